From an optimization exercise on the open Yosys and OpenROAD flow, aimed at small area, a short achievable clock period and few clock cycles per item; shortcuts taken in it are not production practice.
Where RTL was checked, it was by simulation tests only, not by an equivalence proof against the original.
Runs are listed by start time; runs that overlapped did not see each other's results, and the first one shown may already differ from the original design.
Some runs may be left out. An edit can pass the tests and still lose a function that they never use.
Function not checked in runs 2 to 6, 8, 11 to 16, 18, 19, 30, 31, 33, 35 and 36: the RTL went through the layout flow alone.
Power figures rest on the tool's default switching activity, not on a simulated workload.

$ cat flow/run.sh
#!/bin/bash
# synth_recipe.tcl (not shown) runs the flow's synth.tcl, then flattens the netlist and writes it again
# the make line also repeats each setting of config.mk as NAME=value (left out here)
make -C /OpenROAD-flow-scripts/flow DESIGN_CONFIG=/design/flow/config.mk WORK_HOME=/design/flow/orfs CLKGATE_MAP_FILE= SYNTH_SCRIPT=/design/flow/synth_recipe.tcl finish
$ cat flow/config.mk
export PLATFORM = sky130hd
export DESIGN_NAME = div_cluster
export DESIGN_NICKNAME = div_cluster
export VERILOG_FILES = /design/flow/design.v
export SDC_FILE = /design/flow/constraint.sdc
export NUM_CORES = 4
export LEC_CHECK = 0
export CAP_MARGIN = 20
export CORE_MARGIN = 2
export CORE_UTILIZATION = 40
export SLEW_MARGIN = 20
$ cat flow/constraint.sdc
create_clock -name core_clock -period 5.0 [get_ports {clk}]
set_input_delay 1.0000 -clock core_clock [delete_from_list [all_inputs] [get_ports {clk}]]
set_output_delay 1.0000 -clock core_clock [all_outputs]
set_load 0.01 [all_outputs]
$ cat flow/design.v
package div_pkg;
  typedef logic [16-1:0] operand_t;
  typedef logic [4-1:0] tag_t;
  typedef logic [$clog2(16):0] count_t;
  typedef logic lane_t;
  typedef enum logic [3:0] {
    IDLE,
    INIT,
    LEFT_SHIFT,
    ADJ_ADD,
    ADJ_SUB,
    UPDATE_QUOTIENT,
    TEST_N,
    TEST_REMAINDER,
    ADJ_FINAL,
    DIV_DONE
  } div_state_t;
endpackage
`timescale 1ns/1ns
module divider_nr (
  input  logic              clk,
  input  logic              reset,
  input  logic              start,
  input  div_pkg::operand_t dividend,
  input  div_pkg::operand_t divisor,
  output logic              done,
  output div_pkg::operand_t quotient,
  output div_pkg::operand_t remainder
);
  localparam int REM_BITS = 16 + 2;
  div_pkg::div_state_t                  state;
  div_pkg::count_t                      num_bits;
  div_pkg::count_t                      num_bits_w;
  logic signed [REM_BITS-1:0]  int_remainder;
  logic signed [REM_BITS-1:0]  divisor_ext;
  function automatic [$clog2(16):0] sig_bits(input [16-1:0] value);
    sig_bits = '0;
    for (int i = 0; i < 16; i++) begin
      if (value[i]) begin
        sig_bits = i + 1;
      end
    end
  endfunction
  assign num_bits_w  = sig_bits(dividend);
  assign divisor_ext = $signed({2'b00, divisor});
  always_ff @(posedge clk) begin
    if (reset) begin
      state <= div_pkg::IDLE;
      done  <= 1'b0;
    end else begin
      done <= 1'b0;
      case (state)
        div_pkg::IDLE: begin
          if (start) begin
            state <= div_pkg::INIT;
          end
        end
        div_pkg::INIT: begin
          int_remainder <= '0;
          num_bits      <= num_bits_w;
          if (num_bits_w == '0) begin
            quotient <= '0;
            state    <= div_pkg::DIV_DONE;
          end else begin
            quotient <= dividend << (16 - num_bits_w);
            state    <= div_pkg::LEFT_SHIFT;
          end
        end
        div_pkg::LEFT_SHIFT: begin
          {int_remainder, quotient} <= {int_remainder, quotient} << 1;
          if (int_remainder[REM_BITS-1]) begin
            state <= div_pkg::ADJ_ADD;
          end else begin
            state <= div_pkg::ADJ_SUB;
          end
        end
        div_pkg::ADJ_ADD: begin
          int_remainder <= int_remainder + divisor_ext;
          state         <= div_pkg::UPDATE_QUOTIENT;
        end
        div_pkg::ADJ_SUB: begin
          int_remainder <= int_remainder - divisor_ext;
          state         <= div_pkg::UPDATE_QUOTIENT;
        end
        div_pkg::UPDATE_QUOTIENT: begin
          quotient[0] <= ~int_remainder[REM_BITS-1];
          num_bits    <= num_bits - 1'b1;
          state       <= div_pkg::TEST_N;
        end
        div_pkg::TEST_N: begin
          if (|num_bits) begin
            state <= div_pkg::LEFT_SHIFT;
          end else begin
            state <= div_pkg::TEST_REMAINDER;
          end
        end
        div_pkg::TEST_REMAINDER: begin
          if (int_remainder[REM_BITS-1]) begin
            state <= div_pkg::ADJ_FINAL;
          end else begin
            state <= div_pkg::DIV_DONE;
          end
        end
        div_pkg::ADJ_FINAL: begin
          int_remainder <= int_remainder + divisor_ext;
          state         <= div_pkg::DIV_DONE;
        end
        div_pkg::DIV_DONE: begin
          done  <= 1'b1;
          state <= div_pkg::IDLE;
        end
        default: state <= div_pkg::IDLE;
      endcase
    end
  end
  assign remainder = int_remainder[16-1:0];
endmodule
`timescale 1ns/1ns
module div_dispatch (
  input  logic              clk,
  input  logic              reset,
  input  logic              start,
  input  div_pkg::tag_t     tag,
  input  div_pkg::operand_t dividend,
  input  div_pkg::operand_t divisor,
  output logic              ready,
  output logic [1:0]        eng_start,
  output div_pkg::operand_t eng_dividend0,
  output div_pkg::operand_t eng_dividend1,
  output div_pkg::operand_t eng_divisor0,
  output div_pkg::operand_t eng_divisor1,
  input  logic [1:0]        eng_done,
  input  div_pkg::operand_t eng_quotient0,
  input  div_pkg::operand_t eng_quotient1,
  input  div_pkg::operand_t eng_remainder0,
  input  div_pkg::operand_t eng_remainder1,
  output logic              wr0_request,
  output div_pkg::tag_t     wr0_tag,
  output div_pkg::operand_t wr0_quotient,
  output div_pkg::operand_t wr0_remainder,
  input  logic              wr0_grant,
  output logic              wr1_request,
  output div_pkg::tag_t     wr1_tag,
  output div_pkg::operand_t wr1_quotient,
  output div_pkg::operand_t wr1_remainder,
  input  logic              wr1_grant
);
  logic [1:0] busy;
  logic [1:0] pending;
  logic [1:0] free;
  logic [1:0] grant;
  logic       accept;
  div_pkg::lane_t      sel;
  div_pkg::tag_t       lane_tag0;
  div_pkg::tag_t       lane_tag1;
  assign free   = ~busy & ~pending;
  assign ready  = |free;
  assign accept = start & ready;
  assign sel    = free[0] ? 1'b0 : 1'b1;
  assign grant  = {wr1_grant, wr0_grant};
  always_ff @(posedge clk) begin
    if (reset) begin
      busy      <= '0;
      pending   <= '0;
      eng_start <= '0;
    end else begin
      eng_start <= '0;
      if (accept) begin
        busy[sel]      <= 1'b1;
        eng_start[sel] <= 1'b1;
      end
      for (int i = 0; i < 2; i++) begin
        if (eng_done[i]) begin
          busy[i]    <= 1'b0;
          pending[i] <= 1'b1;
        end else if (pending[i] && grant[i]) begin
          pending[i] <= 1'b0;
        end
      end
    end
  end
  always_ff @(posedge clk) begin
    if (accept && !sel) begin
      lane_tag0     <= tag;
      eng_dividend0 <= dividend;
      eng_divisor0  <= divisor;
    end
    if (accept && sel) begin
      lane_tag1     <= tag;
      eng_dividend1 <= dividend;
      eng_divisor1  <= divisor;
    end
  end
  assign wr0_request   = pending[0];
  assign wr0_tag       = lane_tag0;
  assign wr0_quotient  = eng_quotient0;
  assign wr0_remainder = eng_remainder0;
  assign wr1_request   = pending[1];
  assign wr1_tag       = lane_tag1;
  assign wr1_quotient  = eng_quotient1;
  assign wr1_remainder = eng_remainder1;
endmodule
`timescale 1ns/1ns
module result_arbiter (
  input  logic              clk,
  input  logic              reset,
  input  logic              wr0_request,
  input  div_pkg::tag_t     wr0_tag,
  input  div_pkg::operand_t wr0_quotient,
  input  div_pkg::operand_t wr0_remainder,
  output logic              wr0_grant,
  input  logic              wr1_request,
  input  div_pkg::tag_t     wr1_tag,
  input  div_pkg::operand_t wr1_quotient,
  input  div_pkg::operand_t wr1_remainder,
  output logic              wr1_grant,
  output logic              mem_we,
  output div_pkg::tag_t     mem_tag,
  output div_pkg::operand_t mem_quotient,
  output div_pkg::operand_t mem_remainder
);
  logic [1:0] req;
  logic       any_req;
  div_pkg::lane_t      last;
  div_pkg::lane_t      winner;
  assign req     = {wr1_request, wr0_request};
  assign any_req = |req;
  always_comb begin
    if (&req) begin
      winner = ~last;
    end else if (req[1]) begin
      winner = 1'b1;
    end else begin
      winner = 1'b0;
    end
  end
  assign wr0_grant = any_req & (winner == 1'b0);
  assign wr1_grant = any_req & (winner == 1'b1);
  always_ff @(posedge clk) begin
    if (reset) begin
      last <= 1'b1;
    end else if (any_req) begin
      last <= winner;
    end
  end
  assign mem_we        = any_req;
  assign mem_tag       = winner ? wr1_tag : wr0_tag;
  assign mem_quotient  = winner ? wr1_quotient : wr0_quotient;
  assign mem_remainder = winner ? wr1_remainder : wr0_remainder;
endmodule
`timescale 1ns/1ns
module result_store (
  input  logic              clk,
  input  logic              reset,
  input  logic              we,
  input  div_pkg::tag_t     wr_tag,
  input  div_pkg::operand_t wr_quotient,
  input  div_pkg::operand_t wr_remainder,
  input  div_pkg::tag_t     rd_tag,
  output logic              rd_valid,
  output div_pkg::operand_t rd_quotient,
  output div_pkg::operand_t rd_remainder
);
  localparam int DEPTH = 1 << 4;
  logic [DEPTH-1:0] valid;
  div_pkg::operand_t         q_mem [DEPTH];
  div_pkg::operand_t         r_mem [DEPTH];
  always_ff @(posedge clk) begin
    if (reset) begin
      valid    <= '0;
      rd_valid <= 1'b0;
    end else begin
      if (we) begin
        valid[wr_tag] <= 1'b1;
      end
      rd_valid <= valid[rd_tag];
    end
  end
  always_ff @(posedge clk) begin
    if (we) begin
      q_mem[wr_tag] <= wr_quotient;
      r_mem[wr_tag] <= wr_remainder;
    end
    rd_quotient  <= q_mem[rd_tag];
    rd_remainder <= r_mem[rd_tag];
  end
endmodule
`timescale 1ns/1ns
module div_cluster (
  input  logic              clk,
  input  logic              reset,
  input  logic              start,
  input  div_pkg::tag_t     tag,
  input  div_pkg::operand_t dividend,
  input  div_pkg::operand_t divisor,
  input  div_pkg::tag_t     rd_tag,
  output logic              ready,
  output logic              complete,
  output div_pkg::tag_t     complete_tag,
  output logic              rd_valid,
  output div_pkg::operand_t rd_quotient,
  output div_pkg::operand_t rd_remainder
);
  logic [1:0] eng_start;
  logic [1:0] eng_done;
  div_pkg::operand_t   eng_dividend0, eng_dividend1;
  div_pkg::operand_t   eng_divisor0, eng_divisor1;
  div_pkg::operand_t   eng_quotient0, eng_quotient1;
  div_pkg::operand_t   eng_remainder0, eng_remainder1;
  div_pkg::operand_t   mem_quotient;
  div_pkg::operand_t   mem_remainder;
  logic       wr0_request, wr1_request;
  logic       wr0_grant, wr1_grant;
  div_pkg::tag_t       wr0_tag, wr1_tag;
  div_pkg::operand_t   wr0_quotient, wr1_quotient;
  div_pkg::operand_t   wr0_remainder, wr1_remainder;
  div_dispatch u_dispatch (
    .clk           (clk),
    .reset         (reset),
    .start         (start),
    .tag           (tag),
    .dividend      (dividend),
    .divisor       (divisor),
    .ready         (ready),
    .eng_start     (eng_start),
    .eng_dividend0  (eng_dividend0),
    .eng_dividend1  (eng_dividend1),
    .eng_divisor0   (eng_divisor0),
    .eng_divisor1   (eng_divisor1),
    .eng_done       (eng_done),
    .eng_quotient0  (eng_quotient0),
    .eng_quotient1  (eng_quotient1),
    .eng_remainder0 (eng_remainder0),
    .eng_remainder1 (eng_remainder1),
    .wr0_request    (wr0_request),
    .wr0_tag        (wr0_tag),
    .wr0_quotient   (wr0_quotient),
    .wr0_remainder  (wr0_remainder),
    .wr0_grant      (wr0_grant),
    .wr1_request    (wr1_request),
    .wr1_tag        (wr1_tag),
    .wr1_quotient   (wr1_quotient),
    .wr1_remainder  (wr1_remainder),
    .wr1_grant      (wr1_grant)
  );
  divider_nr u_div0 (
    .clk       (clk),
    .reset     (reset),
    .start     (eng_start[0]),
    .dividend  (eng_dividend0),
    .divisor   (eng_divisor0),
    .done      (eng_done[0]),
    .quotient  (eng_quotient0),
    .remainder (eng_remainder0)
  );
  divider_nr u_div1 (
    .clk       (clk),
    .reset     (reset),
    .start     (eng_start[1]),
    .dividend  (eng_dividend1),
    .divisor   (eng_divisor1),
    .done      (eng_done[1]),
    .quotient  (eng_quotient1),
    .remainder (eng_remainder1)
  );
  result_arbiter u_arbiter (
    .clk           (clk),
    .reset         (reset),
    .wr0_request   (wr0_request),
    .wr0_tag       (wr0_tag),
    .wr0_quotient  (wr0_quotient),
    .wr0_remainder (wr0_remainder),
    .wr0_grant     (wr0_grant),
    .wr1_request   (wr1_request),
    .wr1_tag       (wr1_tag),
    .wr1_quotient  (wr1_quotient),
    .wr1_remainder (wr1_remainder),
    .wr1_grant     (wr1_grant),
    .mem_we        (complete),
    .mem_tag       (complete_tag),
    .mem_quotient  (mem_quotient),
    .mem_remainder (mem_remainder)
  );
  result_store u_store (
    .clk          (clk),
    .reset        (reset),
    .we           (complete),
    .wr_tag       (complete_tag),
    .wr_quotient  (mem_quotient),
    .wr_remainder (mem_remainder),
    .rd_tag       (rd_tag),
    .rd_valid     (rd_valid),
    .rd_quotient  (rd_quotient),
    .rd_remainder (rd_remainder)
  );
endmodule
==> impl_metrics.env, run 1 <==
export IMPL_grt_max_degree=50
export IMPL_p_per_area_mw_per_mm2=371
export IMPL_cellLeakagePower_nw=11.8
export IMPL_rows=103
export IMPL_ys_warn_count=4
export IMPL_synth_top_flop_cell="edfxtp_1"
export IMPL_maxCapViolCount=0
export IMPL_grt_first_pass_wirelength_um=112000
export IMPL_status="finished clean"
export IMPL_synth_cell_area_mm2=0.0316
export IMPL_rsz0062_at_grt="false"
export IMPL_die_h_um=285
export IMPL_syn2layout_area_growth_pct=15.5
export IMPL_clk_pin_slew_ns=0.06
export IMPL_place_detailed_hpwl_um=47600
export IMPL_design_area_mm2=0.0365
export IMPL_tns_ns=0
export IMPL_critPathKind="register to register"
export IMPL_dieArea_mm2=0.0812
export IMPL_synth_edff_count=662
export IMPL_drt_wl_total_um=73000
export IMPL_met2_length_um=36100
export IMPL_finClkSkew_ns=0.0196
export IMPL_hold_path_class="register to register"
export IMPL_drive_above_1_share=0.199
export IMPL_highest_layer="met5"
export IMPL_ctsHtreeMaxLevel=3
export IMPL_synth_seq_cells=728
export IMPL_gp_congestion=0.882
export IMPL_port_buffers=81
export IMPL_dieWidth_um=285
export IMPL_first_iter_violations=1576
export IMPL_cp_max_fo=15
export IMPL_placed_cell_area_mm2=0.0339
export IMPL_clk_latency_ns=0.62
export IMPL_yosysSeqAreaShare=0.671
export IMPL_vias=17800
export IMPL_wl_per_cell_um=22.9
export IMPL_drt_met1_wl_um=31700
export IMPL_min_period_over_period=0.899
export IMPL_hold_viol_final=0
export IMPL_async_flop_share=0
export IMPL_met3_length_um=3860
export IMPL_clock_sinks=728
export IMPL_setup_violations=0
export IMPL_coreArea_mm2=0.0786
export IMPL_final_max_slew_viol_count=0
export IMPL_endpoint_kind="register"
export IMPL_initial_utilization=0.402
export IMPL_cts_hold_buf=0
export IMPL_clock_path_buffers=3
export IMPL_min_period_ns=4.49
export IMPL_grt_ovfl_total=0
export IMPL_arrival_ns=4.84
export IMPL_max_freq_ghz=0.223
export IMPL_antenna_found_initial=1
export IMPL_cp_required_ns=5.35
export IMPL_start_kind="register"
export IMPL_track_usage=0.181
export IMPL_synth_nets=2037
export IMPL_whs_ns=0.423
export IMPL_ctsRootBufferMaster="clkbuf_16"
export IMPL_io_pin_count=82
export IMPL_yosysUniqueCellTypes=86
export IMPL_relSlewSlack=0.376
export IMPL_antenna_cells=0
export IMPL_cts_inserted_buffers=77
export IMPL_drt_first_pass_iters=5
export IMPL_drcViolationCount=0
export IMPL_synth_avg_cell_area_um2=16.2
export IMPL_fin_util=0.464
export IMPL_finalNetCount=2159
export IMPL_worst_pin_slew_ns=0.934
export IMPL_cts_tree="done"
export IMPL_grt_pass1_vias=18200
export IMPL_synthCells=1946
export IMPL_vdd_drop_max_v=0.000229
export IMPL_ant_nets=0
export IMPL_vias_per_cell=5.58
==> critical path, cell delays in order (launching register included) <==
cell and delay [ns]:
dfxtp_1 0.60, clkinv_1 0.36, or3_1 0.42, a21oi_2 0.30, buf_4 0.26, a21oi_1 0.07, xor2_1 0.15, ha_1 0.33
o21ai_0 0.12, a21oi_1 0.25, a311oi_1 0.20, o41ai_2 0.50, a2111oi_1 0.16, o311ai_0 0.39, nand3_1 0.12
==> per-stage QoR <==
| stage | total power [mW] | cells | worst slack, ns |
|---|---|---|---|
| floorplan | 7.53 | 1946 | 1.02 |
| global placement | 7.85 | 3039 | 0.415 |
| detailed placement | 7.86 | 3039 | 0.309 |
| CTS | 13.7 | 3180 | 0.294 |
| global route | 14.0 | 3180 | 0.0700 |
| finish | 13.5 | 3180 | 0.506 |
==> final cells by class <==
cell class / instances / area (um2)
fillers: 6842 / 42100
flip-flops and latches: 728 / 21200
multi-input cells: 1086 / 10000
clock buffers: 103 / 2080
well taps: 1050 / 1310
repair buffers: 125 / 1160
clock inverters: 38 / 495
inverters: 50 / 188
==> cell families (layout without fill, tap and decap cells) <==
family | Yosys count | count (layout) | share of synthesized area
AO/OA/AOI/OAI | 330 | 330 | 0.0706
XOR/XNOR | 69 | 69 | 0.0199
adder cells (fa/ha/maj) | 48 | 48 | 0.0195
buffers and inverters | 132 | 316 | 0.0162
flip-flops | 728 | 728 | 0.671
multiplexers | 232 | 232 | 0.142
AND/OR/NAND/NOR | 407 | 407 | 0.0603
==> state kept, by name, indices dropped and copies added (netlist names), 18 cells and up <==
signal                flops
u_store.r_mem           256
u_div0.int_remainder     18
u_div1.int_remainder     18
u_store.q_mem           256
==> final timing paths <==
check / start / endpoint / cells past startpoint / slack [ns]
worst max-delay path: u_div0.state[1] / u_div0.int_remainder[16] / 14 / 0.51
worst min-delay path: u_div0.done / u_dispatch.busy[0] / 1 / 0.42
worst max register to register: u_div0.state[1] / u_div0.int_remainder[16] / 14 / 0.51
worst min register to register: u_div0.done / u_dispatch.busy[0] / 1 / 0.42
==> synth_stat cells, types with 28 or more instances <==
cell	n	share of area
a21oi_1	97	0.015
clkbuf_1	58	0.0069
dfxtp_1	66	0.042
edfxtp_1	662	0.63
ha_1	46	0.018
inv_1	48	0.0057
mux2_2	33	0.012
mux2i_1	29	0.0092
mux4_2	170	0.12
nand2_1	132	0.016
nor2_1	117	0.014
nor3_1	37	0.0059
o21ai_0	73	0.012
xnor2_1	28	0.0078
xor2_1	38	0.011
==> per-layer routing <==
| metal | vias to the layer above | global-route usage |
|---|---|---|
| met4 | 2 | 0.0461 |
| li1 | 8010 | - |
| met5 | - | 0 |
| met2 | 538 | 0.306 |
| met3 | 94 | 0.0258 |
| met1 | 9109 | 0.248 |
==> cell usage in the layout, fill, tap and decap left out, types with 9 or more instances in the layout <==
master and instances:
edfxtp_1 662, mux4_2 170, nand2_1 132, nor2_1 100, a21oi_1 95, clkbuf_16 79, clkdlybuf4s50_1 77, o21ai_0 73
dfxtp_1 66, inv_1 48, ha_1 46, buf_4 43, xor2_1 38, nor3_1 36, mux2_2 33, mux2i_1 29
xnor2_1 28, clkbuf_1 23, nand3_1 22, nor2b_1 16, a31oi_1 16, nor2_4 16, nand2b_1 15, a211oi_1 13
clkinv_2 12, a21o_1 10, o211ai_1 10, a2111oi_0 10, bufinv_16 10, or3_1 9, and3_1 9, o31ai_1 9
and2_1 9
==> power by group <==
| group | switching (mW) | internal (mW) | total, mW |
|---|---|---|---|
| sequential | 0.0753 | 6.71 | 6.78 |
| clock | 2.33 | 3.46 | 5.79 |
| combinational | 0.530 | 0.416 | 0.946 |
==> what timing repair did <==
| action | CTS | global route |
|---|---|---|
| setup buffers | 0 | 0 |
| hold endpoints to repair | 0 | 0 |
| endpoints found under the setup margin | 0 | 1 |
| gates resized for setup | 0 | 2 |
Testbench counts, summed over its fixed seeds: cycles 38,234, items 2,048.
==> inputs of run 2 (changes only) <==
==> flow/design.v (replaced) <==
package div_pkg;
  typedef logic [16-1:0] operand_t;
  typedef logic [4-1:0] tag_t;
endpackage
`timescale 1ns/1ns
module divider_nr (
  input  logic              clk,
  input  logic              reset,
  input  logic              load,
  input  logic              release_i,
  input  div_pkg::tag_t     ld_tag,
  input  div_pkg::operand_t ld_dividend,
  input  div_pkg::operand_t ld_divisor,    
  input  logic [16:0]       ld_q,          
  output logic              busy,
  output logic              done,
  output logic              finishing,
  output div_pkg::tag_t     tag,
  output div_pkg::operand_t quotient,
  output div_pkg::operand_t remainder
);
  logic [15:0] r, d;
  logic [16:0] q;
  logic [16:0] diff;
  assign diff = {1'b0, r} - {1'b0, d};
  always_ff @(posedge clk) begin
    if (reset) begin
      busy <= 1'b0;
    end else if (load) begin
      busy <= 1'b1;
    end else if (release_i) begin
      busy <= 1'b0;
    end
  end
  always_ff @(posedge clk) begin
    if (load) begin
      r   <= ld_dividend;
      d   <= ld_divisor;
      q   <= ld_q;
      tag <= ld_tag;
    end else if (!q[16]) begin
      if (!diff[16]) r <= diff[15:0];
      q <= {q[15:0], ~diff[16]};
      d <= d >> 1;
    end
  end
  assign done      = busy & q[16];
  assign finishing = busy & q[15] & ~q[16];
  assign quotient  = q[15:0];
  assign remainder = r;
endmodule
`timescale 1ns/1ns
module div_dispatch (
  input  logic              clk,
  input  logic              reset,
  input  logic              accept,
  input  div_pkg::tag_t     tag,
  input  div_pkg::operand_t dividend,
  input  div_pkg::operand_t divisor,
  input  logic              leave,
  output logic              s1_valid,
  output div_pkg::tag_t     s1_tag,
  output div_pkg::operand_t s1_dividend,
  output div_pkg::operand_t s1_divisor,
  output logic [3:0]        s1_shift,
  output logic              s1_bypass,
  output logic              s1_div0,
  output logic              in_bypass
);
  function automatic [4:0] sig_bits(input [15:0] value);
    sig_bits = '0;
    for (int i = 0; i < 16; i++) begin
      if (value[i]) sig_bits = 5'(i + 1);
    end
  endfunction
  logic [4:0] nd, nv;
  logic [4:0] diff;
  logic       in_div0;
  assign nd        = sig_bits(dividend);
  assign nv        = sig_bits(divisor);
  assign diff      = nd - nv;
  assign in_div0   = (divisor == '0);
  assign in_bypass = in_div0 | diff[4];
  always_ff @(posedge clk) begin
    if (reset) begin
      s1_valid <= 1'b0;
    end else if (accept) begin
      s1_valid <= 1'b1;
    end else if (leave) begin
      s1_valid <= 1'b0;
    end
  end
  always_ff @(posedge clk) begin
    if (accept) begin
      s1_tag      <= tag;
      s1_dividend <= dividend;
      s1_divisor  <= divisor;
      s1_shift    <= diff[3:0];
      s1_bypass   <= in_bypass;
      s1_div0     <= in_div0;
    end
  end
endmodule
`timescale 1ns/1ns
module result_arbiter #(parameter int N = 4) (
  input  logic         clk,
  input  logic         reset,
  input  logic [N-1:0] req,
  output logic [N-1:0] grant
);
  logic [N-1:0] last;    
  logic [N-1:0]   higher;   
  logic [N-1:0]   req_hi;
  always_comb begin
    higher = '0;
    for (int i = 0; i < N; i++) begin
      for (int j = 0; j < N; j++) begin
        if (j < i && last[j]) higher[i] = 1'b1;
      end
    end
  end
  assign req_hi = req & higher;
  always_comb begin
    grant = '0;
    if (|req_hi) begin
      for (int i = N - 1; i >= 0; i--) if (req_hi[i]) grant = N'(1) << i;
    end else begin
      for (int i = N - 1; i >= 0; i--) if (req[i]) grant = N'(1) << i;
    end
  end
  always_ff @(posedge clk) begin
    if (reset) begin
      last <= N'(1) << (N - 1);
    end else if (|req) begin
      last <= grant;
    end
  end
endmodule
`timescale 1ns/1ns
module result_store (
  input  logic              clk,
  input  logic              reset,
  input  logic              we,
  input  div_pkg::tag_t     wr_tag,
  input  div_pkg::operand_t wr_quotient,
  input  div_pkg::operand_t wr_remainder,
  input  div_pkg::tag_t     rd_tag,
  output logic              rd_valid,
  output div_pkg::operand_t rd_quotient,
  output div_pkg::operand_t rd_remainder
);
  localparam int DEPTH = 1 << 4;
  logic [DEPTH-1:0] valid;
  div_pkg::operand_t         q_mem [DEPTH];
  div_pkg::operand_t         r_mem [DEPTH];
  always_ff @(posedge clk) begin
    if (reset) begin
      valid    <= '0;
      rd_valid <= 1'b0;
    end else begin
      if (we) begin
        valid[wr_tag] <= 1'b1;
      end
      rd_valid <= valid[rd_tag];
    end
  end
  always_ff @(posedge clk) begin
    if (we) begin
      q_mem[wr_tag] <= wr_quotient;
      r_mem[wr_tag] <= wr_remainder;
    end
    rd_quotient  <= q_mem[rd_tag];
    rd_remainder <= r_mem[rd_tag];
  end
endmodule
`timescale 1ns/1ns
module div_cluster (
  input  logic              clk,
  input  logic              reset,
  input  logic              start,
  input  div_pkg::tag_t     tag,
  input  div_pkg::operand_t dividend,
  input  div_pkg::operand_t divisor,
  input  div_pkg::tag_t     rd_tag,
  output logic              ready,
  output logic              complete,
  output div_pkg::tag_t     complete_tag,
  output logic              rd_valid,
  output div_pkg::operand_t rd_quotient,
  output div_pkg::operand_t rd_remainder
);
  localparam int N = 5;
  logic              accept, leave;
  logic              s1_valid, s1_bypass, s1_div0, in_bypass;
  div_pkg::tag_t     s1_tag;
  div_pkg::operand_t s1_dividend, s1_divisor;
  logic [3:0]        s1_shift;
  logic [N-1:0]      busy, done, finishing, grant, eng_grant, avail, load;
  div_pkg::tag_t     e_tag [N];
  div_pkg::operand_t e_quo [N];
  div_pkg::operand_t e_rem [N];
  div_pkg::operand_t ld_divisor;
  logic [16:0]       ld_q;
  logic              any_done, byp_grant, eng_job;
  logic              we;
  div_pkg::tag_t     w_tag;
  div_pkg::operand_t w_quo, w_rem, byp_quo;
  assign accept = start & ready;
  div_dispatch u_dispatch (
    .clk         (clk),
    .reset       (reset),
    .accept      (accept),
    .tag         (tag),
    .dividend    (dividend),
    .divisor     (divisor),
    .leave       (leave),
    .s1_valid    (s1_valid),
    .s1_tag      (s1_tag),
    .s1_dividend (s1_dividend),
    .s1_divisor  (s1_divisor),
    .s1_shift    (s1_shift),
    .s1_bypass   (s1_bypass),
    .s1_div0     (s1_div0),
    .in_bypass   (in_bypass)
  );
  assign ld_divisor = s1_divisor << s1_shift;
  assign ld_q       = 17'(1) << (4'd15 - s1_shift);
  for (genvar i = 0; i < N; i++) begin : g_eng
    divider_nr u_div (
      .clk         (clk),
      .reset       (reset),
      .load        (load[i]),
      .release_i   (eng_grant[i]),
      .ld_tag      (s1_tag),
      .ld_dividend (s1_dividend),
      .ld_divisor  (ld_divisor),
      .ld_q        (ld_q),
      .busy        (busy[i]),
      .done        (done[i]),
      .finishing   (finishing[i]),
      .tag         (e_tag[i]),
      .quotient    (e_quo[i]),
      .remainder   (e_rem[i])
    );
  end
  result_arbiter #(.N(N)) u_arbiter (
    .clk   (clk),
    .reset (reset),
    .req   (done & {N{~byp_grant}}),
    .grant (grant)
  );
  assign any_done  = |done;
  logic [2:0] starve;
  logic       eng_first;
  assign eng_first = &starve;
  assign byp_grant = s1_valid & s1_bypass & ~(any_done & eng_first);
  assign eng_job   = s1_valid & ~s1_bypass;
  assign eng_grant = grant & {N{~byp_grant}};
  assign avail     = ~busy | eng_grant;
  always_comb begin
    load = '0;
    for (int i = N - 1; i >= 0; i--) begin
      if (avail[i]) load = N'(1) << i;
    end
    if (!eng_job) load = '0;
  end
  assign leave = byp_grant | (eng_job & |avail);
  always_comb begin
    byp_quo = '0;
    for (int i = 0; i < 16; i++) begin
      if ((s1_dividend >> i) != '0) byp_quo[i] = 1'b1;
    end
    if (!s1_div0) byp_quo = '0;
  end
  always_comb begin
    w_tag = '0;
    w_quo = '0;
    w_rem = '0;
    for (int i = 0; i < N; i++) begin
      w_tag = w_tag | (e_tag[i] & {4{eng_grant[i]}});
      w_quo = w_quo | (e_quo[i] & {16{eng_grant[i]}});
      w_rem = w_rem | (e_rem[i] & {16{eng_grant[i]}});
    end
    if (byp_grant) begin
      w_tag = s1_tag;
      w_quo = byp_quo;
      w_rem = s1_dividend;
    end
  end
  assign we = any_done | byp_grant;
  logic [N-1:0] avail_next, done_next;
  logic         s1v_next, byp_next;
  assign avail_next = ~load & (~busy | done | finishing);
  assign done_next  = ~load & busy & ~eng_grant & (done | finishing);
  logic [2:0] starve_next;
  always_comb begin
    starve_next = starve;
    if (byp_grant && any_done) starve_next = starve + 1'b1;
    else if (|eng_grant) starve_next = '0;
  end
  assign s1v_next   = accept | (s1_valid & ~leave);
  assign byp_next   = accept ? in_bypass : s1_bypass;
  always_ff @(posedge clk) begin
    if (reset) begin
      ready        <= 1'b1;
      starve       <= '0;
      complete     <= 1'b0;
      complete_tag <= '0;
    end else begin
      ready        <= ~s1v_next | (byp_next ? ~(|done_next & (&starve_next)) : |avail_next);
      starve       <= starve_next;
      complete     <= we;
      complete_tag <= w_tag;
    end
  end
  result_store u_store (
    .clk          (clk),
    .reset        (reset),
    .we           (we),
    .wr_tag       (w_tag),
    .wr_quotient  (w_quo),
    .wr_remainder (w_rem),
    .rd_tag       (rd_tag),
    .rd_valid     (rd_valid),
    .rd_quotient  (rd_quotient),
    .rd_remainder (rd_remainder)
  );
endmodule
==> run 2 against run 1 <==
Effect of this change: global-route usage up 1.1 points; still clean on timing, DRC and antenna; critical endpoint is now g_eng[4].u_div.r[3]; combinational power rose by 95%; setup slack improved by 0.10 ns.
==> impl_metrics.env, run 2 <==
export IMPL_status="finished clean"
export IMPL_drive_above_1_share=0.146
export IMPL_vdd_drop_max_v=0.000259
export IMPL_drt_first_pass_iters=7
export IMPL_synth_seq_cells=887
export IMPL_final_common_cell="edfxtp_1"
export IMPL_cts_hold_buf=0
export IMPL_tns_ns=0
export IMPL_fin_util=0.464
export IMPL_clk_pin_slew_ns=0.06
export IMPL_hp_start="u_store.valid[0]"
export IMPL_first_iter_violations=2524
export IMPL_dieArea_mm2=0.102
export IMPL_stdcell_count=4258
export IMPL_cts_inserted_buffers=92
export IMPL_max_freq_ghz=0.228
export IMPL_start_kind="register"
export IMPL_initial_utilization=0.404
export IMPL_rsz0062_at_grt="false"
export IMPL_cts_tree="done"
export IMPL_place_detailed_hpwl_um=63000
export IMPL_final_cell_mix="813 x edfxtp_1, 210 x nand2_1, 200 x o21ai_0"
export IMPL_clk_latency_ns=0.67
export IMPL_drt_wl_total_um=99000
export IMPL_synth_avg_cell_area_um2=14.3
export IMPL_reg_top3="u_store.q_mem: 256 flops, u_store.r_mem: 256 flops, g_eng.u_div.q: 85 flops"
export IMPL_synthMuxAreaShare=0.0991
export IMPL_reg2regPathDepth=10
export IMPL_grt_ovfl_total=0
export IMPL_min_period_over_period=0.878
export IMPL_cp_required_ns=5.34
export IMPL_critPathKind="register to register"
export IMPL_multi_input_area_mm2=0.0131
export IMPL_port_buffers=81
export IMPL_io_pin_count=82
export IMPL_syn2layout_area_growth_pct=14.6
export IMPL_yosysSeqAreaShare=0.650
export IMPL_n_fill_cell=8496
export IMPL_worst_pin_slew_ns=1.04
export IMPL_ctsRootBufferMaster="clkbuf_16"
export IMPL_arrival_ns=4.73
export IMPL_antenna_cells=0
export IMPL_setup_violations=0
export IMPL_yosys_area_top_type="edfxtp_1"
export IMPL_hold_depth=2
export IMPL_grt_max_degree=85
export IMPL_clock_sinks=887
export IMPL_worst_path_stages=10
export IMPL_slowest_delay_ns=0.78
export IMPL_cp_cell_sequence="a222oi_1 -> a41o_1 -> buf_4 -> nor2_1 -> a31oi_4 -> nand2_2 -> or4_4 -> buf_4 -> nand2_1 -> buf_4"
export IMPL_vias_per_cell=5.75
export IMPL_synth_edff_count=813
export IMPL_rows=115
export IMPL_synth_comb_area_leader="multiplexers"
export IMPL_whs_ns=0.440
export IMPL_synth_top_area_frac=0.612
export IMPL_grt_pass1_vias=24900
export IMPL_cellLeakagePower_nw=15.6
export IMPL_cts_resized=0
export IMPL_synthSimpleGateAreaFrac=0.0883
export IMPL_synth_most_common_cell="edfxtp_1"
export IMPL_async_flop_share=0
export IMPL_yosysUniqueCellTypes=82
export IMPL_ctsHtreeMaxLevel=3
export IMPL_cp_top_family="compound AO/OA/AOI/OAI gates"
export IMPL_min_period_ns=4.39
export IMPL_track_usage=0.193
export IMPL_clock_path_buffers=3
export IMPL_finClkSkew_ns=0.0386
export IMPL_hold_viol_final=0
export IMPL_finalNetCount=3033
export IMPL_antenna_found_initial=2
export IMPL_synth_nets=2931
export IMPL_cp_max_fo=35
export IMPL_synth_compound_area_frac=0.0903
export IMPL_die_h_um=320
export IMPL_p_per_area_mw_per_mm2=381
export IMPL_cts_setup_buffers=0
export IMPL_synth_xor_area_frac=0.0147
export IMPL_dieWidth_um=320
export IMPL_wl_per_cell_um=23.2
export IMPL_gp_congestion=0.857
export IMPL_coreArea_mm2=0.0986
export IMPL_final_max_slew_viol_count=0
export IMPL_synth_cell_area_mm2=0.0399
export IMPL_ys_warn_count=8
export IMPL_synthCells=2791
export IMPL_vias=24500
export IMPL_relSlewSlack=0.302
export IMPL_grt_first_pass_wirelength_um=151000
export IMPL_crit_path_frequent_cell="buf_4"
export IMPL_r2r_start="g_eng[0].u_div.q[16]"
export IMPL_synth_common_cells="813 x edfxtp_1, 213 x nand2_1, 201 x o21ai_0"
export IMPL_drcViolationCount=0
export IMPL_maxCapViolCount=0
export IMPL_synth_top_flop_cell="edfxtp_1"
export IMPL_hold_path_class="register to register"
export IMPL_synthAdderAreaFrac=0.0316
export IMPL_total_power_mw=17.4
export IMPL_regArea_mm2=0.0259
export IMPL_cpMaxStageDelayCell="a222oi_1"
export IMPL_endpoint_kind="register"
export IMPL_startpoint="g_eng[0].u_div.q[16]"
export IMPL_ant_nets=0
export IMPL_dp_cells=4086
export IMPL_critical_path_buf_inv_count=3
export IMPL_synth_area_top_cells="edfxtp_1 61%, mux4_2 9.7%, dfxtp_1 3.7%"
[run 2: changes by cell type after synthesis, moves of 32 or more]
| cell | previous run | this run |
|---|---|---|
| a21oi_1 | 97 | 134 |
| clkbuf_1 | 58 | 96 |
| edfxtp_1 | 662 | 813 |
| ha_1 | 46 | 91 |
| inv_1 | 48 | 126 |
| mux2_2 | 33 | 1 |
| nand2_1 | 132 | 213 |
| nand3_1 | 22 | 104 |
| nand3b_1 | 3 | 52 |
| nor2_1 | 117 | 170 |
| o21ai_0 | 73 | 201 |
[run 2: final timing paths]
kind | endpoint | slack, ns
max reg2reg | g_eng[4].u_div.r[3] | 0.61
min reg2reg | u_store.valid[0] | 0.44
min | u_store.valid[0] | 0.44
max | g_eng[4].u_div.r[3] | 0.61
[run 2: cell type report]
class,instances,area share
sequential,887,0.567
multi-input combinational,1632,0.288
clock buffer,118,0.0538
tap,1287,0.0352
timing repair buffer,151,0.0323
clock inverter,54,0.0137
inverter,129,0.0106
[run 2: kinds of logic (layout without fill, tap and decap cells)]
| family | count (synthesis) | count (layout) |
|---|---|---|
| fa+ha+maj | 97 | 97 |
| flops | 887 | 887 |
| simple gates | 724 | 724 |
| buf+inv | 272 | 452 |
| mux | 181 | 181 |
| compound gates | 565 | 565 |
| xor+xnor | 65 | 65 |
[run 2: through the flow]
step | setup WS [ns] | instance area (um2)
6_report | 0.609 | 45700
5_1_grt | 0.307 | 45700
2_1_floorplan | 0.625 | 39900
3_5_place_dp | 0.138 | 42600
4_1_cts | 0.616 | 45700
3_3_place_gp | 0.207 | 42600
[run 2: power by group]
group / total, mW / internal (mW) / switching, mW / leakage, nW
Clock: 6.97 / 4.07 / 2.90 / 1.50
Sequential: 8.61 / 8.49 / 0.121 / 8.15
Combinational: 1.84 / 0.681 / 1.16 / 5.95
[run 2: metal layers]
| layer | global-route usage | routed length, um | vias to the layer above |
|---|---|---|---|
| li1 | - | - | 11000 |
| met1 | 0.261 | 42300 | 12400 |
| met2 | 0.323 | 48000 | 863 |
| met3 | 0.0249 | 5890 | 171 |
| met4 | 0.0612 | 2800 | 0 |
| met5 | 0 | 0 | - |
[run 2: tightest hold or removal path: stages (launching register included)]
cell and delay, ns:
dfxtp_1 0.31, inv_1 0.04, a21oi_1 0.04
==> inputs of run 3 (changes only) <==
--- a/flow/design.v
+++ b/flow/design.v
@@ -12,6 +12,8 @@
   input  div_pkg::operand_t ld_dividend,
   input  div_pkg::operand_t ld_divisor,    
   input  logic [16:0]       ld_q,          
+  input  logic [3:0]        ld_shift,
+  output logic [3:0]        shift,
   output logic              busy,
   output logic              done,
   output logic              finishing,
@@ -38,6 +40,7 @@
       d   <= ld_divisor;
       q   <= ld_q;
       tag <= ld_tag;
+      shift <= ld_shift;
     end else if (!q[16]) begin
       if (!diff[16]) r <= diff[15:0];
       q <= {q[15:0], ~diff[16]};
@@ -79,8 +82,12 @@
   assign nd        = sig_bits(dividend);
   assign nv        = sig_bits(divisor);
   assign diff      = nd - nv;
-  assign in_div0   = (divisor == '0);
-  assign in_bypass = in_div0 | diff[4];
+  logic       dv_zero;
+  logic [3:0] in_shift;
+  assign dv_zero   = (divisor == '0);
+  assign in_div0   = dv_zero & (dividend != '0);
+  assign in_bypass = dv_zero | diff[4];
+  assign in_shift  = in_div0 ? 4'(nd - 5'd1) : (in_bypass ? 4'd0 : diff[3:0]);
   always_ff @(posedge clk) begin
     if (reset) begin
       s1_valid <= 1'b0;
@@ -95,7 +102,7 @@
       s1_tag      <= tag;
       s1_dividend <= dividend;
       s1_divisor  <= divisor;
-      s1_shift    <= diff[3:0];
+      s1_shift    <= in_shift;
       s1_bypass   <= in_bypass;
       s1_div0     <= in_div0;
     end
@@ -142,8 +149,9 @@
   input  logic              reset,
   input  logic              we,
   input  div_pkg::tag_t     wr_tag,
-  input  div_pkg::operand_t wr_quotient,
-  input  div_pkg::operand_t wr_remainder,
+  input  logic [16:0]       wr_field,
+  input  logic [3:0]        wr_len,
+  input  logic              wr_div0,
   input  div_pkg::tag_t     rd_tag,
   output logic              rd_valid,
   output div_pkg::operand_t rd_quotient,
@@ -151,8 +159,13 @@
 );
   localparam int DEPTH = 1 << 4;
   logic [DEPTH-1:0] valid;
-  div_pkg::operand_t         q_mem [DEPTH];
-  div_pkg::operand_t         r_mem [DEPTH];
+  logic [16:0]      f_mem [DEPTH];
+  logic [3:0]       l_mem [DEPTH];
+  logic             z_mem [DEPTH];
+  logic [16:0]      f;
+  logic [3:0]       l;
+  logic             z;
+  logic [16:0]      m;
   always_ff @(posedge clk) begin
     if (reset) begin
       valid    <= '0;
@@ -166,11 +179,22 @@
   end
   always_ff @(posedge clk) begin
     if (we) begin
-      q_mem[wr_tag] <= wr_quotient;
-      r_mem[wr_tag] <= wr_remainder;
+      f_mem[wr_tag] <= wr_field;
+      l_mem[wr_tag] <= wr_len;
+      z_mem[wr_tag] <= wr_div0;
+    end
+  end
+  assign f = f_mem[rd_tag];
+  assign l = l_mem[rd_tag];
+  assign z = z_mem[rd_tag];
+  always_comb begin
+    for (int j = 0; j < 17; j++) m[j] = (5'(j) <= {1'b0, l});
+  end
+  always_ff @(posedge clk) begin
+    for (int j = 0; j < 16; j++) begin
+      rd_quotient[j]  <= m[j] & (z | f[j]);
+      rd_remainder[j] <= f[16 - j] & (z | ~m[16 - j]);
     end
-    rd_quotient  <= q_mem[rd_tag];
-    rd_remainder <= r_mem[rd_tag];
   end
 endmodule
 `timescale 1ns/1ns
@@ -199,12 +223,15 @@
   div_pkg::tag_t     e_tag [N];
   div_pkg::operand_t e_quo [N];
   div_pkg::operand_t e_rem [N];
+  logic [3:0]        e_shift [N];
   div_pkg::operand_t ld_divisor;
   logic [16:0]       ld_q;
   logic              any_done, byp_grant, eng_job;
   logic              we;
   div_pkg::tag_t     w_tag;
-  div_pkg::operand_t w_quo, w_rem, byp_quo;
+  logic [16:0]       w_field;
+  logic [3:0]        w_len;
+  logic              w_div0;
   assign accept = start & ready;
   div_dispatch u_dispatch (
     .clk         (clk),
@@ -235,6 +262,8 @@
       .ld_dividend (s1_dividend),
       .ld_divisor  (ld_divisor),
       .ld_q        (ld_q),
+      .ld_shift    (s1_shift),
+      .shift       (e_shift[i]),
       .busy        (busy[i]),
       .done        (done[i]),
       .finishing   (finishing[i]),
@@ -265,26 +294,25 @@
     if (!eng_job) load = '0;
   end
   assign leave = byp_grant | (eng_job & |avail);
+  function automatic [16:0] rev_rem(input [15:0] v);
+    rev_rem = '0;
+    for (int i = 0; i < 16; i++) rev_rem[16 - i] = v[i];
+  endfunction
   always_comb begin
-    byp_quo = '0;
-    for (int i = 0; i < 16; i++) begin
-      if ((s1_dividend >> i) != '0) byp_quo[i] = 1'b1;
-    end
-    if (!s1_div0) byp_quo = '0;
-  end
-  always_comb begin
-    w_tag = '0;
-    w_quo = '0;
-    w_rem = '0;
+    w_tag   = '0;
+    w_field = '0;
+    w_len   = '0;
+    w_div0  = 1'b0;
     for (int i = 0; i < N; i++) begin
-      w_tag = w_tag | (e_tag[i] & {4{eng_grant[i]}});
-      w_quo = w_quo | (e_quo[i] & {16{eng_grant[i]}});
-      w_rem = w_rem | (e_rem[i] & {16{eng_grant[i]}});
+      w_tag   = w_tag | (e_tag[i] & {4{eng_grant[i]}});
+      w_field = w_field | (({1'b0, e_quo[i]} | rev_rem(e_rem[i])) & {17{eng_grant[i]}});
+      w_len   = w_len | (e_shift[i] & {4{eng_grant[i]}});
     end
     if (byp_grant) begin
-      w_tag = s1_tag;
-      w_quo = byp_quo;
-      w_rem = s1_dividend;
+      w_tag   = s1_tag;
+      w_field = rev_rem(s1_dividend);
+      w_len   = s1_shift;
+      w_div0  = s1_div0;
     end
   end
   assign we = any_done | byp_grant;
@@ -318,8 +346,9 @@
     .reset        (reset),
     .we           (we),
     .wr_tag       (w_tag),
-    .wr_quotient  (w_quo),
-    .wr_remainder (w_rem),
+    .wr_field     (w_field),
+    .wr_len       (w_len),
+    .wr_div0      (w_div0),
     .rd_tag       (rd_tag),
     .rd_valid     (rd_valid),
     .rd_quotient  (rd_quotient),
==> run 3 against run 2 <==
Effect of this change: hold slack better by 0.013 ns; synthesized cell count down 4.7%; total power down 12%; sequential cell count down 140; area after synthesis down 13%; cell area down 13%; via count down 6.9%; clock-buffer cell count down 20; register-to-register slack better by 0.17 ns; clock power down about 20%; core utilization down 0.34 points.
==> impl_metrics.env, run 3 <==
export IMPL_cpMaxStageDelayCell="dfxtp_1"
export IMPL_synth_common_cells="673 x edfxtp_1, 279 x o21ai_0, 200 x nand2_1"
export IMPL_preCtsSetupSlack_ns=0.354
export IMPL_yosysUniqueCellTypes=85
export IMPL_synth_compound_area_frac=0.119
export IMPL_hp_start="u_store.valid[9]"
export IMPL_synth_xor_area_frac=0.0140
export IMPL_finClkSkew_ns=0.0348
export IMPL_p_seq_frac=0.490
export IMPL_final_cell_mix="673 x edfxtp_1, 277 x o21ai_0, 198 x nand2_1"
export IMPL_r2r_end="u_store.f_mem[12][15]"
export IMPL_synth_cell_area_mm2=0.0349
export IMPL_drt_first_pass_iters=6
export IMPL_synthAdderAreaFrac=0.0365
export IMPL_rows=108
export IMPL_yosys_area_top_type="edfxtp_1"
export IMPL_n_fill_cell=7639
export IMPL_hold_path_class="register to register"
export IMPL_maxCapViolCount=0
export IMPL_wl_per_cell_um=22.6
export IMPL_arrival_ns=4.47
export IMPL_drive_above_1_share=0.132
export IMPL_combPwrFrac=0.146
export IMPL_cts_resized=0
export IMPL_power_switching_mw=4.04
export IMPL_antenna_found_initial=2
export IMPL_setup_violations=0
export IMPL_syn2layout_area_growth_pct=14.3
export IMPL_placed_cell_area_mm2=0.0374
export IMPL_critPathKind="register to register"
export IMPL_cts_setup_buffers=0
export IMPL_largest_register_ffs=272
export IMPL_hold_depth=2
export IMPL_dp_cells=3857
export IMPL_coreArea_mm2=0.0866
export IMPL_clk_latency_ns=0.64
export IMPL_max_freq_ghz=0.237
export IMPL_dieArea_mm2=0.0896
export IMPL_internal_power_mw=11.2
export IMPL_min_period_ns=4.22
export IMPL_reg2reg_slack_ns=0.78
export IMPL_sw_frac_of_total=0.265
export IMPL_setup_ws_ns=0.782
export IMPL_rsz0062_at_grt="false"
export IMPL_ant_nets=0
export IMPL_p_per_area_mw_per_mm2=382
export IMPL_synthSimpleGateAreaFrac=0.0969
export IMPL_synth_area_top_cells="edfxtp_1 58%, mux4_2 8.0%, dfxtp_1 4.2%"
export IMPL_whs_ns=0.453
export IMPL_cp_cell_sequence="o211ai_1 -> a21oi_1 -> o211ai_1 -> a2111oi_0 -> a31o_2 -> ha_1 -> nand2_1 -> nor2_2 -> buf_4"
export IMPL_cellLeakagePower_nw=13.6
export IMPL_gp_congestion=0.894
export IMPL_clock_sinks=747
export IMPL_design_area_mm2=0.0399
export IMPL_start_kind="register"
export IMPL_antenna_cells=0
export IMPL_cp_max_fo=23
export IMPL_ctsRootBufferMaster="clkbuf_16"
export IMPL_endpoint_kind="register"
export IMPL_async_flop_share=0
export IMPL_vias_per_cell=5.69
export IMPL_worst_pin_slew_ns=1.21
export IMPL_min_period_over_period=0.844
export IMPL_synth_seq_cells=747
export IMPL_drt_wl_total_um=90400
export IMPL_synth_avg_cell_area_um2=13.1
export IMPL_cts_tree="done"
export IMPL_vias=22800
export IMPL_worst_path_stages=9
export IMPL_slowest_delay_ns=0.80
export IMPL_clock_path_buffers=3
export IMPL_initial_utilization=0.403
export IMPL_ys_warn_count=9
export IMPL_synth_edff_count=673
export IMPL_drcViolationCount=0
export IMPL_top_register="u_store.f_mem"
export IMPL_hold_path_endpoint="u_store.valid[9]"
export IMPL_dieWidth_um=299
export IMPL_crit_path_frequent_cell="o211ai_1"
export IMPL_place_detailed_hpwl_um=61400
export IMPL_yosysSeqAreaShare=0.622
export IMPL_critical_path_buf_inv_count=1
export IMPL_final_common_cell="edfxtp_1"
export IMPL_track_usage=0.201
export IMPL_synth_comb_area_leader="compound AO/OA/AOI/OAI gates"
export IMPL_synth_top_flop_cell="edfxtp_1"
export IMPL_grt_ovfl_total=0
export IMPL_hold_viol_final=0
export IMPL_synth_most_common_cell="edfxtp_1"
export IMPL_vdd_drop_max_v=0.000263
export IMPL_grt_first_pass_wirelength_um=139000
export IMPL_clockPowerShare=0.364
export IMPL_stdcell_count=4004
export IMPL_synthCells=2659
export IMPL_grt_max_degree=79
export IMPL_status="finished clean"
export IMPL_tns_ns=0
export IMPL_ctsHtreeMaxLevel=3
export IMPL_finalNetCount=2926
export IMPL_io_pin_count=82
export IMPL_port_buffers=81
export IMPL_first_iter_violations=2138
export IMPL_clk_pin_slew_ns=0.06
export IMPL_cts_inserted_buffers=81
export IMPL_grt_pass1_vias=23400
export IMPL_cp_top_family="compound AO/OA/AOI/OAI gates"
export IMPL_synth_nets=2800
export IMPL_final_max_slew_viol_count=0
export IMPL_r2r_start="g_eng[2].u_div.q[16]"
export IMPL_reg_top3="u_store.f_mem: 272 flops, g_eng.u_div.q: 85 flops"
export IMPL_relSlewSlack=0.190
export IMPL_die_h_um=299
export IMPL_synthMuxAreaShare=0.0827
export IMPL_reg2regPathDepth=9
export IMPL_cp_required_ns=5.25
export IMPL_synth_top_area_frac=0.580
export IMPL_cts_hold_buf=0
[run 3: per-layer routing]
layer | track usage | wire, um | up-vias
met3 | 0.0267 | 4670 | 114
met5 | 0 | 0 | -
met4 | 0.0526 | 2100 | 0
met2 | 0.355 | 45700 | 653
li1 | - | - | 10500
met1 | 0.261 | 37900 | 11600
[run 3: per-stage QoR]
stage          power (mW)   util
2_1_floorplan        8.94      -
3_3_place_gp         9.73  0.432
4_1_cts              15.4  0.460
5_1_grt              15.8  0.460
3_5_place_dp         9.80  0.432
6_report             15.2  0.460
[run 3: how the worst max path moves through the flow]
stage                    startpoint                    end  slack, ns
2_1_floorplan   g_eng[2].u_div.r[0]    g_eng[2].u_div.r[0]       0.65
3_3_place_gp             divisor[1]                  ready       0.39
3_5_place_dp             divisor[1]                  ready       0.35
4_1_cts        g_eng[2].u_div.q[16]   u_store.f_mem[5][13]       0.90
5_1_grt        g_eng[2].u_div.q[16]  u_store.f_mem[12][15]       0.56
6_report       g_eng[2].u_div.q[16]  u_store.f_mem[12][15]       0.78
[run 3: cells by family after synthesis]
logic type	count (synthesis)
buffers and inverters	265
XOR/XNOR	55
AND/OR/NAND/NOR	704
adder cells (fa/ha/maj)	98
multiplexers	133
AO/OA/AOI/OAI	657
flip-flops	747
[run 3: layout make-up]
| cell class | instances | area [um2] | area share |
|---|---|---|---|
| sequential | 747 | 21700 | 0.544 |
| multi-input combinational | 1647 | 12300 | 0.307 |
| clock buffer | 98 | 2090 | 0.0524 |
| timing repair buffer | 166 | 1510 | 0.0378 |
| tap | 1155 | 1450 | 0.0363 |
| inverter | 142 | 533 | 0.0134 |
| clock inverter | 49 | 344 | 0.00863 |
[run 3: worst register-to-register path: cells and delay by family (launching register included)]
family,cells,cell delay (ns)
compound gates,5,1.88
flops,1,0.80
buf+inv,1,0.44
simple gates,2,0.35
fa+ha+maj,1,0.33
[run 3: power groups by stage]
stage | registers, mW | clock network (mW) | logic [mW]
2_1_floorplan | 7.54 | 0 | 1.40
3_3_place_gp | 7.58 | 0 | 2.14
3_5_place_dp | 7.59 | 0 | 2.21
4_1_cts | 7.46 | 5.67 | 2.22
5_1_grt | 7.48 | 5.92 | 2.43
6_report | 7.46 | 5.55 | 2.23
==> inputs of run 4 (changes only) <==
--- a/flow/config.mk
+++ b/flow/config.mk
@@ -8,4 +8,5 @@
 export CAP_MARGIN = 20
 export CORE_MARGIN = 2
 export CORE_UTILIZATION = 40
+export SETUP_SLACK_MARGIN = 2.6
 export SLEW_MARGIN = 20
==> run 4 against run 3 <==
Effect of this change: clock-buffer cell count decreased by 4; critical path type unchanged; still clean on timing, DRC and antenna; total power rose by 11%; highest routed layer unchanged; die area unchanged.
==> impl_metrics.env, run 4 <==
export IMPL_first_iter_violations=2867
export IMPL_endpoint_kind="register"
export IMPL_yosysUniqueCellTypes=85
export IMPL_grt_ovfl_total=0
export IMPL_wl_per_cell_um=28.3
export IMPL_vdd_drop_max_v=0.000249
export IMPL_track_usage=0.267
export IMPL_synth_most_common_cell="edfxtp_1"
export IMPL_tns_ns=0
export IMPL_initial_utilization=0.403
export IMPL_synth_common_cells="673 x edfxtp_1, 279 x o21ai_0, 200 x nand2_1"
export IMPL_ctsRootBufferMaster="clkbuf_16"
export IMPL_clock_path_buffers=3
export IMPL_status="finished clean"
export IMPL_clk_latency_ns=0.67
export IMPL_reg_top3="u_store.f_mem: 272 flops, g_eng.u_div.q: 85 flops"
export IMPL_whs_ns=0.460
export IMPL_grt_use_met2=0.450
export IMPL_cellLeakagePower_nw=17.8
export IMPL_p_seq_frac=0.444
export IMPL_cts_tree="done"
export IMPL_synth_top_flop_cell="edfxtp_1"
export IMPL_top_usage_layer="met2"
export IMPL_final_common_cell="edfxtp_1"
export IMPL_vias_per_cell=6.12
export IMPL_yosys_area_top_type="edfxtp_1"
export IMPL_cp_max_fo=7
export IMPL_die_h_um=299
export IMPL_critPathKind="register to register"
export IMPL_ant_nets=0
export IMPL_top_register="u_store.f_mem"
export IMPL_synth_seq_cells=747
export IMPL_ctsHtreeMaxLevel=3
export IMPL_clk_pin_slew_ns=0.06
export IMPL_grt_first_pass_wirelength_um=177000
export IMPL_ys_warn_count=9
export IMPL_synth_area_top_cells="edfxtp_1 58%, mux4_2 8.0%, dfxtp_1 4.2%"
export IMPL_drive_above_1_share=0.369
export IMPL_multi_input_area_mm2=0.0155
export IMPL_synth_top_area_frac=0.580
export IMPL_drt_first_pass_iters=8
export IMPL_rows=108
export IMPL_final_max_slew_viol_count=0
export IMPL_start_kind="register"
export IMPL_synth_cell_area_mm2=0.0349
export IMPL_antenna_found_initial=3
export IMPL_cts_inserted_buffers=81
export IMPL_clockPowerShare=0.350
export IMPL_preCtsSetupSlack_ns=0.665
export IMPL_dp_cells=3821
export IMPL_maxCapViolCount=0
export IMPL_min_period_over_period=0.672
export IMPL_async_flop_share=0
export IMPL_rsz0062_at_grt="true"
export IMPL_gp_congestion=0.880
export IMPL_drcViolationCount=0
export IMPL_sw_frac_of_total=0.277
export IMPL_cts_hold_buf=0
export IMPL_setup_ws_ns=1.64
export IMPL_synth_avg_cell_area_um2=13.1
export IMPL_combPwrFrac=0.206
export IMPL_internal_power_mw=12.2
export IMPL_setup_violations=0
export IMPL_total_power_mw=16.9
export IMPL_cp_required_ns=5.41
export IMPL_grt_max_degree=55
export IMPL_place_detailed_hpwl_um=62800
export IMPL_final_cell_mix="673 x edfxtp_1, 152 x buf_4, 150 x nand2_1"
export IMPL_relSlewSlack=0.232
export IMPL_largest_register_ffs=272
export IMPL_clock_sinks=747
export IMPL_power_switching_mw=4.68
export IMPL_io_pin_count=82
export IMPL_dieArea_mm2=0.0896
export IMPL_synthCells=2659
export IMPL_n_fill_cell=6421
export IMPL_hold_path_class="register to register"
export IMPL_finalNetCount=3343
export IMPL_port_buffers=81
export IMPL_p_per_area_mw_per_mm2=338
export IMPL_regArea_mm2=0.0217
export IMPL_max_freq_ghz=0.298
export IMPL_dieWidth_um=299
export IMPL_met1_usage=0.320
export IMPL_syn2layout_area_growth_pct=43.4
export IMPL_coreArea_mm2=0.0866
export IMPL_stdcell_count=4421
export IMPL_yosysSeqAreaShare=0.622
export IMPL_arrival_ns=3.77
export IMPL_finClkSkew_ns=0.0265
export IMPL_grt_pass1_vias=27100
export IMPL_vias=27000
export IMPL_synth_edff_count=673
export IMPL_synth_nets=2800
export IMPL_min_period_ns=3.36
export IMPL_worst_pin_slew_ns=1.15
export IMPL_grtUsageMet3=0.0441
export IMPL_drt_wl_total_um=125000
export IMPL_hold_viol_final=0
run 4: power by group through the flow:
stage / logic, mW / registers (mW) / clock network (mW)
floorplan: 1.64 / 7.54 / 0
global placement: 2.24 / 7.60 / 0
detailed placement: 2.31 / 7.60 / 0
CTS: 3.13 / 7.47 / 5.95
global route: 3.66 / 7.51 / 6.21
finish: 3.48 / 7.49 / 5.91
run 4: metrics by stage:
step,cell area [um2],utilization
floorplan,36900,-
global placement,38400,0.444
detailed placement,38400,0.444
CTS,48400,0.559
global route,50000,0.577
finish,50000,0.577
run 4: critical path, stage by stage (launching register included):
cell,delay (ns)
dfxtp_4,0.35
ha_4,0.16
ha_4,0.15
and3b_2,0.33
or3_4,0.17
a211oi_4,0.03
buf_6,0.14
buf_6,0.11
buf_6,0.11
buf_12,0.11
nand2b_4,0.15
or4b_4,0.65
buf_8,0.19
buf_12,0.13
clkbuf_16,0.16
nand3b_1,0.09
o21ai_1,0.07
run 4: routing by layer:
metal	up-vias	wire [um]
met5	-	0
met4	0	9520
met3	495	10100
met2	1542	60300
met1	13600	45300
li1	11400	-
run 4: path summary, 6_finish.rpt:
path	from	to	slack (ns)	depth (start not counted)
min	u_store.valid[9]	u_store.valid[9]	0.46	2
min reg2reg	u_store.valid[9]	u_store.valid[9]	0.46	2
max reg2reg	starve[0]	g_eng[4].u_div.q[5]	1.64	16
max	starve[0]	g_eng[4].u_div.q[5]	1.64	16
run 4: cell families after synthesis:
family | synth area share
DFF | 0.622
and+or+nand+nor | 0.0969
AOI/OAI and AO/OA | 0.119
muxes | 0.0827
adders and majority gates | 0.0365
buffers and inverters | 0.0294
xor gates and xnor gates | 0.0140
run 4: cell type report:
cell class	instances	share of cell area
antenna	2	0.000100
clock buffer	94	0.0423
clock inverter	51	0.00901
multi-input combinational	1670	0.310
sequential	747	0.434
inverter	142	0.0120
tap	1155	0.0289
timing repair inverter	3	0.000976
timing repair buffer	557	0.162
run 4: repair_timing:
action | in CTS | in global routing
gates resized for setup | 658 | 182
pin swaps | 148 | 73
gates cloned | 102 | 15
endpoints found under the hold margin | 0 | 0
setup buffers | 268 | 68
setup endpoints to repair | 1316 | 1242
==> inputs of run 5 (changes only) <==
--- a/flow/design.v
+++ b/flow/design.v
@@ -112,34 +112,40 @@
 module result_arbiter #(parameter int N = 4) (
   input  logic         clk,
   input  logic         reset,
-  input  logic [N-1:0] req,
-  output logic [N-1:0] grant
+  input  logic [N-1:0] cand,      
+  input  logic [N-1:0] taken,     
+  output logic [N-1:0] sel        
 );
   logic [N-1:0] last;    
-  logic [N-1:0]   higher;   
-  logic [N-1:0]   req_hi;
+  logic [N-1:0] higher;  
+  logic [N-1:0] cand_hi;
+  logic [N-1:0] pick;
+  logic [N-1:0] last_next;
+  assign last_next = (|taken) ? taken : last;
   always_comb begin
     higher = '0;
     for (int i = 0; i < N; i++) begin
       for (int j = 0; j < N; j++) begin
-        if (j < i && last[j]) higher[i] = 1'b1;
+        if (j < i && last_next[j]) higher[i] = 1'b1;
       end
     end
   end
-  assign req_hi = req & higher;
+  assign cand_hi = cand & higher;
   always_comb begin
-    grant = '0;
-    if (|req_hi) begin
-      for (int i = N - 1; i >= 0; i--) if (req_hi[i]) grant = N'(1) << i;
+    pick = '0;
+    if (|cand_hi) begin
+      for (int i = N - 1; i >= 0; i--) if (cand_hi[i]) pick = N'(1) << i;
     end else begin
-      for (int i = N - 1; i >= 0; i--) if (req[i]) grant = N'(1) << i;
+      for (int i = N - 1; i >= 0; i--) if (cand[i]) pick = N'(1) << i;
     end
   end
   always_ff @(posedge clk) begin
     if (reset) begin
       last <= N'(1) << (N - 1);
-    end else if (|req) begin
-      last <= grant;
+      sel  <= '0;
+    end else begin
+      last <= last_next;
+      sel  <= pick;
     end
   end
 endmodule
@@ -219,19 +225,22 @@
   div_pkg::tag_t     s1_tag;
   div_pkg::operand_t s1_dividend, s1_divisor;
   logic [3:0]        s1_shift;
-  logic [N-1:0]      busy, done, finishing, grant, eng_grant, avail, load;
+  logic [N-1:0]      busy, done, finishing, eng_grant, avail, load;
   div_pkg::tag_t     e_tag [N];
   div_pkg::operand_t e_quo [N];
   div_pkg::operand_t e_rem [N];
   logic [3:0]        e_shift [N];
   div_pkg::operand_t ld_divisor;
   logic [16:0]       ld_q;
-  logic              any_done, byp_grant, eng_job;
+  logic              byp_grant, eng_job;
   logic              we;
   div_pkg::tag_t     w_tag;
   logic [16:0]       w_field;
   logic [3:0]        w_len;
   logic              w_div0;
+  logic [16:0]       r_field;
+  logic [3:0]        r_len;
+  logic              r_div0;
   assign accept = start & ready;
   div_dispatch u_dispatch (
     .clk         (clk),
@@ -272,20 +281,22 @@
       .remainder   (e_rem[i])
     );
   end
+  logic [N-1:0] sel, cand_next;
+  logic [2:0]   starve;
+  logic         eng_first, any_sel;
   result_arbiter #(.N(N)) u_arbiter (
     .clk   (clk),
     .reset (reset),
-    .req   (done & {N{~byp_grant}}),
-    .grant (grant)
+    .cand  (cand_next),
+    .taken (eng_grant),
+    .sel   (sel)
   );
-  assign any_done  = |done;
-  logic [2:0] starve;
-  logic       eng_first;
+  assign any_sel   = |sel;
   assign eng_first = &starve;
-  assign byp_grant = s1_valid & s1_bypass & ~(any_done & eng_first);
+  assign byp_grant = s1_valid & s1_bypass & ~(any_sel & eng_first);
+  assign eng_grant = sel & {N{~byp_grant}};
   assign eng_job   = s1_valid & ~s1_bypass;
-  assign eng_grant = grant & {N{~byp_grant}};
-  assign avail     = ~busy | eng_grant;
+  assign avail     = ~busy | sel;
   always_comb begin
     load = '0;
     for (int i = N - 1; i >= 0; i--) begin
@@ -315,40 +326,46 @@
       w_div0  = s1_div0;
     end
   end
-  assign we = any_done | byp_grant;
-  logic [N-1:0] avail_next, done_next;
-  logic         s1v_next, byp_next;
-  assign avail_next = ~load & (~busy | done | finishing);
-  assign done_next  = ~load & busy & ~eng_grant & (done | finishing);
-  logic [2:0] starve_next;
+  assign we = any_sel | byp_grant;
+  logic [N-1:0] idle_next;
+  logic         s1v_next, eng_ok_next, byp_ok_next;
+  logic [2:0]   starve_next;
+  assign idle_next   = ~load & (~busy | eng_grant);
+  assign cand_next   = ~load & busy & ~eng_grant & (done | finishing);
+  assign s1v_next    = accept | (s1_valid & ~leave);
+  assign eng_ok_next = |idle_next | |cand_next;
+  assign byp_ok_next = ~(|cand_next & (&starve_next));
   always_comb begin
     starve_next = starve;
-    if (byp_grant && any_done) starve_next = starve + 1'b1;
+    if (byp_grant && any_sel) starve_next = starve + 1'b1;
     else if (|eng_grant) starve_next = '0;
   end
-  assign s1v_next   = accept | (s1_valid & ~leave);
-  assign byp_next   = accept ? in_bypass : s1_bypass;
   always_ff @(posedge clk) begin
     if (reset) begin
       ready        <= 1'b1;
       starve       <= '0;
       complete     <= 1'b0;
-      complete_tag <= '0;
     end else begin
-      ready        <= ~s1v_next | (byp_next ? ~(|done_next & (&starve_next)) : |avail_next);
+      ready        <= ~s1v_next | (accept ? (byp_ok_next & eng_ok_next)
+                                          : (s1_bypass ? byp_ok_next : eng_ok_next));
       starve       <= starve_next;
       complete     <= we;
-      complete_tag <= w_tag;
     end
   end
+  always_ff @(posedge clk) begin
+    complete_tag <= w_tag;
+    r_field      <= w_field;
+    r_len        <= w_len;
+    r_div0       <= w_div0;
+  end
   result_store u_store (
     .clk          (clk),
     .reset        (reset),
-    .we           (we),
-    .wr_tag       (w_tag),
-    .wr_field     (w_field),
-    .wr_len       (w_len),
-    .wr_div0      (w_div0),
+    .we           (complete),
+    .wr_tag       (complete_tag),
+    .wr_field     (r_field),
+    .wr_len       (r_len),
+    .wr_div0      (r_div0),
     .rd_tag       (rd_tag),
     .rd_valid     (rd_valid),
     .rd_quotient  (rd_quotient),
--- a/flow/config.mk
+++ b/flow/config.mk
@@ -5,8 +5,9 @@
 export SDC_FILE = /design/flow/constraint.sdc
 export NUM_CORES = 4
 export LEC_CHECK = 0
+export ABC_CLOCK_PERIOD_IN_PS = 2200
 export CAP_MARGIN = 20
 export CORE_MARGIN = 2
 export CORE_UTILIZATION = 40
-export SETUP_SLACK_MARGIN = 2.6
+export SETUP_SLACK_MARGIN = 2.7
 export SLEW_MARGIN = 20
==> run 5 against run 4 <==
Effect of this change: combinational power decreased by 33%; non-clock buffer count decreased by 243; global-route usage decreased by 5.0 points; total power decreased by 3.8%; hold slack improved by 0.0057 ns; maximum frequency increased by 22%; final cell count decreased by 4.6%; synthesized cell count increased by 1.6%; still clean; sequential power increased by 2%; critical path depth decreased by 5.
==> impl_metrics.env, run 5 <==
export IMPL_crit_path_frequent_cell="o31ai_4"
export IMPL_io_pin_count=82
export IMPL_synth_top_area_frac=0.571
export IMPL_final_cell_mix="674 x edfxtp_1, 241 x o21ai_0, 180 x nand2_1"
export IMPL_dieArea_mm2=0.0910
export IMPL_reg_top3="u_store.f_mem: 272 flops, g_eng.u_div.q: 85 flops"
export IMPL_vias=24500
export IMPL_hold_path_class="register to register"
export IMPL_clock_sinks=774
export IMPL_min_period_over_period=0.549
export IMPL_coreArea_mm2=0.0881
export IMPL_syn2layout_area_growth_pct=24.7
export IMPL_vdd_drop_max_v=0.000264
export IMPL_top_register="u_store.f_mem"
export IMPL_grt_first_pass_wirelength_um=148000
export IMPL_endpoint_kind="register"
export IMPL_dp_cells=3873
export IMPL_max_freq_ghz=0.364
export IMPL_dieWidth_um=302
export IMPL_met2_length_um=49900
export IMPL_final_max_slew_viol_count=0
export IMPL_synth_seq_cells=774
export IMPL_finClkSkew_ns=0.0553
export IMPL_async_flop_share=0
export IMPL_antenna_found_initial=4
export IMPL_highest_layer="met5"
export IMPL_cts_inserted_buffers=82
export IMPL_clk_latency_ns=0.68
export IMPL_hold_viol_final=0
export IMPL_synth_top_flop_cell="edfxtp_1"
export IMPL_cp_cell_sequence="inv_1 -> ha_2 -> fa_2 -> nor2b_2 -> o31a_1 -> o31ai_4 -> o31ai_4 -> a211oi_2 -> o311ai_4 -> buf_6 -> buf_12"
export IMPL_fin_util=0.501
export IMPL_grt_ovfl_total=0
export IMPL_clock_path_buffers=3
export IMPL_met3_length_um=7090
export IMPL_stdcell_count=4216
export IMPL_cpMaxStageDelayCell="fa_2"
export IMPL_drcViolationCount=0
export IMPL_port_buffers=81
export IMPL_synth_area_top_cells="edfxtp_1 57%, mux4_2 7.4%, dfxtp_1 5.7%"
export IMPL_cellLeakagePower_nw=15.5
export IMPL_ys_warn_count=9
export IMPL_yosysSeqAreaShare=0.628
export IMPL_worst_pin_slew_ns=0.900
export IMPL_tns_ns=0
export IMPL_cp_max_fo=7
export IMPL_wl_per_cell_um=24.2
export IMPL_gp_congestion=0.937
export IMPL_final_common_cell="edfxtp_1"
export IMPL_synthCells=2701
export IMPL_p_per_area_mw_per_mm2=368
export IMPL_synth_most_common_cell="edfxtp_1"
export IMPL_first_iter_violations=2479
export IMPL_cts_tree="done"
export IMPL_drt_wl_total_um=102000
export IMPL_grt_max_degree=70
export IMPL_synth_nets=2842
export IMPL_arrival_ns=3.12
export IMPL_yosysUniqueCellTypes=81
export IMPL_critPathKind="register to register"
export IMPL_synth_edff_count=674
export IMPL_relSlewSlack=0.398
export IMPL_synth_cell_area_mm2=0.0354
export IMPL_largest_register_ffs=272
export IMPL_cp_required_ns=5.38
export IMPL_min_period_ns=2.75
export IMPL_ant_nets=0
export IMPL_synth_avg_cell_area_um2=13.1
export IMPL_synth_common_cells="674 x edfxtp_1, 304 x o21ai_0, 213 x nor2_1"
export IMPL_setup_violations=0
export IMPL_cp_top_family="compound AO/OA/AOI/OAI gates"
export IMPL_place_detailed_hpwl_um=63800
export IMPL_drt_met1_wl_um=41100
export IMPL_initial_utilization=0.402
export IMPL_drive_above_1_share=0.264
export IMPL_finalNetCount=3127
export IMPL_clk_pin_slew_ns=0.06
export IMPL_yosys_area_top_type="edfxtp_1"
export IMPL_ctsRootBufferMaster="clkbuf_16"
export IMPL_grt_pass1_vias=23700
export IMPL_maxCapViolCount=0
export IMPL_critical_path_buf_inv_count=3
export IMPL_vias_per_cell=5.81
export IMPL_slowest_delay_ns=0.36
export IMPL_status="finished clean"
export IMPL_rsz0062_at_grt="true"
export IMPL_start_kind="register"
export IMPL_rows=109
export IMPL_die_h_um=302
export IMPL_drt_first_pass_iters=6
export IMPL_ctsHtreeMaxLevel=3
export IMPL_track_usage=0.217
[run 5: changes by cell type after synthesis, sizes merged, moves of 11 or more]
| cell | previous run | this run |
|---|---|---|
| a2111oi | 13 | 2 |
| a21oi | 113 | 147 |
| a41oi | 18 | 2 |
| and3 | 28 | 11 |
| and4 | 2 | 16 |
| dfxtp | 74 | 100 |
| nand2b | 21 | 33 |
| nand3 | 86 | 30 |
| nand3b | 34 | 81 |
| nor2 | 197 | 215 |
| o211ai | 18 | 5 |
| o21ai | 281 | 305 |
[run 5: cells by family (layout without fill, tap and decap cells)]
| family | after synthesis | after routing | share of synthesized area |
|---|---|---|---|
| flip-flops | 774 | 774 | 0.628 |
| AND/OR/NAND/NOR | 704 | 710 | 0.0989 |
| AO/OA/AOI/OAI | 681 | 681 | 0.115 |
| buffers and inverters | 260 | 600 | 0.0301 |
| multiplexers | 130 | 132 | 0.0790 |
| adder cells (fa/ha/maj) | 98 | 98 | 0.0359 |
| XOR/XNOR | 54 | 54 | 0.0134 |
| other | 0 | 2 | 0 |
[run 5: layout make-up]
type / count / area (um2)
diodes: 2 / 5.00
clock buffers: 103 / 2180
clock inverters: 44 / 604
fillers: 7420 / 43900
inverters: 131 / 554
multi-input cells: 1675 / 14100
flip-flops and latches: 774 / 22300
well taps: 1165 / 1460
repair buffers: 314 / 2940
repair inverters: 8 / 83.8
[run 5: worst paths after layout]
| kind | start | end | slack [ns] | cells after the start |
|---|---|---|---|---|
| max | g_eng[1].u_div.r[0] | g_eng[1].u_div.r[2] | 2.25 | 11 |
| max reg2reg | g_eng[1].u_div.r[0] | g_eng[1].u_div.r[2] | 2.25 | 11 |
| min reg2reg | u_store.valid[10] | u_store.valid[10] | 0.47 | 2 |
| min | u_store.valid[10] | u_store.valid[10] | 0.47 | 2 |
[run 5: repair_timing]
item,in CTS,in global routing
resized for setup,336,289
hold buffers,0,0
setup buffers,99,72
cloned,13,10
endpoints found under the setup margin,602,421
pin swaps,80,94
[run 5: power by group]
part,total (mW),internal (mW),switching [mW]
registers,7.66,7.41,0.246
clock network,6.25,3.60,2.65
logic,2.33,0.987,1.34
[run 5: worst min-delay path, delay by kind of cell, from the launching register on]
kind	cells	cell delay, ns
AOI/OAI and AO/OA	1	0.04
DFF	1	0.32
and+or+nand+nor	1	0.07
[run 5: routing by layer]
layer,vias to the layer above,track usage
met2,1033,0.364
li1,10900,-
met5,-,0
met3,227,0.0312
met1,12300,0.289
met4,2,0.0720
[run 5: metrics by stage]
step / setup slack, ns / hold WS, ns / instance area, um2 / total power [mW]
after floorplan: 2.04 / 0.420 / 35800 / 8.97
final: 2.25 / 0.466 / 44200 / 16.2
after global routing: 2.16 / 0.495 / 44200 / 16.8
after global placement: 1.18 / 0.447 / 37800 / 9.59
after detailed placement: 1.20 / 0.455 / 37800 / 9.65
after CTS: 2.26 / 0.469 / 42500 / 16.0
==> inputs of run 6 (changes only) <==
--- a/flow/config.mk
+++ b/flow/config.mk
@@ -9,5 +9,4 @@
 export CAP_MARGIN = 20
 export CORE_MARGIN = 2
 export CORE_UTILIZATION = 40
-export SETUP_SLACK_MARGIN = 2.7
 export SLEW_MARGIN = 20
==> run 6 against run 5 <==
Effect of this change: still clean on timing, DRC and antenna; sequential power about the same; die area did not move; maximum frequency decreased by 24%; first-iteration DRC count fell by 4.7%; area after synthesis unchanged; routed wire length shrank 7.2%.
==> impl_metrics.env, run 6 <==
export IMPL_cp_required_ns=5.20
export IMPL_synth_edff_count=674
export IMPL_grt_use_met2=0.340
export IMPL_synth_seq_cells=774
export IMPL_multi_input_area_mm2=0.0122
export IMPL_stdcell_count=4035
export IMPL_p_seq_frac=0.489
export IMPL_endpoint_kind="register"
export IMPL_grt_ovfl_total=0
export IMPL_n_fill_cell=7809
export IMPL_p_per_area_mw_per_mm2=388
export IMPL_final_common_cell="edfxtp_1"
export IMPL_ctsRootBufferMaster="clkbuf_16"
export IMPL_dp_cells=3879
export IMPL_grt_max_degree=77
export IMPL_synth_avg_cell_area_um2=13.1
export IMPL_final_max_slew_viol_count=0
export IMPL_port_buffers=81
export IMPL_dieArea_mm2=0.0910
export IMPL_cp_max_fo=16
export IMPL_regArea_mm2=0.0222
export IMPL_relSlewSlack=0.196
export IMPL_vdd_drop_max_v=0.000275
export IMPL_antenna_found_initial=4
export IMPL_drive_above_1_share=0.122
export IMPL_drcViolationCount=0
export IMPL_reg2regPathDepth=10
export IMPL_track_usage=0.207
export IMPL_setup_ws_ns=1.40
export IMPL_initial_utilization=0.402
export IMPL_cts_tree="done"
export IMPL_preCtsSetupSlack_ns=1.00
export IMPL_arrival_ns=3.80
export IMPL_synth_top_flop_cell="edfxtp_1"
export IMPL_hold_depth=2
export IMPL_first_iter_violations=2363
export IMPL_met1_usage=0.283
export IMPL_hold_viol_final=0
export IMPL_combPwrFrac=0.118
export IMPL_synth_top_area_frac=0.571
export IMPL_synth_nets=2842
export IMPL_cts_inserted_buffers=83
export IMPL_synth_cell_area_mm2=0.0354
export IMPL_ctsHtreeMaxLevel=3
export IMPL_yosysSeqAreaShare=0.628
export IMPL_critPathKind="register to register"
export IMPL_ant_nets=0
export IMPL_reg_top3="u_store.f_mem: 272 flops, g_eng.u_div.q: 85 flops"
export IMPL_cts_setup_buffers=0
export IMPL_final_cell_mix="674 x edfxtp_1, 304 x o21ai_0, 200 x nand2_1"
export IMPL_whs_ns=0.471
export IMPL_fin_util=0.459
export IMPL_internal_power_mw=11.7
export IMPL_cts_resized=0
export IMPL_grt_pass1_vias=23000
export IMPL_tns_ns=0
export IMPL_place_detailed_hpwl_um=63700
export IMPL_rows=109
export IMPL_rsz0062_at_grt="false"
export IMPL_min_period_ns=3.60
export IMPL_finalNetCount=2940
export IMPL_worst_pin_slew_ns=1.20
export IMPL_drt_first_pass_iters=6
export IMPL_cellLeakagePower_nw=14.0
export IMPL_yosys_area_top_type="edfxtp_1"
export IMPL_maxCapViolCount=0
export IMPL_slowest_delay_ns=0.61
export IMPL_top_register="u_store.f_mem"
export IMPL_synthCells=2701
export IMPL_dieWidth_um=302
export IMPL_die_h_um=302
export IMPL_top_usage_layer="met2"
export IMPL_clk_pin_slew_ns=0.06
export IMPL_clock_path_buffers=3
export IMPL_cp_cell_sequence="inv_1 -> ha_1 -> fa_1 -> nor2b_1 -> o31a_1 -> nor3_1 -> or4_1 -> nand3_1 -> o31ai_1 -> nand2_1"
export IMPL_cts_hold_buf=0
export IMPL_hold_path_class="register to register"
export IMPL_async_flop_share=0
export IMPL_clk_latency_ns=0.67
export IMPL_sw_frac_of_total=0.258
export IMPL_clock_sinks=774
export IMPL_coreArea_mm2=0.0881
export IMPL_gp_congestion=0.942
export IMPL_clockPowerShare=0.393
export IMPL_synth_most_common_cell="edfxtp_1"
export IMPL_max_freq_ghz=0.278
export IMPL_wl_per_cell_um=23.4
export IMPL_largest_register_ffs=272
export IMPL_ys_warn_count=9
export IMPL_synth_common_cells="674 x edfxtp_1, 304 x o21ai_0, 213 x nor2_1"
export IMPL_grt_first_pass_wirelength_um=142000
export IMPL_yosysUniqueCellTypes=81
export IMPL_grtUsageMet3=0.0334
export IMPL_vias=23300
export IMPL_vias_per_cell=5.77
export IMPL_start_kind="register"
export IMPL_io_pin_count=82
export IMPL_synth_area_top_cells="edfxtp_1 57%, mux4_2 7.4%, dfxtp_1 5.7%"
export IMPL_status="finished clean"
export IMPL_min_period_over_period=0.719
export IMPL_power_switching_mw=4.04
export IMPL_drt_wl_total_um=94500
export IMPL_setup_violations=0
export IMPL_finClkSkew_ns=0.0456
export IMPL_cpMaxStageDelayCell="nand2_1"
export IMPL_syn2layout_area_growth_pct=14.2
[run 6: routing by layer]
layer  part of all wire  up-vias
met3              0.074      166
met4              0.027        2
met5            0.00011        -
met1               0.42    11700
li1                   -    10500
met2               0.48      957
[run 6: path summary, 6_finish.rpt]
check             slack, ns                start                  end
setup / recovery       1.40  g_eng[2].u_div.r[0]  g_eng[2].u_div.r[2]
hold / removal         0.47    u_store.valid[10]    u_store.valid[10]
setup reg to reg       1.40  g_eng[2].u_div.r[0]  g_eng[2].u_div.r[2]
hold reg to reg        0.47    u_store.valid[10]    u_store.valid[10]
[run 6: cells by family after synthesis]
| kind of cell | Yosys count | share of synthesized area |
|---|---|---|
| AOI/OAI and AO/OA | 681 | 0.115 |
| xor gates and xnor gates | 54 | 0.0134 |
| adders and majority gates | 98 | 0.0359 |
| buffers and inverters | 260 | 0.0301 |
| DFF | 774 | 0.628 |
| muxes | 130 | 0.0790 |
| and+or+nand+nor | 704 | 0.0989 |
[run 6: critical path, delay by kind of cell, from the launching register on]
kind                     cells  cell delay [ns]
adder cells (fa/ha/maj)      2             0.40
AO/OA/AOI/OAI                2             0.75
flip-flops                   1             0.47
buffers and inverters        1             0.10
AND/OR/NAND/NOR              5             1.43
[run 6: metrics by stage]
step                      power, mW  area (um2)
after floorplan                8.91       35400
after global placement         9.57       37700
after detailed placement       9.63       37700
after CTS                      15.8       40400
after global routing           16.2       40400
final                          15.7       40400
[run 6: layout make-up]
| cell class | count | area share |
|---|---|---|
| flip-flops and latches | 774 | 0.550 |
| multi-input cells | 1667 | 0.302 |
| clock buffers | 112 | 0.0561 |
| well taps | 1165 | 0.0360 |
| repair buffers | 142 | 0.0315 |
| clock inverters | 42 | 0.0124 |
| inverters | 131 | 0.0122 |
| diodes | 2 | 0.000124 |
[run 6: power by group through the flow]
stage | clock, mW | combinational, mW | sequential [mW]
3_5_place_dp | 0 | 1.83 | 7.80
5_1_grt | 6.53 | 2.01 | 7.70
6_report | 6.17 | 1.86 | 7.67
2_1_floorplan | 0 | 1.21 | 7.70
4_1_cts | 6.28 | 1.84 | 7.67
3_3_place_gp | 0 | 1.78 | 7.78
==> inputs of run 7 (changes only) <==
--- a/flow/design.v
+++ b/flow/design.v
@@ -24,7 +24,26 @@
   logic [15:0] r, d;
   logic [16:0] q;
   logic [16:0] diff;
-  assign diff = {1'b0, r} - {1'b0, d};
+  logic [15:0] gen, prop, gg, pp, g0, p0;
+  always_comb begin
+    gen  = r & ~d;
+    prop = ~(r ^ d);
+    gg   = gen | prop & 16'h0001;     
+    pp   = prop;
+    for (int lv = 0; lv < 4; lv++) begin
+      g0 = gg;
+      p0 = pp;
+      for (int i = 0; i < 16; i++) begin
+        if (i >= (1 << lv)) begin
+          gg[i] = g0[i] | (p0[i] & g0[i - (1 << lv)]);
+          pp[i] = p0[i] & p0[i - (1 << lv)];
+        end
+      end
+    end
+    diff[0] = ~prop[0];
+    for (int i = 1; i < 16; i++) diff[i] = prop[i] ^ gg[i - 1];
+    diff[16] = ~gg[15];
+  end
   always_ff @(posedge clk) begin
     if (reset) begin
       busy <= 1'b0;
@@ -34,6 +53,10 @@
       busy <= 1'b0;
     end
   end
+  logic [15:0] r_nx;
+  logic [16:0] q_nx;
+  assign r_nx = (q[16] | diff[16]) ? r : diff[15:0];
+  assign q_nx = q[16] ? q : {q[15:0], ~diff[16]};
   always_ff @(posedge clk) begin
     if (load) begin
       r   <= ld_dividend;
@@ -41,9 +64,9 @@
       q   <= ld_q;
       tag <= ld_tag;
       shift <= ld_shift;
-    end else if (!q[16]) begin
-      if (!diff[16]) r <= diff[15:0];
-      q <= {q[15:0], ~diff[16]};
+    end else begin
+      r <= r_nx;
+      q <= q_nx;
       d <= d >> 1;
     end
   end
--- a/flow/config.mk
+++ b/flow/config.mk
@@ -5,8 +5,8 @@
 export SDC_FILE = /design/flow/constraint.sdc
 export NUM_CORES = 4
 export LEC_CHECK = 0
-export ABC_CLOCK_PERIOD_IN_PS = 2200
 export CAP_MARGIN = 20
 export CORE_MARGIN = 2
 export CORE_UTILIZATION = 40
+export SETUP_SLACK_MARGIN = 2.8
 export SLEW_MARGIN = 20
==> run 7 against run 6 <==
Effect of this change: sequential power down 2.9%; maximum frequency rose by 17%; still clean on timing, DRC and antenna; highest routed layer is now met4; cell area is 8.0% higher; largest cell class unchanged; clock power down 2%.
==> impl_metrics.env, run 7 <==
export IMPL_endpoint_kind="register"
export IMPL_setup_violations=0
export IMPL_drt_first_pass_iters=6
export IMPL_die_h_um=297
export IMPL_cp_max_fo=6
export IMPL_drive_above_1_share=0.296
export IMPL_combPwrFrac=0.159
export IMPL_cellLeakagePower_nw=15.2
export IMPL_critPathKind="register to register"
export IMPL_io_pin_count=82
export IMPL_antenna_found_initial=1
export IMPL_hp_start="u_store.valid[8]"
export IMPL_vias=24000
export IMPL_synth_seq_cells=774
export IMPL_synth_most_common_cell="edfxtp_1"
export IMPL_coreArea_mm2=0.0850
export IMPL_synth_common_cells="594 x edfxtp_1, 302 x o21ai_0, 198 x nor2_1"
export IMPL_cts_hold_buf=0
export IMPL_port_buffers=81
export IMPL_synth_cell_area_mm2=0.0343
export IMPL_finClkSkew_ns=0.0159
export IMPL_reg_top3="u_store.f_mem: 272 flops, g_eng.u_div.q: 85 flops"
export IMPL_wl_per_cell_um=24.4
export IMPL_status="finished clean"
export IMPL_drt_wl_total_um=102000
export IMPL_vdd_drop_max_v=0.000244
export IMPL_top_register="u_store.f_mem"
export IMPL_startpoint="g_eng[2].u_div.r[0]"
export IMPL_dieWidth_um=297
export IMPL_drcViolationCount=0
export IMPL_clk_pin_slew_ns=0.06
export IMPL_cts_tree="done"
export IMPL_cts_inserted_buffers=81
export IMPL_synth_area_top_cells="edfxtp_1 52%, dfxtp_1 11%, mux4_2 7.0%"
export IMPL_grt_pass1_vias=23500
export IMPL_synth_edff_count=594
export IMPL_syn2layout_area_growth_pct=27.3
export IMPL_grt_max_degree=68
export IMPL_largest_register_ffs=272
export IMPL_gp_congestion=0.875
export IMPL_synth_top_area_frac=0.520
export IMPL_ctsRootBufferMaster="clkbuf_16"
export IMPL_tns_ns=0
export IMPL_grt_first_pass_wirelength_um=143000
export IMPL_first_iter_violations=2503
export IMPL_final_max_slew_viol_count=0
export IMPL_n_fill_cell=7088
export IMPL_p_seq_frac=0.464
export IMPL_synth_top_flop_cell="edfxtp_1"
export IMPL_clock_sinks=774
export IMPL_arrival_ns=3.44
export IMPL_final_common_cell="edfxtp_1"
export IMPL_initial_utilization=0.403
export IMPL_maxCapViolCount=0
export IMPL_min_period_over_period=0.612
export IMPL_multi_input_area_mm2=0.0138
export IMPL_synth_nets=2788
export IMPL_start_kind="register"
export IMPL_hold_viol_final=0
export IMPL_clockPowerShare=0.377
export IMPL_fin_util=0.514
export IMPL_rows=107
export IMPL_sw_frac_of_total=0.260
export IMPL_worst_pin_slew_ns=0.824
export IMPL_vias_per_cell=5.72
export IMPL_yosys_area_top_type="edfxtp_1"
export IMPL_dieArea_mm2=0.0881
export IMPL_clk_latency_ns=0.64
export IMPL_ys_warn_count=9
export IMPL_p_per_area_mw_per_mm2=368
export IMPL_async_flop_share=0
export IMPL_track_usage=0.212
export IMPL_yosysUniqueCellTypes=80
export IMPL_cp_required_ns=5.38
export IMPL_r2r_start="g_eng[2].u_div.r[0]"
export IMPL_synthCells=2647
export IMPL_relSlewSlack=0.449
export IMPL_min_period_ns=3.06
export IMPL_ctsHtreeMaxLevel=3
export IMPL_yosysSeqAreaShare=0.625
export IMPL_synth_avg_cell_area_um2=13.0
export IMPL_finalNetCount=3115
export IMPL_max_freq_ghz=0.327
export IMPL_final_cell_mix="594 x edfxtp_1, 241 x o21ai_0, 180 x buf_4"
export IMPL_hold_path_class="register to register"
export IMPL_ant_nets=0
export IMPL_regArea_mm2=0.0215
export IMPL_rsz0062_at_grt="true"
export IMPL_power_switching_mw=4.17
export IMPL_grt_ovfl_total=0
export IMPL_place_detailed_hpwl_um=59400
export IMPL_internal_power_mw=11.9
export IMPL_clock_path_buffers=3
[run 7: metal layers]
metal | routed length [um] | global-route usage | up-vias
met5 | 0 | 0 | -
li1 | - | - | 10700
met4 | 4550 | 0.0809 | 0
met2 | 50200 | 0.360 | 973
met1 | 40900 | 0.278 | 12100
met3 | 6310 | 0.0270 | 213
[run 7: power by group through the flow]
stage               clock [mW]  combinational, mW  sequential, mW
CTS                       6.14               2.25            7.44
detailed placement           0               1.83            7.60
global route              6.37               2.72            7.48
global placement             0               1.79            7.59
finish                    6.05               2.55            7.45
floorplan                    0               1.29            7.52
[run 7: cell families (layout without fill, tap and decap cells)]
kind of cell / after synthesis / after routing / share of synthesized area
flip-flops: 774 / 774 / 0.625
AO/OA/AOI/OAI: 653 / 656 / 0.111
buffers and inverters: 256 / 642 / 0.0294
AND/OR/NAND/NOR: 672 / 675 / 0.0981
other: 0 / 1 / 0
multiplexers: 134 / 137 / 0.0841
adder cells (fa/ha/maj): 98 / 98 / 0.0371
XOR/XNOR: 60 / 60 / 0.0153
[run 7: path summary, 6_finish.rpt]
kind | end | slack, ns | cells past startpoint
setup / recovery | g_eng[2].u_div.q[0] | 1.94 | 12
hold / removal | u_store.valid[8] | 0.45 | 2
setup reg to reg | g_eng[2].u_div.q[0] | 1.94 | 12
hold reg to reg | u_store.valid[8] | 0.45 | 2
[run 7: area by class of cell]
type / instances / area share
Multi-Input combinational cell: 1626 / 0.317
Tap cell: 1144 / 0.0328
Timing Repair inverter: 2 / 0.000287
Timing Repair Buffer: 359 / 0.0841
Sequential cell: 774 / 0.492
Antenna cell: 1 / 0.0000573
Inverter: 130 / 0.0123
Clock buffer: 117 / 0.0547
Clock inverter: 34 / 0.00671
[run 7: stage by stage]
stage,setup slack (ns),total power [mW],hold slack (ns),instances,area (um2)
after floorplan,1.87,8.81,0.420,2647,34800
after global placement,1.11,9.37,0.436,3800,36800
after detailed placement,0.988,9.43,0.438,3800,36800
after CTS,1.90,15.8,0.449,4073,41600
after global routing,1.85,16.6,0.477,4186,43700
final,1.94,16.0,0.445,4187,43700
[run 7: what timing repair did]
item | CTS | global route
setup buffers | 110 | 91
pin swaps | 105 | 109
gates cloned | 12 | 22
resized for setup | 434 | 286
endpoints found under the setup margin | 555 | 398
[run 7: worst max-delay path: stages (launching register included)]
cell,delay (ns)
edfxtp_1,0.41
inv_2,0.08
ha_4,0.13
fa_2,0.22
nor2b_2,0.06
o31a_1,0.27
or4b_4,0.54
nor4bb_4,0.19
o31a_1,0.34
nand4b_1,0.11
o211ai_1,0.15
buf_6,0.19
a21boi_1,0.13
Testbench counts for the RTL of run 7, summed over its fixed seeds: cycles 2,250, items 2,048.
==> inputs of run 8 (changes only) <==
--- a/flow/design.v
+++ b/flow/design.v
@@ -19,30 +19,35 @@
   output logic              finishing,
   output div_pkg::tag_t     tag,
   output div_pkg::operand_t quotient,
-  output div_pkg::operand_t remainder
+  output logic [16:0]       remainder,     
+  output div_pkg::operand_t divisor
 );
-  logic [15:0] r, d;
+  logic [16:0] r;       
+  logic [16:0] d;       
   logic [16:0] q;
-  logic [16:0] diff;
-  logic [15:0] gen, prop, gg, pp, g0, p0;
+  logic [16:0] b, sum;
+  logic        sub;
+  logic [16:0] gen, prop, gg, pp, g0, p0;
   always_comb begin
-    gen  = r & ~d;
-    prop = ~(r ^ d);
-    gg   = gen | prop & 16'h0001;     
+    sub  = ~r[16];
+    b    = {1'b0, d[16:1]} ^ {17{sub}};
+    gen  = r & b;
+    prop = r ^ b;
+    gg   = gen;
+    gg[0] = gen[0] | (prop[0] & sub);
     pp   = prop;
-    for (int lv = 0; lv < 4; lv++) begin
+    for (int lv = 0; lv < 5; lv++) begin
       g0 = gg;
       p0 = pp;
-      for (int i = 0; i < 16; i++) begin
+      for (int i = 0; i < 17; i++) begin
         if (i >= (1 << lv)) begin
           gg[i] = g0[i] | (p0[i] & g0[i - (1 << lv)]);
           pp[i] = p0[i] & p0[i - (1 << lv)];
         end
       end
     end
-    diff[0] = ~prop[0];
-    for (int i = 1; i < 16; i++) diff[i] = prop[i] ^ gg[i - 1];
-    diff[16] = ~gg[15];
+    sum[0] = prop[0] ^ sub;
+    for (int i = 1; i < 17; i++) sum[i] = prop[i] ^ gg[i - 1];
   end
   always_ff @(posedge clk) begin
     if (reset) begin
@@ -53,20 +58,16 @@
       busy <= 1'b0;
     end
   end
-  logic [15:0] r_nx;
-  logic [16:0] q_nx;
-  assign r_nx = (q[16] | diff[16]) ? r : diff[15:0];
-  assign q_nx = q[16] ? q : {q[15:0], ~diff[16]};
   always_ff @(posedge clk) begin
     if (load) begin
-      r   <= ld_dividend;
-      d   <= ld_divisor;
-      q   <= ld_q;
-      tag <= ld_tag;
+      r     <= {1'b0, ld_dividend};
+      d     <= {ld_divisor, 1'b0};
+      q     <= ld_q;
+      tag   <= ld_tag;
       shift <= ld_shift;
-    end else begin
-      r <= r_nx;
-      q <= q_nx;
+    end else if (!q[16]) begin
+      r <= sum;
+      q <= {q[15:0], ~sum[16]};
       d <= d >> 1;
     end
   end
@@ -74,6 +75,7 @@
   assign finishing = busy & q[15] & ~q[16];
   assign quotient  = q[15:0];
   assign remainder = r;
+  assign divisor   = d[15:0];
 endmodule
 `timescale 1ns/1ns
 module div_dispatch (
@@ -178,7 +180,9 @@
   input  logic              reset,
   input  logic              we,
   input  div_pkg::tag_t     wr_tag,
-  input  logic [16:0]       wr_field,
+  input  div_pkg::operand_t wr_quotient,
+  input  logic [16:0]       wr_remainder,   
+  input  div_pkg::operand_t wr_divisor,
   input  logic [3:0]        wr_len,
   input  logic              wr_div0,
   input  div_pkg::tag_t     rd_tag,
@@ -206,6 +210,29 @@
       rd_valid <= valid[rd_tag];
     end
   end
+  logic [15:0] b, gen, prop, gg, pp, g0, p0, rem;
+  logic [16:0] wr_field;
+  always_comb begin
+    b    = wr_divisor & {16{wr_remainder[16]}};
+    gen  = wr_remainder[15:0] & b;
+    prop = wr_remainder[15:0] ^ b;
+    gg   = gen;
+    pp   = prop;
+    for (int lv = 0; lv < 4; lv++) begin
+      g0 = gg;
+      p0 = pp;
+      for (int i = 0; i < 16; i++) begin
+        if (i >= (1 << lv)) begin
+          gg[i] = g0[i] | (p0[i] & g0[i - (1 << lv)]);
+          pp[i] = p0[i] & p0[i - (1 << lv)];
+        end
+      end
+    end
+    rem[0] = prop[0];
+    for (int i = 1; i < 16; i++) rem[i] = prop[i] ^ gg[i - 1];
+    wr_field = {1'b0, wr_quotient};
+    for (int i = 0; i < 16; i++) wr_field[16 - i] = wr_field[16 - i] | rem[i];
+  end
   always_ff @(posedge clk) begin
     if (we) begin
       f_mem[wr_tag] <= wr_field;
@@ -251,17 +278,18 @@
   logic [N-1:0]      busy, done, finishing, eng_grant, avail, load;
   div_pkg::tag_t     e_tag [N];
   div_pkg::operand_t e_quo [N];
-  div_pkg::operand_t e_rem [N];
+  logic [16:0]       e_rem [N];
+  div_pkg::operand_t e_dv [N];
   logic [3:0]        e_shift [N];
   div_pkg::operand_t ld_divisor;
   logic [16:0]       ld_q;
   logic              byp_grant, eng_job;
   logic              we;
   div_pkg::tag_t     w_tag;
-  logic [16:0]       w_field;
   logic [3:0]        w_len;
   logic              w_div0;
-  logic [16:0]       r_field;
+  div_pkg::operand_t r_quo, r_dv;
+  logic [16:0]       r_rem;
   logic [3:0]        r_len;
   logic              r_div0;
   assign accept = start & ready;
@@ -301,7 +329,8 @@
       .finishing   (finishing[i]),
       .tag         (e_tag[i]),
       .quotient    (e_quo[i]),
-      .remainder   (e_rem[i])
+      .remainder   (e_rem[i]),
+      .divisor     (e_dv[i])
     );
   end
   logic [N-1:0] sel, cand_next;
@@ -328,25 +357,27 @@
     if (!eng_job) load = '0;
   end
   assign leave = byp_grant | (eng_job & |avail);
-  function automatic [16:0] rev_rem(input [15:0] v);
-    rev_rem = '0;
-    for (int i = 0; i < 16; i++) rev_rem[16 - i] = v[i];
-  endfunction
+  div_pkg::operand_t w_quo, w_dv;
+  logic [16:0]       w_rem;
   always_comb begin
-    w_tag   = '0;
-    w_field = '0;
-    w_len   = '0;
-    w_div0  = 1'b0;
+    w_tag  = '0;
+    w_len  = '0;
+    w_div0 = 1'b0;
+    w_rem  = '0;
+    w_quo  = '0;
+    w_dv   = '0;
     for (int i = 0; i < N; i++) begin
-      w_tag   = w_tag | (e_tag[i] & {4{eng_grant[i]}});
-      w_field = w_field | (({1'b0, e_quo[i]} | rev_rem(e_rem[i])) & {17{eng_grant[i]}});
-      w_len   = w_len | (e_shift[i] & {4{eng_grant[i]}});
+      w_tag = w_tag | (e_tag[i] & {4{eng_grant[i]}});
+      w_len = w_len | (e_shift[i] & {4{eng_grant[i]}});
+      w_rem = w_rem | (e_rem[i] & {17{eng_grant[i]}});
+      w_quo = w_quo | (e_quo[i] & {16{eng_grant[i]}});
+      w_dv  = w_dv | (e_dv[i] & {16{eng_grant[i]}});
     end
     if (byp_grant) begin
-      w_tag   = s1_tag;
-      w_field = rev_rem(s1_dividend);
-      w_len   = s1_shift;
-      w_div0  = s1_div0;
+      w_tag  = s1_tag;
+      w_rem  = {1'b0, s1_dividend};
+      w_len  = s1_shift;
+      w_div0 = s1_div0;
     end
   end
   assign we = any_sel | byp_grant;
@@ -377,7 +408,9 @@
   end
   always_ff @(posedge clk) begin
     complete_tag <= w_tag;
-    r_field      <= w_field;
+    r_quo        <= w_quo;
+    r_rem        <= w_rem;
+    r_dv         <= w_dv;
     r_len        <= w_len;
     r_div0       <= w_div0;
   end
@@ -386,7 +419,9 @@
     .reset        (reset),
     .we           (complete),
     .wr_tag       (complete_tag),
-    .wr_field     (r_field),
+    .wr_quotient  (r_quo),
+    .wr_remainder (r_rem),
+    .wr_divisor   (r_dv),
     .wr_len       (r_len),
     .wr_div0      (r_div0),
     .rd_tag       (rd_tag),
--- a/flow/config.mk
+++ b/flow/config.mk
@@ -10,3 +10,4 @@
 export CORE_UTILIZATION = 40
 export SETUP_SLACK_MARGIN = 2.8
 export SLEW_MARGIN = 20
+export TNS_END_PERCENT = 10
==> run 8 against run 7 <==
Effect of this change: still clean on timing, DRC and antenna; non-clock buffer count is 46 lower; clock-buffer cell count is 6 higher; core utilization is 2.1 points lower; clock skew is 0.0047 ns higher; die area is 12% higher; routed wire length is 15% higher; combinational power is 64% higher; critical path depth stayed put; sequential power is 8.5% higher.
==> impl_metrics.env, run 8 <==
export IMPL_multi_input_area_mm2=0.0158
export IMPL_critPathKind="register to register"
export IMPL_coreArea_mm2=0.0950
export IMPL_die_h_um=314
export IMPL_final_cell_mix="674 x edfxtp_1, 217 x nand2_1, 194 x o21ai_0"
export IMPL_top_register="u_store.f_mem"
export IMPL_final_common_cell="edfxtp_1"
export IMPL_grt_pass1_vias=26400
export IMPL_worst_pin_slew_ns=0.941
export IMPL_first_iter_violations=3251
export IMPL_dieWidth_um=314
export IMPL_clock_path_buffers=3
export IMPL_cp_max_fo=16
export IMPL_total_power_mw=18.8
export IMPL_track_usage=0.220
export IMPL_largest_register_ffs=272
export IMPL_clk_pin_slew_ns=0.06
export IMPL_synth_area_top_cells="edfxtp_1 53%, dfxtp_1 7.4%, mux4_2 7.1%"
export IMPL_place_detailed_hpwl_um=68400
export IMPL_grt_first_pass_wirelength_um=164000
export IMPL_drt_first_pass_iters=6
export IMPL_cts_inserted_buffers=85
export IMPL_yosysSeqAreaShare=0.602
export IMPL_finalNetCount=3391
export IMPL_vias_per_cell=5.93
export IMPL_cp_required_ns=5.36
export IMPL_vdd_drop_max_v=0.000243
export IMPL_synth_seq_cells=816
export IMPL_port_buffers=81
export IMPL_max_freq_ghz=0.344
export IMPL_maxCapViolCount=0
export IMPL_fin_util=0.492
export IMPL_n_fill_cell=8105
export IMPL_wl_per_cell_um=25.6
export IMPL_finClkSkew_ns=0.0205
export IMPL_start_kind="register"
export IMPL_cts_tree="done"
export IMPL_yosysUniqueCellTypes=77
export IMPL_synth_top_flop_cell="edfxtp_1"
export IMPL_setup_violations=0
export IMPL_min_period_ns=2.91
export IMPL_ctsHtreeMaxLevel=3
export IMPL_dieArea_mm2=0.0983
export IMPL_ant_nets=0
export IMPL_status="finished clean"
export IMPL_drcViolationCount=0
export IMPL_design_area_mm2=0.0468
export IMPL_hold_path_class="register to register"
export IMPL_synth_edff_count=674
export IMPL_drive_above_1_share=0.225
export IMPL_synth_common_cells="674 x edfxtp_1, 227 x nand2_1, 215 x o21ai_0"
export IMPL_synth_top_area_frac=0.528
export IMPL_rows=113
export IMPL_placed_cell_area_mm2=0.0408
export IMPL_io_pin_count=82
export IMPL_synth_avg_cell_area_um2=12.8
export IMPL_cts_hold_buf=0
export IMPL_arrival_ns=3.27
export IMPL_clk_latency_ns=0.66
export IMPL_clock_sinks=816
export IMPL_final_max_slew_viol_count=0
export IMPL_syn2layout_area_growth_pct=22.0
export IMPL_ctsRootBufferMaster="clkbuf_16"
export IMPL_rsz0062_at_grt="true"
export IMPL_cellLeakagePower_nw=16.6
export IMPL_grt_max_degree=63
export IMPL_endpoint_kind="register"
export IMPL_antenna_found_initial=2
export IMPL_gp_congestion=0.879
export IMPL_synth_most_common_cell="edfxtp_1"
export IMPL_p_per_area_mw_per_mm2=402
export IMPL_grt_ovfl_total=0
export IMPL_min_period_over_period=0.581
export IMPL_regArea_mm2=0.0231
export IMPL_initial_utilization=0.403
export IMPL_whs_ns=0.461
export IMPL_yosys_area_top_type="edfxtp_1"
export IMPL_ys_warn_count=10
export IMPL_synth_nets=3142
export IMPL_synthCells=2990
export IMPL_synth_cell_area_mm2=0.0383
export IMPL_async_flop_share=0
export IMPL_relSlewSlack=0.373
export IMPL_vias=27200
export IMPL_drt_wl_total_um=117000
export IMPL_tns_ns=0
export IMPL_hold_viol_final=0
[run 8: cell count changes in the layout (fill, tap and decap cells not counted), sizes merged, moves of 21 or more]
cell           before  now
nand2             200  228
nand2b             33   56
o21ai             305  220
clkdlybuf4s50      10   59
nand3              23   90
and2               15   36
xnor2              28  104
inv               126   56
dfxtp             180  142
edfxtp            594  674
a22oi               2   68
buf               302  226
nand3b             80  126
[run 8: critical path: stages, from the launching register on]
cell	delay, ns
dfxtp_4	0.38
buf_4	0.15
nand2_4	0.06
inv_2	0.04
ha_4	0.25
a21o_1	0.12
a21oi_2	0.07
o21ai_2	0.22
a2111oi_4	0.12
nor3_4	0.35
nand4_1	0.17
and3_1	0.17
or3_4	0.49
[run 8: what timing repair did]
item | 4_1_cts | 5_1_grt
endpoints found under the hold margin | 0 | 0
setup endpoints to repair | 882 | 826
pin swaps | 76 | 52
setup buffers | 72 | 83
gates resized for setup | 177 | 157
cloned | 7 | 26
[run 8: metrics by stage]
stage	setup slack, ns	cells
final	2.09	4579
after global routing	2.02	4577
after CTS	2.08	4468
after detailed placement	1.15	4229
after global placement	1.16	4229
after floorplan	1.91	2990
[run 8: cell families after synthesis]
group,after synthesis,share of synthesized area
multiplexers,145,0.0775
adder cells (fa/ha/maj),109,0.0370
flip-flops,816,0.602
buffers and inverters,224,0.0231
XOR/XNOR,145,0.0331
AO/OA/AOI/OAI,694,0.115
AND/OR/NAND/NOR,857,0.112
[run 8: cell type report]
class / count / share of cell area
inverter: 58 / 0.00535
tap: 1265 / 0.0338
clock inverter: 37 / 0.00816
sequential: 816 / 0.494
timing repair buffer: 313 / 0.0666
multi-input combinational: 1965 / 0.338
antenna: 2 / 0.000107
clock buffer: 123 / 0.0541
[run 8: worst paths after layout]
path | from | to | slack, ns | cells past startpoint
setup / recovery | r_rem[16] | u_store.f_mem[4][1] | 2.09 | 12
hold reg to reg | u_store.valid[8] | u_store.valid[8] | 0.46 | 2
setup reg to reg | r_rem[16] | u_store.f_mem[4][1] | 2.09 | 12
hold / removal | u_store.valid[8] | u_store.valid[8] | 0.46 | 2
[run 8: layer usage]
| metal | vias up | share of wire | track usage |
|---|---|---|---|
| li1 | 12000 | - | - |
| met1 | 13600 | 0.39 | 0.286 |
| met5 | - | 0 | 0 |
| met4 | 0 | 0.043 | 0.0904 |
| met3 | 277 | 0.078 | 0.0340 |
| met2 | 1327 | 0.49 | 0.371 |
[run 8: where the power goes]
part	leakage [nW]	switching, mW	internal (mW)
logic	7.54	2.29	1.89
registers	7.61	0.237	7.84
clock network	1.43	2.75	3.80
total	16.6	5.28	13.5
==> inputs of run 9 (changes only) <==
==> flow/design.v: back to that of run 7 <==
==> run 9 against run 8 <==
Effect of this change: total power is 14% lower; clock skew increased by 0.0066 ns; critical endpoint is now g_eng[2].u_div.q[0]; largest cell class unchanged; sequential power down 7.2%; first-iteration DRC count is 21% lower; routed wire length shrank 13%; combinational power is 45% lower; sequential share of layout area increased by 1.9 points; maximum frequency down 4.2%.
==> impl_metrics.env, run 9 <==
export IMPL_status="finished clean"
export IMPL_io_pin_count=82
export IMPL_dieWidth_um=297
export IMPL_fin_util=0.492
export IMPL_dieArea_mm2=0.0881
export IMPL_reg2regPathDepth=12
export IMPL_hp_start="g_eng[0].u_div.d[12]"
export IMPL_drt_wl_total_um=102000
export IMPL_synth_cell_area_mm2=0.0343
export IMPL_final_max_slew_viol_count=0
export IMPL_finClkSkew_ns=0.0271
export IMPL_vias=23500
export IMPL_rows=107
export IMPL_start_kind="register"
export IMPL_cts_hold_buf=0
export IMPL_synth_top_area_frac=0.520
export IMPL_largest_register_ffs=272
export IMPL_finalNetCount=3030
export IMPL_ctsRootBufferMaster="clkbuf_16"
export IMPL_setup_violations=0
export IMPL_drcViolationCount=0
export IMPL_die_h_um=297
export IMPL_ctsHtreeMaxLevel=3
export IMPL_clock_sinks=774
export IMPL_p_per_area_mw_per_mm2=385
export IMPL_port_buffers=81
export IMPL_ant_nets=0
export IMPL_synth_edff_count=594
export IMPL_clock_path_buffers=3
export IMPL_grt_first_pass_wirelength_um=144000
export IMPL_final_cell_mix="594 x edfxtp_1, 283 x o21ai_0, 191 x nand2_1"
export IMPL_grt_pass1_vias=22500
export IMPL_place_detailed_hpwl_um=60800
export IMPL_track_usage=0.218
export IMPL_hold_path_endpoint="g_eng[0].u_div.d[11]"
export IMPL_min_period_over_period=0.607
export IMPL_yosysUniqueCellTypes=80
export IMPL_synth_seq_cells=774
export IMPL_synth_nets=2788
export IMPL_top_register="u_store.f_mem"
export IMPL_placed_cell_area_mm2=0.0366
export IMPL_endpoint_kind="register"
export IMPL_min_period_ns=3.03
export IMPL_wl_per_cell_um=24.8
export IMPL_cellLeakagePower_nw=14.6
export IMPL_async_flop_share=0
export IMPL_cp_required_ns=5.37
export IMPL_relSlewSlack=0.187
export IMPL_yosysSeqAreaShare=0.625
export IMPL_worst_pin_slew_ns=1.21
export IMPL_hold_viol_final=0
export IMPL_final_common_cell="edfxtp_1"
export IMPL_drt_first_pass_iters=6
export IMPL_cts_tree="done"
export IMPL_clk_latency_ns=0.65
export IMPL_hold_path_class="register to register"
export IMPL_synth_area_top_cells="edfxtp_1 52%, dfxtp_1 11%, mux4_2 7.0%"
export IMPL_grt_max_degree=74
export IMPL_synth_most_common_cell="edfxtp_1"
export IMPL_grt_ovfl_total=0
export IMPL_maxCapViolCount=0
export IMPL_vdd_drop_max_v=0.000253
export IMPL_antenna_found_initial=2
export IMPL_critPathKind="register to register"
export IMPL_syn2layout_area_growth_pct=21.9
export IMPL_synth_common_cells="594 x edfxtp_1, 302 x o21ai_0, 198 x nor2_1"
export IMPL_r2r_start="g_eng[2].u_div.r[0]"
export IMPL_ys_warn_count=9
export IMPL_design_area_mm2=0.0418
export IMPL_drive_above_1_share=0.211
export IMPL_synthCells=2647
export IMPL_hold_depth=2
export IMPL_yosys_area_top_type="edfxtp_1"
export IMPL_max_freq_ghz=0.330
export IMPL_synth_avg_cell_area_um2=13.0
export IMPL_r2r_end="g_eng[2].u_div.q[0]"
export IMPL_cp_max_fo=3
export IMPL_initial_utilization=0.403
export IMPL_vias_per_cell=5.73
export IMPL_clk_pin_slew_ns=0.06
export IMPL_tns_ns=0
export IMPL_coreArea_mm2=0.0850
export IMPL_synth_top_flop_cell="edfxtp_1"
export IMPL_cts_inserted_buffers=83
export IMPL_rsz0062_at_grt="true"
export IMPL_first_iter_violations=2559
export IMPL_gp_congestion=0.917
export IMPL_reg_top3="u_store.f_mem: 272 flops, g_eng.u_div.q: 85 flops"
export IMPL_arrival_ns=3.41
export IMPL_reg2reg_slack_ns=1.97
## run 9: changes by cell type after synthesis, moves of 47 or more
cell      before  now
edfxtp_1     674  594
o21ai_0      215  302
nand3_1       90   23
nand3b_1     126   79
xnor2_1      104   28
a22oi_1       68    2
inv_1         54  126
## run 9: routing by layer
metal  vias to the layer above  share of wire  track usage  wire length (um)
met1                     11700           0.40        0.287             40700
met2                      1077           0.47        0.344             47600
met3                       284          0.079       0.0414              8040
met5                         -       0.000078            0                 8
li1                      10500              -            -                 -
met4                         2          0.056        0.110              5700
## run 9: area by class of cell
type	count	area, um2
Timing Repair Buffer	277	2770
Clock inverter	38	440
Tap cell	1144	1430
Fill cell	7304	43200
Multi-Input combinational cell	1622	12800
Inverter	130	499
Timing Repair inverter	1	5.00
Clock buffer	118	2410
Antenna cell	2	5.00
Sequential cell	774	21500
## run 9: cell families after synthesis
logic type / share of synthesized area
simple gates: 0.0981
fa+ha+maj: 0.0371
mux: 0.0841
compound gates: 0.111
xor+xnor: 0.0153
buf+inv: 0.0294
flops: 0.625
## run 9: worst max path at each step
| stage | start | end | slack (ns) | cells past startpoint |
|---|---|---|---|---|
| final | g_eng[2].u_div.r[0] | g_eng[2].u_div.q[0] | 1.97 | 12 |
| after CTS | divisor[2] | u_dispatch.s1_shift[0] | 1.94 | 17 |
| after detailed placement | dividend[0] | u_dispatch.s1_shift[0] | 1.04 | 15 |
| after global routing | g_eng[2].u_div.r[0] | g_eng[2].u_div.q[0] | 1.88 | 12 |
| after global placement | divisor[0] | u_dispatch.s1_shift[0] | 1.14 | 17 |
| after floorplan | g_eng[2].u_div.r[2] | g_eng[2].u_div.q[0] | 1.86 | 9 |
## run 9: stage by stage
step	worst slack (ns)	total power, mW	instances	hold slack (ns)
floorplan	1.86	8.76	2647	0.420
global placement	1.14	9.38	3796	0.432
detailed placement	1.04	9.44	3796	0.438
CTS	1.94	15.9	4010	0.440
global route	1.88	16.6	4104	0.441
finish	1.97	16.1	4106	0.431
## run 9: worst max-delay path, stage by stage, from the launching register on
cell and delay (ns):
edfxtp_1 0.40, inv_2 0.09, ha_4 0.16, fa_2 0.21
nor2b_2 0.05, o31a_1 0.26, or4b_4 0.50, nor4bb_4 0.19
o31a_1 0.35, nand4b_1 0.11, o211ai_1 0.10, buf_4 0.20
a21boi_0 0.12
## run 9: what timing repair did
action                     4_1_cts  5_1_grt
pin swaps                       31       57
gates cloned                     7       13
resized for setup               87      178
setup endpoints to repair      500      498
setup buffers                   51       81
## run 9: power breakdown
group          internal [mW]  switching [mW]
Clock                   3.67            2.63
Combinational          0.992            1.31
Sequential              7.25           0.242
Total                   11.9            4.18
Testbench counts for the RTL of run 9, summed over its fixed seeds: cycles 2,250, items 2,048.
==> inputs of run 10 (changes only) <==
--- a/flow/config.mk
+++ b/flow/config.mk
@@ -8,6 +8,8 @@
 export CAP_MARGIN = 20
 export CORE_MARGIN = 2
 export CORE_UTILIZATION = 40
+export CTS_CLUSTER_DIAMETER = 70
+export CTS_CLUSTER_SIZE = 24
 export SETUP_SLACK_MARGIN = 2.8
 export SLEW_MARGIN = 20
 export TNS_END_PERCENT = 10
==> run 10 against run 9 <==
Effect of this change: non-clock buffer count down 8; sequential cell count unchanged; sequential share of layout area is 2.0 points higher; combinational power is 3% lower; largest power group unchanged.
==> impl_metrics.env, run 10 <==
export IMPL_endpoint_kind="register"
export IMPL_hold_viol_final=0
export IMPL_relSlewSlack=0.169
export IMPL_drt_wl_total_um=99700
export IMPL_cp_required_ns=5.39
export IMPL_status="finished clean"
export IMPL_cts_inserted_buffers=45
export IMPL_ctsRootBufferMaster="clkbuf_16"
export IMPL_total_power_mw=13.8
export IMPL_critPathKind="register to register"
export IMPL_cts_tree="done"
export IMPL_grt_max_degree=74
export IMPL_grt_first_pass_wirelength_um=141000
export IMPL_ctsHtreeMaxLevel=2
export IMPL_synth_top_area_frac=0.520
export IMPL_max_freq_ghz=0.319
export IMPL_highest_layer="met5"
export IMPL_vias=23000
export IMPL_cp_top_family="simple AND/OR/NAND/NOR gates"
export IMPL_cellLeakagePower_nw=13.8
export IMPL_grt_pass1_vias=21800
export IMPL_synthCells=2647
export IMPL_synth_cell_area_mm2=0.0343
export IMPL_cp_cell_sequence="inv_2 -> ha_4 -> fa_2 -> nor2b_2 -> o31a_1 -> or4b_4 -> nor4bb_4 -> o31a_1 -> nand4b_1 -> o211ai_1 -> buf_4"
export IMPL_dieWidth_um=297
export IMPL_drt_met1_wl_um=40700
export IMPL_place_detailed_hpwl_um=60800
export IMPL_setup_violations=0
export IMPL_gp_congestion=0.917
export IMPL_n_fill_cell=7453
export IMPL_min_period_ns=3.13
export IMPL_slowest_delay_ns=0.50
export IMPL_clock_path_buffers=3
export IMPL_io_pin_count=82
export IMPL_grt_ovfl_total=0
export IMPL_final_max_slew_viol_count=0
export IMPL_wl_per_cell_um=24.8
export IMPL_synth_area_top_cells="edfxtp_1 52%, dfxtp_1 11%, mux4_2 7.0%"
export IMPL_largest_register_ffs=272
export IMPL_synth_most_common_cell="edfxtp_1"
export IMPL_setup_ws_ns=1.87
export IMPL_critical_path_buf_inv_count=2
export IMPL_min_period_over_period=0.627
export IMPL_hold_path_class="register to register"
export IMPL_start_kind="register"
export IMPL_synth_avg_cell_area_um2=13.0
export IMPL_dieArea_mm2=0.0881
export IMPL_crit_path_frequent_cell="o31a_1"
export IMPL_clock_sinks=774
export IMPL_first_iter_violations=2382
export IMPL_final_common_cell="edfxtp_1"
export IMPL_synth_seq_cells=774
export IMPL_drive_above_1_share=0.193
export IMPL_rsz0062_at_grt="true"
export IMPL_die_h_um=297
export IMPL_final_cell_mix="594 x edfxtp_1, 287 x o21ai_0, 191 x nand2_1"
export IMPL_clk_latency_ns=0.63
export IMPL_top_register="u_store.f_mem"
export IMPL_ant_nets=0
export IMPL_clk_pin_slew_ns=0.10
export IMPL_tns_ns=0
export IMPL_ys_warn_count=9
export IMPL_whs_ns=0.446
export IMPL_p_per_area_mw_per_mm2=344
export IMPL_arrival_ns=3.52
export IMPL_cp_max_fo=7
export IMPL_drt_first_pass_iters=6
export IMPL_async_flop_share=0
export IMPL_synth_nets=2788
export IMPL_yosysSeqAreaShare=0.625
export IMPL_finClkSkew_ns=0.0355
export IMPL_reg_top3="u_store.f_mem: 272 flops, g_eng.u_div.q: 85 flops"
export IMPL_synth_common_cells="594 x edfxtp_1, 302 x o21ai_0, 198 x nor2_1"
export IMPL_worst_pin_slew_ns=1.24
export IMPL_finalNetCount=2982
export IMPL_maxCapViolCount=0
export IMPL_rows=107
export IMPL_synth_top_flop_cell="edfxtp_1"
export IMPL_initial_utilization=0.403
export IMPL_antenna_found_initial=6
export IMPL_met3_length_um=7600
export IMPL_preCtsSetupSlack_ns=1.04
export IMPL_port_buffers=81
export IMPL_yosysUniqueCellTypes=80
export IMPL_syn2layout_area_growth_pct=17.2
export IMPL_cpMaxStageDelayCell="or4b_4"
export IMPL_coreArea_mm2=0.0850
export IMPL_drcViolationCount=0
export IMPL_track_usage=0.211
export IMPL_fin_util=0.473
export IMPL_vdd_drop_max_v=0.000335
export IMPL_vias_per_cell=5.71
export IMPL_yosys_area_top_type="edfxtp_1"
export IMPL_synth_edff_count=594
export IMPL_met2_length_um=46400
==> run 10: final cells by class <==
type,instances,area (um2),area share
Tap cell,1144,1430,0.0356
Clock inverter,23,268,0.00666
Multi-Input combinational cell,1620,12700,0.315
Timing Repair Buffer,269,2630,0.0655
Sequential cell,774,21500,0.534
Inverter,130,499,0.0124
Timing Repair inverter,1,5.00,0.000124
Clock buffer,60,1220,0.0305
Antenna cell,3,7.51,0.000187
==> run 10: kinds of logic after synthesis <==
| group | after synthesis | share of synthesized area |
|---|---|---|
| compound gates | 653 | 0.111 |
| buf+inv | 256 | 0.0294 |
| flops | 774 | 0.625 |
| mux | 134 | 0.0841 |
| simple gates | 672 | 0.0981 |
| xor+xnor | 60 | 0.0153 |
| fa+ha+maj | 98 | 0.0371 |
==> run 10: worst reg2reg max path, cell delays in order (launching register included) <==
cell and delay, ns:
edfxtp_1 0.42, inv_2 0.09, ha_4 0.16, fa_2 0.21, nor2b_2 0.05, o31a_1 0.27
or4b_4 0.50, nor4bb_4 0.19, o31a_1 0.32, nand4b_1 0.11, o211ai_1 0.25, buf_4 0.30
==> run 10: worst paths after layout <==
check / to / start / cells after the start / slack [ns]
setup / recovery: g_eng[2].u_div.r[5] / g_eng[2].u_div.r[0] / 11 / 1.87
hold / removal: g_eng[0].u_div.d[4] / g_eng[0].u_div.d[5] / 2 / 0.45
setup reg to reg: g_eng[2].u_div.r[5] / g_eng[2].u_div.r[0] / 11 / 1.87
hold reg to reg: g_eng[0].u_div.d[4] / g_eng[0].u_div.d[5] / 2 / 0.45
==> run 10: routing by layer <==
layer / vias to the layer above / global-route usage
met3: 219 / 0.0391
met5: - / 0
met2: 989 / 0.337
li1: 10300 / -
met1: 11400 / 0.282
met4: 14 / 0.0952
==> run 10: per-stage QoR <==
step / cell area, um2 / std cells
finish: 40200 / 4024
global route: 40200 / 4021
CTS: 38700 / 3919
detailed placement: 36600 / 3796
global placement: 36600 / 3796
floorplan: 34500 / 2647
==> run 10: power breakdown <==
part | switching (mW) | internal, mW
Sequential | 0.245 | 7.24
Combinational | 1.26 | 0.957
Clock | 2.29 | 1.83
==> run 10: repair_timing <==
item,in CTS,in global routing
setup buffers,35,91
gates cloned,5,11
hold buffers,0,0
pin swaps,26,42
gates resized for setup,64,181
endpoints found under the setup margin,500,498
==> inputs of run 11 (changes only) <==
--- a/flow/design.v
+++ b/flow/design.v
@@ -24,26 +24,7 @@
   logic [15:0] r, d;
   logic [16:0] q;
   logic [16:0] diff;
-  logic [15:0] gen, prop, gg, pp, g0, p0;
-  always_comb begin
-    gen  = r & ~d;
-    prop = ~(r ^ d);
-    gg   = gen | prop & 16'h0001;     
-    pp   = prop;
-    for (int lv = 0; lv < 4; lv++) begin
-      g0 = gg;
-      p0 = pp;
-      for (int i = 0; i < 16; i++) begin
-        if (i >= (1 << lv)) begin
-          gg[i] = g0[i] | (p0[i] & g0[i - (1 << lv)]);
-          pp[i] = p0[i] & p0[i - (1 << lv)];
-        end
-      end
-    end
-    diff[0] = ~prop[0];
-    for (int i = 1; i < 16; i++) diff[i] = prop[i] ^ gg[i - 1];
-    diff[16] = ~gg[15];
-  end
+  assign diff = {1'b0, r} - {1'b0, d};
   always_ff @(posedge clk) begin
     if (reset) begin
       busy <= 1'b0;
@@ -53,10 +34,6 @@
       busy <= 1'b0;
     end
   end
-  logic [15:0] r_nx;
-  logic [16:0] q_nx;
-  assign r_nx = (q[16] | diff[16]) ? r : diff[15:0];
-  assign q_nx = q[16] ? q : {q[15:0], ~diff[16]};
   always_ff @(posedge clk) begin
     if (load) begin
       r   <= ld_dividend;
@@ -64,9 +41,9 @@
       q   <= ld_q;
       tag <= ld_tag;
       shift <= ld_shift;
-    end else begin
-      r <= r_nx;
-      q <= q_nx;
+    end else if (!q[16]) begin
+      if (!diff[16]) r <= diff[15:0];
+      q <= {q[15:0], ~diff[16]};
       d <= d >> 1;
     end
   end
--- a/flow/config.mk
+++ b/flow/config.mk
@@ -5,11 +5,10 @@
 export SDC_FILE = /design/flow/constraint.sdc
 export NUM_CORES = 4
 export LEC_CHECK = 0
+export ABC_CLOCK_PERIOD_IN_PS = 2200
 export CAP_MARGIN = 20
 export CORE_MARGIN = 2
 export CORE_UTILIZATION = 40
-export CTS_CLUSTER_DIAMETER = 70
-export CTS_CLUSTER_SIZE = 24
 export SETUP_SLACK_MARGIN = 2.8
 export SLEW_MARGIN = 20
 export TNS_END_PERCENT = 10
==> run 11 against run 10 <==
Effect of this change: largest power group unchanged; hold slack better by 0.024 ns; highest routed layer is now met4; clock skew up 0.024 ns; still clean; combinational power is 5% lower; clock power grew 53%.
==> impl_metrics.env, run 11 <==
export IMPL_synth_edff_count=674
export IMPL_synth_most_common_cell="edfxtp_1"
export IMPL_fin_util=0.481
export IMPL_antenna_cells=0
export IMPL_place_detailed_hpwl_um=63900
export IMPL_stdcell_count=4139
export IMPL_first_iter_violations=2353
export IMPL_track_usage=0.209
export IMPL_grt_ovfl_total=0
export IMPL_ctsHtreeMaxLevel=3
export IMPL_synth_cell_area_mm2=0.0354
export IMPL_arrival_ns=3.15
export IMPL_final_common_cell="edfxtp_1"
export IMPL_rsz0062_at_grt="true"
export IMPL_slowest_delay_ns=0.35
export IMPL_synth_seq_cells=774
export IMPL_start_kind="register"
export IMPL_max_freq_ghz=0.359
export IMPL_cp_required_ns=5.36
export IMPL_vias_per_cell=5.78
export IMPL_crit_path_frequent_cell="o31ai_4"
export IMPL_finalNetCount=3043
export IMPL_drive_above_1_share=0.191
export IMPL_status="finished clean"
export IMPL_rows=109
export IMPL_yosysSeqAreaShare=0.628
export IMPL_synth_avg_cell_area_um2=13.1
export IMPL_min_period_over_period=0.557
export IMPL_yosys_area_top_type="edfxtp_1"
export IMPL_port_buffers=81
export IMPL_async_flop_share=0
export IMPL_largest_register_ffs=272
export IMPL_synth_common_cells="674 x edfxtp_1, 304 x o21ai_0, 213 x nor2_1"
export IMPL_final_max_slew_viol_count=0
export IMPL_ys_warn_count=9
export IMPL_synthCells=2701
export IMPL_hold_viol_final=0
export IMPL_yosysUniqueCellTypes=81
export IMPL_relSlewSlack=0.243
export IMPL_coreArea_mm2=0.0881
export IMPL_antenna_found_initial=3
export IMPL_reg_top3="u_store.f_mem: 272 flops, g_eng.u_div.q: 85 flops"
export IMPL_grt_pass1_vias=23500
export IMPL_cts_hold_buf=0
export IMPL_finClkSkew_ns=0.0599
export IMPL_vdd_drop_max_v=0.000312
export IMPL_cp_top_family="compound AO/OA/AOI/OAI gates"
export IMPL_cpMaxStageDelayCell="edfxtp_1"
export IMPL_worst_pin_slew_ns=1.13
export IMPL_die_h_um=302
export IMPL_vias=23900
export IMPL_cp_max_fo=7
export IMPL_clock_path_buffers=3
export IMPL_n_fill_cell=7662
export IMPL_initial_utilization=0.402
export IMPL_synth_top_area_frac=0.571
export IMPL_endpoint_kind="register"
export IMPL_drt_first_pass_iters=5
export IMPL_critical_path_buf_inv_count=3
export IMPL_maxCapViolCount=0
export IMPL_critPathKind="register to register"
export IMPL_hold_path_class="register to register"
export IMPL_clk_pin_slew_ns=0.06
export IMPL_dp_cells=3874
export IMPL_clk_latency_ns=0.68
export IMPL_gp_congestion=0.941
export IMPL_clock_sinks=774
export IMPL_drcViolationCount=0
export IMPL_min_period_ns=2.79
export IMPL_synth_top_flop_cell="edfxtp_1"
export IMPL_syn2layout_area_growth_pct=19.6
export IMPL_drt_wl_total_um=98700
export IMPL_dieArea_mm2=0.0910
export IMPL_top_register="u_store.f_mem"
export IMPL_grt_max_degree=76
export IMPL_dieWidth_um=302
export IMPL_grt_first_pass_wirelength_um=144000
export IMPL_synth_nets=2842
export IMPL_tns_ns=0
export IMPL_cts_inserted_buffers=84
export IMPL_ctsRootBufferMaster="clkbuf_16"
export IMPL_wl_per_cell_um=23.9
export IMPL_setup_violations=0
export IMPL_io_pin_count=82
export IMPL_synth_area_top_cells="edfxtp_1 57%, mux4_2 7.4%, dfxtp_1 5.7%"
export IMPL_cp_cell_sequence="inv_1 -> ha_2 -> fa_2 -> nor2b_2 -> o31a_1 -> o31ai_4 -> o31ai_4 -> a211oi_2 -> o311ai_4 -> buf_4 -> clkbuf_16"
export IMPL_ant_nets=0
export IMPL_p_per_area_mw_per_mm2=380
export IMPL_cts_tree="done"
export IMPL_final_cell_mix="674 x edfxtp_1, 291 x o21ai_0, 190 x nand2_1"
export IMPL_cellLeakagePower_nw=14.9
==> run 11: cell types whose count changed in the layout (fill, tap and decap cells not counted), sizes merged, moves of 17 or more <==
cell    before  now
nor2       198  215
edfxtp     594  674
clkbuf      73  128
dfxtp      180  100
buf        181  155
clkinv      16   35
==> run 11: kinds of logic (layout without fill, tap and decap cells) <==
| family | Yosys count | after routing | synth area share |
|---|---|---|---|
| adders and majority gates | 98 | 98 | 0.0359 |
| DFF | 774 | 774 | 0.628 |
| AOI/OAI and AO/OA | 681 | 681 | 0.115 |
| xor gates and xnor gates | 54 | 54 | 0.0134 |
| and+or+nand+nor | 704 | 705 | 0.0989 |
| buffers and inverters | 260 | 531 | 0.0301 |
| muxes | 130 | 131 | 0.0790 |
==> run 11: tightest hold or removal path: stages (launching register included) <==
cell     delay [ns]
dfxtp_1        0.32
a21oi_1        0.04
nor2_1         0.07
==> run 11: stage by stage <==
| step | cell area, um2 | total power, mW | worst slack [ns] | hold WS [ns] |
|---|---|---|---|---|
| 6_report | 42400 | 16.1 | 2.21 | 0.470 |
| 5_1_grt | 42400 | 16.6 | 2.14 | 0.492 |
| 2_1_floorplan | 35500 | 8.95 | 2.02 | 0.420 |
| 4_1_cts | 41200 | 16.0 | 2.14 | 0.473 |
| 3_5_place_dp | 37700 | 9.66 | 1.19 | 0.460 |
| 3_3_place_gp | 37700 | 9.61 | 1.17 | 0.445 |
==> run 11: what timing repair did <==
action / 4_1_cts / 5_1_grt
resized for setup: 85 / 142
gates cloned: 2 / 10
setup buffers: 37 / 58
setup endpoints to repair: 573 / 553
hold endpoints to repair: 0 / 0
pin swaps: 32 / 46
==> run 11: worst paths after layout <==
| path | start | slack, ns | endpoint | cells past startpoint |
|---|---|---|---|---|
| max reg2reg | g_eng[1].u_div.r[0] | 2.21 | g_eng[1].u_div.r[6] | 11 |
| min | u_store.valid[13] | 0.47 | u_store.valid[13] | 2 |
| min reg2reg | u_store.valid[13] | 0.47 | u_store.valid[13] | 2 |
| max | g_eng[1].u_div.r[0] | 2.21 | g_eng[1].u_div.r[6] | 11 |
==> run 11: where the power goes <==
part | total, mW | leakage (nW) | internal [mW] | switching (mW)
registers | 7.68 | 7.13 | 7.41 | 0.266
logic | 2.11 | 6.34 | 0.878 | 1.23
clock network | 6.31 | 1.38 | 3.60 | 2.71
==> run 11: cell type report <==
cell class / count / area, um2 / share of cell area
Sequential cell: 774 / 22200 / 0.525
Multi-Input combinational cell: 1669 / 12900 / 0.305
Timing Repair Buffer: 241 / 2370 / 0.0559
Clock buffer: 112 / 2330 / 0.0550
Tap cell: 1165 / 1460 / 0.0344
Clock inverter: 46 / 526 / 0.0124
Inverter: 131 / 510 / 0.0121
Timing Repair inverter: 1 / 5.00 / 0.000118
==> run 11: layer usage <==
metal,wire (um),track usage,part of all wire,vias up
li1,-,-,-,10700
met1,41100,0.279,0.42,12100
met2,47800,0.349,0.48,969
met3,6500,0.0310,0.066,183
met4,3310,0.0707,0.033,0
met5,0,0,0,-
==> inputs of run 12 (changes only) <==
--- a/flow/design.v
+++ b/flow/design.v
@@ -34,6 +34,10 @@
       busy <= 1'b0;
     end
   end
+  logic [15:0] r_nx;
+  logic [16:0] q_nx;
+  assign r_nx = (q[16] | diff[16]) ? r : diff[15:0];
+  assign q_nx = q[16] ? q : {q[15:0], ~diff[16]};
   always_ff @(posedge clk) begin
     if (load) begin
       r   <= ld_dividend;
@@ -41,9 +45,9 @@
       q   <= ld_q;
       tag <= ld_tag;
       shift <= ld_shift;
-    end else if (!q[16]) begin
-      if (!diff[16]) r <= diff[15:0];
-      q <= {q[15:0], ~diff[16]};
+    end else begin
+      r <= r_nx;
+      q <= q_nx;
       d <= d >> 1;
     end
   end
@@ -190,16 +194,18 @@
       z_mem[wr_tag] <= wr_div0;
     end
   end
-  assign f = f_mem[rd_tag];
-  assign l = l_mem[rd_tag];
-  assign z = z_mem[rd_tag];
+  always_ff @(posedge clk) begin
+    f <= f_mem[rd_tag];
+    l <= l_mem[rd_tag];
+    z <= z_mem[rd_tag];
+  end
   always_comb begin
     for (int j = 0; j < 17; j++) m[j] = (5'(j) <= {1'b0, l});
   end
-  always_ff @(posedge clk) begin
+  always_comb begin
     for (int j = 0; j < 16; j++) begin
-      rd_quotient[j]  <= m[j] & (z | f[j]);
-      rd_remainder[j] <= f[16 - j] & (z | ~m[16 - j]);
+      rd_quotient[j]  = m[j] & (z | f[j]);
+      rd_remainder[j] = f[16 - j] & (z | ~m[16 - j]);
     end
   end
 endmodule
@@ -238,9 +244,6 @@
   logic [16:0]       w_field;
   logic [3:0]        w_len;
   logic              w_div0;
-  logic [16:0]       r_field;
-  logic [3:0]        r_len;
-  logic              r_div0;
   assign accept = start & ready;
   div_dispatch u_dispatch (
     .clk         (clk),
@@ -354,18 +357,15 @@
   end
   always_ff @(posedge clk) begin
     complete_tag <= w_tag;
-    r_field      <= w_field;
-    r_len        <= w_len;
-    r_div0       <= w_div0;
   end
   result_store u_store (
     .clk          (clk),
     .reset        (reset),
-    .we           (complete),
-    .wr_tag       (complete_tag),
-    .wr_field     (r_field),
-    .wr_len       (r_len),
-    .wr_div0      (r_div0),
+    .we           (we),
+    .wr_tag       (w_tag),
+    .wr_field     (w_field),
+    .wr_len       (w_len),
+    .wr_div0      (w_div0),
     .rd_tag       (rd_tag),
     .rd_valid     (rd_valid),
     .rd_quotient  (rd_quotient),
==> run 12 against run 11 <==
Effect of this change: sequential share of layout area down 4.4 points; critical endpoint is now g_eng[2].u_div.r[3]; non-clock buffer count up 116; via count up 0.92%; sequential cell count down 32; first-iteration DRC count down 2.0%; total power up 2.1%; cell area up 2.1%; setup slack worse by 0.12 ns; highest routed layer unchanged; register-to-register slack worse by 0.12 ns; clock power down 4.1%; hold slack worse by 0.038 ns.
==> impl_metrics.env, run 12 <==
export IMPL_hold_viol_final=0
export IMPL_synth_compound_area_frac=0.118
export IMPL_place_detailed_hpwl_um=63900
export IMPL_track_usage=0.230
export IMPL_synth_edff_count=594
export IMPL_n_fill_cell=6952
export IMPL_gp_congestion=0.906
export IMPL_synth_avg_cell_area_um2=12.9
export IMPL_clock_path_buffers=3
export IMPL_tns_ns=0
export IMPL_async_flop_share=0
export IMPL_first_iter_violations=2307
export IMPL_min_period_over_period=0.581
export IMPL_drcViolationCount=0
export IMPL_synthSimpleGateAreaFrac=0.0984
export IMPL_reg_top3="u_store.f_mem: 272 flops, g_eng.u_div.q: 85 flops"
export IMPL_largest_register_ffs=272
export IMPL_antenna_found_initial=2
export IMPL_synth_top_area_frac=0.528
export IMPL_cp_max_fo=7
export IMPL_ys_warn_count=9
export IMPL_antenna_cells=0
export IMPL_rsz0062_at_grt="true"
export IMPL_top_register="u_store.f_mem"
export IMPL_critPathKind="register to register"
export IMPL_synth_seq_cells=742
export IMPL_synthCells=2630
export IMPL_yosys_area_top_type="edfxtp_1"
export IMPL_final_cell_mix="594 x edfxtp_1, 280 x o21ai_0, 203 x nand2_1"
export IMPL_dieWidth_um=295
export IMPL_finalNetCount=3111
export IMPL_wl_per_cell_um=24.9
export IMPL_final_max_slew_viol_count=0
export IMPL_yosysUniqueCellTypes=82
export IMPL_port_buffers=81
export IMPL_synth_cell_area_mm2=0.0338
export IMPL_io_pin_count=82
export IMPL_drt_first_pass_iters=5
export IMPL_vias=24100
export IMPL_endpoint_kind="register"
export IMPL_status="finished clean"
export IMPL_clk_latency_ns=0.66
export IMPL_synth_common_cells="594 x edfxtp_1, 297 x o21ai_0, 219 x nand2_1"
export IMPL_yosysSeqAreaShare=0.615
export IMPL_start_kind="register"
export IMPL_synth_most_common_cell="edfxtp_1"
export IMPL_worst_pin_slew_ns=1.03
export IMPL_setup_ws_ns=2.10
export IMPL_max_freq_ghz=0.344
export IMPL_reg2regPathDepth=11
export IMPL_min_period_ns=2.90
export IMPL_setup_violations=0
export IMPL_coreArea_mm2=0.0837
export IMPL_drive_above_1_share=0.277
export IMPL_hold_depth=2
export IMPL_initial_utilization=0.404
export IMPL_clock_sinks=742
export IMPL_synth_xor_area_frac=0.0147
export IMPL_ctsHtreeMaxLevel=3
export IMPL_grt_ovfl_total=0
export IMPL_synth_comb_area_leader="compound AO/OA/AOI/OAI gates"
export IMPL_preCtsSetupSlack_ns=1.12
export IMPL_cts_tree="done"
export IMPL_vias_per_cell=5.78
export IMPL_ctsRootBufferMaster="clkbuf_16"
export IMPL_drt_wl_total_um=104000
export IMPL_rows=106
export IMPL_ant_nets=0
export IMPL_fin_util=0.517
export IMPL_maxCapViolCount=0
export IMPL_synth_nets=2771
export IMPL_dieArea_mm2=0.0869
export IMPL_final_common_cell="edfxtp_1"
export IMPL_vdd_drop_max_v=0.000259
export IMPL_grt_first_pass_wirelength_um=149000
export IMPL_synthMuxAreaShare=0.0870
export IMPL_p_per_area_mw_per_mm2=380
export IMPL_cts_inserted_buffers=81
export IMPL_hold_path_class="register to register"
export IMPL_synth_area_top_cells="edfxtp_1 53%, dfxtp_1 8.8%, mux4_2 7.9%"
export IMPL_synth_top_flop_cell="edfxtp_1"
export IMPL_clk_pin_slew_ns=0.06
export IMPL_cp_required_ns=5.37
export IMPL_syn2layout_area_growth_pct=27.9
export IMPL_die_h_um=295
export IMPL_finClkSkew_ns=0.0481
export IMPL_arrival_ns=3.28
export IMPL_relSlewSlack=0.316
export IMPL_grt_max_degree=71
export IMPL_synthAdderAreaFrac=0.0376
export IMPL_grt_pass1_vias=23800
export IMPL_cellLeakagePower_nw=14.8
==> run 12: cell types whose count changed after synthesis, sizes merged, moves of 11 or more <==
| cell | previous run | this run |
|---|---|---|
| a21oi | 147 | 115 |
| buf | 43 | 30 |
| clkbuf | 86 | 98 |
| dfxtp | 100 | 148 |
| edfxtp | 674 | 594 |
| nand2 | 202 | 220 |
| nand3 | 30 | 55 |
| nand3b | 81 | 51 |
| nor2 | 215 | 188 |
| nor3 | 37 | 26 |
==> run 12: power breakdown <==
group          leakage, nW  switching, mW  internal [mW]
clock network         1.29           2.60           3.46
logic                 6.74           1.80           1.32
registers             6.79          0.196           7.07
total                 14.8           4.59           11.9
==> run 12: final cells by class <==
| type | count | area [um2] | share of cell area |
|---|---|---|---|
| tap | 1134 | 1420 | 0.0328 |
| clock inverter | 43 | 483 | 0.0112 |
| clock buffer | 109 | 2200 | 0.0509 |
| inverter | 127 | 502 | 0.0116 |
| multi-input combinational | 1658 | 14100 | 0.326 |
| timing repair buffer | 357 | 3710 | 0.0858 |
| sequential | 742 | 20800 | 0.482 |
| timing repair inverter | 3 | 20.0 | 0.000463 |
==> run 12: worst paths after layout <==
kind | startpoint | to | slack, ns
setup reg to reg | g_eng[2].u_div.r[0] | g_eng[2].u_div.r[3] | 2.10
hold reg to reg | g_eng[2].u_div.d[3] | g_eng[2].u_div.d[2] | 0.43
hold / removal | g_eng[2].u_div.d[3] | g_eng[2].u_div.d[2] | 0.43
setup / recovery | g_eng[2].u_div.r[0] | g_eng[2].u_div.r[3] | 2.10
==> run 12: metrics by stage <==
step           hold slack, ns  power, mW  cells  cell area [um2]
6_report                0.431       16.4   4173            43300
5_1_grt                 0.475       17.0   4173            43300
4_1_cts                 0.434       16.0   4078            41400
3_5_place_dp            0.442       9.64   3766            36200
3_3_place_gp            0.434       9.56   3766            36200
2_1_floorplan           0.415       8.78   2630            34100
==> run 12: cell families (layout without fill, tap and decap cells) <==
group,after synthesis,count (layout)
flops,742,742
simple gates,683,707
compound gates,654,655
buf+inv,255,639
mux,144,144
fa+ha+maj,98,98
xor+xnor,54,54
==> run 12: timing repair <==
item                                    in CTS  in global routing
hold buffers                                 0                  0
endpoints found under the setup margin    1231               1257
setup buffers                              131                 86
pin swaps                                   84                 99
gates cloned                                29                  9
gates resized for setup                    245                289
==> run 12: routing by layer <==
layer | wire, um | vias to the layer above | share of wire | track usage
li1 | - | 10700 | - | -
met1 | 39300 | 12200 | 0.38 | 0.281
met2 | 52600 | 989 | 0.51 | 0.408
met3 | 7110 | 234 | 0.068 | 0.0337
met4 | 4890 | 0 | 0.047 | 0.0892
met5 | 0 | - | 0 | 0
==> run 12: worst max-delay path: stages (launching register included) <==
cell	delay, ns
edfxtp_1	0.40
inv_2	0.09
ha_4	0.13
fa_2	0.23
nor2b_2	0.06
o31a_1	0.31
o32ai_4	0.40
a31oi_4	0.17
a221o_1	0.37
a21oi_2	0.21
o21ai_4	0.11
buf_6	0.19
==> inputs of run 13 (changes only) <==
--- a/flow/config.mk
+++ b/flow/config.mk
@@ -9,6 +9,8 @@
 export CAP_MARGIN = 20
 export CORE_MARGIN = 2
 export CORE_UTILIZATION = 40
+export CTS_CLUSTER_DIAMETER = 70
+export CTS_CLUSTER_SIZE = 24
 export SETUP_SLACK_MARGIN = 2.8
 export SLEW_MARGIN = 20
 export TNS_END_PERCENT = 10
==> run 13 against run 12 <==
Effect of this change: synthesized cell count unchanged; cell area decreased by 2.2%; register-to-register slack about the same; sequential share of layout area increased by 1.1 points.
==> impl_metrics.env, run 13 <==
export IMPL_status="finished clean"
export IMPL_grt_ovfl_total=0
export IMPL_min_period_ns=2.91
export IMPL_drive_above_1_share=0.277
export IMPL_place_detailed_hpwl_um=63900
export IMPL_synth_top_area_frac=0.528
export IMPL_finalNetCount=3105
export IMPL_rows=106
export IMPL_endpoint_kind="register"
export IMPL_dieArea_mm2=0.0869
export IMPL_first_iter_violations=2100
export IMPL_ctsRootBufferMaster="clkbuf_16"
export IMPL_synth_avg_cell_area_um2=12.9
export IMPL_maxCapViolCount=0
export IMPL_rsz0062_at_grt="true"
export IMPL_io_pin_count=82
export IMPL_placed_cell_area_mm2=0.0362
export IMPL_hold_viol_final=0
export IMPL_wl_per_cell_um=25.0
export IMPL_synthCells=2630
export IMPL_vias=23900
export IMPL_whs_ns=0.456
export IMPL_cp_max_fo=7
export IMPL_yosysSeqAreaShare=0.615
export IMPL_drcViolationCount=0
export IMPL_critPathKind="register to register"
export IMPL_hold_path_class="register to register"
export IMPL_final_common_cell="edfxtp_1"
export IMPL_min_period_over_period=0.581
export IMPL_relSlewSlack=0.327
export IMPL_coreArea_mm2=0.0837
export IMPL_cp_required_ns=5.39
export IMPL_grt_max_degree=71
export IMPL_cts_tree="done"
export IMPL_cellLeakagePower_nw=14.4
export IMPL_ys_warn_count=9
export IMPL_yosys_area_top_type="edfxtp_1"
export IMPL_die_h_um=295
export IMPL_track_usage=0.223
export IMPL_ctsHtreeMaxLevel=2
export IMPL_reg_top3="u_store.f_mem: 272 flops, g_eng.u_div.q: 85 flops"
export IMPL_setup_violations=0
export IMPL_synth_nets=2771
export IMPL_dieWidth_um=295
export IMPL_yosysUniqueCellTypes=82
export IMPL_synth_top_flop_cell="edfxtp_1"
export IMPL_synth_most_common_cell="edfxtp_1"
export IMPL_final_max_slew_viol_count=0
export IMPL_synth_common_cells="594 x edfxtp_1, 297 x o21ai_0, 219 x nand2_1"
export IMPL_vias_per_cell=5.77
export IMPL_drt_first_pass_iters=7
export IMPL_final_cell_mix="594 x edfxtp_1, 282 x o21ai_0, 202 x nand2_1, 202 x buf_4, 158 x nor2_1"
export IMPL_clock_path_buffers=3
export IMPL_grt_pass1_vias=23200
export IMPL_drt_wl_total_um=103000
export IMPL_reg2regPathDepth=11
export IMPL_syn2layout_area_growth_pct=25.2
export IMPL_antenna_found_initial=1
export IMPL_p_per_area_mw_per_mm2=345
export IMPL_clk_pin_slew_ns=0.10
export IMPL_port_buffers=81
export IMPL_clock_sinks=742
export IMPL_synth_cell_area_mm2=0.0338
export IMPL_cts_hold_buf=0
export IMPL_top_register="u_store.f_mem"
export IMPL_grt_first_pass_wirelength_um=146000
export IMPL_synth_area_top_cells="edfxtp_1 53%, dfxtp_1 8.8%, mux4_2 7.9%"
export IMPL_async_flop_share=0
export IMPL_largest_register_ffs=272
export IMPL_cts_inserted_buffers=47
export IMPL_arrival_ns=3.29
export IMPL_vdd_drop_max_v=0.000306
export IMPL_start_kind="register"
export IMPL_synth_seq_cells=742
export IMPL_gp_congestion=0.906
export IMPL_worst_pin_slew_ns=1.01
export IMPL_ant_nets=0
export IMPL_clk_latency_ns=0.64
export IMPL_hold_depth=2
export IMPL_design_area_mm2=0.0423
export IMPL_finClkSkew_ns=0.0391
export IMPL_fin_util=0.506
export IMPL_tns_ns=0
export IMPL_synth_edff_count=594
export IMPL_initial_utilization=0.404
export IMPL_max_freq_ghz=0.344
-- run 13: cell type report --
| class | count | area, um2 |
|---|---|---|
| clock buffer | 62 | 1260 |
| clock inverter | 25 | 302 |
| multi-input combinational | 1654 | 14000 |
| fill | 7058 | 41400 |
| tap | 1134 | 1420 |
| timing repair buffer | 389 | 3980 |
| antenna | 1 | 2.50 |
| inverter | 127 | 507 |
| sequential | 742 | 20800 |
| timing repair inverter | 3 | 20.0 |
-- run 13: what timing repair did --
action / CTS / global route
setup buffers: 143 / 104
endpoints found under the setup margin: 1228 / 1257
resized for setup: 267 / 282
endpoints found under the hold margin: 0 / 0
cloned: 24 / 12
pin swaps: 84 / 103
-- run 13: cell families (layout without fill, tap and decap cells) --
group           count (synthesis)  count (layout)  synth area share
flops                         742             742             0.615
buf+inv                       255             606            0.0288
fa+ha+maj                      98              98            0.0376
xor+xnor                       54              54            0.0147
compound gates                654             654             0.118
mux                           144             144            0.0870
simple gates                  683             704            0.0984
other cells                     0               1                 0
-- run 13: critical path: stages, from the launching register on --
cell	delay, ns
edfxtp_1	0.41
inv_2	0.08
ha_4	0.13
fa_2	0.23
nor2b_2	0.06
o31a_1	0.31
o32ai_4	0.38
a31oi_4	0.17
a221o_1	0.37
a21oi_2	0.21
o21ai_4	0.11
buf_8	0.19
-- run 13: through the flow --
step | worst slack, ns | instances | power [mW]
after floorplan | 1.99 | 2630 | 8.78
after global placement | 1.21 | 3766 | 9.56
after detailed placement | 1.12 | 3766 | 9.64
after CTS | 2.10 | 4020 | 14.2
after global routing | 2.03 | 4136 | 15.1
final | 2.09 | 4137 | 14.6
-- run 13: worst paths after layout --
path | endpoint | slack (ns) | startpoint
max | g_eng[2].u_div.r[7] | 2.09 | g_eng[2].u_div.r[0]
min | g_eng[0].u_div.d[9] | 0.46 | g_eng[0].u_div.d[10]
max reg2reg | g_eng[2].u_div.r[7] | 2.09 | g_eng[2].u_div.r[0]
min reg2reg | g_eng[0].u_div.d[9] | 0.46 | g_eng[0].u_div.d[10]
-- run 13: per-layer routing --
| layer | track usage | vias to the layer above | share of wire |
|---|---|---|---|
| li1 | - | 10700 | - |
| met1 | 0.278 | 12100 | 0.39 |
| met2 | 0.400 | 853 | 0.51 |
| met3 | 0.0274 | 193 | 0.059 |
| met4 | 0.0743 | 0 | 0.045 |
| met5 | 0 | - | 0 |
-- run 13: power by group --
group	switching [mW]	internal, mW
clock	2.33	1.91
sequential	0.188	7.06
combinational	1.77	1.34
total	4.29	10.3
==> inputs of run 14 (changes only) <==
--- a/flow/design.v
+++ b/flow/design.v
@@ -349,8 +349,7 @@
       starve       <= '0;
       complete     <= 1'b0;
     end else begin
-      ready        <= ~s1v_next | (accept ? (byp_ok_next & eng_ok_next)
-                                          : (s1_bypass ? byp_ok_next : eng_ok_next));
+      ready        <= ~s1v_next | ((accept ? in_bypass : s1_bypass) ? byp_ok_next : eng_ok_next);
       starve       <= starve_next;
       complete     <= we;
     end
--- a/flow/config.mk
+++ b/flow/config.mk
@@ -9,8 +9,6 @@
 export CAP_MARGIN = 20
 export CORE_MARGIN = 2
 export CORE_UTILIZATION = 40
-export CTS_CLUSTER_DIAMETER = 70
-export CTS_CLUSTER_SIZE = 24
-export SETUP_SLACK_MARGIN = 2.8
+export SETUP_SLACK_MARGIN = 3.3
 export SLEW_MARGIN = 20
 export TNS_END_PERCENT = 10
==> run 14 against run 13 <==
Effect of this change: sequential share of layout area grew 0.17 points; die area is essentially flat; core utilization shrank 0.19 points; cell area shrank 0.37%; combinational power shrank about 10%; final cell count shrank 0.29%; total power grew 10%; via count shrank 1.4%; hold slack lost 0.0011 ns; maximum frequency shrank 2.5%; clock skew shrank 0.0029 ns; critical endpoint is now u_dispatch.s1_shift[0].
==> impl_metrics.env, run 14 <==
export IMPL_synth_nets=2780
export IMPL_critical_path_buf_inv_count=3
export IMPL_rows=106
export IMPL_reg2regPathDepth=11
export IMPL_crit_path_frequent_cell="a21oi_2"
export IMPL_dieWidth_um=295
export IMPL_coreArea_mm2=0.0837
export IMPL_yosysSeqAreaShare=0.615
export IMPL_r2r_start="starve[0]"
export IMPL_p_per_area_mw_per_mm2=381
export IMPL_hold_viol_final=0
export IMPL_clockPowerShare=0.371
export IMPL_ys_warn_count=9
export IMPL_drcViolationCount=0
export IMPL_vias=23500
export IMPL_arrival_ns=3.34
export IMPL_async_flop_share=0
export IMPL_place_detailed_hpwl_um=59300
export IMPL_min_period_ns=2.98
export IMPL_port_buffers=81
export IMPL_track_usage=0.207
export IMPL_ctsRootBufferMaster="clkbuf_16"
export IMPL_synth_avg_cell_area_um2=12.8
export IMPL_die_h_um=295
export IMPL_finClkSkew_ns=0.0362
export IMPL_syn2layout_area_growth_pct=24.7
export IMPL_grt_max_degree=73
export IMPL_setup_ws_ns=2.02
export IMPL_power_switching_mw=4.28
export IMPL_final_max_slew_viol_count=0
export IMPL_slowest_delay_ns=0.36
export IMPL_max_freq_ghz=0.335
export IMPL_yosys_area_top_type="edfxtp_1"
export IMPL_grt_ovfl_total=0
export IMPL_synthSimpleGateAreaFrac=0.0957
export IMPL_synthAdderAreaFrac=0.0376
export IMPL_setup_violations=0
export IMPL_hold_path_endpoint="g_eng[4].u_div.d[6]"
export IMPL_cts_tree="done"
export IMPL_synth_common_cells="593 x edfxtp_1, 289 x o21ai_0, 218 x nor2_1"
export IMPL_r2r_end="u_store.f_mem[5][14]"
export IMPL_finalNetCount=3065
export IMPL_tns_ns=0
export IMPL_antenna_cells=0
export IMPL_reg_top3="u_store.f_mem: 272 flops, g_eng.u_div.q: 85 flops"
export IMPL_clk_pin_slew_ns=0.06
export IMPL_largest_register_ffs=272
export IMPL_synth_edff_count=593
export IMPL_cp_required_ns=5.36
export IMPL_synth_cell_area_mm2=0.0338
export IMPL_vdd_drop_max_v=0.000291
export IMPL_synth_area_top_cells="edfxtp_1 53%, dfxtp_1 8.8%, mux4_2 7.9%"
export IMPL_stdcell_count=4125
export IMPL_gp_congestion=0.901
export IMPL_relSlewSlack=0.295
export IMPL_hold_path_class="register to register"
export IMPL_yosysUniqueCellTypes=79
export IMPL_cellLeakagePower_nw=14.3
export IMPL_final_cell_mix="593 x edfxtp_1, 274 x o21ai_0, 196 x nor2_1"
export IMPL_hold_depth=2
export IMPL_cts_inserted_buffers=79
export IMPL_start_kind="input port"
export IMPL_critPathKind="input port to register"
export IMPL_hp_start="g_eng[4].u_div.d[7]"
export IMPL_dp_cells=3787
export IMPL_clock_sinks=742
export IMPL_cpMaxStageDelayCell="fa_2"
export IMPL_worst_pin_slew_ns=1.06
export IMPL_cp_max_fo=3
export IMPL_reg2reg_slack_ns=2.17
export IMPL_clock_path_buffers=3
export IMPL_sw_frac_of_total=0.266
export IMPL_wl_per_cell_um=23.2
export IMPL_synth_top_flop_cell="edfxtp_1"
export IMPL_cp_cell_sequence="buf_8 -> nor2b_4 -> o21ai_2 -> a311oi_2 -> o21bai_4 -> a21oi_2 -> o21bai_2 -> ha_2 -> inv_2 -> fa_2 -> a21o_1 -> a21oi_2 -> xnor2_1 -> and2_4 -> buf_6 -> a22o_1"
export IMPL_endpoint_kind="register"
export IMPL_synth_most_common_cell="edfxtp_1"
export IMPL_n_fill_cell=7013
export IMPL_rsz0062_at_grt="true"
export IMPL_combPwrFrac=0.174
export IMPL_drt_first_pass_iters=5
export IMPL_first_iter_violations=2222
export IMPL_synth_xor_area_frac=0.0148
export IMPL_grt_first_pass_wirelength_um=137000
export IMPL_dieArea_mm2=0.0869
export IMPL_io_pin_count=82
export IMPL_top_register="u_store.f_mem"
export IMPL_synth_top_area_frac=0.527
export IMPL_ant_nets=0
export IMPL_synthCells=2639
export IMPL_maxCapViolCount=0
export IMPL_internal_power_mw=11.8
export IMPL_drive_above_1_share=0.243
export IMPL_synth_compound_area_frac=0.120
export IMPL_grt_pass1_vias=23100
export IMPL_clk_latency_ns=0.64
export IMPL_preCtsSetupSlack_ns=0.625
export IMPL_synthMuxAreaShare=0.0878
export IMPL_synth_comb_area_leader="compound AO/OA/AOI/OAI gates"
export IMPL_ctsHtreeMaxLevel=3
export IMPL_p_seq_frac=0.455
export IMPL_min_period_over_period=0.596
export IMPL_antenna_found_initial=1
export IMPL_final_common_cell="edfxtp_1"
export IMPL_vias_per_cell=5.70
export IMPL_drt_wl_total_um=95600
export IMPL_synth_seq_cells=742
export IMPL_status="finished clean"
export IMPL_initial_utilization=0.404
export IMPL_cp_top_family="compound AO/OA/AOI/OAI gates"
## run 14: metrics by stage
stage | hold slack [ns] | total power [mW] | instance area [um2] | utilization
floorplan | 0.425 | 8.91 | 34000 | -
global placement | 0.444 | 9.65 | 36200 | 0.433
detailed placement | 0.443 | 9.73 | 36200 | 0.433
CTS | 0.457 | 15.9 | 40400 | 0.483
global route | 0.479 | 16.7 | 42200 | 0.504
finish | 0.455 | 16.1 | 42200 | 0.504
## run 14: worst max path at each step
stage                start  slack (ns)  cells after the start                      to
3_5_place_dp   dividend[0]        0.62                     17                   ready
2_1_floorplan  dividend[0]        1.58                     16                   ready
6_report       dividend[0]        2.02                     16  u_dispatch.s1_shift[0]
4_1_cts        dividend[0]        2.03                     17                   ready
3_3_place_gp   dividend[0]        0.66                     17                   ready
5_1_grt         divisor[0]        1.90                     18                   ready
## run 14: timing repair
action	CTS	global route
pin swaps	67	56
hold buffers	0	0
setup endpoints to repair	1285	1291
setup buffers	92	69
gates resized for setup	326	169
gates cloned	7	22
## run 14: power groups by stage
stage               clock, mW  combinational [mW]  sequential [mW]
CTS                      6.07                2.54             7.33
floorplan                   0                1.54             7.37
global placement            0                2.19             7.46
global route             6.31                3.02             7.34
finish                   5.96                2.80             7.32
detailed placement          0                2.26             7.47
## run 14: layout make-up
cell class / count / area [um2] / area share
Timing Repair inverter: 1 / 5.00 / 0.000119
Clock buffer: 112 / 2200 / 0.0522
Timing Repair Buffer: 323 / 3370 / 0.0799
Tap cell: 1134 / 1420 / 0.0337
Inverter: 129 / 503 / 0.0119
Clock inverter: 36 / 462 / 0.0110
Multi-Input combinational cell: 1648 / 13400 / 0.317
Sequential cell: 742 / 20800 / 0.494
## run 14: layer usage
| metal | routed length, um | global-route usage | share of wire |
|---|---|---|---|
| met1 | 39500 | 0.273 | 0.41 |
| met2 | 47900 | 0.353 | 0.50 |
| met3 | 5350 | 0.0261 | 0.056 |
| met4 | 2830 | 0.0671 | 0.030 |
| met5 | 0 | 0 | 0 |
## run 14: cell families after synthesis
kind of cell | after synthesis
buffers and inverters | 257
and+or+nand+nor | 672
adders and majority gates | 98
DFF | 742
muxes | 147
AOI/OAI and AO/OA | 666
xor gates and xnor gates | 57
## run 14: worst reg2reg max path: cells and delay by family (launching register included)
family | cells | cell delay, ns
AO/OA/AOI/OAI | 1 | 0.21
adder cells (fa/ha/maj) | 3 | 0.49
flip-flops | 1 | 0.35
AND/OR/NAND/NOR | 5 | 1.02
buffers and inverters | 2 | 0.42
==> inputs of run 15 (changes only) <==
--- a/flow/config.mk
+++ b/flow/config.mk
@@ -9,6 +9,6 @@
 export CAP_MARGIN = 20
 export CORE_MARGIN = 2
 export CORE_UTILIZATION = 40
-export SETUP_SLACK_MARGIN = 3.3
+export SETUP_SLACK_MARGIN = 2.8
 export SLEW_MARGIN = 20
 export TNS_END_PERCENT = 10
==> run 15 against run 14 <==
Effect of this change: clock-buffer cell count rose by 3; sequential share of layout area rose by 1.5 points; core utilization shrank 1.5 points; cell area is 2.9% lower; largest power group unchanged.
==> impl_metrics.env, run 15 <==
export IMPL_synth_seq_cells=742
export IMPL_p_per_area_mw_per_mm2=393
export IMPL_grt_max_degree=73
export IMPL_critPathKind="input port to register"
export IMPL_cts_tree="done"
export IMPL_largest_register_ffs=272
export IMPL_synth_cell_area_mm2=0.0338
export IMPL_n_fill_cell=7190
export IMPL_min_period_over_period=0.609
export IMPL_final_max_slew_viol_count=0
export IMPL_grt_use_met2=0.348
export IMPL_clock_path_buffers=3
export IMPL_ctsHtreeMaxLevel=3
export IMPL_synth_top_flop_cell="edfxtp_1"
export IMPL_vias_per_cell=5.67
export IMPL_die_h_um=295
export IMPL_top_register="u_store.f_mem"
export IMPL_relSlewSlack=0.260
export IMPL_start_kind="input port"
export IMPL_cp_max_fo=4
export IMPL_synth_edff_count=593
export IMPL_place_detailed_hpwl_um=59600
export IMPL_reg2reg_slack_ns=2.07
export IMPL_min_period_ns=3.05
export IMPL_antenna_found_initial=2
export IMPL_status="finished clean"
export IMPL_preCtsSetupSlack_ns=0.580
export IMPL_track_usage=0.208
export IMPL_cts_inserted_buffers=82
export IMPL_clk_pin_slew_ns=0.06
export IMPL_synth_area_top_cells="edfxtp_1 53%, dfxtp_1 8.8%, mux4_2 7.9%"
export IMPL_vdd_drop_max_v=0.000240
export IMPL_cp_cell_sequence="buf_8 -> nor2b_4 -> o21ai_2 -> a311oi_2 -> o21bai_2 -> a21oi_2 -> o21bai_2 -> ha_2 -> inv_2 -> fa_2 -> a21o_1 -> a21oi_2 -> xnor2_1 -> and2_4 -> buf_6 -> a22o_1"
export IMPL_gp_congestion=0.856
export IMPL_arrival_ns=3.44
export IMPL_dieWidth_um=295
export IMPL_met1_usage=0.281
export IMPL_synth_most_common_cell="edfxtp_1"
export IMPL_grt_first_pass_wirelength_um=138000
export IMPL_ys_warn_count=9
export IMPL_setup_violations=0
export IMPL_finalNetCount=2983
export IMPL_critical_path_buf_inv_count=3
export IMPL_dieArea_mm2=0.0869
export IMPL_placed_cell_area_mm2=0.0363
export IMPL_grt_pass1_vias=23100
export IMPL_synth_top_area_frac=0.527
export IMPL_first_iter_violations=2161
export IMPL_coreArea_mm2=0.0837
export IMPL_setup_ws_ns=1.95
export IMPL_synthCells=2639
export IMPL_stdcell_count=4046
export IMPL_max_freq_ghz=0.328
export IMPL_dp_cells=3789
export IMPL_yosys_area_top_type="edfxtp_1"
export IMPL_rsz0062_at_grt="true"
export IMPL_final_common_cell="edfxtp_1"
export IMPL_synth_nets=2780
export IMPL_cp_top_family="compound AO/OA/AOI/OAI gates"
export IMPL_hold_viol_final=0
export IMPL_rows=106
export IMPL_grt_ovfl_total=0
export IMPL_synth_common_cells="593 x edfxtp_1, 289 x o21ai_0, 218 x nor2_1"
export IMPL_antenna_cells=0
export IMPL_design_area_mm2=0.0409
export IMPL_top_usage_layer="met2"
export IMPL_io_pin_count=82
export IMPL_drt_first_pass_iters=6
export IMPL_reg_top3="u_store.f_mem: 272 flops, g_eng.u_div.q: 85 flops"
export IMPL_grtUsageMet3=0.0257
export IMPL_async_flop_share=0
export IMPL_final_cell_mix="593 x edfxtp_1, 279 x o21ai_0, 199 x nor2_1"
export IMPL_slowest_delay_ns=0.35
export IMPL_clock_sinks=742
export IMPL_maxCapViolCount=0
export IMPL_finClkSkew_ns=0.0262
export IMPL_initial_utilization=0.404
export IMPL_ant_nets=0
export IMPL_regArea_mm2=0.0208
export IMPL_yosysSeqAreaShare=0.615
export IMPL_syn2layout_area_growth_pct=21.0
export IMPL_clk_latency_ns=0.65
export IMPL_endpoint_kind="register"
export IMPL_drive_above_1_share=0.208
export IMPL_worst_pin_slew_ns=1.10
export IMPL_port_buffers=81
export IMPL_cp_required_ns=5.39
export IMPL_multi_input_area_mm2=0.0130
export IMPL_cellLeakagePower_nw=13.9
export IMPL_drcViolationCount=0
export IMPL_hold_path_class="register to register"
export IMPL_cpMaxStageDelayCell="fa_2"
export IMPL_synth_avg_cell_area_um2=12.8
export IMPL_ctsRootBufferMaster="clkbuf_16"
export IMPL_drt_wl_total_um=91700
export IMPL_yosysUniqueCellTypes=79
export IMPL_vias=23000
export IMPL_wl_per_cell_um=22.7
export IMPL_tns_ns=0
## run 15: cell counts after synthesis
No cell type changed its count.
## run 15: cell families (layout without fill, tap and decap cells)
kind of cell,count (synthesis),count (layout),share of synthesized area
flops,742,742,0.615
simple gates,672,677,0.0957
compound gates,666,666,0.120
fa+ha+maj,98,98,0.0376
mux,147,147,0.0878
buf+inv,257,525,0.0293
xor+xnor,57,57,0.0148
## run 15: routing by layer
layer  routed length, um  vias up
met3                5360      146
li1                    -    10400
met2               44500      819
met1               39200    11500
met4                2660        2
met5                  11        -
## run 15: worst reg2reg max path, cell delays in order (launching register included)
cell      delay [ns]
dfxtp_2         0.34
ha_4            0.16
ha_4            0.16
nand3b_1        0.22
buf_6           0.18
o21a_4          0.16
nor2_1          0.14
a31oi_2         0.11
inv_2           0.15
buf_4           0.15
ha_4            0.18
nand2_8         0.08
nor2_2          0.10
buf_4           0.40
## run 15: report_power, final
part	leakage, nW	internal, mW	switching, mW
clock network	1.35	3.63	2.53
logic	5.80	1.08	1.54
registers	6.71	7.14	0.188
total	13.9	11.8	4.25
## run 15: area by class of cell
class | count | area share
tap | 1134 | 0.0347
inverter | 129 | 0.0121
sequential | 742 | 0.508
timing repair buffer | 242 | 0.0595
clock buffer | 115 | 0.0556
multi-input combinational | 1645 | 0.318
clock inverter | 39 | 0.0117
## run 15: what timing repair did
item,in CTS,in global routing
gates resized for setup,180,129
pin swaps,38,46
cloned,6,4
hold buffers,0,0
setup endpoints to repair,1145,1197
setup buffers,60,32
## run 15: path summary, 6_finish.rpt
kind | start | end | cells past startpoint
max reg2reg | starve[0] | u_store.f_mem[13][12] | 13
min reg2reg | g_eng[0].u_div.d[2] | g_eng[0].u_div.d[1] | 2
max | dividend[0] | u_dispatch.s1_shift[0] | 16
min | g_eng[0].u_div.d[2] | g_eng[0].u_div.d[1] | 2
## run 15: per-stage QoR
step	hold slack, ns	util	power, mW
finish	0.455	0.489	16.1
global route	0.489	0.489	16.7
CTS	0.456	0.479	16.1
detailed placement	0.442	0.433	9.74
global placement	0.442	0.433	9.66
floorplan	0.425	-	8.91
==> inputs of run 16 (changes only) <==
--- a/flow/design.v
+++ b/flow/design.v
@@ -24,7 +24,26 @@
   logic [15:0] r, d;
   logic [16:0] q;
   logic [16:0] diff;
-  assign diff = {1'b0, r} - {1'b0, d};
+  logic [15:0] gen, prop, gg, pp, g0, p0;
+  always_comb begin
+    gen  = r & ~d;
+    prop = ~(r ^ d);
+    gg   = gen | prop & 16'h0001;     
+    pp   = prop;
+    for (int lv = 0; lv < 4; lv++) begin
+      g0 = gg;
+      p0 = pp;
+      for (int i = 0; i < 16; i++) begin
+        if (i >= (1 << lv)) begin
+          gg[i] = g0[i] | (p0[i] & g0[i - (1 << lv)]);
+          pp[i] = p0[i] & p0[i - (1 << lv)];
+        end
+      end
+    end
+    diff[0] = ~prop[0];
+    for (int i = 1; i < 16; i++) diff[i] = prop[i] ^ gg[i - 1];
+    diff[16] = ~gg[15];
+  end
   always_ff @(posedge clk) begin
     if (reset) begin
       busy <= 1'b0;
@@ -69,7 +88,8 @@
   output div_pkg::tag_t     s1_tag,
   output div_pkg::operand_t s1_dividend,
   output div_pkg::operand_t s1_divisor,
-  output logic [3:0]        s1_shift,
+  output logic [4:0]        s1_nd,
+  output logic [4:0]        s1_nv,
   output logic              s1_bypass,
   output logic              s1_div0,
   output logic              in_bypass
@@ -80,18 +100,14 @@
       if (value[i]) sig_bits = 5'(i + 1);
     end
   endfunction
-  logic [4:0] nd, nv;
-  logic [4:0] diff;
-  logic       in_div0;
-  assign nd        = sig_bits(dividend);
-  assign nv        = sig_bits(divisor);
-  assign diff      = nd - nv;
-  logic       dv_zero;
-  logic [3:0] in_shift;
+  function automatic [15:0] fill(input [15:0] value);
+    fill = value;
+    for (int i = 14; i >= 0; i--) fill[i] = fill[i] | fill[i + 1];
+  endfunction
+  logic dv_zero, in_div0;
   assign dv_zero   = (divisor == '0);
   assign in_div0   = dv_zero & (dividend != '0);
-  assign in_bypass = dv_zero | diff[4];
-  assign in_shift  = in_div0 ? 4'(nd - 5'd1) : (in_bypass ? 4'd0 : diff[3:0]);
+  assign in_bypass = dv_zero | |(fill(divisor) & ~fill(dividend));
   always_ff @(posedge clk) begin
     if (reset) begin
       s1_valid <= 1'b0;
@@ -106,7 +122,8 @@
       s1_tag      <= tag;
       s1_dividend <= dividend;
       s1_divisor  <= divisor;
-      s1_shift    <= in_shift;
+      s1_nd       <= sig_bits(dividend);
+      s1_nv       <= sig_bits(divisor);
       s1_bypass   <= in_bypass;
       s1_div0     <= in_div0;
     end
@@ -230,7 +247,8 @@
   logic              s1_valid, s1_bypass, s1_div0, in_bypass;
   div_pkg::tag_t     s1_tag;
   div_pkg::operand_t s1_dividend, s1_divisor;
-  logic [3:0]        s1_shift;
+  logic [4:0]        s1_nd, s1_nv;
+  logic [3:0]        s1_shift, byp_len;
   logic [N-1:0]      busy, done, finishing, eng_grant, avail, load;
   div_pkg::tag_t     e_tag [N];
   div_pkg::operand_t e_quo [N];
@@ -257,11 +275,14 @@
     .s1_tag      (s1_tag),
     .s1_dividend (s1_dividend),
     .s1_divisor  (s1_divisor),
-    .s1_shift    (s1_shift),
+    .s1_nd       (s1_nd),
+    .s1_nv       (s1_nv),
     .s1_bypass   (s1_bypass),
     .s1_div0     (s1_div0),
     .in_bypass   (in_bypass)
   );
+  assign s1_shift   = 4'(s1_nd - s1_nv);
+  assign byp_len    = s1_div0 ? 4'(s1_nd - 5'd1) : 4'd0;
   assign ld_divisor = s1_divisor << s1_shift;
   assign ld_q       = 17'(1) << (4'd15 - s1_shift);
   for (genvar i = 0; i < N; i++) begin : g_eng
@@ -325,7 +346,7 @@
     if (byp_grant) begin
       w_tag   = s1_tag;
       w_field = rev_rem(s1_dividend);
-      w_len   = s1_shift;
+      w_len   = byp_len;
       w_div0  = s1_div0;
     end
   end
--- a/flow/config.mk
+++ b/flow/config.mk
@@ -9,6 +9,8 @@
 export CAP_MARGIN = 20
 export CORE_MARGIN = 2
 export CORE_UTILIZATION = 40
+export CTS_CLUSTER_DIAMETER = 70
+export CTS_CLUSTER_SIZE = 24
 export SETUP_SLACK_MARGIN = 2.8
 export SLEW_MARGIN = 20
 export TNS_END_PERCENT = 10
==> run 16 against run 15 <==
Effect of this change: sequential cell count increased by 4; global-route usage increased by 1.7 points; die area increased by 0.75%; clock skew increased by 0.012 ns; routed wire length increased by 10%; total power decreased by 8.9%; maximum frequency increased by 6.3%; critical path type is now register to register; critical endpoint is now g_eng[0].u_div.d[13]; largest cell class unchanged.
==> impl_metrics.env, run 16 <==
export IMPL_status="finished clean"
export IMPL_cp_max_fo=5
export IMPL_final_cell_mix="597 x edfxtp_1, 254 x o21ai_0, 182 x nand2_1"
export IMPL_antenna_found_initial=3
export IMPL_critPathKind="register to register"
export IMPL_grt_ovfl_total=0
export IMPL_slowest_delay_ns=0.67
export IMPL_drt_wl_total_um=101000
export IMPL_startpoint="u_dispatch.s1_nd[0]"
export IMPL_hold_path_class="register to register"
export IMPL_worst_pin_slew_ns=1.06
export IMPL_clock_sinks=746
export IMPL_cts_hold_buf=0
export IMPL_whs_ns=0.436
export IMPL_first_iter_violations=2299
export IMPL_place_detailed_hpwl_um=63500
export IMPL_p_per_area_mw_per_mm2=344
export IMPL_final_common_cell="edfxtp_1"
export IMPL_setup_ws_ns=2.14
export IMPL_synth_edff_count=597
export IMPL_cts_tree="done"
export IMPL_cpMaxStageDelayCell="fa_2"
export IMPL_ctsHtreeMaxLevel=2
export IMPL_ctsRootBufferMaster="clkbuf_16"
export IMPL_min_period_ns=2.86
export IMPL_endpoint_kind="register"
export IMPL_clk_pin_slew_ns=0.09
export IMPL_yosysSeqAreaShare=0.614
export IMPL_cp_cell_sequence="inv_2 -> ha_4 -> inv_2 -> fa_2 -> buf_6 -> buf_12 -> mux2i_4 -> nand2_2 -> o21ai_4 -> nor2_4 -> a21oi_4 -> mux2i_4 -> mux2_4"
export IMPL_arrival_ns=3.38
export IMPL_largest_register_ffs=272
export IMPL_synth_nets=2820
export IMPL_reg2reg_slack_ns=2.14
export IMPL_synth_most_common_cell="edfxtp_1"
export IMPL_vias=24100
export IMPL_yosysUniqueCellTypes=76
export IMPL_drcViolationCount=0
export IMPL_grt_first_pass_wirelength_um=147000
export IMPL_io_pin_count=82
export IMPL_antenna_cells=0
export IMPL_grt_max_degree=74
export IMPL_synth_top_area_frac=0.526
export IMPL_drive_above_1_share=0.264
export IMPL_syn2layout_area_growth_pct=25.0
export IMPL_synth_top_flop_cell="edfxtp_1"
export IMPL_synth_cell_area_mm2=0.0341
export IMPL_rows=107
export IMPL_hp_start="g_eng[3].u_div.d[2]"
export IMPL_ys_warn_count=9
export IMPL_synth_area_top_cells="edfxtp_1 53%, dfxtp_1 8.8%, mux4_2 7.7%"
export IMPL_start_kind="register"
export IMPL_cellLeakagePower_nw=14.4
export IMPL_tns_ns=0
export IMPL_yosys_area_top_type="edfxtp_1"
export IMPL_grt_pass1_vias=23300
export IMPL_rsz0062_at_grt="true"
export IMPL_finClkSkew_ns=0.0386
export IMPL_ant_nets=0
export IMPL_port_buffers=81
export IMPL_cts_inserted_buffers=45
export IMPL_final_max_slew_viol_count=0
export IMPL_async_flop_share=0
export IMPL_wl_per_cell_um=24.4
export IMPL_preCtsSetupSlack_ns=1.27
export IMPL_vias_per_cell=5.79
export IMPL_min_period_over_period=0.573
export IMPL_top_register="u_store.f_mem"
export IMPL_coreArea_mm2=0.0847
export IMPL_gp_congestion=0.905
export IMPL_vdd_drop_max_v=0.000344
export IMPL_clock_path_buffers=3
export IMPL_cp_required_ns=5.51
export IMPL_design_area_mm2=0.0426
export IMPL_clk_latency_ns=0.64
export IMPL_placed_cell_area_mm2=0.0365
export IMPL_initial_utilization=0.402
export IMPL_relSlewSlack=0.294
export IMPL_synth_seq_cells=746
export IMPL_synth_common_cells="597 x edfxtp_1, 309 x o21ai_0, 209 x nand2_1"
export IMPL_drt_first_pass_iters=6
export IMPL_maxCapViolCount=0
export IMPL_synthCells=2681
export IMPL_hold_viol_final=0
export IMPL_dieWidth_um=296
export IMPL_r2r_start="u_dispatch.s1_nd[0]"
export IMPL_max_freq_ghz=0.349
export IMPL_synth_avg_cell_area_um2=12.7
export IMPL_track_usage=0.225
export IMPL_die_h_um=296
export IMPL_finalNetCount=3114
export IMPL_dieArea_mm2=0.0875
export IMPL_setup_violations=0
export IMPL_reg_top3="u_store.f_mem: 272 flops, g_eng.u_div.q: 85 flops"
==> run 16: changes by cell type in the layout (fill, tap and decap cells not counted), sizes merged, moves of 9 or more <==
cell,previous run,this run
nor2b,21,31
nand2b,22,31
dlymetal6s2s,1,10
nor2,222,213
clkinv,30,8
o21ai,292,310
buf,171,282
inv,128,142
clkbuf,123,63
==> run 16: final timing paths <==
kind / to / cells after the start
worst max-delay path: g_eng[0].u_div.d[13] / 13
worst min-delay path: g_eng[3].u_div.d[1] / 2
worst max register to register: g_eng[0].u_div.d[13] / 13
worst min register to register: g_eng[3].u_div.d[1] / 2
==> run 16: layout make-up <==
cell class              count  area (um2)
repair buffers            358        3740
repair inverters            1        7.51
flip-flops and latches    746       20900
fillers                  7129       42200
clock buffers              60        1280
multi-input cells        1689       14300
clock inverters            24         334
inverters                 134         536
well taps                1144        1430
==> run 16: critical path, delay by kind of cell, from the launching register on <==
family                     cells  cell delay [ns]
AOI/OAI and AO/OA              2             0.28
adders and majority gates      2             0.80
buffers and inverters          4             0.43
DFF                            1             0.42
muxes                          3             0.67
and+or+nand+nor                2             0.15
==> run 16: what timing repair did <==
| item | in CTS | in global routing |
|---|---|---|
| resized for setup | 339 | 247 |
| cloned | 23 | 5 |
| pin swaps | 90 | 67 |
| setup buffers | 153 | 69 |
| setup endpoints to repair | 1199 | 1235 |
==> run 16: power by group <==
| group | total, mW | internal (mW) | switching (mW) | leakage [nW] |
|---|---|---|---|---|
| Sequential | 7.28 | 7.07 | 0.204 | 6.80 |
| Combinational | 3.06 | 1.30 | 1.76 | 6.86 |
| Clock | 4.34 | 2.06 | 2.28 | 0.783 |
==> run 16: metal layers <==
metal,part of all wire,global-route usage,wire length (um)
met1,0.41,0.300,41800
met2,0.50,0.387,50600
met3,0.056,0.0243,5650
met4,0.032,0.0650,3210
met5,0.00036,0,36
==> run 16: logic make-up after synthesis <==
logic type,Yosys count,share of synthesized area
and+or+nand+nor,690,0.0990
adders and majority gates,96,0.0366
AOI/OAI and AO/OA,674,0.118
buffers and inverters,265,0.0295
muxes,154,0.0887
xor gates and xnor gates,56,0.0146
DFF,746,0.614
==> run 16: per-stage QoR <==
stage,total power [mW],util,std cells
2_1_floorplan,8.82,-,2681
3_3_place_gp,9.62,0.430,3822
3_5_place_dp,9.68,0.430,3822
4_1_cts,14.4,0.484,4082
5_1_grt,15.2,0.503,4156
6_report,14.7,0.503,4156
==> inputs of run 17 (changes only) <==
--- a/flow/design.v
+++ b/flow/design.v
@@ -24,26 +24,7 @@
   logic [15:0] r, d;
   logic [16:0] q;
   logic [16:0] diff;
-  logic [15:0] gen, prop, gg, pp, g0, p0;
-  always_comb begin
-    gen  = r & ~d;
-    prop = ~(r ^ d);
-    gg   = gen | prop & 16'h0001;     
-    pp   = prop;
-    for (int lv = 0; lv < 4; lv++) begin
-      g0 = gg;
-      p0 = pp;
-      for (int i = 0; i < 16; i++) begin
-        if (i >= (1 << lv)) begin
-          gg[i] = g0[i] | (p0[i] & g0[i - (1 << lv)]);
-          pp[i] = p0[i] & p0[i - (1 << lv)];
-        end
-      end
-    end
-    diff[0] = ~prop[0];
-    for (int i = 1; i < 16; i++) diff[i] = prop[i] ^ gg[i - 1];
-    diff[16] = ~gg[15];
-  end
+  assign diff = {1'b0, r} - {1'b0, d};
   always_ff @(posedge clk) begin
     if (reset) begin
       busy <= 1'b0;
==> run 17 against run 16 <==
Effect of this change: area after synthesis is 0.86% lower; clock skew is 0.012 ns higher; clock power is 2% lower; setup slack worse by 0.064 ns; largest cell class unchanged.
==> impl_metrics.env, run 17 <==
export IMPL_status="finished clean"
export IMPL_die_h_um=295
export IMPL_start_kind="register"
export IMPL_place_detailed_hpwl_um=61400
export IMPL_cp_max_fo=3
export IMPL_endpoint_kind="register"
export IMPL_grt_pass1_vias=22500
export IMPL_arrival_ns=3.32
export IMPL_synth_cell_area_mm2=0.0338
export IMPL_cts_hold_buf=0
export IMPL_async_flop_share=0
export IMPL_hold_viol_final=0
export IMPL_maxCapViolCount=0
export IMPL_finClkSkew_ns=0.0509
export IMPL_synth_common_cells="597 x edfxtp_1, 305 x o21ai_0, 198 x nand2_1"
export IMPL_antenna_cells=0
export IMPL_critPathKind="register to register"
export IMPL_coreArea_mm2=0.0837
export IMPL_placed_cell_area_mm2=0.0363
export IMPL_drcViolationCount=0
export IMPL_clk_pin_slew_ns=0.09
export IMPL_cp_required_ns=5.39
export IMPL_final_cell_mix="597 x edfxtp_1, 249 x o21ai_0, 175 x nand2_1"
export IMPL_synth_avg_cell_area_um2=12.8
export IMPL_relSlewSlack=0.228
export IMPL_antenna_found_initial=1
export IMPL_grt_max_degree=65
export IMPL_vias=23000
export IMPL_synthCells=2629
export IMPL_drt_wl_total_um=95000
export IMPL_yosysSeqAreaShare=0.619
export IMPL_drt_first_pass_iters=6
export IMPL_cts_inserted_buffers=45
export IMPL_max_freq_ghz=0.341
export IMPL_vias_per_cell=5.71
export IMPL_synth_nets=2769
export IMPL_reg_top3="u_store.f_mem: 272 flops, g_eng.u_div.q: 85 flops"
export IMPL_worst_pin_slew_ns=1.15
export IMPL_initial_utilization=0.404
export IMPL_rows=106
export IMPL_hold_path_class="register to register"
export IMPL_final_max_slew_viol_count=0
export IMPL_synth_top_area_frac=0.531
export IMPL_ant_nets=0
export IMPL_largest_register_ffs=272
export IMPL_total_power_mw=14.0
export IMPL_yosys_area_top_type="edfxtp_1"
export IMPL_rsz0062_at_grt="true"
export IMPL_gp_congestion=0.946
export IMPL_ctsHtreeMaxLevel=2
export IMPL_clock_path_buffers=3
export IMPL_finalNetCount=3000
export IMPL_grt_first_pass_wirelength_um=139000
export IMPL_tns_ns=0
export IMPL_synth_edff_count=597
export IMPL_clk_latency_ns=0.65
export IMPL_dieArea_mm2=0.0868
export IMPL_setup_violations=0
export IMPL_ctsRootBufferMaster="clkbuf_16"
export IMPL_track_usage=0.211
export IMPL_synth_area_top_cells="edfxtp_1 53%, dfxtp_1 8.8%, mux4_2 7.7%"
export IMPL_reg2reg_slack_ns=2.07
export IMPL_p_per_area_mw_per_mm2=343
export IMPL_synth_most_common_cell="edfxtp_1"
export IMPL_min_period_over_period=0.586
export IMPL_synth_seq_cells=746
export IMPL_dieWidth_um=295
export IMPL_synth_top_flop_cell="edfxtp_1"
export IMPL_first_iter_violations=2108
export IMPL_top_register="u_store.f_mem"
export IMPL_grt_ovfl_total=0
export IMPL_ys_warn_count=9
export IMPL_vdd_drop_max_v=0.000293
export IMPL_cellLeakagePower_nw=13.9
export IMPL_cts_tree="done"
export IMPL_clock_sinks=746
export IMPL_min_period_ns=2.93
export IMPL_final_common_cell="edfxtp_1"
export IMPL_yosysUniqueCellTypes=84
export IMPL_wl_per_cell_um=23.6
export IMPL_drive_above_1_share=0.230
export IMPL_port_buffers=81
export IMPL_io_pin_count=82
export IMPL_syn2layout_area_growth_pct=21.2
export IMPL_design_area_mm2=0.0409
run 17: layout make-up:
type | count | area [um2]
fill | 7173 | 42800
sequential | 746 | 21000
multi-input combinational | 1639 | 13500
timing repair buffer | 292 | 2960
tap | 1134 | 1420
clock buffer | 57 | 1240
inverter | 136 | 532
clock inverter | 23 | 330
run 17: final timing paths:
kind	from	to	cells past startpoint
min	g_eng[3].u_div.d[12]	g_eng[3].u_div.d[11]	2
max reg2reg	g_eng[4].u_div.r[0]	g_eng[4].u_div.r[14]	11
min reg2reg	g_eng[3].u_div.d[12]	g_eng[3].u_div.d[11]	2
max	g_eng[4].u_div.r[0]	g_eng[4].u_div.r[14]	11
run 17: cell families (layout without fill, tap and decap cells):
family	after synthesis	after routing	synth area share
and+or+nand+nor	665	680	0.0973
adders and majority gates	97	97	0.0373
AOI/OAI and AO/OA	658	659	0.116
DFF	746	746	0.619
xor gates and xnor gates	60	60	0.0156
buffers and inverters	261	508	0.0294
muxes	142	143	0.0858
run 17: timing repair:
| item | 4_1_cts | 5_1_grt |
|---|---|---|
| endpoints found under the setup margin | 1194 | 1207 |
| gates cloned | 20 | 7 |
| pin swaps | 44 | 35 |
| setup buffers | 95 | 50 |
| gates resized for setup | 171 | 253 |
run 17: through the flow:
stage / utilization / hold WS [ns] / instances / setup slack [ns]
final: 0.489 / 0.452 / 4027 / 2.07
after floorplan: - / 0.425 / 2629 / 2.16
after global placement: 0.433 / 0.440 / 3774 / 1.41
after CTS: 0.472 / 0.466 / 3970 / 2.08
after detailed placement: 0.433 / 0.447 / 3775 / 1.36
after global routing: 0.489 / 0.488 / 4027 / 1.97
run 17: critical path: stages (launching register included):
cell	delay (ns)
edfxtp_1	0.40
inv_1	0.07
ha_1	0.19
fa_1	0.22
nor2b_1	0.06
o21ai_0	0.41
a21oi_2	0.15
o211a_1	0.32
a311o_1	0.39
a31oi_1	0.23
xor2_1	0.16
o21ai_0	0.08
run 17: metal layers:
metal | GRT usage | vias up | share of wire
li1 | - | 10400 | -
met1 | 0.288 | 11700 | 0.42
met2 | 0.362 | 825 | 0.50
met3 | 0.0226 | 134 | 0.057
met4 | 0.0514 | 0 | 0.026
met5 | 0 | - | 0
run 17: power by group:
| group | internal, mW | total (mW) | switching, mW | leakage [nW] |
|---|---|---|---|---|
| sequential | 7.01 | 7.22 | 0.209 | 6.84 |
| combinational | 1.11 | 2.55 | 1.44 | 6.32 |
| clock | 1.98 | 4.26 | 2.28 | 0.759 |
Testbench counts for the RTL of run 17, summed over its fixed seeds: cycles 2,218, items 2,048.
==> inputs of run 18 (changes only) <==
--- a/flow/design.v
+++ b/flow/design.v
@@ -12,8 +12,6 @@
   input  div_pkg::operand_t ld_dividend,
   input  div_pkg::operand_t ld_divisor,    
   input  logic [16:0]       ld_q,          
-  input  logic [3:0]        ld_shift,
-  output logic [3:0]        shift,
   output logic              busy,
   output logic              done,
   output logic              finishing,
@@ -44,7 +42,6 @@
       d   <= ld_divisor;
       q   <= ld_q;
       tag <= ld_tag;
-      shift <= ld_shift;
     end else begin
       r <= r_nx;
       q <= q_nx;
@@ -234,7 +231,6 @@
   div_pkg::tag_t     e_tag [N];
   div_pkg::operand_t e_quo [N];
   div_pkg::operand_t e_rem [N];
-  logic [3:0]        e_shift [N];
   div_pkg::operand_t ld_divisor;
   logic [16:0]       ld_q;
   logic              byp_grant, eng_job;
@@ -242,6 +238,7 @@
   div_pkg::tag_t     w_tag;
   logic [16:0]       w_field;
   logic [3:0]        w_len;
+  div_pkg::operand_t w_quo;
   logic              w_div0;
   assign accept = start & ready;
   div_dispatch u_dispatch (
@@ -276,8 +273,6 @@
       .ld_dividend (s1_dividend),
       .ld_divisor  (ld_divisor),
       .ld_q        (ld_q),
-      .ld_shift    (s1_shift),
-      .shift       (e_shift[i]),
       .busy        (busy[i]),
       .done        (done[i]),
       .finishing   (finishing[i]),
@@ -317,12 +312,17 @@
   always_comb begin
     w_tag   = '0;
     w_field = '0;
+    w_quo   = '0;
     w_len   = '0;
     w_div0  = 1'b0;
     for (int i = 0; i < N; i++) begin
       w_tag   = w_tag | (e_tag[i] & {4{eng_grant[i]}});
-      w_field = w_field | (({1'b0, e_quo[i]} | rev_rem(e_rem[i])) & {17{eng_grant[i]}});
-      w_len   = w_len | (e_shift[i] & {4{eng_grant[i]}});
+      w_quo   = w_quo | (e_quo[i] & {16{eng_grant[i]}});
+      w_field = w_field | (rev_rem(e_rem[i]) & {17{eng_grant[i]}});
+    end
+    w_field = w_field | {1'b0, w_quo};
+    for (int j = 1; j < 16; j++) begin
+      if (w_quo[j]) w_len = 4'(j);
     end
     if (byp_grant) begin
       w_tag   = s1_tag;
==> run 18 against run 17 <==
Effect of this change: clock power down 7.5%; maximum frequency down 4.2%; synthesized cell count up 0.84%; final cell count up 0.32%; core utilization up 0.74 points; sequential power down 2%; register-to-register slack worse by 0.13 ns; area after synthesis down 0.73%; largest power group unchanged.
==> impl_metrics.env, run 18 <==
export IMPL_status="finished clean"
export IMPL_clk_latency_ns=0.62
export IMPL_whs_ns=0.457
export IMPL_synth_nets=2791
export IMPL_drt_wl_total_um=102000
export IMPL_track_usage=0.226
export IMPL_n_fill_cell=7165
export IMPL_synth_most_common_cell="edfxtp_1"
export IMPL_slowest_delay_ns=0.69
export IMPL_fin_util=0.497
export IMPL_synthCells=2651
export IMPL_arrival_ns=3.41
export IMPL_grt_max_degree=59
export IMPL_wl_per_cell_um=25.3
export IMPL_drt_first_pass_iters=6
export IMPL_max_freq_ghz=0.327
export IMPL_cellLeakagePower_nw=14.2
export IMPL_synth_cell_area_mm2=0.0335
export IMPL_drive_above_1_share=0.258
export IMPL_finalNetCount=3062
export IMPL_endpoint_kind="register"
export IMPL_hold_viol_final=0
export IMPL_dieArea_mm2=0.0862
export IMPL_finClkSkew_ns=0.0331
export IMPL_synth_edff_count=577
export IMPL_cp_required_ns=5.35
export IMPL_rows=106
export IMPL_port_buffers=81
export IMPL_yosysSeqAreaShare=0.606
export IMPL_ctsHtreeMaxLevel=2
export IMPL_clk_pin_slew_ns=0.10
export IMPL_synth_seq_cells=726
export IMPL_cp_max_fo=16
export IMPL_min_period_over_period=0.612
export IMPL_synth_common_cells="577 x edfxtp_1, 253 x nand2_1, 240 x o21ai_0"
export IMPL_ctsRootBufferMaster="clkbuf_16"
export IMPL_clock_sinks=726
export IMPL_final_cell_mix="577 x edfxtp_1, 224 x nand2_1, 202 x o21ai_0"
export IMPL_total_power_mw=14.0
export IMPL_ys_warn_count=8
export IMPL_cpMaxStageDelayCell="a222oi_1"
export IMPL_antenna_found_initial=0
export IMPL_setup_violations=0
export IMPL_setup_ws_ns=1.94
export IMPL_syn2layout_area_growth_pct=23.3
export IMPL_relSlewSlack=0.320
export IMPL_gp_congestion=0.894
export IMPL_rsz0062_at_grt="true"
export IMPL_final_max_slew_viol_count=0
export IMPL_die_h_um=294
export IMPL_synth_area_top_cells="edfxtp_1 52%, dfxtp_1 8.9%, mux4_2 8.1%"
export IMPL_synth_top_flop_cell="edfxtp_1"
export IMPL_worst_pin_slew_ns=1.02
export IMPL_cts_tree="done"
export IMPL_critPathKind="register to register"
export IMPL_reg_top3="u_store.f_mem: 272 flops, g_eng.u_div.q: 85 flops"
export IMPL_placed_cell_area_mm2=0.0360
export IMPL_io_pin_count=82
export IMPL_coreArea_mm2=0.0833
export IMPL_stdcell_count=4040
export IMPL_vias=24000
export IMPL_async_flop_share=0
export IMPL_first_iter_violations=2602
export IMPL_final_common_cell="edfxtp_1"
export IMPL_initial_utilization=0.403
export IMPL_largest_register_ffs=272
export IMPL_grt_pass1_vias=23000
export IMPL_critical_path_buf_inv_count=2
export IMPL_yosys_area_top_type="edfxtp_1"
export IMPL_yosysUniqueCellTypes=84
export IMPL_grt_first_pass_wirelength_um=147000
export IMPL_clock_path_buffers=3
export IMPL_vdd_drop_max_v=0.000271
export IMPL_drcViolationCount=0
export IMPL_design_area_mm2=0.0414
export IMPL_p_per_area_mw_per_mm2=338
export IMPL_cp_cell_sequence="ha_4 -> ha_4 -> nand3b_4 -> buf_4 -> and2_2 -> a222oi_1 -> a41oi_1 -> buf_4"
export IMPL_maxCapViolCount=0
export IMPL_tns_ns=0
export IMPL_start_kind="register"
export IMPL_hold_path_class="register to register"
export IMPL_place_detailed_hpwl_um=63700
export IMPL_cts_inserted_buffers=43
export IMPL_synth_top_area_frac=0.517
export IMPL_dieWidth_um=294
export IMPL_ant_nets=0
export IMPL_top_register="u_store.f_mem"
export IMPL_vias_per_cell=5.95
export IMPL_synth_avg_cell_area_um2=12.7
export IMPL_cp_top_family="compound AO/OA/AOI/OAI gates"
export IMPL_min_period_ns=3.06
export IMPL_grt_ovfl_total=0
export IMPL_preCtsSetupSlack_ns=0.703
export IMPL_dp_cells=3747
-- run 18: area by class of cell --
class / count / area, um2 / share of cell area
tap: 1080 / 1350 / 0.0327
sequential: 726 / 20300 / 0.492
multi-input combinational: 1675 / 14200 / 0.343
antenna: 3 / 7.51 / 0.000182
clock buffer: 60 / 1190 / 0.0288
inverter: 130 / 520 / 0.0126
timing repair buffer: 345 / 3520 / 0.0852
clock inverter: 20 / 228 / 0.00551
timing repair inverter: 1 / 7.51 / 0.000182
-- run 18: routing by layer --
layer  vias up  GRT usage  wire (um)
met5         -          0          0
met4         0     0.0773       4210
met3       206     0.0334       7550
met2      1126      0.380      49400
met1     12100      0.299      41100
li1      10600          -          -
-- run 18: kinds of logic (layout without fill, tap and decap cells) --
logic type,Yosys count,count (layout),share of synthesized area
compound gates,638,641,0.120
xor+xnor,67,67,0.0175
fa+ha+maj,97,97,0.0375
buf+inv,262,556,0.0319
flops,726,726,0.606
mux,132,132,0.0846
other cells,0,3,0
simple gates,729,738,0.103
-- run 18: worst paths after layout --
path | startpoint | endpoint | slack [ns] | depth (start not counted)
worst max-delay path | starve[0] | u_store.f_mem[0][14] | 1.94 | 8
worst min-delay path | g_eng[4].u_div.d[2] | g_eng[4].u_div.d[1] | 0.46 | 2
worst max register to register | starve[0] | u_store.f_mem[0][14] | 1.94 | 8
worst min register to register | g_eng[4].u_div.d[2] | g_eng[4].u_div.d[1] | 0.46 | 2
-- run 18: repair_timing --
| item | in CTS | in global routing |
|---|---|---|
| endpoints found under the setup margin | 1231 | 1231 |
| pin swaps | 46 | 74 |
| resized for setup | 159 | 310 |
| setup buffers | 87 | 99 |
| hold buffers | 0 | 0 |
| gates cloned | 14 | 10 |
-- run 18: power by group --
group | switching, mW | internal, mW
logic | 1.64 | 1.33
clock network | 2.17 | 1.77
registers | 0.192 | 6.85
total | 4.00 | 9.96
-- run 18: worst register-to-register path: stages (launching register included) --
cell and delay [ns]:
dfxtp_2 0.35, ha_4 0.16, ha_4 0.15, nand3b_4 0.23
buf_4 0.21, and2_2 0.38, a222oi_1 0.69, a41oi_1 0.34
buf_4 0.28
==> inputs of run 19 (changes only) <==
--- a/flow/config.mk
+++ b/flow/config.mk
@@ -5,7 +5,7 @@
 export SDC_FILE = /design/flow/constraint.sdc
 export NUM_CORES = 4
 export LEC_CHECK = 0
-export ABC_CLOCK_PERIOD_IN_PS = 2200
+export ABC_AREA = 1
 export CAP_MARGIN = 20
 export CORE_MARGIN = 2
 export CORE_UTILIZATION = 40
==> run 19 against run 18 <==
Effect of this change: register-to-register slack gained 0.13 ns; hold slack lost 0.019 ns; non-clock buffer count is 44 lower.
==> impl_metrics.env, run 19 <==
export IMPL_synth_seq_cells=726
export IMPL_arrival_ns=3.30
export IMPL_cp_required_ns=5.37
export IMPL_final_cell_mix="577 x edfxtp_1, 473 x nand2_1, 418 x o21ai_0"
export IMPL_final_common_cell="edfxtp_1"
export IMPL_n_fill_cell=7452
export IMPL_yosysUniqueCellTypes=62
export IMPL_clk_pin_slew_ns=0.09
export IMPL_first_iter_violations=2674
export IMPL_r2r_end="u_store.f_mem[5][4]"
export IMPL_io_pin_count=82
export IMPL_hold_path_class="register to register"
export IMPL_clk_latency_ns=0.64
export IMPL_combPwrFrac=0.189
export IMPL_hold_depth=2
export IMPL_fin_util=0.491
export IMPL_synth_top_flop_cell="edfxtp_1"
export IMPL_clock_sinks=726
export IMPL_power_switching_mw=4.06
export IMPL_sw_frac_of_total=0.293
export IMPL_p_seq_frac=0.506
export IMPL_cts_inserted_buffers=45
export IMPL_antenna_found_initial=2
export IMPL_synth_common_cells="577 x edfxtp_1, 519 x nand2_1, 479 x o21ai_0"
export IMPL_worst_path_stages=11
export IMPL_multi_input_area_mm2=0.0133
export IMPL_reg2reg_slack_ns=2.07
export IMPL_port_buffers=81
export IMPL_ctsRootBufferMaster="clkbuf_16"
export IMPL_r2r_start="starve[0]"
export IMPL_synth_edff_count=577
export IMPL_cp_cell_sequence="ha_4 -> ha_4 -> inv_2 -> a21oi_4 -> buf_4 -> clkbuf_16 -> nand2_1 -> nand3_1 -> a221oi_1 -> o211ai_1 -> buf_4"
export IMPL_async_flop_share=0
export IMPL_vias=26400
export IMPL_finalNetCount=3667
export IMPL_cpMaxStageDelayCell="a221oi_1"
export IMPL_hp_start="g_eng[4].u_div.d[3]"
export IMPL_start_kind="register"
export IMPL_clockPowerShare=0.305
export IMPL_total_power_mw=13.9
export IMPL_synth_nets=3458
export IMPL_ant_nets=0
export IMPL_max_freq_ghz=0.341
export IMPL_synthCells=3318
export IMPL_endpoint_kind="register"
export IMPL_rsz0062_at_grt="true"
export IMPL_die_h_um=294
export IMPL_critical_path_buf_inv_count=4
export IMPL_reg_top3="u_store.f_mem: 272 flops, g_eng.u_div.q: 85 flops"
export IMPL_relSlewSlack=0.257
export IMPL_syn2layout_area_growth_pct=21.7
export IMPL_coreArea_mm2=0.0834
export IMPL_place_detailed_hpwl_um=64000
export IMPL_tns_ns=0
export IMPL_final_max_slew_viol_count=0
export IMPL_grt_pass1_vias=24400
export IMPL_critPathKind="register to register"
export IMPL_vdd_drop_max_v=0.000247
export IMPL_drt_first_pass_iters=8
export IMPL_setup_ws_ns=2.07
export IMPL_rows=106
export IMPL_p_per_area_mw_per_mm2=339
export IMPL_cp_top_family="compound AO/OA/AOI/OAI gates"
export IMPL_regArea_mm2=0.0203
export IMPL_cts_tree="done"
export IMPL_grt_max_degree=99
export IMPL_status="finished clean"
export IMPL_drive_above_1_share=0.179
export IMPL_yosysSeqAreaShare=0.604
export IMPL_yosys_area_top_type="edfxtp_1"
export IMPL_largest_register_ffs=272
export IMPL_cellLeakagePower_nw=14.5
export IMPL_hold_viol_final=0
export IMPL_worst_pin_slew_ns=1.11
export IMPL_maxCapViolCount=0
export IMPL_top_register="u_store.f_mem"
export IMPL_min_period_ns=2.93
export IMPL_internal_power_mw=9.82
export IMPL_synth_top_area_frac=0.515
export IMPL_synth_cell_area_mm2=0.0336
export IMPL_hold_path_endpoint="g_eng[4].u_div.d[2]"
export IMPL_wl_per_cell_um=22.6
export IMPL_reg2regPathDepth=11
export IMPL_track_usage=0.230
export IMPL_slowest_delay_ns=0.57
export IMPL_grt_first_pass_wirelength_um=150000
export IMPL_grt_ovfl_total=0
export IMPL_finClkSkew_ns=0.0614
export IMPL_dieArea_mm2=0.0864
export IMPL_min_period_over_period=0.586
export IMPL_cp_max_fo=16
export IMPL_dieWidth_um=294
export IMPL_ys_warn_count=8
export IMPL_gp_congestion=0.914
export IMPL_setup_violations=0
export IMPL_synth_most_common_cell="edfxtp_1"
export IMPL_synth_avg_cell_area_um2=10.1
export IMPL_synth_area_top_cells="edfxtp_1 52%, dfxtp_1 8.9%, o21ai_0 7.1%"
export IMPL_preCtsSetupSlack_ns=1.08
export IMPL_clock_path_buffers=3
export IMPL_drcViolationCount=0
export IMPL_drt_wl_total_um=105000
export IMPL_vias_per_cell=5.68
export IMPL_ctsHtreeMaxLevel=2
export IMPL_initial_utilization=0.403
## run 19: through the flow
step | std cells | instance area (um2) | hold slack [ns]
after global routing | 4643 | 40900 | 0.466
after detailed placement | 4375 | 35800 | 0.443
after global placement | 4374 | 35800 | 0.436
after floorplan | 3318 | 33800 | 0.427
after CTS | 4563 | 39100 | 0.438
final | 4644 | 40900 | 0.438
## run 19: cell type report
class / instances / area share
antenna: 1 / 0.0000611
clock buffer: 60 / 0.0312
multi-input combinational: 2154 / 0.324
sequential: 726 / 0.497
inverter: 293 / 0.0297
timing repair buffer: 301 / 0.0758
tap: 1080 / 0.0330
timing repair inverter: 6 / 0.00104
clock inverter: 23 / 0.00798
## run 19: what timing repair did
item | 4_1_cts | 5_1_grt
setup endpoints to repair | 1136 | 1150
gates resized for setup | 233 | 280
gates cloned | 18 | 12
hold buffers | 0 | 0
setup buffers | 87 | 68
pin swaps | 36 | 93
## run 19: worst max path at each step
stage               startpoint  slack [ns]                    end
floorplan            starve[0]        2.06    u_store.f_mem[0][0]
global placement     starve[1]        1.18  u_store.f_mem[11][11]
detailed placement   starve[1]        1.08  u_store.f_mem[11][11]
CTS                  starve[0]        2.17    u_store.l_mem[3][0]
global route         starve[0]        2.03       u_store.valid[0]
finish               starve[0]        2.07    u_store.f_mem[5][4]
## run 19: worst min-delay path: cells and delay by family, from the launching register on
family          cells  cell delay [ns]
simple gates        1             0.05
compound gates      1             0.06
flops               1             0.34
## run 19: cells by family (layout without fill, tap and decap cells)
group / Yosys count / after routing / synth area share
fa+ha+maj: 97 / 97 / 0.0374
xor+xnor: 53 / 53 / 0.0144
other cells: 0 / 1 / 0
simple gates: 1108 / 1121 / 0.138
flops: 726 / 726 / 0.604
compound gates: 876 / 877 / 0.153
buf+inv: 452 / 683 / 0.0514
mux: 6 / 6 / 0.00182
## run 19: power groups by stage
stage	clock, mW	sequential (mW)	combinational (mW)
finish	4.24	7.02	2.62
global route	4.52	7.05	2.85
CTS	4.30	7.01	2.18
detailed placement	0	7.15	2.00
global placement	0	7.15	1.97
floorplan	0	7.08	1.32
## run 19: per-layer routing
metal | share of wire | GRT usage
met5 | 0.00026 | 0
met4 | 0.050 | 0.0959
met3 | 0.073 | 0.0398
met2 | 0.46 | 0.372
met1 | 0.41 | 0.305
==> inputs of run 20 (changes only) <==
--- a/flow/design.v
+++ b/flow/design.v
@@ -12,6 +12,8 @@
   input  div_pkg::operand_t ld_dividend,
   input  div_pkg::operand_t ld_divisor,    
   input  logic [16:0]       ld_q,          
+  input  logic [3:0]        ld_shift,
+  output logic [3:0]        shift,
   output logic              busy,
   output logic              done,
   output logic              finishing,
@@ -42,6 +44,7 @@
       d   <= ld_divisor;
       q   <= ld_q;
       tag <= ld_tag;
+      shift <= ld_shift;
     end else begin
       r <= r_nx;
       q <= q_nx;
@@ -231,6 +234,7 @@
   div_pkg::tag_t     e_tag [N];
   div_pkg::operand_t e_quo [N];
   div_pkg::operand_t e_rem [N];
+  logic [3:0]        e_shift [N];
   div_pkg::operand_t ld_divisor;
   logic [16:0]       ld_q;
   logic              byp_grant, eng_job;
@@ -238,7 +242,6 @@
   div_pkg::tag_t     w_tag;
   logic [16:0]       w_field;
   logic [3:0]        w_len;
-  div_pkg::operand_t w_quo;
   logic              w_div0;
   assign accept = start & ready;
   div_dispatch u_dispatch (
@@ -273,6 +276,8 @@
       .ld_dividend (s1_dividend),
       .ld_divisor  (ld_divisor),
       .ld_q        (ld_q),
+      .ld_shift    (s1_shift),
+      .shift       (e_shift[i]),
       .busy        (busy[i]),
       .done        (done[i]),
       .finishing   (finishing[i]),
@@ -312,17 +317,12 @@
   always_comb begin
     w_tag   = '0;
     w_field = '0;
-    w_quo   = '0;
     w_len   = '0;
     w_div0  = 1'b0;
     for (int i = 0; i < N; i++) begin
       w_tag   = w_tag | (e_tag[i] & {4{eng_grant[i]}});
-      w_quo   = w_quo | (e_quo[i] & {16{eng_grant[i]}});
-      w_field = w_field | (rev_rem(e_rem[i]) & {17{eng_grant[i]}});
-    end
-    w_field = w_field | {1'b0, w_quo};
-    for (int j = 1; j < 16; j++) begin
-      if (w_quo[j]) w_len = 4'(j);
+      w_field = w_field | (({1'b0, e_quo[i]} | rev_rem(e_rem[i])) & {17{eng_grant[i]}});
+      w_len   = w_len | (e_shift[i] & {4{eng_grant[i]}});
     end
     if (byp_grant) begin
       w_tag   = s1_tag;
==> run 20 against run 19 <==
Effect of this change: still clean; sequential share of layout area decreased by 0.20 points; maximum frequency up 7.8%; hold slack got worse by 0.0027 ns; clock skew shrank 0.017 ns; cell area increased by 3.4%; sequential power grew 3%; synthesized cell count up 2.6%; sequential cell count grew 20; via count rose by 2.8%; setup slack gained 0.21 ns; critical endpoint is now u_store.f_mem[1][1].
==> impl_metrics.env, run 20 <==
export IMPL_status="finished clean"
export IMPL_reg2reg_slack_ns=2.28
export IMPL_tns_ns=0
export IMPL_final_max_slew_viol_count=0
export IMPL_top_register="u_store.f_mem"
export IMPL_synth_common_cells="597 x edfxtp_1, 530 x o21ai_0, 466 x nand2_1"
export IMPL_track_usage=0.232
export IMPL_rsz0062_at_grt="true"
export IMPL_yosysSeqAreaShare=0.607
export IMPL_n_fill_cell=7681
export IMPL_final_cell_mix="597 x edfxtp_1, 459 x o21ai_0, 418 x nand2_1"
export IMPL_port_buffers=81
export IMPL_max_freq_ghz=0.368
export IMPL_grt_first_pass_wirelength_um=157000
export IMPL_hold_viol_final=0
export IMPL_clock_sinks=746
export IMPL_p_per_area_mw_per_mm2=336
export IMPL_critPathKind="register to register"
export IMPL_cts_tree="done"
export IMPL_die_h_um=297
export IMPL_first_iter_violations=2798
export IMPL_hp_start="g_eng[1].u_div.d[13]"
export IMPL_synth_top_flop_cell="edfxtp_1"
export IMPL_clock_path_buffers=3
export IMPL_dieArea_mm2=0.0885
export IMPL_hold_path_endpoint="g_eng[1].u_div.d[12]"
export IMPL_arrival_ns=2.98
export IMPL_ctsRootBufferMaster="clkbuf_16"
export IMPL_slowest_delay_ns=0.35
export IMPL_grt_pass1_vias=25300
export IMPL_synth_nets=3545
export IMPL_drt_first_pass_iters=6
export IMPL_vias=27100
export IMPL_finalNetCount=3803
export IMPL_clk_pin_slew_ns=0.10
export IMPL_clk_latency_ns=0.63
export IMPL_synth_avg_cell_area_um2=10.1
export IMPL_relSlewSlack=0.261
export IMPL_antenna_found_initial=2
export IMPL_synth_seq_cells=746
export IMPL_synth_cell_area_mm2=0.0345
export IMPL_synth_top_area_frac=0.520
export IMPL_rows=107
export IMPL_r2r_start="starve[1]"
export IMPL_io_pin_count=82
export IMPL_yosys_area_top_type="edfxtp_1"
export IMPL_cp_required_ns=5.27
export IMPL_min_period_ns=2.72
export IMPL_r2r_end="u_store.f_mem[1][1]"
export IMPL_reg_top3="u_store.f_mem: 272 flops, g_eng.u_div.q: 85 flops"
export IMPL_drt_wl_total_um=107000
export IMPL_cellLeakagePower_nw=15.3
export IMPL_ys_warn_count=9
export IMPL_vdd_drop_max_v=0.000337
export IMPL_drcViolationCount=0
export IMPL_start_kind="register"
export IMPL_grt_ovfl_total=0
export IMPL_finClkSkew_ns=0.0444
export IMPL_initial_utilization=0.404
export IMPL_synthCells=3405
export IMPL_cp_max_fo=22
export IMPL_critical_path_buf_inv_count=2
export IMPL_gp_congestion=0.892
export IMPL_reg2regPathDepth=12
export IMPL_endpoint_kind="register"
export IMPL_setup_violations=0
export IMPL_hold_depth=2
export IMPL_hold_path_class="register to register"
export IMPL_yosysUniqueCellTypes=54
export IMPL_vias_per_cell=5.60
export IMPL_syn2layout_area_growth_pct=22.8
export IMPL_cpMaxStageDelayCell="dfxtp_2"
export IMPL_synth_edff_count=597
export IMPL_startpoint="starve[1]"
export IMPL_grt_max_degree=94
export IMPL_worst_pin_slew_ns=1.11
export IMPL_largest_register_ffs=272
export IMPL_maxCapViolCount=0
export IMPL_synth_area_top_cells="edfxtp_1 52%, dfxtp_1 8.7%, o21ai_0 7.7%"
export IMPL_final_common_cell="edfxtp_1"
export IMPL_async_flop_share=0
export IMPL_wl_per_cell_um=22.1
export IMPL_ctsHtreeMaxLevel=2
export IMPL_whs_ns=0.435
export IMPL_antenna_cells=0
export IMPL_min_period_over_period=0.543
export IMPL_dieWidth_um=297
export IMPL_ant_nets=0
export IMPL_cts_inserted_buffers=43
export IMPL_place_detailed_hpwl_um=65400
export IMPL_cts_hold_buf=0
export IMPL_cp_cell_sequence="ha_4 -> ha_4 -> o21ai_4 -> nor2_4 -> nand2_1 -> nand2_1 -> nor2_2 -> nor2_4 -> inv_2 -> nand2_4 -> nor3_4 -> buf_6"
export IMPL_synth_most_common_cell="edfxtp_1"
export IMPL_drive_above_1_share=0.201
export IMPL_cp_top_family="simple AND/OR/NAND/NOR gates"
export IMPL_coreArea_mm2=0.0853
==> run 20: through the flow <==
stage | power, mW | setup WS (ns) | instances | util | area (um2)
floorplan | 8.68 | 2.49 | 3405 | - | 34700
global placement | 9.50 | 1.50 | 4532 | 0.431 | 36800
detailed placement | 9.51 | 1.38 | 4532 | 0.431 | 36800
CTS | 14.0 | 2.29 | 4773 | 0.479 | 40900
global route | 14.7 | 2.20 | 4842 | 0.496 | 42300
finish | 14.2 | 2.28 | 4842 | 0.496 | 42300
==> run 20: routing by layer <==
| layer | routed length (um) | vias up | part of all wire | global-route usage |
|---|---|---|---|---|
| met2 | 52000 | 1043 | 0.49 | 0.396 |
| met1 | 44500 | 13300 | 0.42 | 0.311 |
| li1 | - | 12600 | - | - |
| met5 | 0 | - | 0 | 0 |
| met4 | 3470 | 0 | 0.032 | 0.0703 |
| met3 | 7090 | 181 | 0.066 | 0.0250 |
==> run 20: report_power, final <==
group | leakage (nW) | switching [mW] | internal, mW | total, mW
clock | 0.694 | 2.21 | 1.81 | 4.02
sequential | 6.78 | 0.193 | 7.03 | 7.22
combinational | 7.79 | 1.82 | 1.14 | 2.97
total | 15.3 | 4.23 | 9.98 | 14.2
==> run 20: kinds of logic (layout without fill, tap and decap cells) <==
group / count (synthesis) / count (layout) / share of synthesized area
simple gates: 1157 / 1180 / 0.143
compound gates: 888 / 888 / 0.148
flops: 746 / 746 / 0.607
buf+inv: 462 / 732 / 0.0511
fa+ha+maj: 97 / 97 / 0.0365
xor+xnor: 51 / 51 / 0.0130
mux: 4 / 4 / 0.00116
==> run 20: timing repair <==
action,4_1_cts,5_1_grt
setup buffers,125,63
pin swaps,75,56
resized for setup,460,226
cloned,36,6
endpoints found under the setup margin,1203,1215
==> run 20: how the worst max path moves through the flow <==
stage	endpoint	slack, ns	cells past startpoint
floorplan	u_store.f_mem[2][0]	2.49	12
global placement	g_eng[4].u_div.d[9]	1.50	9
detailed placement	g_eng[2].u_div.d[9]	1.38	9
CTS	rd_quotient[3]	2.29	5
global route	u_store.f_mem[1][5]	2.20	12
finish	u_store.f_mem[1][1]	2.28	12
==> run 20: cell type report <==
| type | instances | area, um2 | area share |
|---|---|---|---|
| Sequential cell | 746 | 20900 | 0.495 |
| Timing Repair Buffer | 331 | 3160 | 0.0747 |
| Clock inverter | 17 | 210 | 0.00497 |
| Timing Repair inverter | 15 | 120 | 0.00284 |
| Tap cell | 1144 | 1430 | 0.0338 |
| Inverter | 306 | 1310 | 0.0310 |
| Multi-Input combinational cell | 2220 | 13900 | 0.329 |
| Clock buffer | 63 | 1230 | 0.0292 |
==> run 20: worst reg2reg max path: stages (launching register included) <==
cell and delay [ns]:
dfxtp_2 0.35, ha_4 0.16, ha_4 0.20, o21ai_4 0.31, nor2_4 0.11, nand2_1 0.07, nand2_1 0.06, nor2_2 0.14
nor2_4 0.09, inv_2 0.15, nand2_4 0.15, nor3_4 0.22, buf_6 0.35
Testbench counts for the RTL of run 20, summed over its fixed seeds: cycles 2,218, items 2,048.
==> inputs of run 21 (changes only) <==
--- a/flow/design.v
+++ b/flow/design.v
@@ -223,7 +223,7 @@
   output div_pkg::operand_t rd_quotient,
   output div_pkg::operand_t rd_remainder
 );
-  localparam int N = 5;
+  localparam int N = 4;
   logic              accept, leave;
   logic              s1_valid, s1_bypass, s1_div0, in_bypass;
   div_pkg::tag_t     s1_tag;
--- a/flow/config.mk
+++ b/flow/config.mk
@@ -5,7 +5,7 @@
 export SDC_FILE = /design/flow/constraint.sdc
 export NUM_CORES = 4
 export LEC_CHECK = 0
-export ABC_AREA = 1
+export ABC_CLOCK_PERIOD_IN_PS = 2200
 export CAP_MARGIN = 20
 export CORE_MARGIN = 2
 export CORE_UTILIZATION = 40
==> run 21 against run 20 <==
Effect of this change: still clean; routed wire length is 15% lower; die area decreased by 10%; clock skew is 0.0035 ns higher; hold slack gained 0.023 ns; final cell count is 23% lower; first-iteration DRC count fell by 25%; combinational power down about 10%; clock power fell by 3%; critical path type is now register to output port; highest routed layer unchanged.
==> impl_metrics.env, run 21 <==
export IMPL_status="finished clean"
export IMPL_clock_path_buffers=3
export IMPL_n_fill_cell=6397
export IMPL_cp_cell_sequence="buf_6 -> buf_6 -> nor4_4 -> o21a_1 -> buf_2"
export IMPL_whs_ns=0.458
export IMPL_antenna_found_initial=2
export IMPL_dieWidth_um=282
export IMPL_worst_pin_slew_ns=0.951
export IMPL_vdd_drop_max_v=0.000233
export IMPL_cts_tree="done"
export IMPL_initial_utilization=0.405
export IMPL_final_common_cell="edfxtp_1"
export IMPL_hold_viol_final=0
export IMPL_clk_latency_ns=0.63
export IMPL_async_flop_share=0
export IMPL_relSlewSlack=0.366
export IMPL_synth_edff_count=557
export IMPL_cpMaxStageDelayCell="dfxtp_4"
export IMPL_final_cell_mix="557 x edfxtp_1, 195 x nor2_1, 184 x o21ai_0"
export IMPL_coreArea_mm2=0.0762
export IMPL_synthCells=2360
export IMPL_clk_pin_slew_ns=0.09
export IMPL_tns_ns=0
export IMPL_place_detailed_hpwl_um=58100
export IMPL_yosysSeqAreaShare=0.626
export IMPL_rows=101
export IMPL_ctsHtreeMaxLevel=2
export IMPL_cts_inserted_buffers=42
export IMPL_synth_top_area_frac=0.542
export IMPL_synth_common_cells="557 x edfxtp_1, 237 x o21ai_0, 228 x nor2_1"
export IMPL_min_period_ns=2.77
export IMPL_clock_sinks=686
export IMPL_synth_most_common_cell="edfxtp_1"
export IMPL_top_register="u_store.f_mem"
export IMPL_synth_nets=2482
export IMPL_vias=21400
export IMPL_endpoint_kind="output port"
export IMPL_slowest_delay_ns=0.38
export IMPL_ys_warn_count=9
export IMPL_drt_first_pass_iters=5
export IMPL_finClkSkew_ns=0.0479
export IMPL_ctsRootBufferMaster="clkbuf_16"
export IMPL_finalNetCount=2766
export IMPL_io_pin_count=82
export IMPL_synth_seq_cells=686
export IMPL_first_iter_violations=2109
export IMPL_setup_violations=0
export IMPL_critPathKind="register to output port"
export IMPL_drive_above_1_share=0.277
export IMPL_synth_top_flop_cell="edfxtp_1"
export IMPL_gp_congestion=0.922
export IMPL_track_usage=0.226
export IMPL_crit_path_frequent_cell="buf_6"
export IMPL_cts_hold_buf=0
export IMPL_reg_top3="u_store.f_mem: 272 flops, g_eng.u_div.q: 68 flops"
export IMPL_port_buffers=81
export IMPL_arrival_ns=1.77
export IMPL_ant_nets=0
export IMPL_hold_path_class="register to register"
export IMPL_yosysUniqueCellTypes=78
export IMPL_p_per_area_mw_per_mm2=346
export IMPL_yosys_area_top_type="edfxtp_1"
export IMPL_largest_register_ffs=272
export IMPL_syn2layout_area_growth_pct=24.5
export IMPL_drcViolationCount=0
export IMPL_cp_max_fo=4
export IMPL_cellLeakagePower_nw=13.3
export IMPL_final_max_slew_viol_count=0
export IMPL_max_freq_ghz=0.361
export IMPL_fin_util=0.504
export IMPL_drt_wl_total_um=91400
export IMPL_die_h_um=282
export IMPL_maxCapViolCount=0
export IMPL_min_period_over_period=0.554
export IMPL_synth_avg_cell_area_um2=13.1
export IMPL_grt_pass1_vias=20800
export IMPL_grt_max_degree=78
export IMPL_vias_per_cell=5.77
export IMPL_dieArea_mm2=0.0794
export IMPL_grt_ovfl_total=0
export IMPL_synth_area_top_cells="edfxtp_1 54%, mux4_2 8.5%, dfxtp_1 8.4%"
export IMPL_synth_cell_area_mm2=0.0308
export IMPL_rsz0062_at_grt="true"
export IMPL_wl_per_cell_um=24.6
export IMPL_grt_first_pass_wirelength_um=133000
export IMPL_start_kind="register"
export IMPL_cp_required_ns=4.00
-- run 21: cell count changes after synthesis, sizes merged, moves of 116 or more --
| cell | change |
|---|---|
| inv | -193 |
| mux4 | +116 |
| nor2 | -181 |
| nand3 | -167 |
| nand2 | -305 |
| o21ai | -301 |
-- run 21: area by class of cell --
cell class / instances / area [um2] / share of cell area
antenna: 2 / 5.00 / 0.000130
clock buffer: 55 / 1120 / 0.0292
clock inverter: 23 / 330 / 0.00860
inverter: 107 / 438 / 0.0114
multi-input combinational: 1473 / 12500 / 0.325
sequential: 686 / 19300 / 0.504
tap: 1030 / 1290 / 0.0336
timing repair buffer: 332 / 3370 / 0.0878
timing repair inverter: 2 / 10.0 / 0.000261
-- run 21: kinds of logic after synthesis --
logic type	synth area share
multiplexers	0.0974
flip-flops	0.626
AO/OA/AOI/OAI	0.103
buffers and inverters	0.0273
XOR/XNOR	0.0136
AND/OR/NAND/NOR	0.0991
adder cells (fa/ha/maj)	0.0333
-- run 21: stage by stage --
step / total power [mW] / setup slack, ns / cells / cell area, um2
finish: 13.3 / 2.23 / 3710 / 38400
global route: 13.8 / 2.11 / 3708 / 38400
CTS: 13.1 / 2.18 / 3659 / 37200
detailed placement: 8.94 / 1.51 / 3403 / 33200
global placement: 8.88 / 1.57 / 3402 / 33200
floorplan: 8.18 / 2.43 / 2360 / 31200
-- run 21: power by group --
group | internal, mW | switching [mW]
Sequential | 6.49 | 0.214
Clock | 1.76 | 2.14
Combinational | 1.16 | 1.51
-- run 21: critical path: cells and delay by family, from the launching register on --
kind / cells / cell delay, ns
flops: 1 / 0.38
buf+inv: 3 / 0.36
simple gates: 1 / 0.26
compound gates: 1 / 0.14
-- run 21: what timing repair did --
action | in CTS | in global routing
resized for setup | 306 | 233
pin swaps | 71 | 70
endpoints found under the setup margin | 1134 | 937
cloned | 24 | 3
setup buffers | 154 | 46
-- run 21: worst paths after layout --
check | startpoint | end | slack [ns] | cells past startpoint
worst max-delay path | u_store.l[2] | rd_remainder[15] | 2.23 | 5
worst min-delay path | u_arbiter.last[1] | u_arbiter.last[1] | 0.46 | 2
worst max register to register | u_dispatch.s1_nd[0] | g_eng[2].u_div.d[12] | 2.24 | 14
worst min register to register | u_arbiter.last[1] | u_arbiter.last[1] | 0.46 | 2
-- run 21: layer usage --
layer	vias up	track usage	wire length, um
met5	-	0	0
met4	0	0.0768	3360
met3	169	0.0294	5960
met2	876	0.386	45100
met1	10900	0.297	37000
li1	9504	-	-
Testbench counts for the RTL of run 21, summed over its fixed seeds: cycles 2,358, items 2,048.
==> inputs of run 22 (changes only) <==
--- a/flow/config.mk
+++ b/flow/config.mk
@@ -5,7 +5,7 @@
 export SDC_FILE = /design/flow/constraint.sdc
 export NUM_CORES = 4
 export LEC_CHECK = 0
-export ABC_CLOCK_PERIOD_IN_PS = 2200
+export ABC_AREA = 1
 export CAP_MARGIN = 20
 export CORE_MARGIN = 2
 export CORE_UTILIZATION = 40
==> run 22 against run 21 <==
Effect of this change: combinational power grew 33%; critical endpoint is now u_store.f_mem[9][4]; setup slack gained 0.058 ns; sequential share of layout area shrank 0.56 points; clock skew grew 0.0019 ns; highest routed layer is now met5; global-route usage grew 0.67 points; final cell count grew 18%; first-iteration DRC count grew 30%; sequential cell count is the same; maximum frequency grew 2.1%; area after synthesis grew 1.5%; clock-buffer cell count shrank 2.
==> impl_metrics.env, run 22 <==
export IMPL_total_power_mw=14.3
export IMPL_vdd_drop_max_v=0.000300
export IMPL_combPwrFrac=0.249
export IMPL_worst_pin_slew_ns=1.10
export IMPL_wl_per_cell_um=22.3
export IMPL_synth_avg_cell_area_um2=10.2
export IMPL_hold_path_class="register to register"
export IMPL_clk_pin_slew_ns=0.10
export IMPL_clk_latency_ns=0.64
export IMPL_synth_top_flop_cell="edfxtp_1"
export IMPL_synth_area_top_cells="edfxtp_1 53%, dfxtp_1 8.2%, o21ai_0 7.7%"
export IMPL_power_switching_mw=4.51
export IMPL_relSlewSlack=0.267
export IMPL_cp_required_ns=5.29
export IMPL_rows=102
export IMPL_synth_nets=3183
export IMPL_multi_input_area_mm2=0.0121
export IMPL_n_fill_cell=6887
export IMPL_min_period_over_period=0.542
export IMPL_grt_pass1_vias=23200
export IMPL_dieArea_mm2=0.0806
export IMPL_grt_first_pass_wirelength_um=143000
export IMPL_yosys_area_top_type="edfxtp_1"
export IMPL_clock_sinks=686
export IMPL_synth_common_cells="557 x edfxtp_1, 479 x o21ai_0, 414 x nand2_1"
export IMPL_cts_hold_buf=0
export IMPL_ctsRootBufferMaster="clkbuf_16"
export IMPL_cp_max_fo=16
export IMPL_endpoint_kind="register"
export IMPL_vias=24800
export IMPL_p_per_area_mw_per_mm2=368
export IMPL_regArea_mm2=0.0193
export IMPL_clockPowerShare=0.272
export IMPL_drt_first_pass_iters=6
export IMPL_yosysSeqAreaShare=0.616
export IMPL_synth_top_area_frac=0.534
export IMPL_gp_congestion=0.921
export IMPL_vias_per_cell=5.67
export IMPL_status="finished clean"
export IMPL_drcViolationCount=0
export IMPL_synthCells=3061
export IMPL_p_seq_frac=0.479
export IMPL_antenna_found_initial=4
export IMPL_critPathKind="register to register"
export IMPL_place_detailed_hpwl_um=58200
export IMPL_arrival_ns=3.00
export IMPL_finalNetCount=3430
export IMPL_hold_viol_final=0
export IMPL_async_flop_share=0
export IMPL_ys_warn_count=9
export IMPL_min_period_ns=2.71
export IMPL_final_common_cell="edfxtp_1"
export IMPL_finClkSkew_ns=0.0498
export IMPL_reg_top3="u_store.f_mem: 272 flops, g_eng.u_div.q: 68 flops"
export IMPL_io_pin_count=82
export IMPL_first_iter_violations=2744
export IMPL_start_kind="register"
export IMPL_internal_power_mw=9.79
export IMPL_clock_path_buffers=3
export IMPL_synth_cell_area_mm2=0.0313
export IMPL_max_freq_ghz=0.369
export IMPL_cts_tree="done"
export IMPL_antenna_cells=0
export IMPL_ctsHtreeMaxLevel=2
export IMPL_tns_ns=0
export IMPL_port_buffers=81
export IMPL_cts_inserted_buffers=41
export IMPL_cellLeakagePower_nw=14.1
export IMPL_final_max_slew_viol_count=0
export IMPL_initial_utilization=0.404
export IMPL_sw_frac_of_total=0.316
export IMPL_grt_ovfl_total=0
export IMPL_final_cell_mix="557 x edfxtp_1, 423 x o21ai_0, 356 x nand2_1"
export IMPL_coreArea_mm2=0.0775
export IMPL_drive_above_1_share=0.209
export IMPL_grt_max_degree=190
export IMPL_top_register="u_store.f_mem"
export IMPL_rsz0062_at_grt="true"
export IMPL_maxCapViolCount=0
export IMPL_ant_nets=0
export IMPL_largest_register_ffs=272
export IMPL_synth_edff_count=557
export IMPL_dieWidth_um=284
export IMPL_synth_most_common_cell="edfxtp_1"
export IMPL_yosysUniqueCellTypes=57
export IMPL_synth_seq_cells=686
export IMPL_drt_wl_total_um=97800
export IMPL_die_h_um=284
export IMPL_syn2layout_area_growth_pct=23.9
export IMPL_setup_violations=0
export IMPL_track_usage=0.232
## run 22: cell types whose count changed after synthesis, moves of 25 or more
cell,change
clkbuf_1,+39
inv_1,+171
mux4_2,-116
nand2_1,+241
nand3_1,+134
nand3b_1,-40
nor2_1,+77
o211ai_1,+29
o21a_1,-27
o21ai_0,+242
o221ai_1,+63
o22ai_1,+25
## run 22: worst max-delay path, cell delays in order, from the launching register on
cell and delay [ns]:
dfxtp_1 0.47, nand2_4 0.16, inv_4 0.15, nand2_8 0.08, nand2_1 0.23, clkinvlp_4 0.18, buf_12 0.17, o21ai_0 0.08
nand4_1 0.17, a21oi_1 0.43, inv_2 0.24
## run 22: path summary, 6_finish.rpt
check / from / to / slack, ns / cells after the start
worst max register to register: u_dispatch.s1_bypass / u_store.f_mem[9][4] / 2.29 / 10
worst max-delay path: u_dispatch.s1_bypass / u_store.f_mem[9][4] / 2.29 / 10
worst min register to register: g_eng[3].u_div.d[4] / g_eng[3].u_div.d[3] / 0.45 / 2
worst min-delay path: g_eng[3].u_div.d[4] / g_eng[3].u_div.d[3] / 0.45 / 2
## run 22: cells by family (layout without fill, tap and decap cells)
family / after synthesis / after routing / synth area share
muxes: 4 / 4 / 0.00128
buffers and inverters: 436 / 694 / 0.0538
xor gates and xnor gates: 25 / 25 / 0.00759
DFF: 686 / 686 / 0.616
AOI/OAI and AO/OA: 825 / 826 / 0.150
and+or+nand+nor: 1006 / 1027 / 0.138
adders and majority gates: 79 / 79 / 0.0328
## run 22: repair_timing
item | 4_1_cts | 5_1_grt
setup buffers | 121 | 83
endpoints found under the hold margin | 0 | 0
setup endpoints to repair | 1094 | 1101
gates cloned | 28 | 6
pin swaps | 52 | 83
resized for setup | 291 | 283
## run 22: routing by layer
layer,track usage,part of all wire,vias to the layer above
met4,0.0851,0.040,2
met1,0.312,0.41,12200
met3,0.0297,0.069,199
li1,-,-,11400
met5,0,0.00020,-
met2,0.386,0.48,1070
## run 22: power by group through the flow
stage	Clock, mW	Sequential, mW	Combinational, mW
2_1_floorplan	0	6.85	1.78
3_3_place_gp	0	6.96	2.58
3_5_place_dp	0	6.96	2.60
4_1_cts	3.95	6.83	2.99
5_1_grt	4.13	6.87	3.86
6_report	3.89	6.85	3.56
## run 22: layout make-up
class | instances | area share
Clock buffer | 53 | 0.0289
Inverter | 290 | 0.0308
Tap cell | 1040 | 0.0335
Timing Repair inverter | 4 | 0.000741
Sequential cell | 686 | 0.498
Multi-Input combinational cell | 1961 | 0.311
Timing Repair Buffer | 324 | 0.0882
Clock inverter | 23 | 0.00854
## run 22: per-stage QoR
| step | instance area, um2 | worst slack, ns | cells | hold WS [ns] | util |
|---|---|---|---|---|---|
| 3_3_place_gp | 33400 | 1.57 | 4067 | 0.439 | 0.431 |
| 5_1_grt | 38800 | 2.23 | 4381 | 0.470 | 0.501 |
| 3_5_place_dp | 33400 | 1.52 | 4067 | 0.440 | 0.431 |
| 2_1_floorplan | 31600 | 2.68 | 3061 | 0.427 | - |
| 6_report | 38800 | 2.29 | 4381 | 0.448 | 0.501 |
| 4_1_cts | 37200 | 2.25 | 4292 | 0.453 | 0.480 |
==> inputs of run 23 (changes only) <==
--- a/flow/config.mk
+++ b/flow/config.mk
@@ -5,12 +5,13 @@
 export SDC_FILE = /design/flow/constraint.sdc
 export NUM_CORES = 4
 export LEC_CHECK = 0
-export ABC_AREA = 1
+export ABC_CLOCK_PERIOD_IN_PS = 2200
 export CAP_MARGIN = 20
 export CORE_MARGIN = 2
-export CORE_UTILIZATION = 40
+export CORE_UTILIZATION = 55
 export CTS_CLUSTER_DIAMETER = 70
 export CTS_CLUSTER_SIZE = 24
+export PLACE_DENSITY = 0.7
 export SETUP_SLACK_MARGIN = 2.8
 export SLEW_MARGIN = 20
 export TNS_END_PERCENT = 10
==> run 23 against run 22 <==
Effect of this change: clock-buffer cell count increased by 3; synthesized cell count decreased by 23%; register-to-register slack got worse by 0.08 ns; sequential power decreased by 2%; clock power decreased by 2%; setup slack got worse by 0.084 ns; hold slack improved by 0.0060 ns.
==> impl_metrics.env, run 23 <==
export IMPL_p_per_area_mw_per_mm2=354
export IMPL_clk_latency_ns=0.61
export IMPL_cp_required_ns=5.48
export IMPL_final_common_cell="edfxtp_1"
export IMPL_startpoint="u_dispatch.s1_nd[0]"
export IMPL_r2r_start="u_dispatch.s1_nd[0]"
export IMPL_cellLeakagePower_nw=12.9
export IMPL_dieArea_mm2=0.0580
export IMPL_synth_most_common_cell="edfxtp_1"
export IMPL_start_kind="register"
export IMPL_ant_nets=0
export IMPL_ctsRootBufferMaster="clkbuf_16"
export IMPL_grt_max_degree=75
export IMPL_cp_top_family="adder cells"
export IMPL_r2r_end="g_eng[2].u_div.d[15]"
export IMPL_cts_tree="done"
export IMPL_synth_edff_count=557
export IMPL_initial_utilization=0.558
export IMPL_critical_path_buf_inv_count=3
export IMPL_reg_top3="u_store.f_mem: 272 flops, g_eng.u_div.q: 68 flops"
export IMPL_arrival_ns=3.27
export IMPL_vias=21100
export IMPL_finClkSkew_ns=0.0443
export IMPL_async_flop_share=0
export IMPL_min_period_ns=2.79
export IMPL_setup_violations=0
export IMPL_cp_cell_sequence="inv_2 -> ha_4 -> inv_2 -> fa_2 -> buf_12 -> mux2_4 -> nor2_2 -> a21oi_4 -> mux2i_4 -> nand2_1 -> o21ai_2 -> nor2_1"
export IMPL_drcViolationCount=0
export IMPL_max_freq_ghz=0.358
export IMPL_slowest_delay_ns=0.61
export IMPL_clk_pin_slew_ns=0.09
export IMPL_synth_top_area_frac=0.542
export IMPL_synth_cell_area_mm2=0.0308
export IMPL_vias_per_cell=6.28
export IMPL_fin_util=0.674
export IMPL_yosys_area_top_type="edfxtp_1"
export IMPL_coreArea_mm2=0.0553
export IMPL_wl_per_cell_um=26.0
export IMPL_hold_viol_final=0
export IMPL_io_pin_count=82
export IMPL_tns_ns=0
export IMPL_endpoint_kind="register"
export IMPL_synthCells=2360
export IMPL_cpMaxStageDelayCell="fa_2"
export IMPL_worst_path_stages=12
export IMPL_finalNetCount=2697
export IMPL_clock_sinks=686
export IMPL_crit_path_frequent_cell="inv_2"
export IMPL_dieWidth_um=241
export IMPL_place_detailed_hpwl_um=52500
export IMPL_drive_above_1_share=0.245
export IMPL_synth_common_cells="557 x edfxtp_1, 237 x o21ai_0, 228 x nor2_1"
export IMPL_cts_hold_buf=0
export IMPL_grt_first_pass_wirelength_um=120000
export IMPL_critPathKind="register to register"
export IMPL_reg2regPathDepth=12
export IMPL_ctsHtreeMaxLevel=2
export IMPL_synth_area_top_cells="edfxtp_1 54%, mux4_2 8.5%, dfxtp_1 8.4%"
export IMPL_drt_first_pass_iters=5
export IMPL_grt_pass1_vias=19700
export IMPL_yosysUniqueCellTypes=78
export IMPL_antenna_found_initial=2
export IMPL_hold_path_class="register to register"
export IMPL_rsz0062_at_grt="true"
export IMPL_die_h_um=241
export IMPL_top_register="u_store.f_mem"
export IMPL_ys_warn_count=9
export IMPL_min_period_over_period=0.559
export IMPL_rows=86
export IMPL_synth_top_flop_cell="edfxtp_1"
export IMPL_cts_inserted_buffers=40
export IMPL_largest_register_ffs=272
export IMPL_first_iter_violations=2357
export IMPL_final_max_slew_viol_count=0
export IMPL_critPathCapture="g_eng[2].u_div.d[15]"
export IMPL_maxCapViolCount=0
export IMPL_track_usage=0.281
export IMPL_clock_path_buffers=3
export IMPL_grt_ovfl_total=0
export IMPL_status="finished clean"
export IMPL_worst_pin_slew_ns=0.985
export IMPL_synth_seq_cells=686
export IMPL_vdd_drop_max_v=0.000242
export IMPL_yosysSeqAreaShare=0.626
export IMPL_cp_max_fo=7
export IMPL_synth_avg_cell_area_um2=13.1
export IMPL_final_cell_mix="557 x edfxtp_1, 190 x nor2_1, 189 x o21ai_0"
export IMPL_antenna_cells=0
export IMPL_gp_congestion=0.921
export IMPL_reg2reg_slack_ns=2.21
export IMPL_relSlewSlack=0.341
export IMPL_syn2layout_area_growth_pct=20.8
export IMPL_port_buffers=81
export IMPL_drt_wl_total_um=87200
export IMPL_synth_nets=2482
[run 23: tightest hold or removal path, stage by stage (launching register included)]
cell,delay [ns]
dfxtp_1,0.32
nand2_1,0.05
o21ai_1,0.05
[run 23: layout make-up]
type                       instances  area (um2)
sequential                       686       19300
fill                            3852       18000
multi-input combinational       1475       12300
timing repair buffer             265        2900
clock buffer                      56        1180
tap                              748         936
inverter                         107         419
clock inverter                    18         229
[run 23: logic make-up (layout without fill, tap and decap cells)]
family / Yosys count / count (layout) / synth area share
AO/OA/AOI/OAI: 533 / 534 / 0.103
multiplexers: 152 / 152 / 0.0974
buffers and inverters: 219 / 446 / 0.0273
flip-flops: 686 / 686 / 0.626
XOR/XNOR: 48 / 48 / 0.0136
AND/OR/NAND/NOR: 643 / 662 / 0.0991
adder cells (fa/ha/maj): 79 / 79 / 0.0333
[run 23: how the worst min path moves through the flow]
stage / startpoint / endpoint / depth (start not counted)
2_1_floorplan: g_eng[0].u_div.d[11] / g_eng[0].u_div.d[10] / 2
3_3_place_gp: g_eng[2].u_div.d[2] / g_eng[2].u_div.d[1] / 2
3_5_place_dp: g_eng[2].u_div.d[2] / g_eng[2].u_div.d[1] / 2
4_1_cts: g_eng[2].u_div.d[2] / g_eng[2].u_div.d[1] / 2
5_1_grt: g_eng[2].u_div.d[10] / g_eng[2].u_div.d[9] / 2
6_report: g_eng[1].u_div.d[10] / g_eng[1].u_div.d[9] / 2
[run 23: per-stage QoR]
stage          worst slack (ns)  area, um2  instances  hold WS, ns  total power [mW]
2_1_floorplan              2.43      31200       2360        0.425              8.18
3_3_place_gp               1.43      32800       3110        0.438              8.82
3_5_place_dp               1.30      32800       3110        0.438              8.89
4_1_cts                    1.66      35100       3249        0.459              12.7
5_1_grt                    2.13      37300       3355        0.480              13.7
6_report                   2.21      37300       3355        0.454              13.2
[run 23: power by group]
group | switching [mW] | internal (mW) | leakage [nW]
Combinational | 1.55 | 1.17 | 5.95
Sequential | 0.186 | 6.49 | 6.27
Clock | 1.98 | 1.83 | 0.680
[run 23: metal layers]
metal,vias to the layer above,wire length [um],track usage,share of wire
met5,-,27,0,0.00031
met4,4,4280,0.107,0.049
met3,202,5980,0.0385,0.069
met2,1004,43800,0.481,0.50
met1,10500,33200,0.369,0.38
li1,9358,-,-,-
[run 23: what timing repair did]
item | CTS | global route
pin swaps | 8 | 72
setup endpoints to repair | 1142 | 1109
resized for setup | 57 | 338
setup buffers | 52 | 91
cloned | 13 | 14
==> inputs of run 24 (changes only) <==
--- a/flow/config.mk
+++ b/flow/config.mk
@@ -8,10 +8,9 @@
 export ABC_CLOCK_PERIOD_IN_PS = 2200
 export CAP_MARGIN = 20
 export CORE_MARGIN = 2
-export CORE_UTILIZATION = 55
+export CORE_UTILIZATION = 40
 export CTS_CLUSTER_DIAMETER = 70
 export CTS_CLUSTER_SIZE = 24
-export PLACE_DENSITY = 0.7
-export SETUP_SLACK_MARGIN = 2.8
+export SETUP_SLACK_MARGIN = 2.2
 export SLEW_MARGIN = 20
 export TNS_END_PERCENT = 10
==> run 24 against run 23 <==
Effect of this change: hold slack better by 0.0025 ns; core utilization is 21 points lower; non-clock buffer count is 102 lower; die area is 37% higher; combinational power is 19% lower; clock-buffer cell count is 2 lower; routed wire length is 6.5% lower; critical path type is now register to output port.
==> impl_metrics.env, run 24 <==
export IMPL_synth_avg_cell_area_um2=13.1
export IMPL_grt_ovfl_total=0
export IMPL_clockPowerShare=0.300
export IMPL_rsz0062_at_grt="true"
export IMPL_critPathKind="register to output port"
export IMPL_internal_power_mw=9.15
export IMPL_tns_ns=0
export IMPL_status="finished clean"
export IMPL_max_freq_ghz=0.332
export IMPL_endpoint_kind="output port"
export IMPL_setup_ws_ns=1.99
export IMPL_top_register="u_store.f_mem"
export IMPL_ctsHtreeMaxLevel=2
export IMPL_synth_edff_count=557
export IMPL_synth_top_area_frac=0.542
export IMPL_n_fill_cell=6690
export IMPL_gp_congestion=0.944
export IMPL_vias=20100
export IMPL_synth_common_cells="557 x edfxtp_1, 237 x o21ai_0, 228 x nor2_1"
export IMPL_synthCells=2360
export IMPL_hold_path_class="register to register"
export IMPL_final_cell_mix="557 x edfxtp_1, 231 x o21ai_0, 198 x nor2_1"
export IMPL_dieArea_mm2=0.0794
export IMPL_yosysUniqueCellTypes=78
export IMPL_yosys_area_top_type="edfxtp_1"
export IMPL_clk_latency_ns=0.62
export IMPL_port_buffers=81
export IMPL_cts_inserted_buffers=42
export IMPL_coreArea_mm2=0.0762
export IMPL_track_usage=0.206
export IMPL_clk_pin_slew_ns=0.09
export IMPL_drt_wl_total_um=81500
export IMPL_fin_util=0.462
export IMPL_maxCapViolCount=0
export IMPL_drive_above_1_share=0.158
export IMPL_place_detailed_hpwl_um=55400
export IMPL_yosysSeqAreaShare=0.626
export IMPL_wl_per_cell_um=23.1
export IMPL_reg2regPathDepth=9
export IMPL_antenna_found_initial=0
export IMPL_power_switching_mw=3.53
export IMPL_largest_register_ffs=272
export IMPL_grt_max_degree=75
export IMPL_min_period_over_period=0.602
export IMPL_cts_tree="done"
export IMPL_hold_path_endpoint="g_eng[3].u_div.d[5]"
export IMPL_drcViolationCount=0
export IMPL_dieWidth_um=282
export IMPL_cts_hold_buf=0
export IMPL_final_max_slew_viol_count=0
export IMPL_initial_utilization=0.405
export IMPL_die_h_um=282
export IMPL_final_common_cell="edfxtp_1"
export IMPL_min_period_ns=3.01
export IMPL_clock_path_buffers=3
export IMPL_synth_most_common_cell="edfxtp_1"
export IMPL_r2r_start="u_dispatch.s1_nv[0]"
export IMPL_r2r_end="g_eng[0].u_div.d[6]"
export IMPL_start_kind="register"
export IMPL_p_seq_frac=0.526
export IMPL_setup_violations=0
export IMPL_hold_viol_final=0
export IMPL_synth_area_top_cells="edfxtp_1 54%, mux4_2 8.5%, dfxtp_1 8.4%"
export IMPL_worst_pin_slew_ns=0.981
export IMPL_preCtsSetupSlack_ns=1.45
export IMPL_cellLeakagePower_nw=11.9
export IMPL_synth_top_flop_cell="edfxtp_1"
export IMPL_relSlewSlack=0.346
export IMPL_grt_first_pass_wirelength_um=124000
export IMPL_arrival_ns=2.01
export IMPL_p_per_area_mw_per_mm2=360
export IMPL_total_power_mw=12.7
export IMPL_cp_required_ns=4.00
export IMPL_synth_seq_cells=686
export IMPL_finClkSkew_ns=0.0355
export IMPL_synth_cell_area_mm2=0.0308
export IMPL_sw_frac_of_total=0.279
export IMPL_synth_nets=2482
export IMPL_clock_sinks=686
export IMPL_grt_pass1_vias=19700
export IMPL_async_flop_share=0
export IMPL_rows=101
export IMPL_hold_depth=2
export IMPL_io_pin_count=82
export IMPL_cp_max_fo=12
export IMPL_finalNetCount=2582
export IMPL_first_iter_violations=2194
export IMPL_combPwrFrac=0.173
export IMPL_antenna_cells=0
export IMPL_reg2reg_slack_ns=2.03
export IMPL_hp_start="g_eng[3].u_div.d[6]"
export IMPL_ant_nets=0
export IMPL_syn2layout_area_growth_pct=14.2
export IMPL_ys_warn_count=9
export IMPL_ctsRootBufferMaster="clkbuf_16"
export IMPL_drt_first_pass_iters=6
export IMPL_whs_ns=0.456
export IMPL_reg_top3="u_store.f_mem: 272 flops, g_eng.u_div.q: 68 flops"
export IMPL_vias_per_cell=5.69
export IMPL_vdd_drop_max_v=0.000219
-- run 24: cell counts after synthesis --
Identical to the previous run, type by type.
-- run 24: kinds of logic after synthesis --
kind of cell,share of synthesized area
compound gates,0.103
xor+xnor,0.0136
fa+ha+maj,0.0333
buf+inv,0.0273
flops,0.626
mux,0.0974
simple gates,0.0991
-- run 24: worst max path at each step --
stage,start,end,slack (ns)
after floorplan,starve[0],u_store.f_mem[5][0],1.96
after global placement,starve[0],u_store.f_mem[8][2],1.36
after detailed placement,u_dispatch.s1_nd[0],g_eng[1].u_div.d[13],1.45
after CTS,u_store.l[1],rd_remainder[15],1.96
after global routing,u_dispatch.s1_nd[0],g_eng[0].u_div.d[6],1.91
final,u_store.l[1],rd_remainder[15],1.99
-- run 24: layout make-up --
class | count | area (um2) | share of cell area
clock buffers | 54 | 1150 | 0.0326
clock inverters | 24 | 264 | 0.00749
inverters | 107 | 417 | 0.0118
multi-input cells | 1460 | 11100 | 0.316
flip-flops and latches | 686 | 19300 | 0.549
well taps | 1030 | 1290 | 0.0366
repair buffers | 163 | 1630 | 0.0464
-- run 24: through the flow --
step                      cell area (um2)  instances
after floorplan                     30900       2360
after global placement              32900       3401
after detailed placement            32900       3402
after CTS                           35100       3519
after global routing                35200       3524
final                               35200       3524
-- run 24: timing repair --
| action | in CTS | in global routing |
|---|---|---|
| resized for setup | 92 | 28 |
| endpoints found under the setup margin | 903 | 820 |
| pin swaps | 14 | 4 |
| cloned | 6 | 1 |
| setup buffers | 33 | 4 |
-- run 24: power groups by stage --
stage	Combinational, mW	Clock, mW	Sequential, mW
finish	2.20	3.81	6.68
global route	2.43	4.09	6.70
CTS	2.17	3.89	6.67
detailed placement	2.03	0	6.81
global placement	1.98	0	6.80
floorplan	1.44	0	6.70
-- run 24: layer usage --
metal / track usage / wire length [um] / vias to the layer above / part of all wire
li1: - / - / 9083 / -
met1: 0.287 / 34900 / 10200 / 0.43
met2: 0.337 / 38800 / 706 / 0.48
met3: 0.0271 / 5190 / 117 / 0.064
met4: 0.0622 / 2590 / 0 / 0.032
met5: 0 / 0 / - / 0
-- run 24: critical path, cell delays in order, from the launching register on --
cell             delay, ns
dfxtp_4               0.40
nor4_4                0.31
o21a_1                0.16
clkdlybuf4s50_1       0.54
==> inputs of run 25 (changes only) <==
--- a/flow/config.mk
+++ b/flow/config.mk
@@ -8,9 +8,10 @@
 export ABC_CLOCK_PERIOD_IN_PS = 2200
 export CAP_MARGIN = 20
 export CORE_MARGIN = 2
-export CORE_UTILIZATION = 40
+export CORE_UTILIZATION = 55
 export CTS_CLUSTER_DIAMETER = 70
 export CTS_CLUSTER_SIZE = 24
-export SETUP_SLACK_MARGIN = 2.2
+export PLACE_DENSITY = 0.7
+export SETUP_SLACK_MARGIN = 2.5
 export SLEW_MARGIN = 20
 export TNS_END_PERCENT = 10
==> run 25 against run 24 <==
Effect of this change: still clean; core utilization up 20 points; routed wire length grew 2.8%; clock power is 2% lower; sequential cell count did not move; combinational power grew 12%; clock-buffer cell count fell by 1; critical path type is now register to register.
==> impl_metrics.env, run 25 <==
export IMPL_status="finished clean"
export IMPL_drcViolationCount=0
export IMPL_coreArea_mm2=0.0553
export IMPL_internal_power_mw=9.31
export IMPL_track_usage=0.286
export IMPL_top_register="u_store.f_mem"
export IMPL_drt_first_pass_iters=5
export IMPL_die_h_um=241
export IMPL_combPwrFrac=0.192
export IMPL_yosys_area_top_type="edfxtp_1"
export IMPL_tns_ns=0
export IMPL_max_freq_ghz=0.354
export IMPL_clockPowerShare=0.291
export IMPL_initial_utilization=0.558
export IMPL_first_iter_violations=2254
export IMPL_ctsRootBufferMaster="clkbuf_16"
export IMPL_grt_pass1_vias=20200
export IMPL_rows=86
export IMPL_power_switching_mw=3.58
export IMPL_setup_ws_ns=2.17
export IMPL_clk_latency_ns=0.61
export IMPL_finClkSkew_ns=0.0450
export IMPL_preCtsSetupSlack_ns=1.35
export IMPL_cellLeakagePower_nw=12.6
export IMPL_cts_hold_buf=0
export IMPL_yosysSeqAreaShare=0.626
export IMPL_cpMaxStageDelayCell="fa_2"
export IMPL_relSlewSlack=0.414
export IMPL_min_period_over_period=0.566
export IMPL_place_detailed_hpwl_um=52700
export IMPL_cp_top_family="adder cells"
export IMPL_largest_register_ffs=272
export IMPL_final_common_cell="edfxtp_1"
export IMPL_p_per_area_mw_per_mm2=354
export IMPL_syn2layout_area_growth_pct=18.1
export IMPL_critical_path_buf_inv_count=4
export IMPL_worst_pin_slew_ns=0.879
export IMPL_synth_edff_count=557
export IMPL_n_fill_cell=3972
export IMPL_io_pin_count=82
export IMPL_final_max_slew_viol_count=0
export IMPL_synth_top_area_frac=0.542
export IMPL_min_period_ns=2.83
export IMPL_synth_nets=2482
export IMPL_synth_common_cells="557 x edfxtp_1, 237 x o21ai_0, 228 x nor2_1"
export IMPL_cts_tree="done"
export IMPL_cp_max_fo=6
export IMPL_whs_ns=0.459
export IMPL_synth_top_flop_cell="edfxtp_1"
export IMPL_cts_inserted_buffers=40
export IMPL_grt_max_degree=70
export IMPL_ctsHtreeMaxLevel=2
export IMPL_rsz0062_at_grt="true"
export IMPL_grt_first_pass_wirelength_um=123000
export IMPL_hold_viol_final=0
export IMPL_antenna_cells=0
export IMPL_arrival_ns=3.32
export IMPL_synth_most_common_cell="edfxtp_1"
export IMPL_sw_frac_of_total=0.278
export IMPL_synth_seq_cells=686
export IMPL_wl_per_cell_um=25.2
export IMPL_ant_nets=0
export IMPL_synth_area_top_cells="edfxtp_1 54%, mux4_2 8.5%, dfxtp_1 8.4%"
export IMPL_drt_wl_total_um=83800
export IMPL_start_kind="register"
export IMPL_crit_path_frequent_cell="inv_2"
export IMPL_antenna_found_initial=1
export IMPL_yosysUniqueCellTypes=78
export IMPL_clock_sinks=686
export IMPL_endpoint_kind="register"
export IMPL_port_buffers=81
export IMPL_cp_cell_sequence="inv_2 -> ha_4 -> inv_2 -> fa_2 -> buf_12 -> buf_6 -> mux2i_2 -> nand2_1 -> a31oi_4 -> mux2i_4 -> mux2_4"
export IMPL_vdd_drop_max_v=0.000227
export IMPL_drive_above_1_share=0.218
export IMPL_clk_pin_slew_ns=0.09
export IMPL_setup_violations=0
export IMPL_async_flop_share=0
export IMPL_clock_path_buffers=3
export IMPL_grt_ovfl_total=0
export IMPL_finalNetCount=2671
export IMPL_hold_path_class="register to register"
export IMPL_maxCapViolCount=0
export IMPL_dieWidth_um=241
export IMPL_reg2reg_slack_ns=2.17
export IMPL_critPathKind="register to register"
export IMPL_slowest_delay_ns=0.67
export IMPL_final_cell_mix="557 x edfxtp_1, 211 x o21ai_0, 187 x nor2_1"
export IMPL_p_seq_frac=0.518
export IMPL_reg_top3="u_store.f_mem: 272 flops, g_eng.u_div.q: 68 flops"
export IMPL_vias=20800
export IMPL_cp_required_ns=5.49
export IMPL_ys_warn_count=9
export IMPL_vias_per_cell=6.26
export IMPL_gp_congestion=0.944
export IMPL_synth_cell_area_mm2=0.0308
export IMPL_synthCells=2360
export IMPL_dieArea_mm2=0.0580
export IMPL_synth_avg_cell_area_um2=13.1
## run 25: cell count changes in the layout (fill, tap and decap cells not counted), sizes merged, moves of 5 or more
cell,previous run,this run
dlymetal6s2s,0,14
buf,84,163
clkinv,11,6
clkdlybuf4s50,71,39
dlygate4sd2,7,17
nor2,229,240
## run 25: power by group through the flow
stage          Combinational (mW)  Clock, mW  Sequential, mW
6_report                     2.47       3.75            6.68
5_1_grt                      2.68       3.98            6.70
4_1_cts                      2.21       3.77            6.67
3_5_place_dp                 2.03          0            6.80
3_3_place_gp                 1.96          0            6.80
2_1_floorplan                1.46          0            6.70
## run 25: kinds of logic after synthesis
kind of cell | share of synthesized area
muxes | 0.0974
AOI/OAI and AO/OA | 0.103
buffers and inverters | 0.0273
and+or+nand+nor | 0.0991
xor gates and xnor gates | 0.0136
DFF | 0.626
adders and majority gates | 0.0333
## run 25: worst register-to-register path, stage by stage (launching register included)
cell and delay (ns):
edfxtp_1 0.42, inv_2 0.10, ha_4 0.13, inv_2 0.04
fa_2 0.67, buf_12 0.19, buf_6 0.11, mux2i_2 0.28
nand2_1 0.15, a31oi_4 0.22, mux2i_4 0.13, mux2_4 0.29
## run 25: layout make-up
cell class,count,area [um2],area share
Sequential cell,686,19300,0.531
Timing Repair Buffer,244,2470,0.0677
Inverter,107,412,0.0113
Clock buffer,53,1120,0.0309
Clock inverter,20,244,0.00670
Tap cell,748,936,0.0257
Multi-Input combinational cell,1470,11900,0.327
## run 25: through the flow
| step | std cells | util | power, mW | instance area, um2 |
|---|---|---|---|---|
| after floorplan | 2360 | - | 8.16 | 31000 |
| after global placement | 3112 | 0.590 | 8.77 | 32600 |
| after detailed placement | 3112 | 0.590 | 8.83 | 32600 |
| after CTS | 3296 | 0.644 | 12.7 | 35600 |
| after global routing | 3328 | 0.659 | 13.4 | 36400 |
| final | 3328 | 0.659 | 12.9 | 36400 |
## run 25: repair_timing
action,4_1_cts,5_1_grt
endpoints found under the setup margin,1003,1009
cloned,18,2
setup buffers,93,29
pin swaps,37,31
resized for setup,173,148
endpoints found under the hold margin,0,0
## run 25: per-layer routing
metal,vias up,GRT usage,wire length (um)
met5,-,0,13
met4,2,0.119,3890
met3,192,0.0374,6110
met2,992,0.487,41000
met1,10400,0.375,32800
li1,9282,-,-
## run 25: final timing paths
kind | startpoint | end | depth (start not counted)
max | u_dispatch.s1_nd[0] | g_eng[1].u_div.d[13] | 11
min | g_eng[3].u_div.d[12] | g_eng[3].u_div.d[11] | 2
max reg2reg | u_dispatch.s1_nd[0] | g_eng[1].u_div.d[13] | 11
min reg2reg | g_eng[3].u_div.d[12] | g_eng[3].u_div.d[11] | 2
==> inputs of run 26 (changes only) <==
--- a/flow/config.mk
+++ b/flow/config.mk
@@ -8,10 +8,9 @@
 export ABC_CLOCK_PERIOD_IN_PS = 2200
 export CAP_MARGIN = 20
 export CORE_MARGIN = 2
-export CORE_UTILIZATION = 55
+export CORE_UTILIZATION = 40
 export CTS_CLUSTER_DIAMETER = 70
 export CTS_CLUSTER_SIZE = 24
-export PLACE_DENSITY = 0.7
 export SETUP_SLACK_MARGIN = 2.5
 export SLEW_MARGIN = 20
-export TNS_END_PERCENT = 10
+export TNS_END_PERCENT = 0
==> run 26 against run 25 <==
Effect of this change: largest cell class unchanged; non-clock buffer count decreased by 36; register-to-register slack worse by 0.03 ns; routed wire length decreased by 0.63%; clock skew increased by 0.0064 ns; critical path depth unchanged; still clean; clock power increased by 3%; sequential share of layout area rose by 0.33 points; hold slack lost 0.0024 ns.
==> impl_metrics.env, run 26 <==
export IMPL_status="finished clean"
export IMPL_endpoint_kind="register"
export IMPL_drt_wl_total_um=83300
export IMPL_clock_path_buffers=3
export IMPL_vias=20300
export IMPL_reg_top3="u_store.f_mem: 272 flops, g_eng.u_div.q: 68 flops"
export IMPL_cts_tree="done"
export IMPL_gp_congestion=0.904
export IMPL_clk_pin_slew_ns=0.09
export IMPL_min_period_ns=2.86
export IMPL_cts_hold_buf=0
export IMPL_synth_common_cells="557 x edfxtp_1, 237 x o21ai_0, 228 x nor2_1"
export IMPL_yosysSeqAreaShare=0.626
export IMPL_synth_edff_count=557
export IMPL_rsz0062_at_grt="true"
export IMPL_whs_ns=0.457
export IMPL_max_freq_ghz=0.349
export IMPL_grt_max_degree=75
export IMPL_synth_area_top_cells="edfxtp_1 54%, mux4_2 8.5%, dfxtp_1 8.4%"
export IMPL_hold_path_class="register to register"
export IMPL_yosysUniqueCellTypes=78
export IMPL_initial_utilization=0.405
export IMPL_coreArea_mm2=0.0762
export IMPL_worst_pin_slew_ns=0.994
export IMPL_async_flop_share=0
export IMPL_rows=101
export IMPL_synth_nets=2482
export IMPL_cpMaxStageDelayCell="fa_2"
export IMPL_cp_cell_sequence="inv_2 -> ha_4 -> inv_2 -> fa_2 -> buf_6 -> mux2_4 -> a22o_4 -> mux2i_4 -> mux2i_4 -> nand2_1 -> o21ai_1"
export IMPL_ys_warn_count=9
export IMPL_cellLeakagePower_nw=12.5
export IMPL_dieWidth_um=282
export IMPL_synth_avg_cell_area_um2=13.1
export IMPL_critPathKind="register to register"
export IMPL_design_area_mm2=0.0362
export IMPL_n_fill_cell=6575
export IMPL_vias_per_cell=5.68
export IMPL_synth_cell_area_mm2=0.0308
export IMPL_grt_pass1_vias=19600
export IMPL_arrival_ns=3.34
export IMPL_synth_seq_cells=686
export IMPL_cp_required_ns=5.47
export IMPL_largest_register_ffs=272
export IMPL_final_cell_mix="557 x edfxtp_1, 221 x o21ai_0, 197 x nor2_1"
export IMPL_port_buffers=81
export IMPL_final_common_cell="edfxtp_1"
export IMPL_grt_first_pass_wirelength_um=122000
export IMPL_grt_ovfl_total=0
export IMPL_die_h_um=282
export IMPL_io_pin_count=82
export IMPL_synth_most_common_cell="edfxtp_1"
export IMPL_relSlewSlack=0.337
export IMPL_finalNetCount=2637
export IMPL_syn2layout_area_growth_pct=17.3
export IMPL_synthCells=2360
export IMPL_cts_inserted_buffers=43
export IMPL_final_max_slew_viol_count=0
export IMPL_fin_util=0.475
export IMPL_antenna_found_initial=2
export IMPL_min_period_over_period=0.572
export IMPL_maxCapViolCount=0
export IMPL_drive_above_1_share=0.195
export IMPL_synth_top_flop_cell="edfxtp_1"
export IMPL_start_kind="register"
export IMPL_dieArea_mm2=0.0794
export IMPL_yosys_area_top_type="edfxtp_1"
export IMPL_placed_cell_area_mm2=0.0330
export IMPL_ctsHtreeMaxLevel=2
export IMPL_p_per_area_mw_per_mm2=357
export IMPL_tns_ns=0
export IMPL_drt_first_pass_iters=8
export IMPL_drcViolationCount=0
export IMPL_cp_max_fo=6
export IMPL_ant_nets=0
export IMPL_place_detailed_hpwl_um=55000
export IMPL_synth_top_area_frac=0.542
export IMPL_finClkSkew_ns=0.0514
export IMPL_track_usage=0.205
export IMPL_top_register="u_store.f_mem"
export IMPL_slowest_delay_ns=0.69
export IMPL_setup_violations=0
export IMPL_reg2reg_slack_ns=2.14
export IMPL_first_iter_violations=1964
export IMPL_clk_latency_ns=0.62
export IMPL_wl_per_cell_um=23.2
export IMPL_hold_viol_final=0
export IMPL_vdd_drop_max_v=0.000224
export IMPL_ctsRootBufferMaster="clkbuf_16"
export IMPL_clock_sinks=686
==> run 26: metal layers <==
layer / global-route usage / vias up / wire, um
met2: 0.335 / 760 / 39700
met5: 0 / - / 14
li1: - / 9207 / -
met1: 0.282 / 10200 / 35300
met3: 0.0290 / 146 / 5440
met4: 0.0664 / 2 / 2850
==> run 26: path summary, 6_finish.rpt <==
kind                           to  cells past startpoint                 start
max          g_eng[0].u_div.d[14]                     11   u_dispatch.s1_nd[0]
min          g_eng[0].u_div.d[11]                      2  g_eng[0].u_div.d[12]
max reg2reg  g_eng[0].u_div.d[14]                     11   u_dispatch.s1_nd[0]
min reg2reg  g_eng[0].u_div.d[11]                      2  g_eng[0].u_div.d[12]
==> run 26: critical path, delay by kind of cell, from the launching register on <==
| kind | cells | cell delay (ns) |
|---|---|---|
| adder cells (fa/ha/maj) | 2 | 0.82 |
| flip-flops | 1 | 0.41 |
| multiplexers | 3 | 0.76 |
| AND/OR/NAND/NOR | 1 | 0.10 |
| buffers and inverters | 3 | 0.32 |
| AO/OA/AOI/OAI | 2 | 0.33 |
==> run 26: cell type report <==
cell class	count	area [um2]	share of cell area
inverter	107	413	0.0114
clock inverter	23	307	0.00847
multi-input combinational	1468	11600	0.321
clock buffer	56	1160	0.0320
tap	1030	1290	0.0356
timing repair inverter	1	5.00	0.000138
antenna	2	5.00	0.000138
timing repair buffer	208	2070	0.0572
sequential	686	19300	0.534
==> run 26: logic make-up after synthesis <==
kind of cell | share of synthesized area
fa+ha+maj | 0.0333
buf+inv | 0.0273
compound gates | 0.103
xor+xnor | 0.0136
mux | 0.0974
flops | 0.626
simple gates | 0.0991
==> run 26: power breakdown <==
part | switching [mW] | internal (mW) | total (mW)
sequential | 0.182 | 6.49 | 6.67
combinational | 1.39 | 0.999 | 2.39
clock | 2.10 | 1.76 | 3.86
==> run 26: repair_timing <==
item	4_1_cts	5_1_grt
gates cloned	12	3
gates resized for setup	70	154
setup endpoints to repair	1036	1066
hold endpoints to repair	0	0
setup buffers	43	44
pin swaps	27	17
==> run 26: through the flow <==
step	total power [mW]	std cells	setup slack [ns]
final	12.9	3581	2.14
after global routing	13.4	3579	2.08
after CTS	12.7	3532	1.94
after detailed placement	8.86	3398	1.10
after global placement	8.80	3398	1.26
after floorplan	8.15	2360	2.32
==> inputs of run 27 (changes only) <==
--- a/flow/config.mk
+++ b/flow/config.mk
@@ -13,4 +13,4 @@
 export CTS_CLUSTER_SIZE = 24
 export SETUP_SLACK_MARGIN = 2.5
 export SLEW_MARGIN = 20
-export TNS_END_PERCENT = 0
+export TNS_END_PERCENT = 10
==> run 27 against run 26 <==
Effect of this change: still clean; sequential cell count is the same; synthesized cell count is the same; maximum frequency grew 3.2%; first-iteration DRC count grew 5.4%; clock power grew 3%; via count grew 0.81%; global-route usage grew 0.41 points; critical endpoint is now g_eng[3].u_div.d[13]; highest routed layer unchanged.
==> impl_metrics.env, run 27 <==
export IMPL_status="finished clean"
export IMPL_yosys_area_top_type="edfxtp_1"
export IMPL_yosysUniqueCellTypes=78
export IMPL_synthCells=2360
export IMPL_startpoint="u_dispatch.s1_nd[0]"
export IMPL_reg_top3="u_store.f_mem: 272 flops, g_eng.u_div.q: 68 flops"
export IMPL_final_common_cell="edfxtp_1"
export IMPL_synth_common_cells="557 x edfxtp_1, 237 x o21ai_0, 228 x nor2_1"
export IMPL_wl_per_cell_um=23.4
export IMPL_vias_per_cell=5.68
export IMPL_met2_length_um=41200
export IMPL_drt_first_pass_iters=6
export IMPL_synth_cell_area_mm2=0.0308
export IMPL_grt_max_degree=69
export IMPL_placed_cell_area_mm2=0.0329
export IMPL_vdd_drop_max_v=0.000232
export IMPL_max_freq_ghz=0.361
export IMPL_maxCapViolCount=0
export IMPL_clock_sinks=686
export IMPL_antenna_found_initial=3
export IMPL_rows=101
export IMPL_final_max_slew_viol_count=0
export IMPL_ctsRootBufferMaster="clkbuf_16"
export IMPL_synth_avg_cell_area_um2=13.1
export IMPL_grt_ovfl_total=0
export IMPL_hold_path_class="register to register"
export IMPL_worst_pin_slew_ns=0.953
export IMPL_met3_length_um=5000
export IMPL_r2r_start="u_dispatch.s1_nd[0]"
export IMPL_sw_frac_of_total=0.285
export IMPL_design_area_mm2=0.0371
export IMPL_final_cell_mix="557 x edfxtp_1, 212 x o21ai_0, 187 x nor2_1"
export IMPL_cp_cell_sequence="inv_2 -> ha_4 -> inv_2 -> fa_2 -> buf_12 -> mux2i_4 -> mux2i_1 -> and2_4 -> a31oi_4 -> mux2i_4 -> mux2_4"
export IMPL_synth_edff_count=557
export IMPL_arrival_ns=3.27
export IMPL_cp_max_fo=7
export IMPL_drt_met1_wl_um=35600
export IMPL_rsz0062_at_grt="true"
export IMPL_tns_ns=0
export IMPL_endpoint_kind="register"
export IMPL_track_usage=0.209
export IMPL_hold_viol_final=0
export IMPL_place_detailed_hpwl_um=54800
export IMPL_syn2layout_area_growth_pct=20.2
export IMPL_synth_nets=2482
export IMPL_start_kind="register"
export IMPL_ctsHtreeMaxLevel=2
export IMPL_coreArea_mm2=0.0762
export IMPL_cp_top_family="adder cells"
export IMPL_port_buffers=81
export IMPL_slowest_delay_ns=0.67
export IMPL_finClkSkew_ns=0.0559
export IMPL_relSlewSlack=0.364
export IMPL_initial_utilization=0.405
export IMPL_drive_above_1_share=0.231
export IMPL_dieArea_mm2=0.0794
export IMPL_drcViolationCount=0
export IMPL_io_pin_count=82
export IMPL_largest_register_ffs=272
export IMPL_ys_warn_count=9
export IMPL_ant_nets=0
export IMPL_first_iter_violations=2071
export IMPL_synth_top_area_frac=0.542
export IMPL_gp_congestion=0.970
export IMPL_hp_start="g_eng[1].u_div.d[2]"
export IMPL_p_per_area_mw_per_mm2=353
export IMPL_dieWidth_um=282
export IMPL_cts_hold_buf=0
export IMPL_vias=20500
export IMPL_clk_latency_ns=0.63
export IMPL_power_switching_mw=3.73
export IMPL_cts_inserted_buffers=43
export IMPL_yosysSeqAreaShare=0.626
export IMPL_die_h_um=282
export IMPL_reg2reg_slack_ns=2.23
export IMPL_synth_area_top_cells="edfxtp_1 54%, mux4_2 8.5%, dfxtp_1 8.4%"
export IMPL_drt_wl_total_um=84700
export IMPL_cp_required_ns=5.49
export IMPL_synth_seq_cells=686
export IMPL_cellLeakagePower_nw=12.6
export IMPL_min_period_ns=2.77
export IMPL_async_flop_share=0
export IMPL_synth_top_flop_cell="edfxtp_1"
export IMPL_internal_power_mw=9.37
export IMPL_grt_pass1_vias=19800
export IMPL_synth_most_common_cell="edfxtp_1"
export IMPL_top_register="u_store.f_mem"
export IMPL_finalNetCount=2671
export IMPL_setup_violations=0
export IMPL_p_seq_frac=0.510
export IMPL_min_period_over_period=0.555
export IMPL_antenna_cells=0
export IMPL_cpMaxStageDelayCell="fa_2"
export IMPL_clockPowerShare=0.303
export IMPL_critPathKind="register to register"
export IMPL_clock_path_buffers=3
export IMPL_clk_pin_slew_ns=0.10
export IMPL_cts_tree="done"
export IMPL_grt_first_pass_wirelength_um=125000
export IMPL_critical_path_buf_inv_count=3
export IMPL_combPwrFrac=0.187
export IMPL_highest_layer="met5"
==> run 27: cell counts after synthesis <==
Identical to the previous run, type by type.
==> run 27: routing by layer <==
layer,up-vias,track usage
li1,9285,-
met1,10300,0.286
met2,739,0.349
met3,152,0.0248
met4,2,0.0666
met5,-,0
==> run 27: path summary, 6_finish.rpt <==
check                                            end  depth (start not counted)
worst max-delay path            g_eng[3].u_div.d[13]                         11
worst max register to register  g_eng[3].u_div.d[13]                         11
worst min-delay path             g_eng[1].u_div.d[1]                          2
worst min register to register   g_eng[1].u_div.d[1]                          2
==> run 27: power groups by stage <==
stage / clock (mW) / sequential [mW] / combinational [mW]
5_1_grt: 4.22 / 6.70 / 2.67
4_1_cts: 4.04 / 6.67 / 2.26
3_3_place_gp: 0 / 6.80 / 2.02
2_1_floorplan: 0 / 6.70 / 1.46
6_report: 3.97 / 6.67 / 2.45
3_5_place_dp: 0 / 6.81 / 2.05
==> run 27: layout make-up <==
cell class | count | area (um2)
clock buffers | 51 | 1140
clock inverters | 28 | 347
fillers | 6551 | 39100
inverters | 107 | 422
multi-input cells | 1469 | 12100
flip-flops and latches | 686 | 19300
well taps | 1030 | 1290
repair buffers | 240 | 2410
repair inverters | 2 | 10.0
==> run 27: timing repair <==
| action | 4_1_cts | 5_1_grt |
|---|---|---|
| gates resized for setup | 188 | 193 |
| cloned | 17 | 3 |
| setup buffers | 84 | 39 |
| pin swaps | 38 | 56 |
| endpoints found under the setup margin | 1098 | 993 |
==> run 27: cell families (layout without fill, tap and decap cells) <==
logic type	after synthesis	after routing	synth area share
flops	686	686	0.626
simple gates	643	657	0.0991
compound gates	533	533	0.103
buf+inv	219	428	0.0273
mux	152	152	0.0974
fa+ha+maj	79	79	0.0333
xor+xnor	48	48	0.0136
==> run 27: worst register-to-register path, cell delays in order (launching register included) <==
cell	delay (ns)
edfxtp_1	0.42
inv_2	0.11
ha_4	0.13
inv_2	0.04
fa_2	0.67
buf_12	0.19
mux2i_4	0.25
mux2i_1	0.12
and2_4	0.18
a31oi_4	0.17
mux2i_4	0.11
mux2_4	0.27
==> run 27: metrics by stage <==
step	power (mW)	instances	setup WS [ns]	hold WS [ns]	utilization
finish	13.1	3613	2.23	0.450	0.487
CTS	13.0	3571	2.14	0.456	0.473
detailed placement	8.86	3391	1.29	0.451	0.432
floorplan	8.16	2360	2.33	0.425	-
global route	13.6	3613	2.15	0.483	0.487
global placement	8.81	3391	1.39	0.443	0.432
==> inputs of run 28 (changes only) <==
--- a/flow/config.mk
+++ b/flow/config.mk
@@ -5,7 +5,7 @@
 export SDC_FILE = /design/flow/constraint.sdc
 export NUM_CORES = 4
 export LEC_CHECK = 0
-export ABC_CLOCK_PERIOD_IN_PS = 2200
+export ABC_AREA = 1
 export CAP_MARGIN = 20
 export CORE_MARGIN = 2
 export CORE_UTILIZATION = 40
==> run 28 against run 27 <==
Effect of this change: clock power about the same; first-iteration DRC count increased by 16%; hold slack got worse by 0.012 ns; critical path type is now register to output port; combinational power increased by 22%; register-to-register slack improved by 0.16 ns; setup slack improved by 0.051 ns; sequential power increased by 3%; area after synthesis increased by 1.5%.
==> impl_metrics.env, run 28 <==
export IMPL_final_cell_mix="557 x edfxtp_1, 454 x o21ai_0, 384 x nand2_1"
export IMPL_cp_cell_sequence="nor2_4 -> buf_4 -> nand2_1 -> o21a_1 -> clkdlybuf4s15_1"
export IMPL_antenna_found_initial=2
export IMPL_setup_ws_ns=2.28
export IMPL_vias_per_cell=5.58
export IMPL_initial_utilization=0.404
export IMPL_final_max_slew_viol_count=0
export IMPL_power_switching_mw=4.25
export IMPL_arrival_ns=1.72
export IMPL_r2r_start="starve[0]"
export IMPL_reg2reg_slack_ns=2.39
export IMPL_maxCapViolCount=0
export IMPL_sw_frac_of_total=0.308
export IMPL_async_flop_share=0
export IMPL_hp_start="g_eng[3].u_div.d[6]"
export IMPL_die_h_um=284
export IMPL_antenna_cells=0
export IMPL_dp_cells=4067
export IMPL_cts_tree="done"
export IMPL_n_fill_cell=7079
export IMPL_regArea_mm2=0.0193
export IMPL_grt_max_degree=190
export IMPL_yosysUniqueCellTypes=57
export IMPL_clk_latency_ns=0.62
export IMPL_largest_register_ffs=272
export IMPL_hold_path_endpoint="g_eng[3].u_div.d[5]"
export IMPL_multi_input_area_mm2=0.0114
export IMPL_port_buffers=81
export IMPL_first_iter_violations=2411
export IMPL_vdd_drop_max_v=0.000353
export IMPL_tns_ns=0
export IMPL_dieWidth_um=284
export IMPL_synth_most_common_cell="edfxtp_1"
export IMPL_synth_edff_count=557
export IMPL_synthCells=3061
export IMPL_r2r_end="u_store.f_mem[1][5]"
export IMPL_setup_violations=0
export IMPL_stdcell_count=4300
export IMPL_hold_path_class="register to register"
export IMPL_synth_avg_cell_area_um2=10.2
export IMPL_min_period_ns=2.72
export IMPL_start_kind="register"
export IMPL_synth_nets=3183
export IMPL_status="finished clean"
export IMPL_synth_common_cells="557 x edfxtp_1, 479 x o21ai_0, 414 x nand2_1"
export IMPL_hold_depth=2
export IMPL_rsz0062_at_grt="true"
export IMPL_reg2regPathDepth=9
export IMPL_cpMaxStageDelayCell="dfxtp_4"
export IMPL_hold_viol_final=0
export IMPL_fin_util=0.481
export IMPL_top_register="u_store.f_mem"
export IMPL_clk_pin_slew_ns=0.09
export IMPL_min_period_over_period=0.544
export IMPL_p_per_area_mw_per_mm2=371
export IMPL_ctsHtreeMaxLevel=2
export IMPL_yosysSeqAreaShare=0.616
export IMPL_cellLeakagePower_nw=13.3
export IMPL_drive_above_1_share=0.155
export IMPL_finClkSkew_ns=0.0562
export IMPL_clock_sinks=686
export IMPL_coreArea_mm2=0.0775
export IMPL_track_usage=0.224
export IMPL_cp_max_fo=5
export IMPL_endpoint_kind="output port"
export IMPL_gp_congestion=0.954
export IMPL_final_common_cell="edfxtp_1"
export IMPL_ys_warn_count=9
export IMPL_wl_per_cell_um=21.9
export IMPL_critPathKind="register to output port"
export IMPL_dieArea_mm2=0.0806
export IMPL_vias=24000
export IMPL_max_freq_ghz=0.367
export IMPL_grt_ovfl_total=0
export IMPL_synth_seq_cells=686
export IMPL_reg_top3="u_store.f_mem: 272 flops, g_eng.u_div.q: 68 flops"
export IMPL_io_pin_count=82
export IMPL_drcViolationCount=0
export IMPL_drt_first_pass_iters=6
export IMPL_grt_first_pass_wirelength_um=139000
export IMPL_relSlewSlack=0.345
export IMPL_drt_wl_total_um=94300
export IMPL_internal_power_mw=9.56
export IMPL_clock_path_buffers=3
export IMPL_cts_inserted_buffers=42
export IMPL_critical_path_buf_inv_count=2
export IMPL_cp_required_ns=4.00
export IMPL_synth_top_area_frac=0.534
export IMPL_slowest_delay_ns=0.41
export IMPL_preCtsSetupSlack_ns=1.37
export IMPL_cts_hold_buf=0
export IMPL_clockPowerShare=0.286
export IMPL_yosys_area_top_type="edfxtp_1"
export IMPL_finalNetCount=3350
export IMPL_grt_pass1_vias=22900
export IMPL_syn2layout_area_growth_pct=18.9
export IMPL_synth_cell_area_mm2=0.0313
export IMPL_ant_nets=0
export IMPL_synth_top_flop_cell="edfxtp_1"
export IMPL_rows=102
export IMPL_ctsRootBufferMaster="clkbuf_16"
export IMPL_place_detailed_hpwl_um=61400
export IMPL_combPwrFrac=0.218
export IMPL_worst_pin_slew_ns=0.981
export IMPL_p_seq_frac=0.496
export IMPL_cp_top_family="flip-flops"
export IMPL_synth_area_top_cells="edfxtp_1 53%, dfxtp_1 8.2%, o21ai_0 7.7%"
==> run 28: worst reg2reg max path, cell delays in order (launching register included) <==
cell and delay, ns:
dfxtp_2 0.37, ha_4 0.14, ha_4 0.15, nand2_8 0.08
buf_12 0.14, nand2_8 0.11, o211ai_1 0.15, o21ai_4 0.39
nand2_2 0.33, nor2_4 0.42
==> run 28: what timing repair did <==
action                      CTS  global route
setup buffers                95            31
gates resized for setup     178           175
cloned                       21            10
setup endpoints to repair  1012           953
pin swaps                    38            41
==> run 28: layer usage <==
metal	GRT usage	part of all wire	vias to the layer above
li1	-	-	11200
met1	0.296	0.41	11700
met2	0.384	0.48	952
met3	0.0289	0.072	168
met4	0.0692	0.036	0
met5	0	0	-
==> run 28: logic make-up after synthesis <==
family	after synthesis	share of synthesized area
multiplexers	4	0.00128
AO/OA/AOI/OAI	825	0.150
flip-flops	686	0.616
adder cells (fa/ha/maj)	79	0.0328
buffers and inverters	436	0.0538
XOR/XNOR	25	0.00759
AND/OR/NAND/NOR	1006	0.138
==> run 28: through the flow <==
| stage | hold slack, ns | power [mW] | cell area, um2 |
|---|---|---|---|
| 2_1_floorplan | 0.427 | 8.59 | 31400 |
| 3_3_place_gp | 0.434 | 9.52 | 33200 |
| 3_5_place_dp | 0.440 | 9.53 | 33200 |
| 4_1_cts | 0.448 | 13.6 | 36300 |
| 5_1_grt | 0.476 | 14.4 | 37200 |
| 6_report | 0.438 | 13.8 | 37200 |
==> run 28: worst max path at each step <==
stage | slack (ns) | depth (start not counted) | startpoint | to
6_report | 2.28 | 5 | u_store.l[3] | rd_quotient[3]
5_1_grt | 2.22 | 5 | u_store.l[2] | rd_quotient[3]
4_1_cts | 2.18 | 11 | g_eng[3].u_div.r[0] | g_eng[3].u_div.r[7]
3_5_place_dp | 1.37 | 11 | u_dispatch.s1_nd[0] | g_eng[2].u_div.d[8]
3_3_place_gp | 1.54 | 11 | u_dispatch.s1_nd[0] | g_eng[3].u_div.d[8]
2_1_floorplan | 2.41 | 10 | starve[0] | u_store.f_mem[12][0]
==> run 28: final cells by class <==
| type | count | area share |
|---|---|---|
| flip-flops and latches | 686 | 0.519 |
| multi-input cells | 1962 | 0.306 |
| repair buffers | 241 | 0.0666 |
| well taps | 1040 | 0.0349 |
| inverters | 290 | 0.0325 |
| clock buffers | 54 | 0.0317 |
| clock inverters | 22 | 0.00786 |
| repair inverters | 5 | 0.000941 |
==> run 28: power by group through the flow <==
stage / sequential [mW] / combinational [mW] / clock [mW]
2_1_floorplan: 6.85 / 1.74 / 0
3_3_place_gp: 6.97 / 2.55 / 0
3_5_place_dp: 6.97 / 2.56 / 0
4_1_cts: 6.84 / 2.78 / 4.00
5_1_grt: 6.87 / 3.32 / 4.20
6_report: 6.85 / 3.00 / 3.96
==> inputs of run 29 (changes only) <==
--- a/flow/config.mk
+++ b/flow/config.mk
@@ -11,6 +11,7 @@
 export CORE_UTILIZATION = 40
 export CTS_CLUSTER_DIAMETER = 70
 export CTS_CLUSTER_SIZE = 24
+export GPL_ROUTABILITY_DRIVEN = 0
 export SETUP_SLACK_MARGIN = 2.5
 export SLEW_MARGIN = 20
 export TNS_END_PERCENT = 10
==> run 29 against run 28 <==
Effect of this change: core utilization down 0.23 points; cell area decreased by 0.48%; critical path depth decreased by 1; non-clock buffer count is 7 lower; sequential power about the same; routed wire length decreased by 1.3%; global-route usage down 0.12 points; register-to-register slack got worse by 0.03 ns; final cell count shrank 0.12%; synthesized cell count is the same; combinational power decreased by 2%; maximum frequency is 1.2% higher; critical endpoint unchanged; highest routed layer unchanged.
==> impl_metrics.env, run 29 <==
export IMPL_min_period_over_period=0.538
export IMPL_clock_path_buffers=3
export IMPL_synth_cell_area_mm2=0.0313
export IMPL_synth_nets=3183
export IMPL_place_detailed_hpwl_um=60100
export IMPL_final_cell_mix="557 x edfxtp_1, 450 x o21ai_0, 385 x nand2_1"
export IMPL_cp_required_ns=4.00
export IMPL_largest_register_ffs=272
export IMPL_p_per_area_mw_per_mm2=372
export IMPL_io_pin_count=82
export IMPL_min_period_ns=2.69
export IMPL_vdd_drop_max_v=0.000331
export IMPL_syn2layout_area_growth_pct=18.3
export IMPL_start_kind="register"
export IMPL_total_power_mw=13.8
export IMPL_synthAdderAreaFrac=0.0328
export IMPL_clk_latency_ns=0.63
export IMPL_synth_edff_count=557
export IMPL_slowest_delay_ns=0.38
export IMPL_cts_tree="done"
export IMPL_design_area_mm2=0.0371
export IMPL_grt_ovfl_total=0
export IMPL_rsz0062_at_grt="true"
export IMPL_clockPowerShare=0.289
export IMPL_synthCells=3061
export IMPL_grt_first_pass_wirelength_um=137000
export IMPL_track_usage=0.223
export IMPL_top_register="u_store.f_mem"
export IMPL_relSlewSlack=0.313
export IMPL_yosysUniqueCellTypes=57
export IMPL_hold_path_class="register to register"
export IMPL_vias=23700
export IMPL_final_max_slew_viol_count=0
export IMPL_drcViolationCount=0
export IMPL_yosys_area_top_type="edfxtp_1"
export IMPL_drt_first_pass_iters=6
export IMPL_r2r_start="u_dispatch.s1_nd[0]"
export IMPL_async_flop_share=0
export IMPL_critPathKind="register to output port"
export IMPL_endpoint_kind="output port"
export IMPL_dieArea_mm2=0.0806
export IMPL_cpMaxStageDelayCell="dfxtp_4"
export IMPL_tns_ns=0
export IMPL_cp_cell_sequence="nor2_4 -> nand2_1 -> o21a_1 -> dlygate4sd2_1"
export IMPL_ctsRootBufferMaster="clkbuf_16"
export IMPL_synth_area_top_cells="edfxtp_1 53%, dfxtp_1 8.2%, o21ai_0 7.7%"
export IMPL_synthSimpleGateAreaFrac=0.138
export IMPL_dieWidth_um=284
export IMPL_synthMuxAreaShare=0.00128
export IMPL_synth_common_cells="557 x edfxtp_1, 479 x o21ai_0, 414 x nand2_1"
export IMPL_worst_pin_slew_ns=1.03
export IMPL_cts_hold_buf=0
export IMPL_die_h_um=284
export IMPL_synth_top_area_frac=0.534
export IMPL_hp_start="g_eng[3].u_div.d[4]"
export IMPL_fin_util=0.478
export IMPL_finalNetCount=3342
export IMPL_internal_power_mw=9.53
export IMPL_port_buffers=81
export IMPL_yosysSeqAreaShare=0.616
export IMPL_synth_compound_area_frac=0.150
export IMPL_rows=102
export IMPL_ys_warn_count=9
export IMPL_hold_viol_final=0
export IMPL_cellLeakagePower_nw=13.3
export IMPL_sw_frac_of_total=0.309
export IMPL_setup_violations=0
export IMPL_cts_inserted_buffers=43
export IMPL_maxCapViolCount=0
export IMPL_synth_xor_area_frac=0.00759
export IMPL_placed_cell_area_mm2=0.0332
export IMPL_ctsHtreeMaxLevel=2
export IMPL_antenna_cells=0
export IMPL_ant_nets=0
export IMPL_initial_utilization=0.404
export IMPL_synth_avg_cell_area_um2=10.2
export IMPL_max_freq_ghz=0.372
export IMPL_cp_max_fo=3
export IMPL_coreArea_mm2=0.0775
export IMPL_grt_max_degree=190
export IMPL_drt_wl_total_um=93100
export IMPL_finClkSkew_ns=0.0576
export IMPL_combPwrFrac=0.214
export IMPL_first_iter_violations=2600
export IMPL_reg_top3="u_store.f_mem: 272 flops, g_eng.u_div.q: 68 flops"
export IMPL_p_seq_frac=0.497
export IMPL_wl_per_cell_um=21.7
export IMPL_startpoint="u_store.l[2]"
export IMPL_clock_sinks=686
export IMPL_vias_per_cell=5.52
export IMPL_clk_pin_slew_ns=0.10
export IMPL_status="finished clean"
export IMPL_synth_most_common_cell="edfxtp_1"
export IMPL_power_switching_mw=4.25
export IMPL_grt_pass1_vias=22700
export IMPL_synth_comb_area_leader="compound AO/OA/AOI/OAI gates"
export IMPL_drive_above_1_share=0.156
export IMPL_synth_top_flop_cell="edfxtp_1"
export IMPL_synth_seq_cells=686
export IMPL_final_common_cell="edfxtp_1"
export IMPL_antenna_found_initial=0
export IMPL_arrival_ns=1.69
[run 29: final timing paths]
check | end | slack (ns) | cells past startpoint
worst max-delay path | rd_quotient[3] | 2.31 | 4
worst min-delay path | g_eng[3].u_div.d[3] | 0.44 | 2
worst max register to register | g_eng[0].u_div.d[5] | 2.36 | 9
worst min register to register | g_eng[3].u_div.d[3] | 0.44 | 2
[run 29: critical path: cells and delay by family, from the launching register on]
kind / cells / cell delay [ns]
buf+inv: 1 / 0.29
simple gates: 2 / 0.25
flops: 1 / 0.38
compound gates: 1 / 0.15
[run 29: stage by stage]
step | setup WS [ns] | hold slack, ns | cells
after floorplan | 2.41 | 0.427 | 3061
after global placement | 1.53 | 0.439 | 4065
after detailed placement | 1.47 | 0.442 | 4065
after CTS | 2.29 | 0.450 | 4264
after global routing | 2.23 | 0.471 | 4295
final | 2.31 | 0.441 | 4295
[run 29: timing repair]
item | 4_1_cts | 5_1_grt
pin swaps | 42 | 38
gates resized for setup | 237 | 126
endpoints found under the setup margin | 1014 | 947
gates cloned | 22 | 6
setup buffers | 97 | 25
[run 29: layer usage]
layer | wire [um] | GRT usage | share of wire
met4 | 2640 | 0.0653 | 0.028
met3 | 6500 | 0.0277 | 0.070
met2 | 45700 | 0.384 | 0.49
met1 | 38300 | 0.294 | 0.41
met5 | 0 | 0 | 0
[run 29: layout make-up]
class                           instances  area, um2
Inverter                              290       1200
Sequential cell                       686      19300
Clock buffer                           52       1160
Fill cell                            7102      40400
Timing Repair inverter                  5       33.8
Timing Repair Buffer                  234       2380
Multi-Input combinational cell       1960      11300
Clock inverter                         28        343
Tap cell                             1040       1300
[run 29: logic make-up (layout without fill, tap and decap cells)]
group,count (synthesis),in the layout
simple gates,1006,1026
compound gates,825,826
flops,686,686
buf+inv,436,609
fa+ha+maj,79,79
xor+xnor,25,25
mux,4,4
[run 29: power by group through the flow]
| stage | Clock, mW | Combinational [mW] | Sequential, mW |
|---|---|---|---|
| after floorplan | 0 | 1.74 | 6.85 |
| after global placement | 0 | 2.52 | 6.97 |
| after detailed placement | 0 | 2.55 | 6.97 |
| after CTS | 4.04 | 2.78 | 6.84 |
| after global routing | 4.24 | 3.24 | 6.87 |
| final | 3.99 | 2.94 | 6.85 |
==> inputs of run 30 (changes only) <==
--- a/flow/design.v
+++ b/flow/design.v
@@ -69,8 +69,7 @@
   output div_pkg::tag_t     s1_tag,
   output div_pkg::operand_t s1_dividend,
   output div_pkg::operand_t s1_divisor,
-  output logic [4:0]        s1_nd,
-  output logic [4:0]        s1_nv,
+  output logic [3:0]        s1_shift,
   output logic              s1_bypass,
   output logic              s1_div0,
   output logic              in_bypass
@@ -85,7 +84,10 @@
     fill = value;
     for (int i = 14; i >= 0; i--) fill[i] = fill[i] | fill[i + 1];
   endfunction
-  logic dv_zero, in_div0;
+  logic       dv_zero, in_div0;
+  logic [4:0] nd, nv;
+  assign nd = sig_bits(dividend);
+  assign nv = sig_bits(divisor);
   assign dv_zero   = (divisor == '0);
   assign in_div0   = dv_zero & (dividend != '0);
   assign in_bypass = dv_zero | |(fill(divisor) & ~fill(dividend));
@@ -103,8 +105,7 @@
       s1_tag      <= tag;
       s1_dividend <= dividend;
       s1_divisor  <= divisor;
-      s1_nd       <= sig_bits(dividend);
-      s1_nv       <= sig_bits(divisor);
+      s1_shift    <= 4'(nd - (nv | {4'd0, dv_zero}));
       s1_bypass   <= in_bypass;
       s1_div0     <= in_div0;
     end
@@ -228,7 +229,6 @@
   logic              s1_valid, s1_bypass, s1_div0, in_bypass;
   div_pkg::tag_t     s1_tag;
   div_pkg::operand_t s1_dividend, s1_divisor;
-  logic [4:0]        s1_nd, s1_nv;
   logic [3:0]        s1_shift, byp_len;
   logic [N-1:0]      busy, done, finishing, eng_grant, avail, load;
   div_pkg::tag_t     e_tag [N];
@@ -256,14 +256,12 @@
     .s1_tag      (s1_tag),
     .s1_dividend (s1_dividend),
     .s1_divisor  (s1_divisor),
-    .s1_nd       (s1_nd),
-    .s1_nv       (s1_nv),
+    .s1_shift    (s1_shift),
     .s1_bypass   (s1_bypass),
     .s1_div0     (s1_div0),
     .in_bypass   (in_bypass)
   );
-  assign s1_shift   = 4'(s1_nd - s1_nv);
-  assign byp_len    = s1_div0 ? 4'(s1_nd - 5'd1) : 4'd0;
+  assign byp_len    = s1_div0 ? s1_shift : 4'd0;
   assign ld_divisor = s1_divisor << s1_shift;
   assign ld_q       = 17'(1) << (4'd15 - s1_shift);
   for (genvar i = 0; i < N; i++) begin : g_eng
--- a/flow/config.mk
+++ b/flow/config.mk
@@ -11,7 +11,6 @@
 export CORE_UTILIZATION = 40
 export CTS_CLUSTER_DIAMETER = 70
 export CTS_CLUSTER_SIZE = 24
-export GPL_ROUTABILITY_DRIVEN = 0
 export SETUP_SLACK_MARGIN = 2.5
 export SLEW_MARGIN = 20
 export TNS_END_PERCENT = 10
==> run 30 against run 29 <==
Effect of this change: largest cell class unchanged; first-iteration DRC count is 15% lower; still clean on timing, DRC and antenna; register-to-register slack worse by 0.06 ns; clock power is 3% lower.
==> impl_metrics.env, run 30 <==
export IMPL_largest_register_ffs=272
export IMPL_vias_per_cell=5.53
export IMPL_grt_ovfl_total=0
export IMPL_dieArea_mm2=0.0803
export IMPL_clock_path_buffers=3
export IMPL_critPathKind="register to output port"
export IMPL_maxCapViolCount=0
export IMPL_final_cell_mix="553 x edfxtp_1, 454 x o21ai_0, 402 x nand2_1"
export IMPL_grt_pass1_vias=22100
export IMPL_final_max_slew_viol_count=0
export IMPL_n_fill_cell=7212
export IMPL_stdcell_count=4270
export IMPL_hold_path_class="register to register"
export IMPL_drt_wl_total_um=91800
export IMPL_reg2reg_slack_ns=2.30
export IMPL_synth_top_flop_cell="edfxtp_1"
export IMPL_max_freq_ghz=0.366
export IMPL_synth_edff_count=553
export IMPL_status="finished clean"
export IMPL_async_flop_share=0
export IMPL_drive_above_1_share=0.141
export IMPL_first_iter_violations=2200
export IMPL_synth_top_area_frac=0.532
export IMPL_drt_first_pass_iters=6
export IMPL_synth_seq_cells=682
export IMPL_grt_first_pass_wirelength_um=136000
export IMPL_antenna_found_initial=2
export IMPL_total_power_mw=12.3
export IMPL_syn2layout_area_growth_pct=17.1
export IMPL_initial_utilization=0.404
export IMPL_hold_viol_final=0
export IMPL_endpoint_kind="output port"
export IMPL_finClkSkew_ns=0.0558
export IMPL_rows=102
export IMPL_cp_required_ns=4.00
export IMPL_arrival_ns=1.73
export IMPL_rsz0062_at_grt="true"
export IMPL_synth_avg_cell_area_um2=10.2
export IMPL_start_kind="register"
export IMPL_r2r_end="u_store.f_mem[0][6]"
export IMPL_ant_nets=0
export IMPL_cts_hold_buf=0
export IMPL_top_register="u_store.f_mem"
export IMPL_worst_pin_slew_ns=1.05
export IMPL_gp_congestion=0.875
export IMPL_coreArea_mm2=0.0773
export IMPL_die_h_um=283
export IMPL_dieWidth_um=283
export IMPL_cellLeakagePower_nw=13.3
export IMPL_place_detailed_hpwl_um=57400
export IMPL_hp_start="g_eng[3].u_div.d[2]"
export IMPL_cts_tree="done"
export IMPL_clock_sinks=682
export IMPL_cpMaxStageDelayCell="dfxtp_4"
export IMPL_track_usage=0.220
export IMPL_synth_common_cells="553 x edfxtp_1, 472 x o21ai_0, 422 x nand2_1"
export IMPL_port_buffers=81
export IMPL_finalNetCount=3320
export IMPL_cp_cell_sequence="buf_4 -> a21oi_2 -> nor2_1 -> nor2_1 -> dlygate4sd2_1"
export IMPL_min_period_over_period=0.546
export IMPL_cts_inserted_buffers=40
export IMPL_synth_nets=3185
export IMPL_critical_path_buf_inv_count=2
export IMPL_final_common_cell="edfxtp_1"
export IMPL_relSlewSlack=0.299
export IMPL_ctsRootBufferMaster="clkbuf_16"
export IMPL_yosysSeqAreaShare=0.615
export IMPL_synth_most_common_cell="edfxtp_1"
export IMPL_reg_top3="u_store.f_mem: 272 flops, g_eng.u_div.q: 68 flops"
export IMPL_r2r_start="starve[0]"
export IMPL_setup_violations=0
export IMPL_antenna_cells=0
export IMPL_grt_max_degree=89
export IMPL_hold_depth=2
export IMPL_reg2regPathDepth=11
export IMPL_min_period_ns=2.73
export IMPL_cp_top_family="buffers and inverters"
export IMPL_synth_area_top_cells="edfxtp_1 53%, dfxtp_1 8.3%, o21ai_0 7.6%"
export IMPL_clk_pin_slew_ns=0.10
export IMPL_drcViolationCount=0
export IMPL_synthCells=3063
export IMPL_wl_per_cell_um=21.5
export IMPL_ctsHtreeMaxLevel=2
export IMPL_hold_path_endpoint="g_eng[3].u_div.d[1]"
export IMPL_slowest_delay_ns=0.39
export IMPL_cp_max_fo=6
export IMPL_dp_cells=4072
export IMPL_clk_latency_ns=0.63
export IMPL_io_pin_count=82
export IMPL_vias=23600
export IMPL_ys_warn_count=9
export IMPL_tns_ns=0
export IMPL_p_per_area_mw_per_mm2=337
export IMPL_yosys_area_top_type="edfxtp_1"
export IMPL_yosysUniqueCellTypes=56
export IMPL_synth_cell_area_mm2=0.0312
export IMPL_vdd_drop_max_v=0.000239
export IMPL_crit_path_frequent_cell="nor2_1"
[run 30: what timing repair did]
action | in CTS | in global routing
setup endpoints to repair | 915 | 873
pin swaps | 33 | 41
resized for setup | 164 | 170
gates cloned | 21 | 4
setup buffers | 64 | 33
[run 30: cell families (layout without fill, tap and decap cells)]
| kind of cell | Yosys count | after routing | share of synthesized area |
|---|---|---|---|
| AOI/OAI and AO/OA | 815 | 816 | 0.150 |
| xor gates and xnor gates | 28 | 28 | 0.00786 |
| adders and majority gates | 79 | 79 | 0.0329 |
| buffers and inverters | 444 | 593 | 0.0545 |
| DFF | 682 | 682 | 0.615 |
| muxes | 3 | 3 | 0.000962 |
| and+or+nand+nor | 1012 | 1029 | 0.139 |
[run 30: layout make-up]
class                           count  area (um2)  share of cell area
Inverter                          295        1180              0.0323
Tap cell                         1040        1300              0.0356
Sequential cell                   682       19200               0.526
Clock buffer                       51        1060              0.0291
Timing Repair Buffer              219        2250              0.0614
Clock inverter                     23         360             0.00986
Timing Repair inverter              5        32.5            0.000890
Multi-Input combinational cell   1955       11100               0.305
[run 30: how the worst max path moves through the flow]
stage / slack [ns] / to / start / cells after the start
after floorplan: 2.31 / u_dispatch.s1_shift[2] / divisor[0] / 18
after global placement: 1.45 / u_store.f_mem[10][14] / starve[0] / 13
after detailed placement: 1.32 / u_store.f_mem[11][7] / starve[0] / 13
after CTS: 2.07 / rd_remainder[8] / u_store.z / 3
after global routing: 2.19 / g_eng[0].u_div.r[0] / g_eng[0].u_div.r[0] / 10
final: 2.27 / rd_remainder[10] / u_store.l[1] / 5
[run 30: stage by stage]
stage | util | area (um2) | setup WS, ns | hold WS (ns)
floorplan | - | 31300 | 2.31 | 0.427
global placement | 0.429 | 33100 | 1.45 | 0.435
detailed placement | 0.429 | 33100 | 1.32 | 0.438
CTS | 0.464 | 35900 | 2.07 | 0.428
global route | 0.473 | 36600 | 2.19 | 0.446
finish | 0.473 | 36600 | 2.27 | 0.436
[run 30: power breakdown]
part | internal [mW] | switching (mW) | leakage [nW]
sequential | 6.39 | 0.158 | 6.26
combinational | 0.639 | 1.25 | 6.41
clock | 1.81 | 2.06 | 0.679
total | 8.84 | 3.47 | 13.3
[run 30: metal layers]
layer	wire, um	share of wire	global-route usage
met5	0	0	0
met4	2920	0.032	0.0677
met2	42000	0.46	0.351
met1	40100	0.44	0.312
met3	6670	0.073	0.0287
[run 30: worst min-delay path, cell delays in order (launching register included)]
cell     delay (ns)
dfxtp_1        0.31
inv_1          0.06
o21ai_0        0.08
==> inputs of run 31 (changes only) <==
--- a/flow/config.mk
+++ b/flow/config.mk
@@ -11,6 +11,7 @@
 export CORE_UTILIZATION = 40
 export CTS_CLUSTER_DIAMETER = 70
 export CTS_CLUSTER_SIZE = 24
+export GPL_ROUTABILITY_DRIVEN = 0
 export SETUP_SLACK_MARGIN = 2.5
 export SLEW_MARGIN = 20
 export TNS_END_PERCENT = 10
==> run 31 against run 30 <==
Effect of this change: first-iteration DRC count rose by 7.0%; maximum frequency rose by 1.4%; global-route usage rose by 0.19 points; non-clock buffer count rose by 18; register-to-register slack improved by 0.02 ns; cell area rose by 0.17%; synthesized cell count did not move; combinational power rose by 5%; hold slack improved by 0.015 ns; critical path depth fell by 2; critical endpoint is now rd_quotient[0]; highest routed layer unchanged.
==> impl_metrics.env, run 31 <==
export IMPL_status="finished clean"
export IMPL_finalNetCount=3341
export IMPL_dieArea_mm2=0.0803
export IMPL_first_iter_violations=2353
export IMPL_rsz0062_at_grt="true"
export IMPL_die_h_um=283
export IMPL_track_usage=0.222
export IMPL_ys_warn_count=9
export IMPL_vias_per_cell=5.53
export IMPL_r2r_start="starve[0]"
export IMPL_syn2layout_area_growth_pct=17.3
export IMPL_dieWidth_um=283
export IMPL_cts_hold_buf=0
export IMPL_reg_top3="u_store.f_mem: 272 flops, g_eng.u_div.q: 68 flops"
export IMPL_synth_top_flop_cell="edfxtp_1"
export IMPL_vias=23700
export IMPL_tns_ns=0
export IMPL_yosysUniqueCellTypes=56
export IMPL_synth_area_top_cells="edfxtp_1 53%, dfxtp_1 8.3%, o21ai_0 7.6%"
export IMPL_synth_top_area_frac=0.532
export IMPL_combPwrFrac=0.161
export IMPL_startpoint="u_store.z"
export IMPL_ant_nets=0
export IMPL_cp_required_ns=4.00
export IMPL_min_period_over_period=0.539
export IMPL_sw_frac_of_total=0.288
export IMPL_relSlewSlack=0.418
export IMPL_finClkSkew_ns=0.0413
export IMPL_grt_first_pass_wirelength_um=137000
export IMPL_synth_nets=3185
export IMPL_clockPowerShare=0.305
export IMPL_yosys_area_top_type="edfxtp_1"
export IMPL_final_max_slew_viol_count=0
export IMPL_grt_pass1_vias=22300
export IMPL_hp_start="g_eng[1].u_div.d[13]"
export IMPL_drive_above_1_share=0.149
export IMPL_yosysSeqAreaShare=0.615
export IMPL_synth_cell_area_mm2=0.0312
export IMPL_drt_first_pass_iters=7
export IMPL_initial_utilization=0.404
export IMPL_start_kind="register"
export IMPL_grt_max_degree=99
export IMPL_cts_inserted_buffers=41
export IMPL_max_freq_ghz=0.371
export IMPL_grt_ovfl_total=0
export IMPL_min_period_ns=2.69
export IMPL_final_cell_mix="553 x edfxtp_1, 455 x o21ai_0, 401 x nand2_1"
export IMPL_coreArea_mm2=0.0773
export IMPL_critPathKind="register to output port"
export IMPL_cp_max_fo=10
export IMPL_ctsRootBufferMaster="clkbuf_16"
export IMPL_n_fill_cell=7185
export IMPL_top_register="u_store.f_mem"
export IMPL_rows=102
export IMPL_p_seq_frac=0.534
export IMPL_internal_power_mw=8.73
export IMPL_synth_avg_cell_area_um2=10.2
export IMPL_clock_sinks=682
export IMPL_vdd_drop_max_v=0.000277
export IMPL_place_detailed_hpwl_um=57000
export IMPL_synth_edff_count=553
export IMPL_setup_violations=0
export IMPL_cts_tree="done"
export IMPL_ctsHtreeMaxLevel=2
export IMPL_final_common_cell="edfxtp_1"
export IMPL_largest_register_ffs=272
export IMPL_cellLeakagePower_nw=13.4
export IMPL_hold_viol_final=0
export IMPL_synth_most_common_cell="edfxtp_1"
export IMPL_io_pin_count=82
export IMPL_wl_per_cell_um=21.6
export IMPL_worst_pin_slew_ns=0.873
export IMPL_synthCells=3063
export IMPL_clock_path_buffers=3
export IMPL_antenna_cells=0
export IMPL_endpoint_kind="output port"
export IMPL_port_buffers=81
export IMPL_drcViolationCount=0
export IMPL_arrival_ns=1.69
export IMPL_synth_common_cells="553 x edfxtp_1, 472 x o21ai_0, 422 x nand2_1"
export IMPL_clk_latency_ns=0.63
export IMPL_clk_pin_slew_ns=0.09
export IMPL_drt_wl_total_um=92700
export IMPL_synth_seq_cells=682
export IMPL_p_per_area_mw_per_mm2=335
export IMPL_async_flop_share=0
export IMPL_power_switching_mw=3.53
export IMPL_maxCapViolCount=0
export IMPL_antenna_found_initial=4
export IMPL_total_power_mw=12.3
export IMPL_hold_path_class="register to register"
==> run 31: power groups by stage <==
stage	combinational, mW	sequential [mW]	clock, mW
2_1_floorplan	1.11	6.59	0
3_3_place_gp	1.68	6.68	0
3_5_place_dp	1.69	6.68	0
4_1_cts	1.83	6.55	3.77
5_1_grt	2.16	6.57	3.98
6_report	1.97	6.55	3.74
==> run 31: metrics by stage <==
stage	cells	hold WS [ns]	setup WS, ns	util	cell area (um2)
3_3_place_gp	4073	0.435	1.47	0.429	33200
2_1_floorplan	3063	0.427	2.31	-	31300
6_report	4292	0.451	2.31	0.473	36600
4_1_cts	4263	0.453	2.12	0.467	36100
3_5_place_dp	4075	0.440	1.41	0.429	33200
5_1_grt	4292	0.473	2.25	0.473	36600
==> run 31: repair_timing <==
item | 4_1_cts | 5_1_grt
gates resized for setup | 199 | 151
setup buffers | 90 | 23
gates cloned | 22 | 5
setup endpoints to repair | 902 | 858
pin swaps | 40 | 33
==> run 31: worst paths after layout <==
check	endpoint	slack, ns	depth (start not counted)
worst max-delay path	rd_quotient[0]	2.31	3
worst min-delay path	g_eng[1].u_div.d[12]	0.45	2
worst max register to register	u_store.f_mem[5][0]	2.32	10
worst min register to register	g_eng[1].u_div.d[12]	0.45	2
==> run 31: layout make-up <==
class,instances,area (um2),share of cell area
multi-input combinational,1957,11200,0.306
sequential,682,19200,0.525
timing repair buffer,237,2340,0.0639
clock inverter,22,262,0.00714
inverter,295,1170,0.0320
clock buffer,54,1090,0.0299
tap,1040,1300,0.0355
timing repair inverter,5,37.5,0.00103
==> run 31: per-layer routing <==
metal / vias up / track usage / wire, um
li1: 11100 / - / -
met1: 11500 / 0.311 / 39800
met2: 955 / 0.360 / 43000
met3: 130 / 0.0297 / 7200
met4: 0 / 0.0619 / 2690
met5: - / 0 / 0
==> run 31: logic make-up (layout without fill, tap and decap cells) <==
| logic type | Yosys count | in the layout | synth area share |
|---|---|---|---|
| buffers and inverters | 444 | 613 | 0.0545 |
| xor gates and xnor gates | 28 | 28 | 0.00786 |
| muxes | 3 | 3 | 0.000962 |
| and+or+nand+nor | 1012 | 1031 | 0.139 |
| adders and majority gates | 79 | 79 | 0.0329 |
| DFF | 682 | 682 | 0.615 |
| AOI/OAI and AO/OA | 815 | 816 | 0.150 |
==> run 31: worst max-delay path, stage by stage, from the launching register on <==
cell	delay (ns)
dfxtp_4	0.40
buf_6	0.15
or2_2	0.28
clkdlybuf4s15_1	0.24
==> inputs of run 32 (changes only) <==
--- a/flow/design.v
+++ b/flow/design.v
@@ -286,7 +286,7 @@
   end
   logic [N-1:0] sel, cand_next;
   logic [2:0]   starve;
-  logic         eng_first, any_sel;
+  logic         eng_first, any_sel;    
   result_arbiter #(.N(N)) u_arbiter (
     .clk   (clk),
     .reset (reset),
@@ -295,7 +295,6 @@
     .sel   (sel)
   );
   assign any_sel   = |sel;
-  assign eng_first = &starve;
   assign byp_grant = s1_valid & s1_bypass & ~(any_sel & eng_first);
   assign eng_grant = sel & {N{~byp_grant}};
   assign eng_job   = s1_valid & ~s1_bypass;
@@ -347,10 +346,12 @@
     if (reset) begin
       ready        <= 1'b1;
       starve       <= '0;
+      eng_first    <= 1'b0;
       complete     <= 1'b0;
     end else begin
       ready        <= ~s1v_next | ((accept ? in_bypass : s1_bypass) ? byp_ok_next : eng_ok_next);
       starve       <= starve_next;
+      eng_first    <= &starve_next;
       complete     <= we;
     end
   end
==> run 32 against run 31 <==
Effect of this change: largest power group unchanged; non-clock buffer count fell by 34; clock skew fell by 0.0096 ns; register-to-register slack barely moved; still clean on timing, DRC and antenna; critical endpoint is now rd_remainder[15]; clock-buffer cell count rose by 2; routed wire length rose by 3.0%; via count rose by 0.25%; hold slack got worse by 0.00094 ns; final cell count fell by 1.2%; critical path depth rose by 3.
==> impl_metrics.env, run 32 <==
export IMPL_synth_edff_count=553
export IMPL_ys_warn_count=9
export IMPL_vias_per_cell=5.61
export IMPL_relSlewSlack=0.234
export IMPL_fin_util=0.466
export IMPL_endpoint_kind="output port"
export IMPL_syn2layout_area_growth_pct=15.6
export IMPL_regArea_mm2=0.0192
export IMPL_yosys_area_top_type="edfxtp_1"
export IMPL_drt_wl_total_um=95500
export IMPL_arrival_ns=1.70
export IMPL_synth_common_cells="553 x edfxtp_1, 498 x o21ai_0, 381 x nand2_1"
export IMPL_port_buffers=81
export IMPL_synth_seq_cells=683
export IMPL_first_iter_violations=2649
export IMPL_clk_pin_slew_ns=0.09
export IMPL_hold_path_class="register to register"
export IMPL_synth_most_common_cell="edfxtp_1"
export IMPL_grt_max_degree=186
export IMPL_synth_area_top_cells="edfxtp_1 53%, dfxtp_1 8.4%, o21ai_0 8.0%"
export IMPL_cellLeakagePower_nw=13.1
export IMPL_drive_above_1_share=0.131
export IMPL_start_kind="register"
export IMPL_top_register="u_store.f_mem"
export IMPL_min_period_over_period=0.539
export IMPL_vdd_drop_max_v=0.000318
export IMPL_cp_max_fo=4
export IMPL_wl_per_cell_um=22.5
export IMPL_multi_input_area_mm2=0.0110
export IMPL_tns_ns=0
export IMPL_yosysSeqAreaShare=0.616
export IMPL_cp_required_ns=4.00
export IMPL_vias=23800
export IMPL_cts_tree="done"
export IMPL_final_common_cell="edfxtp_1"
export IMPL_final_cell_mix="553 x edfxtp_1, 472 x o21ai_0, 363 x nand2_1"
export IMPL_clock_path_buffers=3
export IMPL_synthCells=3045
export IMPL_initial_utilization=0.403
export IMPL_clk_latency_ns=0.62
export IMPL_drt_first_pass_iters=6
export IMPL_place_detailed_hpwl_um=57600
export IMPL_async_flop_share=0
export IMPL_io_pin_count=82
export IMPL_hold_viol_final=0
export IMPL_cts_inserted_buffers=42
export IMPL_finalNetCount=3289
export IMPL_setup_violations=0
export IMPL_coreArea_mm2=0.0773
export IMPL_largest_register_ffs=272
export IMPL_cts_hold_buf=0
export IMPL_clock_sinks=683
export IMPL_ctsHtreeMaxLevel=2
export IMPL_die_h_um=283
export IMPL_track_usage=0.228
export IMPL_synth_top_flop_cell="edfxtp_1"
export IMPL_dieWidth_um=283
export IMPL_ant_nets=0
export IMPL_status="finished clean"
export IMPL_drcViolationCount=0
export IMPL_synth_avg_cell_area_um2=10.2
export IMPL_antenna_found_initial=2
export IMPL_reg_top3="u_store.f_mem: 272 flops, g_eng.u_div.q: 68 flops"
export IMPL_n_fill_cell=7205
export IMPL_rsz0062_at_grt="true"
export IMPL_yosysUniqueCellTypes=56
export IMPL_final_max_slew_viol_count=0
export IMPL_grt_first_pass_wirelength_um=139000
export IMPL_critPathKind="register to output port"
export IMPL_synth_top_area_frac=0.533
export IMPL_min_period_ns=2.70
export IMPL_dieArea_mm2=0.0801
export IMPL_ctsRootBufferMaster="clkbuf_16"
export IMPL_p_per_area_mw_per_mm2=358
export IMPL_grt_pass1_vias=22300
export IMPL_synth_cell_area_mm2=0.0312
export IMPL_max_freq_ghz=0.371
export IMPL_synth_nets=3166
export IMPL_finClkSkew_ns=0.0317
export IMPL_rows=102
export IMPL_grt_ovfl_total=0
export IMPL_maxCapViolCount=0
export IMPL_worst_pin_slew_ns=1.14
==> run 32: stage by stage <==
stage	instance area, um2	worst slack (ns)	power [mW]	hold WS, ns	std cells
CTS	35600	1.99	12.8	0.455	4213
global placement	33100	1.54	8.93	0.436	4053
floorplan	31200	2.15	8.15	0.427	3045
finish	36000	2.30	12.9	0.450	4242
detailed placement	33100	1.56	8.95	0.441	4055
global route	36000	2.21	13.4	0.481	4241
==> run 32: area by class of cell <==
class,instances,share of cell area
clock inverters,21,0.00781
well taps,1040,0.0361
repair buffers,203,0.0527
diodes,1,0.0000695
multi-input cells,1948,0.305
repair inverters,6,0.00111
clock buffers,56,0.0318
inverters,284,0.0310
flip-flops and latches,683,0.534
==> run 32: power breakdown <==
group	internal, mW	switching [mW]
logic	0.789	1.52
clock network	1.73	2.11
registers	6.52	0.231
total	9.04	3.86
==> run 32: final timing paths <==
kind                                       endpoint  slack [ns]  cells past startpoint              start
worst max-delay path               rd_remainder[15]        2.30                      6       u_store.l[2]
worst min-delay path              u_store.valid[12]        0.45                      2  u_store.valid[12]
worst max register to register  u_store.l_mem[2][1]        2.31                      6   u_arbiter.sel[0]
worst min register to register    u_store.valid[12]        0.45                      2  u_store.valid[12]
==> run 32: routing by layer <==
layer  share of wire  routed length, um  vias to the layer above  track usage
met1            0.41              39100                    11500        0.303
met3           0.072               6840                      208       0.0280
li1                -                  -                    11100            -
met5               0                  0                        -            0
met2            0.47              44800                      998        0.375
met4           0.050               4740                        0        0.104
==> run 32: cell families after synthesis <==
logic type	count (synthesis)	share of synthesized area
AO/OA/AOI/OAI	836	0.153
XOR/XNOR	28	0.00787
adder cells (fa/ha/maj)	78	0.0325
buffers and inverters	432	0.0532
flip-flops	683	0.616
multiplexers	4	0.00129
AND/OR/NAND/NOR	984	0.136
==> run 32: timing repair <==
item,CTS,global route
gates cloned,19,6
endpoints found under the hold margin,0,0
resized for setup,216,126
setup endpoints to repair,864,909
setup buffers,62,22
pin swaps,40,29
==> run 32: critical path, stage by stage (launching register included) <==
cell      delay (ns)
dfxtp_4         0.38
nor2_4          0.16
inv_4           0.06
nor2_4          0.13
nand2_2         0.06
a21boi_1        0.13
clkbuf_2        0.15
Testbench counts for the RTL of run 32, summed over its fixed seeds: cycles 2,358, items 2,048.
==> inputs of run 33 (changes only) <==
--- a/flow/design.v
+++ b/flow/design.v
@@ -117,7 +117,9 @@
   input  logic         reset,
   input  logic [N-1:0] cand,      
   input  logic [N-1:0] taken,     
-  output logic [N-1:0] sel        
+  output logic [N-1:0] sel,       
+  input  logic [4*N-1:0] tags,    
+  output logic [3:0]   sel_tag    
 );
   logic [N-1:0] last;    
   logic [N-1:0] higher;  
@@ -151,6 +153,12 @@
       sel  <= pick;
     end
   end
+  always_ff @(posedge clk) begin
+    sel_tag <= '0;
+    for (int i = 0; i < N; i++) begin
+      if (pick[i]) sel_tag <= tags[4*i +: 4];
+    end
+  end
 endmodule
 `timescale 1ns/1ns
 module result_store (
@@ -285,6 +293,11 @@
     );
   end
   logic [N-1:0] sel, cand_next;
+  logic [4*N-1:0] e_tags;
+  div_pkg::tag_t  sel_tag;
+  for (genvar i = 0; i < N; i++) begin : g_tags
+    assign e_tags[4*i +: 4] = e_tag[i];
+  end
   logic [2:0]   starve;
   logic         eng_first, any_sel;    
   result_arbiter #(.N(N)) u_arbiter (
@@ -292,7 +305,9 @@
     .reset (reset),
     .cand  (cand_next),
     .taken (eng_grant),
-    .sel   (sel)
+    .sel   (sel),
+    .tags  (e_tags),
+    .sel_tag (sel_tag)
   );
   assign any_sel   = |sel;
   assign byp_grant = s1_valid & s1_bypass & ~(any_sel & eng_first);
@@ -312,12 +327,11 @@
     for (int i = 0; i < 16; i++) rev_rem[16 - i] = v[i];
   endfunction
   always_comb begin
-    w_tag   = '0;
+    w_tag   = sel_tag;
     w_field = '0;
     w_len   = '0;
     w_div0  = 1'b0;
     for (int i = 0; i < N; i++) begin
-      w_tag   = w_tag | (e_tag[i] & {4{eng_grant[i]}});
       w_field = w_field | (({1'b0, e_quo[i]} | rev_rem(e_rem[i])) & {17{eng_grant[i]}});
       w_len   = w_len | (e_shift[i] & {4{eng_grant[i]}});
     end
==> run 33 against run 32 <==
Effect of this change: total power is 0.56% higher; non-clock buffer count rose by 11; clock skew is 0.0013 ns higher; combinational power down 2%; final cell count is 1.4% higher; clock-buffer cell count decreased by 3; critical endpoint unchanged; maximum frequency down 1.1%; setup slack lost 0.030 ns; synthesized cell count increased by 1.5%; highest routed layer unchanged.
==> impl_metrics.env, run 33 <==
export IMPL_min_period_ns=2.73
export IMPL_clock_path_buffers=3
export IMPL_track_usage=0.231
export IMPL_placed_cell_area_mm2=0.0332
export IMPL_synth_nets=3212
export IMPL_min_period_over_period=0.545
export IMPL_vias=24000
export IMPL_cp_top_family="flip-flops"
export IMPL_grt_first_pass_wirelength_um=141000
export IMPL_cpMaxStageDelayCell="dfxtp_4"
export IMPL_worst_path_stages=6
export IMPL_reg2regPathDepth=8
export IMPL_first_iter_violations=2439
export IMPL_drt_first_pass_iters=6
export IMPL_arrival_ns=1.73
export IMPL_antenna_cells=0
export IMPL_dieArea_mm2=0.0805
export IMPL_initial_utilization=0.404
export IMPL_critPathCapture="rd_remainder[15]"
export IMPL_yosysSeqAreaShare=0.617
export IMPL_port_buffers=81
export IMPL_met1_usage=0.300
export IMPL_endpoint_kind="output port"
export IMPL_p_per_area_mw_per_mm2=356
export IMPL_final_common_cell="edfxtp_1"
export IMPL_synth_area_top_cells="edfxtp_1 53%, dfxtp_1 8.6%, o21ai_0 7.6%"
export IMPL_yosysUniqueCellTypes=50
export IMPL_dieWidth_um=284
export IMPL_hold_viol_final=0
export IMPL_clk_latency_ns=0.62
export IMPL_cellLeakagePower_nw=13.4
export IMPL_async_flop_share=0
export IMPL_grt_ovfl_total=0
export IMPL_start_kind="register"
export IMPL_setup_violations=0
export IMPL_largest_register_ffs=272
export IMPL_maxCapViolCount=0
export IMPL_wl_per_cell_um=22.3
export IMPL_drive_above_1_share=0.138
export IMPL_cts_hold_buf=0
export IMPL_grt_use_met2=0.388
export IMPL_clock_sinks=687
export IMPL_synth_top_area_frac=0.531
export IMPL_rows=102
export IMPL_yosys_area_top_type="edfxtp_1"
export IMPL_final_cell_mix="553 x edfxtp_1, 452 x o21ai_0, 393 x nand2_1"
export IMPL_place_detailed_hpwl_um=60300
export IMPL_worst_pin_slew_ns=1.07
export IMPL_vdd_drop_max_v=0.000314
export IMPL_tns_ns=0
export IMPL_clk_pin_slew_ns=0.09
export IMPL_synth_top_flop_cell="edfxtp_1"
export IMPL_coreArea_mm2=0.0775
export IMPL_cts_tree="done"
export IMPL_reg2reg_slack_ns=2.34
export IMPL_synth_avg_cell_area_um2=10.1
export IMPL_ctsRootBufferMaster="clkbuf_16"
export IMPL_hold_path_class="register to register"
export IMPL_slowest_delay_ns=0.41
export IMPL_design_area_mm2=0.0365
export IMPL_grt_max_degree=95
export IMPL_cts_inserted_buffers=42
export IMPL_finClkSkew_ns=0.0330
export IMPL_top_usage_layer="met2"
export IMPL_r2r_start="u_dispatch.s1_shift[0]"
export IMPL_synthCells=3091
export IMPL_synth_cell_area_mm2=0.0313
export IMPL_relSlewSlack=0.279
export IMPL_crit_path_frequent_cell="nor2_4"
export IMPL_ctsHtreeMaxLevel=2
export IMPL_antenna_found_initial=0
export IMPL_cp_max_fo=6
export IMPL_drcViolationCount=0
export IMPL_die_h_um=284
export IMPL_status="finished clean"
export IMPL_n_fill_cell=7123
export IMPL_startpoint="u_store.l[3]"
export IMPL_vias_per_cell=5.58
export IMPL_grt_pass1_vias=22600
export IMPL_synth_common_cells="553 x edfxtp_1, 476 x o21ai_0, 422 x nand2_1"
export IMPL_finalNetCount=3348
export IMPL_critPathKind="register to output port"
export IMPL_synth_edff_count=553
export IMPL_ys_warn_count=9
export IMPL_r2r_end="g_eng[0].u_div.d[12]"
export IMPL_max_freq_ghz=0.367
export IMPL_synth_seq_cells=687
export IMPL_grtUsageMet3=0.0318
export IMPL_final_max_slew_viol_count=0
export IMPL_syn2layout_area_growth_pct=16.6
export IMPL_synth_most_common_cell="edfxtp_1"
export IMPL_rsz0062_at_grt="true"
export IMPL_drt_wl_total_um=95800
export IMPL_ant_nets=0
export IMPL_cp_required_ns=4.00
export IMPL_io_pin_count=82
export IMPL_reg_top3="u_store.f_mem: 272 flops, g_eng.u_div.q: 68 flops"
export IMPL_top_register="u_store.f_mem"
export IMPL_critical_path_buf_inv_count=2
export IMPL_cp_cell_sequence="nor2_4 -> inv_4 -> nor2_4 -> nand2_2 -> a21boi_2 -> buf_2"
-- run 33: worst min-delay path by stage --
| stage | start | end | slack, ns | cells past startpoint |
|---|---|---|---|---|
| 5_1_grt | u_store.valid[8] | u_store.valid[8] | 0.46 | 2 |
| 2_1_floorplan | g_eng[1].u_div.tag[0] | u_arbiter.sel_tag[0] | 0.42 | 2 |
| 3_3_place_gp | u_store.valid[8] | u_store.valid[8] | 0.43 | 2 |
| 3_5_place_dp | u_store.valid[8] | u_store.valid[8] | 0.44 | 2 |
| 6_report | g_eng[0].u_div.d[5] | g_eng[0].u_div.d[4] | 0.44 | 2 |
| 4_1_cts | g_eng[0].u_div.d[5] | g_eng[0].u_div.d[4] | 0.44 | 2 |
-- run 33: timing repair --
item                       4_1_cts  5_1_grt
gates resized for setup        281      111
gates cloned                    21        3
setup buffers                   71       23
pin swaps                       53       19
setup endpoints to repair      862      931
-- run 33: power breakdown --
part / switching (mW) / total, mW / internal [mW] / leakage (nW)
Sequential: 0.213 / 6.73 / 6.52 / 6.32
Clock: 2.08 / 3.98 / 1.91 / 0.716
Combinational: 1.49 / 2.26 / 0.776 / 6.40
-- run 33: per-stage QoR --
step | std cells | util | setup WS, ns | hold WS (ns) | power [mW]
6_report | 4300 | 0.471 | 2.27 | 0.435 | 13.0
5_1_grt | 4300 | 0.471 | 2.21 | 0.462 | 13.5
4_1_cts | 4274 | 0.464 | 2.23 | 0.442 | 12.9
3_5_place_dp | 4105 | 0.429 | 1.62 | 0.437 | 8.86
3_3_place_gp | 4104 | 0.429 | 1.60 | 0.432 | 8.85
2_1_floorplan | 3091 | - | 2.28 | 0.424 | 8.08
-- run 33: cell type report --
| type | instances | area, um2 | area share |
|---|---|---|---|
| clock inverter | 24 | 347 | 0.00950 |
| timing repair inverter | 7 | 52.6 | 0.00144 |
| multi-input combinational | 1961 | 11100 | 0.303 |
| timing repair buffer | 214 | 2040 | 0.0560 |
| tap | 1040 | 1300 | 0.0357 |
| inverter | 314 | 1220 | 0.0335 |
| sequential | 687 | 19300 | 0.530 |
| clock buffer | 53 | 1130 | 0.0311 |
-- run 33: logic make-up after synthesis --
kind of cell	share of synthesized area
simple gates	0.134
compound gates	0.151
flops	0.617
buf+inv	0.0557
fa+ha+maj	0.0324
xor+xnor	0.00868
mux	0.00164
-- run 33: layer usage --
layer  vias to the layer above  share of wire
met2                       957           0.48
met5                         -              0
met3                       196          0.069
li1                      11200              -
met4                         0          0.045
met1                     11700           0.41
-- run 33: worst reg2reg max path, stage by stage, from the launching register on --
cell	delay, ns
edfxtp_1	0.34
buf_4	0.30
clkinv_1	0.43
nand2_1	0.15
nand2_1	0.07
o21ai_0	0.27
o22ai_1	0.14
o21ai_1	0.65
o21ai_0	0.16
==> inputs of run 34 (changes only) <==
--- a/flow/design.v
+++ b/flow/design.v
@@ -117,9 +117,7 @@
   input  logic         reset,
   input  logic [N-1:0] cand,      
   input  logic [N-1:0] taken,     
-  output logic [N-1:0] sel,       
-  input  logic [4*N-1:0] tags,    
-  output logic [3:0]   sel_tag    
+  output logic [N-1:0] sel        
 );
   logic [N-1:0] last;    
   logic [N-1:0] higher;  
@@ -153,12 +151,6 @@
       sel  <= pick;
     end
   end
-  always_ff @(posedge clk) begin
-    sel_tag <= '0;
-    for (int i = 0; i < N; i++) begin
-      if (pick[i]) sel_tag <= tags[4*i +: 4];
-    end
-  end
 endmodule
 `timescale 1ns/1ns
 module result_store (
@@ -293,11 +285,6 @@
     );
   end
   logic [N-1:0] sel, cand_next;
-  logic [4*N-1:0] e_tags;
-  div_pkg::tag_t  sel_tag;
-  for (genvar i = 0; i < N; i++) begin : g_tags
-    assign e_tags[4*i +: 4] = e_tag[i];
-  end
   logic [2:0]   starve;
   logic         eng_first, any_sel;    
   result_arbiter #(.N(N)) u_arbiter (
@@ -305,9 +292,7 @@
     .reset (reset),
     .cand  (cand_next),
     .taken (eng_grant),
-    .sel   (sel),
-    .tags  (e_tags),
-    .sel_tag (sel_tag)
+    .sel   (sel)
   );
   assign any_sel   = |sel;
   assign byp_grant = s1_valid & s1_bypass & ~(any_sel & eng_first);
@@ -327,11 +312,12 @@
     for (int i = 0; i < 16; i++) rev_rem[16 - i] = v[i];
   endfunction
   always_comb begin
-    w_tag   = sel_tag;
+    w_tag   = '0;
     w_field = '0;
     w_len   = '0;
     w_div0  = 1'b0;
     for (int i = 0; i < N; i++) begin
+      w_tag   = w_tag | (e_tag[i] & {4{eng_grant[i]}});
       w_field = w_field | (({1'b0, e_quo[i]} | rev_rem(e_rem[i])) & {17{eng_grant[i]}});
       w_len   = w_len | (e_shift[i] & {4{eng_grant[i]}});
     end
--- a/flow/config.mk
+++ b/flow/config.mk
@@ -14,4 +14,4 @@
 export GPL_ROUTABILITY_DRIVEN = 0
 export SETUP_SLACK_MARGIN = 2.5
 export SLEW_MARGIN = 20
-export TNS_END_PERCENT = 10
+export TNS_END_PERCENT = 30
==> run 34 against run 33 <==
Effect of this change: area after synthesis is 0.39% lower; largest cell class unchanged; total power hardly changed; via count is 0.27% lower; synthesized cell count is 1.5% lower; sequential power hardly changed; sequential cell count is 4 lower; hold slack better by 0.014 ns.
==> impl_metrics.env, run 34 <==
export IMPL_final_max_slew_viol_count=0
export IMPL_synthMuxAreaShare=0.00128
export IMPL_synth_most_common_cell="edfxtp_1"
export IMPL_stdcell_count=4274
export IMPL_ctsRootBufferMaster="clkbuf_16"
export IMPL_antenna_found_initial=2
export IMPL_synth_compound_area_frac=0.153
export IMPL_synthCells=3045
export IMPL_hp_start="u_store.valid[11]"
export IMPL_wl_per_cell_um=22.5
export IMPL_cts_inserted_buffers=42
export IMPL_synth_xor_area_frac=0.00787
export IMPL_cp_required_ns=4.00
export IMPL_setup_ws_ns=2.21
export IMPL_hold_depth=2
export IMPL_ys_warn_count=9
export IMPL_max_freq_ghz=0.358
export IMPL_critPathKind="register to output port"
export IMPL_p_seq_frac=0.520
export IMPL_n_fill_cell=7165
export IMPL_drt_wl_total_um=96000
export IMPL_grt_first_pass_wirelength_um=140000
export IMPL_vias_per_cell=5.60
export IMPL_finClkSkew_ns=0.0303
export IMPL_track_usage=0.229
export IMPL_endpoint_kind="output port"
export IMPL_yosysSeqAreaShare=0.616
export IMPL_min_period_over_period=0.559
export IMPL_combPwrFrac=0.183
export IMPL_min_period_ns=2.79
export IMPL_worst_pin_slew_ns=1.09
export IMPL_sw_frac_of_total=0.299
export IMPL_drcViolationCount=0
export IMPL_place_detailed_hpwl_um=57600
export IMPL_power_switching_mw=3.88
export IMPL_hold_path_endpoint="u_store.valid[11]"
export IMPL_synth_cell_area_mm2=0.0312
export IMPL_grt_max_degree=186
export IMPL_die_h_um=283
export IMPL_hold_path_class="register to register"
export IMPL_clockPowerShare=0.297
export IMPL_synth_top_flop_cell="edfxtp_1"
export IMPL_synth_comb_area_leader="compound AO/OA/AOI/OAI gates"
export IMPL_dp_cells=4055
export IMPL_hold_viol_final=0
export IMPL_largest_register_ffs=272
export IMPL_status="finished clean"
export IMPL_drive_above_1_share=0.146
export IMPL_vias=23900
export IMPL_grt_ovfl_total=0
export IMPL_p_per_area_mw_per_mm2=355
export IMPL_async_flop_share=0
export IMPL_clock_path_buffers=3
export IMPL_final_common_cell="edfxtp_1"
export IMPL_start_kind="register"
export IMPL_synthAdderAreaFrac=0.0325
export IMPL_tns_ns=0
export IMPL_reg2reg_slack_ns=2.37
export IMPL_synth_seq_cells=683
export IMPL_io_pin_count=82
export IMPL_preCtsSetupSlack_ns=1.56
export IMPL_cp_max_fo=5
export IMPL_synth_top_area_frac=0.533
export IMPL_drt_first_pass_iters=5
export IMPL_dieArea_mm2=0.0801
export IMPL_synthSimpleGateAreaFrac=0.136
export IMPL_relSlewSlack=0.272
export IMPL_clock_sinks=683
export IMPL_ant_nets=0
export IMPL_ctsHtreeMaxLevel=2
export IMPL_clk_pin_slew_ns=0.09
export IMPL_r2r_end="g_eng[0].u_div.d[15]"
export IMPL_arrival_ns=1.79
export IMPL_rows=102
export IMPL_synth_nets=3166
export IMPL_rsz0062_at_grt="true"
export IMPL_yosys_area_top_type="edfxtp_1"
export IMPL_clk_latency_ns=0.62
export IMPL_synth_edff_count=553
export IMPL_internal_power_mw=9.09
export IMPL_setup_violations=0
export IMPL_synth_area_top_cells="edfxtp_1 53%, dfxtp_1 8.4%, o21ai_0 8.0%"
export IMPL_cellLeakagePower_nw=13.2
export IMPL_r2r_start="u_dispatch.s1_shift[2]"
export IMPL_synth_avg_cell_area_um2=10.2
export IMPL_reg2regPathDepth=7
export IMPL_grt_pass1_vias=22400
export IMPL_reg_top3="u_store.f_mem: 272 flops, g_eng.u_div.q: 68 flops"
export IMPL_syn2layout_area_growth_pct=17.1
export IMPL_vdd_drop_max_v=0.000319
export IMPL_cts_tree="done"
export IMPL_maxCapViolCount=0
export IMPL_top_register="u_store.f_mem"
export IMPL_cts_hold_buf=0
export IMPL_synth_common_cells="553 x edfxtp_1, 498 x o21ai_0, 381 x nand2_1"
export IMPL_finalNetCount=3320
export IMPL_port_buffers=81
export IMPL_dieWidth_um=283
export IMPL_coreArea_mm2=0.0773
export IMPL_first_iter_violations=2553
export IMPL_final_cell_mix="553 x edfxtp_1, 468 x o21ai_0, 358 x nand2_1"
export IMPL_yosysUniqueCellTypes=56
export IMPL_initial_utilization=0.403
-- run 34: what timing repair did --
item,in CTS,in global routing
hold endpoints to repair,0,0
cloned,21,6
pin swaps,46,39
resized for setup,251,147
endpoints found under the setup margin,864,830
setup buffers,74,39
-- run 34: worst max path at each step --
stage	start	end	slack (ns)	cells after the start
2_1_floorplan	u_arbiter.sel[3]	u_store.f_mem[8][0]	2.15	11
6_report	u_store.l[2]	rd_remainder[15]	2.21	7
5_1_grt	u_store.l[2]	rd_remainder[15]	2.12	7
3_5_place_dp	dividend[0]	u_dispatch.s1_shift[2]	1.56	17
4_1_cts	u_store.l[3]	rd_remainder[10]	2.01	5
3_3_place_gp	dividend[0]	u_dispatch.s1_shift[1]	1.54	17
-- run 34: worst max-delay path: stages, from the launching register on --
cell and delay [ns]:
dfxtp_4 0.37, buf_6 0.12, nor2_4 0.13, inv_4 0.06, nor2_4 0.13, nand2_2 0.07
a21boi_1 0.14, buf_2 0.15
-- run 34: cells by family after synthesis --
| logic type | count (synthesis) |
|---|---|
| multiplexers | 4 |
| XOR/XNOR | 28 |
| buffers and inverters | 432 |
| AND/OR/NAND/NOR | 984 |
| flip-flops | 683 |
| AO/OA/AOI/OAI | 836 |
| adder cells (fa/ha/maj) | 78 |
-- run 34: final cells by class --
| cell class | count | area [um2] | area share |
|---|---|---|---|
| inverter | 284 | 1130 | 0.0310 |
| tap | 1040 | 1300 | 0.0356 |
| sequential | 683 | 19200 | 0.527 |
| timing repair buffer | 233 | 2290 | 0.0626 |
| clock inverter | 21 | 282 | 0.00771 |
| multi-input combinational | 1949 | 11100 | 0.303 |
| antenna | 2 | 5.00 | 0.000137 |
| timing repair inverter | 6 | 40.0 | 0.00110 |
| clock buffer | 56 | 1140 | 0.0314 |
-- run 34: power groups by stage --
stage / logic (mW) / registers [mW] / clock network (mW)
finish: 2.37 / 6.75 / 3.85
global route: 2.62 / 6.77 / 4.09
CTS: 2.23 / 6.74 / 3.91
detailed placement: 2.07 / 6.88 / 0
global placement: 2.05 / 6.88 / 0
floorplan: 1.41 / 6.74 / 0
-- run 34: per-layer routing --
metal  vias up  part of all wire  GRT usage
li1      11100                 -          -
met1     11500              0.41      0.301
met2      1043              0.47      0.374
met3       226             0.071     0.0320
met4         0             0.056      0.108
met5         -                 0          0
-- run 34: through the flow --
stage | util | hold WS (ns) | cell area, um2 | power, mW
floorplan | - | 0.427 | 31200 | 8.15
global placement | 0.428 | 0.436 | 33100 | 8.93
detailed placement | 0.428 | 0.441 | 33100 | 8.95
CTS | 0.462 | 0.455 | 35700 | 12.9
global route | 0.472 | 0.481 | 36500 | 13.5
finish | 0.472 | 0.449 | 36500 | 13.0
Testbench counts for the RTL of run 34, summed over its fixed seeds: cycles 2,358, items 2,048.
==> inputs of run 35 (changes only) <==
--- a/flow/design.v
+++ b/flow/design.v
@@ -84,13 +84,22 @@
     fill = value;
     for (int i = 14; i >= 0; i--) fill[i] = fill[i] | fill[i + 1];
   endfunction
-  logic       dv_zero, in_div0;
-  logic [4:0] nd, nv;
+  function automatic next_bit(input [15:0] value);
+    logic [15:0] f;
+    f = fill(value);
+    next_bit = |(value & (f & ~(f >> 1)) >> 1);
+  endfunction
+  logic        dv_zero, in_div0, skip;
+  logic [4:0]  nd, nv;
+  logic [15:0] fd, fv;
   assign nd = sig_bits(dividend);
   assign nv = sig_bits(divisor);
+  assign fd = fill(dividend);
+  assign fv = fill(divisor);
   assign dv_zero   = (divisor == '0);
   assign in_div0   = dv_zero & (dividend != '0);
-  assign in_bypass = dv_zero | |(fill(divisor) & ~fill(dividend));
+  assign skip      = next_bit(divisor) & ~next_bit(dividend);
+  assign in_bypass = dv_zero | |(fv & ~fd) | ((fv == fd) & skip);
   always_ff @(posedge clk) begin
     if (reset) begin
       s1_valid <= 1'b0;
@@ -105,7 +114,7 @@
       s1_tag      <= tag;
       s1_dividend <= dividend;
       s1_divisor  <= divisor;
-      s1_shift    <= 4'(nd - (nv | {4'd0, dv_zero}));
+      s1_shift    <= 4'(nd - (nv | {4'd0, dv_zero}) - {4'd0, skip});
       s1_bypass   <= in_bypass;
       s1_div0     <= in_div0;
     end
--- a/flow/config.mk
+++ b/flow/config.mk
@@ -14,4 +14,4 @@
 export GPL_ROUTABILITY_DRIVEN = 0
 export SETUP_SLACK_MARGIN = 2.5
 export SLEW_MARGIN = 20
-export TNS_END_PERCENT = 30
+export TNS_END_PERCENT = 10
==> run 35 against run 34 <==
Effect of this change: critical endpoint unchanged; total power is 2.3% higher; maximum frequency up 1.7%; via count grew 1.5%; combinational power rose by 14%; still clean; synthesized cell count rose by 3.4%; sequential power rose by 0.9%.
==> impl_metrics.env, run 35 <==
export IMPL_worst_pin_slew_ns=0.906
export IMPL_tns_ns=0
export IMPL_first_iter_violations=2538
export IMPL_n_fill_cell=7247
export IMPL_clock_path_buffers=3
export IMPL_min_period_over_period=0.549
export IMPL_p_seq_frac=0.513
export IMPL_cp_required_ns=4.00
export IMPL_reg_top3="u_store.f_mem: 272 flops, g_eng.u_div.q: 68 flops"
export IMPL_place_detailed_hpwl_um=60700
export IMPL_total_power_mw=13.3
export IMPL_endpoint_kind="output port"
export IMPL_dieArea_mm2=0.0815
export IMPL_cp_cell_sequence="nor2_4 -> inv_4 -> nor2_4 -> nand2_1 -> a21boi_1 -> buf_2"
export IMPL_drt_first_pass_iters=7
export IMPL_hold_viol_final=0
export IMPL_grt_max_degree=107
export IMPL_synth_most_common_cell="edfxtp_1"
export IMPL_synth_cell_area_mm2=0.0317
export IMPL_synth_top_area_frac=0.524
export IMPL_slowest_delay_ns=0.40
export IMPL_cts_tree="done"
export IMPL_clk_latency_ns=0.63
export IMPL_wl_per_cell_um=22.0
export IMPL_reg2reg_slack_ns=2.35
export IMPL_dieWidth_um=285
export IMPL_max_freq_ghz=0.364
export IMPL_power_switching_mw=4.10
export IMPL_synth_area_top_cells="edfxtp_1 52%, dfxtp_1 8.2%, o21ai_0 7.8%"
export IMPL_yosys_area_top_type="edfxtp_1"
export IMPL_antenna_found_initial=0
export IMPL_crit_path_frequent_cell="nor2_4"
export IMPL_antenna_cells=0
export IMPL_vias=24300
export IMPL_port_buffers=81
export IMPL_status="finished clean"
export IMPL_synth_common_cells="553 x edfxtp_1, 494 x o21ai_0, 417 x nand2_1"
export IMPL_vdd_drop_max_v=0.000246
export IMPL_io_pin_count=82
export IMPL_grt_pass1_vias=22700
export IMPL_internal_power_mw=9.17
export IMPL_drt_wl_total_um=96400
export IMPL_p_per_area_mw_per_mm2=359
export IMPL_initial_utilization=0.402
export IMPL_clock_sinks=683
export IMPL_grt_first_pass_wirelength_um=143000
export IMPL_synth_avg_cell_area_um2=10.1
export IMPL_final_max_slew_viol_count=0
export IMPL_finalNetCount=3439
export IMPL_final_common_cell="edfxtp_1"
export IMPL_grt_ovfl_total=0
export IMPL_clk_pin_slew_ns=0.09
export IMPL_rsz0062_at_grt="true"
export IMPL_async_flop_share=0
export IMPL_vias_per_cell=5.54
export IMPL_cts_hold_buf=0
export IMPL_start_kind="register"
export IMPL_setup_violations=0
export IMPL_drive_above_1_share=0.158
export IMPL_ctsHtreeMaxLevel=2
export IMPL_yosysSeqAreaShare=0.606
export IMPL_synth_edff_count=553
export IMPL_ant_nets=0
export IMPL_finClkSkew_ns=0.0361
export IMPL_rows=103
export IMPL_track_usage=0.232
export IMPL_die_h_um=285
export IMPL_combPwrFrac=0.205
export IMPL_preCtsSetupSlack_ns=0.989
export IMPL_drcViolationCount=0
export IMPL_syn2layout_area_growth_pct=16.5
export IMPL_maxCapViolCount=0
export IMPL_critPathKind="register to output port"
export IMPL_synth_top_flop_cell="edfxtp_1"
export IMPL_synth_nets=3285
export IMPL_hold_path_class="register to register"
export IMPL_ys_warn_count=9
export IMPL_clockPowerShare=0.283
export IMPL_cellLeakagePower_nw=13.3
export IMPL_min_period_ns=2.75
export IMPL_cp_max_fo=4
export IMPL_whs_ns=0.446
export IMPL_top_register="u_store.f_mem"
export IMPL_cts_inserted_buffers=41
export IMPL_arrival_ns=1.75
export IMPL_setup_ws_ns=2.25
export IMPL_synth_seq_cells=683
export IMPL_cpMaxStageDelayCell="dfxtp_4"
export IMPL_coreArea_mm2=0.0787
export IMPL_largest_register_ffs=272
export IMPL_ctsRootBufferMaster="clkbuf_16"
export IMPL_yosysUniqueCellTypes=57
export IMPL_relSlewSlack=0.394
export IMPL_sw_frac_of_total=0.309
export IMPL_final_cell_mix="553 x edfxtp_1, 466 x o21ai_0, 393 x nand2_1"
export IMPL_synthCells=3148
==> run 35: through the flow <==
step / utilization / cell area (um2) / std cells
floorplan: - / 31800 / 3148
global placement: 0.428 / 33700 / 4171
detailed placement: 0.429 / 33700 / 4171
CTS: 0.463 / 36400 / 4343
global route: 0.469 / 36900 / 4385
finish: 0.469 / 36900 / 4385
==> run 35: per-layer routing <==
layer  track usage  part of all wire
met2         0.395              0.49
met3        0.0266             0.062
met1         0.302              0.41
met5             0                 0
met4        0.0971             0.046
==> run 35: cell type report <==
type / instances / area (um2) / share of cell area
sequential: 683 / 19200 / 0.521
timing repair buffer: 240 / 2030 / 0.0550
multi-input combinational: 2017 / 11700 / 0.317
clock buffer: 54 / 1100 / 0.0297
timing repair inverter: 6 / 43.8 / 0.00119
tap: 1050 / 1310 / 0.0356
clock inverter: 22 / 253 / 0.00685
inverter: 313 / 1240 / 0.0335
==> run 35: what timing repair did <==
action,in CTS,in global routing
setup buffers,79,35
setup endpoints to repair,956,922
gates resized for setup,336,165
endpoints found under the hold margin,0,0
cloned,17,3
pin swaps,61,45
==> run 35: worst max-delay path, delay by kind of cell, from the launching register on <==
family	cells	cell delay, ns
buffers and inverters	2	0.22
and+or+nand+nor	3	0.34
DFF	1	0.40
AOI/OAI and AO/OA	1	0.17
==> run 35: path summary, 6_finish.rpt <==
| check | to | start | cells past startpoint |
|---|---|---|---|
| max reg2reg | g_eng[0].u_div.r[9] | g_eng[0].u_div.r[2] | 8 |
| max | rd_remainder[15] | u_store.l[2] | 6 |
| min | g_eng[2].u_div.d[12] | g_eng[2].u_div.d[13] | 2 |
| min reg2reg | g_eng[2].u_div.d[12] | g_eng[2].u_div.d[13] | 2 |
==> run 35: kinds of logic (layout without fill, tap and decap cells) <==
kind of cell | Yosys count | in the layout | share of synthesized area
AND/OR/NAND/NOR | 1046 | 1060 | 0.141
AO/OA/AOI/OAI | 829 | 829 | 0.149
flip-flops | 683 | 683 | 0.606
buffers and inverters | 462 | 635 | 0.0557
adder cells (fa/ha/maj) | 94 | 94 | 0.0385
XOR/XNOR | 31 | 31 | 0.00857
multiplexers | 3 | 3 | 0.000948
==> run 35: power groups by stage <==
stage          Combinational (mW)  Clock [mW]  Sequential (mW)
6_report                     2.71        3.75             6.81
2_1_floorplan                1.57           0             6.81
5_1_grt                      2.98        3.99             6.83
3_3_place_gp                 2.34           0             6.95
3_5_place_dp                 2.35           0             6.96
4_1_cts                      2.61        3.79             6.81
==> inputs of run 36 (changes only) <==
--- a/flow/design.v
+++ b/flow/design.v
@@ -84,22 +84,13 @@
     fill = value;
     for (int i = 14; i >= 0; i--) fill[i] = fill[i] | fill[i + 1];
   endfunction
-  function automatic next_bit(input [15:0] value);
-    logic [15:0] f;
-    f = fill(value);
-    next_bit = |(value & (f & ~(f >> 1)) >> 1);
-  endfunction
-  logic        dv_zero, in_div0, skip;
-  logic [4:0]  nd, nv;
-  logic [15:0] fd, fv;
+  logic       dv_zero, in_div0;
+  logic [4:0] nd, nv;
   assign nd = sig_bits(dividend);
   assign nv = sig_bits(divisor);
-  assign fd = fill(dividend);
-  assign fv = fill(divisor);
   assign dv_zero   = (divisor == '0);
   assign in_div0   = dv_zero & (dividend != '0);
-  assign skip      = next_bit(divisor) & ~next_bit(dividend);
-  assign in_bypass = dv_zero | |(fv & ~fd) | ((fv == fd) & skip);
+  assign in_bypass = dv_zero | |(fill(divisor) & ~fill(dividend));
   always_ff @(posedge clk) begin
     if (reset) begin
       s1_valid <= 1'b0;
@@ -114,7 +105,7 @@
       s1_tag      <= tag;
       s1_dividend <= dividend;
       s1_divisor  <= divisor;
-      s1_shift    <= 4'(nd - (nv | {4'd0, dv_zero}) - {4'd0, skip});
+      s1_shift    <= 4'(nd - (nv | {4'd0, dv_zero}));
       s1_bypass   <= in_bypass;
       s1_div0     <= in_div0;
     end
@@ -233,7 +224,7 @@
   output div_pkg::operand_t rd_quotient,
   output div_pkg::operand_t rd_remainder
 );
-  localparam int N = 4;
+  localparam int N = 5;
   logic              accept, leave;
   logic              s1_valid, s1_bypass, s1_div0, in_bypass;
   div_pkg::tag_t     s1_tag;
==> run 36 against run 35 <==
Effect of this change: highest routed layer is now met5; cell area is 8.2% higher; area after synthesis increased by 7.7%; core utilization increased by 0.16 points; largest cell class unchanged; critical endpoint is now rd_quotient[5]; maximum frequency increased by 2.7%; clock skew decreased by 0.0089 ns; global-route usage decreased by 0.080 points; still clean; sequential share of layout area rose by 0.073 points; critical path type unchanged; clock power grew 13%; die area rose by 7.6%; clock-buffer cell count increased by 7; routed wire length increased by 9.3%.
==> impl_metrics.env, run 36 <==
export IMPL_antenna_found_initial=3
export IMPL_clock_path_buffers=3
export IMPL_coreArea_mm2=0.0849
export IMPL_ys_warn_count=9
export IMPL_hold_path_class="register to register"
export IMPL_grt_max_degree=187
export IMPL_final_common_cell="edfxtp_1"
export IMPL_finClkSkew_ns=0.0271
export IMPL_final_cell_mix="593 x edfxtp_1, 535 x o21ai_0, 418 x nand2_1"
export IMPL_min_period_over_period=0.535
export IMPL_ctsRootBufferMaster="clkbuf_16"
export IMPL_min_period_ns=2.68
export IMPL_startpoint="u_store.l[1]"
export IMPL_rsz0062_at_grt="true"
export IMPL_syn2layout_area_growth_pct=17.0
export IMPL_synth_most_common_cell="edfxtp_1"
export IMPL_drt_wl_total_um=105000
export IMPL_cts_tree="done"
export IMPL_yosys_area_top_type="edfxtp_1"
export IMPL_synth_seq_cells=743
export IMPL_p_per_area_mw_per_mm2=355
export IMPL_drt_first_pass_iters=6
export IMPL_start_kind="register"
export IMPL_grt_pass1_vias=24600
export IMPL_grt_first_pass_wirelength_um=153000
export IMPL_reg2reg_slack_ns=2.35
export IMPL_r2r_end="g_eng[4].u_div.r[9]"
export IMPL_synth_area_top_cells="edfxtp_1 52%, dfxtp_1 8.8%, o21ai_0 8.3%"
export IMPL_synth_edff_count=593
export IMPL_power_switching_mw=4.25
export IMPL_top_register="u_store.f_mem"
export IMPL_sw_frac_of_total=0.299
export IMPL_track_usage=0.231
export IMPL_rows=107
export IMPL_arrival_ns=1.68
export IMPL_relSlewSlack=0.272
export IMPL_hold_path_endpoint="g_eng[0].u_div.d[7]"
export IMPL_async_flop_share=0
export IMPL_r2r_start="g_eng[4].u_div.r[2]"
export IMPL_ant_nets=0
export IMPL_hold_depth=2
export IMPL_cp_max_fo=6
export IMPL_hp_start="g_eng[0].u_div.d[8]"
export IMPL_io_pin_count=82
export IMPL_critPathKind="register to output port"
export IMPL_drive_above_1_share=0.139
export IMPL_initial_utilization=0.402
export IMPL_wl_per_cell_um=22.5
export IMPL_synth_top_flop_cell="edfxtp_1"
export IMPL_status="finished clean"
export IMPL_clock_sinks=743
export IMPL_tns_ns=0
export IMPL_synthCells=3353
export IMPL_place_detailed_hpwl_um=65100
export IMPL_synth_nets=3491
export IMPL_stdcell_count=4679
export IMPL_vias_per_cell=5.64
export IMPL_yosysUniqueCellTypes=55
export IMPL_vias=26400
export IMPL_worst_pin_slew_ns=1.09
export IMPL_dp_cells=4478
export IMPL_reg2regPathDepth=10
export IMPL_vdd_drop_max_v=0.000262
export IMPL_dieWidth_um=296
export IMPL_cp_required_ns=4.00
export IMPL_internal_power_mw=9.94
export IMPL_drcViolationCount=0
export IMPL_combPwrFrac=0.185
export IMPL_finalNetCount=3636
export IMPL_maxCapViolCount=0
export IMPL_synth_top_area_frac=0.522
export IMPL_port_buffers=81
export IMPL_clk_pin_slew_ns=0.10
export IMPL_hold_viol_final=0
export IMPL_cts_inserted_buffers=47
export IMPL_largest_register_ffs=272
export IMPL_endpoint_kind="output port"
export IMPL_first_iter_violations=2801
export IMPL_die_h_um=296
export IMPL_yosysSeqAreaShare=0.610
export IMPL_cellLeakagePower_nw=14.3
export IMPL_clk_latency_ns=0.62
export IMPL_clockPowerShare=0.298
export IMPL_max_freq_ghz=0.374
export IMPL_final_max_slew_viol_count=0
export IMPL_antenna_cells=0
export IMPL_dieArea_mm2=0.0877
export IMPL_grt_ovfl_total=0
export IMPL_synth_cell_area_mm2=0.0341
export IMPL_p_seq_frac=0.517
export IMPL_synth_common_cells="593 x edfxtp_1, 569 x o21ai_0, 450 x nand2_1"
export IMPL_ctsHtreeMaxLevel=2
export IMPL_synth_avg_cell_area_um2=10.2
export IMPL_reg_top3="u_store.f_mem: 272 flops, g_eng.u_div.q: 85 flops"
export IMPL_setup_violations=0
-- run 36: cell count changes after synthesis, moves of 8 or more --
cell	delta
o21ai_1	+8
clkbuf_1	+12
nand3_1	+28
nand2_1	+33
o2111ai_1	+14
dfxtp_1	+20
edfxtp_1	+40
o21ai_0	+75
nand4_1	-38
xor2_1	+13
and3_1	+9
-- run 36: power groups by stage --
stage	combinational [mW]	sequential, mW	clock [mW]
after floorplan	1.54	7.36	0
after global placement	2.33	7.47	0
after detailed placement	2.35	7.47	0
after CTS	2.47	7.33	4.31
after global routing	2.87	7.36	4.52
final	2.62	7.33	4.23
-- run 36: layer usage --
layer	GRT usage	vias to the layer above	part of all wire
met4	0.0783	2	0.040
met1	0.310	12900	0.42
li1	-	12200	-
met5	0	-	0.00012
met2	0.389	1062	0.48
met3	0.0275	227	0.067
-- run 36: area by class of cell --
type | instances | area [um2]
clock buffer | 61 | 1250
clock inverter | 25 | 319
fill | 7889 | 44900
inverter | 299 | 1190
multi-input combinational | 2165 | 12500
sequential | 743 | 20800
tap | 1144 | 1430
timing repair buffer | 237 | 2320
timing repair inverter | 5 | 35.0
-- run 36: kinds of logic (layout without fill, tap and decap cells) --
group,count (synthesis),count (layout),share of synthesized area
fa+ha+maj,95,95,0.0361
xor+xnor,50,50,0.0128
compound gates,935,935,0.157
buf+inv,459,627,0.0513
mux,3,3,0.000880
flops,743,743,0.610
simple gates,1068,1082,0.132
-- run 36: worst max-delay path by stage --
stage / cells after the start / to / slack (ns)
global placement: 18 / u_dispatch.s1_shift[2] / 1.53
finish: 5 / rd_quotient[5] / 2.33
CTS: 4 / rd_quotient[13] / 2.31
floorplan: 17 / u_dispatch.s1_shift[2] / 2.28
detailed placement: 10 / u_store.f_mem[13][15] / 1.52
global route: 6 / rd_remainder[7] / 2.25
-- run 36: critical path, stage by stage, from the launching register on --
cell,delay (ns)
dfxtp_4,0.42
nor2_4,0.14
inv_2,0.07
o21ai_2,0.13
nor2_1,0.06
clkdlybuf4s15_1,0.22
-- run 36: repair_timing --
action	CTS	global route
pin swaps	32	56
setup endpoints to repair	986	971
setup buffers	54	39
gates resized for setup	267	175
cloned	15	7
hold buffers	0	0
hold endpoints to repair	0	0
-- run 36: through the flow --
| step | total power, mW | hold WS [ns] | area [um2] | utilization | setup slack, ns |
|---|---|---|---|---|---|
| final | 14.2 | 0.447 | 39900 | 0.470 | 2.33 |
| after CTS | 14.1 | 0.454 | 39000 | 0.459 | 2.31 |
| after detailed placement | 9.82 | 0.440 | 36400 | 0.428 | 1.52 |
| after floorplan | 8.91 | 0.427 | 34200 | - | 2.28 |
| after global routing | 14.7 | 0.472 | 39900 | 0.470 | 2.25 |
| after global placement | 9.80 | 0.434 | 36300 | 0.428 | 1.53 |

[static timing again, ports no longer ideal]
How much do the figures lean on ideal ports? The routed layouts below were timed once more, with nothing changed but the port constraints. Step 1 assumes that a clkbuf_16 drives the clock port and a buf_2 every other input. Step 2 also shifts input and output timing later by t, the mid clock arrival at the registers, as if the neighbouring blocks saw the same clock. a / b / c = no drivers / after step 1 / after step 2; a / b = the first two.
run	shift t [ns]	slack for setup (ns)	worst hold slack (ns)	latest minus earliest clock arrival (ns)
run 1	0.672	0.506 / 0.506 / 0.506	0.423 / 0.423 / 0.423	0.020 / 0.020
run 2	0.720	0.609 / 0.609 / 0.226	0.440 / 0.440 / 0.440	0.039 / 0.039
run 3	0.698	0.782 / 0.782 / 0.329	0.453 / 0.453 / 0.453	0.036 / 0.036
run 4	0.725	1.642 / 1.642 / 1.095	0.460 / 0.460 / 0.460	0.026 / 0.026
run 5	0.716	2.253 / 2.253 / 1.665	0.466 / 0.466 / 0.466	0.057 / 0.057
run 6	0.710	1.404 / 1.404 / 0.974	0.471 / 0.471 / 0.471	0.050 / 0.050
run 7	0.692	1.938 / 1.938 / 1.532	0.445 / 0.445 / 0.445	0.018 / 0.018
run 8	0.722	2.094 / 2.094 / 1.530	0.461 / 0.461 / 0.461	0.021 / 0.021
run 9	0.701	1.967 / 1.967 / 1.503	0.431 / 0.431 / 0.431	0.031 / 0.031
run 10	0.680	1.865 / 1.865 / 1.553	0.446 / 0.446 / 0.446	0.042 / 0.042
run 11	0.710	2.215 / 2.192 / 1.580	0.470 / 0.470 / 0.470	0.062 / 0.062
run 12	0.695	2.095 / 2.095 / 1.665	0.431 / 0.431 / 0.431	0.052 / 0.052
run 13	0.689	2.093 / 2.093 / 1.650	0.456 / 0.456 / 0.456	0.041 / 0.041
run 14	0.683	2.018 / 2.033 / 1.350	0.455 / 0.455 / 0.455	0.038 / 0.038
run 15	0.696	1.954 / 1.903 / 1.282	0.455 / 0.455 / 0.455	0.028 / 0.028
run 16	0.693	2.135 / 2.135 / 1.650	0.436 / 0.436 / 0.436	0.040 / 0.040
run 17	0.684	2.071 / 2.050 / 1.656	0.452 / 0.452 / 0.452	0.052 / 0.052
run 18	0.665	1.942 / 1.942 / 1.740	0.457 / 0.457 / 0.457	0.040 / 0.040
run 19	0.678	2.071 / 2.071 / 1.947	0.438 / 0.438 / 0.438	0.062 / 0.062
run 20	0.667	2.284 / 2.236 / 1.859	0.435 / 0.435 / 0.435	0.044 / 0.044
run 21	0.672	2.232 / 2.168 / 1.737	0.458 / 0.458 / 0.458	0.049 / 0.049
run 22	0.678	2.290 / 2.231 / 2.004	0.448 / 0.448 / 0.448	0.058 / 0.057
run 23	0.656	2.206 / 2.174 / 1.685	0.454 / 0.454 / 0.454	0.053 / 0.052
run 24	0.666	1.992 / 1.931 / 1.491	0.456 / 0.456 / 0.456	0.038 / 0.038
run 25	0.651	2.172 / 2.143 / 1.717	0.459 / 0.459 / 0.459	0.047 / 0.048
run 26	0.655	2.138 / 2.108 / 1.577	0.457 / 0.457 / 0.457	0.054 / 0.055
run 27	0.662	2.226 / 2.174 / 1.812	0.450 / 0.450 / 0.450	0.062 / 0.062
run 28	0.655	2.278 / 2.214 / 1.894	0.438 / 0.438 / 0.438	0.057 / 0.056
run 29	0.666	2.309 / 2.241 / 1.881	0.441 / 0.441 / 0.441	0.061 / 0.061
run 30	0.672	2.268 / 2.203 / 1.806	0.436 / 0.436 / 0.436	0.059 / 0.058
run 31	0.676	2.306 / 2.238 / 1.842	0.451 / 0.451 / 0.451	0.041 / 0.042
run 32	0.672	2.303 / 2.241 / 1.937	0.450 / 0.450 / 0.450	0.038 / 0.039
run 33	0.677	2.273 / 2.204 / 1.795	0.435 / 0.435 / 0.435	0.033 / 0.033
run 34	0.673	2.206 / 2.144 / 1.948	0.449 / 0.449 / 0.449	0.036 / 0.035
run 35	0.673	2.253 / 2.189 / 1.636	0.446 / 0.446 / 0.446	0.037 / 0.037
run 36	0.668	2.325 / 2.262 / 1.860	0.447 / 0.447 / 0.447	0.033 / 0.032
After both steps every run listed still meets setup and hold. For run 15, which loses most, drivers alone change the setup slack by -0.051 ns; drivers and shift together by -0.672 ns.
